From an optimization exercise on the open Yosys and OpenROAD flow, aimed at small area, a short achievable clock period and few clock cycles per item; shortcuts taken in it are not production practice.
At most, simulation tests tie the RTL to the original design; equivalence was not proved.
Order is by start time. A run may have started before the one above it ended, and the first run may already hold edits.
Not every run is shown, and edits may drop behaviour that the tests do not exercise.
No functional check of the RTL was part of runs 2 to 7, 9, 10, 14 to 16 and 29.

`design/flow/config.mk`:
```
export PLATFORM = sky130hd
export DESIGN_NAME = led_cube_node_to_coordinate_unit
export DESIGN_NICKNAME = led_cube_node_to_coordinate_unit
export VERILOG_FILES = /design/flow/design.v
export SDC_FILE = /design/flow/constraint.sdc
export NUM_CORES = 4
export LEC_CHECK = 0
export CAP_MARGIN = 20
export CORE_MARGIN = 2
export CORE_UTILIZATION = 40
export SLEW_MARGIN = 20
```
`design/flow/constraint.sdc`:
```
create_clock -name core_clock -period 5.5 [get_ports {clk_i}]
set_input_delay 1.1000 -clock core_clock [delete_from_list [all_inputs] [get_ports {clk_i}]]
set_output_delay 1.1000 -clock core_clock [all_outputs]
set_load 0.01 [all_outputs]
```
`design/flow/design.v`:
```
`timescale 1ns / 1ps
`default_nettype none
package lcn_pkg;
  localparam int IDX_W       = 18;
  localparam int DIM_REG_W   = 7;
  localparam int COORD_OUT_W = 6;
  localparam int CFG_IDX_W   = 3;
  localparam int MAX_DIM_DEF = 64;
  localparam int NUM_CUBE_STYLES = 6;
  localparam logic [CFG_IDX_W-1:0] REG_CUBE_WIDTH   = 3'd0;
  localparam logic [CFG_IDX_W-1:0] REG_CUBE_HEIGHT  = 3'd1;
  localparam logic [CFG_IDX_W-1:0] REG_CUBE_DEPTH   = 3'd2;
  localparam logic [CFG_IDX_W-1:0] REG_START_CORNER = 3'd3;
  localparam logic [CFG_IDX_W-1:0] REG_CUBE_STYLE   = 3'd4;
  localparam logic [CFG_IDX_W-1:0] REG_STRAND_STYLE = 3'd5;
  localparam logic [CFG_IDX_W-1:0] REG_STRAND_LAYER = 3'd6;
  localparam logic [1:0] STRAND_ZIGZAG   = 2'd0;
  localparam logic [1:0] STRAND_STRAIGHT = 2'd1;
  localparam logic [1:0] STRAND_ALT      = 2'd2;
  localparam logic [1:0] T0 = 2'd0;
  localparam logic [1:0] TP = 2'd1;
  localparam logic [1:0] T2 = 2'd2;
  localparam logic [1:0] TN = 2'd3;
  typedef struct packed {
    logic [1:0] xr;
    logic [1:0] yr;
    logic [1:0] zr;
    logic       mirror;
    logic [1:0] sstyle;
    logic       per_layer;
  } map_ctrl_t;
endpackage
`default_nettype wire
`timescale 1ns / 1ps
`default_nettype none
module lcn_div_pipe #(
  parameter int QW   = 6,
  parameter int NW   = 18,
  parameter int DENW = 14,
  parameter int PW   = 18
) (
  input  wire logic            clk_i,
  input  wire logic            rst_ni,
  input  wire logic            valid_i,
  input  wire logic [NW-1:0]   num_i,
  input  wire logic [DENW-1:0] den_i,
  input  wire logic [PW-1:0]   pay_i,
  output logic                 valid_o,
  output logic [QW-1:0]        quo_o,
  output logic [NW-1:0]        rem_o,
  output logic [PW-1:0]        pay_o
);
  localparam int CW = (NW > DENW + QW) ? NW : DENW + QW;
  logic          vld_q [QW];
  logic [NW-1:0] rem_q [QW];
  logic [QW-1:0] quo_q [QW];
  logic [PW-1:0] pay_q [QW];
  for (genvar i = 0; i < QW; i++) begin : g_step
    localparam int SH = QW - 1 - i;
    logic          vld_in;
    logic [NW-1:0] rem_in;
    logic [QW-1:0] quo_in;
    logic [PW-1:0] pay_in;
    logic [CW-1:0] rem_ext;
    logic [CW-1:0] den_sh;
    logic          fits;
    logic [NW-1:0] rem_d;
    logic [QW-1:0] quo_d;
    if (i == 0) begin : g_first
      assign vld_in = valid_i;
      assign rem_in = num_i;
      assign quo_in = '0;
      assign pay_in = pay_i;
    end else begin : g_next
      assign vld_in = vld_q[i-1];
      assign rem_in = rem_q[i-1];
      assign quo_in = quo_q[i-1];
      assign pay_in = pay_q[i-1];
    end
    always_comb begin
      rem_ext = CW'(rem_in);
      den_sh  = CW'(den_i) << SH;
      fits    = (rem_ext >= den_sh);
      rem_d   = fits ? NW'(rem_ext - den_sh) : rem_in;
      quo_d   = fits ? (quo_in | (QW'(1) << SH)) : quo_in;
    end
    always_ff @(posedge clk_i or negedge rst_ni) begin
      if (!rst_ni) begin
        vld_q[i] <= 1'b0;
      end else begin
        vld_q[i] <= vld_in;
      end
    end
    always_ff @(posedge clk_i) begin
      rem_q[i] <= rem_d;
      quo_q[i] <= quo_d;
      pay_q[i] <= pay_in;
    end
  end
  assign valid_o = vld_q[QW-1];
  assign quo_o   = quo_q[QW-1];
  assign rem_o   = rem_q[QW-1];
  assign pay_o   = pay_q[QW-1];
endmodule
`default_nettype wire
`timescale 1ns / 1ps
`default_nettype none
import lcn_pkg::*;
module lcn_map #(
  parameter int MAX_DIM = MAX_DIM_DEF
) (
  input  wire logic                          clk_i,
  input  wire logic                          rst_ni,
  input  wire logic                          valid_i,
  input  wire logic [IDX_W-1:0]              idx_i,
  input  wire logic [$clog2(MAX_DIM)-1:0]    z_i,
  input  wire logic [$clog2(MAX_DIM)-1:0]    y_i,
  input  wire logic [$clog2(MAX_DIM)-1:0]    col_i,
  input  wire logic [3*$clog2(MAX_DIM+1)-1:0] total_i,
  input  wire logic [$clog2(MAX_DIM+1)-1:0]  w1_i,
  input  wire logic [$clog2(MAX_DIM+1)-1:0]  h1_i,
  input  wire logic [$clog2(MAX_DIM+1)-1:0]  d1_i,
  input  wire logic [$clog2(MAX_DIM+1)-1:0]  h2_i,
  input  wire logic [$clog2(MAX_DIM+1)-1:0]  d2_i,
  input  wire logic [$clog2(MAX_DIM+1)-1:0]  w3_i,
  input  wire logic [$clog2(MAX_DIM+1)-1:0]  w4_i,
  input  lcn_pkg::map_ctrl_t                     ctrl_i,
  output logic                               valid_o,
  output logic [$clog2(MAX_DIM)-1:0]         x_o,
  output logic [$clog2(MAX_DIM)-1:0]         y_o,
  output logic [$clog2(MAX_DIM)-1:0]         z_o,
  output logic                               oor_o
);
  localparam int QW = $clog2(MAX_DIM);
  localparam int DW = $clog2(MAX_DIM + 1);
  localparam int TW = 3 * DW;
  localparam int EW = (TW > IDX_W) ? TW : IDX_W;
  function automatic logic [2*QW-1:0] turn(input logic [QW-1:0] a, input logic [QW-1:0] b,
                                           input logic [1:0] code, input logic first,
                                           input logic [DW-1:0] ea, input logic [DW-1:0] eb);
    logic [DW-1:0] na;
    logic [DW-1:0] nb;
    unique case (code)
      T0: begin
        na = DW'(a);
        nb = DW'(b);
      end
      T2: begin
        na = ea - DW'(a) - DW'(1);
        nb = eb - DW'(b) - DW'(1);
      end
      default: begin
        if (first) begin
          na = eb - DW'(b) - DW'(1);
          nb = DW'(a);
        end else begin
          na = DW'(b);
          nb = ea - DW'(a) - DW'(1);
        end
      end
    endcase
    turn = {QW'(na), QW'(nb)};
  endfunction
  logic          v1_q, v2_q, v3_q, v4_q;
  logic          o1_q, o2_q, o3_q;
  logic [QW-1:0] x1_q, y1_q, z1_q;
  logic [QW-1:0] x2_q, y2_q, z2_q;
  logic [QW-1:0] x3_q, y3_q, z3_q;
  logic [QW-1:0] x4_q, y4_q, z4_q;
  logic          o4_q;
  logic [DW:0]   colw, half, xa;
  logic [QW-1:0] x1_d, y1_d;
  logic          o1_d;
  always_comb begin
    colw = (DW+1)'(col_i);
    half = ((DW+1)'(w1_i) + (DW+1)'(1)) >> 1;
    if (ctrl_i.sstyle == STRAND_ALT) begin
      if (colw + (DW+1)'(1) <= half) begin
        xa = colw << 1;
      end else begin
        xa = (((DW+1)'(w1_i) - colw - (DW+1)'(1)) << 1) + (DW+1)'(1);
      end
    end else if (ctrl_i.sstyle == STRAND_STRAIGHT || !y_i[0]) begin
      xa = colw;
    end else begin
      xa = (DW+1)'(w1_i) - colw - (DW+1)'(1);
    end
    x1_d = QW'(xa);
    y1_d = y_i;
    if (!ctrl_i.per_layer && z_i[0]) begin
      y1_d = QW'(h1_i - DW'(y_i) - DW'(1));
      if (h1_i[0] && ctrl_i.sstyle == STRAND_ZIGZAG) begin
        x1_d = QW'(w1_i - DW'(x1_d) - DW'(1));
      end
    end
    o1_d = (EW'(idx_i) >= EW'(total_i));
  end
  logic [2*QW-1:0] rx, ry, rz;
  logic [QW-1:0]   x4_d;
  always_comb begin
    rx = turn(y1_q, z1_q, ctrl_i.xr, ctrl_i.xr == TP, h1_i, d1_i);
    ry = turn(x2_q, z2_q, ctrl_i.yr, ctrl_i.yr == TN, w1_i, d2_i);
    rz = turn(x3_q, y3_q, ctrl_i.zr, ctrl_i.zr == TN, w3_i, h2_i);
    x4_d = rz[2*QW-1:QW];
    if (ctrl_i.mirror) begin
      x4_d = QW'(w4_i - DW'(rz[2*QW-1:QW]) - DW'(1));
    end
  end
  always_ff @(posedge clk_i or negedge rst_ni) begin
    if (!rst_ni) begin
      v1_q <= 1'b0;
      v2_q <= 1'b0;
      v3_q <= 1'b0;
      v4_q <= 1'b0;
    end else begin
      v1_q <= valid_i;
      v2_q <= v1_q;
      v3_q <= v2_q;
      v4_q <= v3_q;
    end
  end
  always_ff @(posedge clk_i) begin
    x1_q <= x1_d;
    y1_q <= y1_d;
    z1_q <= z_i;
    o1_q <= o1_d;
    x2_q <= x1_q;
    y2_q <= rx[2*QW-1:QW];
    z2_q <= rx[QW-1:0];
    o2_q <= o1_q;
    x3_q <= ry[2*QW-1:QW];
    y3_q <= y2_q;
    z3_q <= ry[QW-1:0];
    o3_q <= o2_q;
    x4_q <= o3_q ? '0 : x4_d;
    y4_q <= o3_q ? '0 : rz[QW-1:0];
    z4_q <= o3_q ? '0 : z3_q;
    o4_q <= o3_q;
  end
  assign valid_o = v4_q;
  assign x_o     = x4_q;
  assign y_o     = y4_q;
  assign z_o     = z4_q;
  assign oor_o   = o4_q;
endmodule
`default_nettype wire
`timescale 1ns / 1ps
`default_nettype none
import lcn_pkg::*;
module led_cube_node_to_coordinate_unit #(
  parameter int MAX_DIM = MAX_DIM_DEF
) (
  input  wire logic                   clk_i,
  input  wire logic                   rst_ni,
  input  wire logic                   start_i,
  output logic                        busy_o,
  input  wire logic [IDX_W-1:0]       node_index_i,
  output logic                        done_o,
  output logic [COORD_OUT_W-1:0]      voxel_x_o,
  output logic [COORD_OUT_W-1:0]      voxel_y_o,
  output logic [COORD_OUT_W-1:0]      voxel_z_o,
  output logic                        index_out_of_range_o,
  input  wire logic                   cfg_we_i,
  input  wire logic [CFG_IDX_W-1:0]   cfg_idx_i,
  input  wire logic [DIM_REG_W-1:0]   cfg_data_i
);
  localparam int QW = $clog2(MAX_DIM);
  localparam int DW = $clog2(MAX_DIM + 1);
  logic [DIM_REG_W-1:0] cube_width_q, cube_height_q, cube_depth_q;
  logic [2:0]           start_corner_q, cube_style_q;
  logic [1:0]           strand_style_q;
  logic                 strand_layer_q;
  always_ff @(posedge clk_i or negedge rst_ni) begin
    if (!rst_ni) begin
      cube_width_q   <= DIM_REG_W'(1);
      cube_height_q  <= DIM_REG_W'(1);
      cube_depth_q   <= DIM_REG_W'(1);
      start_corner_q <= '0;
      cube_style_q   <= '0;
      strand_style_q <= '0;
      strand_layer_q <= 1'b0;
    end else if (cfg_we_i) begin
      unique case (cfg_idx_i)
        REG_CUBE_WIDTH:   cube_width_q   <= cfg_data_i;
        REG_CUBE_HEIGHT:  cube_height_q  <= cfg_data_i;
        REG_CUBE_DEPTH:   cube_depth_q   <= cfg_data_i;
        REG_START_CORNER: start_corner_q <= cfg_data_i[2:0];
        REG_CUBE_STYLE:   cube_style_q   <= cfg_data_i[2:0];
        REG_STRAND_STYLE: strand_style_q <= cfg_data_i[1:0];
        REG_STRAND_LAYER: strand_layer_q <= cfg_data_i[0];
        default: ;
      endcase
    end
  end
  function automatic logic [6:0] xform_entry(input logic [5:0] i);
    logic [6:0] e;
    case (i)
      6'd0: e = {TP, T0, TN, 1'b0};
      6'd1: e = {T0, T0, TN, 1'b1};
      6'd2: e = {T0, TN, T0, 1'b1};
      6'd3: e = {T0, T0, T0, 1'b0};
      6'd4: e = {TN, T2, T0, 1'b1};
      6'd5: e = {TN, TN, T0, 1'b0};
      6'd6: e = {TP, T0, TN, 1'b1};
      6'd7: e = {T0, T0, TN, 1'b0};
      6'd8: e = {T0, TN, T0, 1'b0};
      6'd9: e = {T0, T0, T0, 1'b1};
      6'd10: e = {TN, T2, T0, 1'b0};
      6'd11: e = {TN, TN, T0, 1'b1};
      6'd12: e = {TP, T0, TP, 1'b1};
      6'd13: e = {T0, T0, TP, 1'b0};
      6'd14: e = {T0, TN, T2, 1'b0};
      6'd15: e = {T0, T0, T2, 1'b1};
      6'd16: e = {TN, T2, T2, 1'b0};
      6'd17: e = {TN, TN, T2, 1'b1};
      6'd18: e = {TP, T0, TP, 1'b0};
      6'd19: e = {T0, T0, TP, 1'b1};
      6'd20: e = {T0, TN, T2, 1'b1};
      6'd21: e = {T0, T0, T2, 1'b0};
      6'd22: e = {TN, T2, T2, 1'b1};
      6'd23: e = {TN, TN, T2, 1'b0};
      6'd24: e = {TN, T0, TN, 1'b1};
      6'd25: e = {T0, T2, TP, 1'b0};
      6'd26: e = {T0, TP, T0, 1'b0};
      6'd27: e = {T0, T2, T0, 1'b1};
      6'd28: e = {TN, T0, T0, 1'b0};
      6'd29: e = {TN, TP, T0, 1'b1};
      6'd30: e = {TN, T0, TN, 1'b0};
      6'd31: e = {T0, T2, TP, 1'b1};
      6'd32: e = {T0, TP, T0, 1'b1};
      6'd33: e = {T0, T2, T0, 1'b0};
      6'd34: e = {TN, T0, T0, 1'b1};
      6'd35: e = {TN, TP, T0, 1'b0};
      6'd36: e = {TN, T0, TP, 1'b0};
      6'd37: e = {T0, T2, TN, 1'b1};
      6'd38: e = {T0, TN, T2, 1'b0};
      6'd39: e = {T2, T0, T0, 1'b0};
      6'd40: e = {TN, T2, T2, 1'b0};
      6'd41: e = {TP, TN, T0, 1'b0};
      6'd42: e = {TN, T0, TP, 1'b1};
      6'd43: e = {T0, T2, TN, 1'b0};
      6'd44: e = {T0, TN, T2, 1'b1};
      6'd45: e = {T2, T0, T0, 1'b1};
      6'd46: e = {TN, T2, T2, 1'b1};
      6'd47: e = {TP, TN, T0, 1'b1};
      default: e = '0;
    endcase
    xform_entry = e;
  endfunction
  function automatic logic [DW-1:0] clamp_dim(input logic [DIM_REG_W-1:0] v);
    logic [DW-1:0] r;
    if (v == '0) begin
      r = DW'(1);
    end else if (int'(v) > MAX_DIM) begin
      r = DW'(MAX_DIM);
    end else begin
      r = DW'(v);
    end
    clamp_dim = r;
  endfunction
  logic [DW-1:0] w0, h0, d0, w1, h1, d1, h2, d2, w3, w4;
  logic [2:0]    style;
  logic [6:0]    entry;
  logic          xq, yq, zq;
  lcn_pkg::map_ctrl_t ctrl_d;
  always_comb begin
    w0 = clamp_dim(cube_width_q);
    h0 = clamp_dim(cube_height_q);
    d0 = clamp_dim(cube_depth_q);
    style = (int'(cube_style_q) >= NUM_CUBE_STYLES) ? 3'd0 : cube_style_q;
    entry = xform_entry(6'(6'(start_corner_q) * 6'd6 + 6'(style)));
    ctrl_d.xr = entry[6:5];
    ctrl_d.yr = entry[4:3];
    ctrl_d.zr = entry[2:1];
    ctrl_d.mirror = entry[0];
    ctrl_d.sstyle = (strand_style_q == 2'd3) ? STRAND_ZIGZAG : strand_style_q;
    ctrl_d.per_layer = strand_layer_q;
    xq = (ctrl_d.xr == TP) || (ctrl_d.xr == TN);
    yq = (ctrl_d.yr == TP) || (ctrl_d.yr == TN);
    zq = (ctrl_d.zr == TP) || (ctrl_d.zr == TN);
    w1 = zq ? h0 : w0;
    h1 = zq ? w0 : h0;
    d1 = d0;
    if (yq) begin
      d1 = w1;
      w1 = d0;
    end
    if (xq) begin
      h2 = d1;
      d2 = h1;
      d1 = h1;
      h1 = h2;
    end
    h2 = xq ? d1 : h1;
    d2 = xq ? h1 : d1;
    w3 = yq ? d2 : w1;
    w4 = zq ? h2 : w3;
  end
  logic [DW-1:0]   w0_q, h0_q, d0_q, w1_q, h1_q, d1_q, h2_q, d2_q, w3_q, w4_q;
  lcn_pkg::map_ctrl_t ctrl_q;
  logic [2*DW-1:0] lsize_q, wh0_q;
  logic [DW-1:0]   d0b_q;
  logic [3*DW-1:0] total_q;
  always_ff @(posedge clk_i) begin
    w0_q    <= w0;
    h0_q    <= h0;
    d0_q    <= d0;
    w1_q    <= w1;
    h1_q    <= h1;
    d1_q    <= d1;
    h2_q    <= h2;
    d2_q    <= d2;
    w3_q    <= w3;
    w4_q    <= w4;
    ctrl_q  <= ctrl_d;
    lsize_q <= (2*DW)'(w1_q) * (2*DW)'(h1_q);
    wh0_q   <= (2*DW)'(w0_q) * (2*DW)'(h0_q);
    d0b_q   <= d0_q;
    total_q <= (3*DW)'(wh0_q) * (3*DW)'(d0b_q);
  end
  logic             v0_q, v1_q, v2_q;
  logic [IDX_W-1:0] i0_q, i1_q, i2_q;
  assign busy_o = 1'b0;
  always_ff @(posedge clk_i or negedge rst_ni) begin
    if (!rst_ni) begin
      v0_q <= 1'b0;
      v1_q <= 1'b0;
      v2_q <= 1'b0;
    end else begin
      v0_q <= start_i && !busy_o;
      v1_q <= v0_q;
      v2_q <= v1_q;
    end
  end
  always_ff @(posedge clk_i) begin
    i0_q <= node_index_i;
    i1_q <= i0_q;
    i2_q <= i1_q;
  end
  logic             dv1_valid;
  logic [QW-1:0]    dv1_quo;
  logic [IDX_W-1:0] dv1_rem;
  logic [IDX_W-1:0] dv1_pay;
  lcn_div_pipe #(
    .QW   (QW),
    .NW   (IDX_W),
    .DENW (2*DW),
    .PW   (IDX_W)
  ) u_div_layer (
    .clk_i   (clk_i),
    .rst_ni  (rst_ni),
    .valid_i (v2_q),
    .num_i   (i2_q),
    .den_i   (lsize_q),
    .pay_i   (i2_q),
    .valid_o (dv1_valid),
    .quo_o   (dv1_quo),
    .rem_o   (dv1_rem),
    .pay_o   (dv1_pay)
  );
  logic                dv2_valid;
  logic [QW-1:0]       dv2_quo;
  logic [IDX_W-1:0]    dv2_rem;
  logic [IDX_W+QW-1:0] dv2_pay;
  lcn_div_pipe #(
    .QW   (QW),
    .NW   (IDX_W),
    .DENW (DW),
    .PW   (IDX_W + QW)
  ) u_div_row (
    .clk_i   (clk_i),
    .rst_ni  (rst_ni),
    .valid_i (dv1_valid),
    .num_i   (dv1_rem),
    .den_i   (w1_q),
    .pay_i   ({dv1_pay, dv1_quo}),
    .valid_o (dv2_valid),
    .quo_o   (dv2_quo),
    .rem_o   (dv2_rem),
    .pay_o   (dv2_pay)
  );
  logic [QW-1:0] map_x, map_y, map_z;
  lcn_map #(
    .MAX_DIM (MAX_DIM)
  ) u_map (
    .clk_i   (clk_i),
    .rst_ni  (rst_ni),
    .valid_i (dv2_valid),
    .idx_i   (dv2_pay[IDX_W+QW-1:QW]),
    .z_i     (dv2_pay[QW-1:0]),
    .y_i     (dv2_quo),
    .col_i   (dv2_rem[QW-1:0]),
    .total_i (total_q),
    .w1_i    (w1_q),
    .h1_i    (h1_q),
    .d1_i    (d1_q),
    .h2_i    (h2_q),
    .d2_i    (d2_q),
    .w3_i    (w3_q),
    .w4_i    (w4_q),
    .ctrl_i  (ctrl_q),
    .valid_o (done_o),
    .x_o     (map_x),
    .y_o     (map_y),
    .z_o     (map_z),
    .oor_o   (index_out_of_range_o)
  );
  assign voxel_x_o = COORD_OUT_W'(map_x);
  assign voxel_y_o = COORD_OUT_W'(map_y);
  assign voxel_z_o = COORD_OUT_W'(map_z);
endmodule
`default_nettype wire
```
`design/flow/run.sh`:
```
#!/bin/bash
# synth_recipe.tcl (not shown) runs the flow's synth.tcl, then flattens the netlist and writes it again
# the make line also repeats each setting of config.mk as NAME=value (left out here)
make -C /OpenROAD-flow-scripts/flow DESIGN_CONFIG=/design/flow/config.mk WORK_HOME=/design/flow/orfs CLKGATE_MAP_FILE= SYNTH_SCRIPT=/design/flow/synth_recipe.tcl finish
```
==> results of run 1 <==
how the worst max path moves through the flow:
stage	start	end	cells after the start
floorplan	d0b_q[6]	total_q[20]	18
global placement	d0b_q[5]	total_q[20]	15
detailed placement	d0b_q[5]	total_q[20]	15
CTS	d0b_q[6]	total_q[20]	17
global route	d0b_q[6]	total_q[20]	17
finish	d0b_q[6]	total_q[20]	17
through the flow:
stage | worst slack [ns] | hold WS, ns | instance area, sq um | cells
floorplan | 0.556 | 0.310 | 36500 | 3518
finish | 0.304 | 0.318 | 41300 | 4835
detailed placement | 0.276 | 0.312 | 38300 | 4683
global route | 0.0367 | 0.325 | 41300 | 4835
CTS | 0.261 | 0.322 | 41300 | 4835
global placement | 0.326 | 0.310 | 38300 | 4683
kinds of logic (layout without fill, tap and decap cells):
kind of cell	after synthesis	in the layout	share of synthesized area, %
fa+ha+maj	449	449	18.1
xor+xnor	208	208	5.01
compound gates	602	602	10.4
other cells	1	1	0.0103
mux	187	187	6.02
flops	793	793	44.1
simple gates	842	842	11.7
buf+inv	436	577	4.70
Yosys cell counts, types with 6 or more instances:
| cell | instances |
|---|---|
| o21bai_1 | 22 |
| a21o_1 | 71 |
| buf_6 | 6 |
| nor2b_1 | 71 |
| a2111oi_0 | 6 |
| a211oi_1 | 25 |
| and2_1 | 125 |
| nor3_1 | 50 |
| mux2i_1 | 70 |
| nor2_1 | 172 |
| dfrtp_1 | 46 |
| o31ai_1 | 13 |
| xnor2_1 | 133 |
| nand3b_1 | 8 |
| o2111ai_1 | 6 |
| nand4_1 | 21 |
| nand3_1 | 37 |
| a21oi_1 | 183 |
| inv_1 | 356 |
| o21ai_0 | 137 |
| a21boi_0 | 25 |
| nor4_1 | 18 |
| nor3b_1 | 7 |
| and3_1 | 14 |
| a31oi_1 | 19 |
| nand2b_1 | 31 |
| mux2_2 | 101 |
| clkbuf_1 | 59 |
| mux4_2 | 16 |
| o21a_1 | 21 |
| ha_1 | 318 |
| nand4b_1 | 10 |
| nand2_1 | 232 |
| xor2_1 | 74 |
| or3_1 | 15 |
| dfxtp_1 | 744 |
| fa_1 | 131 |
| o211ai_1 | 12 |
| o311ai_0 | 6 |
critical path, cell delays in order (launching register included):
cell and delay (ns):
dfxtp_1 0.45, and2_1 0.23, fa_1 0.53, inv_1 0.06, fa_1 0.53, inv_1 0.06
fa_1 0.53, inv_1 0.06, fa_1 0.53, inv_1 0.04, ha_1 0.33, and3_1 0.21
a221o_1 0.31, a21o_1 0.21, a311oi_1 0.25, nor2_1 0.09, o31a_1 0.27, o41a_1 0.37
per-layer routing:
metal / wire, um / up-vias / track usage [%]
met5: 0 / - / 0
met4: 1800 / 0 / 5.10
met3: 2150 / 98 / 2.34
met2: 33700 / 289 / 26.0
met1: 35500 / 11100 / 21.3
li1: - / 12000 / -
state kept, by name (all words and copies together) (netlist names), 10 cells and up:
signal	flops
ctrl_q	10
u_div_row.quo_q	21
total_q	21
i2_q	18
u_div_layer.quo_q	21
u_div_layer.rem_q	101
u_div_row.pay_q	144
i0_q	18
u_div_row.rem_q	96
lsize_q	14
i1_q	18
wh0_q	14
u_div_layer.pay_q	100
final cells by class:
cell class,count,area share (%)
clock buffers,107,5.56
inverters,360,3.27
flip-flops and latches,793,39.0
clock inverters,45,1.81
multi-input cells,2289,45.3
well taps,1176,3.56
repair buffers,65,1.48
==> metrics.md, run 1 <==
| Metric | Value |
|---|---|
| Outcome | complete, no violations |
| Mean Syn Cell Area | 10.4 sq um |
| Initial core utilization | 40.5% |
| Synth Warn # | 12 |
| Die ar. | 93,800 sq um |
| Core Area | 90,300 sq um |
| Tmin final | a little over 5 ns |
| Sequential area share after synthesis | 44.1% |
| Vias per cell | 4.87 |
| Root buffer cell | clkbuf_16 |
| WL final | 73,100 um |
| Final Setup Violations | 0 |
| Syn Nets | 3,999 |
| Dpl hpwl | 54,800 um |
| TritonRoute pass-1 iters | 5 |
| H-Tree Depth | 3 |
| Cell count after synthesis | 3,518 |
| Critical Path AT | 5.72 ns |
| Synth Flop Type | dfxtp_1 |
| Final design utilization | a little under half |
| Clock buffer count from CTS | 85 |
| First-iteration detailed-routing DRC count | 1,017 |
| Initial antenna violation count | 0 |
| Final Cycle Share | approximately 94% |
| Max Buffers Root-to-Sink | 3 |
| Multi-input gate area | roughly 19,000 sq um |
| Max-slew violation count | 0 |
| Global Route Usage Sum | 15.8% |
| Tightest Pin Transition | 0.988 ns |
| Synth area leaders | dfxtp_1 (41%), ha_1 (11%), fa_1 (7.2%) |
| Setup Buffers After CTS | 0 |
| Worst setup EP type | register |
| Clock sinks | ~800 |
| Post-synth EDFFs | 0 |
| Hold endpoint | u_div_layer.quo_q[5][2] |
| First-pass GRT wire length | about 120,000 um |
| Fin nets | 4,075 |
| Total negative setup slack | 0 ns |
| Largest net degree at the start of global routing | 50 |
| Chip Width | 306 um |
| Post-synth top area share | about two fifths |
| Fmax | between 150 and 200 MHz |
| Worst setup SP type | register |
| Port bufs | between 50 and 60 |
| Clock skew | around 0.026 ns |
| Row cnt | 110 |
| Max FO, Critical Path | 14 |
| Via count | around 24,000 |
| Reg2reg setup slack | 0.30 ns |
| Hold path depth | 0 |
| Share of layout cells above drive strength 1 | 8.34% |
| Vias in the first global route | around 23,000 |
| Worst path required time | about 6 ns |
| Max-cap violation count | 0 |
| Chip Height | 306 um |
| R2R Path End | total_q[20] |
| Global placement routability congestion | 0.837 |
| Hold Vio Cnt, Final | 0 |
| Most frequent cells in the layout | dfxtp_1 (744), inv_1 (356), ha_1 (318) |
| Skew-Pair Late Insertion Delay | 0.67 ns |
| CTS tree | done |
| Top cell type by total area after synthesis | dfxtp_1 |
| Residual DRC | 0 |
| Synth cell types | 94 |
| FF-to-FF Start | d0b_q[6] |
| Final ANT Viol Nets | 0 |
| Post-synthesis async set-or-reset flop share | under 10% |
| RSZ-0062 raised after global routing | false |
| IO Count | 53 |
| Hold wc startpoint | u_div_layer.quo_q[4][2] |
| Clk slew on worst S/H paths | 0.06 ns |
| HP Class | register to register |
| Ant diodes | 0 |
| GRT overflow | 0 |
| Register bit total from synthesis | 793 |
| Hold buffers post-CTS | 0 |
| Layout area overhead | 13.1% |
| # fillers | 8,452 |
| Post_cts resized | 0 |
| Reg2reg path depth | 17 |
| DR WL/cell | 15.1 um |
| Most common cell after layout, fill and taps aside | dfxtp_1 |
| Normalized max-slew margin | 33.6% |
| Cell Area, Synth | 36,500 sq um |
| Setup Crit Path Kind | register to register |
| Reg area | 16,100 sq um |
Testbench counts, summed over its fixed seeds: cycles 32,608, items 32,000.
Power of run 1 is not shown: the default activity estimate is doubtful for this run.
==> run 2: changes to the inputs <==
==> design/flow/design.v (replaced) <==
`timescale 1ns / 1ps
`default_nettype none
module led_cube_node_to_coordinate_unit (
  input  wire logic        clk_i,
  input  wire logic        rst_ni,
  input  wire logic        start_i,
  output logic             busy_o,
  input  wire logic [17:0] node_index_i,
  output logic             done_o,
  output logic [5:0]       voxel_x_o,
  output logic [5:0]       voxel_y_o,
  output logic [5:0]       voxel_z_o,
  output logic             index_out_of_range_o,
  input  wire logic        cfg_we_i,
  input  wire logic [2:0]  cfg_idx_i,
  input  wire logic [6:0]  cfg_data_i
);
  logic [5:0] wdim_q, hdim_q, ddim_q;
  logic [2:0] corner_q, style_q;
  logic [1:0] sstyle_q;
  logic       layer_q;
  logic [5:0] dim_wr;
  assign dim_wr = (cfg_data_i == 7'd0) ? 6'd0 : (cfg_data_i > 7'd64) ? 6'd63 : 6'(cfg_data_i - 7'd1);
  always_ff @(posedge clk_i or negedge rst_ni) begin
    if (!rst_ni) begin
      wdim_q   <= 6'd0;
      hdim_q   <= 6'd0;
      ddim_q   <= 6'd0;
      corner_q <= 3'd0;
      style_q  <= 3'd0;
      sstyle_q <= 2'd0;
      layer_q  <= 1'b0;
    end else if (cfg_we_i) begin
      case (cfg_idx_i)
        3'd0: wdim_q   <= dim_wr;
        3'd1: hdim_q   <= dim_wr;
        3'd2: ddim_q   <= dim_wr;
        3'd3: corner_q <= cfg_data_i[2:0];
        3'd4: style_q  <= (cfg_data_i[2:1] == 2'b11) ? 3'd0 : cfg_data_i[2:0];
        3'd5: sstyle_q <= (cfg_data_i[1:0] == 2'd3) ? 2'd0 : cfg_data_i[1:0];
        3'd6: layer_q  <= cfg_data_i[0];
        default: ;
      endcase
    end
  end
  function automatic logic [5:0] orient(input logic [5:0] i);
    logic [5:0] e;
    case (i)
      6'd0: e = {3'd3, 1'b0, 1'b0, 1'b0};
      6'd1: e = {3'd2, 1'b0, 1'b0, 1'b0};
      6'd2: e = {3'd5, 1'b0, 1'b0, 1'b0};
      6'd3: e = {3'd0, 1'b0, 1'b0, 1'b0};
      6'd4: e = {3'd1, 1'b0, 1'b0, 1'b0};
      6'd5: e = {3'd4, 1'b0, 1'b0, 1'b0};
      6'd6: e = {3'd3, 1'b1, 1'b0, 1'b0};
      6'd7: e = {3'd2, 1'b0, 1'b1, 1'b0};
      6'd8: e = {3'd5, 1'b1, 1'b0, 1'b0};
      6'd9: e = {3'd0, 1'b0, 1'b0, 1'b1};
      6'd10: e = {3'd1, 1'b0, 1'b0, 1'b1};
      6'd11: e = {3'd4, 1'b0, 1'b1, 1'b0};
      6'd12: e = {3'd3, 1'b0, 1'b0, 1'b1};
      6'd13: e = {3'd2, 1'b0, 1'b0, 1'b1};
      6'd14: e = {3'd5, 1'b0, 1'b1, 1'b0};
      6'd15: e = {3'd0, 1'b0, 1'b1, 1'b0};
      6'd16: e = {3'd1, 1'b1, 1'b0, 1'b0};
      6'd17: e = {3'd4, 1'b1, 1'b0, 1'b0};
      6'd18: e = {3'd3, 1'b1, 1'b0, 1'b1};
      6'd19: e = {3'd2, 1'b0, 1'b1, 1'b1};
      6'd20: e = {3'd5, 1'b1, 1'b1, 1'b0};
      6'd21: e = {3'd0, 1'b0, 1'b1, 1'b1};
      6'd22: e = {3'd1, 1'b1, 1'b0, 1'b1};
      6'd23: e = {3'd4, 1'b1, 1'b1, 1'b0};
      6'd24: e = {3'd3, 1'b0, 1'b1, 1'b0};
      6'd25: e = {3'd2, 1'b1, 1'b0, 1'b0};
      6'd26: e = {3'd5, 1'b0, 1'b0, 1'b1};
      6'd27: e = {3'd0, 1'b1, 1'b0, 1'b0};
      6'd28: e = {3'd1, 1'b0, 1'b1, 1'b0};
      6'd29: e = {3'd4, 1'b0, 1'b0, 1'b1};
      6'd30: e = {3'd3, 1'b1, 1'b1, 1'b0};
      6'd31: e = {3'd2, 1'b1, 1'b1, 1'b0};
      6'd32: e = {3'd5, 1'b1, 1'b0, 1'b1};
      6'd33: e = {3'd0, 1'b1, 1'b0, 1'b1};
      6'd34: e = {3'd1, 1'b0, 1'b1, 1'b1};
      6'd35: e = {3'd4, 1'b0, 1'b1, 1'b1};
      6'd36: e = {3'd3, 1'b0, 1'b1, 1'b1};
      6'd37: e = {3'd2, 1'b1, 1'b0, 1'b1};
      6'd38: e = {3'd5, 1'b0, 1'b1, 1'b0};
      6'd39: e = {3'd0, 1'b1, 1'b1, 1'b0};
      6'd40: e = {3'd1, 1'b1, 1'b0, 1'b0};
      6'd41: e = {3'd4, 1'b1, 1'b1, 1'b0};
      6'd42: e = {3'd3, 1'b1, 1'b1, 1'b1};
      6'd43: e = {3'd2, 1'b1, 1'b1, 1'b1};
      6'd44: e = {3'd5, 1'b1, 1'b1, 1'b0};
      6'd45: e = {3'd0, 1'b1, 1'b1, 1'b1};
      6'd46: e = {3'd1, 1'b1, 1'b0, 1'b1};
      6'd47: e = {3'd4, 1'b1, 1'b0, 1'b0};
      default: e = 6'd0;
    endcase
    orient = e;
  endfunction
  logic [5:0] oe;
  logic [5:0] w_m1_d, h_m1_d, d_m1_d;
  logic [8:0] sel_d;
  logic [5:0] w_m1_q, h_m1_q, d_m1_q;
  logic [5:0] w_n_q, h_n_q;
  logic [8:0] sel_q;
  logic [2:0] refl_q;
  logic       zig_q, alt_q, rev_layer_q, revx_q;
  always_comb begin
    oe = orient({3'b000, corner_q} * 6'd6 + {3'b000, style_q});
    case (oe[5:3])
      3'd0: begin w_m1_d = wdim_q; h_m1_d = hdim_q; d_m1_d = ddim_q; sel_d = 9'b100010001; end
      3'd1: begin w_m1_d = wdim_q; h_m1_d = ddim_q; d_m1_d = hdim_q; sel_d = 9'b010100001; end
      3'd2: begin w_m1_d = hdim_q; h_m1_d = wdim_q; d_m1_d = ddim_q; sel_d = 9'b100001010; end
      3'd3: begin w_m1_d = hdim_q; h_m1_d = ddim_q; d_m1_d = wdim_q; sel_d = 9'b010001100; end
      3'd4: begin w_m1_d = ddim_q; h_m1_d = wdim_q; d_m1_d = hdim_q; sel_d = 9'b001100010; end
      3'd5: begin w_m1_d = ddim_q; h_m1_d = hdim_q; d_m1_d = wdim_q; sel_d = 9'b001010100; end
      default: begin w_m1_d = wdim_q; h_m1_d = hdim_q; d_m1_d = ddim_q; sel_d = 9'b100010001; end
    endcase
  end
  always_ff @(posedge clk_i) begin
    w_m1_q      <= w_m1_d;
    h_m1_q      <= h_m1_d;
    d_m1_q      <= d_m1_d;
    w_n_q       <= ~w_m1_d;
    h_n_q       <= ~h_m1_d;
    sel_q       <= sel_d;
    refl_q      <= oe[2:0];
    zig_q       <= (sstyle_q == 2'd0);
    alt_q       <= (sstyle_q == 2'd2);
    rev_layer_q <= !layer_q;
    revx_q      <= !layer_q && !h_m1_d[0];
  end
  assign busy_o = 1'b0;
  logic        v_in;
  logic [17:0] idx_in;
  assign v_in   = start_i;
  assign idx_in = node_index_i;
  logic s0_ovf_1;
  logic [5:0] s0_r1_2;
  logic [6:0] s1_t1_3;
  logic [7:0] s1_d1_4;
  logic s1_g1_5;
  logic [5:0] s1_r1_6;
  logic [6:0] s2_t1_7;
  logic [7:0] s2_d1_8;
  logic s2_g1_9;
  logic [5:0] s2_r1_10;
  logic [6:0] s3_t1_11;
  logic [7:0] s3_d1_12;
  logic s3_g1_13;
  logic [5:0] s3_r1_14;
  logic [6:0] s4_t1_15;
  logic [7:0] s4_d1_16;
  logic s4_g1_17;
  logic [5:0] s4_r1_18;
  logic [6:0] s5_t1_19;
  logic [7:0] s5_d1_20;
  logic s5_g1_21;
  logic [5:0] s5_r1_22;
  logic [6:0] s6_t1_23;
  logic [7:0] s6_d1_24;
  logic s6_g1_25;
  logic [5:0] s6_r1_26;
  logic [5:0] s7_qh_27;
  logic s7_ovf_28;
  logic [6:0] s7_t1_29;
  logic [7:0] s7_d1_30;
  logic s7_g1_31;
  logic [5:0] s7_r1_32;
  logic [6:0] s8_t2_33;
  logic [7:0] s8_d2_34;
  logic s8_g2_35;
  logic [5:0] s8_r2_36;
  logic [6:0] s8_t1_37;
  logic [7:0] s8_d1_38;
  logic s8_g1_39;
  logic [5:0] s8_r1_40;
  logic [6:0] s9_t2_41;
  logic [7:0] s9_d2_42;
  logic s9_g2_43;
  logic [5:0] s9_r2_44;
  logic [6:0] s9_t1_45;
  logic [7:0] s9_d1_46;
  logic s9_g1_47;
  logic [5:0] s9_r1_48;
  logic [6:0] s10_t2_49;
  logic [7:0] s10_d2_50;
  logic s10_g2_51;
  logic [5:0] s10_r2_52;
  logic [6:0] s10_t1_53;
  logic [7:0] s10_d1_54;
  logic s10_g1_55;
  logic [5:0] s10_r1_56;
  logic [6:0] s11_t2_57;
  logic [7:0] s11_d2_58;
  logic s11_g2_59;
  logic [5:0] s11_r2_60;
  logic [6:0] s11_t1_61;
  logic [7:0] s11_d1_62;
  logic s11_g1_63;
  logic [5:0] s11_r1_64;
  logic [6:0] s12_t2_65;
  logic [7:0] s12_d2_66;
  logic s12_g2_67;
  logic [5:0] s12_r2_68;
  logic [6:0] s12_t1_69;
  logic [7:0] s12_d1_70;
  logic s12_g1_71;
  logic [5:0] s12_r1_72;
  logic [6:0] s13_t2_73;
  logic [7:0] s13_d2_74;
  logic s13_g2_75;
  logic [5:0] s13_r2_76;
  logic [5:0] s14_z_77;
  logic s14_oor_78;
  logic s14_revl_79;
  logic [5:0] s14_rc_80;
  logic [5:0] s14_xa_81;
  logic s14_fx_82;
  logic [5:0] s14_vx_83;
  logic [5:0] s14_vy_84;
  logic [5:0] s14_vz_85;
  logic [5:0] s15_ox_86;
  logic [5:0] s15_oy_87;
  logic [5:0] s15_oz_88;
  assign s0_ovf_1 = ({1'b0, idx_in[17:12]} > {1'b0, w_m1_q});
  assign s0_r1_2 = idx_in[17:12];
  assign s1_t1_3 = {s0_r1_2, idx_in[11]};
  assign s1_d1_4 = {1'b0, s1_t1_3} + {2'b01, w_n_q};
  assign s1_g1_5 = s1_d1_4[7];
  assign s1_r1_6 = s1_g1_5 ? s1_d1_4[5:0] : s1_t1_3[5:0];
  assign s2_t1_7 = {s1_r1_6, idx_in[10]};
  assign s2_d1_8 = {1'b0, s2_t1_7} + {2'b01, w_n_q};
  assign s2_g1_9 = s2_d1_8[7];
  assign s2_r1_10 = s2_g1_9 ? s2_d1_8[5:0] : s2_t1_7[5:0];
  assign s3_t1_11 = {p2_r1_q, p2_i9_q};
  assign s3_d1_12 = {1'b0, s3_t1_11} + {2'b01, w_n_q};
  assign s3_g1_13 = s3_d1_12[7];
  assign s3_r1_14 = s3_g1_13 ? s3_d1_12[5:0] : s3_t1_11[5:0];
  assign s4_t1_15 = {s3_r1_14, p2_i8_q};
  assign s4_d1_16 = {1'b0, s4_t1_15} + {2'b01, w_n_q};
  assign s4_g1_17 = s4_d1_16[7];
  assign s4_r1_18 = s4_g1_17 ? s4_d1_16[5:0] : s4_t1_15[5:0];
  assign s5_t1_19 = {s4_r1_18, p2_i7_q};
  assign s5_d1_20 = {1'b0, s5_t1_19} + {2'b01, w_n_q};
  assign s5_g1_21 = s5_d1_20[7];
  assign s5_r1_22 = s5_g1_21 ? s5_d1_20[5:0] : s5_t1_19[5:0];
  assign s6_t1_23 = {p5_r1_q, p5_i6_q};
  assign s6_d1_24 = {1'b0, s6_t1_23} + {2'b01, w_n_q};
  assign s6_g1_25 = s6_d1_24[7];
  assign s6_r1_26 = s6_g1_25 ? s6_d1_24[5:0] : s6_t1_23[5:0];
  assign s7_qh_27 = {p5_q1_11_q, p5_q1_10_q, p5_q1_9_q, p5_q1_8_q, p5_q1_7_q, s6_g1_25};
  assign s7_ovf_28 = p5_oor_q | (s7_qh_27 > h_m1_q);
  assign s7_t1_29 = {s6_r1_26, p5_i5_q};
  assign s7_d1_30 = {1'b0, s7_t1_29} + {2'b01, w_n_q};
  assign s7_g1_31 = s7_d1_30[7];
  assign s7_r1_32 = s7_g1_31 ? s7_d1_30[5:0] : s7_t1_29[5:0];
  assign s8_t2_33 = {s7_qh_27, s7_g1_31};
  assign s8_d2_34 = {1'b0, s8_t2_33} + {2'b01, h_n_q};
  assign s8_g2_35 = s8_d2_34[7];
  assign s8_r2_36 = s8_g2_35 ? s8_d2_34[5:0] : s8_t2_33[5:0];
  assign s8_t1_37 = {s7_r1_32, p5_i4_q};
  assign s8_d1_38 = {1'b0, s8_t1_37} + {2'b01, w_n_q};
  assign s8_g1_39 = s8_d1_38[7];
  assign s8_r1_40 = s8_g1_39 ? s8_d1_38[5:0] : s8_t1_37[5:0];
  assign s9_t2_41 = {p8_r2_q, p8_q1_4_q};
  assign s9_d2_42 = {1'b0, s9_t2_41} + {2'b01, h_n_q};
  assign s9_g2_43 = s9_d2_42[7];
  assign s9_r2_44 = s9_g2_43 ? s9_d2_42[5:0] : s9_t2_41[5:0];
  assign s9_t1_45 = {p8_r1_q, p8_i3_q};
  assign s9_d1_46 = {1'b0, s9_t1_45} + {2'b01, w_n_q};
  assign s9_g1_47 = s9_d1_46[7];
  assign s9_r1_48 = s9_g1_47 ? s9_d1_46[5:0] : s9_t1_45[5:0];
  assign s10_t2_49 = {s9_r2_44, s9_g1_47};
  assign s10_d2_50 = {1'b0, s10_t2_49} + {2'b01, h_n_q};
  assign s10_g2_51 = s10_d2_50[7];
  assign s10_r2_52 = s10_g2_51 ? s10_d2_50[5:0] : s10_t2_49[5:0];
  assign s10_t1_53 = {s9_r1_48, p8_i2_q};
  assign s10_d1_54 = {1'b0, s10_t1_53} + {2'b01, w_n_q};
  assign s10_g1_55 = s10_d1_54[7];
  assign s10_r1_56 = s10_g1_55 ? s10_d1_54[5:0] : s10_t1_53[5:0];
  assign s11_t2_57 = {s10_r2_52, s10_g1_55};
  assign s11_d2_58 = {1'b0, s11_t2_57} + {2'b01, h_n_q};
  assign s11_g2_59 = s11_d2_58[7];
  assign s11_r2_60 = s11_g2_59 ? s11_d2_58[5:0] : s11_t2_57[5:0];
  assign s11_t1_61 = {s10_r1_56, p8_i1_q};
  assign s11_d1_62 = {1'b0, s11_t1_61} + {2'b01, w_n_q};
  assign s11_g1_63 = s11_d1_62[7];
  assign s11_r1_64 = s11_g1_63 ? s11_d1_62[5:0] : s11_t1_61[5:0];
  assign s12_t2_65 = {p11_r2_q, p11_q1_1_q};
  assign s12_d2_66 = {1'b0, s12_t2_65} + {2'b01, h_n_q};
  assign s12_g2_67 = s12_d2_66[7];
  assign s12_r2_68 = s12_g2_67 ? s12_d2_66[5:0] : s12_t2_65[5:0];
  assign s12_t1_69 = {p11_r1_q, p11_i0_q};
  assign s12_d1_70 = {1'b0, s12_t1_69} + {2'b01, w_n_q};
  assign s12_g1_71 = s12_d1_70[7];
  assign s12_r1_72 = s12_g1_71 ? s12_d1_70[5:0] : s12_t1_69[5:0];
  assign s13_t2_73 = {s12_r2_68, s12_g1_71};
  assign s13_d2_74 = {1'b0, s13_t2_73} + {2'b01, h_n_q};
  assign s13_g2_75 = s13_d2_74[7];
  assign s13_r2_76 = s13_g2_75 ? s13_d2_74[5:0] : s13_t2_73[5:0];
  assign s14_z_77 = {p13_z5_q, p13_z4_q, p13_z3_q, p13_z2_q, p13_z1_q, p13_z0_q};
  assign s14_oor_78 = p13_oor_q | (s14_z_77 > d_m1_q);
  assign s14_revl_79 = rev_layer_q & s14_z_77[0];
  assign s14_rc_80 = w_m1_q - p13_r1_q;
  assign s14_xa_81 = (p13_r1_q <= s14_rc_80) ? {p13_r1_q[4:0], 1'b0} : {s14_rc_80[4:0], 1'b1};
  assign s14_fx_82 = zig_q & (p13_r2_q[0] ^ (revx_q & s14_z_77[0]));
  assign s14_vx_83 = alt_q ? (refl_q[0] ? 6'(w_m1_q - s14_xa_81) : s14_xa_81) : ((refl_q[0] ^ s14_fx_82) ? s14_rc_80 : p13_r1_q);
  assign s14_vy_84 = (refl_q[1] ^ s14_revl_79) ? 6'(h_m1_q - p13_r2_q) : p13_r2_q;
  assign s14_vz_85 = refl_q[2] ? 6'(d_m1_q - s14_z_77) : s14_z_77;
  assign s15_ox_86 = {6{~s14_oor_78}} & (({6{sel_q[0]}} & s14_vx_83) | ({6{sel_q[1]}} & s14_vy_84) | ({6{sel_q[2]}} & s14_vz_85));
  assign s15_oy_87 = {6{~s14_oor_78}} & (({6{sel_q[3]}} & s14_vx_83) | ({6{sel_q[4]}} & s14_vy_84) | ({6{sel_q[5]}} & s14_vz_85));
  assign s15_oz_88 = {6{~s14_oor_78}} & (({6{sel_q[6]}} & s14_vx_83) | ({6{sel_q[7]}} & s14_vy_84) | ({6{sel_q[8]}} & s14_vz_85));
  logic p2_oor_q;
  logic [5:0] p2_r1_q;
  logic p2_i0_q;
  logic p2_i1_q;
  logic p2_i2_q;
  logic p2_i3_q;
  logic p2_i4_q;
  logic p2_i5_q;
  logic p2_i6_q;
  logic p2_i7_q;
  logic p2_i8_q;
  logic p2_i9_q;
  logic p2_q1_11_q;
  logic p2_q1_10_q;
  logic p5_oor_q;
  logic [5:0] p5_r1_q;
  logic p5_i0_q;
  logic p5_i1_q;
  logic p5_i2_q;
  logic p5_i3_q;
  logic p5_i4_q;
  logic p5_i5_q;
  logic p5_i6_q;
  logic p5_q1_11_q;
  logic p5_q1_10_q;
  logic p5_q1_9_q;
  logic p5_q1_8_q;
  logic p5_q1_7_q;
  logic p8_oor_q;
  logic [5:0] p8_r1_q;
  logic p8_i0_q;
  logic p8_i1_q;
  logic p8_i2_q;
  logic p8_i3_q;
  logic [5:0] p8_r2_q;
  logic p8_z5_q;
  logic p8_q1_4_q;
  logic p11_oor_q;
  logic [5:0] p11_r1_q;
  logic p11_i0_q;
  logic [5:0] p11_r2_q;
  logic p11_z5_q;
  logic p11_z4_q;
  logic p11_z3_q;
  logic p11_z2_q;
  logic p11_q1_1_q;
  logic p13_oor_q;
  logic [5:0] p13_r1_q;
  logic [5:0] p13_r2_q;
  logic p13_z5_q;
  logic p13_z4_q;
  logic p13_z3_q;
  logic p13_z2_q;
  logic p13_z1_q;
  logic p13_z0_q;
  logic p15_oor_q;
  logic [5:0] p15_ox_q;
  logic [5:0] p15_oy_q;
  logic [5:0] p15_oz_q;
  logic p2_v_q;
  logic p5_v_q;
  logic p8_v_q;
  logic p11_v_q;
  logic p13_v_q;
  logic p15_v_q;
  always_ff @(posedge clk_i or negedge rst_ni) begin
    if (!rst_ni) begin
      p2_v_q <= 1'b0;
      p5_v_q <= 1'b0;
      p8_v_q <= 1'b0;
      p11_v_q <= 1'b0;
      p13_v_q <= 1'b0;
      p15_v_q <= 1'b0;
    end else begin
      p2_v_q <= v_in;
      p5_v_q <= p2_v_q;
      p8_v_q <= p5_v_q;
      p11_v_q <= p8_v_q;
      p13_v_q <= p11_v_q;
      p15_v_q <= p13_v_q;
    end
  end
  always_ff @(posedge clk_i) begin
    p2_oor_q <= s0_ovf_1;
    p2_r1_q <= s2_r1_10;
    p2_i0_q <= idx_in[0];
    p2_i1_q <= idx_in[1];
    p2_i2_q <= idx_in[2];
    p2_i3_q <= idx_in[3];
    p2_i4_q <= idx_in[4];
    p2_i5_q <= idx_in[5];
    p2_i6_q <= idx_in[6];
    p2_i7_q <= idx_in[7];
    p2_i8_q <= idx_in[8];
    p2_i9_q <= idx_in[9];
    p2_q1_11_q <= s1_g1_5;
    p2_q1_10_q <= s2_g1_9;
    p5_oor_q <= p2_oor_q;
    p5_r1_q <= s5_r1_22;
    p5_i0_q <= p2_i0_q;
    p5_i1_q <= p2_i1_q;
    p5_i2_q <= p2_i2_q;
    p5_i3_q <= p2_i3_q;
    p5_i4_q <= p2_i4_q;
    p5_i5_q <= p2_i5_q;
    p5_i6_q <= p2_i6_q;
    p5_q1_11_q <= p2_q1_11_q;
    p5_q1_10_q <= p2_q1_10_q;
    p5_q1_9_q <= s3_g1_13;
    p5_q1_8_q <= s4_g1_17;
    p5_q1_7_q <= s5_g1_21;
    p8_oor_q <= s7_ovf_28;
    p8_r1_q <= s8_r1_40;
    p8_i0_q <= p5_i0_q;
    p8_i1_q <= p5_i1_q;
    p8_i2_q <= p5_i2_q;
    p8_i3_q <= p5_i3_q;
    p8_r2_q <= s8_r2_36;
    p8_z5_q <= s8_g2_35;
    p8_q1_4_q <= s8_g1_39;
    p11_oor_q <= p8_oor_q;
    p11_r1_q <= s11_r1_64;
    p11_i0_q <= p8_i0_q;
    p11_r2_q <= s11_r2_60;
    p11_z5_q <= p8_z5_q;
    p11_z4_q <= s9_g2_43;
    p11_z3_q <= s10_g2_51;
    p11_z2_q <= s11_g2_59;
    p11_q1_1_q <= s11_g1_63;
    p13_oor_q <= p11_oor_q;
    p13_r1_q <= s12_r1_72;
    p13_r2_q <= s13_r2_76;
    p13_z5_q <= p11_z5_q;
    p13_z4_q <= p11_z4_q;
    p13_z3_q <= p11_z3_q;
    p13_z2_q <= p11_z2_q;
    p13_z1_q <= s12_g2_67;
    p13_z0_q <= s13_g2_75;
    p15_oor_q <= s14_oor_78;
    p15_ox_q <= s15_ox_86;
    p15_oy_q <= s15_oy_87;
    p15_oz_q <= s15_oz_88;
  end
  assign done_o               = p15_v_q;
  assign voxel_x_o            = p15_ox_q;
  assign voxel_y_o            = p15_oy_q;
  assign voxel_z_o            = p15_oz_q;
  assign index_out_of_range_o = p15_oor_q;
endmodule
`default_nettype wire
==> metrics.md, run 2 <==
| Metric | Value |
|---|---|
| Register bit total from synthesis | 193 |
| Synth cell types | between 70 and 80 |
| Most frequent cells in the layout | ha_1 (166), dfxtp_1 (157), inv_1 (109) |
| Final Setup Violations | 0 |
| Final Cycle Share | a little over nine tenths |
| Reg area | 4040 sq um |
| Place WS | -0.0244 ns |
| Most common cell after layout, fill and taps aside | ha_1 |
| Worst path most repeated cell | a21o_1 |
| Syn Nets | 1,607 |
| Skew-Pair Late Insertion Delay | 0.45 ns |
| Post-synth top area share | 24.7% |
| Sequential area share after synthesis | 31.0% |
| First-pass GRT wire length | 50,600 um |
| Largest Register | sel_q |
| Synth Flop Type | dfxtp_1 |
| Share of layout cells above drive strength 1 | ~13% |
| TritonRoute pass-1 iters | 7 |
| Residual DRC | 0 |
| Core Area | 31,800 sq um |
| Setup Crit Path Kind | register to register |
| Post-synthesis async set-or-reset flop share | 17.1% |
| Count leader, synth | ha_1 |
| Crit path max-delay family | compound AO/OA/AOI/OAI gates |
| Critical Path AT | 5.58 ns |
| Max FO, Critical Path | 9 |
| Fmax | 191 MHz |
| Row cnt | 65 |
| Critical-path cell list | ha_1 > a21o_1 > a21o_1 > a211oi_4 > o21ai_2 > mux2i_2 > inv_1 > ha_1 > a21o_1 > a21oi_1 > o21bai_1 > a21oi_1 > nand2b_1 > and2_1 > mux2_2 > ha_1 > a21o_1 > a21oi_2 > o21bai_1 > a21oi_2 > nor2b_1 > a211oi_4 > buf_4 > mux2_2 |
| Dpl hpwl | 24,400 um |
| Vias in the first global route | 9,842 |
| Multi-input gate area | 8480 sq um |
| Chip Height | 184 um |
| Top cell type by total area after synthesis | dfxtp_1 |
| Design area | between 10,000 and 15,000 sq um |
| Met2 usage | 30.0% |
| Mean Syn Cell Area | between 9 and 10 sq um |
| GRT overflow | 0 |
| Outcome | complete, no violations |
| Post-synth EDFFs | 0 |
| Final ANT Viol Nets | 0 |
| CTS tree | done |
| # fillers | between 3,000 and 4,000 |
| WL final | 31,300 um |
| Vias per cell | 5.35 |
| Initial antenna violation count | 0 |
| Cell count after synthesis | 1,385 |
| Grt met3 use | between 3 and 4% |
| Worst setup EP type | register |
| Placed instance area | 14,300 sq um |
| Worst path required time | just under 6 ns |
| Largest register FFs | 9 |
| Clock buffer count from CTS | 17 |
| DR WL/cell | roughly 16 um |
| Initial core utilization | between 40% and 50% |
| Root buffer cell | clkbuf_16 |
| Chip Width | 184 um |
| Cell Area, Synth | 13,000 sq um |
| Max Buffers Root-to-Sink | 2 |
| Global placement routability congestion | 0.904 |
| First-iteration detailed-routing DRC count | between 600 and 700 |
| Tightest Pin Transition | 1.05 ns |
| Normalized max-slew margin | between 20% and 30% |
| Met1 usage | 26.2% |
| Hold Vio Cnt, Final | 0 |
| CP bufs+invs | 2 |
| Ant diodes | 0 |
| Synth area leaders | dfxtp_1 (25%), ha_1 (16%), dfrtp_1 (6.4%) |
| Tmin final | around 5.2 ns |
| Most frequent cells after synthesis | ha_1 (166), dfxtp_1 (160), inv_1 (109), a21oi_1 (92), o21ai_0 (90) |
| Largest net degree at the start of global routing | 34 |
| Global Route Usage Sum | about a fifth |
| Busiest layer in global routing | met2 |
| Max-slew violation count | 0 |
| Die ar. | 33,900 sq um |
| Fin nets | 1,693 |
| Clock sinks | 193 |
| H-Tree Depth | 4 |
| HP Class | register to register |
| Clock skew | 0.0108 ns |
| IO Count | 53 |
| Port bufs | 51 |
| Layout area overhead | 15.4% |
| Setup ws final | 0.262 ns |
| Max-cap violation count | 0 |
| Via count | 10,300 |
| CP peak stage delay | a little under 0.4 ns |
| Worst path slowest cell | dfxtp_4 |
| Clk slew on worst S/H paths | 0.08 ns |
| Synth Warn # | 1 |
| Worst setup SP type | register |
==> run 2: cell types whose count changed after synthesis, sizes merged, moves of 41 or more <==
cell / before / now
nor2b: 71 / 24
nand2: 232 / 73
clkbuf: 61 / 20
nor2: 172 / 70
a21oi: 184 / 93
dfxtp: 744 / 160
xor2: 75 / 33
mux2i: 70 / 18
o21ai: 141 / 97
xnor2: 133 / 48
inv: 357 / 109
fa: 131 / 24
ha: 318 / 166
and2: 125 / 13
==> run 2: routing by layer <==
metal / vias up / wire length, um
li1: 5165 / -
met1: 4837 / 15100
met2: 238 / 14000
met3: 34 / 1620
met4: 0 / 526
met5: - / 0
==> run 2: logic make-up (layout without fill, tap and decap cells) <==
| family | after synthesis | after routing | share of synthesized area [%] |
|---|---|---|---|
| DFF | 193 | 193 | 31.0 |
| muxes | 89 | 89 | 7.63 |
| AOI/OAI and AO/OA | 403 | 403 | 20.9 |
| other | 1 | 1 | 0.0289 |
| and+or+nand+nor | 282 | 282 | 10.7 |
| adders and majority gates | 190 | 190 | 19.7 |
| buffers and inverters | 145 | 244 | 4.31 |
| xor gates and xnor gates | 82 | 82 | 5.75 |
==> run 2: worst paths after layout <==
check / start / to / cells past startpoint / slack [ns]
setup / recovery: w_n_q[1] / p11_r1_q[2] / 24 / 0.26
hold / removal: p8_z5_q / p11_z5_q / 0 / 0.32
setup reg to reg: w_n_q[1] / p11_r1_q[2] / 24 / 0.26
hold reg to reg: p8_z5_q / p11_z5_q / 0 / 0.32
max in group asynchronous: rst_ni / hdim_q[0] / 2 / 4.14
min in group asynchronous: rst_ni / p13_v_q / 2 / 1.05
==> run 2: area by class of cell <==
type	count	area share, %
Clock inverter	11	0.993
Tap cell	435	3.63
Multi-Input combinational cell	1047	56.5
Timing Repair Buffer	101	6.02
Clock buffer	21	3.14
Inverter	111	2.78
Sequential cell	193	26.9
==> run 2: worst register-to-register path: cells and delay by family (launching register included) <==
| kind | cells | cell delay, ns |
|---|---|---|
| compound gates | 13 | 2.33 |
| fa+ha+maj | 3 | 0.85 |
| buf+inv | 2 | 0.24 |
| flops | 1 | 0.39 |
| mux | 3 | 0.93 |
| simple gates | 3 | 0.39 |
==> run 2: through the flow <==
| stage | std cells | utilization (%) | hold slack [ns] | TNS [ns] |
|---|---|---|---|---|
| 2_1_floorplan | 1385 | - | 0.310 | 0 |
| 3_3_place_gp | 1880 | 44.8 | 0.312 | 0 |
| 3_5_place_dp | 1880 | 44.8 | 0.312 | -0.0681 |
| 4_1_cts | 1912 | 46.8 | 0.324 | 0 |
| 5_1_grt | 1919 | 47.2 | 0.329 | -0.156 |
| 6_report | 1919 | 47.2 | 0.325 | 0 |
==> run 2: repair_timing <==
item | CTS | global route
hold buffers | 0 | 0
endpoints found under the hold margin | 0 | 0
setup buffers | 0 | 7
gates resized for setup | 1 | 15
pin swaps | 0 | 6
endpoints found under the setup margin | 6 | 29
Power of run 2 is left out: the tool's default activity adds up to more than one toggle a clock period on the data nets, which glitch-free logic cannot reach.
==> run 3: changes to the inputs <==
--- a/design/flow/design.v
+++ b/design/flow/design.v
@@ -232,3 +232,3 @@
   assign s1_r1_6 = s1_g1_5 ? s1_d1_4[5:0] : s1_t1_3[5:0];
-  assign s2_t1_7 = {s1_r1_6, idx_in[10]};
+  assign s2_t1_7 = {p1_r1_q, p1_i10_q};
   assign s2_d1_8 = {1'b0, s2_t1_7} + {2'b01, w_n_q};
@@ -236,3 +236,3 @@
   assign s2_r1_10 = s2_g1_9 ? s2_d1_8[5:0] : s2_t1_7[5:0];
-  assign s3_t1_11 = {p2_r1_q, p2_i9_q};
+  assign s3_t1_11 = {s2_r1_10, p1_i9_q};
   assign s3_d1_12 = {1'b0, s3_t1_11} + {2'b01, w_n_q};
@@ -240,3 +240,3 @@
   assign s3_r1_14 = s3_g1_13 ? s3_d1_12[5:0] : s3_t1_11[5:0];
-  assign s4_t1_15 = {s3_r1_14, p2_i8_q};
+  assign s4_t1_15 = {p3_r1_q, p3_i8_q};
   assign s4_d1_16 = {1'b0, s4_t1_15} + {2'b01, w_n_q};
@@ -244,3 +244,3 @@
   assign s4_r1_18 = s4_g1_17 ? s4_d1_16[5:0] : s4_t1_15[5:0];
-  assign s5_t1_19 = {s4_r1_18, p2_i7_q};
+  assign s5_t1_19 = {s4_r1_18, p3_i7_q};
   assign s5_d1_20 = {1'b0, s5_t1_19} + {2'b01, w_n_q};
@@ -258,3 +258,3 @@
   assign s7_r1_32 = s7_g1_31 ? s7_d1_30[5:0] : s7_t1_29[5:0];
-  assign s8_t2_33 = {s7_qh_27, s7_g1_31};
+  assign s8_t2_33 = {p7_r2_q, p7_q1_5_q};
   assign s8_d2_34 = {1'b0, s8_t2_33} + {2'b01, h_n_q};
@@ -262,3 +262,3 @@
   assign s8_r2_36 = s8_g2_35 ? s8_d2_34[5:0] : s8_t2_33[5:0];
-  assign s8_t1_37 = {s7_r1_32, p5_i4_q};
+  assign s8_t1_37 = {p7_r1_q, p7_i4_q};
   assign s8_d1_38 = {1'b0, s8_t1_37} + {2'b01, w_n_q};
@@ -266,3 +266,3 @@
   assign s8_r1_40 = s8_g1_39 ? s8_d1_38[5:0] : s8_t1_37[5:0];
-  assign s9_t2_41 = {p8_r2_q, p8_q1_4_q};
+  assign s9_t2_41 = {s8_r2_36, s8_g1_39};
   assign s9_d2_42 = {1'b0, s9_t2_41} + {2'b01, h_n_q};
@@ -270,3 +270,3 @@
   assign s9_r2_44 = s9_g2_43 ? s9_d2_42[5:0] : s9_t2_41[5:0];
-  assign s9_t1_45 = {p8_r1_q, p8_i3_q};
+  assign s9_t1_45 = {s8_r1_40, p7_i3_q};
   assign s9_d1_46 = {1'b0, s9_t1_45} + {2'b01, w_n_q};
@@ -274,3 +274,3 @@
   assign s9_r1_48 = s9_g1_47 ? s9_d1_46[5:0] : s9_t1_45[5:0];
-  assign s10_t2_49 = {s9_r2_44, s9_g1_47};
+  assign s10_t2_49 = {p9_r2_q, p9_q1_3_q};
   assign s10_d2_50 = {1'b0, s10_t2_49} + {2'b01, h_n_q};
@@ -278,3 +278,3 @@
   assign s10_r2_52 = s10_g2_51 ? s10_d2_50[5:0] : s10_t2_49[5:0];
-  assign s10_t1_53 = {s9_r1_48, p8_i2_q};
+  assign s10_t1_53 = {p9_r1_q, p9_i2_q};
   assign s10_d1_54 = {1'b0, s10_t1_53} + {2'b01, w_n_q};
@@ -286,3 +286,3 @@
   assign s11_r2_60 = s11_g2_59 ? s11_d2_58[5:0] : s11_t2_57[5:0];
-  assign s11_t1_61 = {s10_r1_56, p8_i1_q};
+  assign s11_t1_61 = {s10_r1_56, p9_i1_q};
   assign s11_d1_62 = {1'b0, s11_t1_61} + {2'b01, w_n_q};
@@ -311,19 +311,33 @@
   assign s14_vz_85 = refl_q[2] ? 6'(d_m1_q - s14_z_77) : s14_z_77;
-  assign s15_ox_86 = {6{~s14_oor_78}} & (({6{sel_q[0]}} & s14_vx_83) | ({6{sel_q[1]}} & s14_vy_84) | ({6{sel_q[2]}} & s14_vz_85));
-  assign s15_oy_87 = {6{~s14_oor_78}} & (({6{sel_q[3]}} & s14_vx_83) | ({6{sel_q[4]}} & s14_vy_84) | ({6{sel_q[5]}} & s14_vz_85));
-  assign s15_oz_88 = {6{~s14_oor_78}} & (({6{sel_q[6]}} & s14_vx_83) | ({6{sel_q[7]}} & s14_vy_84) | ({6{sel_q[8]}} & s14_vz_85));
-  logic p2_oor_q;
-  logic [5:0] p2_r1_q;
-  logic p2_i0_q;
-  logic p2_i1_q;
-  logic p2_i2_q;
-  logic p2_i3_q;
-  logic p2_i4_q;
-  logic p2_i5_q;
-  logic p2_i6_q;
-  logic p2_i7_q;
-  logic p2_i8_q;
-  logic p2_i9_q;
-  logic p2_q1_11_q;
-  logic p2_q1_10_q;
+  assign s15_ox_86 = {6{~p14_oor_q}} & (({6{sel_q[0]}} & p14_vx_q) | ({6{sel_q[1]}} & p14_vy_q) | ({6{sel_q[2]}} & p14_vz_q));
+  assign s15_oy_87 = {6{~p14_oor_q}} & (({6{sel_q[3]}} & p14_vx_q) | ({6{sel_q[4]}} & p14_vy_q) | ({6{sel_q[5]}} & p14_vz_q));
+  assign s15_oz_88 = {6{~p14_oor_q}} & (({6{sel_q[6]}} & p14_vx_q) | ({6{sel_q[7]}} & p14_vy_q) | ({6{sel_q[8]}} & p14_vz_q));
+  logic p1_oor_q;
+  logic [5:0] p1_r1_q;
+  logic p1_i0_q;
+  logic p1_i1_q;
+  logic p1_i2_q;
+  logic p1_i3_q;
+  logic p1_i4_q;
+  logic p1_i5_q;
+  logic p1_i6_q;
+  logic p1_i7_q;
+  logic p1_i8_q;
+  logic p1_i9_q;
+  logic p1_i10_q;
+  logic p1_q1_11_q;
+  logic p3_oor_q;
+  logic [5:0] p3_r1_q;
+  logic p3_i0_q;
+  logic p3_i1_q;
+  logic p3_i2_q;
+  logic p3_i3_q;
+  logic p3_i4_q;
+  logic p3_i5_q;
+  logic p3_i6_q;
+  logic p3_i7_q;
+  logic p3_i8_q;
+  logic p3_q1_11_q;
+  logic p3_q1_10_q;
+  logic p3_q1_9_q;
   logic p5_oor_q;
@@ -342,11 +356,20 @@
   logic p5_q1_7_q;
-  logic p8_oor_q;
-  logic [5:0] p8_r1_q;
-  logic p8_i0_q;
-  logic p8_i1_q;
-  logic p8_i2_q;
-  logic p8_i3_q;
-  logic [5:0] p8_r2_q;
-  logic p8_z5_q;
-  logic p8_q1_4_q;
+  logic p7_oor_q;
+  logic [5:0] p7_r1_q;
+  logic p7_i0_q;
+  logic p7_i1_q;
+  logic p7_i2_q;
+  logic p7_i3_q;
+  logic p7_i4_q;
+  logic [5:0] p7_r2_q;
+  logic p7_q1_5_q;
+  logic p9_oor_q;
+  logic [5:0] p9_r1_q;
+  logic p9_i0_q;
+  logic p9_i1_q;
+  logic p9_i2_q;
+  logic [5:0] p9_r2_q;
+  logic p9_z5_q;
+  logic p9_z4_q;
+  logic p9_q1_3_q;
   logic p11_oor_q;
@@ -369,2 +392,6 @@
   logic p13_z0_q;
+  logic p14_oor_q;
+  logic [5:0] p14_vx_q;
+  logic [5:0] p14_vy_q;
+  logic [5:0] p14_vz_q;
   logic p15_oor_q;
@@ -373,7 +400,10 @@
   logic [5:0] p15_oz_q;
-  logic p2_v_q;
+  logic p1_v_q;
+  logic p3_v_q;
   logic p5_v_q;
-  logic p8_v_q;
+  logic p7_v_q;
+  logic p9_v_q;
   logic p11_v_q;
   logic p13_v_q;
+  logic p14_v_q;
   logic p15_v_q;
@@ -381,15 +411,21 @@
     if (!rst_ni) begin
-      p2_v_q <= 1'b0;
+      p1_v_q <= 1'b0;
+      p3_v_q <= 1'b0;
       p5_v_q <= 1'b0;
-      p8_v_q <= 1'b0;
+      p7_v_q <= 1'b0;
+      p9_v_q <= 1'b0;
       p11_v_q <= 1'b0;
       p13_v_q <= 1'b0;
+      p14_v_q <= 1'b0;
       p15_v_q <= 1'b0;
     end else begin
-      p2_v_q <= v_in;
-      p5_v_q <= p2_v_q;
-      p8_v_q <= p5_v_q;
-      p11_v_q <= p8_v_q;
+      p1_v_q <= v_in;
+      p3_v_q <= p1_v_q;
+      p5_v_q <= p3_v_q;
+      p7_v_q <= p5_v_q;
+      p9_v_q <= p7_v_q;
+      p11_v_q <= p9_v_q;
       p13_v_q <= p11_v_q;
-      p15_v_q <= p13_v_q;
+      p14_v_q <= p13_v_q;
+      p15_v_q <= p14_v_q;
     end
@@ -397,45 +433,68 @@
   always_ff @(posedge clk_i) begin
-    p2_oor_q <= s0_ovf_1;
-    p2_r1_q <= s2_r1_10;
-    p2_i0_q <= idx_in[0];
-    p2_i1_q <= idx_in[1];
-    p2_i2_q <= idx_in[2];
-    p2_i3_q <= idx_in[3];
-    p2_i4_q <= idx_in[4];
-    p2_i5_q <= idx_in[5];
-    p2_i6_q <= idx_in[6];
-    p2_i7_q <= idx_in[7];
-    p2_i8_q <= idx_in[8];
-    p2_i9_q <= idx_in[9];
-    p2_q1_11_q <= s1_g1_5;
-    p2_q1_10_q <= s2_g1_9;
-    p5_oor_q <= p2_oor_q;
+    p1_oor_q <= s0_ovf_1;
+    p1_r1_q <= s1_r1_6;
+    p1_i0_q <= idx_in[0];
+    p1_i1_q <= idx_in[1];
+    p1_i2_q <= idx_in[2];
+    p1_i3_q <= idx_in[3];
+    p1_i4_q <= idx_in[4];
+    p1_i5_q <= idx_in[5];
+    p1_i6_q <= idx_in[6];
+    p1_i7_q <= idx_in[7];
+    p1_i8_q <= idx_in[8];
+    p1_i9_q <= idx_in[9];
+    p1_i10_q <= idx_in[10];
+    p1_q1_11_q <= s1_g1_5;
+    p3_oor_q <= p1_oor_q;
+    p3_r1_q <= s3_r1_14;
+    p3_i0_q <= p1_i0_q;
+    p3_i1_q <= p1_i1_q;
+    p3_i2_q <= p1_i2_q;
+    p3_i3_q <= p1_i3_q;
+    p3_i4_q <= p1_i4_q;
+    p3_i5_q <= p1_i5_q;
+    p3_i6_q <= p1_i6_q;
+    p3_i7_q <= p1_i7_q;
+    p3_i8_q <= p1_i8_q;
+    p3_q1_11_q <= p1_q1_11_q;
+    p3_q1_10_q <= s2_g1_9;
+    p3_q1_9_q <= s3_g1_13;
+    p5_oor_q <= p3_oor_q;
     p5_r1_q <= s5_r1_22;
-    p5_i0_q <= p2_i0_q;
-    p5_i1_q <= p2_i1_q;
-    p5_i2_q <= p2_i2_q;
-    p5_i3_q <= p2_i3_q;
-    p5_i4_q <= p2_i4_q;
-    p5_i5_q <= p2_i5_q;
-    p5_i6_q <= p2_i6_q;
-    p5_q1_11_q <= p2_q1_11_q;
-    p5_q1_10_q <= p2_q1_10_q;
-    p5_q1_9_q <= s3_g1_13;
+    p5_i0_q <= p3_i0_q;
+    p5_i1_q <= p3_i1_q;
+    p5_i2_q <= p3_i2_q;
+    p5_i3_q <= p3_i3_q;
+    p5_i4_q <= p3_i4_q;
+    p5_i5_q <= p3_i5_q;
+    p5_i6_q <= p3_i6_q;
+    p5_q1_11_q <= p3_q1_11_q;
+    p5_q1_10_q <= p3_q1_10_q;
+    p5_q1_9_q <= p3_q1_9_q;
     p5_q1_8_q <= s4_g1_17;
     p5_q1_7_q <= s5_g1_21;
-    p8_oor_q <= s7_ovf_28;
-    p8_r1_q <= s8_r1_40;
-    p8_i0_q <= p5_i0_q;
-    p8_i1_q <= p5_i1_q;
-    p8_i2_q <= p5_i2_q;
-    p8_i3_q <= p5_i3_q;
-    p8_r2_q <= s8_r2_36;
-    p8_z5_q <= s8_g2_35;
-    p8_q1_4_q <= s8_g1_39;
-    p11_oor_q <= p8_oor_q;
+    p7_oor_q <= s7_ovf_28;
+    p7_r1_q <= s7_r1_32;
+    p7_i0_q <= p5_i0_q;
+    p7_i1_q <= p5_i1_q;
+    p7_i2_q <= p5_i2_q;
+    p7_i3_q <= p5_i3_q;
+    p7_i4_q <= p5_i4_q;
+    p7_r2_q <= s7_qh_27;
+    p7_q1_5_q <= s7_g1_31;
+    p9_oor_q <= p7_oor_q;
+    p9_r1_q <= s9_r1_48;
+    p9_i0_q <= p7_i0_q;
+    p9_i1_q <= p7_i1_q;
+    p9_i2_q <= p7_i2_q;
+    p9_r2_q <= s9_r2_44;
+    p9_z5_q <= s8_g2_35;
+    p9_z4_q <= s9_g2_43;
+    p9_q1_3_q <= s9_g1_47;
+    p11_oor_q <= p9_oor_q;
     p11_r1_q <= s11_r1_64;
-    p11_i0_q <= p8_i0_q;
+    p11_i0_q <= p9_i0_q;
     p11_r2_q <= s11_r2_60;
-    p11_z5_q <= p8_z5_q;
-    p11_z4_q <= s9_g2_43;
+    p11_z5_q <= p9_z5_q;
+    p11_z4_q <= p9_z4_q;
     p11_z3_q <= s10_g2_51;
@@ -452,3 +511,7 @@
     p13_z0_q <= s13_g2_75;
-    p15_oor_q <= s14_oor_78;
+    p14_oor_q <= s14_oor_78;
+    p14_vx_q <= s14_vx_83;
+    p14_vy_q <= s14_vy_84;
+    p14_vz_q <= s14_vz_85;
+    p15_oor_q <= p14_oor_q;
     p15_ox_q <= s15_ox_86;
==> metrics.md, run 3 <==
| Metric | Value |
|---|---|
| Crit path launch | p13_r1_q[1] |
| Final design utilization | 46.7% |
| Mean Syn Cell Area | 9.71 sq um |
| Chip Width | 189 um |
| Register bit total from synthesis | 253 |
| TritonRoute pass-1 iters | 7 |
| WL final | 28,300 um |
| Max-slew violation count | 0 |
| Most common cell after layout, fill and taps aside | dfxtp_1 |
| Top cell type by total area after synthesis | dfxtp_1 |
| Ant diodes | 0 |
| FF-to-FF Start | p13_r1_q[1] |
| Largest register FFs | 9 |
| Core Area | 33,500 sq um |
| Setup crit end | p14_vx_q[5] |
| Worst path slowest cell | or3b_1 |
| # fillers | 3,213 |
| Tightest Pin Transition | 1.10 ns |
| Max FO, Critical Path | 6 |
| Clock skew | ~0.017 ns |
| Clock sinks | 253 |
| Final Setup Violations | 0 |
| Cell count after synthesis | roughly 1,400 |
| Global placement routability congestion | 0.850 |
| Count leader, synth | dfxtp_1 |
| Share of layout cells above drive strength 1 | 9.29% |
| Sequential area share after synthesis | 38.5% |
| Worst setup EP type | register |
| Reg2reg path depth | 24 |
| Hold Vio Cnt, Final | 0 |
| Post-synth top area share | 31.9% |
| Port bufs | 51 |
| Residual DRC | 0 |
| Dpl hpwl | 21,800 um |
| Outcome | complete, no violations |
| Post_cts resized | 0 |
| Max Buffers Root-to-Sink | 3 |
| Setup Crit Path Kind | register to register |
| RSZ-0062 raised after global routing | false |
| Worst path required time | 5.93 ns |
| Synth Warn # | 1 |
| Post-synth EDFFs | 0 |
| Chip Height | 189 um |
| Synth Flop Type | dfxtp_1 |
| Critical Path AT | about 5.4 ns |
| Vias per cell | 5.08 |
| Fin nets | 1,694 |
| Hold path depth | 0 |
| First-iteration detailed-routing DRC count | around 640 |
| WP depth | 24 |
| CP peak stage delay | slightly below 0.4 ns |
| Initial core utilization | 40.7% |
| Cell Area, Synth | 13,600 sq um |
| IO Count | 53 |
| Syn Nets | between 1,500 and 2,000 |
| DR WL/cell | 14.5 um |
| Global Route Usage Sum | around 16% |
| Worst setup SP type | register |
| Tmin final | around 5.0 ns |
| Skew-Pair Late Insertion Delay | ~0.55 ns |
| Max-cap violation count | 0 |
| R2R Path End | p14_vx_q[5] |
| Row cnt | 67 |
| Root buffer cell | clkbuf_16 |
| Final Cycle Share | 90.4% |
| Clock buffer count from CTS | 29 |
| Final ANT Viol Nets | 0 |
| Largest net degree at the start of global routing | 37 |
| Synth cell types | ~70 |
| Layout area overhead | 14.9% |
| CP bufs+invs | 2 |
| Largest Register | sel_q |
| Die ar. | 35,600 sq um |
| Vias in the first global route | 9,660 |
| Initial antenna violation count | 0 |
| Synth area leaders | dfxtp_1 (32%), ha_1 (15%), dfrtp_1 (6.6%) |
| Most frequent cells in the layout | dfxtp_1 (217), ha_1 (164), nor2_1 (113) |
| Normalized max-slew margin | 25.9% |
| H-Tree Depth | 1 |
| Critical-path cell list | inv_1 > ha_1 > a21o_1 > a21o_1 > a21o_1 > a21oi_1 > xnor2_1 > ha_1 > and3_1 > o2111a_1 > nor2_1 > or3b_1 > nand2_1 > nand2_1 > o21ai_1 > inv_1 > ha_1 > nor2b_1 > o21ai_0 > nand2b_1 > o311ai_2 > nand3_1 > o311ai_0 > nor2_1 |
| Via count | 9,874 |
| Post-synthesis async set-or-reset flop share | 14.2% |
| First-pass GRT wire length | 47,600 um |
| Crit path max-delay family | compound AO/OA/AOI/OAI gates |
| Fmax | 201 MHz |
| Detail Route met3 WL | 1140 um |
| CTS tree | done |
| Reg2reg setup slack | ~0.53 ns |
| Top Layer Used | met4 |
| HP Class | register to register |
| GRT overflow | 0 |
| Clk slew on worst S/H paths | 0.06 ns |
| Total negative setup slack | 0 ns |
| Setup Buffers After CTS | 0 |
| Most frequent cells after synthesis | dfxtp_1 (217), ha_1 (164), nor2_1 (113), a21oi_1 (103), inv_1 (99) |
| M1 WL | 13,700 um |
| Hold buffers post-CTS | 0 |
| DR WL met2 | approximately 13,000 um |
[run 3: through the flow]
stage,std cells,hold WS [ns],cell area [sq um],setup WS [ns]
floorplan,1404,0.310,13600,0.981
global placement,1891,0.310,14700,0.583
detailed placement,1891,0.312,14700,0.388
CTS,1945,0.318,15700,0.368
global route,1945,0.320,15700,0.000924
finish,1945,0.316,15700,0.527
[run 3: layout make-up]
type | instances | area (sq um) | share of cell area [%]
sequential | 253 | 5250 | 33.5
clock buffer | 36 | 772 | 4.93
clock inverter | 18 | 183 | 1.17
inverter | 99 | 372 | 2.37
tap | 448 | 561 | 3.58
timing repair buffer | 70 | 653 | 4.17
multi-input combinational | 1021 | 7890 | 50.3
[run 3: cell families (layout without fill, tap and decap cells)]
logic type | count (synthesis) | count (layout) | synth area share (%)
muxes | 70 | 70 | 5.82
xor gates and xnor gates | 93 | 93 | 6.13
buffers and inverters | 130 | 223 | 3.74
AOI/OAI and AO/OA | 361 | 361 | 17.0
other | 1 | 1 | 0.0275
DFF | 253 | 253 | 38.5
and+or+nand+nor | 307 | 307 | 10.2
adders and majority gates | 189 | 189 | 18.6
[run 3: metal layers]
layer,GRT usage [%],vias up
met2,26.7,182
met3,2.38,45
met1,21.8,4601
li1,-,5046
met4,4.30,0
met5,0,-
[run 3: worst min-delay path by stage]
| stage | start | endpoint | slack, ns |
|---|---|---|---|
| floorplan | p9_i0_q | p11_i0_q | 0.31 |
| global placement | p1_i8_q | p3_i8_q | 0.31 |
| detailed placement | p11_z2_q | p13_z2_q | 0.31 |
| CTS | p3_i0_q | p5_i0_q | 0.32 |
| global route | p3_i0_q | p5_i0_q | 0.32 |
| finish | p3_i0_q | p5_i0_q | 0.32 |
[run 3: worst reg2reg max path: cells and delay by family, from the launching register on]
kind / cells / cell delay [ns]
DFF: 1 / 0.37
AOI/OAI and AO/OA: 9 / 1.89
xor gates and xnor gates: 1 / 0.12
buffers and inverters: 2 / 0.18
and+or+nand+nor: 9 / 1.40
adders and majority gates: 3 / 0.90
Power of run 3 is left out for the same reason.
==> run 4: changes to the inputs <==
--- a/design/flow/design.v
+++ b/design/flow/design.v
@@ -218,10 +218,12 @@
   logic [5:0] s14_rc_80;
-  logic [5:0] s14_xa_81;
-  logic s14_fx_82;
-  logic [5:0] s14_vx_83;
-  logic [5:0] s14_vy_84;
-  logic [5:0] s14_vz_85;
-  logic [5:0] s15_ox_86;
-  logic [5:0] s15_oy_87;
-  logic [5:0] s15_oz_88;
+  logic s14_lo_81;
+  logic [5:0] s14_u_82;
+  logic [5:0] s14_xa_83;
+  logic s14_fx_84;
+  logic [5:0] s14_vx_85;
+  logic [5:0] s14_vy_86;
+  logic [5:0] s14_vz_87;
+  logic [5:0] s15_ox_88;
+  logic [5:0] s15_oy_89;
+  logic [5:0] s15_oz_90;
   assign s0_ovf_1 = ({1'b0, idx_in[17:12]} > {1'b0, w_m1_q});
@@ -306,10 +308,12 @@
   assign s14_rc_80 = w_m1_q - p13_r1_q;
-  assign s14_xa_81 = (p13_r1_q <= s14_rc_80) ? {p13_r1_q[4:0], 1'b0} : {s14_rc_80[4:0], 1'b1};
-  assign s14_fx_82 = zig_q & (p13_r2_q[0] ^ (revx_q & s14_z_77[0]));
-  assign s14_vx_83 = alt_q ? (refl_q[0] ? 6'(w_m1_q - s14_xa_81) : s14_xa_81) : ((refl_q[0] ^ s14_fx_82) ? s14_rc_80 : p13_r1_q);
-  assign s14_vy_84 = (refl_q[1] ^ s14_revl_79) ? 6'(h_m1_q - p13_r2_q) : p13_r2_q;
-  assign s14_vz_85 = refl_q[2] ? 6'(d_m1_q - s14_z_77) : s14_z_77;
-  assign s15_ox_86 = {6{~p14_oor_q}} & (({6{sel_q[0]}} & p14_vx_q) | ({6{sel_q[1]}} & p14_vy_q) | ({6{sel_q[2]}} & p14_vz_q));
-  assign s15_oy_87 = {6{~p14_oor_q}} & (({6{sel_q[3]}} & p14_vx_q) | ({6{sel_q[4]}} & p14_vy_q) | ({6{sel_q[5]}} & p14_vz_q));
-  assign s15_oz_88 = {6{~p14_oor_q}} & (({6{sel_q[6]}} & p14_vx_q) | ({6{sel_q[7]}} & p14_vy_q) | ({6{sel_q[8]}} & p14_vz_q));
+  assign s14_lo_81 = (p13_r1_q <= {1'b0, w_m1_q[5:1]});
+  assign s14_u_82 = w_m1_q - {p13_r1_q[4:0], 1'b0};
+  assign s14_xa_83 = refl_q[0] ? (s14_lo_81 ? s14_u_82 : ~s14_u_82) : (s14_lo_81 ? {p13_r1_q[4:0], 1'b0} : {s14_rc_80[4:0], 1'b1});
+  assign s14_fx_84 = zig_q & (p13_r2_q[0] ^ (revx_q & s14_z_77[0]));
+  assign s14_vx_85 = alt_q ? s14_xa_83 : ((refl_q[0] ^ s14_fx_84) ? s14_rc_80 : p13_r1_q);
+  assign s14_vy_86 = (refl_q[1] ^ s14_revl_79) ? 6'(h_m1_q - p13_r2_q) : p13_r2_q;
+  assign s14_vz_87 = refl_q[2] ? 6'(d_m1_q - s14_z_77) : s14_z_77;
+  assign s15_ox_88 = {6{~p14_oor_q}} & (({6{sel_q[0]}} & p14_vx_q) | ({6{sel_q[1]}} & p14_vy_q) | ({6{sel_q[2]}} & p14_vz_q));
+  assign s15_oy_89 = {6{~p14_oor_q}} & (({6{sel_q[3]}} & p14_vx_q) | ({6{sel_q[4]}} & p14_vy_q) | ({6{sel_q[5]}} & p14_vz_q));
+  assign s15_oz_90 = {6{~p14_oor_q}} & (({6{sel_q[6]}} & p14_vx_q) | ({6{sel_q[7]}} & p14_vy_q) | ({6{sel_q[8]}} & p14_vz_q));
   logic p1_oor_q;
@@ -512,9 +516,9 @@
     p14_oor_q <= s14_oor_78;
-    p14_vx_q <= s14_vx_83;
-    p14_vy_q <= s14_vy_84;
-    p14_vz_q <= s14_vz_85;
+    p14_vx_q <= s14_vx_85;
+    p14_vy_q <= s14_vy_86;
+    p14_vz_q <= s14_vz_87;
     p15_oor_q <= p14_oor_q;
-    p15_ox_q <= s15_ox_86;
-    p15_oy_q <= s15_oy_87;
-    p15_oz_q <= s15_oz_88;
+    p15_ox_q <= s15_ox_88;
+    p15_oy_q <= s15_oy_89;
+    p15_oz_q <= s15_oz_90;
   end
--- a/design/flow/config.mk
+++ b/design/flow/config.mk
@@ -7,2 +7,3 @@
 export LEC_CHECK = 0
+export ABC_CLOCK_PERIOD_IN_PS = 2800
 export CAP_MARGIN = 20
@@ -10,2 +11,3 @@
 export CORE_UTILIZATION = 40
+export SETUP_SLACK_MARGIN = 2.6
 export SLEW_MARGIN = 20
==> metrics.md, run 4 <==
| Metric | Value |
|---|---|
| Outcome | complete, no violations |
| Largest net degree at the start of global routing | 37 |
| Placed cells | 1,876 |
| Port bufs | 51 |
| Most common cell after layout, fill and taps aside | dfxtp_1 |
| HP Class | register to register |
| Count leader, synth | dfxtp_1 |
| First-pass GRT wire length | 56,700 um |
| Normalized max-slew margin | around 52% |
| First-iteration detailed-routing DRC count | between 500 and 600 |
| Multi-input gate area | 9680 sq um |
| Reg area | about 5300 sq um |
| Clock sinks | between 200 and 300 |
| Reg2reg path depth | 16 |
| Row cnt | 68 |
| Most frequent cells after synthesis | dfxtp_1 (217), ha_1 (162), inv_1 (128), a21oi_1 (113), nor2_1 (96) |
| Top cell type by total area after synthesis | dfxtp_1 |
| Die ar. | 36,100 sq um |
| Share of layout cells above drive strength 1 | between 30% and 40% |
| Cell Area, Synth | 13,800 sq um |
| H-Tree Depth | 1 |
| Hold buffers post-CTS | 0 |
| Post-synth top area share | 31.4% |
| Worst path required time | 5.95 ns |
| Mean Syn Cell Area | 9.95 sq um |
| Hold slack | around 0.32 ns |
| Global placement routability congestion | 0.855 |
| Skew-Pair Late Insertion Delay | 0.56 ns |
| Tightest Pin Transition | 0.723 ns |
| Total negative setup slack | 0 ns |
| TritonRoute pass-1 iters | 7 |
| DR WL/cell | between 15 and 20 um |
| Ant diodes | 0 |
| Chip Height | 190 um |
| Max-slew violation count | 0 |
| Largest Register | sel_q |
| Initial antenna violation count | 0 |
| Vias per cell | 5.13 |
| Initial core utilization | between 40 and 50% |
| Root buffer cell | clkbuf_16 |
| Via count | 11,000 |
| Max FO, Critical Path | 7 |
| Layout Cells excl Fill | 2,142 |
| Max Buffers Root-to-Sink | 3 |
| Most frequent cells in the layout | dfxtp_1 (206), buf_4 (148), ha_1 (128) |
| Register bit total from synthesis | 253 |
| Final design utilization | 56.7% |
| Global Route Usage Sum | 19.4% |
| Critical Path AT | between 3 and 4 ns |
| Chip Width | 190 um |
| Syn Nets | 1,609 |
| Synth area leaders | dfxtp_1 (31%), ha_1 (15%), dfrtp_1 (6.5%) |
| Max-cap violation count | 0 |
| Layout area overhead | 40.4% |
| Tmin final | 3.52 ns |
| Largest register FFs | 9 |
| Final Setup Violations | 0 |
| Core Area | about 34,000 sq um |
| Worst setup EP type | register |
| IO Count | 53 |
| Clock skew | 0.0168 ns |
| Vias in the first global route | 11,300 |
| Synth Warn # | 1 |
| Synth Flop Type | dfxtp_1 |
| Fin nets | 1,884 |
| Clk slew on worst S/H paths | 0.06 ns |
| Sequential area share after synthesis | between 30% and 40% |
| Cell count after synthesis | 1,391 |
| Post-synth EDFFs | 0 |
| CTS tree | done |
| WL final | 35,600 um |
| Hold path depth | 0 |
| Clock buffer count from CTS | 28 |
| Final Cycle Share | a little under two thirds |
| Post-synthesis async set-or-reset flop share | 14.2% |
| GRT overflow | 0 |
| # fillers | 2,835 |
| Fmax | 284 MHz |
| Synth cell types | 73 |
| Residual DRC | 0 |
| Worst setup SP type | register |
| Setup Crit Path Kind | register to register |
| Reg2reg setup slack | 1.98 ns |
| Hold Vio Cnt, Final | 0 |
| Dpl hpwl | 22,700 um |
| RSZ-0062 raised after global routing | true |
| Final ANT Viol Nets | 0 |
run 4: cell count changes after synthesis, sizes merged, moves of 11 or more:
cell	before	now
nand2	99	65
inv	99	132
o21ai	102	69
xnor2	56	73
mux2	58	74
nor2	114	98
xor2	36	23
o221a	0	12
a21oi	103	114
run 4: through the flow:
stage	setup WS (ns)	instance area (sq um)
finish	1.98	19400
CTS	1.93	18500
global route	1.80	19400
floorplan	1.80	14500
detailed placement	1.41	15400
global placement	1.50	15400
run 4: cell type report:
cell class                 count  share of cell area, %
clock inverter                10                  0.444
multi-input combinational    983                   49.8
sequential                   253                   27.1
inverter                     132                   2.65
timing repair buffer         268                   12.9
clock buffer                  41                   4.18
tap                          455                   2.93
run 4: worst paths after layout:
path	start	to
max in group asynchronous	rst_ni	corner_q[0]
min in group asynchronous	rst_ni	p11_v_q
min	p1_i2_q	p3_i2_q
max reg2reg	w_n_q[1]	p9_r1_q[1]
max	w_n_q[1]	p9_r1_q[1]
min reg2reg	p1_i2_q	p3_i2_q
run 4: critical path: stages, from the launching register on:
cell      delay (ns)
dfxtp_4         0.44
ha_4            0.22
a21o_1          0.16
a21oi_2         0.14
o21bai_1        0.08
a21o_1          0.18
a211o_4         0.35
mux2_4          0.32
ha_4            0.21
a21o_1          0.16
a21oi_2         0.13
o21bai_1        0.11
a21oi_2         0.17
nor2b_2         0.07
a211oi_4        0.19
buf_12          0.16
mux2_4          0.29
run 4: metal layers:
| metal | global-route usage [%] | share of wire, % | up-vias |
|---|---|---|---|
| met5 | 0 | 0 | - |
| met2 | 34.9 | 50 | 211 |
| met4 | 5.55 | 2.4 | 0 |
| li1 | - | - | 5433 |
| met1 | 23.9 | 44 | 5280 |
| met3 | 2.97 | 3.8 | 71 |
run 4: logic make-up (layout without fill, tap and decap cells):
group           after synthesis  after routing  synth area share [%]
compound gates              343            343                  16.7
simple gates                260            262                  9.00
flops                       253            253                  37.9
fa+ha+maj                   186            186                  18.1
buf+inv                     158            451                  4.55
xor+xnor                     96             97                  6.24
mux                          94             94                  7.46
other cells                   1              1                0.0271
run 4: repair_timing:
action,CTS,global route
setup buffers,174,38
endpoints found under the hold margin,0,0
gates cloned,2,1
pin swaps,119,103
resized for setup,161,119
endpoints found under the setup margin,98,104
Power of run 4 is left out for the same reason.
==> run 5: changes to the inputs <==
--- a/design/flow/config.mk
+++ b/design/flow/config.mk
@@ -7,3 +7,2 @@
 export LEC_CHECK = 0
-export ABC_CLOCK_PERIOD_IN_PS = 2800
 export CAP_MARGIN = 20
==> metrics.md, run 5 <==
| Metric | Value |
|---|---|
| Outcome | complete, no violations |
| Worst path slowest cell | dfxtp_4 |
| Post-synth top area share | 31.4% |
| Most common cell after layout, fill and taps aside | dfxtp_1 |
| Cell count after synthesis | 1,391 |
| Most frequent cells in the layout | dfxtp_1 (206), buf_4 (148), ha_1 (128) |
| Sequential area share after synthesis | 37.9% |
| H-Tree Depth | 1 |
| GRT overflow | 0 |
| Most frequent cells after synthesis | dfxtp_1 (217), ha_1 (162), inv_1 (128), a21oi_1 (113), nor2_1 (96) |
| CP bufs+invs | 1 |
| Final Cycle Share | between 60 and 70% |
| Setup Crit Path Kind | register to register |
| Crit path max-delay family | compound AO/OA/AOI/OAI gates |
| Clock skew | roughly 0.017 ns |
| Count leader, synth | dfxtp_1 |
| WL final | 35,600 um |
| Clock buffer count from CTS | 28 |
| Largest Register | sel_q |
| Worst path required time | ~6.0 ns |
| Largest net degree at the start of global routing | 37 |
| Normalized max-slew margin | between 50 and 60% |
| HP Class | register to register |
| Crit path launch | w_n_q[1] |
| FF-to-FF Start | w_n_q[1] |
| Synth Warn # | 1 |
| Setup ws final | 1.98 ns |
| Post-synthesis async set-or-reset flop share | between 10% and 20% |
| Layout area overhead | 40.4% |
| Chip Height | 190 um |
| Clock sinks | 253 |
| Core Area | 34,300 sq um |
| Critical-path cell list | ha_4 > a21o_1 > a21oi_2 > o21bai_1 > a21o_1 > a211o_4 > mux2_4 > ha_4 > a21o_1 > a21oi_2 > o21bai_1 > a21oi_2 > nor2b_2 > a211oi_4 > buf_12 > mux2_4 |
| Register bit total from synthesis | 253 |
| Max FO, Critical Path | 7 |
| CP peak stage delay | 0.44 ns |
| Tightest Pin Transition | 0.723 ns |
| Dpl hpwl | 22,700 um |
| Max-cap violation count | 0 |
| Ant diodes | 0 |
| Largest register FFs | 9 |
| RSZ-0062 raised after global routing | true |
| Row cnt | 68 |
| Hold wc startpoint | p1_i2_q |
| Synth Flop Type | dfxtp_1 |
| Max Buffers Root-to-Sink | 3 |
| Initial core utilization | 40.4% |
| Global placement routability congestion | about 0.86 |
| Chip Width | between 150 and 200 um |
| Hold Vio Cnt, Final | 0 |
| Worst setup EP type | register |
| Synth area leaders | dfxtp_1 (31%), ha_1 (15%), dfrtp_1 (6.5%) |
| Via count | 11,000 |
| Initial antenna violation count | 0 |
| Global Route Usage Sum | 19.4% |
| Cell Area, Synth | 13,800 sq um |
| Vias per cell | approximately 5.1 |
| Vias in the first global route | between 10,000 and 15,000 |
| Skew-Pair Late Insertion Delay | 0.56 ns |
| Post-synth EDFFs | 0 |
| Fin nets | 1,884 |
| Residual DRC | 0 |
| First-iteration detailed-routing DRC count | 562 |
| Final design utilization | 56.7% |
| Worst setup SP type | register |
| IO Count | 53 |
| Tmin final | between 3 and 4 ns |
| Synth cell types | 73 |
| Place WS | between 1 and 1.5 ns |
| Fmax | roughly 280 MHz |
| Final ANT Viol Nets | 0 |
| Hold buffers post-CTS | 0 |
| Top cell type by total area after synthesis | dfxtp_1 |
| Share of layout cells above drive strength 1 | between 30 and 40% |
| DR WL/cell | approximately 17 um |
| Port bufs | 51 |
| Root buffer cell | clkbuf_16 |
| Clk slew on worst S/H paths | 0.06 ns |
| Total negative setup slack | 0 ns |
| Final Setup Violations | 0 |
| Max-slew violation count | 0 |
| Die ar. | approximately 36,000 sq um |
| Mean Syn Cell Area | 9.95 sq um |
| Reg2reg setup slack | a little under 2 ns |
| First-pass GRT wire length | about 57,000 um |
| CTS tree | done |
| Syn Nets | 1,609 |
| TritonRoute pass-1 iters | 7 |
| Critical Path AT | 3.96 ns |
[run 5: cell counts after synthesis]
Identical to the previous run, type by type.
[run 5: stage by stage]
| step | instance area (sq um) | std cells | hold slack (ns) |
|---|---|---|---|
| final | 19400 | 2142 | 0.324 |
| after global routing | 19400 | 2142 | 0.326 |
| after CTS | 18500 | 2103 | 0.322 |
| after detailed placement | 15400 | 1876 | 0.312 |
| after global placement | 15400 | 1876 | 0.311 |
| after floorplan | 14500 | 1391 | 0.310 |
[run 5: what timing repair did]
item | in CTS | in global routing
setup buffers | 174 | 38
gates resized for setup | 161 | 119
setup endpoints to repair | 98 | 104
cloned | 2 | 1
pin swaps | 119 | 103
[run 5: cells by family (layout without fill, tap and decap cells)]
family	count (synthesis)	after routing	synth area share (%)
AO/OA/AOI/OAI	343	343	16.7
XOR/XNOR	96	97	6.24
adder cells (fa/ha/maj)	186	186	18.1
buffers and inverters	158	451	4.55
flip-flops	253	253	37.9
multiplexers	94	94	7.46
other	1	1	0.0271
AND/OR/NAND/NOR	260	262	9.00
[run 5: final cells by class]
class	instances	area [sq um]
Clock buffer	41	812
Multi-Input combinational cell	983	9680
Fill cell	2835	14800
Inverter	132	514
Sequential cell	253	5280
Clock inverter	10	86.3
Tap cell	455	569
Timing Repair Buffer	268	2500
[run 5: final timing paths]
check | to | depth (start not counted)
max in group asynchronous | corner_q[0] | 2
hold reg to reg | p3_i2_q | 0
min in group asynchronous | p11_v_q | 2
setup / recovery | p9_r1_q[1] | 16
setup reg to reg | p9_r1_q[1] | 16
hold / removal | p3_i2_q | 0
[run 5: metal layers]
layer	track usage, %	wire length [um]	vias to the layer above
li1	-	-	5433
met1	23.9	15700	5280
met2	34.9	17700	211
met3	2.97	1370	71
met4	5.55	858	0
met5	0	0	-
[run 5: worst register-to-register path: stages (launching register included)]
cell and delay (ns):
dfxtp_4 0.44, ha_4 0.23, a21o_1 0.16, a21oi_2 0.14
o21bai_1 0.08, a21o_1 0.18, a211o_4 0.35, mux2_4 0.32
ha_4 0.21, a21o_1 0.16, a21oi_2 0.13, o21bai_1 0.11
a21oi_2 0.17, nor2b_2 0.07, a211oi_4 0.19, buf_12 0.16
mux2_4 0.29
Power of run 5 is left out for the same reason.
==> run 6: changes to the inputs <==
==> design/flow/design.v (replaced) <==
`timescale 1ns / 1ps
`default_nettype none
module led_cube_node_to_coordinate_unit (
  input  wire logic        clk_i,
  input  wire logic        rst_ni,
  input  wire logic        start_i,
  output logic             busy_o,
  input  wire logic [17:0] node_index_i,
  output logic             done_o,
  output logic [5:0]       voxel_x_o,
  output logic [5:0]       voxel_y_o,
  output logic [5:0]       voxel_z_o,
  output logic             index_out_of_range_o,
  input  wire logic        cfg_we_i,
  input  wire logic [2:0]  cfg_idx_i,
  input  wire logic [6:0]  cfg_data_i
);
  logic [5:0] wdim_q, hdim_q, ddim_q;
  logic [2:0] corner_q, style_q;
  logic [1:0] sstyle_q;
  logic       layer_q;
  logic [5:0] dim_wr;
  assign dim_wr = (cfg_data_i == 7'd0) ? 6'd0 : (cfg_data_i > 7'd64) ? 6'd63 : 6'(cfg_data_i - 7'd1);
  always_ff @(posedge clk_i or negedge rst_ni) begin
    if (!rst_ni) begin
      wdim_q   <= 6'd0;
      hdim_q   <= 6'd0;
      ddim_q   <= 6'd0;
      corner_q <= 3'd0;
      style_q  <= 3'd0;
      sstyle_q <= 2'd0;
      layer_q  <= 1'b0;
    end else if (cfg_we_i) begin
      case (cfg_idx_i)
        3'd0: wdim_q   <= dim_wr;
        3'd1: hdim_q   <= dim_wr;
        3'd2: ddim_q   <= dim_wr;
        3'd3: corner_q <= cfg_data_i[2:0];
        3'd4: style_q  <= (cfg_data_i[2:1] == 2'b11) ? 3'd0 : cfg_data_i[2:0];
        3'd5: sstyle_q <= (cfg_data_i[1:0] == 2'd3) ? 2'd0 : cfg_data_i[1:0];
        3'd6: layer_q  <= cfg_data_i[0];
        default: ;
      endcase
    end
  end
  function automatic logic [5:0] orient(input logic [5:0] i);
    logic [5:0] e;
    case (i)
      {3'd0, 3'd0}: e = {3'd3, 1'b0, 1'b0, 1'b0};
      {3'd0, 3'd1}: e = {3'd2, 1'b0, 1'b0, 1'b0};
      {3'd0, 3'd2}: e = {3'd5, 1'b0, 1'b0, 1'b0};
      {3'd0, 3'd3}: e = {3'd0, 1'b0, 1'b0, 1'b0};
      {3'd0, 3'd4}: e = {3'd1, 1'b0, 1'b0, 1'b0};
      {3'd0, 3'd5}: e = {3'd4, 1'b0, 1'b0, 1'b0};
      {3'd1, 3'd0}: e = {3'd3, 1'b1, 1'b0, 1'b0};
      {3'd1, 3'd1}: e = {3'd2, 1'b0, 1'b1, 1'b0};
      {3'd1, 3'd2}: e = {3'd5, 1'b1, 1'b0, 1'b0};
      {3'd1, 3'd3}: e = {3'd0, 1'b0, 1'b0, 1'b1};
      {3'd1, 3'd4}: e = {3'd1, 1'b0, 1'b0, 1'b1};
      {3'd1, 3'd5}: e = {3'd4, 1'b0, 1'b1, 1'b0};
      {3'd2, 3'd0}: e = {3'd3, 1'b0, 1'b0, 1'b1};
      {3'd2, 3'd1}: e = {3'd2, 1'b0, 1'b0, 1'b1};
      {3'd2, 3'd2}: e = {3'd5, 1'b0, 1'b1, 1'b0};
      {3'd2, 3'd3}: e = {3'd0, 1'b0, 1'b1, 1'b0};
      {3'd2, 3'd4}: e = {3'd1, 1'b1, 1'b0, 1'b0};
      {3'd2, 3'd5}: e = {3'd4, 1'b1, 1'b0, 1'b0};
      {3'd3, 3'd0}: e = {3'd3, 1'b1, 1'b0, 1'b1};
      {3'd3, 3'd1}: e = {3'd2, 1'b0, 1'b1, 1'b1};
      {3'd3, 3'd2}: e = {3'd5, 1'b1, 1'b1, 1'b0};
      {3'd3, 3'd3}: e = {3'd0, 1'b0, 1'b1, 1'b1};
      {3'd3, 3'd4}: e = {3'd1, 1'b1, 1'b0, 1'b1};
      {3'd3, 3'd5}: e = {3'd4, 1'b1, 1'b1, 1'b0};
      {3'd4, 3'd0}: e = {3'd3, 1'b0, 1'b1, 1'b0};
      {3'd4, 3'd1}: e = {3'd2, 1'b1, 1'b0, 1'b0};
      {3'd4, 3'd2}: e = {3'd5, 1'b0, 1'b0, 1'b1};
      {3'd4, 3'd3}: e = {3'd0, 1'b1, 1'b0, 1'b0};
      {3'd4, 3'd4}: e = {3'd1, 1'b0, 1'b1, 1'b0};
      {3'd4, 3'd5}: e = {3'd4, 1'b0, 1'b0, 1'b1};
      {3'd5, 3'd0}: e = {3'd3, 1'b1, 1'b1, 1'b0};
      {3'd5, 3'd1}: e = {3'd2, 1'b1, 1'b1, 1'b0};
      {3'd5, 3'd2}: e = {3'd5, 1'b1, 1'b0, 1'b1};
      {3'd5, 3'd3}: e = {3'd0, 1'b1, 1'b0, 1'b1};
      {3'd5, 3'd4}: e = {3'd1, 1'b0, 1'b1, 1'b1};
      {3'd5, 3'd5}: e = {3'd4, 1'b0, 1'b1, 1'b1};
      {3'd6, 3'd0}: e = {3'd3, 1'b0, 1'b1, 1'b1};
      {3'd6, 3'd1}: e = {3'd2, 1'b1, 1'b0, 1'b1};
      {3'd6, 3'd2}: e = {3'd5, 1'b0, 1'b1, 1'b0};
      {3'd6, 3'd3}: e = {3'd0, 1'b1, 1'b1, 1'b0};
      {3'd6, 3'd4}: e = {3'd1, 1'b1, 1'b0, 1'b0};
      {3'd6, 3'd5}: e = {3'd4, 1'b1, 1'b1, 1'b0};
      {3'd7, 3'd0}: e = {3'd3, 1'b1, 1'b1, 1'b1};
      {3'd7, 3'd1}: e = {3'd2, 1'b1, 1'b1, 1'b1};
      {3'd7, 3'd2}: e = {3'd5, 1'b1, 1'b1, 1'b0};
      {3'd7, 3'd3}: e = {3'd0, 1'b1, 1'b1, 1'b1};
      {3'd7, 3'd4}: e = {3'd1, 1'b1, 1'b0, 1'b1};
      {3'd7, 3'd5}: e = {3'd4, 1'b1, 1'b0, 1'b0};
      default: e = 6'd0;
    endcase
    orient = e;
  endfunction
  logic [5:0] oe, oe_q;
  logic [5:0] w_m1_d, h_m1_d, d_m1_d;
  logic [8:0] sel_c;
  logic [5:0] w_m1_q, h_m1_q, d_m1_q;
  logic [2:0] refl_c;
  logic       zig_c, alt_c, rev_layer_c, revx_c;
  always_comb begin
    oe = oe_q;
    case (oe[5:3])
      3'd0: begin w_m1_d = wdim_q; h_m1_d = hdim_q; d_m1_d = ddim_q; sel_c = 9'b100010001; end
      3'd1: begin w_m1_d = wdim_q; h_m1_d = ddim_q; d_m1_d = hdim_q; sel_c = 9'b010100001; end
      3'd2: begin w_m1_d = hdim_q; h_m1_d = wdim_q; d_m1_d = ddim_q; sel_c = 9'b100001010; end
      3'd3: begin w_m1_d = hdim_q; h_m1_d = ddim_q; d_m1_d = wdim_q; sel_c = 9'b010001100; end
      3'd4: begin w_m1_d = ddim_q; h_m1_d = wdim_q; d_m1_d = hdim_q; sel_c = 9'b001100010; end
      3'd5: begin w_m1_d = ddim_q; h_m1_d = hdim_q; d_m1_d = wdim_q; sel_c = 9'b001010100; end
      default: begin w_m1_d = wdim_q; h_m1_d = hdim_q; d_m1_d = ddim_q; sel_c = 9'b100010001; end
    endcase
    refl_c      = oe[2:0];
    zig_c       = (sstyle_q == 2'd0);
    alt_c       = (sstyle_q == 2'd2);
    rev_layer_c = !layer_q;
    revx_c      = !layer_q && !h_m1_q[0];
  end
  always_ff @(posedge clk_i) begin
    oe_q   <= orient({corner_q, style_q});
    w_m1_q <= w_m1_d;
    h_m1_q <= h_m1_d;
    d_m1_q <= d_m1_d;
  end
  function automatic logic [6:0] dstep(input logic [6:0] t, input logic [5:0] m);
    logic [7:0] b;
    logic       ge;
    logic [5:0] r;
    b[0] = 1'b1;
    for (int i = 0; i < 7; i++) b[i+1] = (i < 6 && m[i]) ? (~t[i] | b[i]) : (~t[i] & b[i]);
    ge = ~b[7];
    for (int i = 0; i < 6; i++) r[i] = t[i] ^ (ge & (m[i] ^ b[i]));
    dstep = {ge, r};
  endfunction
  assign busy_o = 1'b0;
  logic        v_in;
  logic [17:0] idx_in;
  assign v_in   = start_i;
  assign idx_in = node_index_i;
  logic s0_ovf_1;
  logic [5:0] s0_r1_2;
  logic [6:0] s1_t1_3;
  logic s1_g1_4;
  logic [5:0] s1_r1_5;
  logic [6:0] s2_t1_6;
  logic s2_g1_7;
  logic [5:0] s2_r1_8;
  logic [6:0] s3_t1_9;
  logic s3_g1_10;
  logic [5:0] s3_r1_11;
  logic [6:0] s4_t1_12;
  logic s4_g1_13;
  logic [5:0] s4_r1_14;
  logic [6:0] s5_t1_15;
  logic s5_g1_16;
  logic [5:0] s5_r1_17;
  logic [6:0] s6_t1_18;
  logic s6_g1_19;
  logic [5:0] s6_r1_20;
  logic [5:0] s7_qh_21;
  logic s7_ovf_22;
  logic [6:0] s7_t1_23;
  logic s7_g1_24;
  logic [5:0] s7_r1_25;
  logic [6:0] s8_t2_26;
  logic s8_g2_27;
  logic [5:0] s8_r2_28;
  logic [6:0] s8_t1_29;
  logic s8_g1_30;
  logic [5:0] s8_r1_31;
  logic [6:0] s9_t2_32;
  logic s9_g2_33;
  logic [5:0] s9_r2_34;
  logic [6:0] s9_t1_35;
  logic s9_g1_36;
  logic [5:0] s9_r1_37;
  logic [6:0] s10_t2_38;
  logic s10_g2_39;
  logic [5:0] s10_r2_40;
  logic [6:0] s10_t1_41;
  logic s10_g1_42;
  logic [5:0] s10_r1_43;
  logic [6:0] s11_t2_44;
  logic s11_g2_45;
  logic [5:0] s11_r2_46;
  logic [6:0] s11_t1_47;
  logic s11_g1_48;
  logic [5:0] s11_r1_49;
  logic [6:0] s12_t2_50;
  logic s12_g2_51;
  logic [5:0] s12_r2_52;
  logic [6:0] s12_t1_53;
  logic s12_g1_54;
  logic [5:0] s12_r1_55;
  logic [6:0] s13_t2_56;
  logic s13_g2_57;
  logic [5:0] s13_r2_58;
  logic [5:0] s14_z_59;
  logic s14_oor_60;
  logic s14_revl_61;
  logic [5:0] s14_rc_62;
  logic s14_lo_63;
  logic [5:0] s14_u_64;
  logic [5:0] s14_xa_65;
  logic s14_fx_66;
  logic [5:0] s14_vx_67;
  logic [5:0] s14_vy_68;
  logic [5:0] s14_vz_69;
  logic [5:0] s15_ox_70;
  logic [5:0] s15_oy_71;
  logic [5:0] s15_oz_72;
  assign s0_ovf_1 = ({1'b0, idx_in[17:12]} > {1'b0, w_m1_q});
  assign s0_r1_2 = idx_in[17:12];
  assign s1_t1_3 = {s0_r1_2, idx_in[11]};
  assign {s1_g1_4, s1_r1_5} = dstep(s1_t1_3, w_m1_q);
  assign s2_t1_6 = {p1_r1_q, p1_i10_q};
  assign {s2_g1_7, s2_r1_8} = dstep(s2_t1_6, w_m1_q);
  assign s3_t1_9 = {s2_r1_8, p1_i9_q};
  assign {s3_g1_10, s3_r1_11} = dstep(s3_t1_9, w_m1_q);
  assign s4_t1_12 = {p3_r1_q, p3_i8_q};
  assign {s4_g1_13, s4_r1_14} = dstep(s4_t1_12, w_m1_q);
  assign s5_t1_15 = {s4_r1_14, p3_i7_q};
  assign {s5_g1_16, s5_r1_17} = dstep(s5_t1_15, w_m1_q);
  assign s6_t1_18 = {p5_r1_q, p5_i6_q};
  assign {s6_g1_19, s6_r1_20} = dstep(s6_t1_18, w_m1_q);
  assign s7_qh_21 = {p5_q1_11_q, p5_q1_10_q, p5_q1_9_q, p5_q1_8_q, p5_q1_7_q, s6_g1_19};
  assign s7_ovf_22 = p5_oor_q | (s7_qh_21 > h_m1_q);
  assign s7_t1_23 = {s6_r1_20, p5_i5_q};
  assign {s7_g1_24, s7_r1_25} = dstep(s7_t1_23, w_m1_q);
  assign s8_t2_26 = {p7_r2_q, p7_q1_5_q};
  assign {s8_g2_27, s8_r2_28} = dstep(s8_t2_26, h_m1_q);
  assign s8_t1_29 = {p7_r1_q, p7_i4_q};
  assign {s8_g1_30, s8_r1_31} = dstep(s8_t1_29, w_m1_q);
  assign s9_t2_32 = {s8_r2_28, s8_g1_30};
  assign {s9_g2_33, s9_r2_34} = dstep(s9_t2_32, h_m1_q);
  assign s9_t1_35 = {s8_r1_31, p7_i3_q};
  assign {s9_g1_36, s9_r1_37} = dstep(s9_t1_35, w_m1_q);
  assign s10_t2_38 = {p9_r2_q, p9_q1_3_q};
  assign {s10_g2_39, s10_r2_40} = dstep(s10_t2_38, h_m1_q);
  assign s10_t1_41 = {p9_r1_q, p9_i2_q};
  assign {s10_g1_42, s10_r1_43} = dstep(s10_t1_41, w_m1_q);
  assign s11_t2_44 = {s10_r2_40, s10_g1_42};
  assign {s11_g2_45, s11_r2_46} = dstep(s11_t2_44, h_m1_q);
  assign s11_t1_47 = {s10_r1_43, p9_i1_q};
  assign {s11_g1_48, s11_r1_49} = dstep(s11_t1_47, w_m1_q);
  assign s12_t2_50 = {p11_r2_q, p11_q1_1_q};
  assign {s12_g2_51, s12_r2_52} = dstep(s12_t2_50, h_m1_q);
  assign s12_t1_53 = {p11_r1_q, p11_i0_q};
  assign {s12_g1_54, s12_r1_55} = dstep(s12_t1_53, w_m1_q);
  assign s13_t2_56 = {s12_r2_52, s12_g1_54};
  assign {s13_g2_57, s13_r2_58} = dstep(s13_t2_56, h_m1_q);
  assign s14_z_59 = {p13_z5_q, p13_z4_q, p13_z3_q, p13_z2_q, p13_z1_q, p13_z0_q};
  assign s14_oor_60 = p13_oor_q | (s14_z_59 > d_m1_q);
  assign s14_revl_61 = rev_layer_c & s14_z_59[0];
  assign s14_rc_62 = w_m1_q - p13_r1_q;
  assign s14_lo_63 = (p13_r1_q <= {1'b0, w_m1_q[5:1]});
  assign s14_u_64 = w_m1_q - {p13_r1_q[4:0], 1'b0};
  assign s14_xa_65 = refl_c[0] ? (s14_lo_63 ? s14_u_64 : ~s14_u_64) : (s14_lo_63 ? {p13_r1_q[4:0], 1'b0} : {s14_rc_62[4:0], 1'b1});
  assign s14_fx_66 = zig_c & (p13_r2_q[0] ^ (revx_c & s14_z_59[0]));
  assign s14_vx_67 = alt_c ? s14_xa_65 : ((refl_c[0] ^ s14_fx_66) ? s14_rc_62 : p13_r1_q);
  assign s14_vy_68 = (refl_c[1] ^ s14_revl_61) ? 6'(h_m1_q - p13_r2_q) : p13_r2_q;
  assign s14_vz_69 = refl_c[2] ? 6'(d_m1_q - s14_z_59) : s14_z_59;
  assign s15_ox_70 = {6{~s14_oor_60}} & (({6{sel_c[0]}} & s14_vx_67) | ({6{sel_c[1]}} & s14_vy_68) | ({6{sel_c[2]}} & s14_vz_69));
  assign s15_oy_71 = {6{~s14_oor_60}} & (({6{sel_c[3]}} & s14_vx_67) | ({6{sel_c[4]}} & s14_vy_68) | ({6{sel_c[5]}} & s14_vz_69));
  assign s15_oz_72 = {6{~s14_oor_60}} & (({6{sel_c[6]}} & s14_vx_67) | ({6{sel_c[7]}} & s14_vy_68) | ({6{sel_c[8]}} & s14_vz_69));
  logic p1_oor_q;
  logic [5:0] p1_r1_q;
  logic p1_i0_q;
  logic p1_i1_q;
  logic p1_i2_q;
  logic p1_i3_q;
  logic p1_i4_q;
  logic p1_i5_q;
  logic p1_i6_q;
  logic p1_i7_q;
  logic p1_i8_q;
  logic p1_i9_q;
  logic p1_i10_q;
  logic p1_q1_11_q;
  logic p3_oor_q;
  logic [5:0] p3_r1_q;
  logic p3_i0_q;
  logic p3_i1_q;
  logic p3_i2_q;
  logic p3_i3_q;
  logic p3_i4_q;
  logic p3_i5_q;
  logic p3_i6_q;
  logic p3_i7_q;
  logic p3_i8_q;
  logic p3_q1_11_q;
  logic p3_q1_10_q;
  logic p3_q1_9_q;
  logic p5_oor_q;
  logic [5:0] p5_r1_q;
  logic p5_i0_q;
  logic p5_i1_q;
  logic p5_i2_q;
  logic p5_i3_q;
  logic p5_i4_q;
  logic p5_i5_q;
  logic p5_i6_q;
  logic p5_q1_11_q;
  logic p5_q1_10_q;
  logic p5_q1_9_q;
  logic p5_q1_8_q;
  logic p5_q1_7_q;
  logic p7_oor_q;
  logic [5:0] p7_r1_q;
  logic p7_i0_q;
  logic p7_i1_q;
  logic p7_i2_q;
  logic p7_i3_q;
  logic p7_i4_q;
  logic [5:0] p7_r2_q;
  logic p7_q1_5_q;
  logic p9_oor_q;
  logic [5:0] p9_r1_q;
  logic p9_i0_q;
  logic p9_i1_q;
  logic p9_i2_q;
  logic [5:0] p9_r2_q;
  logic p9_z5_q;
  logic p9_z4_q;
  logic p9_q1_3_q;
  logic p11_oor_q;
  logic [5:0] p11_r1_q;
  logic p11_i0_q;
  logic [5:0] p11_r2_q;
  logic p11_z5_q;
  logic p11_z4_q;
  logic p11_z3_q;
  logic p11_z2_q;
  logic p11_q1_1_q;
  logic p13_oor_q;
  logic [5:0] p13_r1_q;
  logic [5:0] p13_r2_q;
  logic p13_z5_q;
  logic p13_z4_q;
  logic p13_z3_q;
  logic p13_z2_q;
  logic p13_z1_q;
  logic p13_z0_q;
  logic p14_oor_q;
  logic [5:0] p14_ox_q;
  logic [5:0] p14_oy_q;
  logic [5:0] p14_oz_q;
  logic p1_v_q;
  logic p3_v_q;
  logic p5_v_q;
  logic p7_v_q;
  logic p9_v_q;
  logic p11_v_q;
  logic p13_v_q;
  logic p14_v_q;
  always_ff @(posedge clk_i or negedge rst_ni) begin
    if (!rst_ni) begin
      p1_v_q <= 1'b0;
      p3_v_q <= 1'b0;
      p5_v_q <= 1'b0;
      p7_v_q <= 1'b0;
      p9_v_q <= 1'b0;
      p11_v_q <= 1'b0;
      p13_v_q <= 1'b0;
      p14_v_q <= 1'b0;
    end else begin
      p1_v_q <= v_in;
      p3_v_q <= p1_v_q;
      p5_v_q <= p3_v_q;
      p7_v_q <= p5_v_q;
      p9_v_q <= p7_v_q;
      p11_v_q <= p9_v_q;
      p13_v_q <= p11_v_q;
      p14_v_q <= p13_v_q;
    end
  end
  always_ff @(posedge clk_i) begin
    p1_oor_q <= s0_ovf_1;
    p1_r1_q <= s1_r1_5;
    p1_i0_q <= idx_in[0];
    p1_i1_q <= idx_in[1];
    p1_i2_q <= idx_in[2];
    p1_i3_q <= idx_in[3];
    p1_i4_q <= idx_in[4];
    p1_i5_q <= idx_in[5];
    p1_i6_q <= idx_in[6];
    p1_i7_q <= idx_in[7];
    p1_i8_q <= idx_in[8];
    p1_i9_q <= idx_in[9];
    p1_i10_q <= idx_in[10];
    p1_q1_11_q <= s1_g1_4;
    p3_oor_q <= p1_oor_q;
    p3_r1_q <= s3_r1_11;
    p3_i0_q <= p1_i0_q;
    p3_i1_q <= p1_i1_q;
    p3_i2_q <= p1_i2_q;
    p3_i3_q <= p1_i3_q;
    p3_i4_q <= p1_i4_q;
    p3_i5_q <= p1_i5_q;
    p3_i6_q <= p1_i6_q;
    p3_i7_q <= p1_i7_q;
    p3_i8_q <= p1_i8_q;
    p3_q1_11_q <= p1_q1_11_q;
    p3_q1_10_q <= s2_g1_7;
    p3_q1_9_q <= s3_g1_10;
    p5_oor_q <= p3_oor_q;
    p5_r1_q <= s5_r1_17;
    p5_i0_q <= p3_i0_q;
    p5_i1_q <= p3_i1_q;
    p5_i2_q <= p3_i2_q;
    p5_i3_q <= p3_i3_q;
    p5_i4_q <= p3_i4_q;
    p5_i5_q <= p3_i5_q;
    p5_i6_q <= p3_i6_q;
    p5_q1_11_q <= p3_q1_11_q;
    p5_q1_10_q <= p3_q1_10_q;
    p5_q1_9_q <= p3_q1_9_q;
    p5_q1_8_q <= s4_g1_13;
    p5_q1_7_q <= s5_g1_16;
    p7_oor_q <= s7_ovf_22;
    p7_r1_q <= s7_r1_25;
    p7_i0_q <= p5_i0_q;
    p7_i1_q <= p5_i1_q;
    p7_i2_q <= p5_i2_q;
    p7_i3_q <= p5_i3_q;
    p7_i4_q <= p5_i4_q;
    p7_r2_q <= s7_qh_21;
    p7_q1_5_q <= s7_g1_24;
    p9_oor_q <= p7_oor_q;
    p9_r1_q <= s9_r1_37;
    p9_i0_q <= p7_i0_q;
    p9_i1_q <= p7_i1_q;
    p9_i2_q <= p7_i2_q;
    p9_r2_q <= s9_r2_34;
    p9_z5_q <= s8_g2_27;
    p9_z4_q <= s9_g2_33;
    p9_q1_3_q <= s9_g1_36;
    p11_oor_q <= p9_oor_q;
    p11_r1_q <= s11_r1_49;
    p11_i0_q <= p9_i0_q;
    p11_r2_q <= s11_r2_46;
    p11_z5_q <= p9_z5_q;
    p11_z4_q <= p9_z4_q;
    p11_z3_q <= s10_g2_39;
    p11_z2_q <= s11_g2_45;
    p11_q1_1_q <= s11_g1_48;
    p13_oor_q <= p11_oor_q;
    p13_r1_q <= s12_r1_55;
    p13_r2_q <= s13_r2_58;
    p13_z5_q <= p11_z5_q;
    p13_z4_q <= p11_z4_q;
    p13_z3_q <= p11_z3_q;
    p13_z2_q <= p11_z2_q;
    p13_z1_q <= s12_g2_51;
    p13_z0_q <= s13_g2_57;
    p14_oor_q <= s14_oor_60;
    p14_ox_q <= s15_ox_70;
    p14_oy_q <= s15_oy_71;
    p14_oz_q <= s15_oz_72;
  end
  assign done_o               = p14_v_q;
  assign voxel_x_o            = p14_ox_q;
  assign voxel_y_o            = p14_oy_q;
  assign voxel_z_o            = p14_oz_q;
  assign index_out_of_range_o = p14_oor_q;
endmodule
`default_nettype wire
--- a/design/flow/config.mk
+++ b/design/flow/config.mk
@@ -7,2 +7,3 @@
 export LEC_CHECK = 0
+export ABC_AREA = 1
 export CAP_MARGIN = 20
@@ -10,3 +11,3 @@
 export CORE_UTILIZATION = 40
-export SETUP_SLACK_MARGIN = 2.6
+export SETUP_SLACK_MARGIN = 2.5
 export SLEW_MARGIN = 20
==> metrics.md, run 6 <==
| Metric | Value |
|---|---|
| Core Area | 28,800 sq um |
| Crit path max-delay family | simple AND/OR/NAND/NOR gates |
| Total negative setup slack | 0 ns |
| Worst path required time | 5.98 ns |
| Post-synthesis async set-or-reset flop share | 16.6% |
| CP bufs+invs | 2 |
| Chip Height | 175 um |
| Synth Flop Type | dfxtp_1 |
| Layout Cells excl Fill | 2,224 |
| Final design utilization | 55.6% |
| Cell Area, Synth | between 10,000 and 15,000 sq um |
| Largest net degree at the start of global routing | 36 |
| Max-slew violation count | 0 |
| Synth cell types | between 40 and 50 |
| Worst setup SP type | register |
| Syn Nets | ~1,700 |
| Worst path slowest cell | dfxtp_1 |
| Post-synth top area share | 30.1% |
| Root buffer cell | clkbuf_16 |
| Count leader, synth | nand2_1 |
| DR WL/cell | 15.0 um |
| GRT overflow | 0 |
| Hold Vio Cnt, Final | 0 |
| Ant diodes | 0 |
| Worst setup EP type | register |
| Chip Width | 175 um |
| Via count | 11,400 |
| WL final | approximately 33,000 um |
| Critical-path cell list | nand2_4 > o21ai_0 > nand3_1 > nand3_2 > nand2_2 > nand2_1 > nand2_2 > nand2_1 > nand2_1 > nand3_4 > buf_4 > nand3_2 > xor2_2 > inv_1 > nand2_1 > nand3_2 > nand2_2 > nand3_4 > nand2_4 > nand3_4 > nand2_2 > nand2_1 > nand2_1 |
| First-pass GRT wire length | 51,000 um |
| Dpl hpwl | approximately 21,000 um |
| Global placement routability congestion | around 0.85 |
| Row cnt | 62 |
| Clock buffer count from CTS | 25 |
| Most frequent cells in the layout | nand2_1 (405), inv_1 (208), dfxtp_1 (167) |
| Tmin final | 3.14 ns |
| Skew-Pair Late Insertion Delay | 0.53 ns |
| Normalized max-slew margin | 50.6% |
| Hold buffers post-CTS | 0 |
| Outcome | complete, no violations |
| Layout area overhead | 36.5% |
| Initial antenna violation count | 0 |
| # fillers | 2,560 |
| Max-cap violation count | 0 |
| Placed cells | 2,073 |
| Sequential area share after synthesis | 37.5% |
| Most common cell after layout, fill and taps aside | nand2_1 |
| Synth area leaders | dfxtp_1 (30%), nand2_1 (18%), nand3_1 (9.4%) |
| Max Buffers Root-to-Sink | 3 |
| CTS tree | done |
| First-iteration detailed-routing DRC count | 814 |
| Clock skew | 0.0165 ns |
| HP Class | register to register |
| Post-synth EDFFs | 0 |
| Final Setup Violations | 0 |
| Setup Crit Path Kind | register to register |
| Clock sinks | 211 |
| Fmax | 318 MHz |
| Top cell type by total area after synthesis | dfxtp_1 |
| H-Tree Depth | 1 |
| Vias per cell | 5.11 |
| Vias in the first global route | 10,400 |
| Final Cycle Share | 57.1% |
| Final ANT Viol Nets | 0 |
| Die ar. | 30,700 sq um |
| Share of layout cells above drive strength 1 | 29.1% |
| Port bufs | 51 |
| Max FO, Critical Path | 6 |
| CP peak stage delay | around 0.48 ns |
| Cell count after synthesis | 1,665 |
| Mean Syn Cell Area | 7.04 sq um |
| Tightest Pin Transition | 0.733 ns |
| Register bit total from synthesis | 211 |
| IO Count | 53 |
| Place WS | 1.44 ns |
| Initial core utilization | 40.7% |
| Global Route Usage Sum | 20.1% |
| Most frequent cells after synthesis | nand2_1 (565), nand3_1 (221), inv_1 (216), dfxtp_1 (176), o21ai_0 (86) |
| Clk slew on worst S/H paths | 0.06 ns |
| Worst path most repeated cell | nand2_1 |
| RSZ-0062 raised after global routing | true |
| TritonRoute pass-1 iters | 5 |
| Fin nets | 1,904 |
| Critical Path AT | 3.62 ns |
| Setup ws final | 2.36 ns |
| Residual DRC | 0 |
| Synth Warn # | 19 |
run 6: changes by cell type in the layout (fill, tap and decap cells not counted), moves of 81 or more:
cell     previous run  this run
nand2_1            54       405
nand2_2             6       150
nand3_2             0       115
inv_1             115       208
nand3_1             6        94
ha_1              128        47
run 6: cells by family (layout without fill, tap and decap cells):
| logic type | count (synthesis) | in the layout | synth area share, % |
|---|---|---|---|
| mux | 3 | 3 | 0.267 |
| compound gates | 187 | 187 | 9.29 |
| simple gates | 889 | 898 | 33.1 |
| flops | 211 | 211 | 37.5 |
| other cells | 1 | 1 | 0.0320 |
| fa+ha+maj | 51 | 51 | 5.70 |
| xor+xnor | 65 | 65 | 4.86 |
| buf+inv | 258 | 424 | 9.27 |
run 6: cell type report:
class / count / area [sq um] / share of cell area [%]
Inverter: 221 / 891 / 5.57
Timing Repair Buffer: 154 / 1370 / 8.58
Clock inverter: 13 / 131 / 0.821
Clock buffer: 33 / 707 / 4.42
Sequential cell: 211 / 4430 / 27.7
Multi-Input combinational cell: 1205 / 7970 / 49.8
Timing Repair inverter: 3 / 26.3 / 0.164
Tap cell: 384 / 480 / 3.00
run 6: stage by stage:
stage	cell area [sq um]	hold WS, ns
floorplan	11700	0.310
global placement	12500	0.311
detailed placement	12500	0.312
CTS	14300	0.325
global route	16000	0.326
finish	16000	0.322
run 6: timing repair:
item,CTS,global route
resized for setup,138,320
cloned,9,3
pin swaps,36,132
setup buffers,38,55
endpoints found under the setup margin,74,80
run 6: layer usage:
| metal | vias up | GRT usage (%) | part of all wire (%) |
|---|---|---|---|
| met5 | - | 0 | 0 |
| met4 | 0 | 7.08 | 3.5 |
| met3 | 89 | 3.57 | 4.8 |
| met2 | 307 | 32.7 | 47 |
| met1 | 5270 | 26.6 | 45 |
| li1 | 5697 | - | - |
run 6: worst paths after layout:
path / start / slack (ns) / depth (start not counted) / endpoint
hold reg to reg: p5_i4_q / 0.32 / 0 / p7_i4_q
setup / recovery: p11_q1_1_q / 2.36 / 23 / p13_r2_q[0]
setup reg to reg: p11_q1_1_q / 2.36 / 23 / p13_r2_q[0]
hold / removal: p5_i4_q / 0.32 / 0 / p7_i4_q
max in group asynchronous: rst_ni / 4.19 / 2 / wdim_q[1]
min in group asynchronous: rst_ni / 0.98 / 2 / wdim_q[4]
Power of run 6 is left out for the same reason.
==> run 7: changes to the inputs <==
--- a/design/flow/config.mk
+++ b/design/flow/config.mk
@@ -11,3 +11,2 @@
 export CORE_UTILIZATION = 40
-export SETUP_SLACK_MARGIN = 2.5
 export SLEW_MARGIN = 20
==> metrics.md, run 7 <==
| Metric | Value |
|---|---|
| Port bufs | 51 |
| Chip Width | between 150 and 200 um |
| Global Route Usage Sum | 18.3% |
| Most frequent cells after synthesis | nand2_1 (565), nand3_1 (221), inv_1 (216), dfxtp_1 (176), o21ai_0 (86) |
| Clock sinks | 211 |
| Register bit total from synthesis | approximately 210 |
| CTS tree | done |
| Root buffer cell | clkbuf_16 |
| Fmax | 243 MHz |
| Clock skew | around 0.018 ns |
| Tmin final | 4.12 ns |
| Synth cell types | 46 |
| Row cnt | 62 |
| Hold buffers post-CTS | 0 |
| Worst path required time | 5.90 ns |
| Post_cts resized | 0 |
| Vias in the first global route | ~9,600 |
| Mean Syn Cell Area | just over 7 sq um |
| Skew-Pair Late Insertion Delay | ~0.53 ns |
| H-Tree Depth | 1 |
| Normalized max-slew margin | 45.4% |
| Top cell type by total area after synthesis | dfxtp_1 |
| Synth Warn # | 19 |
| Largest net degree at the start of global routing | 43 |
| Worst setup EP type | register |
| Clock buffer count from CTS | 25 |
| Most frequent cells in the layout | nand2_1 (565), nand3_1 (221), inv_1 (216) |
| Share of layout cells above drive strength 1 | 5.82% |
| Post-synth EDFFs | 0 |
| HP Class | register to register |
| WL final | 27,400 um |
| Final ANT Viol Nets | 0 |
| Core Area | between 20,000 and 30,000 sq um |
| Ant diodes | 0 |
| Worst setup SP type | register |
| Global placement routability congestion | 0.848 |
| Residual DRC | 0 |
| Dpl hpwl | 21,100 um |
| RSZ-0062 raised after global routing | false |
| Outcome | complete, no violations |
| Vias per cell | 4.90 |
| First-pass GRT wire length | 47,000 um |
| Setup Crit Path Kind | register to register |
| GRT overflow | 0 |
| Post-synthesis async set-or-reset flop share | 16.6% |
| Max Buffers Root-to-Sink | 3 |
| Initial core utilization | a little over 40% |
| DR WL/cell | 12.9 um |
| Clk slew on worst S/H paths | 0.06 ns |
| Tightest Pin Transition | 0.810 ns |
| IO Count | 53 |
| Fin nets | 1,799 |
| Most common cell after layout, fill and taps aside | nand2_1 |
| Initial antenna violation count | 0 |
| Synth area leaders | dfxtp_1 (30%), nand2_1 (18%), nand3_1 (9.4%) |
| Syn Nets | 1,748 |
| Max-cap violation count | 0 |
| Via count | 10,400 |
| Max-slew violation count | 0 |
| Setup Buffers After CTS | 0 |
| Layout area overhead | 14.1% |
| Max FO, Critical Path | 42 |
| Count leader, synth | nand2_1 |
| Post-synth top area share | 30.1% |
| Synth Flop Type | dfxtp_1 |
| Cell Area, Synth | between 10,000 and 15,000 sq um |
| Total negative setup slack | 0 ns |
| Die ar. | a little over 30,000 sq um |
| Final Setup Violations | 0 |
| Sequential area share after synthesis | 37.5% |
| Chip Height | 175 um |
| Critical Path AT | 4.53 ns |
| First-iteration detailed-routing DRC count | 638 |
| Reg2reg setup slack | 1.38 ns |
| Cell count after synthesis | 1,665 |
| TritonRoute pass-1 iters | 6 |
| Hold Vio Cnt, Final | 0 |
| Final Cycle Share | 75.0% |
run 7: cell types whose count changed in the layout (fill, tap and decap cells not counted), moves of 14 or more:
cell     delta
nand2_1   +160
nand2_2   -136
nand3_1   +127
nand3_2    -95
buf_4      -81
nand3_4    -40
nand2_4    -25
o21ai_0    +15
xor2_1     +14
run 7: cell families (layout without fill, tap and decap cells):
| family | Yosys count | after routing | synth area share [%] |
|---|---|---|---|
| fa+ha+maj | 51 | 51 | 5.70 |
| flops | 211 | 211 | 37.5 |
| buf+inv | 258 | 328 | 9.27 |
| simple gates | 889 | 889 | 33.1 |
| mux | 3 | 3 | 0.267 |
| xor+xnor | 65 | 65 | 4.86 |
| compound gates | 187 | 187 | 9.29 |
| other cells | 1 | 1 | 0.0320 |
run 7: worst paths after layout:
| path | from | to | cells past startpoint |
|---|---|---|---|
| setup / recovery | w_m1_q[0] | p9_r1_q[1] | 26 |
| min in group asynchronous | rst_ni | corner_q[0] | 2 |
| setup reg to reg | w_m1_q[0] | p9_r1_q[1] | 26 |
| hold reg to reg | p7_i1_q | p9_i1_q | 0 |
| hold / removal | p7_i1_q | p9_i1_q | 0 |
| max in group asynchronous | rst_ni | wdim_q[1] | 2 |
run 7: through the flow:
stage / hold slack [ns] / setup slack, ns / utilization (%) / area, sq um / cells
2_1_floorplan: 0.310 / 2.66 / - / 11700 / 1665
3_3_place_gp: 0.311 / 1.53 / 43.6 / 12500 / 2073
3_5_place_dp: 0.312 / 1.44 / 43.6 / 12500 / 2073
4_1_cts: 0.325 / 1.42 / 46.5 / 13400 / 2119
5_1_grt: 0.329 / 0.757 / 46.5 / 13400 / 2119
6_report: 0.323 / 1.38 / 46.5 / 13400 / 2119
run 7: per-layer routing:
metal	global-route usage (%)	wire, um
met3	3.15	1410
met1	25.2	13300
met4	5.24	747
met5	0	0
met2	29.4	11900
run 7: layout make-up:
| cell class | instances | area, sq um |
|---|---|---|
| clock buffer | 33 | 707 |
| clock inverter | 13 | 131 |
| fill | 2889 | 15400 |
| inverter | 221 | 832 |
| multi-input combinational | 1196 | 6240 |
| sequential | 211 | 4400 |
| tap | 384 | 480 |
| timing repair buffer | 61 | 586 |
run 7: critical path, stage by stage, from the launching register on:
cell     delay, ns
dfxtp_1       0.53
inv_2         0.37
nand2_1       0.20
nand2_1       0.08
nand2_1       0.08
nand3_1       0.08
nand2_1       0.09
nand3_1       0.13
nand2_1       0.11
nand3_1       0.09
nand2_1       0.09
nand3_1       0.09
nand2_1       0.09
nand3_2       0.23
nand3_1       0.17
xor2_1        0.21
inv_1         0.08
nand2_1       0.09
nand3_1       0.10
nand2_1       0.10
nand3_1       0.09
nand2_1       0.10
nand3_1       0.09
nand2_1       0.07
nand3_1       0.35
nand3_1       0.18
nand2_1       0.09
Power of run 7 is not shown: the default activity estimate is doubtful for this run.
==> run 8: changes to the inputs <==
==> design/flow/design.v (replaced) <==
`timescale 1ns / 1ps
`default_nettype none
module led_cube_node_to_coordinate_unit (
  input  wire logic        clk_i,
  input  wire logic        rst_ni,
  input  wire logic        start_i,
  output logic             busy_o,
  input  wire logic [17:0] node_index_i,
  output logic             done_o,
  output logic [5:0]       voxel_x_o,
  output logic [5:0]       voxel_y_o,
  output logic [5:0]       voxel_z_o,
  output logic             index_out_of_range_o,
  input  wire logic        cfg_we_i,
  input  wire logic [2:0]  cfg_idx_i,
  input  wire logic [6:0]  cfg_data_i
);
  logic [5:0] wdim_q, hdim_q, ddim_q;
  logic [2:0] corner_q, style_q;
  logic [1:0] sstyle_q;
  logic       layer_q;
  logic [5:0] dim_wr;
  assign dim_wr = (cfg_data_i == 7'd0) ? 6'd0 : (cfg_data_i > 7'd64) ? 6'd63 : 6'(cfg_data_i - 7'd1);
  always_ff @(posedge clk_i or negedge rst_ni) begin
    if (!rst_ni) begin
      wdim_q   <= 6'd0;
      hdim_q   <= 6'd0;
      ddim_q   <= 6'd0;
      corner_q <= 3'd0;
      style_q  <= 3'd0;
      sstyle_q <= 2'd0;
      layer_q  <= 1'b0;
    end else if (cfg_we_i) begin
      case (cfg_idx_i)
        3'd0: wdim_q   <= dim_wr;
        3'd1: hdim_q   <= dim_wr;
        3'd2: ddim_q   <= dim_wr;
        3'd3: corner_q <= cfg_data_i[2:0];
        3'd4: style_q  <= (cfg_data_i[2:1] == 2'b11) ? 3'd0 : cfg_data_i[2:0];
        3'd5: sstyle_q <= (cfg_data_i[1:0] == 2'd3) ? 2'd0 : cfg_data_i[1:0];
        3'd6: layer_q  <= cfg_data_i[0];
        default: ;
      endcase
    end
  end
  function automatic logic [5:0] orient(input logic [5:0] i);
    logic [5:0] e;
    case (i)
      {3'd0, 3'd0}: e = {3'd3, 1'b0, 1'b0, 1'b0};
      {3'd0, 3'd1}: e = {3'd2, 1'b0, 1'b0, 1'b0};
      {3'd0, 3'd2}: e = {3'd5, 1'b0, 1'b0, 1'b0};
      {3'd0, 3'd3}: e = {3'd0, 1'b0, 1'b0, 1'b0};
      {3'd0, 3'd4}: e = {3'd1, 1'b0, 1'b0, 1'b0};
      {3'd0, 3'd5}: e = {3'd4, 1'b0, 1'b0, 1'b0};
      {3'd1, 3'd0}: e = {3'd3, 1'b1, 1'b0, 1'b0};
      {3'd1, 3'd1}: e = {3'd2, 1'b0, 1'b1, 1'b0};
      {3'd1, 3'd2}: e = {3'd5, 1'b1, 1'b0, 1'b0};
      {3'd1, 3'd3}: e = {3'd0, 1'b0, 1'b0, 1'b1};
      {3'd1, 3'd4}: e = {3'd1, 1'b0, 1'b0, 1'b1};
      {3'd1, 3'd5}: e = {3'd4, 1'b0, 1'b1, 1'b0};
      {3'd2, 3'd0}: e = {3'd3, 1'b0, 1'b0, 1'b1};
      {3'd2, 3'd1}: e = {3'd2, 1'b0, 1'b0, 1'b1};
      {3'd2, 3'd2}: e = {3'd5, 1'b0, 1'b1, 1'b0};
      {3'd2, 3'd3}: e = {3'd0, 1'b0, 1'b1, 1'b0};
      {3'd2, 3'd4}: e = {3'd1, 1'b1, 1'b0, 1'b0};
      {3'd2, 3'd5}: e = {3'd4, 1'b1, 1'b0, 1'b0};
      {3'd3, 3'd0}: e = {3'd3, 1'b1, 1'b0, 1'b1};
      {3'd3, 3'd1}: e = {3'd2, 1'b0, 1'b1, 1'b1};
      {3'd3, 3'd2}: e = {3'd5, 1'b1, 1'b1, 1'b0};
      {3'd3, 3'd3}: e = {3'd0, 1'b0, 1'b1, 1'b1};
      {3'd3, 3'd4}: e = {3'd1, 1'b1, 1'b0, 1'b1};
      {3'd3, 3'd5}: e = {3'd4, 1'b1, 1'b1, 1'b0};
      {3'd4, 3'd0}: e = {3'd3, 1'b0, 1'b1, 1'b0};
      {3'd4, 3'd1}: e = {3'd2, 1'b1, 1'b0, 1'b0};
      {3'd4, 3'd2}: e = {3'd5, 1'b0, 1'b0, 1'b1};
      {3'd4, 3'd3}: e = {3'd0, 1'b1, 1'b0, 1'b0};
      {3'd4, 3'd4}: e = {3'd1, 1'b0, 1'b1, 1'b0};
      {3'd4, 3'd5}: e = {3'd4, 1'b0, 1'b0, 1'b1};
      {3'd5, 3'd0}: e = {3'd3, 1'b1, 1'b1, 1'b0};
      {3'd5, 3'd1}: e = {3'd2, 1'b1, 1'b1, 1'b0};
      {3'd5, 3'd2}: e = {3'd5, 1'b1, 1'b0, 1'b1};
      {3'd5, 3'd3}: e = {3'd0, 1'b1, 1'b0, 1'b1};
      {3'd5, 3'd4}: e = {3'd1, 1'b0, 1'b1, 1'b1};
      {3'd5, 3'd5}: e = {3'd4, 1'b0, 1'b1, 1'b1};
      {3'd6, 3'd0}: e = {3'd3, 1'b0, 1'b1, 1'b1};
      {3'd6, 3'd1}: e = {3'd2, 1'b1, 1'b0, 1'b1};
      {3'd6, 3'd2}: e = {3'd5, 1'b0, 1'b1, 1'b0};
      {3'd6, 3'd3}: e = {3'd0, 1'b1, 1'b1, 1'b0};
      {3'd6, 3'd4}: e = {3'd1, 1'b1, 1'b0, 1'b0};
      {3'd6, 3'd5}: e = {3'd4, 1'b1, 1'b1, 1'b0};
      {3'd7, 3'd0}: e = {3'd3, 1'b1, 1'b1, 1'b1};
      {3'd7, 3'd1}: e = {3'd2, 1'b1, 1'b1, 1'b1};
      {3'd7, 3'd2}: e = {3'd5, 1'b1, 1'b1, 1'b0};
      {3'd7, 3'd3}: e = {3'd0, 1'b1, 1'b1, 1'b1};
      {3'd7, 3'd4}: e = {3'd1, 1'b1, 1'b0, 1'b1};
      {3'd7, 3'd5}: e = {3'd4, 1'b1, 1'b0, 1'b0};
      default: e = 6'd0;
    endcase
    orient = e;
  endfunction
  logic [5:0] oe, oe_q;
  logic [5:0] w_m1_d, h_m1_d, d_m1_d;
  logic [8:0] sel_c;
  logic [5:0] w_m1_q, h_m1_q, d_m1_q;
  logic [2:0] refl_c;
  logic       zig_c, alt_c, rev_layer_c, revx_c;
  always_comb begin
    oe = oe_q;
    case (oe[5:3])
      3'd0: begin w_m1_d = wdim_q; h_m1_d = hdim_q; d_m1_d = ddim_q; sel_c = 9'b100010001; end
      3'd1: begin w_m1_d = wdim_q; h_m1_d = ddim_q; d_m1_d = hdim_q; sel_c = 9'b010100001; end
      3'd2: begin w_m1_d = hdim_q; h_m1_d = wdim_q; d_m1_d = ddim_q; sel_c = 9'b100001010; end
      3'd3: begin w_m1_d = hdim_q; h_m1_d = ddim_q; d_m1_d = wdim_q; sel_c = 9'b010001100; end
      3'd4: begin w_m1_d = ddim_q; h_m1_d = wdim_q; d_m1_d = hdim_q; sel_c = 9'b001100010; end
      3'd5: begin w_m1_d = ddim_q; h_m1_d = hdim_q; d_m1_d = wdim_q; sel_c = 9'b001010100; end
      default: begin w_m1_d = wdim_q; h_m1_d = hdim_q; d_m1_d = ddim_q; sel_c = 9'b100010001; end
    endcase
    refl_c      = oe[2:0];
    zig_c       = (sstyle_q == 2'd0);
    alt_c       = (sstyle_q == 2'd2);
    rev_layer_c = !layer_q;
    revx_c      = !layer_q && !h_m1_q[0];
  end
  always_ff @(posedge clk_i) begin
    oe_q   <= orient({corner_q, style_q});
    w_m1_q <= w_m1_d;
    h_m1_q <= h_m1_d;
    d_m1_q <= d_m1_d;
  end
  function automatic logic [6:0] dstep(input logic [5:0] r, input logic b, input logic [5:0] m);
    logic [6:0] t;
    logic [7:0] bw;
    logic       ge;
    logic [5:0] n;
    t = {r, b};
    bw[0] = 1'b1;
    for (int i = 0; i < 7; i++) bw[i+1] = (i < 6 && m[i]) ? (~t[i] | bw[i]) : (~t[i] & bw[i]);
    ge = ~bw[7];
    for (int i = 0; i < 6; i++) n[i] = t[i] ^ (ge & (m[i] ^ bw[i]));
    dstep = {ge, n};
  endfunction
  assign busy_o = 1'b0;
  logic        v_in;
  logic [17:0] idx_in;
  assign v_in   = start_i;
  assign idx_in = node_index_i;
  logic s0_ovf_1;
  logic [5:0] s0_r1_2;
  logic s1_g1_3;
  logic [5:0] s1_r1_4;
  logic s2_g1_5;
  logic [5:0] s2_r1_6;
  logic s3_g1_7;
  logic [5:0] s3_r1_8;
  logic s4_g1_9;
  logic [5:0] s4_r1_10;
  logic s5_g1_11;
  logic [5:0] s5_r1_12;
  logic s6_g1_13;
  logic [5:0] s6_r1_14;
  logic [5:0] s7_qh_15;
  logic s7_ovf_16;
  logic s7_g1_17;
  logic [5:0] s7_r1_18;
  logic s8_g2_19;
  logic [5:0] s8_r2_20;
  logic s8_g1_21;
  logic [5:0] s8_r1_22;
  logic s9_g2_23;
  logic [5:0] s9_r2_24;
  logic s9_g1_25;
  logic [5:0] s9_r1_26;
  logic s10_g2_27;
  logic [5:0] s10_r2_28;
  logic s10_g1_29;
  logic [5:0] s10_r1_30;
  logic s11_g2_31;
  logic [5:0] s11_r2_32;
  logic s11_g1_33;
  logic [5:0] s11_r1_34;
  logic s12_g2_35;
  logic [5:0] s12_r2_36;
  logic s12_g1_37;
  logic [5:0] s12_r1_38;
  logic s13_g2_39;
  logic [5:0] s13_r2_40;
  logic [5:0] s14_z_41;
  logic s14_oor_42;
  logic s14_revl_43;
  logic [5:0] s14_rc_44;
  logic s14_lo_45;
  logic [5:0] s14_u_46;
  logic [5:0] s14_xa_47;
  logic s14_fx_48;
  logic [5:0] s14_vx_49;
  logic [5:0] s14_vy_50;
  logic [5:0] s14_vz_51;
  logic [5:0] s15_ox_52;
  logic [5:0] s15_oy_53;
  logic [5:0] s15_oz_54;
  assign s0_ovf_1 = ({1'b0, idx_in[17:12]} > {1'b0, w_m1_q});
  assign s0_r1_2 = idx_in[17:12];
  assign {s1_g1_3, s1_r1_4} = dstep(s0_r1_2, idx_in[11], w_m1_q);
  assign {s2_g1_5, s2_r1_6} = dstep(p1_r1_q, p1_i10_q, w_m1_q);
  assign {s3_g1_7, s3_r1_8} = dstep(p2_r1_q, p2_i9_q, w_m1_q);
  assign {s4_g1_9, s4_r1_10} = dstep(p3_r1_q, p3_i8_q, w_m1_q);
  assign {s5_g1_11, s5_r1_12} = dstep(p4_r1_q, p4_i7_q, w_m1_q);
  assign {s6_g1_13, s6_r1_14} = dstep(p5_r1_q, p5_i6_q, w_m1_q);
  assign s7_qh_15 = {p6_q1_11_q, p6_q1_10_q, p6_q1_9_q, p6_q1_8_q, p6_q1_7_q, p6_q1_6_q};
  assign s7_ovf_16 = p6_oor_q | (s7_qh_15 > h_m1_q);
  assign {s7_g1_17, s7_r1_18} = dstep(p6_r1_q, p6_i5_q, w_m1_q);
  assign {s8_g2_19, s8_r2_20} = dstep(p7_r2_q, p7_q1_5_q, h_m1_q);
  assign {s8_g1_21, s8_r1_22} = dstep(p7_r1_q, p7_i4_q, w_m1_q);
  assign {s9_g2_23, s9_r2_24} = dstep(p8_r2_q, p8_q1_4_q, h_m1_q);
  assign {s9_g1_25, s9_r1_26} = dstep(p8_r1_q, p8_i3_q, w_m1_q);
  assign {s10_g2_27, s10_r2_28} = dstep(p9_r2_q, p9_q1_3_q, h_m1_q);
  assign {s10_g1_29, s10_r1_30} = dstep(p9_r1_q, p9_i2_q, w_m1_q);
  assign {s11_g2_31, s11_r2_32} = dstep(p10_r2_q, p10_q1_2_q, h_m1_q);
  assign {s11_g1_33, s11_r1_34} = dstep(p10_r1_q, p10_i1_q, w_m1_q);
  assign {s12_g2_35, s12_r2_36} = dstep(p11_r2_q, p11_q1_1_q, h_m1_q);
  assign {s12_g1_37, s12_r1_38} = dstep(p11_r1_q, p11_i0_q, w_m1_q);
  assign {s13_g2_39, s13_r2_40} = dstep(p12_r2_q, p12_q1_0_q, h_m1_q);
  assign s14_z_41 = {p13_z5_q, p13_z4_q, p13_z3_q, p13_z2_q, p13_z1_q, p13_z0_q};
  assign s14_oor_42 = p13_oor_q | (s14_z_41 > d_m1_q);
  assign s14_revl_43 = rev_layer_c & s14_z_41[0];
  assign s14_rc_44 = w_m1_q - p13_r1_q;
  assign s14_lo_45 = (p13_r1_q <= {1'b0, w_m1_q[5:1]});
  assign s14_u_46 = w_m1_q - {p13_r1_q[4:0], 1'b0};
  assign s14_xa_47 = refl_c[0] ? (s14_lo_45 ? s14_u_46 : ~s14_u_46) : (s14_lo_45 ? {p13_r1_q[4:0], 1'b0} : {s14_rc_44[4:0], 1'b1});
  assign s14_fx_48 = zig_c & (p13_r2_q[0] ^ (revx_c & s14_z_41[0]));
  assign s14_vx_49 = alt_c ? s14_xa_47 : ((refl_c[0] ^ s14_fx_48) ? s14_rc_44 : p13_r1_q);
  assign s14_vy_50 = (refl_c[1] ^ s14_revl_43) ? 6'(h_m1_q - p13_r2_q) : p13_r2_q;
  assign s14_vz_51 = refl_c[2] ? 6'(d_m1_q - s14_z_41) : s14_z_41;
  assign s15_ox_52 = {6{~s14_oor_42}} & (({6{sel_c[0]}} & s14_vx_49) | ({6{sel_c[1]}} & s14_vy_50) | ({6{sel_c[2]}} & s14_vz_51));
  assign s15_oy_53 = {6{~s14_oor_42}} & (({6{sel_c[3]}} & s14_vx_49) | ({6{sel_c[4]}} & s14_vy_50) | ({6{sel_c[5]}} & s14_vz_51));
  assign s15_oz_54 = {6{~s14_oor_42}} & (({6{sel_c[6]}} & s14_vx_49) | ({6{sel_c[7]}} & s14_vy_50) | ({6{sel_c[8]}} & s14_vz_51));
  logic p1_oor_q;
  logic [5:0] p1_r1_q;
  logic p1_i0_q;
  logic p1_i1_q;
  logic p1_i2_q;
  logic p1_i3_q;
  logic p1_i4_q;
  logic p1_i5_q;
  logic p1_i6_q;
  logic p1_i7_q;
  logic p1_i8_q;
  logic p1_i9_q;
  logic p1_i10_q;
  logic p1_q1_11_q;
  logic p2_oor_q;
  logic [5:0] p2_r1_q;
  logic p2_i0_q;
  logic p2_i1_q;
  logic p2_i2_q;
  logic p2_i3_q;
  logic p2_i4_q;
  logic p2_i5_q;
  logic p2_i6_q;
  logic p2_i7_q;
  logic p2_i8_q;
  logic p2_i9_q;
  logic p2_q1_11_q;
  logic p2_q1_10_q;
  logic p3_oor_q;
  logic [5:0] p3_r1_q;
  logic p3_i0_q;
  logic p3_i1_q;
  logic p3_i2_q;
  logic p3_i3_q;
  logic p3_i4_q;
  logic p3_i5_q;
  logic p3_i6_q;
  logic p3_i7_q;
  logic p3_i8_q;
  logic p3_q1_11_q;
  logic p3_q1_10_q;
  logic p3_q1_9_q;
  logic p4_oor_q;
  logic [5:0] p4_r1_q;
  logic p4_i0_q;
  logic p4_i1_q;
  logic p4_i2_q;
  logic p4_i3_q;
  logic p4_i4_q;
  logic p4_i5_q;
  logic p4_i6_q;
  logic p4_i7_q;
  logic p4_q1_11_q;
  logic p4_q1_10_q;
  logic p4_q1_9_q;
  logic p4_q1_8_q;
  logic p5_oor_q;
  logic [5:0] p5_r1_q;
  logic p5_i0_q;
  logic p5_i1_q;
  logic p5_i2_q;
  logic p5_i3_q;
  logic p5_i4_q;
  logic p5_i5_q;
  logic p5_i6_q;
  logic p5_q1_11_q;
  logic p5_q1_10_q;
  logic p5_q1_9_q;
  logic p5_q1_8_q;
  logic p5_q1_7_q;
  logic p6_oor_q;
  logic [5:0] p6_r1_q;
  logic p6_i0_q;
  logic p6_i1_q;
  logic p6_i2_q;
  logic p6_i3_q;
  logic p6_i4_q;
  logic p6_i5_q;
  logic p6_q1_11_q;
  logic p6_q1_10_q;
  logic p6_q1_9_q;
  logic p6_q1_8_q;
  logic p6_q1_7_q;
  logic p6_q1_6_q;
  logic p7_oor_q;
  logic [5:0] p7_r1_q;
  logic p7_i0_q;
  logic p7_i1_q;
  logic p7_i2_q;
  logic p7_i3_q;
  logic p7_i4_q;
  logic [5:0] p7_r2_q;
  logic p7_q1_5_q;
  logic p8_oor_q;
  logic [5:0] p8_r1_q;
  logic p8_i0_q;
  logic p8_i1_q;
  logic p8_i2_q;
  logic p8_i3_q;
  logic [5:0] p8_r2_q;
  logic p8_z5_q;
  logic p8_q1_4_q;
  logic p9_oor_q;
  logic [5:0] p9_r1_q;
  logic p9_i0_q;
  logic p9_i1_q;
  logic p9_i2_q;
  logic [5:0] p9_r2_q;
  logic p9_z5_q;
  logic p9_z4_q;
  logic p9_q1_3_q;
  logic p10_oor_q;
  logic [5:0] p10_r1_q;
  logic p10_i0_q;
  logic p10_i1_q;
  logic [5:0] p10_r2_q;
  logic p10_z5_q;
  logic p10_z4_q;
  logic p10_z3_q;
  logic p10_q1_2_q;
  logic p11_oor_q;
  logic [5:0] p11_r1_q;
  logic p11_i0_q;
  logic [5:0] p11_r2_q;
  logic p11_z5_q;
  logic p11_z4_q;
  logic p11_z3_q;
  logic p11_z2_q;
  logic p11_q1_1_q;
  logic p12_oor_q;
  logic [5:0] p12_r1_q;
  logic [5:0] p12_r2_q;
  logic p12_z5_q;
  logic p12_z4_q;
  logic p12_z3_q;
  logic p12_z2_q;
  logic p12_z1_q;
  logic p12_q1_0_q;
  logic p13_oor_q;
  logic [5:0] p13_r1_q;
  logic [5:0] p13_r2_q;
  logic p13_z5_q;
  logic p13_z4_q;
  logic p13_z3_q;
  logic p13_z2_q;
  logic p13_z1_q;
  logic p13_z0_q;
  logic p14_oor_q;
  logic [5:0] p14_ox_q;
  logic [5:0] p14_oy_q;
  logic [5:0] p14_oz_q;
  logic p1_v_q;
  logic p2_v_q;
  logic p3_v_q;
  logic p4_v_q;
  logic p5_v_q;
  logic p6_v_q;
  logic p7_v_q;
  logic p8_v_q;
  logic p9_v_q;
  logic p10_v_q;
  logic p11_v_q;
  logic p12_v_q;
  logic p13_v_q;
  logic p14_v_q;
  always_ff @(posedge clk_i or negedge rst_ni) begin
    if (!rst_ni) begin
      p1_v_q <= 1'b0;
      p2_v_q <= 1'b0;
      p3_v_q <= 1'b0;
      p4_v_q <= 1'b0;
      p5_v_q <= 1'b0;
      p6_v_q <= 1'b0;
      p7_v_q <= 1'b0;
      p8_v_q <= 1'b0;
      p9_v_q <= 1'b0;
      p10_v_q <= 1'b0;
      p11_v_q <= 1'b0;
      p12_v_q <= 1'b0;
      p13_v_q <= 1'b0;
      p14_v_q <= 1'b0;
    end else begin
      p1_v_q <= v_in;
      p2_v_q <= p1_v_q;
      p3_v_q <= p2_v_q;
      p4_v_q <= p3_v_q;
      p5_v_q <= p4_v_q;
      p6_v_q <= p5_v_q;
      p7_v_q <= p6_v_q;
      p8_v_q <= p7_v_q;
      p9_v_q <= p8_v_q;
      p10_v_q <= p9_v_q;
      p11_v_q <= p10_v_q;
      p12_v_q <= p11_v_q;
      p13_v_q <= p12_v_q;
      p14_v_q <= p13_v_q;
    end
  end
  always_ff @(posedge clk_i) begin
    p1_oor_q <= s0_ovf_1;
    p1_r1_q <= s1_r1_4;
    p1_i0_q <= idx_in[0];
    p1_i1_q <= idx_in[1];
    p1_i2_q <= idx_in[2];
    p1_i3_q <= idx_in[3];
    p1_i4_q <= idx_in[4];
    p1_i5_q <= idx_in[5];
    p1_i6_q <= idx_in[6];
    p1_i7_q <= idx_in[7];
    p1_i8_q <= idx_in[8];
    p1_i9_q <= idx_in[9];
    p1_i10_q <= idx_in[10];
    p1_q1_11_q <= s1_g1_3;
    p2_oor_q <= p1_oor_q;
    p2_r1_q <= s2_r1_6;
    p2_i0_q <= p1_i0_q;
    p2_i1_q <= p1_i1_q;
    p2_i2_q <= p1_i2_q;
    p2_i3_q <= p1_i3_q;
    p2_i4_q <= p1_i4_q;
    p2_i5_q <= p1_i5_q;
    p2_i6_q <= p1_i6_q;
    p2_i7_q <= p1_i7_q;
    p2_i8_q <= p1_i8_q;
    p2_i9_q <= p1_i9_q;
    p2_q1_11_q <= p1_q1_11_q;
    p2_q1_10_q <= s2_g1_5;
    p3_oor_q <= p2_oor_q;
    p3_r1_q <= s3_r1_8;
    p3_i0_q <= p2_i0_q;
    p3_i1_q <= p2_i1_q;
    p3_i2_q <= p2_i2_q;
    p3_i3_q <= p2_i3_q;
    p3_i4_q <= p2_i4_q;
    p3_i5_q <= p2_i5_q;
    p3_i6_q <= p2_i6_q;
    p3_i7_q <= p2_i7_q;
    p3_i8_q <= p2_i8_q;
    p3_q1_11_q <= p2_q1_11_q;
    p3_q1_10_q <= p2_q1_10_q;
    p3_q1_9_q <= s3_g1_7;
    p4_oor_q <= p3_oor_q;
    p4_r1_q <= s4_r1_10;
    p4_i0_q <= p3_i0_q;
    p4_i1_q <= p3_i1_q;
    p4_i2_q <= p3_i2_q;
    p4_i3_q <= p3_i3_q;
    p4_i4_q <= p3_i4_q;
    p4_i5_q <= p3_i5_q;
    p4_i6_q <= p3_i6_q;
    p4_i7_q <= p3_i7_q;
    p4_q1_11_q <= p3_q1_11_q;
    p4_q1_10_q <= p3_q1_10_q;
    p4_q1_9_q <= p3_q1_9_q;
    p4_q1_8_q <= s4_g1_9;
    p5_oor_q <= p4_oor_q;
    p5_r1_q <= s5_r1_12;
    p5_i0_q <= p4_i0_q;
    p5_i1_q <= p4_i1_q;
    p5_i2_q <= p4_i2_q;
    p5_i3_q <= p4_i3_q;
    p5_i4_q <= p4_i4_q;
    p5_i5_q <= p4_i5_q;
    p5_i6_q <= p4_i6_q;
    p5_q1_11_q <= p4_q1_11_q;
    p5_q1_10_q <= p4_q1_10_q;
    p5_q1_9_q <= p4_q1_9_q;
    p5_q1_8_q <= p4_q1_8_q;
    p5_q1_7_q <= s5_g1_11;
    p6_oor_q <= p5_oor_q;
    p6_r1_q <= s6_r1_14;
    p6_i0_q <= p5_i0_q;
    p6_i1_q <= p5_i1_q;
    p6_i2_q <= p5_i2_q;
    p6_i3_q <= p5_i3_q;
    p6_i4_q <= p5_i4_q;
    p6_i5_q <= p5_i5_q;
    p6_q1_11_q <= p5_q1_11_q;
    p6_q1_10_q <= p5_q1_10_q;
    p6_q1_9_q <= p5_q1_9_q;
    p6_q1_8_q <= p5_q1_8_q;
    p6_q1_7_q <= p5_q1_7_q;
    p6_q1_6_q <= s6_g1_13;
    p7_oor_q <= s7_ovf_16;
    p7_r1_q <= s7_r1_18;
    p7_i0_q <= p6_i0_q;
    p7_i1_q <= p6_i1_q;
    p7_i2_q <= p6_i2_q;
    p7_i3_q <= p6_i3_q;
    p7_i4_q <= p6_i4_q;
    p7_r2_q <= s7_qh_15;
    p7_q1_5_q <= s7_g1_17;
    p8_oor_q <= p7_oor_q;
    p8_r1_q <= s8_r1_22;
    p8_i0_q <= p7_i0_q;
    p8_i1_q <= p7_i1_q;
    p8_i2_q <= p7_i2_q;
    p8_i3_q <= p7_i3_q;
    p8_r2_q <= s8_r2_20;
    p8_z5_q <= s8_g2_19;
    p8_q1_4_q <= s8_g1_21;
    p9_oor_q <= p8_oor_q;
    p9_r1_q <= s9_r1_26;
    p9_i0_q <= p8_i0_q;
    p9_i1_q <= p8_i1_q;
    p9_i2_q <= p8_i2_q;
    p9_r2_q <= s9_r2_24;
    p9_z5_q <= p8_z5_q;
    p9_z4_q <= s9_g2_23;
    p9_q1_3_q <= s9_g1_25;
    p10_oor_q <= p9_oor_q;
    p10_r1_q <= s10_r1_30;
    p10_i0_q <= p9_i0_q;
    p10_i1_q <= p9_i1_q;
    p10_r2_q <= s10_r2_28;
    p10_z5_q <= p9_z5_q;
    p10_z4_q <= p9_z4_q;
    p10_z3_q <= s10_g2_27;
    p10_q1_2_q <= s10_g1_29;
    p11_oor_q <= p10_oor_q;
    p11_r1_q <= s11_r1_34;
    p11_i0_q <= p10_i0_q;
    p11_r2_q <= s11_r2_32;
    p11_z5_q <= p10_z5_q;
    p11_z4_q <= p10_z4_q;
    p11_z3_q <= p10_z3_q;
    p11_z2_q <= s11_g2_31;
    p11_q1_1_q <= s11_g1_33;
    p12_oor_q <= p11_oor_q;
    p12_r1_q <= s12_r1_38;
    p12_r2_q <= s12_r2_36;
    p12_z5_q <= p11_z5_q;
    p12_z4_q <= p11_z4_q;
    p12_z3_q <= p11_z3_q;
    p12_z2_q <= p11_z2_q;
    p12_z1_q <= s12_g2_35;
    p12_q1_0_q <= s12_g1_37;
    p13_oor_q <= p12_oor_q;
    p13_r1_q <= p12_r1_q;
    p13_r2_q <= s13_r2_40;
    p13_z5_q <= p12_z5_q;
    p13_z4_q <= p12_z4_q;
    p13_z3_q <= p12_z3_q;
    p13_z2_q <= p12_z2_q;
    p13_z1_q <= p12_z1_q;
    p13_z0_q <= s13_g2_39;
    p14_oor_q <= s14_oor_42;
    p14_ox_q <= s15_ox_52;
    p14_oy_q <= s15_oy_53;
    p14_oz_q <= s15_oz_54;
  end
  assign done_o               = p14_v_q;
  assign voxel_x_o            = p14_ox_q;
  assign voxel_y_o            = p14_oy_q;
  assign voxel_z_o            = p14_oz_q;
  assign index_out_of_range_o = p14_oor_q;
endmodule
`default_nettype wire
==> metrics.md, run 8 <==
| Metric | Value |
|---|---|
| Max-slew violation count | 0 |
| Top cell type by total area after synthesis | dfxtp_1 |
| Synth Warn # | 19 |
| Critical Path AT | 3.83 ns |
| M1 WL | 16,600 um |
| Clock skew | 0.0209 ns |
| Max FO, Critical Path | 15 |
| Fmax | 293 MHz |
| Most frequent cells in the layout | nand2_1 (726), inv_1 (331), dfxtp_1 (290) |
| CP peak stage delay | around 0.73 ns |
| Clock sinks | 331 |
| Vias in the first global route | between 10,000 and 15,000 |
| Worst setup EP type | register |
| Max-cap violation count | 0 |
| Initial core utilization | 40.5% |
| TritonRoute pass-1 iters | 5 |
| Initial antenna violation count | 1 |
| Clock buffer count from CTS | 37 |
| Detail Route met3 WL | 1800 um |
| H-Tree Depth | 2 |
| Final Setup Violations | 0 |
| HP Class | register to register |
| Count leader, synth | nand2_1 |
| # fillers | 3,729 |
| Root buffer cell | clkbuf_16 |
| Most common cell after layout, fill and taps aside | nand2_1 |
| Residual DRC | 0 |
| Worst path required time | 5.92 ns |
| Max Buffers Root-to-Sink | 3 |
| Cell Area, Synth | 15,300 sq um |
| Core Area | 37,700 sq um |
| Post-synthesis async set-or-reset flop share | 12.4% |
| Vias per cell | 4.73 |
| Die ar. | 39,800 sq um |
| Tmin final | approximately 3.4 ns |
| Top Layer Used | met4 |
| Clk slew on worst S/H paths | 0.07 ns |
| Post_cts resized | 0 |
| First-pass GRT wire length | about 56,000 um |
| RSZ-0062 raised after global routing | false |
| Cell count after synthesis | 2,096 |
| Mean Syn Cell Area | about 7.3 sq um |
| Outcome | complete, no violations |
| Skew-Pair Late Insertion Delay | roughly 0.55 ns |
| Final ANT Viol Nets | 0 |
| Synth cell types | 44 |
| Place WS | between 2 and 2.5 ns |
| Total negative setup slack | 0 ns |
| Post-synth top area share | between 30% and 40% |
| Global placement routability congestion | 0.880 |
| Worst path most repeated cell | nand2_1 |
| Setup Buffers After CTS | 0 |
| Syn Nets | between 2,000 and 2,500 |
| Synth area leaders | dfxtp_1 (38%), nand2_1 (18%), nand3_1 (8.3%) |
| Chip Height | 199 um |
| Final Cycle Share | 62.1% |
| Tightest Pin Transition | slightly below 0.9 ns |
| Dpl hpwl | 25,200 um |
| Register bit total from synthesis | 331 |
| Layout area overhead | 13.1% |
| CTS tree | done |
| Fin nets | roughly 2,200 |
| GRT overflow | 0 |
| DR WL met2 | about 14,000 um |
| Most frequent cells after synthesis | nand2_1 (726), inv_1 (331), dfxtp_1 (290), nand3_1 (253), o21ai_0 (81) |
| Port bufs | a little over 50 |
| Via count | 12,700 |
| Global Route Usage Sum | 17.5% |
| Normalized max-slew margin | 41.1% |
| Post-synth EDFFs | 0 |
| Share of layout cells above drive strength 1 | 6.79% |
| Setup Crit Path Kind | register to register |
| Hold Vio Cnt, Final | 0 |
| Synth Flop Type | dfxtp_1 |
| Critical-path cell list | inv_1 > ha_1 > a21oi_1 > o2111ai_1 > nand2_1 > nand2_1 > nand2_1 > o21ai_0 > nand2_1 > nand3_1 > a21oi_1 |
| Hold buffers post-CTS | 0 |
| Worst setup SP type | register |
| Setup ws final | 2.09 ns |
| Largest net degree at the start of global routing | 42 |
| Worst path slowest cell | dfxtp_1 |
| Sequential area share after synthesis | 44.7% |
| Chip Width | 199 um |
| Ant diodes | 0 |
| IO Count | between 50 and 60 |
| First-iteration detailed-routing DRC count | 820 |
| Row cnt | roughly 70 |
| WL final | 33,500 um |
| DR WL/cell | 12.5 um |
-- run 8: cell count changes in the layout (fill, tap and decap cells not counted), sizes merged, moves of 8 or more --
cell,delta
nand3,+45
xnor2,-8
nand2,+178
dfxtp,+114
a31oi,-23
clkbuf,+16
xor2,-42
o21ai,+11
inv,+116
a21oi,+13
-- run 8: area by class of cell --
cell class | count | area, sq um | area share, %
sequential | 331 | 6830 | 39.6
inverter | 336 | 1260 | 7.32
clock buffer | 49 | 1070 | 6.22
tap | 511 | 639 | 3.70
multi-input combinational | 1374 | 6760 | 39.1
clock inverter | 18 | 159 | 0.920
timing repair buffer | 56 | 543 | 3.14
-- run 8: path summary, 6_finish.rpt --
kind | depth (start not counted) | to | from | slack (ns)
min in group asynchronous | 1 | p9_v_q | rst_ni | 0.69
hold / removal | 0 | p13_r1_q[2] | p12_r1_q[2] | 0.31
setup reg to reg | 11 | p14_ox_q[1] | w_m1_q[4] | 2.09
setup / recovery | 11 | p14_ox_q[1] | w_m1_q[4] | 2.09
hold reg to reg | 0 | p13_r1_q[2] | p12_r1_q[2] | 0.31
max in group asynchronous | 1 | style_q[2] | rst_ni | 4.26
-- run 8: routing by layer --
metal,track usage [%],vias up
li1,-,6639
met1,24.7,5719
met2,26.8,239
met3,2.97,58
met4,6.06,0
met5,0,-
-- run 8: cell families (layout without fill, tap and decap cells) --
logic type,Yosys count,in the layout,share of synthesized area (%)
compound gates,193,193,7.27
xor+xnor,15,15,0.860
fa+ha+maj,51,51,4.37
buf+inv,391,459,11.0
flops,331,331,44.7
mux,1,1,0.0737
other cells,1,1,0.0246
simple gates,1113,1113,31.7
-- run 8: worst max-delay path: cells and delay by family, from the launching register on --
family	cells	cell delay, ns
and+or+nand+nor	5	0.81
AOI/OAI and AO/OA	4	0.80
DFF	1	0.73
adders and majority gates	1	0.49
buffers and inverters	1	0.46
-- run 8: stage by stage --
stage / hold slack (ns) / utilization, % / cell area [sq um] / std cells
after floorplan: 0.310 / - / 15300 / 2096
after global placement: 0.310 / 42.6 / 16000 / 2608
after detailed placement: 0.312 / 42.6 / 16000 / 2608
after CTS: 0.314 / 45.9 / 17300 / 2675
after global routing: 0.321 / 45.9 / 17300 / 2675
final: 0.315 / 45.9 / 17300 / 2675
Testbench counts for the RTL of run 8, summed over its fixed seeds: cycles 32,448, items 32,000.
Power of run 8 is not shown: the default activity estimate is doubtful for this run.
==> run 9: changes to the inputs <==
--- a/design/flow/design.v
+++ b/design/flow/design.v
@@ -131,11 +131,19 @@
     logic [6:0] t;
-    logic [7:0] bw;
-    logic       ge;
-    logic [5:0] n;
+    logic [5:0] g, p;
+    logic       g10, p10, g32, p32, g54, p54, g20, g30, g40, g50;
+    logic [6:0] c;
+    logic [5:0] d;
     t = {r, b};
-    bw[0] = 1'b1;
-    for (int i = 0; i < 7; i++) bw[i+1] = (i < 6 && m[i]) ? (~t[i] | bw[i]) : (~t[i] & bw[i]);
-    ge = ~bw[7];
-    for (int i = 0; i < 6; i++) n[i] = t[i] ^ (ge & (m[i] ^ bw[i]));
-    dstep = {ge, n};
+    g = t[5:0] & ~m;
+    p = t[5:0] ^ ~m;
+    g10 = g[1] | (p[1] & g[0]);
+    g32 = g[3] | (p[3] & g[2]);  p32 = p[3] & p[2];
+    g54 = g[5] | (p[5] & g[4]);  p54 = p[5] & p[4];
+    g20 = g[2] | (p[2] & g10);
+    g30 = g32 | (p32 & g10);
+    g40 = g[4] | (p[4] & g30);
+    g50 = g54 | (p54 & g30);
+    c = {t[6] | g50, g40, g30, g20, g10, g[0], 1'b0};
+    d = p ^ c[5:0];
+    dstep = {c[6], c[6] ? d : t[5:0]};
   endfunction
@@ -204,20 +212,20 @@
   assign {s2_g1_5, s2_r1_6} = dstep(p1_r1_q, p1_i10_q, w_m1_q);
-  assign {s3_g1_7, s3_r1_8} = dstep(p2_r1_q, p2_i9_q, w_m1_q);
+  assign {s3_g1_7, s3_r1_8} = dstep(s2_r1_6, p1_i9_q, w_m1_q);
   assign {s4_g1_9, s4_r1_10} = dstep(p3_r1_q, p3_i8_q, w_m1_q);
-  assign {s5_g1_11, s5_r1_12} = dstep(p4_r1_q, p4_i7_q, w_m1_q);
+  assign {s5_g1_11, s5_r1_12} = dstep(s4_r1_10, p3_i7_q, w_m1_q);
   assign {s6_g1_13, s6_r1_14} = dstep(p5_r1_q, p5_i6_q, w_m1_q);
-  assign s7_qh_15 = {p6_q1_11_q, p6_q1_10_q, p6_q1_9_q, p6_q1_8_q, p6_q1_7_q, p6_q1_6_q};
-  assign s7_ovf_16 = p6_oor_q | (s7_qh_15 > h_m1_q);
-  assign {s7_g1_17, s7_r1_18} = dstep(p6_r1_q, p6_i5_q, w_m1_q);
+  assign s7_qh_15 = {p5_q1_11_q, p5_q1_10_q, p5_q1_9_q, p5_q1_8_q, p5_q1_7_q, s6_g1_13};
+  assign s7_ovf_16 = p5_oor_q | (s7_qh_15 > h_m1_q);
+  assign {s7_g1_17, s7_r1_18} = dstep(s6_r1_14, p5_i5_q, w_m1_q);
   assign {s8_g2_19, s8_r2_20} = dstep(p7_r2_q, p7_q1_5_q, h_m1_q);
   assign {s8_g1_21, s8_r1_22} = dstep(p7_r1_q, p7_i4_q, w_m1_q);
-  assign {s9_g2_23, s9_r2_24} = dstep(p8_r2_q, p8_q1_4_q, h_m1_q);
-  assign {s9_g1_25, s9_r1_26} = dstep(p8_r1_q, p8_i3_q, w_m1_q);
+  assign {s9_g2_23, s9_r2_24} = dstep(s8_r2_20, s8_g1_21, h_m1_q);
+  assign {s9_g1_25, s9_r1_26} = dstep(s8_r1_22, p7_i3_q, w_m1_q);
   assign {s10_g2_27, s10_r2_28} = dstep(p9_r2_q, p9_q1_3_q, h_m1_q);
   assign {s10_g1_29, s10_r1_30} = dstep(p9_r1_q, p9_i2_q, w_m1_q);
-  assign {s11_g2_31, s11_r2_32} = dstep(p10_r2_q, p10_q1_2_q, h_m1_q);
-  assign {s11_g1_33, s11_r1_34} = dstep(p10_r1_q, p10_i1_q, w_m1_q);
+  assign {s11_g2_31, s11_r2_32} = dstep(s10_r2_28, s10_g1_29, h_m1_q);
+  assign {s11_g1_33, s11_r1_34} = dstep(s10_r1_30, p9_i1_q, w_m1_q);
   assign {s12_g2_35, s12_r2_36} = dstep(p11_r2_q, p11_q1_1_q, h_m1_q);
   assign {s12_g1_37, s12_r1_38} = dstep(p11_r1_q, p11_i0_q, w_m1_q);
-  assign {s13_g2_39, s13_r2_40} = dstep(p12_r2_q, p12_q1_0_q, h_m1_q);
+  assign {s13_g2_39, s13_r2_40} = dstep(s12_r2_36, s12_g1_37, h_m1_q);
   assign s14_z_41 = {p13_z5_q, p13_z4_q, p13_z3_q, p13_z2_q, p13_z1_q, p13_z0_q};
@@ -250,16 +258,2 @@
   logic p1_q1_11_q;
-  logic p2_oor_q;
-  logic [5:0] p2_r1_q;
-  logic p2_i0_q;
-  logic p2_i1_q;
-  logic p2_i2_q;
-  logic p2_i3_q;
-  logic p2_i4_q;
-  logic p2_i5_q;
-  logic p2_i6_q;
-  logic p2_i7_q;
-  logic p2_i8_q;
-  logic p2_i9_q;
-  logic p2_q1_11_q;
-  logic p2_q1_10_q;
   logic p3_oor_q;
@@ -278,16 +272,2 @@
   logic p3_q1_9_q;
-  logic p4_oor_q;
-  logic [5:0] p4_r1_q;
-  logic p4_i0_q;
-  logic p4_i1_q;
-  logic p4_i2_q;
-  logic p4_i3_q;
-  logic p4_i4_q;
-  logic p4_i5_q;
-  logic p4_i6_q;
-  logic p4_i7_q;
-  logic p4_q1_11_q;
-  logic p4_q1_10_q;
-  logic p4_q1_9_q;
-  logic p4_q1_8_q;
   logic p5_oor_q;
@@ -306,16 +286,2 @@
   logic p5_q1_7_q;
-  logic p6_oor_q;
-  logic [5:0] p6_r1_q;
-  logic p6_i0_q;
-  logic p6_i1_q;
-  logic p6_i2_q;
-  logic p6_i3_q;
-  logic p6_i4_q;
-  logic p6_i5_q;
-  logic p6_q1_11_q;
-  logic p6_q1_10_q;
-  logic p6_q1_9_q;
-  logic p6_q1_8_q;
-  logic p6_q1_7_q;
-  logic p6_q1_6_q;
   logic p7_oor_q;
@@ -329,11 +295,2 @@
   logic p7_q1_5_q;
-  logic p8_oor_q;
-  logic [5:0] p8_r1_q;
-  logic p8_i0_q;
-  logic p8_i1_q;
-  logic p8_i2_q;
-  logic p8_i3_q;
-  logic [5:0] p8_r2_q;
-  logic p8_z5_q;
-  logic p8_q1_4_q;
   logic p9_oor_q;
@@ -347,11 +304,2 @@
   logic p9_q1_3_q;
-  logic p10_oor_q;
-  logic [5:0] p10_r1_q;
-  logic p10_i0_q;
-  logic p10_i1_q;
-  logic [5:0] p10_r2_q;
-  logic p10_z5_q;
-  logic p10_z4_q;
-  logic p10_z3_q;
-  logic p10_q1_2_q;
   logic p11_oor_q;
@@ -365,11 +313,2 @@
   logic p11_q1_1_q;
-  logic p12_oor_q;
-  logic [5:0] p12_r1_q;
-  logic [5:0] p12_r2_q;
-  logic p12_z5_q;
-  logic p12_z4_q;
-  logic p12_z3_q;
-  logic p12_z2_q;
-  logic p12_z1_q;
-  logic p12_q1_0_q;
   logic p13_oor_q;
@@ -388,13 +327,7 @@
   logic p1_v_q;
-  logic p2_v_q;
   logic p3_v_q;
-  logic p4_v_q;
   logic p5_v_q;
-  logic p6_v_q;
   logic p7_v_q;
-  logic p8_v_q;
   logic p9_v_q;
-  logic p10_v_q;
   logic p11_v_q;
-  logic p12_v_q;
   logic p13_v_q;
@@ -404,13 +337,7 @@
       p1_v_q <= 1'b0;
-      p2_v_q <= 1'b0;
       p3_v_q <= 1'b0;
-      p4_v_q <= 1'b0;
       p5_v_q <= 1'b0;
-      p6_v_q <= 1'b0;
       p7_v_q <= 1'b0;
-      p8_v_q <= 1'b0;
       p9_v_q <= 1'b0;
-      p10_v_q <= 1'b0;
       p11_v_q <= 1'b0;
-      p12_v_q <= 1'b0;
       p13_v_q <= 1'b0;
@@ -419,14 +346,8 @@
       p1_v_q <= v_in;
-      p2_v_q <= p1_v_q;
-      p3_v_q <= p2_v_q;
-      p4_v_q <= p3_v_q;
-      p5_v_q <= p4_v_q;
-      p6_v_q <= p5_v_q;
-      p7_v_q <= p6_v_q;
-      p8_v_q <= p7_v_q;
-      p9_v_q <= p8_v_q;
-      p10_v_q <= p9_v_q;
-      p11_v_q <= p10_v_q;
-      p12_v_q <= p11_v_q;
-      p13_v_q <= p12_v_q;
+      p3_v_q <= p1_v_q;
+      p5_v_q <= p3_v_q;
+      p7_v_q <= p5_v_q;
+      p9_v_q <= p7_v_q;
+      p11_v_q <= p9_v_q;
+      p13_v_q <= p11_v_q;
       p14_v_q <= p13_v_q;
@@ -449,134 +370,65 @@
     p1_q1_11_q <= s1_g1_3;
-    p2_oor_q <= p1_oor_q;
-    p2_r1_q <= s2_r1_6;
-    p2_i0_q <= p1_i0_q;
-    p2_i1_q <= p1_i1_q;
-    p2_i2_q <= p1_i2_q;
-    p2_i3_q <= p1_i3_q;
-    p2_i4_q <= p1_i4_q;
-    p2_i5_q <= p1_i5_q;
-    p2_i6_q <= p1_i6_q;
-    p2_i7_q <= p1_i7_q;
-    p2_i8_q <= p1_i8_q;
-    p2_i9_q <= p1_i9_q;
-    p2_q1_11_q <= p1_q1_11_q;
-    p2_q1_10_q <= s2_g1_5;
-    p3_oor_q <= p2_oor_q;
+    p3_oor_q <= p1_oor_q;
     p3_r1_q <= s3_r1_8;
-    p3_i0_q <= p2_i0_q;
-    p3_i1_q <= p2_i1_q;
-    p3_i2_q <= p2_i2_q;
-    p3_i3_q <= p2_i3_q;
-    p3_i4_q <= p2_i4_q;
-    p3_i5_q <= p2_i5_q;
-    p3_i6_q <= p2_i6_q;
-    p3_i7_q <= p2_i7_q;
-    p3_i8_q <= p2_i8_q;
-    p3_q1_11_q <= p2_q1_11_q;
-    p3_q1_10_q <= p2_q1_10_q;
+    p3_i0_q <= p1_i0_q;
+    p3_i1_q <= p1_i1_q;
+    p3_i2_q <= p1_i2_q;
+    p3_i3_q <= p1_i3_q;
+    p3_i4_q <= p1_i4_q;
+    p3_i5_q <= p1_i5_q;
+    p3_i6_q <= p1_i6_q;
+    p3_i7_q <= p1_i7_q;
+    p3_i8_q <= p1_i8_q;
+    p3_q1_11_q <= p1_q1_11_q;
+    p3_q1_10_q <= s2_g1_5;
     p3_q1_9_q <= s3_g1_7;
-    p4_oor_q <= p3_oor_q;
-    p4_r1_q <= s4_r1_10;
-    p4_i0_q <= p3_i0_q;
-    p4_i1_q <= p3_i1_q;
-    p4_i2_q <= p3_i2_q;
-    p4_i3_q <= p3_i3_q;
-    p4_i4_q <= p3_i4_q;
-    p4_i5_q <= p3_i5_q;
-    p4_i6_q <= p3_i6_q;
-    p4_i7_q <= p3_i7_q;
-    p4_q1_11_q <= p3_q1_11_q;
-    p4_q1_10_q <= p3_q1_10_q;
-    p4_q1_9_q <= p3_q1_9_q;
-    p4_q1_8_q <= s4_g1_9;
-    p5_oor_q <= p4_oor_q;
+    p5_oor_q <= p3_oor_q;
     p5_r1_q <= s5_r1_12;
-    p5_i0_q <= p4_i0_q;
-    p5_i1_q <= p4_i1_q;
-    p5_i2_q <= p4_i2_q;
-    p5_i3_q <= p4_i3_q;
-    p5_i4_q <= p4_i4_q;
-    p5_i5_q <= p4_i5_q;
-    p5_i6_q <= p4_i6_q;
-    p5_q1_11_q <= p4_q1_11_q;
-    p5_q1_10_q <= p4_q1_10_q;
-    p5_q1_9_q <= p4_q1_9_q;
-    p5_q1_8_q <= p4_q1_8_q;
+    p5_i0_q <= p3_i0_q;
+    p5_i1_q <= p3_i1_q;
+    p5_i2_q <= p3_i2_q;
+    p5_i3_q <= p3_i3_q;
+    p5_i4_q <= p3_i4_q;
+    p5_i5_q <= p3_i5_q;
+    p5_i6_q <= p3_i6_q;
+    p5_q1_11_q <= p3_q1_11_q;
+    p5_q1_10_q <= p3_q1_10_q;
+    p5_q1_9_q <= p3_q1_9_q;
+    p5_q1_8_q <= s4_g1_9;
     p5_q1_7_q <= s5_g1_11;
-    p6_oor_q <= p5_oor_q;
-    p6_r1_q <= s6_r1_14;
-    p6_i0_q <= p5_i0_q;
-    p6_i1_q <= p5_i1_q;
-    p6_i2_q <= p5_i2_q;
-    p6_i3_q <= p5_i3_q;
-    p6_i4_q <= p5_i4_q;
-    p6_i5_q <= p5_i5_q;
-    p6_q1_11_q <= p5_q1_11_q;
-    p6_q1_10_q <= p5_q1_10_q;
-    p6_q1_9_q <= p5_q1_9_q;
-    p6_q1_8_q <= p5_q1_8_q;
-    p6_q1_7_q <= p5_q1_7_q;
-    p6_q1_6_q <= s6_g1_13;
     p7_oor_q <= s7_ovf_16;
     p7_r1_q <= s7_r1_18;
-    p7_i0_q <= p6_i0_q;
-    p7_i1_q <= p6_i1_q;
-    p7_i2_q <= p6_i2_q;
-    p7_i3_q <= p6_i3_q;
-    p7_i4_q <= p6_i4_q;
+    p7_i0_q <= p5_i0_q;
+    p7_i1_q <= p5_i1_q;
+    p7_i2_q <= p5_i2_q;
+    p7_i3_q <= p5_i3_q;
+    p7_i4_q <= p5_i4_q;
     p7_r2_q <= s7_qh_15;
     p7_q1_5_q <= s7_g1_17;
-    p8_oor_q <= p7_oor_q;
-    p8_r1_q <= s8_r1_22;
-    p8_i0_q <= p7_i0_q;
-    p8_i1_q <= p7_i1_q;
-    p8_i2_q <= p7_i2_q;
-    p8_i3_q <= p7_i3_q;
-    p8_r2_q <= s8_r2_20;
-    p8_z5_q <= s8_g2_19;
-    p8_q1_4_q <= s8_g1_21;
-    p9_oor_q <= p8_oor_q;
+    p9_oor_q <= p7_oor_q;
     p9_r1_q <= s9_r1_26;
-    p9_i0_q <= p8_i0_q;
-    p9_i1_q <= p8_i1_q;
-    p9_i2_q <= p8_i2_q;
+    p9_i0_q <= p7_i0_q;
+    p9_i1_q <= p7_i1_q;
+    p9_i2_q <= p7_i2_q;
     p9_r2_q <= s9_r2_24;
-    p9_z5_q <= p8_z5_q;
+    p9_z5_q <= s8_g2_19;
     p9_z4_q <= s9_g2_23;
     p9_q1_3_q <= s9_g1_25;
-    p10_oor_q <= p9_oor_q;
-    p10_r1_q <= s10_r1_30;
-    p10_i0_q <= p9_i0_q;
-    p10_i1_q <= p9_i1_q;
-    p10_r2_q <= s10_r2_28;
-    p10_z5_q <= p9_z5_q;
-    p10_z4_q <= p9_z4_q;
-    p10_z3_q <= s10_g2_27;
-    p10_q1_2_q <= s10_g1_29;
-    p11_oor_q <= p10_oor_q;
+    p11_oor_q <= p9_oor_q;
     p11_r1_q <= s11_r1_34;
-    p11_i0_q <= p10_i0_q;
+    p11_i0_q <= p9_i0_q;
     p11_r2_q <= s11_r2_32;
-    p11_z5_q <= p10_z5_q;
-    p11_z4_q <= p10_z4_q;
-    p11_z3_q <= p10_z3_q;
+    p11_z5_q <= p9_z5_q;
+    p11_z4_q <= p9_z4_q;
+    p11_z3_q <= s10_g2_27;
     p11_z2_q <= s11_g2_31;
     p11_q1_1_q <= s11_g1_33;
-    p12_oor_q <= p11_oor_q;
-    p12_r1_q <= s12_r1_38;
-    p12_r2_q <= s12_r2_36;
-    p12_z5_q <= p11_z5_q;
-    p12_z4_q <= p11_z4_q;
-    p12_z3_q <= p11_z3_q;
-    p12_z2_q <= p11_z2_q;
-    p12_z1_q <= s12_g2_35;
-    p12_q1_0_q <= s12_g1_37;
-    p13_oor_q <= p12_oor_q;
-    p13_r1_q <= p12_r1_q;
+    p13_oor_q <= p11_oor_q;
+    p13_r1_q <= s12_r1_38;
     p13_r2_q <= s13_r2_40;
-    p13_z5_q <= p12_z5_q;
-    p13_z4_q <= p12_z4_q;
-    p13_z3_q <= p12_z3_q;
-    p13_z2_q <= p12_z2_q;
-    p13_z1_q <= p12_z1_q;
+    p13_z5_q <= p11_z5_q;
+    p13_z4_q <= p11_z4_q;
+    p13_z3_q <= p11_z3_q;
+    p13_z2_q <= p11_z2_q;
+    p13_z1_q <= s12_g2_35;
     p13_z0_q <= s13_g2_39;
--- a/design/flow/config.mk
+++ b/design/flow/config.mk
@@ -11,2 +11,3 @@
 export CORE_UTILIZATION = 40
+export SETUP_SLACK_MARGIN = 3.1
 export SLEW_MARGIN = 20
==> metrics.md, run 9 <==
| Metric | Value |
|---|---|
| DR WL/cell | 16.2 um |
| GRT overflow | 0 |
| Most frequent cells in the layout | nand2_1 (320), dfxtp_1 (166), inv_1 (157) |
| Initial core utilization | 40.6% |
| Most common cell after layout, fill and taps aside | nand2_1 |
| Hold Vio Cnt, Final | 0 |
| Worst path slowest cell | fa_2 |
| Worst setup SP type | register |
| Vias in the first global route | 10,600 |
| H-Tree Depth | 1 |
| Top cell type by total area after synthesis | dfxtp_1 |
| Synth cell types | between 40 and 50 |
| Crit path max-delay family | adder cells |
| Max Buffers Root-to-Sink | 3 |
| Sequential area share after synthesis | a little over a third |
| Register bit total from synthesis | 211 |
| CP bufs+invs | 6 |
| Max-cap violation count | 0 |
| Synth Warn # | 1 |
| Normalized max-slew margin | 28.0% |
| Setup Crit Path Kind | register to register |
| RSZ-0062 raised after global routing | true |
| CP peak stage delay | 0.53 ns |
| WL final | 33,800 um |
| HP Class | register to register |
| CTS tree | done |
| Die ar. | 32,400 sq um |
| Row cnt | 64 |
| Mean Syn Cell Area | 8.41 sq um |
| Fmax | 290 MHz |
| Root buffer cell | clkbuf_16 |
| Final design utilization | between 50% and 60% |
| Max FO, Critical Path | 6 |
| Cell count after synthesis | about 1,500 |
| Via count | around 11,000 |
| Placed instance area | roughly 13,000 sq um |
| Chip Height | 180 um |
| Outcome | complete, no violations |
| Fin nets | 1,902 |
| Post-synth top area share | 28.5% |
| Total negative setup slack | 0 ns |
| Largest net degree at the start of global routing | 36 |
| Ant diodes | 0 |
| Share of layout cells above drive strength 1 | 28.4% |
| Max-slew violation count | 0 |
| Clk slew on worst S/H paths | 0.06 ns |
| Dpl hpwl | 21,800 um |
| Worst setup EP type | register |
| Synth Flop Type | dfxtp_1 |
| Chip Width | 180 um |
| Global Route Usage Sum | about a fifth |
| Final ANT Viol Nets | 0 |
| Synth area leaders | dfxtp_1 (28%), ha_1 (14%), nand2_1 (11%) |
| Cell Area, Synth | 12,400 sq um |
| Design area | 16,700 sq um |
| IO Count | 53 |
| Tightest Pin Transition | 1.08 ns |
| Most frequent cells after synthesis | nand2_1 (377), inv_1 (185), dfxtp_1 (176), ha_1 (135), o21ai_0 (91) |
| Clock buffer count from CTS | 25 |
| Clock sinks | around 210 |
| Final Cycle Share | 62.6% |
| Residual DRC | 0 |
| Core Area | 30,500 sq um |
| Final Setup Violations | 0 |
| Port bufs | 51 |
| Critical-path cell list | clkinvlp_4 > buf_12 > buf_6 > ha_4 > fa_2 > nand3_2 > nand2_2 > nand3_2 > nand2_2 > nor2_4 > inv_4 > nand2_2 > o21a_1 > inv_2 > ha_4 > nand2_2 > nor2_2 > a211oi_2 > buf_4 > fa_2 > o21ai_2 |
| Initial antenna violation count | 0 |
| Tmin final | 3.44 ns |
| Count leader, synth | nand2_1 |
| Critical Path AT | 3.85 ns |
| First-pass GRT wire length | 54,000 um |
| Layout area overhead | 34.7% |
| Skew-Pair Late Insertion Delay | between 0.5 and 0.6 ns |
| TritonRoute pass-1 iters | 5 |
| Post-synth EDFFs | 0 |
| Worst path most repeated cell | nand2_2 |
| Worst path required time | 5.91 ns |
| Clock skew | 0.0186 ns |
| Global placement routability congestion | 0.913 |
| Vias per cell | 5.08 |
| First-iteration detailed-routing DRC count | 566 |
| Post-synthesis async set-or-reset flop share | 16.6% |
| Syn Nets | between 1,500 and 2,000 |
## run 9: final cells by class
cell class / count / area (sq um)
fillers: 2613 / 13800
repair buffers: 190 / 1690
clock buffers: 35 / 777
inverters: 190 / 764
repair inverters: 2 / 15.0
well taps: 396 / 495
flip-flops and latches: 211 / 4430
clock inverters: 10 / 96.3
multi-input cells: 1057 / 8400
## run 9: cell families (layout without fill, tap and decap cells)
family	after synthesis	in the layout	synth area share (%)
AND/OR/NAND/NOR	556	568	19.2
AO/OA/AOI/OAI	235	235	10.9
buffers and inverters	217	427	6.90
flip-flops	211	211	35.5
adder cells (fa/ha/maj)	193	193	23.0
XOR/XNOR	44	44	3.11
multiplexers	16	16	1.33
other	1	1	0.0303
## run 9: repair_timing
action / 4_1_cts / 5_1_grt
hold buffers: 0 / 0
setup buffers: 101 / 33
pin swaps: 97 / 99
gates cloned: 12 / 2
gates resized for setup: 246 / 118
hold endpoints to repair: 0 / 0
setup endpoints to repair: 108 / 97
## run 9: worst register-to-register path, stage by stage, from the launching register on
cell and delay, ns:
dfxtp_4 0.38, clkinvlp_4 0.11, buf_12 0.14, buf_6 0.12, ha_4 0.15, fa_2 0.34, nand3_2 0.08, nand2_2 0.06
nand3_2 0.07, nand2_2 0.06, nor2_4 0.20, inv_4 0.08, nand2_2 0.07, o21a_1 0.18, inv_2 0.07, ha_4 0.28
nand2_2 0.06, nor2_2 0.10, a211oi_2 0.06, buf_4 0.14, fa_2 0.53, o21ai_2 0.06
## run 9: final timing paths
kind / startpoint / end / slack, ns / cells after the start
max reg2reg: w_m1_q[0] / p7_r1_q[4] / 2.06 / 21
min: p3_i4_q / p5_i4_q / 0.32 / 0
min reg2reg: p3_i4_q / p5_i4_q / 0.32 / 0
min in group asynchronous: rst_ni / style_q[2] / 0.99 / 2
max: w_m1_q[0] / p7_r1_q[4] / 2.06 / 21
max in group asynchronous: rst_ni / p7_v_q / 4.18 / 2
## run 9: metrics by stage
| stage | std cells | hold WS, ns | setup WS [ns] |
|---|---|---|---|
| 3_3_place_gp | 1897 | 0.310 | 1.52 |
| 3_5_place_dp | 1897 | 0.312 | 1.49 |
| 4_1_cts | 2055 | 0.326 | 2.09 |
| 2_1_floorplan | 1473 | 0.310 | 2.20 |
| 6_report | 2091 | 0.322 | 2.06 |
| 5_1_grt | 2091 | 0.329 | 1.91 |
## run 9: routing by layer
layer | wire length, um | part of all wire (%) | GRT usage [%]
met1 | 15000 | 44 | 26.7
met2 | 16300 | 48 | 34.2
met3 | 1140 | 3.4 | 2.29
met4 | 1410 | 4.2 | 7.93
met5 | 0 | 0 | 0
Power of run 9 is left out: the tool's default activity adds up to more than one toggle a clock period on the data nets, which glitch-free logic cannot reach.
==> run 10: changes to the inputs <==
--- a/design/flow/design.v
+++ b/design/flow/design.v
@@ -131,19 +131,6 @@
     logic [6:0] t;
-    logic [5:0] g, p;
-    logic       g10, p10, g32, p32, g54, p54, g20, g30, g40, g50;
-    logic [6:0] c;
-    logic [5:0] d;
+    logic [7:0] sm;
     t = {r, b};
-    g = t[5:0] & ~m;
-    p = t[5:0] ^ ~m;
-    g10 = g[1] | (p[1] & g[0]);
-    g32 = g[3] | (p[3] & g[2]);  p32 = p[3] & p[2];
-    g54 = g[5] | (p[5] & g[4]);  p54 = p[5] & p[4];
-    g20 = g[2] | (p[2] & g10);
-    g30 = g32 | (p32 & g10);
-    g40 = g[4] | (p[4] & g30);
-    g50 = g54 | (p54 & g30);
-    c = {t[6] | g50, g40, g30, g20, g10, g[0], 1'b0};
-    d = p ^ c[5:0];
-    dstep = {c[6], c[6] ? d : t[5:0]};
+    sm = {1'b0, t} + {2'b01, ~m};
+    dstep = {sm[7], sm[7] ? sm[5:0] : t[5:0]};
   endfunction
--- a/design/flow/config.mk
+++ b/design/flow/config.mk
@@ -7,3 +7,2 @@
 export LEC_CHECK = 0
-export ABC_AREA = 1
 export CAP_MARGIN = 20
==> metrics.md, run 10 <==
| Metric | Value |
|---|---|
| Outcome | complete, no violations |
| Core Area | between 30,000 and 40,000 sq um |
| RSZ-0062 raised after global routing | true |
| Cell Area, Synth | 13,200 sq um |
| First-pass GRT wire length | 51,300 um |
| First-iteration detailed-routing DRC count | 525 |
| Chip Width | between 150 and 200 um |
| Global placement routability congestion | 0.849 |
| Register bit total from synthesis | between 200 and 250 |
| Vias per cell | 5.20 |
| Dpl hpwl | 22,000 um |
| Row cnt | 66 |
| Setup Crit Path Kind | register to register |
| Clock skew | 0.0248 ns |
| Most frequent cells in the layout | dfxtp_1 (163), ha_1 (122), buf_4 (105) |
| Clk slew on worst S/H paths | 0.06 ns |
| M1 WL | 14,000 um |
| Initial core utilization | between 40% and 50% |
| Via count | between 10,000 and 15,000 |
| Max FO, Critical Path | 6 |
| Design area | 16,900 sq um |
| Cell count after synthesis | 1,340 |
| Fmax | roughly 260 MHz |
| Skew-Pair Late Insertion Delay | 0.53 ns |
| Final Cycle Share | 70.0% |
| Most frequent cells after synthesis | dfxtp_1 (176), ha_1 (153), inv_1 (115), a21oi_1 (77), xnor2_1 (64) |
| Port bufs | just over 50 |
| Global Route Usage Sum | between 10% and 20% |
| Share of layout cells above drive strength 1 | 27.1% |
| Post-synthesis async set-or-reset flop share | 16.6% |
| Root buffer cell | clkbuf_16 |
| Die ar. | about 34,000 sq um |
| Placed instance area | around 14,000 sq um |
| Residual DRC | 0 |
| Clock buffer count from CTS | 25 |
| Worst setup EP type | register |
| Sequential area share after synthesis | about 33% |
| CTS tree | done |
| Initial antenna violation count | 1 |
| Syn Nets | 1,547 |
| Largest net degree at the start of global routing | 57 |
| Max Buffers Root-to-Sink | 3 |
| Fin nets | roughly 1,700 |
| Final Setup Violations | 0 |
| Total negative setup slack | 0 ns |
| Normalized max-slew margin | 42.6% |
| Post-synth EDFFs | 0 |
| Tmin final | 3.85 ns |
| Max-cap violation count | 0 |
| DR WL met2 | 15,700 um |
| Tightest Pin Transition | 0.858 ns |
| Top cell type by total area after synthesis | dfxtp_1 |
| Synth cell types | 62 |
| Mean Syn Cell Area | between 9 and 10 sq um |
| Layout area overhead | 28.1% |
| Worst path required time | 5.90 ns |
| Max-slew violation count | 0 |
| Vias in the first global route | 10,100 |
| Hold buffers post-CTS | 0 |
| Most common cell after layout, fill and taps aside | dfxtp_1 |
| WL final | 31,800 um |
| Hold slack | between 0.3 and 0.4 ns |
| IO Count | 53 |
| Final ANT Viol Nets | 0 |
| DR WL/cell | 16.2 um |
| Detail Route met3 WL | 1340 um |
| Hold Vio Cnt, Final | 0 |
| Top Layer Used | met4 |
| Synth Warn # | 1 |
| Clock sinks | approximately 210 |
| Critical Path AT | roughly 4.3 ns |
| Synth Flop Type | dfxtp_1 |
| Worst setup SP type | register |
| TritonRoute pass-1 iters | 5 |
| Post-synth top area share | 26.7% |
| HP Class | register to register |
| Synth area leaders | dfxtp_1 (27%), ha_1 (15%), dfrtp_1 (6.6%) |
| GRT overflow | 0 |
| H-Tree Depth | 1 |
| Chip Height | roughly 190 um |
| Count leader, synth | dfxtp_1 |
| Ant diodes | 0 |
-- run 10: changes by cell type in the layout (fill, tap and decap cells not counted), moves of 31 or more --
cell,before,now
nand2_1,320,46
mux2_4,0,33
xnor2_1,29,62
a21o_1,0,48
nand3_1,57,15
inv_1,157,99
o21ai_1,34,3
mux2i_1,7,45
nand2_2,62,1
mux2_2,4,45
-- run 10: layer usage --
layer  GRT usage [%]  vias up
met5               0        -
met4            5.14        0
met3            2.70       52
met2            33.0      190
met1            23.9     4853
li1                -     5085
-- run 10: final cells by class --
| cell class | instances | area [sq um] |
|---|---|---|
| Fill cell | 2904 | 15600 |
| Timing Repair Buffer | 180 | 1610 |
| Clock buffer | 36 | 727 |
| Tap cell | 442 | 553 |
| Multi-Input combinational cell | 963 | 8950 |
| Inverter | 115 | 483 |
| Sequential cell | 211 | 4430 |
| Clock inverter | 10 | 138 |
-- run 10: final timing paths --
path	start	end	slack, ns	depth (start not counted)
setup / recovery	h_m1_q[0]	p9_r2_q[4]	1.65	18
hold / removal	p7_i0_q	p9_i0_q	0.32	0
setup reg to reg	h_m1_q[0]	p9_r2_q[4]	1.65	18
hold reg to reg	p7_i0_q	p9_i0_q	0.32	0
max in group asynchronous	rst_ni	hdim_q[3]	4.20	2
min in group asynchronous	rst_ni	p1_v_q	0.97	2
-- run 10: worst max-delay path: stages, from the launching register on --
cell and delay [ns]:
dfxtp_4 0.37, clkinvlp_4 0.15, buf_12 0.17, ha_4 0.15
a21o_1 0.16, a21oi_2 0.15, nor2b_1 0.07, o21a_1 0.20
o32a_4 0.23, mux2i_4 0.18, inv_1 0.06, ha_1 0.27
a21o_1 0.19, a21oi_2 0.15, o21bai_1 0.09, a21oi_2 0.14
and2b_1 0.19, a311o_2 0.46, mux2_4 0.32
-- run 10: metrics by stage --
step                cells  utilization, %  setup WS (ns)
floorplan            1340               -           1.34
global placement     1787            43.8          0.980
finish               1957            52.0           1.65
detailed placement   1787            43.8          0.903
CTS                  1926            50.6           1.60
global route         1957            52.0           1.50
-- run 10: cells by family after synthesis --
family          Yosys count  share of synthesized area, %
xor+xnor                 82                          5.45
buf+inv                 166                          5.22
other cells               1                        0.0285
flops                   211                          33.4
fa+ha+maj               175                          17.9
compound gates          328                          16.6
simple gates            241                          9.46
mux                     136                          12.0
-- run 10: what timing repair did --
item                       in CTS  in global routing
pin swaps                      76                 64
setup buffers                  93                 31
setup endpoints to repair     128                100
gates resized for setup       156                 37
Power of run 10 is left out for the same reason.
==> run 11: changes to the inputs <==
==> design/flow/design.v: back to that of run 8 <==
--- a/design/flow/config.mk
+++ b/design/flow/config.mk
@@ -7,2 +7,3 @@
 export LEC_CHECK = 0
+export ABC_AREA = 1
 export CAP_MARGIN = 20
==> metrics.md, run 11 <==
| Metric | Value |
|---|---|
| Outcome | complete, no violations |
| Clock buffer count from CTS | 39 |
| First-iteration detailed-routing DRC count | around 570 |
| Crit path max-delay family | flip-flops |
| Tightest Pin Transition | slightly below 0.9 ns |
| Worst path slowest cell | dfxtp_1 |
| Placed cells | 2,609 |
| Most frequent cells after synthesis | nand2_1 (726), inv_1 (331), dfxtp_1 (290), nand3_1 (253), o21ai_0 (81) |
| Synth Flop Type | dfxtp_1 |
| Register bit total from synthesis | between 300 and 400 |
| Layout area overhead | 18.3% |
| Max-cap violation count | 0 |
| WL final | between 30,000 and 40,000 um |
| Hold endpoint | p8_i3_q |
| Syn Nets | 2,179 |
| Fin nets | 2,252 |
| Max-slew violation count | 0 |
| DR WL/cell | 12.9 um |
| Hold buffers post-CTS | 0 |
| Cell count after synthesis | 2,096 |
| Synth cell types | 44 |
| HP Class | register to register |
| Post-synth EDFFs | 0 |
| Initial antenna violation count | 0 |
| Setup Crit Path Kind | register to output pin |
| Worst setup EP type | output pin |
| Top cell type by total area after synthesis | dfxtp_1 |
| Final ANT Viol Nets | 0 |
| RSZ-0062 raised after global routing | true |
| Clock sinks | 331 |
| FF-to-FF Start | w_m1_q[2] |
| Largest net degree at the start of global routing | 42 |
| Skew-Pair Late Insertion Delay | 0.55 ns |
| CTS tree | done |
| IO Count | 53 |
| Residual DRC | 0 |
| Reg area | 6860 sq um |
| Reg2reg path depth | 15 |
| Critical Path AT | 1.22 ns |
| Reg2reg setup slack | 3.21 ns |
| Mean Syn Cell Area | 7.29 sq um |
| Worst path required time | 4.40 ns |
| Multi-input gate area | a little over 7000 sq um |
| Initial core utilization | 40.5% |
| Port bufs | 51 |
| Hold wc startpoint | p7_i3_q |
| Vias in the first global route | 11,300 |
| CP bufs+invs | 1 |
| Global Route Usage Sum | roughly 18% |
| Die ar. | between 30,000 and 40,000 sq um |
| R2R Path End | p14_oy_q[1] |
| Ant diodes | 0 |
| Clk slew on worst S/H paths | 0.06 ns |
| # fillers | approximately 3,700 |
| Clock skew | ~0.018 ns |
| Chip Width | 199 um |
| GRT overflow | 0 |
| Layout Cells excl Fill | 2,710 |
| Tmin final | 2.32 ns |
| Max Buffers Root-to-Sink | 3 |
| Max FO, Critical Path | 1 |
| Most common cell after layout, fill and taps aside | nand2_1 |
| Normalized max-slew margin | between 40% and 50% |
| Post-synth top area share | about two fifths |
| CP peak stage delay | 0.38 ns |
| First-pass GRT wire length | 56,600 um |
| Chip Height | 199 um |
| Root buffer cell | clkbuf_16 |
| Global placement routability congestion | 0.855 |
| Worst setup SP type | register |
| Vias per cell | ~4.7 |
| Hold path depth | 0 |
| Fmax | about 430 MHz |
| Final Cycle Share | 42.2% |
| Dpl hpwl | roughly 26,000 um |
| Core Area | 37,700 sq um |
| Row cnt | 71 |
| Via count | between 10,000 and 15,000 |
| Hold Vio Cnt, Final | 0 |
| Sequential area share after synthesis | about 45% |
| Critical-path cell list | dlygate4sd2_1 |
| Hold slack | 0.316 ns |
| Most frequent cells in the layout | nand2_1 (714), inv_1 (324), dfxtp_1 (279) |
| Synth Warn # | 19 |
| Count leader, synth | nand2_1 |
| Total negative setup slack | 0 ns |
| Cell Area, Synth | 15,300 sq um |
| Post-synthesis async set-or-reset flop share | roughly 12% |
| Final Setup Violations | 0 |
| Share of layout cells above drive strength 1 | around 11% |
| TritonRoute pass-1 iters | 5 |
| H-Tree Depth | 2 |
| Synth area leaders | dfxtp_1 (38%), nand2_1 (18%), nand3_1 (8.3%) |
run 11: worst reg2reg max path: cells and delay by family, from the launching register on:
kind / cells / cell delay [ns]
AOI/OAI and AO/OA: 4 / 0.56
buffers and inverters: 5 / 0.54
and+or+nand+nor: 5 / 0.52
DFF: 1 / 0.34
adders and majority gates: 1 / 0.28
run 11: area by class of cell:
cell class | instances | share of cell area (%)
Multi-Input combinational cell | 1378 | 39.2
Timing Repair Buffer | 82 | 4.23
Sequential cell | 331 | 38.0
Inverter | 336 | 7.21
Clock inverter | 28 | 2.16
Tap cell | 511 | 3.54
Timing Repair inverter | 1 | 0.0485
Clock buffer | 43 | 5.66
run 11: what timing repair did:
| item | in CTS | in global routing |
|---|---|---|
| pin swaps | 2 | 16 |
| endpoints found under the setup margin | 159 | 110 |
| cloned | 2 | 3 |
| resized for setup | 54 | 73 |
| setup buffers | 7 | 18 |
run 11: kinds of logic (layout without fill, tap and decap cells):
group	Yosys count	count (layout)	share of synthesized area, %
AND/OR/NAND/NOR	1113	1117	31.7
other	1	1	0.0246
buffers and inverters	391	490	11.0
AO/OA/AOI/OAI	193	193	7.27
XOR/XNOR	15	15	0.860
flip-flops	331	331	44.7
adder cells (fa/ha/maj)	51	51	4.37
multiplexers	1	1	0.0737
run 11: metrics by stage:
step	instance area, sq um	utilization (%)	setup slack (ns)
final	18100	48.0	3.18
after global routing	18100	48.0	3.03
after CTS	17600	46.8	3.07
after detailed placement	16000	42.6	2.11
after global placement	16000	42.6	2.20
after floorplan	15300	-	3.14
run 11: metal layers:
layer / GRT usage [%] / up-vias / routed length [um]
met4: 5.21 / 0 / 691
li1: - / 6727 / -
met2: 26.6 / 215 / 14800
met3: 3.51 / 46 / 1520
met5: 0 / - / 0
met1: 25.8 / 5699 / 17900
run 11: how the worst max path moves through the flow:
| stage | startpoint | end | slack, ns | cells past startpoint |
|---|---|---|---|---|
| 6_report | p14_ox_q[0] | voxel_x_o[0] | 3.18 | 1 |
| 5_1_grt | w_m1_q[2] | p14_oz_q[4] | 3.03 | 13 |
| 4_1_cts | w_m1_q[1] | p14_oz_q[4] | 3.07 | 10 |
| 3_5_place_dp | w_m1_q[4] | p14_oz_q[4] | 2.11 | 11 |
| 3_3_place_gp | w_m1_q[4] | p14_ox_q[2] | 2.20 | 11 |
| 2_1_floorplan | w_m1_q[4] | p14_ox_q[2] | 3.14 | 13 |
Testbench counts for the RTL of run 11, summed over its fixed seeds: cycles 32,448, items 32,000.
Power of run 11 is not shown: the default activity estimate is doubtful for this run.
==> run 12: changes to the inputs <==
--- a/design/flow/config.mk
+++ b/design/flow/config.mk
@@ -11,3 +11,3 @@
 export CORE_UTILIZATION = 40
-export SETUP_SLACK_MARGIN = 3.1
+export SETUP_SLACK_MARGIN = 3.45
 export SLEW_MARGIN = 20
==> metrics.md, run 12 <==
| Metric | Value |
|---|---|
| Post-synthesis simple-gate area fraction | between 30% and 40% |
| Largest net degree at the start of global routing | 42 |
| GRT overflow | 0 |
| R2R Path End | p14_oy_q[5] |
| Synth area leaders | dfxtp_1 (38%), nand2_1 (18%), nand3_1 (8.3%) |
| Fin nets | between 2,000 and 2,500 |
| Max-cap violation count | 0 |
| Sequential area share after synthesis | between 40% and 50% |
| Placed cells | 2,605 |
| Initial core utilization | about two fifths |
| Most frequent cells after synthesis | nand2_1 (726), inv_1 (331), dfxtp_1 (290), nand3_1 (253), o21ai_0 (81) |
| Residual DRC | 0 |
| Layout area overhead | 36.2% |
| Post-synth EDFFs | 0 |
| Core Area | about 38,000 sq um |
| Synth cell types | 44 |
| Mean Syn Cell Area | 7.29 sq um |
| Row cnt | roughly 70 |
| Combinational family with the most area after synthesis | simple AND/OR/NAND/NOR gates |
| Multiplexer share of the synthesized area | less than 1% |
| First-pass GRT wire length | approximately 63,000 um |
| Ant diodes | 0 |
| Clock sinks | between 300 and 400 |
| Setup Crit Path Kind | register to register |
| Most common cell after layout, fill and taps aside | nand2_1 |
| CTS tree | done |
| Syn Nets | 2,179 |
| Global Route Usage Sum | ~20% |
| WL final | about 42,000 um |
| Worst setup SP type | register |
| Dpl hpwl | ~25,000 um |
| Synth Warn # | 19 |
| Share of layout cells above drive strength 1 | between 30% and 40% |
| Xor and xnor area share after synthesis | 0.860% |
| Tightest Pin Transition | 0.885 ns |
| Setup ws final | 3.25 ns |
| Crit path launch | w_m1_q[0] |
| Setup crit end | p14_oy_q[5] |
| Chip Width | 199 um |
| Clock skew | 0.0119 ns |
| Final ANT Viol Nets | 0 |
| Via count | 14,000 |
| Post-synthesis async set-or-reset flop share | 12.4% |
| Compound-Gate Fraction of Synth Area | 7.27% |
| Die ar. | around 40,000 sq um |
| Place WS | 2.34 ns |
| Design area | 20,800 sq um |
| Post-synthesis adder-cell area fraction | 4.37% |
| Skew-Pair Late Insertion Delay | approximately 0.55 ns |
| Post-synth top area share | a little under two fifths |
| Final Setup Violations | 0 |
| Initial antenna violation count | 0 |
| Cell Area, Synth | 15,300 sq um |
| HP Class | register to register |
| Max FO, Critical Path | 5 |
| Normalized max-slew margin | a little over 40% |
| Reg2reg setup slack | 3.25 ns |
| Cell count after synthesis | 2,096 |
| Top cell type by total area after synthesis | dfxtp_1 |
| Vias per cell | 5.02 |
| Port bufs | 51 |
| Worst path required time | 5.98 ns |
| Max Buffers Root-to-Sink | 3 |
| Tmin final | 2.25 ns |
| IO Count | 53 |
| Total negative setup slack | 0 ns |
| Chip Height | 199 um |
| Register bit total from synthesis | 331 |
| Max-slew violation count | 0 |
| Final Cycle Share | 40.9% |
| Clock buffer count from CTS | 38 |
| Critical Path AT | between 2 and 3 ns |
| Clk slew on worst S/H paths | 0.06 ns |
| First-iteration detailed-routing DRC count | 702 |
| Layout Cells excl Fill | 2,780 |
| Reg2reg path depth | 13 |
| Root buffer cell | clkbuf_16 |
| FF-to-FF Start | w_m1_q[0] |
| Hold Vio Cnt, Final | 0 |
| Fmax | 444 MHz |
| DR WL/cell | 15.2 um |
| Placed instance area | 16,200 sq um |
| Count leader, synth | nand2_1 |
| Synth Flop Type | dfxtp_1 |
| Worst setup EP type | register |
| TritonRoute pass-1 iters | 5 |
| Global placement routability congestion | ~0.86 |
| RSZ-0062 raised after global routing | true |
| Most frequent cells in the layout | nand2_1 (512), inv_1 (318), dfxtp_1 (259) |
| H-Tree Depth | 2 |
| Outcome | complete, no violations |
| Vias in the first global route | 12,800 |
| Hold wc startpoint | p5_q1_7_q |
[run 12: area by class of cell]
| type | count | area [sq um] |
|---|---|---|
| timing repair buffer | 137 | 1390 |
| timing repair inverter | 3 | 26.3 |
| tap | 511 | 639 |
| clock inverter | 20 | 265 |
| fill | 3382 | 16900 |
| multi-input combinational | 1393 | 9180 |
| inverter | 336 | 1340 |
| clock buffer | 49 | 1080 |
| sequential | 331 | 6900 |
[run 12: layer usage]
metal  track usage, %  vias to the layer above  share of wire (%)  routed length [um]
met2             33.5                      315                 48               20500
met4             7.76                        0                3.2                1360
met3             3.31                       99                4.5                1900
li1                 -                     6913                  -                   -
met5                0                        -                  0                   0
met1             25.3                     6642                 44               18600
[run 12: worst max-delay path, stage by stage (launching register included)]
cell     delay [ns]
dfxtp_4        0.39
inv_12         0.10
ha_4           0.14
inv_2          0.04
fa_2           0.34
a21oi_2        0.14
o21ai_1        0.08
xor2_1         0.27
nand3_1        0.14
nand3_2        0.11
o21ai_2        0.07
nand2_2        0.11
nand3_1        0.08
a21oi_1        0.14
[run 12: how the worst min path moves through the flow]
| stage | depth (start not counted) | endpoint | slack (ns) |
|---|---|---|---|
| final | 0 | p6_q1_7_q | 0.32 |
| after global routing | 0 | p6_i1_q | 0.33 |
| after CTS | 0 | p5_q1_11_q | 0.32 |
| after detailed placement | 0 | p10_oor_q | 0.31 |
| after global placement | 0 | p3_i6_q | 0.31 |
| after floorplan | 0 | p10_i0_q | 0.31 |
[run 12: repair_timing]
action | in CTS | in global routing
endpoints found under the setup margin | 185 | 176
gates cloned | 16 | 11
resized for setup | 313 | 390
setup buffers | 35 | 44
hold buffers | 0 | 0
pin swaps | 60 | 144
[run 12: stage by stage]
stage          hold WS [ns]  util, %
6_report              0.318     55.2
5_1_grt               0.328     55.2
4_1_cts               0.320     50.1
3_5_place_dp          0.312     43.1
3_3_place_gp          0.310     43.1
2_1_floorplan         0.310        -
[run 12: cells by family after synthesis]
kind of cell,count (synthesis)
adders and majority gates,51
and+or+nand+nor,1113
muxes,1
xor gates and xnor gates,15
DFF,331
AOI/OAI and AO/OA,193
buffers and inverters,391
other,1
Power of run 12 is not shown: the default activity estimate is doubtful for this run.
==> run 13: changes to the inputs <==
==> design/flow/flow/run.sh (new file) <==
#!/bin/bash
# The standard layout, with the port buffers made of sky130_fd_sc_hd__buf_2 cells instead of
# the delay-buffer cells the resizer picks by default.
set -euo pipefail
bash standard.sh BUFFER_PORTS_ARGS="-buffer_cell sky130_fd_sc_hd__buf_2" finish > standard_make.log 2>&1
==> design/flow/standard.sh (new file) <==
#!/bin/bash
# synth_recipe.tcl (not shown) runs the flow's synth.tcl, then flattens the netlist and writes it again
# the make line also repeats each setting of config.mk as NAME=value (left out here)
make -C /OpenROAD-flow-scripts/flow DESIGN_CONFIG=/design/flow/config.mk WORK_HOME=/design/flow/orfs CLKGATE_MAP_FILE= SYNTH_SCRIPT=/design/flow/synth_recipe.tcl "${@:-finish}"
removed: design/flow/run.sh
==> metrics.md, run 13 <==
| Metric | Value |
|---|---|
| Outcome | complete, no violations |
| Compound-Gate Fraction of Synth Area | 7.27% |
| Largest net degree at the start of global routing | 42 |
| Clock sinks | 331 |
| Max-cap violation count | 0 |
| CP peak stage delay | 0.43 ns |
| Initial antenna violation count | 0 |
| Tightest Pin Transition | 0.888 ns |
| Hold wc startpoint | p12_r1_q[2] |
| Reg2reg setup slack | 3.33 ns |
| CP bufs+invs | 3 |
| HP Class | register to register |
| WL final | between 40,000 and 50,000 um |
| Chip Width | 199 um |
| Global placement routability congestion | 0.870 |
| Synth area leaders | dfxtp_1 (38%), nand2_1 (18%), nand3_1 (8.3%) |
| Core Area | 37,700 sq um |
| Worst setup SP type | register |
| Top cell type by total area after synthesis | dfxtp_1 |
| Port bufs | 51 |
| Sequential area share after synthesis | 44.7% |
| Met2 usage | 29.7% |
| Busiest layer in global routing | met2 |
| First-pass GRT wire length | 59,800 um |
| Final Setup Violations | 0 |
| # fillers | 3,519 |
| Final Cycle Share | between 30% and 40% |
| Initial core utilization | 40.5% |
| Worst path required time | 5.98 ns |
| Setup crit end | p6_r1_q[1] |
| Row cnt | 71 |
| Grt met3 use | ~3.7% |
| Max FO, Critical Path | 6 |
| WP depth | 18 |
| R2R Path End | p6_r1_q[1] |
| GRT overflow | 0 |
| Tmin final | about 2.2 ns |
| RSZ-0062 raised after global routing | true |
| Worst setup EP type | register |
| Post-synthesis adder-cell area fraction | 4.37% |
| Clk slew on worst S/H paths | 0.07 ns |
| DR WL/cell | 15.2 um |
| Layout area overhead | 31.3% |
| Residual DRC | 0 |
| Skew-Pair Late Insertion Delay | 0.55 ns |
| Fmax | 461 MHz |
| Critical Path AT | 2.65 ns |
| Dpl hpwl | 25,900 um |
| Post-synthesis simple-gate area fraction | between 30% and 40% |
| Worst path most repeated cell | nand2_2 |
| Total negative setup slack | 0 ns |
| Share of layout cells above drive strength 1 | 29.0% |
| Register bit total from synthesis | 331 |
| Final ANT Viol Nets | 0 |
| Synth Flop Type | dfxtp_1 |
| Vias in the first global route | 12,000 |
| Count leader, synth | nand2_1 |
| Synth Warn # | 19 |
| Chip Height | about 200 um |
| Reg2reg path depth | 18 |
| Combinational family with the most area after synthesis | simple AND/OR/NAND/NOR gates |
| Vias per cell | 4.92 |
| Hold Vio Cnt, Final | 0 |
| Fin nets | 2,318 |
| Clock skew | 0.0213 ns |
| Xor and xnor area share after synthesis | 0.860% |
| H-Tree Depth | 2 |
| Mean Syn Cell Area | between 7 and 8 sq um |
| Synth cell types | 44 |
| Crit path launch | w_m1_q[0] |
| Crit path max-delay family | simple AND/OR/NAND/NOR gates |
| TritonRoute pass-1 iters | 7 |
| Most frequent cells after synthesis | nand2_1 (726), inv_1 (331), dfxtp_1 (290), nand3_1 (253), o21ai_0 (81) |
| Post-synthesis async set-or-reset flop share | 12.4% |
| Clock buffer count from CTS | 38 |
| Setup Crit Path Kind | register to register |
| Die ar. | 39,800 sq um |
| Max Buffers Root-to-Sink | 3 |
| Most common cell after layout, fill and taps aside | nand2_1 |
| Hold buffers post-CTS | 0 |
| Normalized max-slew margin | 40.8% |
| Reg area | 6900 sq um |
| FF-to-FF Start | w_m1_q[0] |
| Cell count after synthesis | between 2,000 and 2,500 |
| Post-synth EDFFs | 0 |
| Global Route Usage Sum | 18.9% |
| Multi-input gate area | 8670 sq um |
| Syn Nets | 2,179 |
| First-iteration detailed-routing DRC count | 913 |
| Post-synth top area share | 38.0% |
| Root buffer cell | clkbuf_16 |
| Met1 usage | 25.8% |
| Most frequent cells in the layout | nand2_1 (568), inv_1 (313), dfxtp_1 (256) |
| Cell Area, Synth | 15,300 sq um |
| Ant diodes | 0 |
| Max-slew violation count | 0 |
| Via count | 13,600 |
| IO Count | 53 |
| Worst path slowest cell | dfxtp_4 |
| CTS tree | done |
| Critical-path cell list | buf_12 > inv_8 > buf_4 > nand2_4 > nand2_2 > nand2_1 > nand3_2 > nand2_2 > nand3_2 > nand2_2 > nand3_2 > nand2_2 > nand3_4 > nand2_4 > nand3_4 > nand2_2 > nand2_1 > nand2_1 |
| Multiplexer share of the synthesized area | 0.0737% |
run 13: layer usage:
layer | part of all wire (%) | routed length (um)
met1 | 46 | 19500
met2 | 46 | 19400
met3 | 5.3 | 2240
met4 | 2.5 | 1070
met5 | 0 | 0
run 13: cells by family (layout without fill, tap and decap cells):
| family | count (synthesis) | after routing |
|---|---|---|
| xor+xnor | 15 | 15 |
| compound gates | 193 | 193 |
| mux | 1 | 1 |
| flops | 331 | 331 |
| fa+ha+maj | 51 | 51 |
| buf+inv | 391 | 541 |
| other cells | 1 | 1 |
| simple gates | 1113 | 1131 |
run 13: cell type report:
type	instances	share of cell area (%)
Tap cell	511	3.19
Timing Repair Buffer	129	5.84
Inverter	336	6.66
Timing Repair inverter	7	0.368
Multi-Input combinational cell	1392	43.2
Clock buffer	50	5.22
Sequential cell	331	34.4
Clock inverter	19	1.04
run 13: how the worst min path moves through the flow:
stage | to | slack [ns] | cells past startpoint
floorplan | p10_i0_q | 0.31 | 0
global placement | p3_i6_q | 0.31 | 0
detailed placement | p4_i6_q | 0.31 | 0
CTS | p13_r1_q[2] | 0.31 | 0
global route | p4_oor_q | 0.32 | 0
finish | p13_r1_q[2] | 0.30 | 0
run 13: what timing repair did:
| action | CTS | global route |
|---|---|---|
| endpoints found under the setup margin | 167 | 162 |
| gates resized for setup | 94 | 406 |
| setup buffers | 23 | 52 |
| pin swaps | 18 | 108 |
| gates cloned | 4 | 24 |
run 13: through the flow:
| step | util, % | worst slack (ns) | area, sq um | instances | hold slack (ns) |
|---|---|---|---|---|---|
| 3_5_place_dp | 42.4 | 2.17 | 16000 | 2603 | 0.312 |
| 5_1_grt | 53.2 | 3.22 | 20000 | 2775 | 0.318 |
| 2_1_floorplan | - | 3.26 | 15500 | 2096 | 0.310 |
| 4_1_cts | 47.3 | 3.31 | 17800 | 2699 | 0.314 |
| 6_report | 53.2 | 3.33 | 20000 | 2775 | 0.304 |
| 3_3_place_gp | 42.4 | 2.12 | 16000 | 2603 | 0.310 |
run 13: worst reg2reg max path, delay by kind of cell, from the launching register on:
| kind | cells | cell delay, ns |
|---|---|---|
| and+or+nand+nor | 15 | 1.35 |
| DFF | 1 | 0.43 |
| buffers and inverters | 3 | 0.33 |
Power of run 13 is not shown: the default activity estimate is doubtful for this run.
==> run 14: changes to the inputs <==
--- a/design/flow/design.v
+++ b/design/flow/design.v
@@ -100,3 +100,3 @@
   endfunction
-  logic [5:0] oe, oe_q;
+  logic [5:0] oe;
   logic [5:0] w_m1_d, h_m1_d, d_m1_d;
@@ -107,3 +107,3 @@
   always_comb begin
-    oe = oe_q;
+    oe = orient({corner_q, style_q});
     case (oe[5:3])
@@ -124,3 +124,2 @@
   always_ff @(posedge clk_i) begin
-    oe_q   <= orient({corner_q, style_q});
     w_m1_q <= w_m1_d;
@@ -192,10 +191,11 @@
   logic [5:0] s14_u_46;
-  logic [5:0] s14_xa_47;
-  logic s14_fx_48;
-  logic [5:0] s14_vx_49;
-  logic [5:0] s14_vy_50;
-  logic [5:0] s14_vz_51;
-  logic [5:0] s15_ox_52;
-  logic [5:0] s15_oy_53;
-  logic [5:0] s15_oz_54;
+  logic [5:0] s14_uu_47;
+  logic [5:0] s14_xa_48;
+  logic s14_fx_49;
+  logic [5:0] s14_vx_50;
+  logic [5:0] s14_vy_51;
+  logic [5:0] s14_vz_52;
+  logic [5:0] s15_ox_53;
+  logic [5:0] s15_oy_54;
+  logic [5:0] s15_oz_55;
   assign s0_ovf_1 = ({1'b0, idx_in[17:12]} > {1'b0, w_m1_q});
@@ -226,12 +226,13 @@
   assign s14_rc_44 = w_m1_q - p13_r1_q;
-  assign s14_lo_45 = (p13_r1_q <= {1'b0, w_m1_q[5:1]});
-  assign s14_u_46 = w_m1_q - {p13_r1_q[4:0], 1'b0};
-  assign s14_xa_47 = refl_c[0] ? (s14_lo_45 ? s14_u_46 : ~s14_u_46) : (s14_lo_45 ? {p13_r1_q[4:0], 1'b0} : {s14_rc_44[4:0], 1'b1});
-  assign s14_fx_48 = zig_c & (p13_r2_q[0] ^ (revx_c & s14_z_41[0]));
-  assign s14_vx_49 = alt_c ? s14_xa_47 : ((refl_c[0] ^ s14_fx_48) ? s14_rc_44 : p13_r1_q);
-  assign s14_vy_50 = (refl_c[1] ^ s14_revl_43) ? 6'(h_m1_q - p13_r2_q) : p13_r2_q;
-  assign s14_vz_51 = refl_c[2] ? 6'(d_m1_q - s14_z_41) : s14_z_41;
-  assign s15_ox_52 = {6{~s14_oor_42}} & (({6{sel_c[0]}} & s14_vx_49) | ({6{sel_c[1]}} & s14_vy_50) | ({6{sel_c[2]}} & s14_vz_51));
-  assign s15_oy_53 = {6{~s14_oor_42}} & (({6{sel_c[3]}} & s14_vx_49) | ({6{sel_c[4]}} & s14_vy_50) | ({6{sel_c[5]}} & s14_vz_51));
-  assign s15_oz_54 = {6{~s14_oor_42}} & (({6{sel_c[6]}} & s14_vx_49) | ({6{sel_c[7]}} & s14_vy_50) | ({6{sel_c[8]}} & s14_vz_51));
+  assign s14_uu_47 = {1'b0, w_m1_q[5:1]} - {1'b0, p13_r1_q[4:0]};
+  assign s14_lo_45 = ~s14_uu_47[5] & ~p13_r1_q[5];
+  assign s14_u_46 = {s14_uu_47[4:0], w_m1_q[0]};
+  assign s14_xa_48 = refl_c[0] ? (s14_lo_45 ? s14_u_46 : ~s14_u_46) : (s14_lo_45 ? {p13_r1_q[4:0], 1'b0} : {s14_rc_44[4:0], 1'b1});
+  assign s14_fx_49 = zig_c & (p13_r2_q[0] ^ (revx_c & s14_z_41[0]));
+  assign s14_vx_50 = alt_c ? s14_xa_48 : ((refl_c[0] ^ s14_fx_49) ? s14_rc_44 : p13_r1_q);
+  assign s14_vy_51 = (refl_c[1] ^ s14_revl_43) ? 6'(h_m1_q - p13_r2_q) : p13_r2_q;
+  assign s14_vz_52 = refl_c[2] ? 6'(d_m1_q - s14_z_41) : s14_z_41;
+  assign s15_ox_53 = {6{~s14_oor_42}} & (({6{sel_c[0]}} & s14_vx_50) | ({6{sel_c[1]}} & s14_vy_51) | ({6{sel_c[2]}} & s14_vz_52));
+  assign s15_oy_54 = {6{~s14_oor_42}} & (({6{sel_c[3]}} & s14_vx_50) | ({6{sel_c[4]}} & s14_vy_51) | ({6{sel_c[5]}} & s14_vz_52));
+  assign s15_oz_55 = {6{~s14_oor_42}} & (({6{sel_c[6]}} & s14_vx_50) | ({6{sel_c[7]}} & s14_vy_51) | ({6{sel_c[8]}} & s14_vz_52));
   logic p1_oor_q;
@@ -583,5 +584,5 @@
     p14_oor_q <= s14_oor_42;
-    p14_ox_q <= s15_ox_52;
-    p14_oy_q <= s15_oy_53;
-    p14_oz_q <= s15_oz_54;
+    p14_ox_q <= s15_ox_53;
+    p14_oy_q <= s15_oy_54;
+    p14_oz_q <= s15_oz_55;
   end
==> design/flow/run.sh (new file) <==
#!/bin/bash
# synth_recipe.tcl (not shown) runs the flow's synth.tcl, then flattens the netlist and writes it again
# the make line also repeats each setting of config.mk as NAME=value (left out here)
make -C /OpenROAD-flow-scripts/flow DESIGN_CONFIG=/design/flow/config.mk WORK_HOME=/design/flow/orfs CLKGATE_MAP_FILE= SYNTH_SCRIPT=/design/flow/synth_recipe.tcl finish
--- a/design/flow/config.mk
+++ b/design/flow/config.mk
@@ -11,3 +11,3 @@
 export CORE_UTILIZATION = 40
-export SETUP_SLACK_MARGIN = 3.45
+export SETUP_SLACK_MARGIN = 3.1
 export SLEW_MARGIN = 20
removed: design/flow/flow/run.sh
removed: design/flow/standard.sh
==> metrics.md, run 14 <==
| Metric | Value |
|---|---|
| Synth cell types | 44 |
| CP bufs+invs | 3 |
| WL final | 33,900 um |
| Post-synthesis adder-cell area fraction | 4.00% |
| Outcome | complete, no violations |
| Combinational family with the most area after synthesis | simple AND/OR/NAND/NOR gates |
| DR WL met2 | around 16,000 um |
| Global Route Usage Sum | 17.5% |
| Final Setup Violations | 0 |
| # fillers | ~3,600 |
| RSZ-0062 raised after global routing | true |
| Cell Area, Synth | 14,800 sq um |
| Fmax | 425 MHz |
| Initial antenna violation count | 0 |
| Most common cell after layout, fill and taps aside | nand2_1 |
| Max-slew violation count | 0 |
| Syn Nets | between 2,000 and 2,500 |
| Total negative setup slack | 0 ns |
| Hold buffers post-CTS | 0 |
| First-iteration detailed-routing DRC count | 778 |
| Synth area leaders | dfxtp_1 (38%), nand2_1 (20%), nand3_1 (8.5%) |
| Root buffer cell | clkbuf_16 |
| Compound-Gate Fraction of Synth Area | 5.25% |
| First-pass GRT wire length | around 56,000 um |
| Top cell type by total area after synthesis | dfxtp_1 |
| Multiplexer share of the synthesized area | 0% |
| Hold wc startpoint | p12_r1_q[1] |
| HP Class | register to register |
| Hold Vio Cnt, Final | 0 |
| Die ar. | 38,600 sq um |
| Worst path slowest cell | dfrtp_1 |
| H-Tree Depth | 2 |
| Setup Crit Path Kind | register to register |
| Tmin final | 2.35 ns |
| CTS tree | done |
| Most frequent cells in the layout | nand2_1 (778), inv_1 (293), dfxtp_1 (278) |
| Mean Syn Cell Area | 7.18 sq um |
| GRT overflow | 0 |
| Layout area overhead | 17.1% |
| Vias per cell | 4.73 |
| Critical Path AT | around 2.7 ns |
| Place WS | between 2 and 2.5 ns |
| Final ANT Viol Nets | 0 |
| Most frequent cells after synthesis | nand2_1 (790), inv_1 (298), dfxtp_1 (284), nand3_1 (253), nor2_1 (72) |
| Crit path launch | style_q[0] |
| Clk slew on worst S/H paths | 0.06 ns |
| Clock sinks | 325 |
| Max-cap violation count | 0 |
| Largest net degree at the start of global routing | 42 |
| Post-synthesis simple-gate area fraction | 33.9% |
| CP peak stage delay | 0.47 ns |
| Residual DRC | 0 |
| Count leader, synth | nand2_1 |
| Multi-input gate area | 6900 sq um |
| Fin nets | 2,211 |
| Normalized max-slew margin | about two fifths |
| M1 WL | 15,800 um |
| Vias in the first global route | roughly 12,000 |
| Register bit total from synthesis | roughly 330 |
| Final design utilization | 47.5% |
| Core Area | 36,500 sq um |
| Post-synthesis async set-or-reset flop share | 12.6% |
| Max Buffers Root-to-Sink | 3 |
| Worst setup SP type | register |
| Worst setup EP type | register |
| Row cnt | 70 |
| DR WL/cell | 12.9 um |
| FF-to-FF Start | style_q[0] |
| Cell count after synthesis | 2,063 |
| Worst path required time | between 5 and 6 ns |
| Sequential area share after synthesis | 45.3% |
| IO Count | 53 |
| TritonRoute pass-1 iters | 6 |
| Clock buffer count from CTS | 37 |
| Post-synth EDFFs | 0 |
| Via count | 12,400 |
| Clock skew | about 0.0096 ns |
| Port bufs | 51 |
| Synth Warn # | 19 |
| Dpl hpwl | 23,800 um |
| Skew-Pair Late Insertion Delay | 0.51 ns |
| Reg area | between 6000 and 7000 sq um |
| Setup ws final | 3.15 ns |
| Max FO, Critical Path | 9 |
| Chip Height | 196 um |
| Critical-path cell list | inv_2 > nor2_1 > a21oi_2 > inv_1 > nor2_2 > clkinv_2 > o211ai_1 |
| Detail Route met3 WL | around 1900 um |
| Chip Width | 196 um |
| Final Cycle Share | 42.7% |
| Initial core utilization | 40.6% |
| Post-synth top area share | 38.4% |
| Xor and xnor area share after synthesis | 1.30% |
| Ant diodes | 0 |
| Top Layer Used | met4 |
| Tightest Pin Transition | approximately 0.88 ns |
| Share of layout cells above drive strength 1 | 9.35% |
| Global placement routability congestion | 0.911 |
| Crit path max-delay family | compound AO/OA/AOI/OAI gates |
| Synth Flop Type | dfxtp_1 |
run 14: changes by cell type after synthesis, moves of 7 or more:
cell | before | now
nor2_1 | 50 | 72
o211ai_1 | 2 | 20
a21oi_1 | 44 | 27
o21ai_0 | 81 | 63
o221ai_1 | 12 | 0
inv_1 | 331 | 298
o22ai_1 | 9 | 1
inv_2 | 3 | 10
nand2_2 | 31 | 8
o21ai_1 | 16 | 9
nand2_1 | 726 | 790
run 14: final timing paths:
check	to	cells after the start	slack (ns)
max	w_m1_q[3]	7	3.15
min	p13_r1_q[1]	0	0.32
max reg2reg	w_m1_q[3]	7	3.15
min reg2reg	p13_r1_q[1]	0	0.32
max in group asynchronous	style_q[1]	1	4.18
min in group asynchronous	p1_v_q	1	0.71
run 14: area by class of cell:
type | instances | share of cell area [%]
clock inverter | 13 | 0.649
multi-input combinational | 1383 | 39.8
tap | 468 | 3.38
timing repair inverter | 1 | 0.0505
timing repair buffer | 77 | 4.14
sequential | 325 | 38.8
inverter | 309 | 6.89
clock buffer | 52 | 6.25
run 14: cell families after synthesis:
| logic type | after synthesis |
|---|---|
| fa+ha+maj | 45 |
| compound gates | 136 |
| xor+xnor | 22 |
| flops | 325 |
| buf+inv | 358 |
| simple gates | 1176 |
| other cells | 1 |
run 14: repair_timing:
item | in CTS | in global routing
pin swaps | 2 | 9
setup endpoints to repair | 141 | 148
gates resized for setup | 57 | 61
setup buffers | 5 | 19
gates cloned | 0 | 4
run 14: per-stage QoR:
stage               hold WS, ns  instance area [sq um]  cells
finish                    0.323                  17300   2628
global route              0.328                  17300   2628
CTS                       0.323                  16900   2605
detailed placement        0.312                  15600   2535
global placement          0.310                  15600   2535
floorplan                 0.310                  14800   2063
run 14: worst reg2reg max path: stages (launching register included):
cell and delay (ns):
dfrtp_1 0.47, inv_2 0.16, nor2_1 0.08, a21oi_2 0.32
inv_1 0.10, nor2_2 0.32, clkinv_2 0.31, o211ai_1 0.44
run 14: layer usage:
layer / vias to the layer above / global-route usage [%]
met5: - / 0
li1: 6565 / -
met4: 0 / 4.29
met2: 235 / 29.8
met3: 47 / 3.56
met1: 5579 / 22.7
Power of run 14 is not shown: the default activity estimate is doubtful for this run.
==> run 15: changes to the inputs <==
--- a/design/flow/design.v
+++ b/design/flow/design.v
@@ -101,2 +101,3 @@
   logic [5:0] oe;
+  logic [5:0] oe_q;
   logic [5:0] w_m1_d, h_m1_d, d_m1_d;
@@ -107,3 +108,3 @@
   always_comb begin
-    oe = orient({corner_q, style_q});
+    oe = oe_q;
     case (oe[5:3])
@@ -124,2 +125,3 @@
   always_ff @(posedge clk_i) begin
+    oe_q   <= orient({corner_q, style_q});
     w_m1_q <= w_m1_d;
==> design/flow/flow/run.sh (new file) <==
#!/bin/bash
# The standard layout, with the port buffers made of sky130_fd_sc_hd__buf_2 cells instead of
# the delay-buffer cells the resizer picks by default.
set -euo pipefail
bash standard.sh BUFFER_PORTS_ARGS="-buffer_cell sky130_fd_sc_hd__buf_2" finish > standard_make.log 2>&1
==> design/flow/standard.sh (new file) <==
#!/bin/bash
# synth_recipe.tcl (not shown) runs the flow's synth.tcl, then flattens the netlist and writes it again
# the make line also repeats each setting of config.mk as NAME=value (left out here)
make -C /OpenROAD-flow-scripts/flow DESIGN_CONFIG=/design/flow/config.mk WORK_HOME=/design/flow/orfs CLKGATE_MAP_FILE= SYNTH_SCRIPT=/design/flow/synth_recipe.tcl "${@:-finish}"
--- a/design/flow/config.mk
+++ b/design/flow/config.mk
@@ -11,3 +11,3 @@
 export CORE_UTILIZATION = 40
-export SETUP_SLACK_MARGIN = 3.1
+export SETUP_SLACK_MARGIN = 3.2
 export SLEW_MARGIN = 20
removed: design/flow/run.sh
==> metrics.md, run 15 <==
| Metric | Value |
|---|---|
| Port bufs | 51 |
| IO Count | 53 |
| Reg2reg path depth | 13 |
| Synth Warn # | 19 |
| Max Buffers Root-to-Sink | 3 |
| Global placement routability congestion | 0.875 |
| Hold slack | 0.322 ns |
| TritonRoute pass-1 iters | 6 |
| Fmax | 450 MHz |
| Max FO, Critical Path | 3 |
| RSZ-0062 raised after global routing | true |
| Core Area | 37,800 sq um |
| Dpl hpwl | 26,400 um |
| FF-to-FF Start | d_m1_q[0] |
| Mean Syn Cell Area | 7.42 sq um |
| Max-slew violation count | 0 |
| Via count | 13,000 |
| DR WL/cell | 13.9 um |
| Tmin final | around 2.2 ns |
| Largest net degree at the start of global routing | 42 |
| First-iteration detailed-routing DRC count | 804 |
| Vias per cell | approximately 4.8 |
| HP Class | register to register |
| CP peak stage delay | about 0.4 ns |
| Ant diodes | 0 |
| Most frequent cells after synthesis | nand2_1 (675), inv_1 (327), dfxtp_1 (290), nand3_1 (228), o21ai_0 (85) |
| Residual DRC | 0 |
| Fin nets | 2,222 |
| Reg2reg setup slack | 3.28 ns |
| Post-synthesis async set-or-reset flop share | 12.4% |
| Hold wc startpoint | p12_z1_q |
| Total negative setup slack | 0 ns |
| Outcome | complete, no violations |
| R2R Path End | p14_ox_q[4] |
| Top cell type by total area after synthesis | dfxtp_1 |
| Sequential area share after synthesis | 44.5% |
| Setup Crit Path Kind | register to register |
| Worst setup EP type | register |
| H-Tree Depth | 2 |
| Row cnt | 71 |
| GRT overflow | 0 |
| Synth Flop Type | dfxtp_1 |
| Hold Vio Cnt, Final | 0 |
| Clk slew on worst S/H paths | 0.06 ns |
| Worst path required time | 5.94 ns |
| Hold endpoint | p13_z1_q |
| Synth cell types | 45 |
| Final Cycle Share | 40.4% |
| Post-synth EDFFs | 0 |
| Post-synth top area share | 37.8% |
| Die ar. | 39,900 sq um |
| Tightest Pin Transition | approximately 0.9 ns |
| Max-cap violation count | 0 |
| Clock buffer count from CTS | 37 |
| Worst path most repeated cell | inv_1 |
| Skew-Pair Late Insertion Delay | 0.55 ns |
| Cell count after synthesis | 2,069 |
| Most frequent cells in the layout | nand2_1 (661), inv_1 (325), dfxtp_1 (279) |
| Final ANT Viol Nets | 0 |
| Initial core utilization | 40.6% |
| Worst setup SP type | register |
| WL final | 37,300 um |
| Synth area leaders | dfxtp_1 (38%), nand2_1 (17%), inv_1 (8.0%) |
| Clock skew | 0.0264 ns |
| # fillers | roughly 3,600 |
| Share of layout cells above drive strength 1 | 15.6% |
| Register bit total from synthesis | 331 |
| Count leader, synth | nand2_1 |
| Initial antenna violation count | 0 |
| Cell Area, Synth | 15,300 sq um |
| Syn Nets | 2,148 |
| Hold buffers post-CTS | 0 |
| Hold path depth | 0 |
| CTS tree | done |
| Normalized max-slew margin | between 40% and 50% |
| Vias in the first global route | 12,400 |
| Chip Height | between 150 and 200 um |
| Critical Path AT | 2.66 ns |
| Root buffer cell | clkbuf_16 |
| Most common cell after layout, fill and taps aside | nand2_1 |
| Final Setup Violations | 0 |
| Chip Width | 200 um |
| First-pass GRT wire length | 59,700 um |
| Worst path slowest cell | fa_1 |
| Layout area overhead | 16.5% |
| Global Route Usage Sum | 18.7% |
| Clock sinks | approximately 330 |
| Critical-path cell list | inv_1 > ha_1 > inv_1 > fa_1 > nand2_1 > inv_1 > o21ai_0 > nand2_1 > nor2_1 > o22ai_2 > a22o_1 > a21oi_1 > nor2_1 |
run 15: cell types whose count changed after synthesis, moves of 12 or more:
cell,change
o221ai_1,+12
nand2_2,+60
inv_1,+29
nand2_1,-115
a21oi_1,+18
nand3_2,+21
o21ai_0,+22
nor2_1,-23
nand3_1,-25
run 15: final cells by class:
| class | instances | area, sq um | area share [%] |
|---|---|---|---|
| Multi-Input combinational cell | 1357 | 7190 | 40.2 |
| Sequential cell | 331 | 6860 | 38.4 |
| Inverter | 332 | 1280 | 7.18 |
| Clock buffer | 53 | 1120 | 6.26 |
| Tap cell | 511 | 639 | 3.58 |
| Timing Repair Buffer | 81 | 538 | 3.01 |
| Clock inverter | 13 | 218 | 1.22 |
| Timing Repair inverter | 3 | 22.5 | 0.126 |
run 15: kinds of logic (layout without fill, tap and decap cells):
logic type      count (synthesis)  after routing  synth area share (%)
simple gates                 1089           1095                  32.2
buf+inv                       387            482                  10.9
flops                         331            331                  44.5
compound gates                198            198                  7.49
fa+ha+maj                      47             47                  4.03
xor+xnor                       15             15                 0.856
other cells                     1              1                0.0244
mux                             1              1                0.0734
run 15: what timing repair did:
action	4_1_cts	5_1_grt
setup buffers	9	16
resized for setup	36	64
setup endpoints to repair	146	113
pin swaps	2	14
cloned	3	7
run 15: metrics by stage:
stage	std cells	utilization, %	area (sq um)	setup WS, ns
after floorplan	2069	-	15300	3.22
after global placement	2580	42.0	15900	2.47
after detailed placement	2580	42.0	15900	2.41
after CTS	2658	46.1	17400	3.20
after global routing	2681	47.3	17900	3.12
final	2681	47.3	17900	3.28
run 15: critical path, delay by kind of cell (launching register included):
| family | cells | cell delay, ns |
|---|---|---|
| compound gates | 4 | 0.65 |
| fa+ha+maj | 2 | 0.56 |
| buf+inv | 3 | 0.25 |
| flops | 1 | 0.30 |
| simple gates | 4 | 0.37 |
run 15: per-layer routing:
metal | track usage (%) | share of wire (%)
met1 | 23.7 | 45
met2 | 32.1 | 47
met3 | 3.29 | 5.9
met4 | 6.61 | 2.6
met5 | 0 | 0
run 15: worst max path at each step:
stage	from	end	slack, ns
final	d_m1_q[0]	p14_ox_q[4]	3.28
after global routing	w_m1_q[1]	p14_ox_q[4]	3.12
after CTS	w_m1_q[1]	p14_ox_q[5]	3.20
after detailed placement	w_m1_q[2]	p14_ox_q[5]	2.41
after global placement	w_m1_q[2]	p14_oz_q[5]	2.47
after floorplan	w_m1_q[0]	p14_ox_q[4]	3.22
Power of run 15 is not shown: the default activity estimate is doubtful for this run.
==> run 16: changes to the inputs <==
==> design/flow/run.sh (new file) <==
#!/bin/bash
# synth_recipe.tcl (not shown) runs the flow's synth.tcl, then flattens the netlist and writes it again
# the make line also repeats each setting of config.mk as NAME=value (left out here)
make -C /OpenROAD-flow-scripts/flow DESIGN_CONFIG=/design/flow/config.mk WORK_HOME=/design/flow/orfs CLKGATE_MAP_FILE= SYNTH_SCRIPT=/design/flow/synth_recipe.tcl finish
--- a/design/flow/config.mk
+++ b/design/flow/config.mk
@@ -11,3 +11,5 @@
 export CORE_UTILIZATION = 40
-export SETUP_SLACK_MARGIN = 3.2
+export CTS_BUF_LIST = sky130_fd_sc_hd__clkbuf_8
+export CTS_CLUSTER_SIZE = 30
+export SETUP_SLACK_MARGIN = 3.1
 export SLEW_MARGIN = 20
removed: design/flow/flow/run.sh
removed: design/flow/standard.sh
==> metrics.md, run 16 <==
| Metric | Value |
|---|---|
| Outcome | complete, no violations |
| Row cnt | 71 |
| Clk slew on worst S/H paths | around 0.070 ns |
| Max-slew violation count | 0 |
| Skew-Pair Late Insertion Delay | 0.67 ns |
| Clock sinks | 331 |
| Cell Area, Synth | 15,300 sq um |
| IO Count | 53 |
| Hold wc startpoint | p9_z5_q |
| WL final | 36,000 um |
| Share of layout cells above drive strength 1 | 13.8% |
| Initial antenna violation count | 0 |
| Final Setup Violations | 0 |
| GRT overflow | 0 |
| R2R Path End | p14_oy_q[4] |
| Largest net degree at the start of global routing | 42 |
| Max Buffers Root-to-Sink | 3 |
| RSZ-0062 raised after global routing | true |
| Synth cell types | 45 |
| Most frequent cells after synthesis | nand2_1 (675), inv_1 (327), dfxtp_1 (290), nand3_1 (228), o21ai_0 (85) |
| Root buffer cell | clkbuf_8 |
| Top Layer Used | met4 |
| Global placement routability congestion | 0.854 |
| Syn Nets | 2,148 |
| Normalized max-slew margin | 41.4% |
| Tmin final | 2.35 ns |
| Mean Syn Cell Area | 7.42 sq um |
| Tightest Pin Transition | 0.878 ns |
| CTS tree | done |
| CP bufs+invs | 1 |
| Register bit total from synthesis | about 330 |
| Post-synth EDFFs | 0 |
| Ant diodes | 0 |
| Setup Crit Path Kind | register to output pin |
| Global Route Usage Sum | between 10% and 20% |
| Hold path depth | 0 |
| Port bufs | 51 |
| HP Class | register to register |
| Hold Vio Cnt, Final | 0 |
| Total negative setup slack | 0 ns |
| Initial core utilization | ~41% |
| Post-synthesis async set-or-reset flop share | 12.4% |
| Chip Width | 200 um |
| Critical Path AT | 1.25 ns |
| DR WL met2 | 16,900 um |
| Most common cell after layout, fill and taps aside | nand2_1 |
| Hold endpoint | p10_z5_q |
| TritonRoute pass-1 iters | 7 |
| Layout area overhead | 17.0% |
| H-Tree Depth | 2 |
| Die ar. | about 40,000 sq um |
| Most frequent cells in the layout | nand2_1 (671), inv_1 (333), dfxtp_1 (284) |
| Clock buffer count from CTS | 56 |
| Residual DRC | 0 |
| Sequential area share after synthesis | 44.5% |
| Max-cap violation count | 0 |
| Post-synth top area share | 37.8% |
| Core Area | roughly 38,000 sq um |
| FF-to-FF Start | w_m1_q[0] |
| Hold buffers post-CTS | 0 |
| Vias per cell | 4.77 |
| Detail Route met3 WL | 2000 um |
| Reg2reg setup slack | 3.18 ns |
| Vias in the first global route | 12,400 |
| Worst path required time | 4.40 ns |
| Synth Warn # | 19 |
| Final Cycle Share | 42.8% |
| Dpl hpwl | around 26,000 um |
| Fin nets | 2,232 |
| DR WL/cell | approximately 13 um |
| Worst setup EP type | output pin |
| Critical-path cell list | dlygate4sd2_1 |
| Top cell type by total area after synthesis | dfxtp_1 |
| First-iteration detailed-routing DRC count | 744 |
| CP peak stage delay | around 0.32 ns |
| Fmax | 425 MHz |
| Clock skew | between 0.05 and 0.06 ns |
| Reg2reg path depth | 13 |
| M1 WL | about 16,000 um |
| Cell count after synthesis | a little over 2,000 |
| Count leader, synth | nand2_1 |
| WP depth | 1 |
| Max FO, Critical Path | 1 |
| Synth area leaders | dfxtp_1 (38%), nand2_1 (17%), inv_1 (8.0%) |
| First-pass GRT wire length | between 50,000 and 60,000 um |
| Hold slack | 0.286 ns |
| Synth Flop Type | dfxtp_1 |
| Chip Height | roughly 200 um |
| Worst setup SP type | register |
| Via count | 12,900 |
| Worst path slowest cell | dfxtp_1 |
| Crit path max-delay family | flip-flops |
| Final ANT Viol Nets | 0 |
run 16: cell counts after synthesis:
Identical to the previous run, type by type.
run 16: logic make-up (layout without fill, tap and decap cells):
family	after synthesis	count (layout)	synth area share (%)
flip-flops	331	331	44.5
XOR/XNOR	15	15	0.856
buffers and inverters	387	511	10.9
adder cells (fa/ha/maj)	47	47	4.03
AND/OR/NAND/NOR	1089	1092	32.2
multiplexers	1	1	0.0734
other	1	1	0.0244
AO/OA/AOI/OAI	198	198	7.49
run 16: how the worst max path moves through the flow:
stage                                 from      endpoint
after global placement    node_index_i[11]    p1_r1_q[0]
after floorplan                  w_m1_q[0]   p14_ox_q[4]
after detailed placement  node_index_i[11]    p1_r1_q[0]
final                          p14_oz_q[1]  voxel_z_o[1]
after CTS                        w_m1_q[0]   p14_oy_q[5]
after global routing             w_m1_q[1]   p14_oy_q[4]
run 16: layout make-up:
class                   count  area, sq um
fillers                  3630        19800
repair buffers             77          790
repair inverters            1         8.76
inverters                 332         1290
multi-input cells        1354         7160
flip-flops and latches    331         6850
well taps                 511          639
clock inverters            32          275
clock buffers              69          950
run 16: per-layer routing:
metal / track usage [%] / up-vias
met5: 0 / -
met2: 31.6 / 258
met3: 3.85 / 61
met4: 5.68 / 0
met1: 23.8 / 5922
li1: - / 6668
run 16: what timing repair did:
action                     4_1_cts  5_1_grt
setup buffers                    3       14
cloned                           4        2
setup endpoints to repair      133      128
gates resized for setup         61       71
pin swaps                        4       16
hold endpoints to repair         0        0
run 16: through the flow:
step | instances | setup slack [ns] | area [sq um] | util (%)
6_report | 2707 | 3.15 | 18000 | 47.6
2_1_floorplan | 2069 | 3.22 | 15300 | -
3_3_place_gp | 2583 | 2.42 | 16100 | 42.7
4_1_cts | 2691 | 3.07 | 17600 | 46.5
5_1_grt | 2707 | 3.03 | 18000 | 47.6
3_5_place_dp | 2583 | 2.42 | 16100 | 42.7
Power of run 16 is not shown: the default activity estimate is doubtful for this run.
==> run 17: changes to the inputs <==
--- a/design/flow/design.v
+++ b/design/flow/design.v
@@ -22,3 +22,5 @@
   logic [5:0] dim_wr;
-  assign dim_wr = (cfg_data_i == 7'd0) ? 6'd0 : (cfg_data_i > 7'd64) ? 6'd63 : 6'(cfg_data_i - 7'd1);
+  logic [2:0] style_wr;
+  assign dim_wr   = (cfg_data_i == 7'd0) ? 6'd0 : (cfg_data_i > 7'd64) ? 6'd63 : 6'(cfg_data_i - 7'd1);
+  assign style_wr = (cfg_data_i[2:1] == 2'b11) ? 3'd0 : cfg_data_i[2:0];
   always_ff @(posedge clk_i or negedge rst_ni) begin
@@ -38,3 +40,3 @@
         3'd3: corner_q <= cfg_data_i[2:0];
-        3'd4: style_q  <= (cfg_data_i[2:1] == 2'b11) ? 3'd0 : cfg_data_i[2:0];
+        3'd4: style_q  <= style_wr;
         3'd5: sstyle_q <= (cfg_data_i[1:0] == 2'd3) ? 2'd0 : cfg_data_i[1:0];
@@ -110,9 +112,18 @@
     case (oe[5:3])
-      3'd0: begin w_m1_d = wdim_q; h_m1_d = hdim_q; d_m1_d = ddim_q; sel_c = 9'b100010001; end
-      3'd1: begin w_m1_d = wdim_q; h_m1_d = ddim_q; d_m1_d = hdim_q; sel_c = 9'b010100001; end
-      3'd2: begin w_m1_d = hdim_q; h_m1_d = wdim_q; d_m1_d = ddim_q; sel_c = 9'b100001010; end
-      3'd3: begin w_m1_d = hdim_q; h_m1_d = ddim_q; d_m1_d = wdim_q; sel_c = 9'b010001100; end
-      3'd4: begin w_m1_d = ddim_q; h_m1_d = wdim_q; d_m1_d = hdim_q; sel_c = 9'b001100010; end
-      3'd5: begin w_m1_d = ddim_q; h_m1_d = hdim_q; d_m1_d = wdim_q; sel_c = 9'b001010100; end
-      default: begin w_m1_d = wdim_q; h_m1_d = hdim_q; d_m1_d = ddim_q; sel_c = 9'b100010001; end
+      3'd0: begin w_m1_d = wdim_q; h_m1_d = hdim_q; d_m1_d = ddim_q; end
+      3'd1: begin w_m1_d = wdim_q; h_m1_d = ddim_q; d_m1_d = hdim_q; end
+      3'd2: begin w_m1_d = hdim_q; h_m1_d = wdim_q; d_m1_d = ddim_q; end
+      3'd3: begin w_m1_d = hdim_q; h_m1_d = ddim_q; d_m1_d = wdim_q; end
+      3'd4: begin w_m1_d = ddim_q; h_m1_d = wdim_q; d_m1_d = hdim_q; end
+      3'd5: begin w_m1_d = ddim_q; h_m1_d = hdim_q; d_m1_d = wdim_q; end
+      default: begin w_m1_d = wdim_q; h_m1_d = hdim_q; d_m1_d = ddim_q; end
+    endcase
+    case (oe[5:3])
+      3'd0: sel_c = 9'b100010001;
+      3'd1: sel_c = 9'b010100001;
+      3'd2: sel_c = 9'b100001010;
+      3'd3: sel_c = 9'b010001100;
+      3'd4: sel_c = 9'b001100010;
+      3'd5: sel_c = 9'b001010100;
+      default: sel_c = 9'b100010001;
     endcase
@@ -187,17 +198,20 @@
   logic [5:0] s13_r2_40;
-  logic [5:0] s14_z_41;
-  logic s14_oor_42;
-  logic s14_revl_43;
-  logic [5:0] s14_rc_44;
-  logic s14_lo_45;
-  logic [5:0] s14_u_46;
-  logic [5:0] s14_uu_47;
-  logic [5:0] s14_xa_48;
-  logic s14_fx_49;
-  logic [5:0] s14_vx_50;
-  logic [5:0] s14_vy_51;
-  logic [5:0] s14_vz_52;
-  logic [5:0] s15_ox_53;
-  logic [5:0] s15_oy_54;
-  logic [5:0] s15_oz_55;
+  logic [5:0] s13_rc_41;
+  logic s13_lo_42;
+  logic [5:0] s13_u_43;
+  logic [5:0] s13_uu_44;
+  logic [5:0] s13_xa_45;
+  logic [5:0] s13_xs_46;
+  logic [5:0] s13_xr_47;
+  logic [4:0] s13_zh_48;
+  logic s13_oor_49;
+  logic [5:0] s14_z_50;
+  logic s14_revl_51;
+  logic s14_fx_52;
+  logic [5:0] s14_vx_53;
+  logic [5:0] s14_vy_54;
+  logic [5:0] s14_vz_55;
+  logic [5:0] s15_ox_56;
+  logic [5:0] s15_oy_57;
+  logic [5:0] s15_oz_58;
   assign s0_ovf_1 = ({1'b0, idx_in[17:12]} > {1'b0, w_m1_q});
@@ -224,17 +238,20 @@
   assign {s13_g2_39, s13_r2_40} = dstep(p12_r2_q, p12_q1_0_q, h_m1_q);
-  assign s14_z_41 = {p13_z5_q, p13_z4_q, p13_z3_q, p13_z2_q, p13_z1_q, p13_z0_q};
-  assign s14_oor_42 = p13_oor_q | (s14_z_41 > d_m1_q);
-  assign s14_revl_43 = rev_layer_c & s14_z_41[0];
-  assign s14_rc_44 = w_m1_q - p13_r1_q;
-  assign s14_uu_47 = {1'b0, w_m1_q[5:1]} - {1'b0, p13_r1_q[4:0]};
-  assign s14_lo_45 = ~s14_uu_47[5] & ~p13_r1_q[5];
-  assign s14_u_46 = {s14_uu_47[4:0], w_m1_q[0]};
-  assign s14_xa_48 = refl_c[0] ? (s14_lo_45 ? s14_u_46 : ~s14_u_46) : (s14_lo_45 ? {p13_r1_q[4:0], 1'b0} : {s14_rc_44[4:0], 1'b1});
-  assign s14_fx_49 = zig_c & (p13_r2_q[0] ^ (revx_c & s14_z_41[0]));
-  assign s14_vx_50 = alt_c ? s14_xa_48 : ((refl_c[0] ^ s14_fx_49) ? s14_rc_44 : p13_r1_q);
-  assign s14_vy_51 = (refl_c[1] ^ s14_revl_43) ? 6'(h_m1_q - p13_r2_q) : p13_r2_q;
-  assign s14_vz_52 = refl_c[2] ? 6'(d_m1_q - s14_z_41) : s14_z_41;
-  assign s15_ox_53 = {6{~s14_oor_42}} & (({6{sel_c[0]}} & s14_vx_50) | ({6{sel_c[1]}} & s14_vy_51) | ({6{sel_c[2]}} & s14_vz_52));
-  assign s15_oy_54 = {6{~s14_oor_42}} & (({6{sel_c[3]}} & s14_vx_50) | ({6{sel_c[4]}} & s14_vy_51) | ({6{sel_c[5]}} & s14_vz_52));
-  assign s15_oz_55 = {6{~s14_oor_42}} & (({6{sel_c[6]}} & s14_vx_50) | ({6{sel_c[7]}} & s14_vy_51) | ({6{sel_c[8]}} & s14_vz_52));
+  assign s13_rc_41 = w_m1_q - p12_r1_q;
+  assign s13_uu_44 = {1'b0, w_m1_q[5:1]} - {1'b0, p12_r1_q[4:0]};
+  assign s13_lo_42 = ~s13_uu_44[5] & ~p12_r1_q[5];
+  assign s13_u_43 = {s13_uu_44[4:0], w_m1_q[0]};
+  assign s13_xa_45 = refl_c[0] ? (s13_lo_42 ? s13_u_43 : ~s13_u_43) : (s13_lo_42 ? {p12_r1_q[4:0], 1'b0} : {s13_rc_41[4:0], 1'b1});
+  assign s13_xs_46 = alt_c ? s13_xa_45 : p12_r1_q;
+  assign s13_xr_47 = alt_c ? s13_xa_45 : s13_rc_41;
+  assign s13_zh_48 = {p12_z5_q, p12_z4_q, p12_z3_q, p12_z2_q, p12_z1_q};
+  assign s13_oor_49 = p12_oor_q | (s13_zh_48 > d_m1_q[5:1]) | ((s13_zh_48 == d_m1_q[5:1]) & s13_g2_39 & ~d_m1_q[0]);
+  assign s14_z_50 = {p13_z5_q, p13_z4_q, p13_z3_q, p13_z2_q, p13_z1_q, p13_z0_q};
+  assign s14_revl_51 = rev_layer_c & s14_z_50[0];
+  assign s14_fx_52 = zig_c & (p13_r2_q[0] ^ (revx_c & s14_z_50[0]));
+  assign s14_vx_53 = (refl_c[0] ^ s14_fx_52) ? p13_xr_q : p13_xs_q;
+  assign s14_vy_54 = (refl_c[1] ^ s14_revl_51) ? 6'(h_m1_q - p13_r2_q) : p13_r2_q;
+  assign s14_vz_55 = refl_c[2] ? 6'(d_m1_q - s14_z_50) : s14_z_50;
+  assign s15_ox_56 = {6{~p13_oor_q}} & (({6{sel_c[0]}} & s14_vx_53) | ({6{sel_c[1]}} & s14_vy_54) | ({6{sel_c[2]}} & s14_vz_55));
+  assign s15_oy_57 = {6{~p13_oor_q}} & (({6{sel_c[3]}} & s14_vx_53) | ({6{sel_c[4]}} & s14_vy_54) | ({6{sel_c[5]}} & s14_vz_55));
+  assign s15_oz_58 = {6{~p13_oor_q}} & (({6{sel_c[6]}} & s14_vx_53) | ({6{sel_c[7]}} & s14_vy_54) | ({6{sel_c[8]}} & s14_vz_55));
   logic p1_oor_q;
@@ -378,3 +395,2 @@
   logic p13_oor_q;
-  logic [5:0] p13_r1_q;
   logic [5:0] p13_r2_q;
@@ -386,2 +402,4 @@
   logic p13_z0_q;
+  logic [5:0] p13_xs_q;
+  logic [5:0] p13_xr_q;
   logic p14_oor_q;
@@ -576,4 +594,3 @@
     p12_q1_0_q <= s12_g1_37;
-    p13_oor_q <= p12_oor_q;
-    p13_r1_q <= p12_r1_q;
+    p13_oor_q <= s13_oor_49;
     p13_r2_q <= s13_r2_40;
@@ -585,6 +602,8 @@
     p13_z0_q <= s13_g2_39;
-    p14_oor_q <= s14_oor_42;
-    p14_ox_q <= s15_ox_53;
-    p14_oy_q <= s15_oy_54;
-    p14_oz_q <= s15_oz_55;
+    p13_xs_q <= s13_xs_46;
+    p13_xr_q <= s13_xr_47;
+    p14_oor_q <= p13_oor_q;
+    p14_ox_q <= s15_ox_56;
+    p14_oy_q <= s15_oy_57;
+    p14_oz_q <= s15_oz_58;
   end
==> design/flow/flow/run.sh (new file) <==
#!/bin/bash
# The standard layout, with the port buffers made of sky130_fd_sc_hd__buf_2 cells instead of
# the delay-buffer cells the resizer picks by default.
set -euo pipefail
bash standard.sh BUFFER_PORTS_ARGS="-buffer_cell sky130_fd_sc_hd__buf_2" finish > standard_make.log 2>&1
==> design/flow/standard.sh (new file) <==
#!/bin/bash
# synth_recipe.tcl (not shown) runs the flow's synth.tcl, then flattens the netlist and writes it again
# the make line also repeats each setting of config.mk as NAME=value (left out here)
make -C /OpenROAD-flow-scripts/flow DESIGN_CONFIG=/design/flow/config.mk WORK_HOME=/design/flow/orfs CLKGATE_MAP_FILE= SYNTH_SCRIPT=/design/flow/synth_recipe.tcl "${@:-finish}"
--- a/design/flow/config.mk
+++ b/design/flow/config.mk
@@ -11,5 +11,3 @@
 export CORE_UTILIZATION = 40
-export CTS_BUF_LIST = sky130_fd_sc_hd__clkbuf_8
-export CTS_CLUSTER_SIZE = 30
-export SETUP_SLACK_MARGIN = 3.1
+export SETUP_SLACK_MARGIN = 3.25
 export SLEW_MARGIN = 20
removed: design/flow/run.sh
==> metrics.md, run 17 <==
| Metric | Value |
|---|---|
| Most common cell after layout, fill and taps aside | nand2_1 |
| First-pass GRT wire length | 53,300 um |
| R2R Path End | p13_xr_q[5] |
| CP peak stage delay | 0.36 ns |
| H-Tree Depth | 2 |
| # fillers | 3,714 |
| Tmin final | between 2 and 2.5 ns |
| Layout area overhead | 15.7% |
| Final Setup Violations | 0 |
| Fmax | 469 MHz |
| Hold wc startpoint | p11_z4_q |
| DR WL/cell | 12.1 um |
| Chip Height | 200 um |
| Worst path slowest cell | dfrtp_1 |
| Critical-path cell list | buf_2 |
| Placed instance area | 15,800 sq um |
| Reg area | 6970 sq um |
| Dpl hpwl | between 20,000 and 25,000 um |
| Tightest Pin Transition | 0.906 ns |
| HP Class | register to register |
| Largest net degree at the start of global routing | 51 |
| Fin nets | ~2,200 |
| Clock buffer count from CTS | 37 |
| Root buffer cell | clkbuf_16 |
| Mean Syn Cell Area | 7.33 sq um |
| TritonRoute pass-1 iters | 7 |
| Setup Crit Path Kind | register to output pin |
| Chip Width | 200 um |
| Core Area | 37,700 sq um |
| Share of layout cells above drive strength 1 | 12.2% |
| Max-slew violation count | 0 |
| Vias in the first global route | 11,300 |
| Hold path depth | 0 |
| Final Cycle Share | around 39% |
| Worst path required time | between 4 and 5 ns |
| FF-to-FF Start | w_m1_q[0] |
| Global Route Usage Sum | 16.4% |
| Critical Path AT | 1.03 ns |
| Total negative setup slack | 0 ns |
| Crit path max-delay family | flip-flops |
| Multi-input gate area | 7080 sq um |
| Ant diodes | 0 |
| Most frequent cells after synthesis | nand2_1 (754), inv_1 (332), dfxtp_1 (296), nand3_1 (197), o21ai_0 (98) |
| Post-synth EDFFs | 0 |
| Global placement routability congestion | 0.892 |
| Row cnt | 71 |
| Hold buffers post-CTS | 0 |
| Syn Nets | roughly 2,200 |
| Top cell type by total area after synthesis | dfxtp_1 |
| Cell Area, Synth | 15,300 sq um |
| Reg2reg path depth | 11 |
| IO Count | 53 |
| Most frequent cells in the layout | nand2_1 (748), inv_1 (328), dfxtp_1 (290) |
| Outcome | complete, no violations |
| Initial core utilization | between 40 and 50% |
| Die ar. | 39,900 sq um |
| Max FO, Critical Path | 1 |
| Place WS | ~2.6 ns |
| Synth cell types | 47 |
| Port bufs | 51 |
| Register bit total from synthesis | 337 |
| Max Buffers Root-to-Sink | 3 |
| Synth Flop Type | dfxtp_1 |
| Synth area leaders | dfxtp_1 (39%), nand2_1 (18%), inv_1 (8.1%) |
| Post-synthesis async set-or-reset flop share | 12.2% |
| GRT overflow | 0 |
| Clock skew | 0.0230 ns |
| Synth Warn # | 19 |
| Normalized max-slew margin | 39.6% |
| Cell count after synthesis | roughly 2,100 |
| Post-synth top area share | 38.7% |
| Setup ws final | 3.37 ns |
| Initial antenna violation count | 0 |
| Hold slack | 0.312 ns |
| Reg2reg setup slack | 3.37 ns |
| Design area | 17,700 sq um |
| Final ANT Viol Nets | 0 |
| CP bufs+invs | 1 |
| WL final | 32,600 um |
| Max-cap violation count | 0 |
| First-iteration detailed-routing DRC count | roughly 770 |
| CTS tree | done |
| Skew-Pair Late Insertion Delay | 0.54 ns |
| Residual DRC | 0 |
| Worst setup EP type | output pin |
| Worst setup SP type | register |
| Hold Vio Cnt, Final | 0 |
| Sequential area share after synthesis | ~45% |
| Clock sinks | ~340 |
| RSZ-0062 raised after global routing | true |
| Count leader, synth | nand2_1 |
| Hold endpoint | p12_z4_q |
| Via count | 12,500 |
| Clk slew on worst S/H paths | 0.06 ns |
| Vias per cell | 4.63 |
## run 17: changes by cell type after synthesis, moves of 13 or more
cell     change
a21oi_1     -15
nand2_1     +79
nand2_2     -34
nand3_1     -31
nand3_2     -19
o21ai_0     +13
## run 17: area by class of cell
cell class	instances	area share, %
clock inverters	14	0.812
well taps	511	3.61
inverters	337	7.41
multi-input cells	1370	39.9
repair inverters	3	0.155
repair buffers	66	2.38
clock buffers	53	6.37
flip-flops and latches	337	39.3
## run 17: logic make-up (layout without fill, tap and decap cells)
kind of cell	after synthesis	in the layout	share of synthesized area (%)
AO/OA/AOI/OAI	186	186	7.07
XOR/XNOR	19	20	1.09
AND/OR/NAND/NOR	1106	1111	31.1
adder cells (fa/ha/maj)	51	51	4.36
buffers and inverters	388	473	10.9
multiplexers	1	1	0.0735
other	1	1	0.0245
flip-flops	337	337	45.4
## run 17: worst max path at each step
stage / slack (ns) / cells after the start / start / end
2_1_floorplan: 3.23 / 15 / node_index_i[11] / p1_r1_q[0]
3_3_place_gp: 2.66 / 14 / w_m1_q[3] / p13_xs_q[5]
3_5_place_dp: 2.65 / 14 / w_m1_q[3] / p13_xr_q[4]
4_1_cts: 3.27 / 15 / w_m1_q[1] / p13_xr_q[4]
5_1_grt: 3.21 / 16 / w_m1_q[0] / p4_r1_q[5]
6_report: 3.37 / 1 / p14_v_q / done_o
## run 17: layer usage
layer / share of wire, % / routed length (um) / vias up / GRT usage [%]
li1: - / - / 6641 / -
met1: 48 / 15700 / 5551 / 22.2
met2: 46 / 14900 / 207 / 26.3
met3: 3.9 / 1260 / 64 / 2.89
met4: 2.2 / 719 / 0 / 5.73
met5: 0 / 0 / - / 0
## run 17: what timing repair did
item / 4_1_cts / 5_1_grt
gates cloned: 1 / 8
setup buffers: 4 / 7
resized for setup: 29 / 70
setup endpoints to repair: 141 / 135
pin swaps: 1 / 10
## run 17: through the flow
stage / utilization, % / instances
2_1_floorplan: - / 2089
3_3_place_gp: 42.1 / 2604
3_5_place_dp: 42.1 / 2604
4_1_cts: 45.7 / 2676
5_1_grt: 47.0 / 2691
6_report: 47.0 / 2691
Testbench counts for the RTL of run 17, summed over its fixed seeds: cycles 32,448, items 32,000.
Power of run 17 is not shown: the default activity estimate is doubtful for this run.
==> run 18: changes to the inputs <==
--- a/design/flow/config.mk
+++ b/design/flow/config.mk
@@ -11,3 +11,3 @@
 export CORE_UTILIZATION = 40
-export SETUP_SLACK_MARGIN = 3.25
+export SETUP_SLACK_MARGIN = 3.35
 export SLEW_MARGIN = 20
==> metrics.md, run 18 <==
| Metric | Value |
|---|---|
| Worst path slowest cell | dfrtp_1 |
| Residual DRC | 0 |
| Synth Warn # | 19 |
| Hold path depth | 0 |
| Vias per cell | roughly 4.7 |
| Critical Path AT | 1.03 ns |
| Most frequent cells after synthesis | nand2_1 (754), inv_1 (332), dfxtp_1 (296), nand3_1 (197), o21ai_0 (98) |
| Post-synth EDFFs | 0 |
| Hold Vio Cnt, Final | 0 |
| Max-cap violation count | 0 |
| Clk slew on worst S/H paths | 0.06 ns |
| R2R Path End | p14_oz_q[4] |
| Max Buffers Root-to-Sink | 3 |
| Root buffer cell | clkbuf_16 |
| Ant diodes | 0 |
| Initial core utilization | 40.7% |
| Critical-path cell list | buf_2 |
| Reg2reg setup slack | 3.42 ns |
| Chip Height | 200 um |
| Outcome | complete, no violations |
| Crit path max-delay family | flip-flops |
| CP peak stage delay | between 0.3 and 0.4 ns |
| TritonRoute pass-1 iters | 5 |
| Synth cell types | 47 |
| HP Class | register to register |
| Most common cell after layout, fill and taps aside | nand2_1 |
| Mean Syn Cell Area | 7.33 sq um |
| Tightest Pin Transition | between 0.8 and 0.9 ns |
| Global placement routability congestion | 0.839 |
| Post-synthesis async set-or-reset flop share | 12.2% |
| Total negative setup slack | 0 ns |
| Register bit total from synthesis | between 300 and 400 |
| Synth Flop Type | dfxtp_1 |
| Initial antenna violation count | 1 |
| DR WL/cell | 12.5 um |
| Dpl hpwl | 23,300 um |
| RSZ-0062 raised after global routing | true |
| Most frequent cells in the layout | nand2_1 (722), inv_1 (326), dfxtp_1 (286) |
| Syn Nets | around 2,200 |
| Setup Crit Path Kind | register to output pin |
| Top cell type by total area after synthesis | dfxtp_1 |
| Hold wc startpoint | p6_i1_q |
| Port bufs | between 50 and 60 |
| Layout area overhead | 18.1% |
| Core Area | 37,700 sq um |
| Worst path required time | 4.40 ns |
| Final ANT Viol Nets | 0 |
| Crit path launch | p14_v_q |
| CP bufs+invs | 1 |
| Hold endpoint | p7_i1_q |
| Share of layout cells above drive strength 1 | 14.4% |
| Die ar. | 39,900 sq um |
| Vias in the first global route | about 11,000 |
| Clock skew | approximately 0.016 ns |
| Count leader, synth | nand2_1 |
| WP depth | 1 |
| Synth area leaders | dfxtp_1 (39%), nand2_1 (18%), inv_1 (8.1%) |
| Reg2reg path depth | 7 |
| First-pass GRT wire length | 52,800 um |
| Cell count after synthesis | 2,089 |
| Via count | 12,600 |
| Chip Width | 200 um |
| Cell Area, Synth | 15,300 sq um |
| Post-synth top area share | 38.7% |
| CTS tree | done |
| Global Route Usage Sum | 16.3% |
| Clock buffer count from CTS | 38 |
| Fin nets | 2,244 |
| Largest net degree at the start of global routing | 51 |
| H-Tree Depth | 2 |
| Sequential area share after synthesis | between 40% and 50% |
| FF-to-FF Start | oe_q[4] |
| Worst setup SP type | register |
| Row cnt | 71 |
| Skew-Pair Late Insertion Delay | 0.55 ns |
| Clock sinks | 337 |
| Fmax | 470 MHz |
| Worst setup EP type | output pin |
| Final Cycle Share | 38.7% |
| Tmin final | 2.13 ns |
| IO Count | 53 |
| First-iteration detailed-routing DRC count | 703 |
| Final Setup Violations | 0 |
| GRT overflow | 0 |
| Normalized max-slew margin | 40.3% |
| Max FO, Critical Path | 1 |
| WL final | 33,800 um |
| Max-slew violation count | 0 |
| Hold buffers post-CTS | 0 |
## run 18: cell counts after synthesis
No cell type changed its count.
## run 18: cells by family (layout without fill, tap and decap cells)
family	count (synthesis)	in the layout	synth area share (%)
buf+inv	388	476	10.9
mux	1	1	0.0735
fa+ha+maj	51	51	4.36
simple gates	1106	1119	31.1
other cells	1	1	0.0245
compound gates	186	186	7.07
flops	337	337	45.4
xor+xnor	19	20	1.09
## run 18: per-layer routing
metal | vias to the layer above | global-route usage [%] | part of all wire (%)
met5 | - | 0 | 0
met4 | 0 | 5.57 | 2.2
met3 | 52 | 3.54 | 4.6
met2 | 213 | 26.1 | 45
met1 | 5687 | 21.6 | 48
li1 | 6668 | - | -
## run 18: area by class of cell
class                           count  area, sq um
Fill cell                        3704        19600
Multi-Input combinational cell   1378         7410
Sequential cell                   337         6980
Inverter                          337         1320
Clock buffer                       55         1140
Tap cell                          511          639
Timing Repair Buffer               67          388
Clock inverter                     15          178
Timing Repair inverter              2         22.5
## run 18: repair_timing
action | in CTS | in global routing
gates cloned | 1 | 15
gates resized for setup | 43 | 118
endpoints found under the setup margin | 152 | 148
pin swaps | 2 | 21
setup buffers | 2 | 12
## run 18: worst max-delay path by stage
stage,endpoint,slack [ns]
CTS,p13_xs_q[1],3.33
global route,p12_r1_q[4],3.22
finish,done_o,3.37
detailed placement,p13_xs_q[1],2.64
floorplan,p1_r1_q[0],3.25
global placement,p13_xr_q[5],2.66
## run 18: through the flow
stage	area (sq um)	cells	setup slack, ns	util, %	hold WS (ns)
floorplan	15300	2089	3.25	-	0.310
global placement	15800	2602	2.66	42.1	0.310
detailed placement	15800	2602	2.64	42.1	0.312
CTS	17300	2675	3.33	46.0	0.323
global route	18100	2702	3.22	48.0	0.326
finish	18100	2702	3.37	48.0	0.320
Power of run 18 is not shown: the default activity estimate is doubtful for this run.
==> run 19: changes to the inputs <==
--- a/design/flow/design.v
+++ b/design/flow/design.v
@@ -103,3 +103,5 @@
   logic [5:0] oe;
-  logic [5:0] oe_q;
+  logic [2:0] pm_q;
+  logic [5:0] oe_c;
+  assign oe_c = orient({corner_q, style_q});
   logic [5:0] w_m1_d, h_m1_d, d_m1_d;
@@ -110,3 +112,3 @@
   always_comb begin
-    oe = oe_q;
+    oe = {pm_q, oe_c[2:0]};
     case (oe[5:3])
@@ -136,3 +138,3 @@
   always_ff @(posedge clk_i) begin
-    oe_q   <= orient({corner_q, style_q});
+    pm_q   <= oe_c[5:3];
     w_m1_q <= w_m1_d;
--- a/design/flow/config.mk
+++ b/design/flow/config.mk
@@ -11,2 +11,4 @@
 export CORE_UTILIZATION = 40
+export CTS_CLUSTER_DIAMETER = 150
+export CTS_CLUSTER_SIZE = 30
 export SETUP_SLACK_MARGIN = 3.35
==> metrics.md, run 19 <==
| Metric | Value |
|---|---|
| Post-synthesis simple-gate area fraction | between 30 and 40% |
| Port bufs | 51 |
| Max FO, Critical Path | 1 |
| Reg2reg setup slack | 3.45 ns |
| # fillers | 3,869 |
| Dpl hpwl | 25,000 um |
| Setup ws final | 3.38 ns |
| CP peak stage delay | 0.37 ns |
| Residual DRC | 0 |
| Fin nets | 2,282 |
| Vias in the first global route | 12,000 |
| Ant diodes | 0 |
| Worst path slowest cell | dfrtp_1 |
| Worst path required time | 4.40 ns |
| First-pass GRT wire length | 57,400 um |
| Multiplexer share of the synthesized area | 0.0726% |
| Tmin final | between 2 and 2.5 ns |
| Max-slew violation count | 0 |
| Most frequent cells in the layout | nand2_1 (716), inv_1 (308), dfxtp_1 (281) |
| IO Count | 53 |
| RSZ-0062 raised after global routing | true |
| Hold buffers post-CTS | 0 |
| First-iteration detailed-routing DRC count | 713 |
| Clock skew | ~0.032 ns |
| Critical Path AT | 1.02 ns |
| Clock sinks | 334 |
| Root buffer cell | clkbuf_16 |
| DR WL/cell | around 13 um |
| Initial antenna violation count | 0 |
| Global Route Usage Sum | around 17% |
| Post-synth EDFFs | 0 |
| Normalized max-slew margin | 39.9% |
| TritonRoute pass-1 iters | 5 |
| Share of layout cells above drive strength 1 | 16.6% |
| Critical-path cell list | buf_2 |
| Crit path max-delay family | flip-flops |
| Total negative setup slack | 0 ns |
| Post-synthesis async set-or-reset flop share | 12.3% |
| Fmax | 472 MHz |
| Compound-Gate Fraction of Synth Area | 5.58% |
| Skew-Pair Late Insertion Delay | 0.52 ns |
| CP bufs+invs | 1 |
| H-Tree Depth | 1 |
| Vias per cell | 4.73 |
| Largest net degree at the start of global routing | 51 |
| Hold Vio Cnt, Final | 0 |
| Cell Area, Synth | 15,500 sq um |
| Row cnt | slightly above 70 |
| Synth cell types | 41 |
| Die ar. | 40,400 sq um |
| Clock buffer count from CTS | 15 |
| Final Setup Violations | 0 |
| Top cell type by total area after synthesis | dfxtp_1 |
| Most common cell after layout, fill and taps aside | nand2_1 |
| Worst setup SP type | register |
| Initial core utilization | 40.3% |
| Tightest Pin Transition | 0.901 ns |
| Combinational family with the most area after synthesis | simple AND/OR/NAND/NOR gates |
| Syn Nets | 2,204 |
| Final Cycle Share | between 30% and 40% |
| Register bit total from synthesis | 334 |
| Count leader, synth | nand2_1 |
| Synth Flop Type | dfxtp_1 |
| Chip Height | 201 um |
| Core Area | 38,500 sq um |
| Clk slew on worst S/H paths | 0.11 ns |
| Worst setup EP type | output pin |
| WL final | 35,500 um |
| CTS tree | done |
| Max Buffers Root-to-Sink | 3 |
| Reg area | 6930 sq um |
| Final ANT Viol Nets | 0 |
| Setup Crit Path Kind | register to output pin |
| Post-synth top area share | 37.8% |
| Global placement routability congestion | 0.834 |
| Cell count after synthesis | 2,121 |
| Final design utilization | a little under half |
| Via count | 12,900 |
| Synth area leaders | dfxtp_1 (38%), nand2_1 (18%), inv_1 (7.8%) |
| Synth Warn # | 19 |
| Multi-input gate area | roughly 7700 sq um |
| Most frequent cells after synthesis | nand2_1 (753), inv_1 (323), dfxtp_1 (293), nand3_1 (209), nor2_1 (84) |
| Mean Syn Cell Area | roughly 7.3 sq um |
| HP Class | register to register |
| Outcome | complete, no violations |
| Sequential area share after synthesis | 44.4% |
| GRT overflow | 0 |
| Max-cap violation count | 0 |
| Place WS | 2.42 ns |
| Post-synthesis adder-cell area fraction | ~4.3% |
| Layout area overhead | 13.8% |
| Xor and xnor area share after synthesis | under 10% |
| Chip Width | 201 um |
## run 19: routing by layer
layer | share of wire [%] | global-route usage (%) | vias up | wire length (um)
met4 | 1.3 | 2.80 | 0 | 472
met2 | 47 | 29.5 | 201 | 16700
met3 | 3.8 | 1.70 | 37 | 1340
met1 | 48 | 23.1 | 5874 | 17000
li1 | - | - | 6745 | -
met5 | 0 | 0 | - | 0
## run 19: stage by stage
stage	cell area, sq um	cells	hold slack (ns)
floorplan	15500	2121	0.310
detailed placement	16100	2644	0.312
global route	17700	2721	0.302
finish	17700	2721	0.303
global placement	16100	2644	0.311
CTS	16800	2683	0.300
## run 19: cell families (layout without fill, tap and decap cells)
| group | after synthesis | after routing |
|---|---|---|
| AOI/OAI and AO/OA | 153 | 153 |
| xor gates and xnor gates | 19 | 19 |
| adders and majority gates | 51 | 51 |
| buffers and inverters | 379 | 451 |
| DFF | 334 | 334 |
| muxes | 1 | 1 |
| other | 1 | 1 |
| and+or+nand+nor | 1183 | 1193 |
## run 19: cell type report
type,instances,area share (%)
Timing Repair Buffer,99,3.79
Clock buffer,19,2.21
Tap cell,518,3.67
Timing Repair inverter,1,0.0496
Inverter,330,7.38
Sequential cell,334,39.2
Multi-Input combinational cell,1418,43.4
Clock inverter,2,0.220
## run 19: path summary, 6_finish.rpt
check	startpoint	cells after the start	endpoint
worst max-delay path	p14_v_q	1	done_o
worst min-delay path	p6_i0_q	0	p7_i0_q
worst max register to register	style_q[2]	13	p13_xr_q[1]
worst min register to register	p6_i0_q	0	p7_i0_q
max in group asynchronous	rst_ni	1	corner_q[0]
min in group asynchronous	rst_ni	1	p5_v_q
## run 19: repair_timing
item,4_1_cts,5_1_grt
gates cloned,1,10
resized for setup,46,138
hold endpoints to repair,0,0
setup endpoints to repair,160,143
setup buffers,17,28
pin swaps,5,32
Testbench counts for the RTL of run 19, summed over its fixed seeds: cycles 32,448, items 32,000.
Power of run 19 is not shown: the default activity estimate is doubtful for this run.
==> run 20: changes to the inputs <==
--- a/design/flow/config.mk
+++ b/design/flow/config.mk
@@ -10,3 +10,3 @@
 export CORE_MARGIN = 2
-export CORE_UTILIZATION = 40
+export CORE_UTILIZATION = 55
 export CTS_CLUSTER_DIAMETER = 150
==> metrics.md, run 20 <==
| Metric | Value |
|---|---|
| Mean Syn Cell Area | ~7.3 sq um |
| Hold wc startpoint | p1_i1_q |
| FF-to-FF Start | corner_q[0] |
| Post-synth EDFFs | 0 |
| Cell count after synthesis | 2,121 |
| Final Setup Violations | 0 |
| Core Area | around 28,000 sq um |
| Count leader, synth | nand2_1 |
| Max Buffers Root-to-Sink | 3 |
| Top cell type by total area after synthesis | dfxtp_1 |
| Hold buffers post-CTS | 0 |
| Max-cap violation count | 0 |
| Residual DRC | 0 |
| Most common cell after layout, fill and taps aside | nand2_1 |
| Synth cell types | between 40 and 50 |
| Synth Flop Type | dfxtp_1 |
| Worst setup SP type | register |
| Cell Area, Synth | 15,500 sq um |
| Post-synthesis async set-or-reset flop share | approximately 12% |
| Fmax | 475 MHz |
| Synth area leaders | dfxtp_1 (38%), nand2_1 (18%), inv_1 (7.8%) |
| Outcome | complete, no violations |
| WL final | 33,900 um |
| Die ar. | 29,600 sq um |
| Chip Width | 172 um |
| Max-slew violation count | 0 |
| Initial core utilization | 55.8% |
| Layout area overhead | 11.8% |
| DR WL/cell | 13.2 um |
| Most frequent cells in the layout | nand2_1 (719), inv_1 (312), dfxtp_1 (281) |
| Global Route Usage Sum | 22.2% |
| Post-synth top area share | 37.8% |
| HP Class | register to register |
| Skew-Pair Late Insertion Delay | ~0.49 ns |
| CP peak stage delay | 0.37 ns |
| Normalized max-slew margin | 40.5% |
| Row cnt | 61 |
| Ant diodes | 0 |
| IO Count | 53 |
| Hold Vio Cnt, Final | 0 |
| Vias in the first global route | 11,200 |
| Critical-path cell list | buf_2 |
| RSZ-0062 raised after global routing | true |
| Setup ws final | about 3.4 ns |
| Initial antenna violation count | 0 |
| Root buffer cell | clkbuf_16 |
| Crit path launch | p14_v_q |
| Layout Cells excl Fill | 2,567 |
| Clock skew | between 0.02 and 0.03 ns |
| Port bufs | 51 |
| Clk slew on worst S/H paths | 0.11 ns |
| TritonRoute pass-1 iters | 5 |
| Fin nets | 2,270 |
| Most frequent cells after synthesis | nand2_1 (753), inv_1 (323), dfxtp_1 (293), nand3_1 (209), nor2_1 (84) |
| Max FO, Critical Path | 1 |
| CP bufs+invs | 1 |
| First-pass GRT wire length | approximately 54,000 um |
| Worst setup EP type | output pin |
| Critical Path AT | around 1 ns |
| CTS tree | done |
| Total negative setup slack | 0 ns |
| Global placement routability congestion | 0.901 |
| Crit path max-delay family | flip-flops |
| Setup Crit Path Kind | register to output pin |
| Final ANT Viol Nets | 0 |
| Clock buffer count from CTS | 15 |
| H-Tree Depth | 1 |
| Tmin final | 2.11 ns |
| Via count | 12,800 |
| Dpl hpwl | ~24,000 um |
| Tightest Pin Transition | 0.892 ns |
| Placed instance area | 15,900 sq um |
| First-iteration detailed-routing DRC count | 815 |
| Chip Height | 172 um |
| Share of layout cells above drive strength 1 | 15.2% |
| Design area | 17,300 sq um |
| Register bit total from synthesis | approximately 330 |
| Clock sinks | 334 |
| Vias per cell | between 4 and 5 |
| Largest net degree at the start of global routing | 51 |
| GRT overflow | 0 |
| Worst path required time | 4.40 ns |
| Syn Nets | 2,204 |
| Placed cells | ~2,500 |
| Worst path slowest cell | dfrtp_1 |
| Final Cycle Share | between 30% and 40% |
| Sequential area share after synthesis | between 40 and 50% |
| Synth Warn # | 19 |
| Place WS | 2.52 ns |
## run 20: cell counts after synthesis
No cell type changed its count.
## run 20: what timing repair did
| action | 4_1_cts | 5_1_grt |
|---|---|---|
| cloned | 0 | 11 |
| endpoints found under the setup margin | 158 | 142 |
| setup buffers | 7 | 28 |
| resized for setup | 37 | 118 |
| pin swaps | 1 | 23 |
## run 20: stage by stage
| stage | hold WS, ns | utilization (%) |
|---|---|---|
| 2_1_floorplan | 0.310 | - |
| 3_3_place_gp | 0.310 | 57.2 |
| 3_5_place_dp | 0.312 | 57.2 |
| 4_1_cts | 0.297 | 59.3 |
| 5_1_grt | 0.297 | 62.4 |
| 6_report | 0.298 | 62.4 |
## run 20: layer usage
layer / wire [um] / track usage (%) / vias to the layer above
li1: - / - / 6707
met1: 16200 / 30.6 / 5762
met2: 15700 / 37.3 / 252
met3: 1430 / 2.72 / 46
met4: 620 / 5.12 / 0
met5: 0 / 0 / -
## run 20: kinds of logic (layout without fill, tap and decap cells)
| group | after synthesis | after routing | synth area share [%] |
|---|---|---|---|
| and+or+nand+nor | 1183 | 1192 | 34.1 |
| buffers and inverters | 379 | 438 | 10.5 |
| DFF | 334 | 334 | 44.4 |
| AOI/OAI and AO/OA | 153 | 153 | 5.58 |
| adders and majority gates | 51 | 51 | 4.31 |
| xor gates and xnor gates | 19 | 19 | 1.07 |
| other | 1 | 1 | 0.0242 |
| muxes | 1 | 1 | 0.0726 |
## run 20: worst paths after layout
path                            slack [ns]          end  cells past startpoint
worst min-delay path                  0.30      p2_i1_q                      0
worst max-delay path                  3.39       done_o                      1
min in group asynchronous             0.71      p12_v_q                      1
worst min register to register        0.30      p2_i1_q                      0
max in group asynchronous             4.17   style_q[2]                      1
worst max register to register        3.41  p14_oy_q[1]                     10
## run 20: area by class of cell
type,instances,area [sq um]
tap,378,473
clock buffer,18,387
multi-input combinational,1417,7610
sequential,334,6930
timing repair inverter,2,22.5
inverter,330,1310
clock inverter,1,30.0
fill,2555,10400
timing repair buffer,87,576
Power of run 20 is not shown: the default activity estimate is doubtful for this run.
==> run 21: changes to the inputs <==
--- a/design/flow/config.mk
+++ b/design/flow/config.mk
@@ -10,5 +10,5 @@
 export CORE_MARGIN = 2
-export CORE_UTILIZATION = 55
-export CTS_CLUSTER_DIAMETER = 150
-export CTS_CLUSTER_SIZE = 30
+export CORE_UTILIZATION = 40
+export CTS_CLUSTER_DIAMETER = 120
+export CTS_CLUSTER_SIZE = 24
 export SETUP_SLACK_MARGIN = 3.35
==> metrics.md, run 21 <==
| Metric | Value |
|---|---|
| Post-synth top area share | 37.8% |
| Clock buffer count from CTS | 17 |
| Clock skew | 0.0233 ns |
| Top cell type by total area after synthesis | dfxtp_1 |
| Max Buffers Root-to-Sink | 3 |
| Reg2reg setup slack | roughly 3.4 ns |
| Clock sinks | 334 |
| Core Area | 38,500 sq um |
| Final ANT Viol Nets | 0 |
| Fmax | 474 MHz |
| Final design utilization | around 46% |
| Fin nets | between 2,000 and 2,500 |
| Initial antenna violation count | 0 |
| Final Setup Violations | 0 |
| Most frequent cells after synthesis | nand2_1 (753), inv_1 (323), dfxtp_1 (293), nand3_1 (209), nor2_1 (84) |
| Chip Height | 201 um |
| Layout area overhead | 14.1% |
| Tmin final | 2.11 ns |
| Setup ws final | 3.39 ns |
| # fillers | 3,871 |
| Syn Nets | ~2,200 |
| Critical Path AT | 1.01 ns |
| Worst setup SP type | register |
| GRT overflow | 0 |
| Total negative setup slack | 0 ns |
| Synth area leaders | dfxtp_1 (38%), nand2_1 (18%), inv_1 (7.8%) |
| Crit path max-delay family | flip-flops |
| CTS tree | done |
| Critical-path cell list | buf_2 |
| IO Count | 53 |
| Placed cells | roughly 2,600 |
| Root buffer cell | clkbuf_16 |
| Global Route Usage Sum | 17.0% |
| Outcome | complete, no violations |
| Skew-Pair Late Insertion Delay | roughly 0.53 ns |
| First-iteration detailed-routing DRC count | 757 |
| Layout Cells excl Fill | 2,719 |
| Ant diodes | 0 |
| CP bufs+invs | 1 |
| Synth Warn # | 19 |
| Max-cap violation count | 0 |
| TritonRoute pass-1 iters | 6 |
| Largest net degree at the start of global routing | 51 |
| Max-slew violation count | 0 |
| Initial core utilization | 40.3% |
| Sequential area share after synthesis | 44.4% |
| FF-to-FF Start | style_q[2] |
| Residual DRC | 0 |
| Hold buffers post-CTS | 0 |
| RSZ-0062 raised after global routing | true |
| CP peak stage delay | 0.36 ns |
| Hold wc startpoint | p2_oor_q |
| Vias per cell | around 4.7 |
| Dpl hpwl | about 25,000 um |
| Mean Syn Cell Area | ~7.3 sq um |
| Vias in the first global route | 12,000 |
| Most frequent cells in the layout | nand2_1 (717), inv_1 (310), dfxtp_1 (280) |
| Tightest Pin Transition | just under 0.9 ns |
| Share of layout cells above drive strength 1 | between 10% and 20% |
| Global placement routability congestion | 0.834 |
| First-pass GRT wire length | 57,300 um |
| Post-synthesis async set-or-reset flop share | 12.3% |
| Register bit total from synthesis | 334 |
| Count leader, synth | nand2_1 |
| Die ar. | 40,400 sq um |
| Setup Crit Path Kind | register to output pin |
| Worst setup EP type | output pin |
| WL final | 35,400 um |
| Final Cycle Share | 38.4% |
| Hold endpoint | p3_oor_q |
| Synth cell types | a little over 40 |
| R2R Path End | p14_ox_q[2] |
| HP Class | register to register |
| Worst path slowest cell | dfrtp_1 |
| Reg2reg path depth | 12 |
| Port bufs | 51 |
| Hold path depth | 0 |
| Cell Area, Synth | between 15,000 and 20,000 sq um |
| Place WS | 2.42 ns |
| Via count | 12,800 |
| Max FO, Critical Path | 1 |
| H-Tree Depth | 1 |
| Post-synth EDFFs | 0 |
| Row cnt | 72 |
| Normalized max-slew margin | 40.8% |
| Cell count after synthesis | 2,121 |
| Most common cell after layout, fill and taps aside | nand2_1 |
| Synth Flop Type | dfxtp_1 |
| Chip Width | 201 um |
| DR WL/cell | 13.0 um |
| Worst path required time | 4.40 ns |
| Clk slew on worst S/H paths | 0.10 ns |
| Hold Vio Cnt, Final | 0 |
==> run 21: changes by cell type in the layout (fill, tap and decap cells not counted), sizes merged <==
cell,change
clkbuf,+3
clkinv,-4
clkinvlp,-1
buf,+11
inv,+3
==> run 21: worst max path at each step <==
stage	start	slack (ns)	end	depth (start not counted)
2_1_floorplan	node_index_i[11]	3.26	p1_r1_q[0]	15
5_1_grt	h_m1_q[0]	3.25	p12_r2_q[4]	15
3_3_place_gp	w_m1_q[3]	2.57	p13_xs_q[1]	13
6_report	p14_v_q	3.39	done_o	1
4_1_cts	w_m1_q[1]	3.32	p13_xr_q[1]	14
3_5_place_dp	w_m1_q[3]	2.42	p13_xr_q[1]	13
==> run 21: area by class of cell <==
cell class              count  area [sq um]  share of cell area [%]
clock buffers              21           450                    2.55
clock inverters             1          8.76                  0.0495
inverters                 330          1310                    7.37
multi-input cells        1417          7660                    43.3
flip-flops and latches    334          6930                    39.2
well taps                 518           648                    3.66
repair buffers             98           691                    3.90
==> run 21: stage by stage <==
stage	hold slack (ns)	instance area, sq um
5_1_grt	0.334	17700
3_5_place_dp	0.312	16100
3_3_place_gp	0.311	16100
2_1_floorplan	0.310	15500
4_1_cts	0.329	16900
6_report	0.324	17700
==> run 21: logic make-up after synthesis <==
| group | count (synthesis) | share of synthesized area, % |
|---|---|---|
| AO/OA/AOI/OAI | 153 | 5.58 |
| XOR/XNOR | 19 | 1.07 |
| adder cells (fa/ha/maj) | 51 | 4.31 |
| buffers and inverters | 379 | 10.5 |
| flip-flops | 334 | 44.4 |
| multiplexers | 1 | 0.0726 |
| other | 1 | 0.0242 |
| AND/OR/NAND/NOR | 1183 | 34.1 |
==> run 21: repair_timing <==
item                       CTS  global route
pin swaps                    5            32
setup endpoints to repair  159           145
gates resized for setup     49           136
setup buffers               17            27
cloned                       1             8
==> run 21: routing by layer <==
metal,vias up,GRT usage (%),part of all wire (%)
met5,-,0,0
met4,0,3.57,1.8
met3,35,1.90,3.5
met2,204,29.3,47
met1,5856,22.9,48
li1,6750,-,-
Power of run 21 is not shown: the default activity estimate is doubtful for this run.
==> run 22: changes to the inputs <==
--- a/design/flow/config.mk
+++ b/design/flow/config.mk
@@ -10,5 +10,6 @@
 export CORE_MARGIN = 2
-export CORE_UTILIZATION = 40
+export CORE_UTILIZATION = 60
 export CTS_CLUSTER_DIAMETER = 120
 export CTS_CLUSTER_SIZE = 24
+export PLACE_DENSITY = 0.7
 export SETUP_SLACK_MARGIN = 3.35
==> metrics.md, run 22 <==
| Metric | Value |
|---|---|
| Outcome | complete, no violations |
| Worst setup SP type | register |
| Ant diodes | 0 |
| Fmax | around 480 MHz |
| GRT overflow | 0 |
| RSZ-0062 raised after global routing | true |
| IO Count | 53 |
| Global Route Usage Sum | 23.9% |
| Syn Nets | 2,204 |
| Critical-path cell list | buf_4 > inv_1 > ha_1 > nand2_1 > nor2_1 > a21oi_1 > a32oi_1 |
| Register bit total from synthesis | 334 |
| Chip Width | around 160 um |
| Core Area | 25,300 sq um |
| Synth Warn # | 19 |
| Residual DRC | 0 |
| Worst path required time | 5.91 ns |
| Clk slew on worst S/H paths | 0.10 ns |
| CP peak stage delay | 0.45 ns |
| HP Class | register to register |
| Final Setup Violations | 0 |
| # fillers | 2,142 |
| Final ANT Viol Nets | 0 |
| WL final | between 30,000 and 40,000 um |
| Crit path max-delay family | buffers and inverters |
| Fin nets | 2,265 |
| Skew-Pair Late Insertion Delay | 0.51 ns |
| Post-synth EDFFs | 0 |
| Most common cell after layout, fill and taps aside | nand2_1 |
| Dpl hpwl | about 24,000 um |
| Worst path slowest cell | ha_1 |
| Clock skew | 0.0192 ns |
| Clock sinks | around 330 |
| Largest net degree at the start of global routing | 51 |
| Max FO, Critical Path | 15 |
| Post-synth top area share | 37.8% |
| Total negative setup slack | 0 ns |
| Cell Area, Synth | 15,500 sq um |
| Final Cycle Share | a little under two fifths |
| Synth cell types | between 40 and 50 |
| Setup Crit Path Kind | register to register |
| Chip Height | 165 um |
| Initial antenna violation count | 0 |
| Via count | ~13,000 |
| Max-slew violation count | 0 |
| Cell count after synthesis | between 2,000 and 2,500 |
| Reg2reg setup slack | 3.41 ns |
| Vias in the first global route | 11,400 |
| H-Tree Depth | 1 |
| Most frequent cells in the layout | nand2_1 (722), inv_1 (313), dfxtp_1 (281) |
| Post-synthesis async set-or-reset flop share | between 10 and 15% |
| Global placement routability congestion | 0.890 |
| Hold Vio Cnt, Final | 0 |
| Row cnt | 58 |
| Tmin final | 2.09 ns |
| Port bufs | 51 |
| Initial core utilization | about 61% |
| Clock buffer count from CTS | 17 |
| Tightest Pin Transition | 0.883 ns |
| Top cell type by total area after synthesis | dfxtp_1 |
| Count leader, synth | nand2_1 |
| CP bufs+invs | 2 |
| Vias per cell | 5.10 |
| Synth area leaders | dfxtp_1 (38%), nand2_1 (18%), inv_1 (7.8%) |
| Mean Syn Cell Area | about 7.3 sq um |
| Share of layout cells above drive strength 1 | 14.8% |
| Max-cap violation count | 0 |
| Synth Flop Type | dfxtp_1 |
| Most frequent cells after synthesis | nand2_1 (753), inv_1 (323), dfxtp_1 (293), nand3_1 (209), nor2_1 (84) |
| TritonRoute pass-1 iters | 5 |
| Sequential area share after synthesis | 44.4% |
| CTS tree | done |
| Layout area overhead | 11.1% |
| First-iteration detailed-routing DRC count | a little over 700 |
| Normalized max-slew margin | 41.2% |
| Critical Path AT | 2.50 ns |
| First-pass GRT wire length | between 50,000 and 60,000 um |
| DR WL/cell | 13.4 um |
| Die ar. | approximately 27,000 sq um |
| Root buffer cell | clkbuf_16 |
| Max Buffers Root-to-Sink | 3 |
| Worst setup EP type | register |
-- run 22: cell counts after synthesis --
No cell type changed its count.
-- run 22: worst register-to-register path, stage by stage, from the launching register on --
cell     delay (ns)
dfxtp_1        0.32
buf_4          0.29
inv_1          0.43
ha_1           0.45
nand2_1        0.07
nor2_1         0.15
a21oi_1        0.09
a32oi_1        0.22
-- run 22: final timing paths --
| check | cells past startpoint | to | start |
|---|---|---|---|
| hold / removal | 0 | p5_i4_q | p4_i4_q |
| min in group asynchronous | 1 | p1_v_q | rst_ni |
| hold reg to reg | 0 | p5_i4_q | p4_i4_q |
| setup reg to reg | 7 | p1_oor_q | w_m1_q[5] |
| setup / recovery | 7 | p1_oor_q | w_m1_q[5] |
| max in group asynchronous | 1 | style_q[2] | rst_ni |
-- run 22: layer usage --
metal / vias up / track usage [%] / routed length (um)
li1: 6717 / - / -
met1: 5847 / 32.2 / 16000
met2: 218 / 41.0 / 15800
met3: 41 / 2.94 / 1280
met4: 0 / 5.73 / 620
met5: - / 0 / 0
-- run 22: per-stage QoR --
step                utilization (%)  hold slack, ns  std cells  worst slack [ns]  cell area (sq um)
global route                   68.3           0.327       2514              3.30              17200
finish                         68.3           0.320       2514              3.41              17200
global placement               62.8           0.310       2455              2.61              15800
floorplan                         -           0.310       2121              3.26              15500
detailed placement             62.8           0.312       2455              2.49              15800
CTS                            65.3           0.325       2484              3.36              16500
-- run 22: layout make-up --
| cell class | count | area (sq um) | share of cell area (%) |
|---|---|---|---|
| timing repair inverter | 2 | 22.5 | 0.131 |
| sequential | 334 | 6930 | 40.2 |
| inverter | 330 | 1310 | 7.61 |
| multi-input combinational | 1417 | 7590 | 44.0 |
| timing repair buffer | 80 | 523 | 3.03 |
| clock buffer | 21 | 450 | 2.61 |
| tap | 330 | 413 | 2.40 |
-- run 22: cell families after synthesis --
family	share of synthesized area [%]
xor gates and xnor gates	1.07
DFF	44.4
buffers and inverters	10.5
muxes	0.0726
other	0.0242
AOI/OAI and AO/OA	5.58
adders and majority gates	4.31
and+or+nand+nor	34.1
-- run 22: timing repair --
action / 4_1_cts / 5_1_grt
setup endpoints to repair: 158 / 142
hold buffers: 0 / 0
gates resized for setup: 42 / 113
setup buffers: 8 / 19
gates cloned: 0 / 11
pin swaps: 2 / 33
Power of run 22 is not shown: the default activity estimate is doubtful for this run.
==> run 23: changes to the inputs <==
--- a/design/flow/config.mk
+++ b/design/flow/config.mk
@@ -10,7 +10,7 @@
 export CORE_MARGIN = 2
-export CORE_UTILIZATION = 60
+export CORE_UTILIZATION = 40
 export CTS_CLUSTER_DIAMETER = 120
 export CTS_CLUSTER_SIZE = 24
-export PLACE_DENSITY = 0.7
 export SETUP_SLACK_MARGIN = 3.35
 export SLEW_MARGIN = 20
+export TNS_END_PERCENT = 5
==> metrics.md, run 23 <==
| Metric | Value |
|---|---|
| Outcome | complete, no violations |
| Max Buffers Root-to-Sink | 3 |
| Crit path max-delay family | flip-flops |
| Critical-path cell list | buf_2 |
| Final Setup Violations | 0 |
| Synth area leaders | dfxtp_1 (38%), nand2_1 (18%), inv_1 (7.8%) |
| Die ar. | 40,400 sq um |
| Total negative setup slack | 0 ns |
| Row cnt | 72 |
| IO Count | 53 |
| Root buffer cell | clkbuf_16 |
| Post-synth top area share | 37.8% |
| Clk slew on worst S/H paths | 0.11 ns |
| Hold wc startpoint | p3_i3_q |
| Worst setup SP type | register |
| Sequential area share after synthesis | about 44% |
| Critical Path AT | 1.03 ns |
| DR WL/cell | 12.6 um |
| Worst path required time | 4.40 ns |
| Top cell type by total area after synthesis | dfxtp_1 |
| Synth cell types | 41 |
| Final ANT Viol Nets | 0 |
| Mean Syn Cell Area | 7.31 sq um |
| Max-slew violation count | 0 |
| Chip Width | 201 um |
| Post-synthesis async set-or-reset flop share | 12.3% |
| Initial antenna violation count | 0 |
| Vias per cell | 4.69 |
| GRT overflow | 0 |
| Normalized max-slew margin | just under 40% |
| Reg area | 6920 sq um |
| Clock buffer count from CTS | 17 |
| CP peak stage delay | 0.36 ns |
| Global placement routability congestion | 0.837 |
| Layout area overhead | 10.5% |
| H-Tree Depth | 1 |
| Skew-Pair Late Insertion Delay | 0.54 ns |
| FF-to-FF Start | p12_r1_q[1] |
| Setup Crit Path Kind | register to output pin |
| Worst setup EP type | output pin |
| Port bufs | 51 |
| WL final | 33,800 um |
| Cell count after synthesis | 2,121 |
| Tmin final | 2.13 ns |
| Via count | between 10,000 and 15,000 |
| Most frequent cells after synthesis | nand2_1 (753), inv_1 (323), dfxtp_1 (293), nand3_1 (209), nor2_1 (84) |
| Cell Area, Synth | 15,500 sq um |
| Syn Nets | between 2,000 and 2,500 |
| Hold Vio Cnt, Final | 0 |
| First-pass GRT wire length | 56,400 um |
| Register bit total from synthesis | 334 |
| Worst path slowest cell | dfrtp_1 |
| Initial core utilization | 40.3% |
| Synth Warn # | 19 |
| RSZ-0062 raised after global routing | true |
| Clock sinks | between 300 and 400 |
| Final Cycle Share | 38.7% |
| Ant diodes | 0 |
| Vias in the first global route | 11,700 |
| HP Class | register to register |
| Core Area | about 38,000 sq um |
| Crit path launch | p14_v_q |
| CP bufs+invs | 1 |
| Fmax | between 400 and 500 MHz |
| Synth Flop Type | dfxtp_1 |
| Most frequent cells in the layout | nand2_1 (743), inv_1 (313), dfxtp_1 (285) |
| Residual DRC | 0 |
| Largest net degree at the start of global routing | 51 |
| CTS tree | done |
| Dpl hpwl | around 25,000 um |
| Fin nets | ~2,300 |
| Max FO, Critical Path | 1 |
| Max-cap violation count | 0 |
| Chip Height | 201 um |
| Tightest Pin Transition | 0.904 ns |
| TritonRoute pass-1 iters | 5 |
| # fillers | around 3,900 |
| First-iteration detailed-routing DRC count | about 610 |
| Count leader, synth | nand2_1 |
| Share of layout cells above drive strength 1 | 12.8% |
| Clock skew | 0.0229 ns |
| Post-synth EDFFs | 0 |
| Multi-input gate area | 7340 sq um |
| Most common cell after layout, fill and taps aside | nand2_1 |
| Global Route Usage Sum | around 17% |
-- run 23: layout make-up --
class                   instances  share of cell area (%)
inverters                     330                    7.56
well taps                     518                    3.78
repair buffers                 77                    2.77
flip-flops and latches        334                    40.4
multi-input cells            1411                    42.8
clock inverters                 1                  0.0511
clock buffers                  21                    2.63
-- run 23: kinds of logic after synthesis --
group,Yosys count,share of synthesized area (%)
muxes,1,0.0726
xor gates and xnor gates,19,1.07
other,1,0.0242
buffers and inverters,379,10.5
and+or+nand+nor,1183,34.1
adders and majority gates,51,4.31
AOI/OAI and AO/OA,153,5.58
DFF,334,44.4
-- run 23: per-layer routing --
layer	vias up	share of wire [%]	global-route usage, %
li1	6678	-	-
met4	0	2.2	4.13
met3	46	3.0	2.01
met5	-	0	0
met2	173	46	28.7
met1	5738	48	22.6
-- run 23: path summary, 6_finish.rpt --
path                                    end  slack (ns)  cells past startpoint
min in group asynchronous            p4_v_q        0.68                      1
max in group asynchronous        style_q[2]        4.19                      1
worst min register to register      p4_i3_q        0.31                      0
worst max-delay path                 done_o        3.37                      1
worst min-delay path                p4_i3_q        0.31                      0
worst max register to register  p13_xs_q[1]        3.40                     12
-- run 23: stage by stage --
| stage | setup slack (ns) | area [sq um] | cells | util [%] | hold slack [ns] |
|---|---|---|---|---|---|
| after global placement | 2.56 | 16100 | 2643 | 41.7 | 0.310 |
| final | 3.37 | 17100 | 2692 | 44.6 | 0.313 |
| after floorplan | 3.23 | 15500 | 2121 | - | 0.310 |
| after global routing | 3.23 | 17100 | 2692 | 44.6 | 0.322 |
| after CTS | 3.31 | 16700 | 2677 | 43.5 | 0.319 |
| after detailed placement | 2.47 | 16100 | 2643 | 41.7 | 0.312 |
-- run 23: repair_timing --
action / CTS / global route
setup buffers: 12 / 12
hold buffers: 0 / 0
pin swaps: 1 / 15
cloned: 0 / 3
endpoints found under the setup margin: 160 / 146
gates resized for setup: 40 / 68
Power of run 23 is not shown: the default activity estimate is doubtful for this run.
==> run 24: changes to the inputs <==
--- a/design/flow/config.mk
+++ b/design/flow/config.mk
@@ -13,3 +13,3 @@
 export CTS_CLUSTER_SIZE = 24
-export SETUP_SLACK_MARGIN = 3.35
+export SETUP_SLACK_MARGIN = 3.3
 export SLEW_MARGIN = 20
==> metrics.md, run 24 <==
| Metric | Value |
|---|---|
| Global placement routability congestion | 0.837 |
| Post-synth top area share | ~38% |
| Fmax | 470 MHz |
| Tmin final | 2.13 ns |
| Place WS | ~2.5 ns |
| Max-slew violation count | 0 |
| Post-synth EDFFs | 0 |
| Max FO, Critical Path | 1 |
| CTS tree | done |
| Share of layout cells above drive strength 1 | about an eighth |
| Setup ws final | 3.37 ns |
| Residual DRC | 0 |
| Syn Nets | ~2,200 |
| Normalized max-slew margin | approximately two fifths |
| Critical Path AT | ~1.0 ns |
| HP Class | register to register |
| WL final | about 34,000 um |
| Post-synthesis async set-or-reset flop share | 12.3% |
| Most frequent cells in the layout | nand2_1 (746), inv_1 (318), dfxtp_1 (286) |
| TritonRoute pass-1 iters | 4 |
| RSZ-0062 raised after global routing | true |
| Clock sinks | 334 |
| Top cell type by total area after synthesis | dfxtp_1 |
| Max-cap violation count | 0 |
| Final Cycle Share | between 30% and 40% |
| Initial antenna violation count | 0 |
| Clock buffer count from CTS | 17 |
| Outcome | complete, no violations |
| DR WL/cell | 12.5 um |
| Chip Height | 201 um |
| Core Area | 38,500 sq um |
| Sequential area share after synthesis | 44.4% |
| First-iteration detailed-routing DRC count | 631 |
| Placed instance area | 16,100 sq um |
| Vias in the first global route | around 12,000 |
| Critical-path cell list | buf_2 |
| Root buffer cell | clkbuf_16 |
| Synth Flop Type | dfxtp_1 |
| Clock skew | 0.0219 ns |
| Ant diodes | 0 |
| Vias per cell | around 4.7 |
| Final Setup Violations | 0 |
| Final design utilization | about 44% |
| Hold buffers post-CTS | 0 |
| Setup Crit Path Kind | register to output pin |
| Dpl hpwl | 24,800 um |
| Initial core utilization | 40.3% |
| Final ANT Viol Nets | 0 |
| Design area | 17,000 sq um |
| Count leader, synth | nand2_1 |
| Worst setup EP type | output pin |
| First-pass GRT wire length | 56,200 um |
| Largest net degree at the start of global routing | 51 |
| Hold Vio Cnt, Final | 0 |
| Chip Width | approximately 200 um |
| IO Count | 53 |
| CP peak stage delay | between 0.3 and 0.4 ns |
| Port bufs | between 50 and 60 |
| Most common cell after layout, fill and taps aside | nand2_1 |
| Register bit total from synthesis | 334 |
| Skew-Pair Late Insertion Delay | 0.54 ns |
| Worst setup SP type | register |
| Synth Warn # | 19 |
| Worst path slowest cell | dfrtp_1 |
| Max Buffers Root-to-Sink | 3 |
| Fin nets | 2,249 |
| Synth area leaders | dfxtp_1 (38%), nand2_1 (18%), inv_1 (7.8%) |
| Crit path max-delay family | flip-flops |
| Row cnt | 72 |
| Global Route Usage Sum | 16.7% |
| Tightest Pin Transition | 0.902 ns |
| H-Tree Depth | 1 |
| Mean Syn Cell Area | 7.31 sq um |
| Via count | 12,700 |
| Cell Area, Synth | around 16,000 sq um |
| GRT overflow | 0 |
| Cell count after synthesis | about 2,100 |
| Synth cell types | 41 |
| Total negative setup slack | 0 ns |
| Most frequent cells after synthesis | nand2_1 (753), inv_1 (323), dfxtp_1 (293), nand3_1 (209), nor2_1 (84) |
| Die ar. | approximately 40,000 sq um |
| CP bufs+invs | 1 |
| Clk slew on worst S/H paths | 0.11 ns |
| Layout area overhead | 9.56% |
| Worst path required time | 4.40 ns |
==> run 24: cell counts after synthesis <==
Identical to the previous run, type by type.
==> run 24: cell families (layout without fill, tap and decap cells) <==
kind of cell | Yosys count | in the layout | share of synthesized area, %
other | 1 | 1 | 0.0242
xor gates and xnor gates | 19 | 19 | 1.07
muxes | 1 | 1 | 0.0726
DFF | 334 | 334 | 44.4
adders and majority gates | 51 | 51 | 4.31
buffers and inverters | 379 | 425 | 10.5
AOI/OAI and AO/OA | 153 | 153 | 5.58
and+or+nand+nor | 1183 | 1185 | 34.1
==> run 24: routing by layer <==
layer  vias up  wire (um)  global-route usage [%]
met2       210      15500                    28.5
li1       6659          -                       -
met5         -          0                       0
met1      5740      16300                    22.4
met3        52       1090                    2.01
met4         0        757                    4.29
==> run 24: metrics by stage <==
step / cells / hold WS (ns)
floorplan: 2121 / 0.310
global placement: 2643 / 0.310
detailed placement: 2643 / 0.312
CTS: 2672 / 0.319
global route: 2687 / 0.322
finish: 2687 / 0.312
==> run 24: final timing paths <==
path | startpoint | endpoint | slack [ns] | depth (start not counted)
max in group asynchronous | rst_ni | style_q[2] | 4.19 | 1
min in group asynchronous | rst_ni | p4_v_q | 0.68 | 1
max reg2reg | h_m1_q[0] | p14_ox_q[4] | 3.39 | 9
max | p14_v_q | done_o | 3.37 | 1
min reg2reg | p3_i3_q | p4_i3_q | 0.31 | 0
min | p3_i3_q | p4_i3_q | 0.31 | 0
==> run 24: cell type report <==
class	count	area, sq um
clock buffer	21	450
clock inverter	1	8.76
timing repair buffer	73	420
tap	518	648
sequential	334	6920
multi-input combinational	1410	7260
fill	3872	21500
inverter	330	1290
==> run 24: what timing repair did <==
| item | in CTS | in global routing |
|---|---|---|
| endpoints found under the setup margin | 159 | 143 |
| pin swaps | 1 | 11 |
| setup buffers | 7 | 13 |
| resized for setup | 30 | 59 |
| gates cloned | 0 | 2 |
Power of run 24 is not shown: the default activity estimate is doubtful for this run.
==> run 25: changes to the inputs <==
--- a/design/flow/config.mk
+++ b/design/flow/config.mk
@@ -13,3 +13,3 @@
 export CTS_CLUSTER_SIZE = 24
-export SETUP_SLACK_MARGIN = 3.3
+export SETUP_SLACK_MARGIN = 3.4
 export SLEW_MARGIN = 20
==> metrics.md, run 25 <==
| Metric | Value |
|---|---|
| Outcome | complete, no violations |
| Initial antenna violation count | 0 |
| Initial core utilization | between 40% and 50% |
| Critical-path cell list | buf_2 |
| Max FO, Critical Path | 1 |
| Synth cell types | 41 |
| Share of layout cells above drive strength 1 | ~15% |
| Design area | between 15,000 and 20,000 sq um |
| Vias per cell | roughly 4.7 |
| Normalized max-slew margin | 39.8% |
| Vias in the first global route | about 12,000 |
| CTS tree | done |
| HP Class | register to register |
| Max-cap violation count | 0 |
| Root buffer cell | clkbuf_16 |
| Cell Area, Synth | between 15,000 and 20,000 sq um |
| Residual DRC | 0 |
| Post-synth top area share | 37.8% |
| Placed cells | 2,643 |
| Port bufs | 51 |
| Chip Width | 201 um |
| Setup Crit Path Kind | register to output pin |
| Most common cell after layout, fill and taps aside | nand2_1 |
| Global placement routability congestion | roughly 0.84 |
| GRT overflow | 0 |
| Max Buffers Root-to-Sink | 3 |
| Mean Syn Cell Area | 7.31 sq um |
| Row cnt | roughly 70 |
| Sequential area share after synthesis | 44.4% |
| Die ar. | 40,400 sq um |
| Global Route Usage Sum | 16.9% |
| Critical Path AT | 1.03 ns |
| Core Area | 38,500 sq um |
| Most frequent cells after synthesis | nand2_1 (753), inv_1 (323), dfxtp_1 (293), nand3_1 (209), nor2_1 (84) |
| Clk slew on worst S/H paths | 0.10 ns |
| Post-synth EDFFs | 0 |
| Layout Cells excl Fill | approximately 2,700 |
| Clock skew | 0.0216 ns |
| Tightest Pin Transition | approximately 0.90 ns |
| Crit path max-delay family | flip-flops |
| Post-synthesis async set-or-reset flop share | 12.3% |
| Skew-Pair Late Insertion Delay | 0.54 ns |
| Max-slew violation count | 0 |
| Synth Flop Type | dfxtp_1 |
| Layout area overhead | 12.6% |
| Worst setup SP type | register |
| Worst path slowest cell | dfrtp_1 |
| Synth area leaders | dfxtp_1 (38%), nand2_1 (18%), inv_1 (7.8%) |
| Syn Nets | 2,204 |
| Register bit total from synthesis | 334 |
| Hold Vio Cnt, Final | 0 |
| Final Setup Violations | 0 |
| Placed instance area | 16,100 sq um |
| Top cell type by total area after synthesis | dfxtp_1 |
| Synth Warn # | 19 |
| RSZ-0062 raised after global routing | true |
| Cell count after synthesis | 2,121 |
| Chip Height | 201 um |
| Via count | 12,800 |
| Worst path required time | 4.40 ns |
| First-iteration detailed-routing DRC count | 600 |
| Fmax | roughly 470 MHz |
| CP peak stage delay | 0.36 ns |
| Dpl hpwl | roughly 25,000 um |
| Fin nets | 2,271 |
| Worst setup EP type | output pin |
| TritonRoute pass-1 iters | 5 |
| Most frequent cells in the layout | nand2_1 (729), inv_1 (312), dfxtp_1 (283) |
| Total negative setup slack | 0 ns |
| First-pass GRT wire length | 56,800 um |
| Final Cycle Share | between 30% and 40% |
| Tmin final | 2.13 ns |
| CP bufs+invs | 1 |
| Clock sinks | between 300 and 400 |
| Count leader, synth | nand2_1 |
| Ant diodes | 0 |
| IO Count | 53 |
| Clock buffer count from CTS | 17 |
| Largest net degree at the start of global routing | 51 |
| H-Tree Depth | 1 |
| WL final | 34,600 um |
| Final ANT Viol Nets | 0 |
| # fillers | between 3,000 and 4,000 |
| DR WL/cell | 12.8 um |
## run 25: cell type report
type                       instances  area (sq um)  share of cell area [%]
clock buffer                      21           450                    2.58
timing repair buffer              92           608                    3.48
timing repair inverter             1          8.76                  0.0502
tap                              518           648                    3.71
clock inverter                     1          8.76                  0.0502
multi-input combinational       1412          7500                    43.0
inverter                         330          1310                    7.49
sequential                       334          6930                    39.7
## run 25: path summary, 6_finish.rpt
path                              from          end  slack, ns  cells past startpoint
setup / recovery               p14_v_q       done_o       3.37                      1
hold / removal                 p3_i3_q      p4_i3_q       0.31                      0
setup reg to reg           p12_r1_q[1]  p13_xs_q[1]       3.42                     12
hold reg to reg                p3_i3_q      p4_i3_q       0.31                      0
max in group asynchronous       rst_ni   style_q[0]       4.19                      1
min in group asynchronous       rst_ni       p4_v_q       0.68                      1
## run 25: cell families after synthesis
group                      after synthesis  synth area share, %
buffers and inverters                  379                 10.5
adders and majority gates               51                 4.31
AOI/OAI and AO/OA                      153                 5.58
other                                    1               0.0242
xor gates and xnor gates                19                 1.07
DFF                                    334                 44.4
muxes                                    1               0.0726
and+or+nand+nor                       1183                 34.1
## run 25: metal layers
metal	GRT usage [%]	vias up	wire length [um]
met5	0	-	0
li1	-	6713	-
met4	4.29	0	690
met1	22.7	5854	16500
met2	28.9	222	16300
met3	2.03	42	1150
## run 25: stage by stage
| step | worst slack, ns | hold slack [ns] | utilization (%) |
|---|---|---|---|
| floorplan | 3.23 | 0.310 | - |
| global placement | 2.56 | 0.310 | 41.7 |
| detailed placement | 2.47 | 0.312 | 41.7 |
| CTS | 3.31 | 0.319 | 43.7 |
| global route | 3.25 | 0.322 | 45.4 |
| finish | 3.37 | 0.313 | 45.4 |
## run 25: what timing repair did
| item | in CTS | in global routing |
|---|---|---|
| resized for setup | 42 | 115 |
| hold buffers | 0 | 0 |
| endpoints found under the setup margin | 161 | 164 |
| pin swaps | 2 | 29 |
| setup buffers | 18 | 21 |
| hold endpoints to repair | 0 | 0 |
| gates cloned | 1 | 4 |
Power of run 25 is not shown: the default activity estimate is doubtful for this run.
==> run 26: changes to the inputs <==
--- a/design/flow/config.mk
+++ b/design/flow/config.mk
@@ -13,4 +13,4 @@
 export CTS_CLUSTER_SIZE = 24
-export SETUP_SLACK_MARGIN = 3.4
+export SETUP_SLACK_MARGIN = 3.3
 export SLEW_MARGIN = 20
-export TNS_END_PERCENT = 5
+export TNS_END_PERCENT = 0
==> metrics.md, run 26 <==
| Metric | Value |
|---|---|
| Outcome | complete, no violations |
| Compound-Gate Fraction of Synth Area | 5.58% |
| FF-to-FF Start | p12_r1_q[1] |
| Reg2reg setup slack | approximately 3.4 ns |
| Multi-input gate area | roughly 7200 sq um |
| Count leader, synth | nand2_1 |
| Post-synthesis adder-cell area fraction | 4.31% |
| H-Tree Depth | 1 |
| Worst path slowest cell | dfrtp_1 |
| Synth Flop Type | dfxtp_1 |
| Final Cycle Share | 38.7% |
| Cell Area, Synth | around 16,000 sq um |
| Fin nets | 2,247 |
| Tmin final | 2.13 ns |
| Max FO, Critical Path | 1 |
| Max-slew violation count | 0 |
| Clock skew | between 0.02 and 0.025 ns |
| Post-synth EDFFs | 0 |
| Port bufs | 51 |
| Placed instance area | 16,100 sq um |
| Top cell type by total area after synthesis | dfxtp_1 |
| Fmax | roughly 470 MHz |
| Global placement routability congestion | 0.837 |
| Worst setup SP type | register |
| RSZ-0062 raised after global routing | true |
| Hold buffers post-CTS | 0 |
| Largest net degree at the start of global routing | 51 |
| CTS tree | done |
| Max-cap violation count | 0 |
| Critical Path AT | 1.03 ns |
| Post-synthesis simple-gate area fraction | 34.1% |
| Most frequent cells in the layout | nand2_1 (746), inv_1 (317), dfxtp_1 (286) |
| Most common cell after layout, fill and taps aside | nand2_1 |
| Hold wc startpoint | p3_i3_q |
| Row cnt | 72 |
| Multiplexer share of the synthesized area | 0.0726% |
| Root buffer cell | clkbuf_16 |
| Synth Warn # | 19 |
| Vias per cell | 4.70 |
| Tightest Pin Transition | around 0.90 ns |
| HP Class | register to register |
| Reg area | 6920 sq um |
| WL final | 33,600 um |
| Critical-path cell list | buf_2 |
| Sequential area share after synthesis | 44.4% |
| Post-synth top area share | 37.8% |
| Cell count after synthesis | 2,121 |
| # fillers | 3,890 |
| First-iteration detailed-routing DRC count | 629 |
| Initial core utilization | 40.3% |
| Post-synthesis async set-or-reset flop share | 12.3% |
| Core Area | 38,500 sq um |
| TritonRoute pass-1 iters | 5 |
| Dpl hpwl | approximately 25,000 um |
| Initial antenna violation count | 0 |
| DR WL/cell | ~12 um |
| CP peak stage delay | 0.36 ns |
| Total negative setup slack | 0 ns |
| Most frequent cells after synthesis | nand2_1 (753), inv_1 (323), dfxtp_1 (293), nand3_1 (209), nor2_1 (84) |
| Final Setup Violations | 0 |
| Layout area overhead | 9.10% |
| Ant diodes | 0 |
| Chip Width | ~200 um |
| Chip Height | roughly 200 um |
| Synth area leaders | dfxtp_1 (38%), nand2_1 (18%), inv_1 (7.8%) |
| Skew-Pair Late Insertion Delay | 0.54 ns |
| Worst path required time | 4.40 ns |
| Residual DRC | 0 |
| Mean Syn Cell Area | 7.31 sq um |
| Hold slack | 0.311 ns |
| Via count | 12,600 |
| Clock buffer count from CTS | 17 |
| Final ANT Viol Nets | 0 |
| Syn Nets | 2,204 |
| First-pass GRT wire length | 56,200 um |
| Share of layout cells above drive strength 1 | between 10% and 20% |
| Die ar. | 40,400 sq um |
| Clock sinks | 334 |
| Crit path max-delay family | flip-flops |
| Setup Crit Path Kind | register to output pin |
| CP bufs+invs | 1 |
| IO Count | 53 |
| Combinational family with the most area after synthesis | simple AND/OR/NAND/NOR gates |
| Normalized max-slew margin | 39.8% |
| Crit path launch | p14_v_q |
| Vias in the first global route | 11,700 |
| Clk slew on worst S/H paths | 0.11 ns |
| Max Buffers Root-to-Sink | 3 |
| Worst setup EP type | output pin |
| Register bit total from synthesis | roughly 330 |
| GRT overflow | 0 |
| Global Route Usage Sum | around 17% |
| Design area | 16,900 sq um |
| Hold Vio Cnt, Final | 0 |
| Synth cell types | 41 |
| Xor and xnor area share after synthesis | 1.07% |
==> run 26: cell counts after synthesis <==
Identical to the previous run, type by type.
==> run 26: through the flow <==
| step | util, % | cells | setup slack [ns] |
|---|---|---|---|
| 2_1_floorplan | - | 2121 | 3.23 |
| 3_3_place_gp | 41.7 | 2643 | 2.56 |
| 3_5_place_dp | 41.7 | 2643 | 2.47 |
| 4_1_cts | 43.1 | 2669 | 3.22 |
| 5_1_grt | 44.0 | 2685 | 3.21 |
| 6_report | 44.0 | 2685 | 3.37 |
==> run 26: layer usage <==
layer  track usage (%)  vias to the layer above  part of all wire [%]
met5                 0                        -                     0
met4              4.29                        0                   2.4
met3              2.01                       53                   3.3
met2              28.5                      212                    46
met1              22.4                     5688                    48
li1                  -                     6654                     -
==> run 26: layout make-up <==
cell class	instances	share of cell area, %
clock buffers	21	2.66
clock inverters	1	0.0517
inverters	330	7.61
multi-input cells	1410	42.6
flip-flops and latches	334	40.9
well taps	518	3.83
repair buffers	71	2.40
==> run 26: kinds of logic after synthesis <==
group | Yosys count
AO/OA/AOI/OAI | 153
XOR/XNOR | 19
adder cells (fa/ha/maj) | 51
buffers and inverters | 379
flip-flops | 334
multiplexers | 1
other | 1
AND/OR/NAND/NOR | 1183
==> run 26: path summary, 6_finish.rpt <==
check	end	cells after the start
min in group asynchronous	p4_v_q	1
setup reg to reg	p13_xs_q[1]	12
hold / removal	p4_i3_q	0
hold reg to reg	p4_i3_q	0
setup / recovery	done_o	1
max in group asynchronous	style_q[1]	1
==> run 26: repair_timing <==
item                                    4_1_cts  5_1_grt
setup buffers                                 4       14
pin swaps                                     0        8
resized for setup                            27       50
gates cloned                                  0        2
endpoints found under the setup margin      159      154
Power of run 26 is not shown: the default activity estimate is doubtful for this run.
==> run 27: changes to the inputs <==
--- a/design/flow/config.mk
+++ b/design/flow/config.mk
@@ -13,3 +13,3 @@
 export CTS_CLUSTER_SIZE = 24
-export SETUP_SLACK_MARGIN = 3.3
+export SETUP_SLACK_MARGIN = 3.2
 export SLEW_MARGIN = 20
==> metrics.md, run 27 <==
| Metric | Value |
|---|---|
| Clock skew | 0.0301 ns |
| Die ar. | 40,400 sq um |
| Clk slew on worst S/H paths | roughly 0.10 ns |
| Hold buffers post-CTS | 0 |
| Via count | around 13,000 |
| Worst path slowest cell | dfxtp_4 |
| CP peak stage delay | between 0.4 and 0.5 ns |
| DR WL/cell | 12.5 um |
| Most frequent cells in the layout | nand2_1 (749), inv_1 (318), dfxtp_1 (286) |
| Synth Warn # | 19 |
| Hold path depth | 0 |
| Initial core utilization | between 40 and 50% |
| Synth area leaders | dfxtp_1 (38%), nand2_1 (18%), inv_1 (7.8%) |
| # fillers | between 3,000 and 4,000 |
| Global placement routability congestion | between 0.8 and 0.9 |
| Sequential area share after synthesis | 44.4% |
| Worst path most repeated cell | nand2_1 |
| IO Count | 53 |
| Share of layout cells above drive strength 1 | 10.9% |
| Final ANT Viol Nets | 0 |
| Combinational family with the most area after synthesis | simple AND/OR/NAND/NOR gates |
| Most frequent cells after synthesis | nand2_1 (753), inv_1 (323), dfxtp_1 (293), nand3_1 (209), nor2_1 (84) |
| H-Tree Depth | 1 |
| Post-synthesis simple-gate area fraction | about a third |
| First-pass GRT wire length | 56,600 um |
| Xor and xnor area share after synthesis | 1.07% |
| Final Setup Violations | 0 |
| HP Class | register to register |
| Max Buffers Root-to-Sink | 3 |
| Initial antenna violation count | 0 |
| Worst setup SP type | register |
| Dpl hpwl | 24,900 um |
| Chip Width | 201 um |
| Cell Area, Synth | 15,500 sq um |
| Clock buffer count from CTS | 17 |
| Tightest Pin Transition | 0.912 ns |
| Cell count after synthesis | 2,121 |
| Synth cell types | 41 |
| Worst path required time | approximately 6.0 ns |
| Chip Height | 201 um |
| Critical Path AT | 2.66 ns |
| Hold Vio Cnt, Final | 0 |
| Max-cap violation count | 0 |
| Multiplexer share of the synthesized area | 0.0726% |
| Global Route Usage Sum | 16.8% |
| Normalized max-slew margin | 39.2% |
| Tmin final | 2.18 ns |
| Worst setup EP type | register |
| RSZ-0062 raised after global routing | true |
| Setup Crit Path Kind | register to register |
| Register bit total from synthesis | 334 |
| Skew-Pair Late Insertion Delay | between 0.5 and 0.6 ns |
| Critical-path cell list | inv_16 > ha_1 > fa_1 > o21ai_1 > xor2_1 > nor2_1 > o21ai_0 > nand2_1 > nand2_1 |
| CP bufs+invs | 1 |
| WP depth | 9 |
| Synth Flop Type | dfxtp_1 |
| Post-synthesis async set-or-reset flop share | about an eighth |
| Core Area | 38,500 sq um |
| Root buffer cell | clkbuf_16 |
| Port bufs | 51 |
| Placed cells | 2,643 |
| Total negative setup slack | 0 ns |
| Reg2reg path depth | 9 |
| CTS tree | done |
| WL final | 33,400 um |
| Largest net degree at the start of global routing | 51 |
| Vias in the first global route | about 12,000 |
| Post-synthesis adder-cell area fraction | 4.31% |
| First-iteration detailed-routing DRC count | 675 |
| Fmax | 458 MHz |
| GRT overflow | 0 |
| Compound-Gate Fraction of Synth Area | 5.58% |
| Vias per cell | 4.69 |
| Clock sinks | between 300 and 400 |
| Layout Cells excl Fill | 2,678 |
| Post-synth top area share | 37.8% |
| Max FO, Critical Path | 50 |
| Layout area overhead | 8.15% |
| Outcome | complete, no violations |
| TritonRoute pass-1 iters | 5 |
| Fin nets | ~2,200 |
| Residual DRC | 0 |
| Most common cell after layout, fill and taps aside | nand2_1 |
| Top cell type by total area after synthesis | dfxtp_1 |
| Final Cycle Share | between 30% and 40% |
| Row cnt | 72 |
| Post-synth EDFFs | 0 |
| Max-slew violation count | 0 |
| Mean Syn Cell Area | 7.31 sq um |
| Crit path max-delay family | adder cells |
| Syn Nets | 2,204 |
| Count leader, synth | nand2_1 |
| Ant diodes | 0 |
[run 27: cell types whose count changed in the layout (fill, tap and decap cells not counted), sizes merged]
cell | before | now
inv | 327 | 328
nand2 | 804 | 803
nand3 | 272 | 271
buf | 71 | 66
clkinv | 1 | 0
[run 27: routing by layer]
layer / up-vias / wire (um) / GRT usage [%]
met3: 50 / 1280 / 2.27
met4: 0 / 845 / 4.74
li1: 6640 / - / -
met5: - / 0 / 0
met1: 5657 / 16000 / 22.1
met2: 204 / 15300 / 28.9
[run 27: cell families (layout without fill, tap and decap cells)]
kind of cell / Yosys count / after routing
DFF: 334 / 334
xor gates and xnor gates: 19 / 19
AOI/OAI and AO/OA: 153 / 153
muxes: 1 / 1
buffers and inverters: 379 / 418
other: 1 / 1
and+or+nand+nor: 1183 / 1183
adders and majority gates: 51 / 51
[run 27: cell type report]
| class | instances | area (sq um) | area share, % |
|---|---|---|---|
| clock buffer | 21 | 450 | 2.68 |
| clock inverter | 1 | 8.76 | 0.0522 |
| inverter | 330 | 1280 | 7.65 |
| multi-input combinational | 1408 | 7090 | 42.3 |
| sequential | 334 | 6920 | 41.2 |
| tap | 518 | 648 | 3.86 |
| timing repair buffer | 66 | 380 | 2.27 |
[run 27: final timing paths]
check | from | to | slack (ns)
setup / recovery | w_m1_q[0] | p13_xs_q[5] | 3.32
hold / removal | p1_oor_q | p2_oor_q | 0.32
setup reg to reg | w_m1_q[0] | p13_xs_q[5] | 3.32
hold reg to reg | p1_oor_q | p2_oor_q | 0.32
max in group asynchronous | rst_ni | corner_q[0] | 4.16
min in group asynchronous | rst_ni | p1_v_q | 0.70
[run 27: repair_timing]
| action | CTS | global route |
|---|---|---|
| resized for setup | 19 | 35 |
| pin swaps | 0 | 4 |
| setup buffers | 4 | 9 |
| endpoints found under the setup margin | 152 | 148 |
[run 27: stage by stage]
| stage | hold slack (ns) | util, % | setup WS [ns] | area, sq um |
|---|---|---|---|---|
| finish | 0.324 | 43.6 | 3.32 | 16800 |
| global route | 0.329 | 43.6 | 3.12 | 16800 |
| CTS | 0.320 | 43.1 | 3.14 | 16600 |
| detailed placement | 0.312 | 41.7 | 2.51 | 16100 |
| global placement | 0.309 | 41.7 | 2.57 | 16100 |
| floorplan | 0.310 | - | 3.23 | 15500 |
Power of run 27 is not shown: the default activity estimate is doubtful for this run.
==> run 28: changes to the inputs <==
--- a/design/flow/config.mk
+++ b/design/flow/config.mk
@@ -10,6 +10,6 @@
 export CORE_MARGIN = 2
-export CORE_UTILIZATION = 40
+export CORE_UTILIZATION = 55
 export CTS_CLUSTER_DIAMETER = 120
 export CTS_CLUSTER_SIZE = 24
-export SETUP_SLACK_MARGIN = 3.2
+export SETUP_SLACK_MARGIN = 3.3
 export SLEW_MARGIN = 20
==> metrics.md, run 28 <==
| Metric | Value |
|---|---|
| Worst setup EP type | register |
| Initial antenna violation count | 0 |
| Hold wc startpoint | p7_i1_q |
| Dpl hpwl | 23,900 um |
| Cell Area, Synth | 15,500 sq um |
| Core Area | 27,800 sq um |
| Die ar. | 29,600 sq um |
| Placed cells | 2,502 |
| Outcome | complete, no violations |
| Crit path max-delay family | adder cells |
| Hold endpoint | p8_i1_q |
| Post-synthesis async set-or-reset flop share | 12.3% |
| Max FO, Critical Path | 50 |
| Fmax | approximately 460 MHz |
| Reg2reg path depth | 9 |
| Clock sinks | 334 |
| Xor and xnor area share after synthesis | about 1.1% |
| Root buffer cell | clkbuf_16 |
| Total negative setup slack | 0 ns |
| Final Cycle Share | approximately two fifths |
| Multiplexer share of the synthesized area | 0.0726% |
| CP peak stage delay | 0.46 ns |
| M1 WL | 15,400 um |
| Normalized max-slew margin | about 39% |
| Sequential area share after synthesis | 44.4% |
| TritonRoute pass-1 iters | 5 |
| Post-synthesis adder-cell area fraction | ~4.3% |
| Fin nets | 2,252 |
| # fillers | 2,639 |
| Share of layout cells above drive strength 1 | 11.8% |
| Hold buffers post-CTS | 0 |
| Worst path most repeated cell | nand2_1 |
| Via count | approximately 13,000 |
| R2R Path End | p13_xs_q[5] |
| H-Tree Depth | 1 |
| Syn Nets | about 2,200 |
| Synth cell types | 41 |
| Max-cap violation count | 0 |
| First-pass GRT wire length | roughly 54,000 um |
| DR WL met2 | 14,900 um |
| Port bufs | 51 |
| CP bufs+invs | 1 |
| Max Buffers Root-to-Sink | 3 |
| Vias per cell | 4.90 |
| Setup Crit Path Kind | register to register |
| Most common cell after layout, fill and taps aside | nand2_1 |
| Count leader, synth | nand2_1 |
| Compound-Gate Fraction of Synth Area | 5.58% |
| Synth Warn # | 19 |
| Tmin final | 2.16 ns |
| Skew-Pair Late Insertion Delay | 0.52 ns |
| HP Class | register to register |
| Synth area leaders | dfxtp_1 (38%), nand2_1 (18%), inv_1 (7.8%) |
| Hold path depth | 0 |
| Register bit total from synthesis | around 330 |
| WL final | 32,400 um |
| Chip Height | 172 um |
| Global Route Usage Sum | between 20 and 25% |
| Detail Route met3 WL | 1270 um |
| Reg2reg setup slack | around 3.3 ns |
| Top cell type by total area after synthesis | dfxtp_1 |
| Layout area overhead | 8.26% |
| Clk slew on worst S/H paths | 0.10 ns |
| Post-synth EDFFs | 0 |
| Initial core utilization | 55.8% |
| Worst setup SP type | register |
| Combinational family with the most area after synthesis | simple AND/OR/NAND/NOR gates |
| DR WL/cell | 12.7 um |
| Ant diodes | 0 |
| RSZ-0062 raised after global routing | true |
| Tightest Pin Transition | between 0.9 and 1 ns |
| Row cnt | 61 |
| Most frequent cells after synthesis | nand2_1 (753), inv_1 (323), dfxtp_1 (293), nand3_1 (209), nor2_1 (84) |
| Reg area | 6920 sq um |
| FF-to-FF Start | w_m1_q[0] |
| Layout Cells excl Fill | 2,551 |
| Top Layer Used | met4 |
| Residual DRC | 0 |
| Post-synth top area share | 37.8% |
| Worst path slowest cell | dfxtp_4 |
| GRT overflow | 0 |
| Final ANT Viol Nets | 0 |
| Largest net degree at the start of global routing | 51 |
| First-iteration detailed-routing DRC count | 655 |
| IO Count | 53 |
| Chip Width | 172 um |
| Clock buffer count from CTS | 17 |
| Hold Vio Cnt, Final | 0 |
| Worst path required time | 5.97 ns |
| Multi-input gate area | 7190 sq um |
| Cell count after synthesis | roughly 2,100 |
| Clock skew | 0.0226 ns |
| Synth Flop Type | dfxtp_1 |
| CTS tree | done |
| Critical Path AT | 2.63 ns |
| Mean Syn Cell Area | 7.31 sq um |
| Post-synthesis simple-gate area fraction | 34.1% |
| Most frequent cells in the layout | nand2_1 (744), inv_1 (316), dfxtp_1 (285) |
| Final Setup Violations | 0 |
| Global placement routability congestion | between 0.8 and 0.9 |
| Max-slew violation count | 0 |
| Critical-path cell list | inv_16 > ha_1 > fa_1 > o21ai_2 > xor2_1 > nor2_1 > o21ai_0 > nand2_1 > nand2_1 |
| Vias in the first global route | approximately 12,000 |
==> run 28: worst max-delay path by stage <==
stage                      from           to  cells past startpoint
2_1_floorplan  node_index_i[11]   p1_r1_q[0]                     15
3_3_place_gp          w_m1_q[3]  p13_xs_q[1]                     13
3_5_place_dp          w_m1_q[3]  p13_xs_q[1]                     13
4_1_cts               w_m1_q[0]  p11_r1_q[3]                     16
5_1_grt              style_q[2]  p14_oy_q[3]                     11
6_report              w_m1_q[0]  p13_xs_q[5]                      9
==> run 28: logic make-up (layout without fill, tap and decap cells) <==
| logic type | after synthesis | after routing |
|---|---|---|
| fa+ha+maj | 51 | 51 |
| mux | 1 | 1 |
| buf+inv | 379 | 427 |
| xor+xnor | 19 | 19 |
| compound gates | 153 | 153 |
| flops | 334 | 334 |
| other cells | 1 | 1 |
| simple gates | 1183 | 1187 |
==> run 28: timing repair <==
item	in CTS	in global routing
setup endpoints to repair	156	151
pin swaps	0	5
setup buffers	8	14
gates resized for setup	26	44
endpoints found under the hold margin	0	0
gates cloned	0	4
==> run 28: worst reg2reg max path: stages, from the launching register on <==
cell,delay (ns)
dfxtp_4,0.46
inv_16,0.12
ha_1,0.26
fa_1,0.44
o21ai_2,0.17
xor2_1,0.25
nor2_1,0.07
o21ai_0,0.17
nand2_1,0.09
nand2_1,0.07
==> run 28: area by class of cell <==
class                   instances  share of cell area (%)
clock inverters                 1                  0.0521
well taps                     378                    2.82
clock buffers                  22                    2.70
repair buffers                 74                    2.77
flip-flops and latches        334                    41.2
multi-input cells            1412                    42.8
inverters                     330                    7.65
==> run 28: through the flow <==
stage	setup WS, ns	cell area [sq um]	util (%)	hold WS (ns)
2_1_floorplan	3.23	15500	-	0.310
3_3_place_gp	2.57	15900	57.1	0.310
3_5_place_dp	2.52	15900	57.1	0.312
4_1_cts	3.20	16500	59.3	0.332
5_1_grt	3.18	16800	60.5	0.336
6_report	3.34	16800	60.5	0.328
==> run 28: metal layers <==
layer / GRT usage (%) / vias up
li1: - / 6671
met2: 39.4 / 220
met5: 0 / -
met3: 2.63 / 46
met1: 29.6 / 5569
met4: 6.36 / 0
Power of run 28 is not shown: the default activity estimate is doubtful for this run.
==> run 29: changes to the inputs <==
--- a/design/flow/design.v
+++ b/design/flow/design.v
@@ -103,5 +103,2 @@
   logic [5:0] oe;
-  logic [2:0] pm_q;
-  logic [5:0] oe_c;
-  assign oe_c = orient({corner_q, style_q});
   logic [5:0] w_m1_d, h_m1_d, d_m1_d;
@@ -112,3 +109,3 @@
   always_comb begin
-    oe = {pm_q, oe_c[2:0]};
+    oe = orient({corner_q, style_q});
     case (oe[5:3])
@@ -138,3 +135,2 @@
   always_ff @(posedge clk_i) begin
-    pm_q   <= oe_c[5:3];
     w_m1_q <= w_m1_d;
--- a/design/flow/config.mk
+++ b/design/flow/config.mk
@@ -10,3 +10,3 @@
 export CORE_MARGIN = 2
-export CORE_UTILIZATION = 55
+export CORE_UTILIZATION = 40
 export CTS_CLUSTER_DIAMETER = 120
==> metrics.md, run 29 <==
| Metric | Value |
|---|---|
| Syn Nets | 2,191 |
| Reg2reg path depth | 16 |
| Count leader, synth | nand2_1 |
| Xor and xnor area share after synthesis | 1.59% |
| Mean Syn Cell Area | 7.04 sq um |
| Layout area overhead | 11.3% |
| Register bit total from synthesis | about 330 |
| Largest net degree at the start of global routing | 51 |
| Combinational family with the most area after synthesis | simple AND/OR/NAND/NOR gates |
| Chip Height | 197 um |
| Most frequent cells in the layout | nand2_1 (810), inv_1 (328), dfxtp_1 (283) |
| Max-cap violation count | 0 |
| Normalized max-slew margin | 41.9% |
| Core Area | 36,600 sq um |
| Die ar. | 38,700 sq um |
| Synth Warn # | 19 |
| Hold path depth | 0 |
| Vias in the first global route | ~11,000 |
| Compound-Gate Fraction of Synth Area | around 5.4% |
| Initial core utilization | 40.6% |
| Skew-Pair Late Insertion Delay | 0.53 ns |
| Total negative setup slack | 0 ns |
| Most frequent cells after synthesis | nand2_1 (828), inv_1 (332), dfxtp_1 (290), nand3_1 (268), o21ai_0 (77) |
| Clock skew | 0.0291 ns |
| Multi-input gate area | 6890 sq um |
| Max-slew violation count | 0 |
| Worst setup SP type | register |
| First-pass GRT wire length | 54,000 um |
| Post-synth top area share | 39.1% |
| Reg area | 6850 sq um |
| IO Count | 53 |
| Synth area leaders | dfxtp_1 (39%), nand2_1 (21%), nand3_1 (9.0%) |
| Max FO, Critical Path | 15 |
| Multiplexer share of the synthesized area | less than 1% |
| Worst path required time | between 5 and 6 ns |
| Residual DRC | 0 |
| First-iteration detailed-routing DRC count | 737 |
| Setup Crit Path Kind | register to register |
| Worst setup EP type | register |
| Clock sinks | 331 |
| Post-synthesis simple-gate area fraction | 32.3% |
| Clk slew on worst S/H paths | 0.10 ns |
| WL final | 32,200 um |
| Most common cell after layout, fill and taps aside | nand2_1 |
| Synth cell types | 40 |
| Sequential area share after synthesis | 46.0% |
| Root buffer cell | clkbuf_16 |
| Vias per cell | 4.74 |
| Tightest Pin Transition | 0.872 ns |
| Initial antenna violation count | 0 |
| Chip Width | around 200 um |
| CP peak stage delay | about 0.38 ns |
| Clock buffer count from CTS | 17 |
| Top cell type by total area after synthesis | dfxtp_1 |
| Post-synthesis adder-cell area fraction | between 4 and 5% |
| Worst path most repeated cell | nand2_1 |
| Final Setup Violations | 0 |
| HP Class | register to register |
| Critical-path cell list | buf_12 > ha_4 > nand2_1 > nand2_1 > a31oi_2 > inv_1 > a21oi_1 > o21bai_1 > nand2_2 > buf_12 > nand2_1 > o21ai_0 > nand2_1 > o21ai_0 > nand2_1 > nand2_1 |
| Global Route Usage Sum | 16.8% |
| Fmax | around 470 MHz |
| H-Tree Depth | 1 |
| Final Cycle Share | 38.9% |
| DR WL/cell | around 12 um |
| RSZ-0062 raised after global routing | true |
| Tmin final | 2.14 ns |
| Cell count after synthesis | 2,110 |
| Via count | 12,400 |
| Post-synthesis async set-or-reset flop share | 12.4% |
| Worst path slowest cell | dfxtp_1 |
| Design area | 16,500 sq um |
| Port bufs | between 50 and 60 |
| Cell Area, Synth | about 15,000 sq um |
| Placed instance area | 15,500 sq um |
| CTS tree | done |
| Synth Flop Type | dfxtp_1 |
| GRT overflow | 0 |
| Outcome | complete, no violations |
| TritonRoute pass-1 iters | 4 |
| Fin nets | 2,234 |
| Row cnt | 70 |
| Hold Vio Cnt, Final | 0 |
| Global placement routability congestion | 0.882 |
| Max Buffers Root-to-Sink | 3 |
| # fillers | 3,719 |
| Ant diodes | 0 |
| Post-synth EDFFs | 0 |
| Final ANT Viol Nets | 0 |
| Dpl hpwl | 23,500 um |
| Critical Path AT | 2.62 ns |
| Share of layout cells above drive strength 1 | 8.30% |
[run 29: cell count changes after synthesis, sizes merged, moves of 6 or more]
cell,change
inv,+8
a22oi,+6
nand2,+28
nor2,-27
o22ai,-7
xor2,+8
o21ai,-6
nand3b,-11
[run 29: final timing paths]
kind / from / to / slack [ns]
hold reg to reg: p9_z4_q / p10_z4_q / 0.32
setup reg to reg: w_m1_q[3] / p13_xr_q[3] / 3.36
min in group asynchronous: rst_ni / p9_v_q / 0.68
max in group asynchronous: rst_ni / style_q[2] / 4.20
hold / removal: p9_z4_q / p10_z4_q / 0.32
setup / recovery: w_m1_q[3] / p13_xr_q[3] / 3.36
[run 29: per-stage QoR]
step                      hold slack (ns)  worst slack, ns  utilization [%]  cells
after global routing                0.330             3.19             45.2   2624
after global placement              0.310             2.59             42.3   2583
after floorplan                     0.310             3.16                -   2110
final                               0.319             3.36             45.2   2624
after CTS                           0.320             3.23             44.1   2612
after detailed placement            0.312             2.55             42.3   2583
[run 29: what timing repair did]
action | 4_1_cts | 5_1_grt
setup buffers | 7 | 11
pin swaps | 2 | 1
gates cloned | 0 | 1
setup endpoints to repair | 171 | 170
hold buffers | 0 | 0
resized for setup | 42 | 58
[run 29: final cells by class]
cell class | instances | share of cell area, %
Clock buffer | 20 | 2.64
Inverter | 338 | 7.84
Sequential cell | 331 | 41.4
Multi-Input combinational cell | 1394 | 41.7
Timing Repair Buffer | 71 | 2.78
Tap cell | 468 | 3.54
Clock inverter | 2 | 0.0908
[run 29: cell families after synthesis]
family	count (synthesis)
multiplexers	1
other	1
AO/OA/AOI/OAI	144
adder cells (fa/ha/maj)	49
AND/OR/NAND/NOR	1174
buffers and inverters	386
XOR/XNOR	24
flip-flops	331
[run 29: critical path, delay by kind of cell, from the launching register on]
family / cells / cell delay [ns]
compound gates: 5 / 0.58
fa+ha+maj: 1 / 0.23
buf+inv: 3 / 0.38
flops: 1 / 0.38
simple gates: 7 / 0.54
[run 29: metal layers]
layer	wire length [um]	global-route usage [%]
met5	0	0
met3	1240	1.85
met2	14900	29.0
met1	15300	22.6
met4	704	3.93
Power of run 29 is not shown: the default activity estimate is doubtful for this run.
==> run 30: changes to the inputs <==
--- a/design/flow/design.v
+++ b/design/flow/design.v
@@ -103,2 +103,5 @@
   logic [5:0] oe;
+  logic [2:0] pm_q;
+  logic [5:0] oe_c;
+  assign oe_c = orient({corner_q, style_q});
   logic [5:0] w_m1_d, h_m1_d, d_m1_d;
@@ -109,3 +112,3 @@
   always_comb begin
-    oe = orient({corner_q, style_q});
+    oe = {pm_q, oe_c[2:0]};
     case (oe[5:3])
@@ -135,2 +138,3 @@
   always_ff @(posedge clk_i) begin
+    pm_q   <= oe_c[5:3];
     w_m1_q <= w_m1_d;
--- a/design/flow/config.mk
+++ b/design/flow/config.mk
@@ -8,3 +8,3 @@
 export ABC_AREA = 1
-export CAP_MARGIN = 20
+export CAP_MARGIN = 5
 export CORE_MARGIN = 2
@@ -14,3 +14,3 @@
 export SETUP_SLACK_MARGIN = 3.3
-export SLEW_MARGIN = 20
+export SLEW_MARGIN = 5
 export TNS_END_PERCENT = 0
==> metrics.md, run 30 <==
| Metric | Value |
|---|---|
| Global Route Usage Sum | 16.7% |
| Row cnt | 72 |
| Fmax | 470 MHz |
| Tmin final | 2.13 ns |
| Clk slew on worst S/H paths | 0.11 ns |
| Vias in the first global route | 11,700 |
| Chip Width | between 200 and 250 um |
| Setup Crit Path Kind | register to output pin |
| Largest net degree at the start of global routing | 51 |
| Via count | between 10,000 and 15,000 |
| Setup ws final | 3.37 ns |
| Critical Path AT | 1.03 ns |
| IO Count | 53 |
| Worst setup EP type | output pin |
| Place WS | 2.47 ns |
| Layout Cells excl Fill | 2,685 |
| GRT overflow | 0 |
| Post-synth top area share | 37.8% |
| Most common cell after layout, fill and taps aside | nand2_1 |
| Post-synth EDFFs | 0 |
| Max-slew violation count | 0 |
| Hold Vio Cnt, Final | 0 |
| Share of layout cells above drive strength 1 | a little under an eighth |
| Initial antenna violation count | 0 |
| First-iteration detailed-routing DRC count | 629 |
| Clock skew | 0.0226 ns |
| Vias per cell | 4.70 |
| Worst path slowest cell | dfrtp_1 |
| HP Class | register to register |
| Max FO, Critical Path | 1 |
| Outcome | complete, no violations |
| Design area | 16,900 sq um |
| H-Tree Depth | 1 |
| Most frequent cells after synthesis | nand2_1 (753), inv_1 (323), dfxtp_1 (293), nand3_1 (209), nor2_1 (84) |
| Worst setup SP type | register |
| Ant diodes | 0 |
| Normalized max-slew margin | roughly 40% |
| Top cell type by total area after synthesis | dfxtp_1 |
| Count leader, synth | nand2_1 |
| Max-cap violation count | 0 |
| Tightest Pin Transition | 0.902 ns |
| Max Buffers Root-to-Sink | 3 |
| CP bufs+invs | 1 |
| Final Setup Violations | 0 |
| Clock buffer count from CTS | 17 |
| Cell count after synthesis | between 2,000 and 2,500 |
| Placed cells | roughly 2,600 |
| Layout area overhead | 9.10% |
| First-pass GRT wire length | 56,200 um |
| Cell Area, Synth | approximately 16,000 sq um |
| Synth cell types | 41 |
| Clock sinks | 334 |
| CTS tree | done |
| Chip Height | between 200 and 250 um |
| Core Area | 38,500 sq um |
| Residual DRC | 0 |
| Initial core utilization | 40.3% |
| Sequential area share after synthesis | 44.4% |
| Global placement routability congestion | 0.837 |
| Critical-path cell list | buf_2 |
| Syn Nets | 2,204 |
| # fillers | 3,890 |
| Register bit total from synthesis | 334 |
| Final ANT Viol Nets | 0 |
| Port bufs | 51 |
| DR WL/cell | 12.5 um |
| Skew-Pair Late Insertion Delay | 0.54 ns |
| WL final | 33,600 um |
| RSZ-0062 raised after global routing | true |
| Crit path max-delay family | flip-flops |
| Root buffer cell | clkbuf_16 |
| Synth Flop Type | dfxtp_1 |
| TritonRoute pass-1 iters | 5 |
| CP peak stage delay | around 0.36 ns |
| Fin nets | approximately 2,200 |
| Synth area leaders | dfxtp_1 (38%), nand2_1 (18%), inv_1 (7.8%) |
| Mean Syn Cell Area | around 7.3 sq um |
| Placed instance area | ~16,000 sq um |
| Synth Warn # | 19 |
| Worst path required time | 4.40 ns |
| Final Cycle Share | roughly two fifths |
| Post-synthesis async set-or-reset flop share | 12.3% |
| Dpl hpwl | 24,800 um |
| Total negative setup slack | 0 ns |
| Die ar. | 40,400 sq um |
| Most frequent cells in the layout | nand2_1 (746), inv_1 (317), dfxtp_1 (286) |
[run 30: logic make-up (layout without fill, tap and decap cells)]
| logic type | Yosys count | count (layout) | share of synthesized area, % |
|---|---|---|---|
| mux | 1 | 1 | 0.0726 |
| xor+xnor | 19 | 19 | 1.07 |
| buf+inv | 379 | 423 | 10.5 |
| simple gates | 1183 | 1185 | 34.1 |
| flops | 334 | 334 | 44.4 |
| compound gates | 153 | 153 | 5.58 |
| fa+ha+maj | 51 | 51 | 4.31 |
| other cells | 1 | 1 | 0.0242 |
[run 30: worst paths after layout]
kind	to	from	cells past startpoint	slack (ns)
min in group asynchronous	p4_v_q	rst_ni	1	0.68
max in group asynchronous	style_q[1]	rst_ni	1	4.19
hold / removal	p4_i3_q	p3_i3_q	0	0.31
setup reg to reg	p13_xs_q[1]	p12_r1_q[1]	12	3.41
setup / recovery	done_o	p14_v_q	1	3.37
hold reg to reg	p4_i3_q	p3_i3_q	0	0.31
[run 30: routing by layer]
metal	vias to the layer above	GRT usage (%)	wire, um
li1	6654	-	-
met1	5688	22.4	16200
met2	212	28.5	15400
met3	53	2.01	1120
met4	0	4.29	796
met5	-	0	0
[run 30: stage by stage]
stage          hold slack, ns  util [%]
2_1_floorplan           0.310         -
3_3_place_gp            0.310      41.7
3_5_place_dp            0.312      41.7
4_1_cts                 0.319      43.1
5_1_grt                 0.322      44.0
6_report                0.311      44.0
[run 30: area by class of cell]
cell class / instances / area [sq um] / share of cell area, %
clock buffer: 21 / 450 / 2.66
clock inverter: 1 / 8.76 / 0.0517
inverter: 330 / 1290 / 7.61
multi-input combinational: 1410 / 7200 / 42.6
sequential: 334 / 6920 / 40.9
tap: 518 / 648 / 3.83
timing repair buffer: 71 / 405 / 2.40
[run 30: what timing repair did]
item                                    in CTS  in global routing
gates resized for setup                     27                 50
pin swaps                                    0                  8
hold buffers                                 0                  0
cloned                                       0                  2
setup buffers                                4                 14
endpoints found under the setup margin     159                154
Testbench counts for the RTL of run 30, summed over its fixed seeds: cycles 32,448, items 32,000.
Power of run 30 is not shown: the default activity estimate is doubtful for this run.
==> run 31: changes to the inputs <==
--- a/design/flow/config.mk
+++ b/design/flow/config.mk
@@ -8,3 +8,3 @@
 export ABC_AREA = 1
-export CAP_MARGIN = 5
+export CAP_MARGIN = 20
 export CORE_MARGIN = 2
@@ -13,4 +13,5 @@
 export CTS_CLUSTER_SIZE = 24
+export GPL_TIMING_DRIVEN = 0
 export SETUP_SLACK_MARGIN = 3.3
-export SLEW_MARGIN = 5
+export SLEW_MARGIN = 20
 export TNS_END_PERCENT = 0
==> metrics.md, run 31 <==
| Metric | Value |
|---|---|
| Synth cell types | 41 |
| Post-synth EDFFs | 0 |
| Hold buffers post-CTS | 0 |
| Global Route Usage Sum | about 17% |
| Initial core utilization | 40.3% |
| Max-cap violation count | 0 |
| First-pass GRT wire length | 57,000 um |
| Most frequent cells in the layout | nand2_1 (747), inv_1 (318), dfxtp_1 (284) |
| Sequential area share after synthesis | 44.4% |
| Worst setup EP type | output pin |
| Synth Flop Type | dfxtp_1 |
| Design area | between 15,000 and 20,000 sq um |
| Hold slack | 0.321 ns |
| Chip Width | between 200 and 250 um |
| Worst setup SP type | register |
| Critical Path AT | 1.02 ns |
| Die ar. | about 40,000 sq um |
| Critical-path cell list | buf_2 |
| Max-slew violation count | 0 |
| Final Setup Violations | 0 |
| Root buffer cell | clkbuf_16 |
| Top cell type by total area after synthesis | dfxtp_1 |
| Core Area | 38,500 sq um |
| Total negative setup slack | 0 ns |
| Global placement routability congestion | 0.859 |
| Clock sinks | 334 |
| Initial antenna violation count | 0 |
| GRT overflow | 0 |
| Layout area overhead | 11.9% |
| Fin nets | 2,294 |
| Row cnt | 72 |
| Syn Nets | ~2,200 |
| Max FO, Critical Path | 1 |
| Placed cells | 2,690 |
| Worst path required time | 4.40 ns |
| Final ANT Viol Nets | 0 |
| CP bufs+invs | 1 |
| FF-to-FF Start | h_m1_q[0] |
| Register bit total from synthesis | 334 |
| Synth area leaders | dfxtp_1 (38%), nand2_1 (18%), inv_1 (7.8%) |
| H-Tree Depth | 1 |
| Most common cell after layout, fill and taps aside | nand2_1 |
| IO Count | 53 |
| Post-synthesis async set-or-reset flop share | 12.3% |
| Setup Crit Path Kind | register to output pin |
| DR WL/cell | between 10 and 15 um |
| Fmax | 471 MHz |
| Dpl hpwl | 25,700 um |
| HP Class | register to register |
| Worst path slowest cell | dfrtp_1 |
| Outcome | complete, no violations |
| Vias in the first global route | 12,100 |
| Layout Cells excl Fill | 2,732 |
| Normalized max-slew margin | between 40% and 50% |
| Ant diodes | 0 |
| Crit path launch | p14_v_q |
| Hold Vio Cnt, Final | 0 |
| Vias per cell | 4.63 |
| Cell count after synthesis | approximately 2,100 |
| Hold wc startpoint | p5_i3_q |
| CP peak stage delay | 0.36 ns |
| Clk slew on worst S/H paths | roughly 0.10 ns |
| Chip Height | about 200 um |
| Count leader, synth | nand2_1 |
| Via count | between 10,000 and 15,000 |
| Largest net degree at the start of global routing | 42 |
| Mean Syn Cell Area | 7.31 sq um |
| Port bufs | 51 |
| WL final | 33,600 um |
| Share of layout cells above drive strength 1 | a little over an eighth |
| Clock skew | 0.0241 ns |
| TritonRoute pass-1 iters | 5 |
| First-iteration detailed-routing DRC count | 569 |
| RSZ-0062 raised after global routing | true |
| Most frequent cells after synthesis | nand2_1 (753), inv_1 (323), dfxtp_1 (293), nand3_1 (209), nor2_1 (84) |
| Tmin final | 2.12 ns |
| Post-synth top area share | 37.8% |
| Reg2reg setup slack | 3.39 ns |
| Cell Area, Synth | between 15,000 and 20,000 sq um |
| Tightest Pin Transition | 0.893 ns |
| CTS tree | done |
| Placed instance area | 16,400 sq um |
| Clock buffer count from CTS | 17 |
| Residual DRC | 0 |
| Synth Warn # | 19 |
| Skew-Pair Late Insertion Delay | 0.53 ns |
| Final Cycle Share | 38.6% |
| Crit path max-delay family | flip-flops |
| Max Buffers Root-to-Sink | 3 |
run 31: cell count changes in the layout (fill, tap and decap cells not counted), moves of 4 or more:
cell / before / now
dfxtp_4: 7 / 3
nand3_2: 57 / 64
dfxtp_2: 0 / 6
buf_2: 51 / 57
buf_6: 0 / 19
nand3_4: 11 / 0
o21ai_0: 75 / 70
clkbuf_1: 3 / 10
o21ai_4: 0 / 5
buf_4: 20 / 28
run 31: final cells by class:
type	instances	area, sq um
Tap cell	518	648
Clock inverter	1	8.76
Multi-Input combinational cell	1408	7200
Clock buffer	21	450
Fill cell	3865	21100
Sequential cell	334	6910
Inverter	330	1260
Timing Repair Buffer	71	423
Buffer	49	450
run 31: metal layers:
layer  track usage, %  share of wire [%]  vias to the layer above
met5                0                  0                        -
met4             4.68                2.2                        0
met3             2.18                3.6                       42
met2             29.3                 47                      182
met1             22.0                 47                     5679
li1                 -                  -                     6740
run 31: worst paths after layout:
check / endpoint / cells past startpoint
worst max-delay path: done_o / 1
min in group asynchronous: p2_v_q / 1
worst min register to register: p6_i3_q / 0
worst min-delay path: p6_i3_q / 0
worst max register to register: p14_oz_q[4] / 11
max in group asynchronous: style_q[2] / 1
run 31: kinds of logic (layout without fill, tap and decap cells):
group,Yosys count,count (layout),share of synthesized area [%]
buffers and inverters,379,472,10.5
XOR/XNOR,19,19,1.07
flip-flops,334,334,44.4
AND/OR/NAND/NOR,1183,1183,34.1
adder cells (fa/ha/maj),51,51,4.31
AO/OA/AOI/OAI,153,153,5.58
other,1,1,0.0242
multiplexers,1,1,0.0726
run 31: through the flow:
stage               setup slack (ns)  utilization [%]
finish                          3.38             45.1
global route                    3.24             45.1
CTS                             3.27             44.2
detailed placement              2.51             42.7
global placement                2.54             42.7
floorplan                       3.23                -
run 31: timing repair:
action	4_1_cts	5_1_grt
resized for setup	39	61
setup endpoints to repair	46	103
setup buffers	5	14
gates cloned	0	1
pin swaps	4	23
Power of run 31 is not shown: the default activity estimate is doubtful for this run.

[re-timing with driven ports]
In the flow no input, the clock included, has a driving cell. The finished layouts below were timed again as built, in two steps. Step 1: set_driving_cell puts a clkbuf_16 on clk_i and a buf_2 on each other input, an assumption about the parent block. Step 2 times the ports against the registers' clock, not the clock port: input delays grow and output delays shrink by t, the midpoint of the rising clock arrivals with the driver on. Three values: ideal, step 1, step 2; two values: the first two.
run | shift t [ns] | setup WS [ns] | pins driven straight from the clock port
run 1 | 0.718 | 0.304 / 0.304 / 0.304 | 1
run 2 | 0.493 | 0.262 / 0.262 / 0.163 | 1
run 3 | 0.585 | 0.527 / 0.527 / 0.527 | 1
run 4 | 0.599 | 1.984 / 1.984 / 1.984 | 1
run 5 | 0.599 | 1.984 / 1.984 / 1.984 | 1
run 6 | 0.578 | 2.358 / 2.358 / 2.358 | 1
run 7 | 0.573 | 1.377 / 1.377 / 1.377 | 1
run 8 | 0.591 | 2.087 / 2.087 / 2.087 | 1
run 9 | 0.567 | 2.056 / 2.056 / 2.056 | 1
run 10 | 0.574 | 1.648 / 1.648 / 1.648 | 1
run 11 | 0.601 | 3.178 / 3.119 / 2.676 | 1
run 12 | 0.604 | 3.250 / 3.250 / 2.910 | 1
run 13 | 0.595 | 3.332 / 3.327 / 2.879 | 1
run 14 | 0.561 | 3.149 / 3.149 / 2.711 | 1
run 15 | 0.587 | 3.278 / 3.278 / 2.848 | 1
run 16 | 0.694 | 3.146 / 3.095 / 2.587 | 1
run 17 | 0.583 | 3.368 / 3.316 / 2.884 | 1
run 18 | 0.590 | 3.374 / 3.323 / 2.907 | 1
run 19 | 0.555 | 3.381 / 3.328 / 2.933 | 1
run 20 | 0.536 | 3.395 / 3.345 / 2.995 | 1
run 21 | 0.566 | 3.389 / 3.336 / 2.919 | 1
run 22 | 0.549 | 3.408 / 3.356 / 2.929 | 1
run 23 | 0.579 | 3.373 / 3.320 / 2.892 | 1
run 24 | 0.580 | 3.373 / 3.320 / 2.876 | 1
run 25 | 0.579 | 3.372 / 3.319 / 2.921 | 1
run 26 | 0.580 | 3.373 / 3.320 / 2.892 | 1
run 27 | 0.565 | 3.317 / 3.317 / 2.805 | 1
run 28 | 0.560 | 3.345 / 3.324 / 2.920 | 1
run 29 | 0.570 | 3.362 / 3.327 / 2.865 | 1
run 30 | 0.580 | 3.373 / 3.320 / 2.892 | 1
run 31 | 0.571 | 3.378 / 3.327 / 2.888 | 1
After both steps every run listed still meets setup and hold. For run 16, which loses most, drivers alone change the setup slack by -0.051 ns; drivers and shift together by -0.559 ns.
